This design comes from an exercise in tuning for small area, a short achievable clock period and few clock cycles per item on the open sky130 flow, not from production work.
Where RTL was checked, it was by simulation tests only, not by an equivalence proof against the original.
Runs are listed by start time; runs that overlapped did not see each other's results, and the first one shown may already differ from the original design.
Not every run is shown, and edits may drop behaviour that the tests do not exercise.
The RTL of runs 2 to 11, 14, 20, 21, 23 to 26, 30, 40 to 42 and 49 was laid out without a check of its function.

==> flow/design.v <==
`default_nettype none
package brm_pkg;
   localparam int IN_W      = 16;
   localparam int PRODUCT_W = 32;
   localparam int MAG_W     = 31;
   localparam int CFG_W     = 5;
   localparam logic [CFG_W-1:0] CFG_RESET = 5'd16;
   localparam logic [CFG_W-1:0] MIN_WIDTH = 5'd2;
   localparam int ROUNDS_PER_STAGE = 2;
endpackage
`default_nettype wire
`default_nettype none
module brm_prep #(
   parameter int W  = 16,
   parameter int NW = 5
) (
   input  logic                      clock,
   input  logic                      reset,
   input  logic                      in_valid,
   output logic                      in_ready,
   input  logic [brm_pkg::IN_W-1:0]  in_mcand,
   input  logic [brm_pkg::IN_W-1:0]  in_mplier,
   input  logic [brm_pkg::CFG_W-1:0] cfg_width,
   output logic                      out_valid,
   input  logic                      out_ready,
   output logic [W-1:0]              out_mcand,
   output logic [W-1:0]              out_mplier,
   output logic [W-1:0]              out_mask,
   output logic [NW-1:0]             out_width
);
   localparam int CW = brm_pkg::CFG_W;
   logic                 valid_ff;
   logic [W-1:0]         mcand_ff, mcand_in;
   logic [W-1:0]         mplier_ff, mplier_in;
   logic [W-1:0]         mask_ff, mask_in;
   logic [NW-1:0]        width_ff, width_in;
   logic [CW-1:0]        width_clamped;
   always_comb begin
      if (cfg_width < brm_pkg::MIN_WIDTH) begin
         width_clamped = brm_pkg::MIN_WIDTH;
      end else if (cfg_width > CW'(W)) begin
         width_clamped = CW'(W);
      end else begin
         width_clamped = cfg_width;
      end
      for (int i = 0; i < W; i++) begin
         mask_in[i] = (CW'(i) < width_clamped);
      end
      width_in  = NW'(width_clamped);
      mcand_in  = W'(in_mcand) & mask_in;
      mplier_in = W'(in_mplier) & mask_in;
   end
   assign in_ready = !valid_ff || out_ready;
   always_ff @(posedge clock) begin
      if (reset) begin
         valid_ff <= 1'b0;
      end else if (in_ready) begin
         valid_ff <= in_valid;
      end
   end
   always_ff @(posedge clock) begin
      if (in_valid && in_ready) begin
         mcand_ff  <= mcand_in;
         mplier_ff <= mplier_in;
         mask_ff   <= mask_in;
         width_ff  <= width_in;
      end
   end
   assign out_valid  = valid_ff;
   assign out_mcand  = mcand_ff;
   assign out_mplier = mplier_ff;
   assign out_mask   = mask_ff;
   assign out_width  = width_ff;
endmodule
`default_nettype wire
`default_nettype none
module brm_booth_stage #(
   parameter int W     = 16,
   parameter int NW    = 5,
   parameter int FIRST = 0
) (
   input  logic          clock,
   input  logic          reset,
   input  logic          in_valid,
   output logic          in_ready,
   input  logic [W:0]    in_acc,
   input  logic [W-1:0]  in_mplier,
   input  logic          in_extra,
   input  logic [W-1:0]  in_mcand,
   input  logic [W-1:0]  in_mask,
   input  logic [NW-1:0] in_width,
   output logic          out_valid,
   input  logic          out_ready,
   output logic [W:0]    out_acc,
   output logic [W-1:0]  out_mplier,
   output logic          out_extra,
   output logic [W-1:0]  out_mcand,
   output logic [W-1:0]  out_mask,
   output logic [NW-1:0] out_width
);
   localparam int SPAN = W - FIRST;
   localparam int HERE = (SPAN < brm_pkg::ROUNDS_PER_STAGE) ? SPAN
                                                             : brm_pkg::ROUNDS_PER_STAGE;
   logic          valid_ff;
   logic [W:0]    acc_ff, acc_in;
   logic [W-1:0]  q_ff, q_in;
   logic          extra_ff, extra_in;
   logic [W-1:0]  mcand_ff;
   logic [W-1:0]  mask_ff;
   logic [NW-1:0] width_ff;
   logic [W-1:0]  top;
   logic [W:0]    acc_mask, acc_top, mcand_x;
   always_comb begin
      top      = in_mask & ~(in_mask >> 1);
      acc_mask = {in_mask, 1'b1};
      acc_top  = {top, 1'b0};
      mcand_x  = {1'b0, in_mcand} | ((|(in_mcand & top)) ? acc_top : '0);
      acc_in   = in_acc;
      q_in     = in_mplier;
      extra_in = in_extra;
      for (int j = 0; j < HERE; j++) begin
         if (in_mask[FIRST + j]) begin
            if (!q_in[0] && extra_in) begin
               acc_in = (acc_in + mcand_x) & acc_mask;
            end else if (q_in[0] && !extra_in) begin
               acc_in = (acc_in - mcand_x) & acc_mask;
            end
            extra_in = q_in[0];
            q_in     = (q_in >> 1) | ({W{acc_in[0]}} & top);
            acc_in   = (acc_in >> 1) | (acc_in & acc_top);
         end
      end
   end
   assign in_ready = !valid_ff || out_ready;
   always_ff @(posedge clock) begin
      if (reset) begin
         valid_ff <= 1'b0;
      end else if (in_ready) begin
         valid_ff <= in_valid;
      end
   end
   always_ff @(posedge clock) begin
      if (in_valid && in_ready) begin
         acc_ff   <= acc_in;
         q_ff     <= q_in;
         extra_ff <= extra_in;
         mcand_ff <= in_mcand;
         mask_ff  <= in_mask;
         width_ff <= in_width;
      end
   end
   assign out_valid  = valid_ff;
   assign out_acc    = acc_ff;
   assign out_mplier = q_ff;
   assign out_extra  = extra_ff;
   assign out_mcand  = mcand_ff;
   assign out_mask   = mask_ff;
   assign out_width  = width_ff;
endmodule
`default_nettype wire
`default_nettype none
module brm_finish #(
   parameter int W  = 16,
   parameter int NW = 5
) (
   input  logic                          clock,
   input  logic                          reset,
   input  logic                          in_valid,
   output logic                          in_ready,
   input  logic [W-1:0]                  in_acc,
   input  logic [W-1:0]                  in_mplier,
   input  logic [W-1:0]                  in_mask,
   input  logic [NW-1:0]                 in_width,
   output logic                          out_valid,
   input  logic                          out_ready,
   output logic [brm_pkg::PRODUCT_W-1:0] out_product,
   output logic                          out_negative,
   output logic [brm_pkg::MAG_W-1:0]     out_magnitude
);
   localparam int PW  = 2 * W;
   localparam int POW = brm_pkg::PRODUCT_W;
   localparam int MOW = brm_pkg::MAG_W;
   logic           valid_ff;
   logic [POW-1:0] product_ff, product_in;
   logic           negative_ff, negative_in;
   logic [MOW-1:0] magnitude_ff, magnitude_in;
   logic [W-1:0]   top;
   logic [PW-1:0]  wide;
   logic [PW-1:0]  wide_mask;
   logic [PW-1:0]  wide_mag;
   always_comb begin
      top          = in_mask & ~(in_mask >> 1);
      wide         = ({{W{1'b0}}, in_acc} << in_width) | {{W{1'b0}}, in_mplier};
      wide_mask    = ({{W{1'b0}}, in_mask} << in_width) | {{W{1'b0}}, in_mask};
      negative_in  = |(in_acc & top);
      wide_mag     = negative_in ? ((-wide) & wide_mask) : wide;
      product_in   = POW'(wide);
      magnitude_in = MOW'(wide_mag);
   end
   assign in_ready = !valid_ff || out_ready;
   always_ff @(posedge clock) begin
      if (reset) begin
         valid_ff <= 1'b0;
      end else if (in_ready) begin
         valid_ff <= in_valid;
      end
   end
   always_ff @(posedge clock) begin
      if (in_valid && in_ready) begin
         product_ff   <= product_in;
         negative_ff  <= negative_in;
         magnitude_ff <= magnitude_in;
      end
   end
   assign out_valid     = valid_ff;
   assign out_product   = product_ff;
   assign out_negative  = negative_ff;
   assign out_magnitude = magnitude_ff;
endmodule
`default_nettype wire
`default_nettype none
module booth_radix2_multiplier_core #(
   parameter int MAX_WIDTH = 16
) (
   input  logic                      clock,
   input  logic                      reset,
   input  logic                          req_valid,
   output logic                          req_ready,
   input  logic [brm_pkg::IN_W-1:0]      req_multiplicand_bits,
   input  logic [brm_pkg::IN_W-1:0]      req_multiplier_bits,
   output logic                          rsp_valid,
   input  logic                          rsp_ready,
   output logic [brm_pkg::PRODUCT_W-1:0] rsp_product_bits,
   output logic                          rsp_negative,
   output logic [brm_pkg::MAG_W-1:0]     rsp_magnitude,
   input  logic                      csr_write_enable,
   input  logic [brm_pkg::CFG_W-1:0] csr_write_data
);
   localparam int W   = MAX_WIDTH;
   localparam int NW  = $clog2(W + 1);
   localparam int RPS = brm_pkg::ROUNDS_PER_STAGE;
   localparam int NS  = (W + RPS - 1) / RPS;
   logic [brm_pkg::CFG_W-1:0] operand_bits_ff;
   logic [NS:0]   st_valid;
   logic [NS:0]   st_ready;
   logic [W:0]    st_acc    [NS+1];
   logic [W-1:0]  st_mplier [NS+1];
   logic          st_extra  [NS+1];
   logic [W-1:0]  st_mcand  [NS+1];
   logic [W-1:0]  st_mask   [NS+1];
   logic [NW-1:0] st_width  [NS+1];
   always_ff @(posedge clock) begin
      if (reset) begin
         operand_bits_ff <= brm_pkg::CFG_RESET;
      end else if (csr_write_enable) begin
         operand_bits_ff <= csr_write_data;
      end
   end
   brm_prep #(
      .W  (W),
      .NW (NW)
   ) u_prep (
      .clock      (clock),
      .reset      (reset),
      .in_valid   (req_valid),
      .in_ready   (req_ready),
      .in_mcand   (req_multiplicand_bits),
      .in_mplier  (req_multiplier_bits),
      .cfg_width  (operand_bits_ff),
      .out_valid  (st_valid[0]),
      .out_ready  (st_ready[0]),
      .out_mcand  (st_mcand[0]),
      .out_mplier (st_mplier[0]),
      .out_mask   (st_mask[0]),
      .out_width  (st_width[0])
   );
   assign st_acc[0]   = '0;
   assign st_extra[0] = 1'b0;
   for (genvar k = 0; k < NS; k++) begin : g_booth
      brm_booth_stage #(
         .W     (W),
         .NW    (NW),
         .FIRST (k * RPS)
      ) u_stage (
         .clock      (clock),
         .reset      (reset),
         .in_valid   (st_valid[k]),
         .in_ready   (st_ready[k]),
         .in_acc     (st_acc[k]),
         .in_mplier  (st_mplier[k]),
         .in_extra   (st_extra[k]),
         .in_mcand   (st_mcand[k]),
         .in_mask    (st_mask[k]),
         .in_width   (st_width[k]),
         .out_valid  (st_valid[k+1]),
         .out_ready  (st_ready[k+1]),
         .out_acc    (st_acc[k+1]),
         .out_mplier (st_mplier[k+1]),
         .out_extra  (st_extra[k+1]),
         .out_mcand  (st_mcand[k+1]),
         .out_mask   (st_mask[k+1]),
         .out_width  (st_width[k+1])
      );
   end
   brm_finish #(
      .W  (W),
      .NW (NW)
   ) u_finish (
      .clock         (clock),
      .reset         (reset),
      .in_valid      (st_valid[NS]),
      .in_ready      (st_ready[NS]),
      .in_acc        (st_acc[NS][W-1:0] & st_mask[NS]),
      .in_mplier     (st_mplier[NS]),
      .in_mask       (st_mask[NS]),
      .in_width      (st_width[NS]),
      .out_valid     (rsp_valid),
      .out_ready     (rsp_ready),
      .out_product   (rsp_product_bits),
      .out_negative  (rsp_negative),
      .out_magnitude (rsp_magnitude)
   );
endmodule
`default_nettype wire
==> flow/run.sh <==
#!/bin/bash
# synth_recipe.tcl (not shown) runs the flow's synth.tcl, then flattens the netlist and writes it again
# the make line also repeats each setting of config.mk as NAME=value (left out here)
make -C /OpenROAD-flow-scripts/flow DESIGN_CONFIG=/design/flow/config.mk WORK_HOME=/design/flow/orfs CLKGATE_MAP_FILE= SYNTH_SCRIPT=/design/flow/synth_recipe.tcl finish
==> flow/config.mk <==
export PLATFORM = sky130hd
export DESIGN_NAME = booth_radix2_multiplier_core
export DESIGN_NICKNAME = booth_radix2_multiplier_core
export VERILOG_FILES = /design/flow/design.v
export SDC_FILE = /design/flow/constraint.sdc
export NUM_CORES = 4
export LEC_CHECK = 0
export CAP_MARGIN = 20
export CORE_MARGIN = 2
export CORE_UTILIZATION = 40
export PLACE_DENSITY = 0.6
export SLEW_MARGIN = 20
==> flow/constraint.sdc <==
create_clock -name core_clock -period 7.2 [get_ports {clock}]
set_input_delay 1.4400 -clock core_clock [delete_from_list [all_inputs] [get_ports {clock}]]
set_output_delay 1.4400 -clock core_clock [all_outputs]
set_load 0.01 [all_outputs]
==> impl_metrics.ini, run 1 <==
[detailed_routing]
drc = 0
ant_nets = 0
viasPerCell = 6.15
routedWlPerCell_um = 24.2
vias = 64700
drt-initial-drc-count = 7184
totalWireLength_um = 255000
dr.pass1.iters = 8

[clock_network]
clk_latency_ns = 0.68
cts_max_path_buffers = 3
clk_pin_slew_ns = 0.06
clock-sinks = 673
clk_root_buffer_cell = clkbuf_16
holdBufCountCts = 0
cts_buffers = 81
cts_tree = done
cts_max_level = 3

[timing]
holdWs_ns = 0.407
fin_crit_sh_pct = 96.2
maxSlewViolCount = 0
fin_skew_ns = 0.0173
max_slew_margin_pct = 19.7
tightest_slew_ns = 1.20
hold_viol = 0
setup_slack_ns = 0.276
grt_setup_unrepaired = true
setup-tns-final_ns = 0
period_minus_slack_ns = 6.92
max_freq_mhz = 144
finalSetupViolCount = 0

[placement]
place_ws_ns = -0.114
io_buffers = 107
gp_congestion = 0.972
dp_hpwl_um = 203000
post_dp_cell_area_um2 = 72100

[setup_path]
worstSetupPathType = flop to flop
worst-path-max-fanout = 7
cp.required_ns = 7.61
reg2reg_depth = 27
crit_arrival_ns = 7.33
endpoint_kind = flop
crit_path_start_kind = flop

[synth]
synth_area_um2 = 65400
synth_edf_count = 658
synth_ff_type = edfxtp_1
synth.distinct_cells = 98
synthCells = 7902
yosysSeqAreaShare_pct = 30.7
ys_async_sr_fraction_pct = 0
yosys_warnings = 19
ys_seq_elements = 673
synth_top_cell_area_share_pct = 30.2
synth_area_leaders = edfxtp_1, ha_1, a21oi_1, nor2_1, nand2_1
synth_area_per_cell_um2 = 8.28
synth_top_area_cell = edfxtp_1

[global_route]
grt_pass1_vias = 60000
antenna_found_initial = 9
grt_use_total_pct = 29.2
grt_pass1_wl_um = 379000
overflow = 0
grt_max_degree = 77

[cells_and_area]
final_area_um2 = 75400
drive_above_1_share_pct = 11.9
finalNetCount = 8859
area_delta_synth_final_pct = 15.2
num_antenna_cells = 0
fillCellCount = 16100

[floorplanning]
coreArea_um2 = 163000
io_pins = 108
chipWidth_um = 408
row_count = 148
die_area_um2 = 167000
die_y_um = 408
start_util_pct = 40.2

[run]
maxCapViolations = 0

[worst_hold_path]
hp-class = flop to flop
min_delay_path_depth = 0

[status]
status = timing/DRC/antenna clean
-- layout by cell type, fill, tap and decap left out, types with 34 or more instances in the layout --
cell,Yosys,routed
nand3b_1,51,51
and2_1,62,61
a221oi_1,63,57
xor2_1,45,45
a211oi_1,90,82
o211ai_1,112,112
o31ai_1,68,62
a21o_1,199,199
a21oi_1,889,877
clkdlybuf4s50_1,0,107
nand3_1,162,162
inv_1,498,498
edfxtp_1,658,658
buf_4,1,607
nor2_1,782,780
nand4_1,34,34
o21ai_0,423,416
or3_1,43,41
or2_2,59,59
o21a_1,72,71
nand2b_1,124,124
a22oi_1,65,64
o221ai_1,80,79
o21bai_1,90,90
a221o_1,58,58
a31oi_1,130,124
and3_1,67,67
xnor2_1,166,164
a22o_1,53,53
nor4_1,43,40
mux2i_1,106,102
nor2b_1,221,212
clkbuf_16,0,82
nand2_1,594,592
nor3_1,188,181
o311ai_0,39,35
ha_1,503,494
o22ai_1,76,74
-- layout make-up --
type,instances,area [µm²],area share (%)
inverters,513,1930,2.56
flip-flops and latches,673,20100,26.6
repair buffers,714,5630,7.46
well taps,2175,2720,3.61
clock buffers,97,2140,2.84
clock inverters,49,453,0.601
multi-input cells,6301,42500,56.3
-- per-layer routing --
metal	GRT usage (%)	up-vias	routed length, µm	part of all wire, %
met1	41.9	31200	115000	45
met4	7.97	2	7180	2.8
met3	4.24	391	19200	7.5
li1	-	30300	-	-
met5	0	-	16	0.0063
met2	45.6	2732	113000	44
-- sequential cells by signal (all words and copies together), names as in the netlist --
name / flops
u_finish.magnitude_ff: 31
g_booth.u_stage.q_ff: 128
u_prep.mplier_ff: 16
g_booth.u_stage.mask_ff: 128
g_booth.u_stage.valid_ff: 8
u_prep.mask_ff: 15
operand_bits_ff: 5
u_finish.negative_ff: 1
u_prep.mcand_ff: 16
g_booth.u_stage.width_ff: 32
u_finish.valid_ff: 1
u_prep.valid_ff: 1
u_finish.product_ff: 32
g_booth.u_stage.extra_ff: 7
u_prep.width_ff: 5
g_booth.u_stage.mcand_ff: 112
g_booth.u_stage.acc_ff: 135
-- cells by family (layout without fill, tap and decap cells) --
family | after synthesis | in the layout | share of synthesized area, %
adders and majority gates | 533 | 533 | 10.5
other | 1 | 2 | 0.00573
xor gates and xnor gates | 211 | 211 | 2.82
AOI/OAI and AO/OA | 2908 | 2908 | 29.7
buffers and inverters | 929 | 1373 | 5.37
muxes | 150 | 150 | 2.64
and+or+nand+nor | 2497 | 2497 | 18.3
DFF | 673 | 673 | 30.7
-- cells in the mapped netlist, types with 26 or more instances --
cell,number
a2111oi_0,27
a211oi_1,90
a21boi_0,31
a21o_1,199
a21oi_1,889
a221o_1,58
a221oi_1,63
a22o_1,53
a22oi_1,65
a31oi_1,130
and2_1,62
and3_1,67
buf_1,29
clkbuf_1,369
edfxtp_1,658
fa_1,30
ha_1,503
inv_1,498
mux2_2,28
mux2i_1,106
nand2_1,594
nand2b_1,124
nand3_1,162
nand3b_1,51
nand4_1,34
nor2_1,782
nor2b_1,221
nor3_1,188
nor4_1,43
o211ai_1,112
o21a_1,72
o21ai_0,423
o21bai_1,90
o221ai_1,80
o22ai_1,76
o2bb2ai_1,26
o311ai_0,39
o31ai_1,68
o41ai_1,26
or2_2,59
or3_1,43
xnor2_1,166
xor2_1,45
-- path summary, 6_finish.rpt --
path	from	end	slack (ns)
max reg2reg	g_booth[6].u_stage.mask_ff[4]	g_booth[7].u_stage.acc_ff[15]	0.28
min reg2reg	g_booth[3].u_stage.width_ff[0]	g_booth[4].u_stage.width_ff[0]	0.41
min	g_booth[3].u_stage.width_ff[0]	g_booth[4].u_stage.width_ff[0]	0.41
max	g_booth[6].u_stage.mask_ff[4]	g_booth[7].u_stage.acc_ff[15]	0.28
-- what timing repair did --
action	CTS	global route
setup buffers	0	33
pin swaps	0	5
resized for setup	4	112
setup endpoints to repair	2	46
-- critical path, cell delays in order, from the launching register on --
cell and delay (ns):
edfxtp_1 0.48, nor2b_1 0.22, a22o_1 0.26, or4_1 0.60, nor2_1 0.30, o21ai_0 0.24
ha_2 0.48, nor3b_1 0.20, a211o_1 0.16, nor2b_1 0.25, a21oi_2 0.07, xnor2_1 0.14
a221oi_1 0.25, a31oi_1 0.10, a311o_1 0.37, o21ai_0 0.11, inv_1 0.10, ha_1 0.30
inv_1 0.09, nor3_2 0.24, a21oi_1 0.12, o41a_1 0.48, nor2_1 0.16, o21ai_2 0.09
a211oi_2 0.29, xor2_1 0.11, a311oi_1 0.29, a31oi_1 0.14
-- stage by stage --
stage,util (%),std cells
3_3_place_gp,44.3,10300
3_5_place_dp,44.3,10300
2_1_floorplan,-,7903
6_report,46.4,10500
5_1_grt,46.4,10500
4_1_cts,45.9,10500
Testbench counts, summed over its fixed seeds: cycles 8,080, items 8,000.
Power of run 1 is not shown: the default activity estimate is doubtful for this run.
==> run 2: too many edits to list; what changed since run 1 <==
flow/design.v: 324 -> 953 lines; modules unchanged: 0
  booth_radix2_multiplier_core: edited, 102 -> 940 lines, shown in part
  removed: brm_prep, brm_booth_stage, brm_finish
  code outside the modules changed too, not shown
==> module booth_radix2_multiplier_core, changes in run 2, first 63 of 1005 lines <==
@@ -16,87 +16,925 @@
    input  logic [brm_pkg::CFG_W-1:0] csr_write_data
 );
-   localparam int W   = MAX_WIDTH;
-   localparam int NW  = $clog2(W + 1);
-   localparam int RPS = brm_pkg::ROUNDS_PER_STAGE;
-   localparam int NS  = (W + RPS - 1) / RPS;
-   logic [brm_pkg::CFG_W-1:0] operand_bits_ff;
-   logic [NS:0]   st_valid;
-   logic [NS:0]   st_ready;
-   logic [W:0]    st_acc    [NS+1];
-   logic [W-1:0]  st_mplier [NS+1];
-   logic          st_extra  [NS+1];
-   logic [W-1:0]  st_mcand  [NS+1];
-   logic [W-1:0]  st_mask   [NS+1];
-   logic [NW-1:0] st_width  [NS+1];
+   logic [15:0] wm, wtop;
+   logic [31:0] pmask;
+   logic [15:2] wm_ff;
+   logic [15:2] wm_in;
+   always_comb begin
+      for (int i = 2; i < 16; i++) begin
+         wm_in[i] = (csr_write_data > 5'(i));
+      end
+   end
    always_ff @(posedge clock) begin
       if (reset) begin
-         operand_bits_ff <= brm_pkg::CFG_RESET;
+         wm_ff <= '1;
       end else if (csr_write_enable) begin
-         operand_bits_ff <= csr_write_data;
+         wm_ff <= wm_in;
+      end
+   end
+   assign wm = {wm_ff, 2'b11};
+   assign wtop = wm & ~(wm >> 1);
+   always_comb begin
+      for (int i = 0; i < 16; i++) begin
+         pmask[2*i]   = wm[i];
+         pmask[2*i+1] = wm[i];
+      end
+   end
+   logic        en;
+   logic        req_sa, req_sb;
+   logic [15:0] ax;
+   logic [7:0] one;
+   logic [7:0] two;
+   logic [7:0] neg;
+   logic ng;
+   logic [15:0] ax_c;
+   logic [15:0] bx_c;
+   logic [7:0] one_c;
+   logic [7:0] two_c;
+   logic [7:0] neg_c;
+   logic ng_c;
+   logic sx_c;
+   logic bl_c;
+   assign req_sa = |(req_multiplicand_bits & wtop);
+   assign req_sb = |(req_multiplier_bits & wtop);
+   logic sk_v;
+   logic [15:0] ax_s;
+   logic [7:0] one_s;
+   logic [7:0] two_s;
--- a/flow/config.mk
+++ b/flow/config.mk
@@ -6,7 +6,9 @@
 export NUM_CORES = 4
 export LEC_CHECK = 0
+export ABC_CLOCK_PERIOD_IN_PS = 2800
 export CAP_MARGIN = 20
 export CORE_MARGIN = 2
 export CORE_UTILIZATION = 40
 export PLACE_DENSITY = 0.6
+export SETUP_SLACK_MARGIN = 4.4
 export SLEW_MARGIN = 20
==> impl_metrics.ini, run 2 <==
[status]
status = timing/DRC/antenna clean

[detailed_routing]
drc = 0
viasPerCell = 5.23
drt-initial-drc-count = 964
routed-wl-met3_um = 2700
met2_length_um = 20800
vias = 12900
totalWireLength_um = 45100
ant_nets = 0
highest_layer = met5
routedWlPerCell_um = 18.2
dr.pass1.iters = 4
wl_met1_um = 20200

[cells_and_area]
register_area_um2 = 6170
area_delta_synth_final_pct = 40.2
largest_reg_flops = 32
final_core_util_pct = 56.6
num_antenna_cells = 0
layout_commonest_cell = inv_1
top_regs = prod_ff (32), mag_ff (30)
multiInputGateArea_um2 = 10500
fillCellCount = 3363
finalNetCount = 2140
top_register = prod_ff
layout_common_cells = inv_1, edfxtp_1, buf_4
drive_above_1_share_pct = 33.6

[setup_path]
critPathLaunch = ax_q[8]
r2r_end = mid_31
crit_slowest_cell = fa_2
cp.depth = 9
r2r_start = ax_q[8]
worst-path-max-fanout = 7
reg2reg_depth = 9
worstSetupPathType = flop to flop
cp_top_family = adder cells
crit_path_start_kind = flop
cp_num_buf_inv = 3
cp_slowest_stage_delay_ns = 0.51
cp.required_ns = 7.49
reg2reg_slack_ns = 3.80
crit_chain = buf_12 -> buf_6 -> a22oi_2 -> xor2_1 -> fa_2 -> fa_1 -> inv_1 -> fa_1 -> fa_2
endpoint_kind = flop
crit_arrival_ns = 3.69
crit_end = mid_31

[floorplanning]
row_count = 74
die_y_um = 207
coreArea_um2 = 40600
start_util_pct = 40.4
die_area_um2 = 42700
chipWidth_um = 207
io_pins = 108

[worst_hold_path]
hp-class = flop to flop

[clock_network]
cts_buffers = 26
cts_max_path_buffers = 3
cts_tree = done
cts_max_level = 1
clk_root_buffer_cell = clkbuf_16
clock-sinks = 225
clk_latency_ns = 0.57
holdBufCountCts = 0
clk_pin_slew_ns = 0.06

[synth]
synth.distinct_cells = 79
synth_area_um2 = 16400
synth_area_per_cell_um2 = 10.1
synth_most_common_cell = inv_1
synth_top_area_cell = edfxtp_1
synth_area_leaders = edfxtp_1, fa_1, dfxtp_1, ha_1, xnor2_1
yosysSeqAreaShare_pct = 37.6
yosys_warnings = 1
ys_async_sr_fraction_pct = 0
synthCells = 1622
synth_top_cell_area_share_pct = 30.4
yosys-top-cells-count = inv_1, edfxtp_1, a22oi_1
synth_edf_count = 166
ys_seq_elements = 225
synth_ff_type = edfxtp_1

[global_route]
antenna_found_initial = 1
grt_max_degree = 91
grt_use_total_pct = 20.6
overflow = 0
grt_pass1_vias = 12700
grt_pass1_wl_um = 68900

[timing]
grt_setup_unrepaired = true
setup-tns-final_ns = 0
fin_crit_sh_pct = 47.3
hold_viol = 0
finalSetupViolCount = 0
max_slew_margin_pct = 36.5
period_minus_slack_ns = 3.40
maxSlewViolCount = 0
tightest_slew_ns = 0.951
max_freq_mhz = 294
fin_skew_ns = 0.0352

[run]
maxCapViolations = 0

[placement]
gp_congestion = 0.894
io_buffers = 107
dp_hpwl_um = 29000
==> run 2: cell count changes after synthesis, sizes merged, moves of 142 or more <==
cell | before | now
nand3 | 162 | 20
edfxtp | 658 | 166
ha | 503 | 85
a21oi | 889 | 42
nor3 | 189 | 15
clkbuf | 369 | 105
nor2 | 782 | 49
o21ai | 426 | 81
inv | 500 | 219
nor2b | 222 | 12
nand2 | 594 | 108
a21o | 199 | 3
==> run 2: cells by family (layout without fill, tap and decap cells) <==
| family | count (synthesis) | after routing | synth area share (%) |
|---|---|---|---|
| DFF | 225 | 225 | 37.6 |
| adders and majority gates | 179 | 179 | 17.9 |
| xor gates and xnor gates | 184 | 184 | 9.82 |
| AOI/OAI and AO/OA | 345 | 345 | 14.4 |
| buffers and inverters | 342 | 659 | 8.43 |
| muxes | 37 | 37 | 2.31 |
| and+or+nand+nor | 310 | 310 | 9.53 |
==> run 2: metrics by stage <==
step | setup WS, ns | cells | hold slack [ns] | instance area (µm²)
6_report | 3.80 | 2471 | 0.421 | 23000
5_1_grt | 3.72 | 2471 | 0.440 | 23000
4_1_cts | 3.82 | 2422 | 0.425 | 21700
3_5_place_dp | 2.87 | 2147 | 0.411 | 18100
3_3_place_gp | 2.93 | 2147 | 0.401 | 18100
2_1_floorplan | 3.77 | 1622 | 0.400 | 17500
==> run 2: how the worst min path moves through the flow <==
stage,startpoint,to,depth (start not counted)
5_1_grt,ng_q,mid_61,0
3_3_place_gp,ng_q,mid_61,0
6_report,ng_q,mid_61,0
3_5_place_dp,ng_q,mid_61,0
2_1_floorplan,ng_q,mid_61,0
4_1_cts,ng_q,mid_61,0
==> run 2: timing repair <==
| item | 4_1_cts | 5_1_grt |
|---|---|---|
| endpoints found under the setup margin | 350 | 236 |
| pin swaps | 104 | 111 |
| setup buffers | 226 | 47 |
| gates resized for setup | 318 | 206 |
| hold endpoints to repair | 0 | 0 |
| gates cloned | 1 | 2 |
==> run 2: cell type report <==
type / count / area share (%)
tap: 532 / 2.89
timing repair buffer: 390 / 17.0
clock buffer: 35 / 3.34
multi-input combinational: 1055 / 45.7
inverter: 221 / 3.66
sequential: 225 / 26.8
clock inverter: 13 / 0.522
==> run 2: layer usage <==
metal | vias up | global-route usage [%]
li1 | 6129 | -
met1 | 6277 | 29.0
met2 | 428 | 32.6
met3 | 95 | 2.84
met4 | 2 | 7.17
met5 | - | 0
Power of run 2 is not shown: the default activity estimate is doubtful for this run.
==> inputs of run 3 (changes only) <==
--- a/flow/design.v
+++ b/flow/design.v
@@ -69,29 +69,5 @@
    assign req_sa = |(req_multiplicand_bits & wtop);
    assign req_sb = |(req_multiplier_bits & wtop);
-   logic sk_v;
-   logic [15:0] ax_s;
-   logic [7:0] one_s;
-   logic [7:0] two_s;
-   logic [7:0] neg_s;
-   logic ng_s;
-   assign req_ready = !sk_v;
-   always_ff @(posedge clock) begin
-      if (reset) begin
-         sk_v <= 1'b0;
-      end else if (en) begin
-         sk_v <= 1'b0;
-      end else if (req_valid) begin
-         sk_v <= 1'b1;
-      end
-   end
-   always_ff @(posedge clock) begin
-      if (!sk_v) begin
-         ax_s <= ax_c;
-         one_s <= one_c;
-         two_s <= two_c;
-         neg_s <= neg_c;
-         ng_s <= ng_c;
-      end
-   end
+   assign req_ready = en;
    logic        op_v;
    logic [15:0] ax_q;
@@ -104,14 +80,14 @@
          op_v <= 1'b0;
       end else if (en) begin
-         op_v <= sk_v || req_valid;
+         op_v <= req_valid;
       end
    end
    always_ff @(posedge clock) begin
       if (en) begin
-         ax_q <= sk_v ? ax_s : ax_c;
-         one_q <= sk_v ? one_s : one_c;
-         two_q <= sk_v ? two_s : two_c;
-         neg_q <= sk_v ? neg_s : neg_c;
-         ng_q <= sk_v ? ng_s : ng_c;
+         ax_q <= ax_c;
+         one_q <= one_c;
+         two_q <= two_c;
+         neg_q <= neg_c;
+         ng_q <= ng_c;
       end
    end
--- a/flow/config.mk
+++ b/flow/config.mk
@@ -6,9 +6,9 @@
 export NUM_CORES = 4
 export LEC_CHECK = 0
-export ABC_CLOCK_PERIOD_IN_PS = 2800
+export ABC_CLOCK_PERIOD_IN_PS = 3200
 export CAP_MARGIN = 20
 export CORE_MARGIN = 2
 export CORE_UTILIZATION = 40
 export PLACE_DENSITY = 0.6
-export SETUP_SLACK_MARGIN = 4.4
+export SETUP_SLACK_MARGIN = 4.0
 export SLEW_MARGIN = 20
==> impl_metrics.ini, run 3 <==
[status]
status = timing/DRC/antenna clean

[cells_and_area]
top_register = prod_ff
top_regs = prod_ff (32), mag_ff (30), ax_q (16)
largest_reg_flops = 32
layout_common_cells = inv_1, edfxtp_1, buf_4
drive_above_1_share_pct = 21.5
area_delta_synth_final_pct = 27.2
finalNetCount = 1898
layout_commonest_cell = inv_1

[clock_network]
cts_buffers = 17
clk_root_buffer_cell = clkbuf_16
cts_max_level = 4
cts_tree = done
clock-sinks = 183
clk_pin_slew_ns = 0.07
clk_latency_ns = 0.46
cts_max_path_buffers = 2

[placement]
dp_hpwl_um = 27800
gp_congestion = 0.886
io_buffers = 107

[detailed_routing]
totalWireLength_um = 39800
drt-initial-drc-count = 972
viasPerCell = 5.23
ant_nets = 0
dr.pass1.iters = 6
drc = 0
routedWlPerCell_um = 18.1
vias = 11500

[synth]
synthCells = 1489
synth_edf_count = 166
yosysSeqAreaShare_pct = 35.0
yosys-top-cells-count = inv_1, edfxtp_1, a22oi_1
synth_ff_type = edfxtp_1
ys_async_sr_fraction_pct = 0
synth_top_cell_area_share_pct = 32.8
synth.distinct_cells = 82
yosys_warnings = 1
synth_area_leaders = edfxtp_1, fa_1, ha_1, xnor2_1, a22oi_1
synth_area_um2 = 15200
synth_top_area_cell = edfxtp_1
ys_seq_elements = 183
synth_area_per_cell_um2 = 10.2
synth_most_common_cell = inv_1

[floorplanning]
die_y_um = 199
start_util_pct = 40.5
die_area_um2 = 39600
row_count = 71
coreArea_um2 = 37600
io_pins = 108
chipWidth_um = 199

[timing]
setup-tns-final_ns = 0
max_slew_margin_pct = 32.7
maxSlewViolCount = 0
period_minus_slack_ns = 3.41
fin_crit_sh_pct = 47.4
finalSetupViolCount = 0
tightest_slew_ns = 1.01
fin_skew_ns = 0.0142
grt_setup_unrepaired = true
max_freq_mhz = 293
hold_viol = 0

[setup_path]
crit_arrival_ns = 3.62
worstSetupPathType = flop to flop
crit_slowest_cell = fa_1
worst-path-max-fanout = 5
cp_slowest_stage_delay_ns = 0.55
r2r_end = mid_35
cp_num_buf_inv = 2
r2r_start = one_q[4]
crit_path_start_kind = flop
reg2reg_depth = 8
reg2reg_slack_ns = 3.79
endpoint_kind = flop
crit_chain = buf_4 -> a22oi_2 -> xor2_1 -> fa_1 -> fa_1 -> inv_1 -> fa_2 -> fa_2
cp.required_ns = 7.40
cp_top_family = adder cells

[global_route]
grt_pass1_vias = 11200
grt_max_degree = 77
grt_pass1_wl_um = 62200
overflow = 0
antenna_found_initial = 0
grt_use_total_pct = 20.4

[worst_hold_path]
hp-class = flop to flop
min_to = out_v
min_delay_path_depth = 2
hp-start = mid_v

[run]
maxCapViolations = 0
[run 3: cell types whose count changed after synthesis, sizes merged, moves of 10 or more]
cell    previous run  this run
clkbuf           105        93
dfxtp             59        17
mux2               4        18
nand2            108        81
nand3             20        10
o21ai             81        44
[run 3: layer usage]
metal	up-vias	part of all wire (%)	global-route usage, %
li1	5462	-	-
met2	461	44	31.5
met3	72	6.5	3.71
met1	5522	47	29.0
met5	-	0	0
met4	0	2.5	6.74
[run 3: cell families (layout without fill, tap and decap cells)]
logic type | Yosys count | in the layout | share of synthesized area [%]
compound gates | 310 | 310 | 14.7
xor+xnor | 197 | 197 | 11.3
fa+ha+maj | 179 | 179 | 19.4
buf+inv | 328 | 526 | 8.22
flops | 183 | 183 | 35.0
mux | 42 | 42 | 2.99
other cells | 0 | 1 | 0
simple gates | 250 | 253 | 8.34
[run 3: repair_timing]
action	in CTS	in global routing
endpoints found under the setup margin	146	80
gates resized for setup	57	68
pin swaps	44	56
gates cloned	5	1
hold buffers	0	0
setup buffers	139	20
[run 3: worst max path at each step]
| stage | cells after the start | end | startpoint | slack (ns) |
|---|---|---|---|---|
| final | 8 | mid_35 | one_q[4] | 3.79 |
| after global routing | 8 | mid_31 | one_q[4] | 3.68 |
| after CTS | 10 | mid_27 | ax_q[8] | 3.83 |
| after detailed placement | 3 | req_ready | rsp_ready | 2.65 |
| after global placement | 3 | req_ready | rsp_ready | 2.66 |
| after floorplan | 1 | req_ready | rsp_ready | 3.08 |
[run 3: stage by stage]
step	std cells	setup slack, ns	hold slack (ns)	util, %	cell area, µm²
final	2202	3.79	0.461	51.5	19300
after floorplan	1489	3.08	0.400	-	15900
after detailed placement	2004	2.65	0.446	44.7	16800
after global routing	2201	3.68	0.488	51.5	19300
after global placement	2004	2.66	0.431	44.7	16800
after CTS	2180	3.83	0.462	50.4	19000
[run 3: layout make-up]
type	count	area (µm²)
fillers	3292	18200
multi-input cells	981	9220
flip-flops and latches	183	5330
repair buffers	275	2730
inverters	219	831
well taps	511	639
clock buffers	17	425
clock inverters	15	174
diodes	1	2.50
[run 3: worst min-delay path, cell delays in order (launching register included)]
cell     delay (ns)
dfxtp_1        0.31
inv_1          0.05
a21oi_1        0.05
Power of run 3 is not shown: the default activity estimate is doubtful for this run.
--- run 4: outline of the changes from run 3 ---
flow/design.v: 929 -> 993 lines; modules unchanged: 0
  booth_radix2_multiplier_core: edited, 916 -> 980 lines, shown in part
==> module booth_radix2_multiplier_core, changes in run 4, first 67 of 565 lines <==
@@ -18,19 +18,17 @@
    logic [15:0] wm, wtop;
    logic [31:0] pmask;
-   logic [15:2] wm_ff;
-   logic [15:2] wm_in;
-   always_comb begin
-      for (int i = 2; i < 16; i++) begin
-         wm_in[i] = (csr_write_data > 5'(i));
-      end
-   end
+   logic [3:0] nm1_ff;
    always_ff @(posedge clock) begin
       if (reset) begin
-         wm_ff <= '1;
+         nm1_ff <= 4'd15;
       end else if (csr_write_enable) begin
-         wm_ff <= wm_in;
+         nm1_ff <= (csr_write_data < 5'd2) ? 4'd1 : (csr_write_data > 5'd16) ? 4'd15 : 4'(csr_write_data - 5'd1);
+      end
+   end
+   always_comb begin
+      for (int i = 0; i < 16; i++) begin
+         wm[i] = (4'(i) <= nm1_ff);
       end
    end
-   assign wm = {wm_ff, 2'b11};
    assign wtop = wm & ~(wm >> 1);
    always_comb begin
@@ -57,39 +55,58 @@
    assign req_sa = |(req_multiplicand_bits & wtop);
    assign req_sb = |(req_multiplier_bits & wtop);
-   assign req_ready = en;
+   logic sk_v;
+   logic [15:0] oa_s;
+   logic [15:0] ob_s;
+   logic osa_s;
+   logic osb_s;
+   assign req_ready = !sk_v;
+   always_ff @(posedge clock) begin
+      if (reset) begin
+         sk_v <= 1'b0;
+      end else if (en) begin
+         sk_v <= 1'b0;
+      end else if (req_valid) begin
+         sk_v <= 1'b1;
+      end
+   end
+   always_ff @(posedge clock) begin
+      if (!sk_v) begin
+         oa_s <= req_multiplicand_bits;
+         ob_s <= req_multiplier_bits;
+         osa_s <= req_sa;
+         osb_s <= req_sb;
+      end
+   end
    logic        op_v;
-   logic [15:0] ax_q;
-   logic [7:0] one_q;
-   logic [7:0] two_q;
-   logic [7:0] neg_q;
-   logic ng_q;
+   logic [15:0] oa_q;
+   logic [15:0] ob_q;
+   logic osa_q;
+   logic osb_q;
    always_ff @(posedge clock) begin
       if (reset) begin
--- a/flow/config.mk
+++ b/flow/config.mk
@@ -6,9 +6,9 @@
 export NUM_CORES = 4
 export LEC_CHECK = 0
-export ABC_CLOCK_PERIOD_IN_PS = 3200
+export ABC_CLOCK_PERIOD_IN_PS = 2800
 export CAP_MARGIN = 20
 export CORE_MARGIN = 2
 export CORE_UTILIZATION = 40
 export PLACE_DENSITY = 0.6
-export SETUP_SLACK_MARGIN = 4.0
+export SETUP_SLACK_MARGIN = 4.4
 export SLEW_MARGIN = 20
==> impl_metrics.ini, run 4 <==
[timing]
finalSetupViolCount = 0
fin_crit_sh_pct = 55.0
fin_skew_ns = 0.0328
tightest_slew_ns = 1.44
period_minus_slack_ns = 3.96
setup-tns-final_ns = 0
grt_setup_unrepaired = true
maxSlewViolCount = 0
hold_viol = 0
max_slew_margin_pct = 4.25
max_freq_mhz = 253

[cells_and_area]
layout_commonest_cell = edfxtp_1
largest_reg_flops = 32
drive_above_1_share_pct = 34.5
layout_common_cells = edfxtp_1, inv_1, buf_4
top_regs = prod_ff (32), mag_ff (30)
area_delta_synth_final_pct = 38.1
fillCellCount = 3417
finalNetCount = 2012
top_register = prod_ff

[synth]
yosys_warnings = 1
synthCells = 1515
synth_top_cell_area_share_pct = 32.8
ys_async_sr_fraction_pct = 0
synth_compound_area_share_pct = 12.9
synth_ff_type = edfxtp_1
yosysSeqAreaShare_pct = 37.9
synth_comb_area_leader = adder cells
synth_area_per_cell_um2 = 10.9
synth_edf_count = 180
synth.area.mux_share_pct = 5.20
yosys-top-cells-count = edfxtp_1, inv_1, xnor2_1
synth.distinct_cells = 86
synth_top_area_cell = edfxtp_1
synth_xor_xnor_area_share_pct = 11.7
yosys.area_share.adder_pct = 18.3
synth_most_common_cell = edfxtp_1
synth_area_um2 = 16500
synthSimpleGateAreaFrac_pct = 8.03
ys_seq_elements = 222
synth_area_leaders = edfxtp_1, fa_1, xnor2_1, ha_1, dfxtp_1

[clock_network]
clk_pin_slew_ns = 0.06
cts_max_path_buffers = 3
holdBufCountCts = 0
cts_buffers = 27
clk_root_buffer_cell = clkbuf_16
cts_tree = done
cts_max_level = 1
clk_latency_ns = 0.57
clock-sinks = 222

[floorplanning]
io_pins = 108
die_area_um2 = 42800
die_y_um = 207
start_util_pct = 40.5
chipWidth_um = 207
row_count = 74
coreArea_um2 = 40700

[run]
maxCapViolations = 0

[global_route]
antenna_found_initial = 0
grt_max_degree = 187
overflow = 0
grt_use_total_pct = 22.3
grt_pass1_wl_um = 73000
grt_pass1_vias = 12800

[status]
status = timing/DRC/antenna clean

[detailed_routing]
vias = 12700
drt-initial-drc-count = 916
drc = 0
viasPerCell = 5.43
routedWlPerCell_um = 20.7
dr.pass1.iters = 7
ant_nets = 0
totalWireLength_um = 48400

[setup_path]
reg2reg_depth = 13
cp.required_ns = 7.48
worst-path-max-fanout = 6
worstSetupPathType = flop to flop
crit_arrival_ns = 4.24
crit_path_start_kind = flop
endpoint_kind = flop

[placement]
gp_congestion = 0.919
dp_hpwl_um = 31700
io_buffers = 107

[worst_hold_path]
hp-class = flop to flop
min_delay_path_depth = 1
run 4: changes by cell type in the layout (fill, tap and decap cells not counted), moves of 28 or more:
cell / delta
clkdlybuf4s50_1: -48
a22oi_2: -37
dlygate4sd2_1: +59
a22oi_1: -35
xor2_1: -28
inv_1: -64
buf_6: +28
run 4: metrics by stage:
stage	util, %	setup WS, ns	area [µm²]	instances	hold slack, ns
global route	55.9	3.14	22800	2339	0.489
global placement	45.3	1.96	18500	2107	0.433
detailed placement	45.3	1.78	18500	2107	0.443
finish	55.9	3.24	22800	2341	0.459
floorplan	-	3.46	16900	1515	0.422
CTS	53.3	3.34	21700	2296	0.458
run 4: path summary, 6_finish.rpt:
check	from	slack, ns	end
max	nm1_ff[0]	3.24	mid_36
min reg2reg	osb_s	0.46	osb_s
max reg2reg	nm1_ff[0]	3.24	mid_36
min	osb_s	0.46	osb_s
run 4: cell type report:
cell class | instances | area (µm²) | area share (%)
repair buffers | 312 | 3160 | 13.9
inverters | 166 | 627 | 2.75
flip-flops and latches | 222 | 6260 | 27.5
clock buffers | 39 | 782 | 3.44
clock inverters | 11 | 129 | 0.566
diodes | 2 | 5.00 | 0.0220
multi-input cells | 1057 | 11100 | 48.9
well taps | 532 | 666 | 2.92
run 4: critical path: stages, from the launching register on:
cell	delay, ns
dfxtp_4	0.38
buf_12	0.13
and2_4	0.18
a21oi_4	0.15
mux2_4	0.38
buf_6	0.15
xnor2_4	0.24
buf_12	0.17
a22oi_2	0.08
xnor2_2	0.18
fa_1	0.57
inv_2	0.05
fa_1	0.56
fa_2	0.44
run 4: cell families (layout without fill, tap and decap cells):
group                      count (synthesis)  count (layout)
AOI/OAI and AO/OA                        314             314
and+or+nand+nor                          272             273
buffers and inverters                    237             528
DFF                                      222             222
xor gates and xnor gates                 210             210
adders and majority gates                184             184
muxes                                     76              76
other                                      0               2
run 4: repair_timing:
item / 4_1_cts / 5_1_grt
setup buffers: 134 / 39
resized for setup: 317 / 139
setup endpoints to repair: 194 / 115
gates cloned: 5 / 4
pin swaps: 146 / 93
run 4: layer usage:
layer,GRT usage [%],wire length [µm]
met3,3.36,3030
met5,0,0
met2,37.2,23100
met4,7.62,1470
met1,29.5,20800
Power of run 4 is not shown: default switching activity piles up to over one toggle a cycle in this logic, so the estimate is an artifact.
--- run 5: outline of the changes from run 4 ---
flow/design.v: 993 -> 913 lines; modules unchanged: 0
  booth_radix2_multiplier_core: edited, 980 -> 900 lines, shown in part
==> module booth_radix2_multiplier_core, changes in run 5, first 67 of 657 lines <==
@@ -18,17 +18,19 @@
    logic [15:0] wm, wtop;
    logic [31:0] pmask;
-   logic [3:0] nm1_ff;
+   logic [15:2] wm_ff;
+   logic [15:2] wm_in;
+   always_comb begin
+      for (int i = 2; i < 16; i++) begin
+         wm_in[i] = (csr_write_data > 5'(i));
+      end
+   end
    always_ff @(posedge clock) begin
       if (reset) begin
-         nm1_ff <= 4'd15;
+         wm_ff <= '1;
       end else if (csr_write_enable) begin
-         nm1_ff <= (csr_write_data < 5'd2) ? 4'd1 : (csr_write_data > 5'd16) ? 4'd15 : 4'(csr_write_data - 5'd1);
-      end
-   end
-   always_comb begin
-      for (int i = 0; i < 16; i++) begin
-         wm[i] = (4'(i) <= nm1_ff);
+         wm_ff <= wm_in;
       end
    end
+   assign wm = {wm_ff, 2'b11};
    assign wtop = wm & ~(wm >> 1);
    always_comb begin
@@ -55,58 +57,39 @@
    assign req_sa = |(req_multiplicand_bits & wtop);
    assign req_sb = |(req_multiplier_bits & wtop);
-   logic sk_v;
-   logic [15:0] oa_s;
-   logic [15:0] ob_s;
-   logic osa_s;
-   logic osb_s;
-   assign req_ready = !sk_v;
-   always_ff @(posedge clock) begin
-      if (reset) begin
-         sk_v <= 1'b0;
-      end else if (en) begin
-         sk_v <= 1'b0;
-      end else if (req_valid) begin
-         sk_v <= 1'b1;
-      end
-   end
-   always_ff @(posedge clock) begin
-      if (!sk_v) begin
-         oa_s <= req_multiplicand_bits;
-         ob_s <= req_multiplier_bits;
-         osa_s <= req_sa;
-         osb_s <= req_sb;
-      end
-   end
+   assign req_ready = en;
    logic        op_v;
-   logic [15:0] oa_q;
-   logic [15:0] ob_q;
-   logic osa_q;
-   logic osb_q;
+   logic [15:0] ax_q;
+   logic [7:0] one_q;
+   logic [7:0] two_q;
+   logic [7:0] neg_q;
+   logic ng_q;
    always_ff @(posedge clock) begin
       if (reset) begin
--- a/flow/config.mk
+++ b/flow/config.mk
@@ -6,9 +6,9 @@
 export NUM_CORES = 4
 export LEC_CHECK = 0
-export ABC_CLOCK_PERIOD_IN_PS = 2800
+export ABC_CLOCK_PERIOD_IN_PS = 3600
 export CAP_MARGIN = 20
 export CORE_MARGIN = 2
 export CORE_UTILIZATION = 40
 export PLACE_DENSITY = 0.6
-export SETUP_SLACK_MARGIN = 4.4
+export SETUP_SLACK_MARGIN = 3.6
 export SLEW_MARGIN = 20
==> impl_metrics.ini, run 5 <==
[floorplanning]
row_count = 65
chipWidth_um = 182
start_util_pct = 40.4
io_pins = 108
coreArea_um2 = 31300
die_y_um = 182
die_area_um2 = 33000

[cells_and_area]
largest_reg_flops = 16
finalNetCount = 1799
fillCellCount = 2528
drive_above_1_share_pct = 36.6
area_delta_synth_final_pct = 41.0
layout_common_cells = buf_4, inv_1, edfxtp_1
layout_commonest_cell = buf_4
top_register = ax_q
top_regs = ax_q (16), wm_ff (14)
num_antenna_cells = 0

[placement]
dp_hpwl_um = 24900
gp_congestion = 0.885
io_buffers = 107

[setup_path]
crit_arrival_ns = 2.93
worst-path-max-fanout = 5
worstSetupPathType = flop to primary output
endpoint_kind = primary output
cp.required_ns = 5.76
crit_path_start_kind = flop

[detailed_routing]
vias = 11500
totalWireLength_um = 41200
viasPerCell = 5.66
drt-initial-drc-count = 1045
ant_nets = 0
routedWlPerCell_um = 20.3
drc = 0
dr.pass1.iters = 5

[timing]
tightest_slew_ns = 0.821
period_minus_slack_ns = 4.37
maxSlewViolCount = 0
fin_crit_sh_pct = 60.7
fin_skew_ns = 0.0151
max_slew_margin_pct = 45.2
setup-tns-final_ns = 0
grt_setup_unrepaired = true
hold_viol = 0
finalSetupViolCount = 0
max_freq_mhz = 229

[synth]
yosysSeqAreaShare_pct = 27.2
synth_top_cell_area_share_pct = 24.7
yosys-top-cells-count = inv_1, a22oi_1, xnor2_1
synth_top_area_cell = edfxtp_1
synth_edf_count = 104
synth_ff_type = edfxtp_1
synth_area_leaders = edfxtp_1, fa_1, xnor2_1, a22oi_1, ha_1
yosys_warnings = 1
ys_async_sr_fraction_pct = 0
ys_seq_elements = 120
synth_area_per_cell_um2 = 9.42
synth_area_um2 = 12600
synth.distinct_cells = 82
synthCells = 1342
synth_most_common_cell = inv_1

[status]
status = timing/DRC/antenna clean

[global_route]
grt_use_total_pct = 23.9
top_usage_layer = met2
grt_use_met2_pct = 37.2
grt_pass1_vias = 11100
grt_pass1_wl_um = 61700
overflow = 0
antenna_found_initial = 1
met1_usage_pct = 32.8
use_met3_pct = 4.83
grt_max_degree = 64

[clock_network]
clock-sinks = 120
cts_tree = done
clk_root_buffer_cell = clkbuf_16
cts_max_level = 4
clk_latency_ns = 0.45
cts_max_path_buffers = 2
clk_pin_slew_ns = 0.06
holdBufCountCts = 0
cts_buffers = 17

[run]
maxCapViolations = 0

[worst_hold_path]
hp-class = flop to flop
==> run 5: path summary, 6_finish.rpt <==
check / start / end / slack (ns) / cells after the start
worst min-delay path: ng_q / mid_62 / 0.43 / 0
worst max register to register: one_q[1] / mid_13 / 3.43 / 11
worst max-delay path: mid_6 / rsp_product_bits[28] / 2.83 / 10
worst min register to register: ng_q / mid_62 / 0.43 / 0
==> run 5: cells by family (layout without fill, tap and decap cells) <==
logic type                 count (synthesis)  count (layout)  share of synthesized area, %
AOI/OAI and AO/OA                        318             318                          17.9
muxes                                     46              46                          3.87
buffers and inverters                    269             549                          8.30
and+or+nand+nor                          248             251                          9.42
DFF                                      120             120                          27.2
adders and majority gates                145             145                          19.6
xor gates and xnor gates                 196             196                          13.6
==> run 5: layout make-up <==
type                       count  area, µm²  share of cell area (%)
tap                          402        503                    2.82
multi-input combinational    956       9390                    52.7
sequential                   120       3440                    19.3
clock inverter                13        105                   0.590
timing repair buffer         370       3360                    18.9
clock buffer                  19        458                    2.57
inverter                     147        564                    3.17
==> run 5: critical path, cell delays in order (launching register included) <==
cell and delay [ns]:
edfxtp_1 0.42, nor2_2 0.09, or3b_4 0.41, and3_4 0.19, o21a_4 0.25, a31oi_4 0.30, a221oi_2 0.12, buf_4 0.16
mux2i_2 0.16, mux2i_1 0.23, buf_2 0.16
==> run 5: what timing repair did <==
action                                  CTS  global route
setup buffers                           201            56
cloned                                    5             1
endpoints found under the setup margin  108            97
pin swaps                               135           141
gates resized for setup                 361           153
==> run 5: layer usage <==
layer,vias to the layer above,wire length [µm]
li1,5146,-
met1,5559,17200
met2,630,19000
met3,128,3490
met4,2,1480
met5,-,10
==> run 5: per-stage QoR <==
stage,area [µm²],setup slack [ns],std cells,util (%),hold WS (ns)
global route,17800,2.72,2027,56.9,0.432
detailed placement,13800,2.65,1732,44.2,0.412
global placement,13800,2.64,1732,44.2,0.409
CTS,16800,2.84,1970,53.8,0.428
floorplan,12900,3.44,1342,-,0.400
finish,17800,2.83,2027,56.9,0.430
Power of run 5 is left out for the same reason.
==> inputs of run 6 (changes only) <==
==> flow/design.v: back to that of run 3 <==
--- a/flow/config.mk
+++ b/flow/config.mk
@@ -6,9 +6,9 @@
 export NUM_CORES = 4
 export LEC_CHECK = 0
-export ABC_CLOCK_PERIOD_IN_PS = 3600
+export ABC_CLOCK_PERIOD_IN_PS = 2900
 export CAP_MARGIN = 20
 export CORE_MARGIN = 2
 export CORE_UTILIZATION = 40
 export PLACE_DENSITY = 0.6
-export SETUP_SLACK_MARGIN = 3.6
+export SETUP_SLACK_MARGIN = 4.3
 export SLEW_MARGIN = 20
==> impl_metrics.ini, run 6 <==
[synth]
synth_ff_type = edfxtp_1
synth_area_um2 = 15200
synth_area_per_cell_um2 = 10.2
synth_top_area_cell = edfxtp_1
yosys-top-cells-count = inv_1, edfxtp_1, a22oi_1
synthCells = 1489
synth_most_common_cell = inv_1
synth_edf_count = 166
ys_seq_elements = 183
yosysSeqAreaShare_pct = 35.0
synth.distinct_cells = 82
synth_area_leaders = edfxtp_1, fa_1, ha_1, xnor2_1, a22oi_1
yosys_warnings = 1
ys_async_sr_fraction_pct = 0
synth_top_cell_area_share_pct = 32.8

[global_route]
grt_pass1_wl_um = 63800
grt_max_degree = 68
antenna_found_initial = 0
overflow = 0
grt_pass1_vias = 11400
grt_use_total_pct = 21.1

[cells_and_area]
drive_above_1_share_pct = 29.5
fillCellCount = 3219
num_antenna_cells = 0
finalNetCount = 1928
layout_commonest_cell = inv_1
layout_common_cells = inv_1, edfxtp_1, buf_4
largest_reg_flops = 32
area_delta_synth_final_pct = 33.7
top_regs = prod_ff (32), mag_ff (30), ax_q (16)
top_register = prod_ff

[timing]
tightest_slew_ns = 1.01
maxSlewViolCount = 0
period_minus_slack_ns = 3.37
max_slew_margin_pct = 32.4
fin_skew_ns = 0.0138
holdWs_ns = 0.440
finalSetupViolCount = 0
hold_viol = 0
grt_setup_unrepaired = true
max_freq_mhz = 297
fin_crit_sh_pct = 46.8
setup-tns-final_ns = 0

[clock_network]
clk_latency_ns = 0.46
cts_max_level = 4
cts_buffers = 17
cts_max_path_buffers = 2
clk_root_buffer_cell = clkbuf_16
cts_tree = done
holdBufCountCts = 0
clock-sinks = 183
clk_pin_slew_ns = 0.07

[detailed_routing]
drc = 0
dr.pass1.iters = 6
ant_nets = 0
routedWlPerCell_um = 18.7
viasPerCell = 5.20
drt-initial-drc-count = 902
totalWireLength_um = 41700
vias = 11600

[floorplanning]
die_area_um2 = 39600
start_util_pct = 40.5
row_count = 71
die_y_um = 199
io_pins = 108
chipWidth_um = 199
coreArea_um2 = 37600

[setup_path]
cp.required_ns = 7.40
worst-path-max-fanout = 6
crit_arrival_ns = 3.57
worstSetupPathType = flop to flop
crit_path_start_kind = flop
endpoint_kind = flop

[placement]
gp_congestion = 0.832
io_buffers = 107
dp_hpwl_um = 28200

[worst_hold_path]
hp-class = flop to flop

[run]
maxCapViolations = 0

[status]
status = timing/DRC/antenna clean
run 6: cell types whose count changed after synthesis, moves of 11 or more:
cell / before / now
a21o_1: 12 / 1
o22ai_1: 19 / 7
nor3_1: 22 / 10
nand2_1: 92 / 80
ha_1: 56 / 85
nor2_1: 43 / 54
edfxtp_1: 104 / 166
inv_1: 146 / 216
o21ai_0: 53 / 41
run 6: what timing repair did:
item	CTS	global route
setup buffers	152	40
pin swaps	48	84
endpoints found under the setup margin	221	107
gates resized for setup	172	134
endpoints found under the hold margin	0	0
gates cloned	4	0
run 6: cell families after synthesis:
| family | Yosys count | share of synthesized area, % |
|---|---|---|
| DFF | 183 | 35.0 |
| AOI/OAI and AO/OA | 310 | 14.7 |
| xor gates and xnor gates | 197 | 11.3 |
| muxes | 42 | 2.99 |
| and+or+nand+nor | 250 | 8.34 |
| buffers and inverters | 328 | 8.22 |
| adders and majority gates | 179 | 19.4 |
run 6: through the flow:
stage                     setup WS [ns]  instances  utilization (%)  area (µm²)
after floorplan                    3.08       1489                -       16200
after global placement             2.54       2003             45.0       16900
after detailed placement           2.54       2003             45.0       16900
after CTS                          3.87       2191             51.9       19500
after global routing               3.71       2231             54.1       20300
final                              3.83       2231             54.1       20300
run 6: layout make-up:
cell class              instances  area (µm²)  area share [%]
clock buffers                  18         429            2.11
well taps                     511         639            3.14
repair buffers                305        3070            15.1
clock inverters                14         150           0.738
multi-input cells             981        9880            48.6
flip-flops and latches        183        5330            26.2
inverters                     219         833            4.10
run 6: worst max-delay path: stages (launching register included):
cell and delay (ns):
edfxtp_1 0.41, buf_4 0.17, buf_12 0.14, a22oi_2 0.16, xor2_1 0.23, fa_1 0.49
fa_1 0.52, inv_1 0.05, fa_1 0.51, fa_2 0.44
run 6: routing by layer:
layer	vias to the layer above	part of all wire, %	track usage (%)
li1	5503	-	-
met2	417	46	33.2
met5	-	0	0
met4	0	2.4	7.46
met3	74	5.1	2.80
met1	5611	46	29.9
run 6: path summary, 6_finish.rpt:
path | start | end | slack [ns] | cells past startpoint
setup / recovery | ax_q[5] | mid_23 | 3.83 | 9
hold / removal | mid_v | out_v | 0.44 | 2
setup reg to reg | ax_q[5] | mid_23 | 3.83 | 9
hold reg to reg | mid_v | out_v | 0.44 | 2
Power of run 6 is not shown: the default activity estimate is doubtful for this run.
==> inputs of run 7 (changes only) <==
==> flow/flow/run.sh (new file) <==
#!/bin/bash
# Layout flow: the standard ORFS flow, with the port buffers made from
# sky130_fd_sc_hd__buf_2 instead of the delay cell buffer_ports picks by default.
set -euo pipefail
sed 's|"\${@:-finish}"|BUFFER_PORTS_ARGS="-buffer_cell sky130_fd_sc_hd__buf_2" "${@:-finish}"|' standard.sh > flow_standard_mod.sh
bash flow_standard_mod.sh > flow_make.log 2>&1
==> flow/standard.sh (new file) <==
#!/bin/bash
# synth_recipe.tcl (not shown) runs the flow's synth.tcl, then flattens the netlist and writes it again
# the make line also repeats each setting of config.mk as NAME=value (left out here)
make -C /OpenROAD-flow-scripts/flow DESIGN_CONFIG=/design/flow/config.mk WORK_HOME=/design/flow/orfs CLKGATE_MAP_FILE= SYNTH_SCRIPT=/design/flow/synth_recipe.tcl "${@:-finish}"
--- a/flow/config.mk
+++ b/flow/config.mk
@@ -6,9 +6,9 @@
 export NUM_CORES = 4
 export LEC_CHECK = 0
-export ABC_CLOCK_PERIOD_IN_PS = 2900
+export ABC_CLOCK_PERIOD_IN_PS = 3200
 export CAP_MARGIN = 20
 export CORE_MARGIN = 2
 export CORE_UTILIZATION = 40
 export PLACE_DENSITY = 0.6
-export SETUP_SLACK_MARGIN = 4.3
+export SETUP_SLACK_MARGIN = 4.0
 export SLEW_MARGIN = 20
removed: flow/run.sh
==> impl_metrics.ini, run 7 <==
[status]
status = timing/DRC/antenna clean

[cells_and_area]
fillCellCount = 3379
drive_above_1_share_pct = 25.0
layout_common_cells = inv_1, edfxtp_1, xnor2_1, buf_4, buf_2
area_delta_synth_final_pct = 21.5
layout_commonest_cell = inv_1
top_register = prod_ff
final_core_util_pct = 49.2
top_regs = prod_ff (32), mag_ff (30), ax_q (16)
final_area_um2 = 18500
largest_reg_flops = 32
finalNetCount = 1872
num_antenna_cells = 0

[floorplanning]
chipWidth_um = 199
coreArea_um2 = 37600
die_area_um2 = 39600
io_pins = 108
row_count = 71
start_util_pct = 40.5
die_y_um = 199

[timing]
grt_setup_unrepaired = true
hold_viol = 0
max_slew_margin_pct = 30.6
tightest_slew_ns = 1.04
max_freq_mhz = 296
period_minus_slack_ns = 3.38
fin_skew_ns = 0.0178
finalSetupViolCount = 0
maxSlewViolCount = 0
setup-tns-final_ns = 0
fin_crit_sh_pct = 46.9
setup_slack_ns = 3.82

[setup_path]
crit_path_start_kind = flop
reg2reg_slack_ns = 3.82
cp.required_ns = 7.38
cp_slowest_stage_delay_ns = 0.52
worst-path-max-fanout = 9
crit_slowest_cell = fa_2
critPathMostFrequentCell = fa_1
crit_arrival_ns = 3.56
endpoint_kind = flop
cp_num_buf_inv = 2
cp_top_family = adder cells
worstSetupPathType = flop to flop
crit_chain = buf_4 -> a22oi_2 -> xor2_1 -> fa_2 -> fa_1 -> inv_1 -> fa_1 -> fa_1

[synth]
yosysSeqAreaShare_pct = 35.0
synth_top_area_cell = edfxtp_1
synth_most_common_cell = inv_1
synthCells = 1489
yosys_warnings = 1
yosys-top-cells-count = inv_1, edfxtp_1, a22oi_1
synth_top_cell_area_share_pct = 32.8
synth.distinct_cells = 82
synth_area_leaders = edfxtp_1, fa_1, ha_1, xnor2_1, a22oi_1
synth_edf_count = 166
synth_ff_type = edfxtp_1
synth_area_per_cell_um2 = 10.2
ys_seq_elements = 183
ys_async_sr_fraction_pct = 0
synth_area_um2 = 15200

[global_route]
antenna_found_initial = 2
grt_use_total_pct = 20.3
grt_max_degree = 81
grt_pass1_wl_um = 62000
grt_pass1_vias = 11500
overflow = 0

[detailed_routing]
drc = 0
routedWlPerCell_um = 17.9
drt-initial-drc-count = 956
ant_nets = 0
viasPerCell = 5.27
vias = 11500
dr.pass1.iters = 5
totalWireLength_um = 39000

[placement]
post_dp_cell_area_um2 = 16300
place_ws_ns = 3.31
io_buffers = 107
gp_congestion = 0.858
dp_hpwl_um = 27700

[clock_network]
cts_max_level = 4
clk_pin_slew_ns = 0.07
cts_buffers = 17
clk_latency_ns = 0.45
clk_root_buffer_cell = clkbuf_16
cts_tree = done
cts_max_path_buffers = 2
clock-sinks = 183

[run]
maxCapViolations = 0

[worst_hold_path]
hp-class = flop to flop
[run 7: cell count changes in the layout (fill, tap and decap cells not counted), moves of 10 or more]
cell,change
nand2_2,-12
a21oi_1,+11
a22oi_2,-10
buf_2,+98
a22oi_1,+10
fa_2,-19
buf_6,-10
buf_4,-33
fa_1,+19
o21ai_0,+15
nand2_1,+16
buf_12,-10
clkdlybuf4s50_1,-78
[run 7: repair_timing]
action,4_1_cts,5_1_grt
pin swaps,24,29
endpoints found under the setup margin,57,50
hold buffers,0,0
setup buffers,127,9
resized for setup,24,36
cloned,2,0
[run 7: kinds of logic (layout without fill, tap and decap cells)]
group                    count (synthesis)  in the layout  share of synthesized area, %
adder cells (fa/ha/maj)                179            179                          19.4
XOR/XNOR                               197            197                          11.3
AO/OA/AOI/OAI                          310            310                          14.7
AND/OR/NAND/NOR                        250            251                          8.34
multiplexers                            42             42                          2.99
flip-flops                             183            183                          35.0
buffers and inverters                  328            501                          8.22
[run 7: through the flow]
stage          hold WS (ns)  std cells
2_1_floorplan         0.400       1489
3_3_place_gp          0.431       2005
3_5_place_dp          0.448       2005
4_1_cts               0.457       2165
5_1_grt               0.467       2174
6_report              0.452       2174
[run 7: layer usage]
metal | routed length [µm] | GRT usage, %
met3 | 2680 | 3.90
met2 | 17300 | 31.5
met4 | 777 | 6.41
met5 | 0 | 0
met1 | 18200 | 28.5
[run 7: final cells by class]
type | instances | area (µm²) | area share [%]
multi-input combinational | 979 | 9110 | 49.3
timing repair buffer | 251 | 2000 | 10.8
clock inverter | 14 | 149 | 0.805
sequential | 183 | 5330 | 28.8
inverter | 219 | 831 | 4.49
clock buffer | 17 | 425 | 2.30
tap | 511 | 639 | 3.46
[run 7: final timing paths]
check	start	to	depth (start not counted)
max	two_q[2]	mid_23	8
min	mid_v	out_v	2
min reg2reg	mid_v	out_v	2
max reg2reg	two_q[2]	mid_23	8
[run 7: worst reg2reg max path, stage by stage, from the launching register on]
cell and delay (ns):
edfxtp_1 0.46, buf_4 0.23, a22oi_2 0.21, xor2_1 0.24, fa_2 0.52, fa_1 0.50, inv_1 0.06, fa_1 0.50
fa_1 0.41
Power of run 7 is not shown: the default activity estimate is doubtful for this run.
==> inputs of run 8 (changes only) <==
--- a/flow/design.v
+++ b/flow/design.v
@@ -30,19 +30,17 @@
    logic [15:0] wm, wtop;
    logic [31:0] pmask;
-   logic [15:2] wm_ff;
-   logic [15:2] wm_in;
-   always_comb begin
-      for (int i = 2; i < 16; i++) begin
-         wm_in[i] = (csr_write_data > 5'(i));
-      end
-   end
+   logic [3:0] nm1_ff;
    always_ff @(posedge clock) begin
       if (reset) begin
-         wm_ff <= '1;
+         nm1_ff <= 4'd15;
       end else if (csr_write_enable) begin
-         wm_ff <= wm_in;
+         nm1_ff <= (csr_write_data < 5'd2) ? 4'd1 : (csr_write_data > 5'd16) ? 4'd15 : 4'(csr_write_data - 5'd1);
+      end
+   end
+   always_comb begin
+      for (int i = 0; i < 16; i++) begin
+         wm[i] = (4'(i) <= nm1_ff);
       end
    end
-   assign wm = {wm_ff, 2'b11};
    assign wtop = wm & ~(wm >> 1);
    always_comb begin
@@ -905,5 +903,5 @@
    logic        out_v;
    logic [31:0] prod_ff;
-   logic [30:0] mag_ff;
+   logic [29:1] mag_ff;
    logic        neg_ff;
    assign en = !out_v || rsp_ready;
@@ -918,5 +916,5 @@
       if (en) begin
          prod_ff <= prod_w;
-         mag_ff  <= mag_w;
+         mag_ff  <= mag_w[29:1];
          neg_ff  <= mid_61;
       end
@@ -924,5 +922,5 @@
    assign rsp_valid        = out_v;
    assign rsp_product_bits = prod_ff;
-   assign rsp_magnitude    = mag_ff;
+   assign rsp_magnitude    = {prod_ff[30] & ~neg_ff, mag_ff, prod_ff[0]};
    assign rsp_negative     = neg_ff;
 endmodule
--- a/flow/config.mk
+++ b/flow/config.mk
@@ -6,9 +6,9 @@
 export NUM_CORES = 4
 export LEC_CHECK = 0
-export ABC_CLOCK_PERIOD_IN_PS = 3200
+export ABC_CLOCK_PERIOD_IN_PS = 3100
 export CAP_MARGIN = 20
 export CORE_MARGIN = 2
 export CORE_UTILIZATION = 40
 export PLACE_DENSITY = 0.6
-export SETUP_SLACK_MARGIN = 4.0
+export SETUP_SLACK_MARGIN = 4.1
 export SLEW_MARGIN = 20
==> impl_metrics.ini, run 8 <==
[status]
status = timing/DRC/antenna clean

[synth]
synthSimpleGateAreaFrac_pct = 8.28
synth_top_area_cell = edfxtp_1
synth_ff_type = edfxtp_1
synthCells = 1460
synth_area_leaders = edfxtp_1, fa_1, ha_1, xnor2_1, a22oi_1
ys_async_sr_fraction_pct = 0
yosys-top-cells-count = inv_1, edfxtp_1, a22oi_1
yosys_warnings = 1
synth_edf_count = 165
synth_compound_area_share_pct = 15.1
synth_xor_xnor_area_share_pct = 11.3
synth_area_um2 = 14800
yosys.area_share.adder_pct = 19.9
ys_seq_elements = 172
yosysSeqAreaShare_pct = 34.4
synth.area.mux_share_pct = 2.73
synth.distinct_cells = 81
synth_area_per_cell_um2 = 10.2
synth_top_cell_area_share_pct = 33.4
synth_comb_area_leader = adder cells
synth_most_common_cell = inv_1

[clock_network]
clk_pin_slew_ns = 0.07
clk_latency_ns = 0.45
clock-sinks = 172
cts_max_path_buffers = 2
cts_max_level = 4
cts_tree = done
cts_buffers = 17
holdBufCountCts = 0
clk_root_buffer_cell = clkbuf_16

[worst_hold_path]
hp-class = flop to flop
min_delay_path_depth = 0

[cells_and_area]
drive_above_1_share_pct = 30.7
layout_commonest_cell = inv_1
largest_reg_flops = 32
num_antenna_cells = 0
layout_common_cells = inv_1, edfxtp_1, buf_4
fillCellCount = 3097
area_delta_synth_final_pct = 27.2
top_register = prod_ff
finalNetCount = 1900
top_regs = prod_ff (32), mag_ff (29), ax_q (16)
final_core_util_pct = 51.6

[floorplanning]
chipWidth_um = 197
die_y_um = 197
io_pins = 108
start_util_pct = 40.6
coreArea_um2 = 36500
row_count = 70
die_area_um2 = 38600

[setup_path]
endpoint_kind = flop
crit_arrival_ns = 3.58
worstSetupPathType = flop to flop
crit_path_start_kind = flop
cp.required_ns = 7.37
reg2reg_depth = 8
worst-path-max-fanout = 9

[timing]
hold_viol = 0
fin_skew_ns = 0.0189
tightest_slew_ns = 1.12
fin_crit_sh_pct = 47.4
period_minus_slack_ns = 3.41
grt_setup_unrepaired = true
holdWs_ns = 0.427
finalSetupViolCount = 0
setup-tns-final_ns = 0
setup_slack_ns = 3.79
max_slew_margin_pct = 25.0
maxSlewViolCount = 0
max_freq_mhz = 293

[detailed_routing]
routedWlPerCell_um = 20.1
totalWireLength_um = 43400
drc = 0
viasPerCell = 5.49
drt-initial-drc-count = 948
ant_nets = 0
vias = 11900
dr.pass1.iters = 6

[placement]
place_ws_ns = 3.33
gp_congestion = 0.902
dp_hpwl_um = 29400
io_buffers = 107

[global_route]
antenna_found_initial = 1
overflow = 0
grt_pass1_wl_um = 66700
grt_use_total_pct = 22.7
grt_max_degree = 73
grt_pass1_vias = 11700

[run]
maxCapViolations = 0
-- run 8: routing by layer --
metal	wire length, µm	vias up	global-route usage (%)
li1	-	5415	-
met1	17700	5767	29.3
met2	20700	555	37.9
met3	3020	120	2.96
met4	1960	2	10.7
met5	13	-	0
-- run 8: cell families (layout without fill, tap and decap cells) --
group,Yosys count,count (layout)
and+or+nand+nor,246,248
muxes,34,34
xor gates and xnor gates,191,191
buffers and inverters,323,552
DFF,172,172
adders and majority gates,180,180
AOI/OAI and AO/OA,314,314
-- run 8: layout make-up --
cell class	count	area, µm²	share of cell area [%]
flip-flops and latches	172	5090	27.0
multi-input cells	967	9240	49.0
clock inverters	15	176	0.935
clock buffers	17	425	2.26
repair buffers	297	2500	13.2
inverters	223	845	4.48
well taps	468	586	3.10
-- run 8: path summary, 6_finish.rpt --
path,start,to,slack (ns)
setup reg to reg,one_q[1],mid_29,3.79
hold / removal,ng_q,mid_61,0.43
hold reg to reg,ng_q,mid_61,0.43
setup / recovery,one_q[1],mid_29,3.79
-- run 8: repair_timing --
action                     CTS  global route
gates cloned                 2             0
setup endpoints to repair   80            59
pin swaps                   52            74
setup buffers              148            27
gates resized for setup     47            87
-- run 8: worst max-delay path, cell delays in order, from the launching register on --
cell and delay (ns):
edfxtp_1 0.49, buf_12 0.20, a22oi_2 0.20, xnor2_2 0.18, fa_1 0.48, fa_1 0.53
inv_2 0.05, fa_2 0.58, fa_2 0.43
-- run 8: metrics by stage --
step / instance area [µm²] / cells
after CTS: 18300 / 2132
after floorplan: 15700 / 1460
after detailed placement: 16000 / 1950
after global placement: 16000 / 1950
final: 18900 / 2159
after global routing: 18900 / 2159
Power of run 8 is not shown: the default activity estimate is doubtful for this run.
==> inputs of run 9 (changes only) <==
--- a/flow/config.mk
+++ b/flow/config.mk
@@ -6,9 +6,9 @@
 export NUM_CORES = 4
 export LEC_CHECK = 0
-export ABC_CLOCK_PERIOD_IN_PS = 3100
+export ABC_CLOCK_PERIOD_IN_PS = 3300
 export CAP_MARGIN = 20
 export CORE_MARGIN = 2
 export CORE_UTILIZATION = 40
 export PLACE_DENSITY = 0.6
-export SETUP_SLACK_MARGIN = 4.1
+export SETUP_SLACK_MARGIN = 3.9
 export SLEW_MARGIN = 20
==> impl_metrics.ini, run 9 <==
[status]
status = timing/DRC/antenna clean

[synth]
synth_top_cell_area_share_pct = 33.4
synth_most_common_cell = inv_1
synth.distinct_cells = 81
yosys-top-cells-count = inv_1, edfxtp_1, a22oi_1
synth_area_per_cell_um2 = 10.2
synth_edf_count = 165
yosys_warnings = 1
yosysSeqAreaShare_pct = 34.4
synth_top_area_cell = edfxtp_1
synth_ff_type = edfxtp_1
ys_seq_elements = 172
synthCells = 1460
ys_async_sr_fraction_pct = 0
synth_area_leaders = edfxtp_1, fa_1, ha_1, xnor2_1, a22oi_1
synth_area_um2 = 14800

[floorplanning]
io_pins = 108
die_y_um = 197
start_util_pct = 40.6
chipWidth_um = 197
coreArea_um2 = 36500
die_area_um2 = 38600
row_count = 70

[placement]
dp_hpwl_um = 28700
placed_cells = 1950
gp_congestion = 0.867
io_buffers = 107

[setup_path]
crit_arrival_ns = 3.61
worstSetupPathType = flop to flop
crit_chain = buf_12 -> buf_4 -> a22oi_2 -> xor2_2 -> fa_2 -> fa_1 -> inv_1 -> fa_2 -> fa_1
endpoint_kind = flop
cp_slowest_stage_delay_ns = 0.53
cp_num_buf_inv = 3
reg2reg_depth = 9
cp.required_ns = 7.40
r2r_end = mid_37
crit_path_start_kind = flop
worst-path-max-fanout = 6
r2r_start = ax_q[15]
cp_top_family = adder cells
reg2reg_slack_ns = 3.79
crit_slowest_cell = fa_2

[clock_network]
cts_buffers = 17
cts_max_path_buffers = 2
clk_pin_slew_ns = 0.08
cts_tree = done
cts_max_level = 4
clk_root_buffer_cell = clkbuf_16
holdBufCountCts = 0
clk_latency_ns = 0.45
clock-sinks = 172

[cells_and_area]
top_register = prod_ff
final_core_util_pct = 48.8
drive_above_1_share_pct = 23.1
largest_reg_flops = 32
finalNetCount = 1829
top_regs = prod_ff (32), mag_ff (29), ax_q (16)
area_delta_synth_final_pct = 20.2
layout.cells.non_filler = 2088
num_antenna_cells = 0
layout_commonest_cell = inv_1
fillCellCount = 3215
layout_common_cells = inv_1, edfxtp_1, buf_2

[worst_hold_path]
hp-class = flop to flop
hp-start = ng_q
min_to = mid_61
min_delay_path_depth = 0

[timing]
holdWs_ns = 0.428
fin_crit_sh_pct = 47.3
fin_skew_ns = 0.0176
period_minus_slack_ns = 3.41
grt_setup_unrepaired = true
tightest_slew_ns = 1.11
finalSetupViolCount = 0
hold_viol = 0
setup-tns-final_ns = 0
maxSlewViolCount = 0
max_slew_margin_pct = 25.0
max_freq_mhz = 293

[global_route]
grt_max_degree = 82
overflow = 0
antenna_found_initial = 0
grt_pass1_wl_um = 66500
grt_pass1_vias = 11700
grt_use_total_pct = 22.6

[detailed_routing]
viasPerCell = 5.56
dr.pass1.iters = 7
routedWlPerCell_um = 20.4
drc = 0
drt-initial-drc-count = 1120
totalWireLength_um = 42600
vias = 11600
ant_nets = 0

[run]
maxCapViolations = 0
## run 9: cell types whose count changed in the layout (fill, tap and decap cells not counted), moves of 7 or more
| cell | change |
|---|---|
| buf_6 | -18 |
| inv_2 | -12 |
| fa_2 | -11 |
| a22oi_1 | +26 |
| buf_12 | -7 |
| inv_1 | +12 |
| a22oi_2 | -26 |
| fa_1 | +11 |
| buf_4 | -53 |
## run 9: worst register-to-register path: stages, from the launching register on
cell      delay (ns)
edfxtp_1        0.42
buf_12          0.16
buf_4           0.15
a22oi_2         0.23
xor2_2          0.20
fa_2            0.48
fa_1            0.52
inv_1           0.06
fa_2            0.53
fa_1            0.42
## run 9: logic make-up after synthesis
logic type | count (synthesis) | share of synthesized area, %
xor+xnor | 191 | 11.3
simple gates | 246 | 8.28
buf+inv | 323 | 8.34
flops | 172 | 34.4
compound gates | 314 | 15.1
mux | 34 | 2.73
fa+ha+maj | 180 | 19.9
## run 9: final cells by class
type	count	area [µm²]	share of cell area (%)
Tap cell	468	586	3.29
Inverter	223	845	4.74
Timing Repair Buffer	227	1830	10.3
Clock inverter	15	168	0.941
Multi-Input combinational cell	966	8870	49.8
Clock buffer	17	425	2.39
Sequential cell	172	5090	28.6
## run 9: worst max path at each step
stage	from	end	slack [ns]	cells past startpoint
2_1_floorplan	rsp_ready	req_ready	3.09	1
4_1_cts	one_q[1]	mid_19	3.82	12
6_report	ax_q[15]	mid_37	3.79	9
3_5_place_dp	rsp_ready	ax_q[7]	3.17	4
5_1_grt	ax_q[15]	mid_37	3.69	9
3_3_place_gp	rsp_ready	mid_24	3.24	4
## run 9: layer usage
layer	vias up	track usage (%)	routed length (µm)
met5	-	0	0
met4	0	8.56	1500
met3	102	5.00	3640
met2	563	36.1	19700
met1	5671	30.1	17700
li1	5279	-	-
## run 9: what timing repair did
item	4_1_cts	5_1_grt
endpoints found under the setup margin	139	106
hold endpoints to repair	0	0
cloned	2	0
pin swaps	41	30
setup buffers	98	6
gates resized for setup	24	51
## run 9: per-stage QoR
stage / setup WS, ns / instance area, µm²
after detailed placement: 3.17 / 15700
final: 3.79 / 17800
after floorplan: 3.09 / 15100
after global placement: 3.24 / 15700
after global routing: 3.69 / 17800
after CTS: 3.82 / 17500
Power of run 9 is not shown: the default activity estimate is doubtful for this run.
==> inputs of run 10 (changes only) <==
--- a/flow/config.mk
+++ b/flow/config.mk
@@ -6,9 +6,9 @@
 export NUM_CORES = 4
 export LEC_CHECK = 0
-export ABC_CLOCK_PERIOD_IN_PS = 3300
+export ABC_CLOCK_PERIOD_IN_PS = 3500
 export CAP_MARGIN = 20
 export CORE_MARGIN = 2
 export CORE_UTILIZATION = 40
 export PLACE_DENSITY = 0.6
-export SETUP_SLACK_MARGIN = 3.9
+export SETUP_SLACK_MARGIN = 3.7
 export SLEW_MARGIN = 20
==> impl_metrics.ini, run 10 <==
[status]
status = timing/DRC/antenna clean

[setup_path]
cp_num_buf_inv = 4
cp_top_family = adder cells
worstSetupPathType = flop to flop
crit_slowest_cell = fa_1
worst-path-max-fanout = 4
crit_arrival_ns = 3.67
reg2reg_slack_ns = 3.72
critPathMostFrequentCell = fa_1
cp.required_ns = 7.39
r2r_start = ax_q[8]
cp_slowest_stage_delay_ns = 0.53
crit_path_start_kind = flop
reg2reg_depth = 10
crit_chain = buf_4 -> buf_4 -> a22oi_2 -> xnor2_1 -> fa_1 -> inv_1 -> fa_1 -> inv_1 -> fa_1 -> fa_1
endpoint_kind = flop
r2r_end = mid_21

[detailed_routing]
drt-initial-drc-count = 974
totalWireLength_um = 41400
viasPerCell = 5.50
drc = 0
dr.pass1.iters = 7
vias = 11500
routedWlPerCell_um = 19.8
ant_nets = 0

[synth]
ys_seq_elements = 172
synth_edf_count = 165
yosys_warnings = 1
yosysSeqAreaShare_pct = 34.4
synthCells = 1460
synth.distinct_cells = 81
synth_ff_type = edfxtp_1
synth_area_per_cell_um2 = 10.2
synth_top_area_cell = edfxtp_1
synth_area_leaders = edfxtp_1, fa_1, ha_1, xnor2_1, a22oi_1
yosys-top-cells-count = inv_1, edfxtp_1, a22oi_1
ys_async_sr_fraction_pct = 0
synth_most_common_cell = inv_1
synth_top_cell_area_share_pct = 33.4
synth_area_um2 = 14800

[floorplanning]
row_count = 70
coreArea_um2 = 36500
die_area_um2 = 38600
start_util_pct = 40.6
die_y_um = 197
io_pins = 108
chipWidth_um = 197

[clock_network]
cts_buffers = 17
clock-sinks = 172
cts_max_path_buffers = 2
cts_max_level = 4
holdBufCountCts = 0
cts_tree = done
clk_root_buffer_cell = clkbuf_16
clk_latency_ns = 0.45
clk_pin_slew_ns = 0.07

[cells_and_area]
layout_commonest_cell = inv_1
area_delta_synth_final_pct = 18.6
drive_above_1_share_pct = 20.9
top_regs = prod_ff (32), mag_ff (29), ax_q (16)
fillCellCount = 3269
largest_reg_flops = 32
top_register = prod_ff
finalNetCount = 1833
layout_common_cells = inv_1, edfxtp_1, xnor2_1, buf_2, a22oi_1
num_antenna_cells = 0

[worst_hold_path]
hp-start = ng_q
hp-class = flop to flop
min_delay_path_depth = 0
min_to = mid_61

[timing]
grt_setup_unrepaired = true
finalSetupViolCount = 0
maxSlewViolCount = 0
max_freq_mhz = 287
period_minus_slack_ns = 3.48
setup-tns-final_ns = 0
fin_skew_ns = 0.00961
tightest_slew_ns = 0.980
hold_viol = 0
fin_crit_sh_pct = 48.3
max_slew_margin_pct = 34.1

[placement]
io_buffers = 107
dp_hpwl_um = 28800
gp_congestion = 0.904

[global_route]
met1_usage_pct = 30.9
use_met3_pct = 3.08
overflow = 0
grt_use_met2_pct = 34.6
top_usage_layer = met2
grt_pass1_vias = 11400
antenna_found_initial = 1
grt_pass1_wl_um = 64700
grt_max_degree = 75
grt_use_total_pct = 21.8

[run]
maxCapViolations = 0
run 10: cell counts after synthesis:
Identical to the previous run, type by type.
run 10: metal layers:
metal  share of wire [%]  up-vias
met1                  44     5668
met5                   0        -
met3                 7.4       62
met2                  46      490
met4                 2.3        0
li1                    -     5279
run 10: timing repair:
item | CTS | global route
endpoints found under the setup margin | 27 | 29
gates resized for setup | 2 | 37
setup buffers | 97 | 8
cloned | 2 | 0
hold endpoints to repair | 0 | 0
pin swaps | 8 | 46
run 10: area by class of cell:
cell class | instances | area, µm² | area share (%)
well taps | 468 | 586 | 3.33
multi-input cells | 967 | 8710 | 49.5
clock inverters | 12 | 163 | 0.925
clock buffers | 20 | 447 | 2.54
inverters | 223 | 842 | 4.79
repair buffers | 230 | 1750 | 9.93
flip-flops and latches | 172 | 5090 | 29.0
run 10: kinds of logic (layout without fill, tap and decap cells):
| kind of cell | Yosys count | in the layout | synth area share (%) |
|---|---|---|---|
| AOI/OAI and AO/OA | 314 | 314 | 15.1 |
| xor gates and xnor gates | 191 | 191 | 11.3 |
| adders and majority gates | 180 | 180 | 19.9 |
| buffers and inverters | 323 | 485 | 8.34 |
| DFF | 172 | 172 | 34.4 |
| muxes | 34 | 34 | 2.73 |
| and+or+nand+nor | 246 | 248 | 8.28 |
run 10: metrics by stage:
| step | hold slack, ns | util (%) | setup slack (ns) | std cells | cell area, µm² |
|---|---|---|---|---|---|
| floorplan | 0.400 | - | 3.09 | 1460 | 14900 |
| finish | 0.435 | 48.1 | 3.72 | 2092 | 17600 |
| detailed placement | 0.411 | 43.0 | 3.33 | 1953 | 15700 |
| global placement | 0.401 | 43.0 | 3.39 | 1953 | 15700 |
| CTS | 0.427 | 47.4 | 3.70 | 2084 | 17300 |
| global route | 0.444 | 48.1 | 3.65 | 2092 | 17600 |
run 10: worst max path at each step:
| stage | start | endpoint | slack, ns | cells after the start |
|---|---|---|---|---|
| floorplan | rsp_ready | req_ready | 3.09 | 1 |
| global placement | neg_q[5] | mid_35 | 3.39 | 7 |
| detailed placement | neg_q[5] | mid_35 | 3.33 | 7 |
| CTS | neg_q[5] | mid_35 | 3.70 | 7 |
| global route | ax_q[6] | mid_19 | 3.65 | 11 |
| finish | ax_q[8] | mid_21 | 3.72 | 10 |
Power of run 10 is not shown: the default activity estimate is doubtful for this run.
==> inputs of run 11 (changes only) <==
--- a/flow/config.mk
+++ b/flow/config.mk
@@ -6,9 +6,9 @@
 export NUM_CORES = 4
 export LEC_CHECK = 0
-export ABC_CLOCK_PERIOD_IN_PS = 3500
+export ABC_CLOCK_PERIOD_IN_PS = 3800
 export CAP_MARGIN = 20
 export CORE_MARGIN = 2
 export CORE_UTILIZATION = 40
 export PLACE_DENSITY = 0.6
-export SETUP_SLACK_MARGIN = 3.7
+export SETUP_SLACK_MARGIN = 3.4
 export SLEW_MARGIN = 20
==> impl_metrics.ini, run 11 <==
[cells_and_area]
top_register = prod_ff
register_area_um2 = 5090
area_delta_synth_final_pct = 14.9
finalNetCount = 1797
drive_above_1_share_pct = 17.1
layout_commonest_cell = inv_1
layout_common_cells = inv_1, edfxtp_1, a22oi_1
multiInputGateArea_um2 = 8510
fillCellCount = 3370
largest_reg_flops = 32
top_regs = prod_ff (32), mag_ff (29), ax_q (16)

[worst_hold_path]
hp-class = flop to flop

[floorplanning]
row_count = 70
die_area_um2 = 38600
start_util_pct = 40.6
coreArea_um2 = 36500
die_y_um = 197
chipWidth_um = 197
io_pins = 108

[synth]
yosys_warnings = 1
synth_most_common_cell = inv_1
synth_area_leaders = edfxtp_1, fa_1, ha_1, xnor2_1, a22oi_1
synth_area_per_cell_um2 = 10.2
synth_ff_type = edfxtp_1
synthCells = 1460
synth_area_um2 = 14800
synth_top_area_cell = edfxtp_1
ys_seq_elements = 172
synth.distinct_cells = 81
synth_edf_count = 165
synth_top_cell_area_share_pct = 33.4
yosysSeqAreaShare_pct = 34.4
yosys-top-cells-count = inv_1, edfxtp_1, a22oi_1
ys_async_sr_fraction_pct = 0

[timing]
hold_viol = 0
max_slew_margin_pct = 24.0
fin_skew_ns = 0.00981
period_minus_slack_ns = 3.75
max_freq_mhz = 267
maxSlewViolCount = 0
fin_crit_sh_pct = 52.0
tightest_slew_ns = 1.13
grt_setup_unrepaired = false
setup-tns-final_ns = 0
finalSetupViolCount = 0

[global_route]
grt_pass1_vias = 10800
antenna_found_initial = 1
overflow = 0
grt_pass1_wl_um = 61200
grt_use_total_pct = 20.5
grt_max_degree = 78

[setup_path]
cp_num_buf_inv = 1
crit_chain = a22oi_1 -> xnor2_1 -> fa_1 -> fa_1 -> inv_1 -> fa_1 -> fa_1
crit_path_start_kind = flop
critPathMostFrequentCell = fa_1
crit_arrival_ns = 3.93
worst-path-max-fanout = 16
cp_top_family = adder cells
crit_slowest_cell = edfxtp_1
cp_slowest_stage_delay_ns = 0.89
endpoint_kind = flop
cp.required_ns = 7.39
worstSetupPathType = flop to flop

[clock_network]
clock-sinks = 172
clk_root_buffer_cell = clkbuf_16
cts_tree = done
cts_buffers = 17
clk_latency_ns = 0.45
cts_max_path_buffers = 2
clk_pin_slew_ns = 0.07
cts_max_level = 4

[placement]
dp_hpwl_um = 28200
gp_congestion = 0.897
io_buffers = 107

[detailed_routing]
vias = 11300
totalWireLength_um = 39600
routedWlPerCell_um = 19.3
drt-initial-drc-count = 928
ant_nets = 0
drc = 0
viasPerCell = 5.48
dr.pass1.iters = 5

[status]
status = timing/DRC/antenna clean

[run]
maxCapViolations = 0
## run 11: per-layer routing
| metal | vias up | global-route usage [%] | wire (µm) |
|---|---|---|---|
| met5 | - | 0 | 0 |
| met4 | 0 | 8.59 | 1210 |
| met3 | 65 | 2.70 | 2660 |
| met2 | 460 | 31.6 | 18000 |
| met1 | 5541 | 29.1 | 17700 |
| li1 | 5212 | - | - |
## run 11: worst reg2reg max path, stage by stage, from the launching register on
cell,delay (ns)
edfxtp_1,0.89
a22oi_1,0.26
xnor2_1,0.28
fa_1,0.49
fa_1,0.52
inv_1,0.06
fa_1,0.50
fa_1,0.49
## run 11: cells by family after synthesis
kind of cell               share of synthesized area, %
DFF                                                34.4
and+or+nand+nor                                    8.28
AOI/OAI and AO/OA                                  15.1
xor gates and xnor gates                           11.3
muxes                                              2.73
buffers and inverters                              8.34
adders and majority gates                          19.9
## run 11: final timing paths
path                start     end  slack, ns  cells past startpoint
setup / recovery  ax_q[2]  mid_23       3.45                      7
hold / removal       ng_q  mid_61       0.42                      0
setup reg to reg  ax_q[2]  mid_23       3.45                      7
hold reg to reg      ng_q  mid_61       0.42                      0
## run 11: area by class of cell
cell class / count / share of cell area [%]
inverter: 223 / 4.94
multi-input combinational: 965 / 49.9
antenna: 1 / 0.0147
tap: 468 / 3.44
clock inverter: 15 / 0.822
clock buffer: 17 / 2.50
sequential: 172 / 29.9
timing repair buffer: 196 / 8.46
## run 11: stage by stage
step	area [µm²]	util [%]	hold WS, ns	worst slack, ns	std cells
floorplan	14800	-	0.400	3.09	1460
global placement	15700	43.0	0.404	3.41	1953
detailed placement	15700	43.0	0.408	3.33	1953
CTS	16300	44.5	0.424	3.41	1985
global route	17000	46.6	0.427	3.33	2057
finish	17000	46.6	0.421	3.45	2057
## run 11: what timing repair did
item                                    CTS  global route
setup buffers                             0            71
hold buffers                              0             0
pin swaps                                 0             1
endpoints found under the setup margin    6            10
gates resized for setup                   1             0
Power of run 11 is not shown: the default activity estimate is doubtful for this run.
--- run 12: outline of the changes from run 11 ---
flow/design.v: 927 -> 896 lines; modules unchanged: 0
  booth_radix2_multiplier_core: edited, 914 -> 883 lines, shown in part
==> module booth_radix2_multiplier_core, changes in run 12, first 58 of 365 lines <==
@@ -558,195 +558,164 @@
    wire p460 = mid_59 ^ mid_60;
    wire g461 = mid_59 & mid_60;
-   wire t462 = p401 | mid_0;
-   wire t463 = p402 | g403;
-   wire t464 = p404 | g405;
-   wire t465 = p406 | g407;
-   wire t466 = p408 | g409;
-   wire t467 = p410 | g411;
-   wire t468 = p412 | g413;
-   wire t469 = p414 | g415;
-   wire t470 = p416 | g417;
-   wire t471 = p418 | g419;
-   wire t472 = p420 | g421;
-   wire t473 = p422 | g423;
-   wire t474 = p424 | g425;
-   wire t475 = p426 | g427;
-   wire t476 = p428 | g429;
-   wire t477 = p430 | g431;
-   wire t478 = p432 | g433;
-   wire t479 = p434 | g435;
-   wire t480 = p436 | g437;
-   wire t481 = p438 | g439;
-   wire t482 = p440 | g441;
-   wire t483 = p442 | g443;
-   wire t484 = p444 | g445;
-   wire t485 = p446 | g447;
-   wire t486 = p448 | g449;
-   wire t487 = p450 | g451;
-   wire t488 = p452 | g453;
-   wire t489 = p454 | g455;
-   wire t490 = p456 | g457;
-   wire t491 = p458 | g459;
-   wire t492 = p460 | g461;
-   wire G493 = g403 | (t463 & mid_0);
-   wire T494 = t463 & t462;
-   wire G495 = g407 | (t465 & g405);
-   wire T496 = t465 & t464;
-   wire G497 = g411 | (t467 & g409);
-   wire T498 = t467 & t466;
-   wire G499 = g415 | (t469 & g413);
-   wire T500 = t469 & t468;
-   wire G501 = g419 | (t471 & g417);
-   wire T502 = t471 & t470;
-   wire G503 = g423 | (t473 & g421);
-   wire T504 = t473 & t472;
-   wire G505 = g427 | (t475 & g425);
-   wire T506 = t475 & t474;
-   wire G507 = g431 | (t477 & g429);
-   wire T508 = t477 & t476;
-   wire G509 = g435 | (t479 & g433);
-   wire T510 = t479 & t478;
-   wire G511 = g439 | (t481 & g437);
-   wire T512 = t481 & t480;
-   wire G513 = g443 | (t483 & g441);
-   wire T514 = t483 & t482;
-   wire G515 = g447 | (t485 & g445);
-   wire T516 = t485 & t484;
--- a/flow/config.mk
+++ b/flow/config.mk
@@ -6,9 +6,9 @@
 export NUM_CORES = 4
 export LEC_CHECK = 0
-export ABC_CLOCK_PERIOD_IN_PS = 3800
+export ABC_CLOCK_PERIOD_IN_PS = 3300
 export CAP_MARGIN = 20
 export CORE_MARGIN = 2
 export CORE_UTILIZATION = 40
 export PLACE_DENSITY = 0.6
-export SETUP_SLACK_MARGIN = 3.4
+export SETUP_SLACK_MARGIN = 3.9
 export SLEW_MARGIN = 20
==> impl_metrics.ini, run 12 <==
[status]
status = timing/DRC/antenna clean

[synth]
yosysSeqAreaShare_pct = 35.8
synth_ff_type = edfxtp_1
synth_area_per_cell_um2 = 10.3
synth.area.mux_share_pct = 2.64
yosys-top-cells-count = edfxtp_1, inv_1, a22oi_1
synth.distinct_cells = 74
ys_seq_elements = 172
synth_edf_count = 165
synthCells = 1386
synth_top_cell_area_share_pct = 34.9
synth_xor_xnor_area_share_pct = 11.6
yosys.area_share.adder_pct = 18.3
synth_area_um2 = 14200
synth_most_common_cell = edfxtp_1
yosys_warnings = 1
synth_area_leaders = edfxtp_1, fa_1, xnor2_1, a22oi_1, ha_1
ys_async_sr_fraction_pct = 0
synthSimpleGateAreaFrac_pct = 8.26
synth_compound_area_share_pct = 16.1
synth_top_area_cell = edfxtp_1
synth_comb_area_leader = adder cells

[setup_path]
endpoint_kind = flop
cp_top_family = adder cells
crit_slowest_cell = fa_1
cp_slowest_stage_delay_ns = 0.56
cp_num_buf_inv = 5
reg2reg_depth = 11
worst-path-max-fanout = 4
r2r_start = ax_q[5]
cp.depth = 11
r2r_end = mid_19
worstSetupPathType = flop to flop
crit_chain = buf_12 -> a22oi_2 -> xnor2_1 -> fa_1 -> inv_1 -> fa_1 -> inv_1 -> fa_1 -> inv_1 -> fa_1 -> inv_1
crit_arrival_ns = 3.64
reg2reg_slack_ns = 3.74
crit_path_start_kind = flop
cp.required_ns = 7.39

[timing]
hold_viol = 0
grt_setup_unrepaired = true
fin_crit_sh_pct = 48.0
max_freq_mhz = 289
fin_skew_ns = 0.0151
maxSlewViolCount = 0
tightest_slew_ns = 1.06
period_minus_slack_ns = 3.46
finalSetupViolCount = 0
setup-tns-final_ns = 0
max_slew_margin_pct = 29.0

[detailed_routing]
dr.pass1.iters = 6
drc = 0
viasPerCell = 5.66
routedWlPerCell_um = 21.0
ant_nets = 0
totalWireLength_um = 42300
drt-initial-drc-count = 1264
vias = 11400

[cells_and_area]
drive_above_1_share_pct = 25.6
fillCellCount = 3121
area_delta_synth_final_pct = 22.2
top_register = prod_ff
top_regs = prod_ff (32), mag_ff (29), ax_q (16)
final_core_util_pct = 49.2
num_antenna_cells = 0
finalNetCount = 1730
layout_common_cells = edfxtp_1, inv_1, xnor2_1
final_area_um2 = 17400
largest_reg_flops = 32
layout_commonest_cell = edfxtp_1

[worst_hold_path]
hp-start = ng_q
hp-class = flop to flop
min_to = mid_61
min_delay_path_depth = 0

[clock_network]
clk_pin_slew_ns = 0.07
clk_latency_ns = 0.44
cts_buffers = 17
cts_tree = done
cts_max_path_buffers = 2
clk_root_buffer_cell = clkbuf_16
cts_max_level = 4
clock-sinks = 172

[global_route]
grt_pass1_wl_um = 65100
overflow = 0
antenna_found_initial = 2
grt_use_total_pct = 23.3
grt_pass1_vias = 11200
grt_max_degree = 71

[floorplanning]
row_count = 69
io_pins = 108
start_util_pct = 40.3
die_y_um = 193
coreArea_um2 = 35300
die_area_um2 = 37100
chipWidth_um = 193

[run]
maxCapViolations = 0

[placement]
post_dp_cell_area_um2 = 15000
gp_congestion = 1.00
dp_hpwl_um = 28500
io_buffers = 107
[run 12: cell types whose count changed in the layout (fill, tap and decap cells not counted), sizes merged, moves of 7 or more]
cell and delta:
inv -73, ha -28, nand3 +7, a21oi +23, o31ai -8, o21a +9, buf +50
[run 12: how the worst max path moves through the flow]
stage                      startpoint        end  slack, ns
2_1_floorplan               rsp_ready  req_ready       3.09
3_3_place_gp   req_multiplier_bits[2]   one_q[5]       3.26
3_5_place_dp                rsp_ready      mid_0       3.20
4_1_cts                      two_q[2]     mid_19       3.76
5_1_grt                       ax_q[5]     mid_19       3.64
6_report                      ax_q[5]     mid_19       3.74
[run 12: repair_timing]
action	CTS	global route
pin swaps	61	31
cloned	3	0
resized for setup	48	52
setup buffers	120	7
endpoints found under the setup margin	126	43
hold buffers	0	0
[run 12: final cells by class]
class                   instances  area [µm²]  share of cell area (%)
clock inverters                15         163                   0.936
repair buffers                246        2040                    11.7
clock buffers                  17         425                    2.45
flip-flops and latches        172        5090                    29.3
inverters                     149         564                    3.25
multi-input cells             950        8520                    49.0
well taps                     461         577                    3.32
[run 12: worst reg2reg max path: cells and delay by family, from the launching register on]
| kind | cells | cell delay, ns |
|---|---|---|
| flops | 1 | 0.43 |
| buf+inv | 5 | 0.39 |
| fa+ha+maj | 4 | 2.08 |
| compound gates | 1 | 0.17 |
| xor+xnor | 1 | 0.13 |
[run 12: stage by stage]
step,setup slack (ns),cells,hold WS [ns]
2_1_floorplan,3.09,1386,0.400
3_3_place_gp,3.26,1848,0.410
3_5_place_dp,3.20,1848,0.414
4_1_cts,3.76,2003,0.436
5_1_grt,3.64,2010,0.447
6_report,3.74,2010,0.447
[run 12: kinds of logic after synthesis]
kind of cell    after synthesis
fa+ha+maj                   152
xor+xnor                    187
compound gates              334
mux                          32
simple gates                243
buf+inv                     266
flops                       172
[run 12: routing by layer]
layer  track usage (%)  part of all wire, %  vias to the layer above
li1                  -                    -                     5127
met1              31.6                   41                     5557
met2              37.5                   47                      596
met3              4.00                  8.8                       97
met4              8.37                  3.3                        4
met5                 0                0.064                        -
Testbench counts for the RTL of run 12, summed over its fixed seeds: cycles 8,024, items 8,000.
Power of run 12 is left out: the tool's default activity adds up to more than one toggle a clock period on the data nets, which glitch-free logic cannot reach.
==> inputs of run 13 (changes only) <==
==> flow/flow/run.sh (replaced) <==
#!/bin/bash
# Layout flow: the standard ORFS flow (standard.sh) with two changes:
#  1. synthesis: the same script, except that Yosys's "synth -run fine:" step
#     gets -noabc, so the quick ABC pass there does not re-encode the adder
#     trees before extract_fa (it leaves fewer inverters around the fa/ha
#     cells); flops, hierarchy flattening and renaming are as in synth_recipe.tcl.
#  2. port buffers are sky130_fd_sc_hd__buf_2 instead of the delay cell that
#     buffer_ports picks by default.
# Each tool's output goes to the ORFS logs under orfs/logs; make's own output
# goes to flow_make.log here.
set -euo pipefail
here=$(pwd)
sed 's|^proc synth {args} { yosys synth -nofsm -noshare {\*}\$args }|proc synth {args} { if {[lsearch -exact $args fine:] >= 0} { lappend args -noabc }; yosys synth -nofsm -noshare {*}$args }|' synth_recipe.tcl > flow_synth.tcl
grep -q -- '-noabc' flow_synth.tcl
sed -e "s|SYNTH_SCRIPT=[^ ]*|SYNTH_SCRIPT=$here/flow_synth.tcl|" \
    -e 's|"\${@:-finish}"|BUFFER_PORTS_ARGS="-buffer_cell sky130_fd_sc_hd__buf_2" "${@:-finish}"|' standard.sh > flow_standard_mod.sh
grep -q flow_synth.tcl flow_standard_mod.sh
bash flow_standard_mod.sh > flow_make.log 2>&1
==> impl_metrics.ini, run 13 <==
[status]
status = timing/DRC/antenna clean

[setup_path]
cp_slowest_stage_delay_ns = 0.58
reg2reg_slack_ns = 3.90
crit_slowest_cell = fa_2
reg2reg_depth = 7
cp_num_buf_inv = 1
r2r_start = ax_q[5]
cp_top_family = adder cells
worstSetupPathType = flop to flop
crit_arrival_ns = 3.48
worst-path-max-fanout = 5
r2r_end = mid_27
critPathMostFrequentCell = fa_1
cp.required_ns = 7.38
endpoint_kind = flop
crit_path_start_kind = flop
cp.depth = 7
crit_chain = buf_4 -> a22oi_1 -> xnor2_1 -> fa_1 -> fa_2 -> fa_1 -> fa_1
critPathLaunch = ax_q[5]

[placement]
dp_hpwl_um = 28900
io_buffers = 107
placed_cells = 1794
post_dp_cell_area_um2 = 15000
gp_congestion = 0.927

[detailed_routing]
drt-initial-drc-count = 1157
routedWlPerCell_um = 22.0
viasPerCell = 5.76
vias = 11200
ant_nets = 0
dr.pass1.iters = 5
drc = 0
totalWireLength_um = 42700

[global_route]
grt_use_total_pct = 23.5
grt_pass1_vias = 11000
grt_max_degree = 72
antenna_found_initial = 0
grt_pass1_wl_um = 65100
overflow = 0

[cells_and_area]
top_register = prod_ff
layout.cells.non_filler = 1946
finalNetCount = 1675
area_delta_synth_final_pct = 19.4
drive_above_1_share_pct = 23.0
layout_common_cells = edfxtp_1, xnor2_1, buf_2
final_area_um2 = 17000
largest_reg_flops = 32
top_regs = prod_ff (32), mag_ff (29), ax_q (16)
layout_commonest_cell = edfxtp_1

[synth]
ys_seq_elements = 172
ys_async_sr_fraction_pct = 0
synth_area_leaders = edfxtp_1, fa_1, xnor2_1, a22oi_1, ha_1
yosys-top-cells-count = edfxtp_1, xnor2_1, a22oi_1
synth_area_per_cell_um2 = 10.7
synth_most_common_cell = edfxtp_1
synth.distinct_cells = 87
synth_edf_count = 165
synth_area_um2 = 14200
yosys_warnings = 1
yosysSeqAreaShare_pct = 35.9
synth_ff_type = edfxtp_1
synth_top_cell_area_share_pct = 34.9
synthCells = 1325
synth_top_area_cell = edfxtp_1

[floorplanning]
die_y_um = 192
io_pins = 108
die_area_um2 = 37000
row_count = 69
start_util_pct = 40.2
coreArea_um2 = 35300
chipWidth_um = 192

[run]
maxCapViolations = 0

[timing]
maxSlewViolCount = 0
period_minus_slack_ns = 3.30
finalSetupViolCount = 0
hold_viol = 0
grt_setup_unrepaired = true
setup-tns-final_ns = 0
fin_skew_ns = 0.0131
fin_crit_sh_pct = 45.8
holdWs_ns = 0.438
max_freq_mhz = 303
tightest_slew_ns = 1.03
max_slew_margin_pct = 30.8

[clock_network]
cts_max_level = 4
cts_max_path_buffers = 2
cts_tree = done
clock-sinks = 172
clk_pin_slew_ns = 0.07
cts_buffers = 17
holdBufCountCts = 0
clk_root_buffer_cell = clkbuf_16
clk_latency_ns = 0.44

[worst_hold_path]
hp-class = flop to flop
hp-start = ng_q
min_to = mid_61
min_delay_path_depth = 0
run 13: how the worst max path moves through the flow:
stage                endpoint  slack [ns]
floorplan           req_ready        3.09
detailed placement   ax_q[13]        3.43
CTS                 req_ready        3.80
global route           mid_35        3.83
finish                 mid_27        3.90
global placement     ax_q[13]        3.45
run 13: through the flow:
step / util (%) / setup WS, ns
floorplan: - / 3.09
detailed placement: 42.4 / 3.43
global route: 48.1 / 3.83
CTS: 47.3 / 3.80
global placement: 42.4 / 3.45
finish: 48.1 / 3.90
run 13: per-layer routing:
metal / up-vias / part of all wire [%] / track usage (%)
met5: - / 0 / 0
met4: 0 / 2.7 / 7.78
met3: 71 / 8.2 / 4.22
met2: 531 / 47 / 37.5
met1: 5581 / 43 / 32.2
li1: 5032 / - / -
run 13: cell type report:
class,instances,area [µm²]
fillers,3187,18300
multi-input cells,940,8480
flip-flops and latches,172,5100
repair buffers,236,1850
well taps,461,577
clock buffers,18,429
inverters,105,394
clock inverters,13,143
diodes,1,2.50
run 13: cells by family (layout without fill, tap and decap cells):
family	count (synthesis)	after routing	share of synthesized area [%]
AOI/OAI and AO/OA	339	339	17.1
and+or+nand+nor	217	219	7.71
buffers and inverters	215	372	5.98
xor gates and xnor gates	187	187	11.5
DFF	172	172	35.9
adders and majority gates	161	161	19.2
muxes	34	34	2.63
other	0	1	0
run 13: worst reg2reg max path, stage by stage (launching register included):
cell      delay (ns)
edfxtp_1        0.51
buf_4           0.20
a22oi_1         0.19
xnor2_1         0.17
fa_1            0.50
fa_2            0.58
fa_1            0.45
fa_1            0.44
run 13: timing repair:
item                       4_1_cts  5_1_grt
setup endpoints to repair       34       37
gates resized for setup          2       46
pin swaps                        1       37
cloned                           2        0
setup buffers                  109        9
Power of run 13 is not shown: the default activity estimate is doubtful for this run.
==> inputs of run 14 (changes only) <==
--- a/flow/design.v
+++ b/flow/design.v
@@ -602,132 +602,86 @@
    wire G492 = 1'b1 & g461;
    wire T493 = 1'b1 & p460;
-   wire G494 = g405 | (p404 & G462);
-   wire T495 = p404 & T463;
-   wire G496 = G464 | (T465 & G462);
-   wire T497 = T465 & T463;
-   wire G498 = g413 | (p412 & G466);
-   wire T499 = p412 & T467;
-   wire G500 = G468 | (T469 & G466);
-   wire T501 = T469 & T467;
-   wire G502 = g421 | (p420 & G470);
-   wire T503 = p420 & T471;
-   wire G504 = G472 | (T473 & G470);
-   wire T505 = T473 & T471;
-   wire G506 = g429 | (p428 & G474);
-   wire T507 = p428 & T475;
-   wire G508 = G476 | (T477 & G474);
-   wire T509 = T477 & T475;
-   wire G510 = g437 | (p436 & G478);
-   wire T511 = p436 & T479;
-   wire G512 = G480 | (T481 & G478);
-   wire T513 = T481 & T479;
-   wire G514 = g445 | (p444 & G482);
-   wire T515 = p444 & T483;
-   wire G516 = G484 | (T485 & G482);
-   wire T517 = T485 & T483;
-   wire G518 = g453 | (p452 & G486);
-   wire T519 = p452 & T487;
-   wire G520 = G488 | (T489 & G486);
-   wire T521 = T489 & T487;
-   wire G522 = g461 | (p460 & G490);
-   wire T523 = p460 & T491;
-   wire G524 = G492 | (T493 & G490);
-   wire T525 = T493 & T491;
-   wire G526 = g409 | (p408 & G496);
-   wire T527 = p408 & T497;
-   wire G528 = G466 | (T467 & G496);
-   wire T529 = T467 & T497;
-   wire G530 = G498 | (T499 & G496);
-   wire T531 = T499 & T497;
-   wire G532 = G500 | (T501 & G496);
-   wire T533 = T501 & T497;
-   wire G534 = g425 | (p424 & G504);
-   wire T535 = p424 & T505;
-   wire G536 = G474 | (T475 & G504);
-   wire T537 = T475 & T505;
-   wire G538 = G506 | (T507 & G504);
-   wire T539 = T507 & T505;
-   wire G540 = G508 | (T509 & G504);
-   wire T541 = T509 & T505;
-   wire G542 = g441 | (p440 & G512);
-   wire T543 = p440 & T513;
-   wire G544 = G482 | (T483 & G512);
-   wire T545 = T483 & T513;
-   wire G546 = G514 | (T515 & G512);
-   wire T547 = T515 & T513;
-   wire G548 = G516 | (T517 & G512);
-   wire T549 = T517 & T513;
-   wire G550 = g457 | (p456 & G520);
-   wire T551 = p456 & T521;
-   wire G552 = G490 | (T491 & G520);
-   wire T553 = T491 & T521;
-   wire G554 = G522 | (T523 & G520);
-   wire T555 = T523 & T521;
-   wire G556 = G524 | (T525 & G520);
-   wire T557 = T525 & T521;
-   wire G558 = g417 | (p416 & G532);
-   wire T559 = p416 & T533;
-   wire G560 = G470 | (T471 & G532);
-   wire T561 = T471 & T533;
-   wire G562 = G502 | (T503 & G532);
-   wire T563 = T503 & T533;
-   wire G564 = G504 | (T505 & G532);
-   wire T565 = T505 & T533;
-   wire G566 = G534 | (T535 & G532);
-   wire T567 = T535 & T533;
-   wire G568 = G536 | (T537 & G532);
-   wire T569 = T537 & T533;
-   wire G570 = G538 | (T539 & G532);
-   wire T571 = T539 & T533;
-   wire G572 = G540 | (T541 & G532);
-   wire T573 = T541 & T533;
-   wire G574 = g449 | (p448 & G548);
-   wire T575 = p448 & T549;
-   wire G576 = G486 | (T487 & G548);
-   wire T577 = T487 & T549;
-   wire G578 = G518 | (T519 & G548);
-   wire T579 = T519 & T549;
-   wire G580 = G520 | (T521 & G548);
-   wire T581 = T521 & T549;
-   wire G582 = G550 | (T551 & G548);
-   wire T583 = T551 & T549;
-   wire G584 = G552 | (T553 & G548);
-   wire T585 = T553 & T549;
-   wire G586 = G554 | (T555 & G548);
-   wire T587 = T555 & T549;
-   wire G588 = G556 | (T557 & G548);
-   wire T589 = T557 & T549;
-   wire G590 = g433 | (p432 & G572);
-   wire T591 = p432 & T573;
-   wire G592 = G478 | (T479 & G572);
-   wire T593 = T479 & T573;
-   wire G594 = G510 | (T511 & G572);
-   wire T595 = T511 & T573;
-   wire G596 = G512 | (T513 & G572);
-   wire T597 = T513 & T573;
-   wire G598 = G542 | (T543 & G572);
-   wire T599 = T543 & T573;
-   wire G600 = G544 | (T545 & G572);
-   wire T601 = T545 & T573;
-   wire G602 = G546 | (T547 & G572);
-   wire T603 = T547 & T573;
-   wire G604 = G548 | (T549 & G572);
-   wire T605 = T549 & T573;
-   wire G606 = G574 | (T575 & G572);
-   wire T607 = T575 & T573;
-   wire G608 = G576 | (T577 & G572);
-   wire T609 = T577 & T573;
-   wire G610 = G578 | (T579 & G572);
-   wire T611 = T579 & T573;
-   wire G612 = G580 | (T581 & G572);
-   wire T613 = T581 & T573;
-   wire G614 = G582 | (T583 & G572);
-   wire T615 = T583 & T573;
-   wire G616 = G584 | (T585 & G572);
-   wire T617 = T585 & T573;
-   wire G618 = G586 | (T587 & G572);
-   wire T619 = T587 & T573;
-   wire G620 = G588 | (T589 & G572);
-   wire T621 = T589 & T573;
+   wire G494 = G464 | (T465 & G462);
+   wire T495 = T465 & T463;
+   wire G496 = G468 | (T469 & G466);
+   wire T497 = T469 & T467;
+   wire G498 = G472 | (T473 & G470);
+   wire T499 = T473 & T471;
+   wire G500 = G476 | (T477 & G474);
+   wire T501 = T477 & T475;
+   wire G502 = G480 | (T481 & G478);
+   wire T503 = T481 & T479;
+   wire G504 = G484 | (T485 & G482);
+   wire T505 = T485 & T483;
+   wire G506 = G488 | (T489 & G486);
+   wire T507 = T489 & T487;
+   wire G508 = G492 | (T493 & G490);
+   wire T509 = T493 & T491;
+   wire G510 = G496 | (T497 & G494);
+   wire T511 = T497 & T495;
+   wire G512 = G500 | (T501 & G498);
+   wire T513 = T501 & T499;
+   wire G514 = G504 | (T505 & G502);
+   wire T515 = T505 & T503;
+   wire G516 = G508 | (T509 & G506);
+   wire T517 = T509 & T507;
+   wire G518 = G512 | (T513 & G510);
+   wire T519 = T513 & T511;
+   wire G520 = G516 | (T517 & G514);
+   wire T521 = T517 & T515;
+   wire G522 = G520 | (T521 & G518);
+   wire T523 = T521 & T519;
+   wire G524 = G514 | (T515 & G518);
+   wire T525 = T515 & T519;
+   wire G526 = G498 | (T499 & G510);
+   wire T527 = T499 & T511;
+   wire G528 = G502 | (T503 & G518);
+   wire T529 = T503 & T519;
+   wire G530 = G506 | (T507 & G524);
+   wire T531 = T507 & T525;
+   wire G532 = G466 | (T467 & G494);
+   wire T533 = T467 & T495;
+   wire G534 = G470 | (T471 & G510);
+   wire T535 = T471 & T511;
+   wire G536 = G474 | (T475 & G526);
+   wire T537 = T475 & T527;
+   wire G538 = G478 | (T479 & G518);
+   wire T539 = T479 & T519;
+   wire G540 = G482 | (T483 & G528);
+   wire T541 = T483 & T529;
+   wire G542 = G486 | (T487 & G524);
+   wire T543 = T487 & T525;
+   wire G544 = G490 | (T491 & G530);
+   wire T545 = T491 & T531;
+   wire G546 = g405 | (p404 & G462);
+   wire T547 = p404 & T463;
+   wire G548 = g409 | (p408 & G494);
+   wire T549 = p408 & T495;
+   wire G550 = g413 | (p412 & G532);
+   wire T551 = p412 & T533;
+   wire G552 = g417 | (p416 & G510);
+   wire T553 = p416 & T511;
+   wire G554 = g421 | (p420 & G534);
+   wire T555 = p420 & T535;
+   wire G556 = g425 | (p424 & G526);
+   wire T557 = p424 & T527;
+   wire G558 = g429 | (p428 & G536);
+   wire T559 = p428 & T537;
+   wire G560 = g433 | (p432 & G518);
+   wire T561 = p432 & T519;
+   wire G562 = g437 | (p436 & G538);
+   wire T563 = p436 & T539;
+   wire G564 = g441 | (p440 & G528);
+   wire T565 = p440 & T529;
+   wire G566 = g445 | (p444 & G540);
+   wire T567 = p444 & T541;
+   wire G568 = g449 | (p448 & G524);
+   wire T569 = p448 & T525;
+   wire G570 = g453 | (p452 & G542);
+   wire T571 = p452 & T543;
+   wire G572 = g457 | (p456 & G530);
+   wire T573 = p456 & T531;
+   wire G574 = g461 | (p460 & G544);
+   wire T575 = p460 & T545;
    logic mid_v;
    logic mid_0;
@@ -868,6 +822,6 @@
    logic [31:0] prod_w;
    logic [30:0] mag_w;
-   assign prod_w = {(mid_61 ? ~(1'b1 ^ G618) : (1'b1 ^ (G618 | T619))), (mid_61 ? ~(p460 ^ G616) : (p460 ^ (G616 | T617))), (mid_61 ? ~(p458 ^ G614) : (p458 ^ (G614 | T615))), (mid_61 ? ~(p456 ^ G612) : (p456 ^ (G612 | T613))), (mid_61 ? ~(p454 ^ G610) : (p454 ^ (G610 | T611))), (mid_61 ? ~(p452 ^ G608) : (p452 ^ (G608 | T609))), (mid_61 ? ~(p450 ^ G606) : (p450 ^ (G606 | T607))), (mid_61 ? ~(p448 ^ G604) : (p448 ^ (G604 | T605))), (mid_61 ? ~(p446 ^ G602) : (p446 ^ (G602 | T603))), (mid_61 ? ~(p444 ^ G600) : (p444 ^ (G600 | T601))), (mid_61 ? ~(p442 ^ G598) : (p442 ^ (G598 | T599))), (mid_61 ? ~(p440 ^ G596) : (p440 ^ (G596 | T597))), (mid_61 ? ~(p438 ^ G594) : (p438 ^ (G594 | T595))), (mid_61 ? ~(p436 ^ G592) : (p436 ^ (G592 | T593))), (mid_61 ? ~(p434 ^ G590) : (p434 ^ (G590 | T591))), (mid_61 ? ~(p432 ^ G572) : (p432 ^ (G572 | T573))), (mid_61 ? ~(p430 ^ G570) : (p430 ^ (G570 | T571))), (mid_61 ? ~(p428 ^ G568) : (p428 ^ (G568 | T569))), (mid_61 ? ~(p426 ^ G566) : (p426 ^ (G566 | T567))), (mid_61 ? ~(p424 ^ G564) : (p424 ^ (G564 | T565))), (mid_61 ? ~(p422 ^ G562) : (p422 ^ (G562 | T563))), (mid_61 ? ~(p420 ^ G560) : (p420 ^ (G560 | T561))), (mid_61 ? ~(p418 ^ G558) : (p418 ^ (G558 | T559))), (mid_61 ? ~(p416 ^ G532) : (p416 ^ (G532 | T533))), (mid_61 ? ~(p414 ^ G530) : (p414 ^ (G530 | T531))), (mid_61 ? ~(p412 ^ G528) : (p412 ^ (G528 | T529))), (mid_61 ? ~(p410 ^ G526) : (p410 ^ (G526 | T527))), (mid_61 ? ~(p408 ^ G496) : (p408 ^ (G496 | T497))), (mid_61 ? ~(p406 ^ G494) : (p406 ^ (G494 | T495))), (mid_61 ? ~(p404 ^ G462) : (p404 ^ (G462 | T463))), (mid_61 ? ~(p402 ^ mid_0) : (p402 ^ (mid_0 | p401))), (mid_61 ? ~p401 : ~p401)} & pmask;
-   assign mag_w  = {(p460 ^ (G616 | T617)), (p458 ^ (G614 | T615)), (p456 ^ (G612 | T613)), (p454 ^ (G610 | T611)), (p452 ^ (G608 | T609)), (p450 ^ (G606 | T607)), (p448 ^ (G604 | T605)), (p446 ^ (G602 | T603)), (p444 ^ (G600 | T601)), (p442 ^ (G598 | T599)), (p440 ^ (G596 | T597)), (p438 ^ (G594 | T595)), (p436 ^ (G592 | T593)), (p434 ^ (G590 | T591)), (p432 ^ (G572 | T573)), (p430 ^ (G570 | T571)), (p428 ^ (G568 | T569)), (p426 ^ (G566 | T567)), (p424 ^ (G564 | T565)), (p422 ^ (G562 | T563)), (p420 ^ (G560 | T561)), (p418 ^ (G558 | T559)), (p416 ^ (G532 | T533)), (p414 ^ (G530 | T531)), (p412 ^ (G528 | T529)), (p410 ^ (G526 | T527)), (p408 ^ (G496 | T497)), (p406 ^ (G494 | T495)), (p404 ^ (G462 | T463)), (p402 ^ (mid_0 | p401)), ~p401};
+   assign prod_w = {(mid_61 ? ~(1'b1 ^ G574) : (1'b1 ^ (G574 | T575))), (mid_61 ? ~(p460 ^ G544) : (p460 ^ (G544 | T545))), (mid_61 ? ~(p458 ^ G572) : (p458 ^ (G572 | T573))), (mid_61 ? ~(p456 ^ G530) : (p456 ^ (G530 | T531))), (mid_61 ? ~(p454 ^ G570) : (p454 ^ (G570 | T571))), (mid_61 ? ~(p452 ^ G542) : (p452 ^ (G542 | T543))), (mid_61 ? ~(p450 ^ G568) : (p450 ^ (G568 | T569))), (mid_61 ? ~(p448 ^ G524) : (p448 ^ (G524 | T525))), (mid_61 ? ~(p446 ^ G566) : (p446 ^ (G566 | T567))), (mid_61 ? ~(p444 ^ G540) : (p444 ^ (G540 | T541))), (mid_61 ? ~(p442 ^ G564) : (p442 ^ (G564 | T565))), (mid_61 ? ~(p440 ^ G528) : (p440 ^ (G528 | T529))), (mid_61 ? ~(p438 ^ G562) : (p438 ^ (G562 | T563))), (mid_61 ? ~(p436 ^ G538) : (p436 ^ (G538 | T539))), (mid_61 ? ~(p434 ^ G560) : (p434 ^ (G560 | T561))), (mid_61 ? ~(p432 ^ G518) : (p432 ^ (G518 | T519))), (mid_61 ? ~(p430 ^ G558) : (p430 ^ (G558 | T559))), (mid_61 ? ~(p428 ^ G536) : (p428 ^ (G536 | T537))), (mid_61 ? ~(p426 ^ G556) : (p426 ^ (G556 | T557))), (mid_61 ? ~(p424 ^ G526) : (p424 ^ (G526 | T527))), (mid_61 ? ~(p422 ^ G554) : (p422 ^ (G554 | T555))), (mid_61 ? ~(p420 ^ G534) : (p420 ^ (G534 | T535))), (mid_61 ? ~(p418 ^ G552) : (p418 ^ (G552 | T553))), (mid_61 ? ~(p416 ^ G510) : (p416 ^ (G510 | T511))), (mid_61 ? ~(p414 ^ G550) : (p414 ^ (G550 | T551))), (mid_61 ? ~(p412 ^ G532) : (p412 ^ (G532 | T533))), (mid_61 ? ~(p410 ^ G548) : (p410 ^ (G548 | T549))), (mid_61 ? ~(p408 ^ G494) : (p408 ^ (G494 | T495))), (mid_61 ? ~(p406 ^ G546) : (p406 ^ (G546 | T547))), (mid_61 ? ~(p404 ^ G462) : (p404 ^ (G462 | T463))), (mid_61 ? ~(p402 ^ mid_0) : (p402 ^ (mid_0 | p401))), (mid_61 ? ~p401 : ~p401)} & pmask;
+   assign mag_w  = {(p460 ^ (G544 | T545)), (p458 ^ (G572 | T573)), (p456 ^ (G530 | T531)), (p454 ^ (G570 | T571)), (p452 ^ (G542 | T543)), (p450 ^ (G568 | T569)), (p448 ^ (G524 | T525)), (p446 ^ (G566 | T567)), (p444 ^ (G540 | T541)), (p442 ^ (G564 | T565)), (p440 ^ (G528 | T529)), (p438 ^ (G562 | T563)), (p436 ^ (G538 | T539)), (p434 ^ (G560 | T561)), (p432 ^ (G518 | T519)), (p430 ^ (G558 | T559)), (p428 ^ (G536 | T537)), (p426 ^ (G556 | T557)), (p424 ^ (G526 | T527)), (p422 ^ (G554 | T555)), (p420 ^ (G534 | T535)), (p418 ^ (G552 | T553)), (p416 ^ (G510 | T511)), (p414 ^ (G550 | T551)), (p412 ^ (G532 | T533)), (p410 ^ (G548 | T549)), (p408 ^ (G494 | T495)), (p406 ^ (G546 | T547)), (p404 ^ (G462 | T463)), (p402 ^ (mid_0 | p401)), ~p401};
    logic        out_v;
    logic [31:0] prod_ff;
==> impl_metrics.ini, run 14 <==
[status]
status = timing/DRC/antenna clean

[floorplanning]
start_util_pct = 40.5
row_count = 68
die_area_um2 = 36400
coreArea_um2 = 34500
die_y_um = 191
io_pins = 108
chipWidth_um = 191

[placement]
post_dp_cell_area_um2 = 14700
dp_hpwl_um = 26000
io_buffers = 107
gp_congestion = 0.941

[cells_and_area]
layout_common_cells = xnor2_1, edfxtp_1, buf_4
largest_reg_flops = 32
layout_commonest_cell = xnor2_1
num_antenna_cells = 0
area_delta_synth_final_pct = 20.2
top_regs = prod_ff (32), mag_ff (29), ax_q (16)
final_core_util_pct = 48.7
finalNetCount = 1661
top_register = prod_ff
drive_above_1_share_pct = 24.2
final_area_um2 = 16800

[timing]
grt_setup_unrepaired = true
setup-tns-final_ns = 0
fin_skew_ns = 0.0164
period_minus_slack_ns = 3.40
tightest_slew_ns = 1.10
finalSetupViolCount = 0
maxSlewViolCount = 0
max_freq_mhz = 294
max_slew_margin_pct = 26.0
fin_crit_sh_pct = 47.2
hold_viol = 0

[setup_path]
cp_slowest_stage_delay_ns = 0.44
crit_chain = fa_2 -> a211oi_4 -> o21ai_2 -> and2_4 -> a211o_4 -> a21o_1 -> a21o_1 -> a21o_1 -> fa_2 -> a31oi_4 -> mux2i_1 -> xnor2_1 -> nor2_1
worst-path-max-fanout = 4
cp.required_ns = 7.36
r2r_start = mid_2
crit_slowest_cell = fa_2
worstSetupPathType = flop to flop
endpoint_kind = flop
crit_path_start_kind = flop
cp_num_buf_inv = 0
cp_top_family = compound AO/OA/AOI/OAI gates
critPathMostFrequentCell = a21o_1
crit_arrival_ns = 3.56
critPathLaunch = mid_2

[detailed_routing]
totalWireLength_um = 37500
drt-initial-drc-count = 864
dr.pass1.iters = 5
viasPerCell = 5.47
drc = 0
ant_nets = 0
vias = 10500
routedWlPerCell_um = 19.6

[synth]
ys_seq_elements = 172
synth_top_cell_area_share_pct = 35.5
synth_top_area_cell = edfxtp_1
yosys_warnings = 1
synth_area_leaders = edfxtp_1, fa_1, xnor2_1, a22oi_1, ha_1
yosysSeqAreaShare_pct = 36.5
synth.distinct_cells = 66
synth_area_per_cell_um2 = 10.8
ys_async_sr_fraction_pct = 0
synth_area_um2 = 14000
synthCells = 1293
synth_most_common_cell = xnor2_1
yosys-top-cells-count = xnor2_1, edfxtp_1, a22oi_1
synth_ff_type = edfxtp_1
synth_edf_count = 165

[worst_hold_path]
hp-start = ng_q
hp-class = flop to flop

[clock_network]
clk_root_buffer_cell = clkbuf_16
clk_pin_slew_ns = 0.07
holdBufCountCts = 0
cts_tree = done
clock-sinks = 172
cts_max_path_buffers = 2
clk_latency_ns = 0.45
cts_buffers = 17
cts_max_level = 4

[global_route]
grt_use_total_pct = 21.1
grt_pass1_vias = 10500
overflow = 0
grt_max_degree = 76
grt_pass1_wl_um = 58900
antenna_found_initial = 0

[run]
maxCapViolations = 0
-- run 14: changes by cell type in the layout (fill, tap and decap cells not counted), sizes merged, moves of 7 or more --
cell    delta
xnor2     +16
nor2      +15
a211oi    -13
o21ai     -12
fa        +11
inv        -9
xor2       -9
a21boi     -8
a21o       +8
buf        +7
-- run 14: path summary, 6_finish.rpt --
path	endpoint	depth (start not counted)	slack, ns
max	prod_ff[23]	13	3.80
min	mid_61	0	0.43
max reg2reg	prod_ff[23]	13	3.80
min reg2reg	mid_61	0	0.43
-- run 14: layer usage --
layer / vias up / track usage [%] / share of wire, %
met1: 5058 / 29.0 / 44
met4: 0 / 7.54 / 2.9
met2: 482 / 33.5 / 46
li1: 4835 / - / -
met5: - / 0 / 0
met3: 93 / 3.79 / 7.8
-- run 14: layout make-up --
| cell class | count | area (µm²) |
|---|---|---|
| inverters | 99 | 372 |
| well taps | 455 | 569 |
| flip-flops and latches | 172 | 5100 |
| clock inverters | 10 | 103 |
| clock buffers | 19 | 433 |
| multi-input cells | 914 | 8360 |
| fillers | 3112 | 17700 |
| repair buffers | 243 | 1850 |
-- run 14: what timing repair did --
action / CTS / global route
pin swaps: 17 / 50
hold endpoints to repair: 0 / 0
endpoints found under the setup margin: 144 / 127
gates resized for setup: 25 / 47
setup buffers: 106 / 18
cloned: 2 / 0
-- run 14: cell families after synthesis --
family | Yosys count | share of synthesized area [%]
simple gates | 220 | 7.49
buf+inv | 209 | 5.94
fa+ha+maj | 172 | 21.1
mux | 32 | 2.41
flops | 172 | 36.5
compound gates | 294 | 14.4
xor+xnor | 194 | 12.2
-- run 14: per-stage QoR --
stage	setup WS, ns	hold WS (ns)	cells
floorplan	3.09	0.400	1293
global placement	3.24	0.413	1757
detailed placement	3.20	0.421	1757
CTS	3.70	0.429	1894
global route	3.68	0.438	1912
finish	3.80	0.426	1912
Power of run 14 is not shown: the default activity estimate is doubtful for this run.
==> inputs of run 15 (changes only) <==
==> flow/design.v: back to that of run 12 <==
--- a/flow/config.mk
+++ b/flow/config.mk
@@ -9,6 +9,6 @@
 export CAP_MARGIN = 20
 export CORE_MARGIN = 2
-export CORE_UTILIZATION = 40
-export PLACE_DENSITY = 0.6
+export CORE_UTILIZATION = 60
+export PLACE_DENSITY = 0.75
 export SETUP_SLACK_MARGIN = 3.9
 export SLEW_MARGIN = 20
==> impl_metrics.ini, run 15 <==
[status]
status = timing/DRC/antenna clean

[setup_path]
reg2reg_depth = 8
r2r_end = mid_25
r2r_start = one_q[2]
endpoint_kind = flop
critPathMostFrequentCell = fa_1
cp.required_ns = 7.37
crit_arrival_ns = 3.51
crit_slowest_cell = fa_2
crit_chain = buf_12 -> buf_12 -> a22oi_2 -> xnor2_1 -> fa_1 -> fa_2 -> fa_1 -> fa_1
cp_slowest_stage_delay_ns = 0.59
crit_path_start_kind = flop
reg2reg_slack_ns = 3.86
worstSetupPathType = flop to flop
worst-path-max-fanout = 8

[detailed_routing]
dr.pass1.iters = 6
vias = 11700
ant_nets = 0
drt-initial-drc-count = 1542
viasPerCell = 6.52
drc = 0
routedWlPerCell_um = 24.2
totalWireLength_um = 43500

[timing]
fin_skew_ns = 0.0155
max_freq_mhz = 299
setup-tns-final_ns = 0
hold_viol = 0
period_minus_slack_ns = 3.34
max_slew_margin_pct = 31.0
tightest_slew_ns = 1.03
maxSlewViolCount = 0
holdWs_ns = 0.449
grt_setup_unrepaired = true
fin_crit_sh_pct = 46.4
finalSetupViolCount = 0

[placement]
dp_hpwl_um = 27500
gp_congestion = 0.951
io_buffers = 107
post_dp_cell_area_um2 = 14800

[worst_hold_path]
min_delay_path_depth = 2
hp-start = mid_v
min_to = out_v
hp-class = flop to flop

[floorplanning]
io_pins = 108
die_y_um = 158
die_area_um2 = 24900
row_count = 56
coreArea_um2 = 23300
start_util_pct = 60.9
chipWidth_um = 158

[global_route]
met1_usage_pct = 49.1
grt_use_total_pct = 35.6
overflow = 0
grt_max_degree = 77
use_met3_pct = 8.60
grt_pass1_vias = 11300
grt_pass1_wl_um = 65800
top_usage_layer = met2
grt_use_met2_pct = 54.9
antenna_found_initial = 1

[synth]
synth_most_common_cell = edfxtp_1
ys_seq_elements = 172
ys_async_sr_fraction_pct = 0
synth.distinct_cells = 87
yosys_warnings = 1
synth_ff_type = edfxtp_1
synth_area_per_cell_um2 = 10.7
synth_top_cell_area_share_pct = 34.9
yosys-top-cells-count = edfxtp_1, xnor2_1, a22oi_1
synth_top_area_cell = edfxtp_1
synth_area_um2 = 14200
synthCells = 1325
synth_area_leaders = edfxtp_1, fa_1, xnor2_1, a22oi_1, ha_1
synth_edf_count = 165
yosysSeqAreaShare_pct = 35.9

[cells_and_area]
top_register = prod_ff
drive_above_1_share_pct = 23.0
layout_common_cells = edfxtp_1, xnor2_1, a22oi_1
area_delta_synth_final_pct = 18.2
largest_reg_flops = 32
layout_commonest_cell = edfxtp_1
top_regs = prod_ff (32), mag_ff (29), ax_q (16)
finalNetCount = 1670
final_area_um2 = 16800

[clock_network]
clk_pin_slew_ns = 0.07
cts_buffers = 17
cts_tree = done
cts_max_path_buffers = 2
clk_root_buffer_cell = clkbuf_16
clock-sinks = 172
clk_latency_ns = 0.44
cts_max_level = 4

[run]
maxCapViolations = 0
==> run 15: cell types whose count changed after synthesis, moves of 8 or more <==
cell      previous run  this run
fa_1               106        95
nor2_1              76        61
a21o_1              19        11
xnor2_1            170       154
a211oi_1             4        12
xor2_1              24        33
==> run 15: worst max-delay path by stage <==
stage / startpoint / to / slack [ns] / cells after the start
final: one_q[2] / mid_25 / 3.86 / 8
after global routing: ax_q[12] / mid_31 / 3.80 / 8
after detailed placement: req_multiplicand_bits[0] / ax_q[13] / 3.34 / 7
after CTS: rsp_ready / req_ready / 3.82 / 3
after floorplan: rsp_ready / req_ready / 3.09 / 1
after global placement: req_multiplicand_bits[0] / ax_q[13] / 3.42 / 7
==> run 15: what timing repair did <==
action                                 CTS  global route
resized for setup                        4            45
hold buffers                             0             0
gates cloned                             2             0
endpoints found under the hold margin    0             0
setup buffers                          103             9
setup endpoints to repair               32            31
pin swaps                                3            40
==> run 15: logic make-up (layout without fill, tap and decap cells) <==
logic type	after synthesis	in the layout	synth area share, %
adder cells (fa/ha/maj)	161	161	19.2
buffers and inverters	215	368	5.98
multiplexers	34	34	2.63
AND/OR/NAND/NOR	217	219	7.71
AO/OA/AOI/OAI	339	339	17.1
XOR/XNOR	187	187	11.5
flip-flops	172	172	35.9
other	0	1	0
==> run 15: layer usage <==
metal | wire [µm] | up-vias
li1 | - | 5005
met5 | 0 | -
met1 | 16800 | 5686
met4 | 1410 | 0
met3 | 5520 | 141
met2 | 19800 | 900
==> run 15: stage by stage <==
step | util [%] | cells | setup WS [ns]
floorplan | - | 1325 | 3.09
global route | 72.0 | 1799 | 3.80
finish | 72.0 | 1800 | 3.86
global placement | 63.4 | 1653 | 3.42
detailed placement | 63.4 | 1653 | 3.34
CTS | 70.9 | 1790 | 3.82
==> run 15: final cells by class <==
type                       count  area, µm²
tap                          319        399
sequential                   172       5090
fill                        1627       6530
clock inverter                12       97.6
multi-input combinational    940       8470
antenna                        1       2.50
timing repair buffer         231       1860
clock buffer                  20        479
inverter                     105        398
==> run 15: worst max-delay path, delay by kind of cell (launching register included) <==
family,cells,cell delay [ns]
adder cells (fa/ha/maj),4,2.02
AO/OA/AOI/OAI,1,0.19
flip-flops,1,0.44
buffers and inverters,2,0.31
XOR/XNOR,1,0.13
Testbench counts for the RTL of run 15, summed over its fixed seeds: cycles 8,024, items 8,000.
Power of run 15 is not shown: the default activity estimate is doubtful for this run.
--- run 16: outline of the changes from run 15 ---
flow/design.v: 896 -> 894 lines; modules unchanged: 0
  booth_radix2_multiplier_core: edited, 883 -> 881 lines, shown in part
==> module booth_radix2_multiplier_core as of run 16, first 12 of 881 lines <==
module booth_radix2_multiplier_core #(
   parameter int MAX_WIDTH = 16
) (
   input  logic                      clock,
   input  logic                      reset,
   input  logic                          req_valid,
   output logic                          req_ready,
   input  logic [brm_pkg::IN_W-1:0]      req_multiplicand_bits,
   input  logic [brm_pkg::IN_W-1:0]      req_multiplier_bits,
   output logic                          rsp_valid,
   input  logic                          rsp_ready,
   output logic [brm_pkg::PRODUCT_W-1:0] rsp_product_bits,
new, not shown: flow/flow/fixinv.py
==> flow/flow/run.sh (replaced) <==
#!/bin/bash
# Layout flow: the standard ORFS flow (standard.sh) with three changes:
#  1. synthesis: the same script, except that Yosys's "synth -run fine:" step
#     gets -noabc, so the quick ABC pass there does not re-encode the adder
#     trees before extract_fa (it leaves fewer inverters around the fa/ha
#     cells); flops, hierarchy flattening and renaming are as in synth_recipe.tcl.
#  2. after synthesis, flow/fixinv.py moves inverters across the fa cells
#     (a full adder is self-dual) and drops the ones that cancel; it touches
#     no flip-flop and no port, and the netlist's function is unchanged.
#  3. port buffers are sky130_fd_sc_hd__buf_2 instead of the delay cell that
#     buffer_ports picks by default.
# Each tool's output goes to the ORFS logs under orfs/logs; make's own output
# goes to flow_make_*.log here and fixinv's report to flow_fixinv.log.
set -euo pipefail
here=$(pwd)
sed 's|^proc synth {args} { yosys synth -nofsm -noshare {\*}\$args }|proc synth {args} { if {[lsearch -exact $args fine:] >= 0} { lappend args -noabc }; yosys synth -nofsm -noshare {*}$args }|' synth_recipe.tcl > flow_synth.tcl
grep -q -- '-noabc' flow_synth.tcl
sed -e "s|SYNTH_SCRIPT=[^ ]*|SYNTH_SCRIPT=$here/flow_synth.tcl|" \
    -e 's|"\${@:-finish}"|BUFFER_PORTS_ARGS="-buffer_cell sky130_fd_sc_hd__buf_2" "${@:-finish}"|' standard.sh > flow_standard_mod.sh
grep -q flow_synth.tcl flow_standard_mod.sh
bash flow_standard_mod.sh synth > flow_make_synth.log 2>&1
res=$(ls -d orfs/results/*/*/base)
cp $res/1_2_yosys.v flow_yosys_before_fixinv.v
python3 flow/fixinv.py flow_yosys_before_fixinv.v $res/1_2_yosys.v > flow_fixinv.log 2>&1
rm -f $res/1_synth.odb $res/1_synth.sdc
bash flow_standard_mod.sh > flow_make_finish.log 2>&1
--- a/flow/config.mk
+++ b/flow/config.mk
@@ -9,6 +9,6 @@
 export CAP_MARGIN = 20
 export CORE_MARGIN = 2
-export CORE_UTILIZATION = 60
-export PLACE_DENSITY = 0.75
+export CORE_UTILIZATION = 40
+export PLACE_DENSITY = 0.6
 export SETUP_SLACK_MARGIN = 3.9
 export SLEW_MARGIN = 20
==> impl_metrics.ini, run 16 <==
[status]
status = timing/DRC/antenna clean

[clock_network]
cts_buffers = 17
clk_root_buffer_cell = clkbuf_16
holdBufCountCts = 0
cts_tree = done
clock-sinks = 172
clk_pin_slew_ns = 0.07
cts_max_level = 4
cts_max_path_buffers = 2
clk_latency_ns = 0.44

[detailed_routing]
totalWireLength_um = 37800
drt-initial-drc-count = 994
viasPerCell = 5.59
vias = 10500
drc = 0
dr.pass1.iters = 6
routedWlPerCell_um = 20.1
ant_nets = 0

[placement]
io_buffers = 107
gp_congestion = 0.901
dp_hpwl_um = 26200
placed_cells = 1732
post_dp_cell_area_um2 = 14600

[setup_path]
cp_num_buf_inv = 2
cp_top_family = buffers and inverters
crit_arrival_ns = 1.89
worstSetupPathType = primary input to primary output
crit_chain = buf_6 -> nand2b_4 -> buf_6
crit_slowest_cell = nand2b_4
cp.required_ns = 5.76
crit_path_start_kind = primary input
critPathMostFrequentCell = buf_6
cp_slowest_stage_delay_ns = 0.20
worst-path-max-fanout = 2
endpoint_kind = primary output

[timing]
fin_crit_sh_pct = 46.2
max_freq_mhz = 300
fin_skew_ns = 0.0120
tightest_slew_ns = 1.04
grt_setup_unrepaired = true
maxSlewViolCount = 0
hold_viol = 0
setup-tns-final_ns = 0
holdWs_ns = 0.433
period_minus_slack_ns = 3.33
max_slew_margin_pct = 30.7
finalSetupViolCount = 0

[cells_and_area]
finalNetCount = 1596
top_register = prod_ff
largest_reg_flops = 32
top_regs = prod_ff (32), mag_ff (29), ax_q (16)
area_delta_synth_final_pct = 18.5
fillCellCount = 3072
final_area_um2 = 16400
layout.cells.non_filler = 1875
num_antenna_cells = 0
layout_commonest_cell = edfxtp_1
drive_above_1_share_pct = 22.9
layout_common_cells = edfxtp_1, xnor2_1, a22oi_1

[floorplanning]
die_area_um2 = 36100
row_count = 68
io_pins = 108
die_y_um = 190
chipWidth_um = 190
coreArea_um2 = 34300
start_util_pct = 40.4

[global_route]
overflow = 0
grt_pass1_wl_um = 58600
grt_max_degree = 154
grt_use_total_pct = 21.1
antenna_found_initial = 0
grt_pass1_vias = 10200

[synth]
synth_area_per_cell_um2 = 10.9
yosys_warnings = 1
synth_area_um2 = 13800
synthCells = 1269

[run]
maxCapViolations = 0

[worst_hold_path]
hp-class = flop to flop
-- run 16: per-layer routing --
| layer | share of wire, % | GRT usage (%) |
|---|---|---|
| met1 | 44 | 29.2 |
| met2 | 47 | 33.5 |
| met5 | 0 | 0 |
| met4 | 3.1 | 8.17 |
| met3 | 6.2 | 2.95 |
-- run 16: cell type report --
| type | count | area [µm²] | area share (%) |
|---|---|---|---|
| clock inverter | 13 | 141 | 0.863 |
| clock buffer | 18 | 429 | 2.62 |
| multi-input combinational | 932 | 8200 | 50.0 |
| tap | 455 | 569 | 3.47 |
| timing repair buffer | 233 | 1760 | 10.7 |
| sequential | 172 | 5100 | 31.1 |
| inverter | 52 | 195 | 1.19 |
-- run 16: worst paths after layout --
check,startpoint,end,slack (ns),depth (start not counted)
worst min register to register,ng_q,mid_61,0.43,0
worst max-delay path,rsp_ready,req_ready,3.87,3
worst max register to register,two_q[1],mid_21,3.89,7
worst min-delay path,ng_q,mid_61,0.43,0
-- run 16: metrics by stage --
step | setup slack, ns | utilization (%)
floorplan | 3.09 | -
global placement | 3.51 | 42.5
detailed placement | 3.44 | 42.5
CTS | 3.85 | 47.1
global route | 3.80 | 47.8
finish | 3.87 | 47.8
-- run 16: repair_timing --
action | in CTS | in global routing
setup buffers | 100 | 10
cloned | 0 | 1
resized for setup | 8 | 25
endpoints found under the setup margin | 27 | 27
pin swaps | 2 | 32
Testbench counts for the RTL of run 16, summed over its fixed seeds: cycles 8,024, items 8,000.
Power of run 16 is not shown: the default activity estimate is doubtful for this run.
==> inputs of run 17 (changes only) <==
==> flow/flow/run.sh (replaced) <==
#!/bin/bash
# Layout flow: the standard ORFS flow (standard.sh) with two changes:
#  1. synthesis: the same script, except that Yosys's "synth -run fine:" step
#     gets -noabc, so the quick ABC pass there does not re-encode the adder
#     trees before extract_fa (it leaves fewer inverters around the fa/ha
#     cells); flops, hierarchy flattening and renaming are as in synth_recipe.tcl.
#  2. port buffers are sky130_fd_sc_hd__buf_2 instead of the delay cell that
#     buffer_ports picks by default.
# Each tool's output goes to the ORFS logs under orfs/logs; make's own output
# goes to flow_make.log here.
set -euo pipefail
here=$(pwd)
sed 's|^proc synth {args} { yosys synth -nofsm -noshare {\*}\$args }|proc synth {args} { if {[lsearch -exact $args fine:] >= 0} { lappend args -noabc }; yosys synth -nofsm -noshare {*}$args }|' synth_recipe.tcl > flow_synth.tcl
grep -q -- '-noabc' flow_synth.tcl
sed -e "s|SYNTH_SCRIPT=[^ ]*|SYNTH_SCRIPT=$here/flow_synth.tcl|" \
    -e 's|"\${@:-finish}"|BUFFER_PORTS_ARGS="-buffer_cell sky130_fd_sc_hd__buf_2" "${@:-finish}"|' standard.sh > flow_standard_mod.sh
grep -q flow_synth.tcl flow_standard_mod.sh
bash flow_standard_mod.sh > flow_make.log 2>&1
removed: flow/flow/fixinv.py
==> impl_metrics.ini, run 17 <==
[cells_and_area]
finalNetCount = 1619
num_antenna_cells = 0
layout_commonest_cell = edfxtp_1
largest_reg_flops = 32
area_delta_synth_final_pct = 18.4
top_register = prod_ff
drive_above_1_share_pct = 22.0
layout_common_cells = edfxtp_1, xnor2_1, a22oi_1
top_regs = prod_ff (32), mag_ff (29), ax_q (16)

[floorplanning]
row_count = 68
die_area_um2 = 36300
die_y_um = 190
coreArea_um2 = 34400
chipWidth_um = 190
io_pins = 108
start_util_pct = 40.5

[synth]
yosys-top-cells-count = edfxtp_1, xnor2_1, a22oi_1
synth_top_area_cell = edfxtp_1
ys_async_sr_fraction_pct = 0
synth.distinct_cells = 78
yosys_warnings = 1
synth_area_leaders = edfxtp_1, fa_1, xnor2_1, a22oi_1, ha_1
synthCells = 1288
synth_ff_type = edfxtp_1
yosysSeqAreaShare_pct = 36.6
ys_seq_elements = 172
synth_area_um2 = 13900
synth_most_common_cell = edfxtp_1
synth_area_per_cell_um2 = 10.8
synth_top_cell_area_share_pct = 35.6
synth_edf_count = 165

[clock_network]
holdBufCountCts = 0
clock-sinks = 172
clk_pin_slew_ns = 0.07
cts_max_level = 4
cts_max_path_buffers = 2
cts_buffers = 17
clk_root_buffer_cell = clkbuf_16
cts_tree = done
clk_latency_ns = 0.44

[setup_path]
crit_path_start_kind = primary input
endpoint_kind = primary output
r2r_start = ax_q[11]
worstSetupPathType = primary input to primary output
cp.required_ns = 5.76
worst-path-max-fanout = 2
reg2reg_depth = 8
crit_arrival_ns = 1.85
reg2reg_slack_ns = 3.97
r2r_end = mid_39

[timing]
setup-tns-final_ns = 0
max_freq_mhz = 304
tightest_slew_ns = 1.02
hold_viol = 0
max_slew_margin_pct = 32.0
grt_setup_unrepaired = true
finalSetupViolCount = 0
period_minus_slack_ns = 3.29
maxSlewViolCount = 0
fin_crit_sh_pct = 45.6
fin_skew_ns = 0.0119

[placement]
gp_congestion = 0.881
io_buffers = 107
dp_hpwl_um = 26300

[detailed_routing]
totalWireLength_um = 37900
drt-initial-drc-count = 908
dr.pass1.iters = 5
ant_nets = 0
viasPerCell = 5.54
drc = 0
vias = 10500
routedWlPerCell_um = 20.0

[global_route]
grt_pass1_wl_um = 58300
overflow = 0
grt_pass1_vias = 10000
grt_max_degree = 137
grt_use_total_pct = 20.9
antenna_found_initial = 0

[worst_hold_path]
min_to = mid_61
hp-start = ng_q
hp-class = flop to flop
min_delay_path_depth = 0

[status]
status = timing/DRC/antenna clean

[run]
maxCapViolations = 0
[run 17: cell types whose count changed in the layout (fill, tap and decap cells not counted), sizes merged]
cell / previous run / this run
clkinvlp: 3 / 1
inv: 56 / 75
buf: 232 / 235
nand2b: 10 / 11
clkinv: 4 / 7
[run 17: metrics by stage]
| stage | utilization, % | instances | hold slack [ns] | setup slack [ns] | instance area, µm² |
|---|---|---|---|---|---|
| 6_report | 47.9 | 1899 | 0.426 | 3.91 | 16500 |
| 5_1_grt | 47.9 | 1899 | 0.438 | 3.85 | 16500 |
| 2_1_floorplan | - | 1288 | 0.400 | 3.09 | 13900 |
| 3_5_place_dp | 42.7 | 1751 | 0.405 | 3.45 | 14700 |
| 3_3_place_gp | 42.7 | 1751 | 0.401 | 3.53 | 14700 |
| 4_1_cts | 47.3 | 1883 | 0.427 | 3.83 | 16300 |
[run 17: how the worst max path moves through the flow]
stage                                       from        end  slack, ns  cells after the start
after floorplan                        rsp_ready  req_ready       3.09                      1
after global placement    req_multiplier_bits[4]   two_q[2]       3.53                      7
after detailed placement  req_multiplier_bits[4]   two_q[2]       3.45                      7
after CTS                              rsp_ready  req_ready       3.83                      3
after global routing                    ax_q[13]     mid_31       3.85                      8
final                                  rsp_ready  req_ready       3.91                      3
[run 17: timing repair]
item,in CTS,in global routing
gates cloned,1,0
pin swaps,1,16
setup endpoints to repair,28,18
gates resized for setup,7,16
setup buffers,99,15
[run 17: logic make-up after synthesis]
logic type	share of synthesized area, %
flip-flops	36.6
XOR/XNOR	11.8
multiplexers	2.96
adder cells (fa/ha/maj)	18.5
AO/OA/AOI/OAI	16.5
buffers and inverters	5.38
AND/OR/NAND/NOR	8.30
[run 17: cell type report]
| type | instances | area [µm²] |
|---|---|---|
| clock inverters | 14 | 144 |
| fillers | 3146 | 17900 |
| flip-flops and latches | 172 | 5090 |
| multi-input cells | 933 | 8170 |
| inverters | 71 | 267 |
| clock buffers | 18 | 429 |
| repair buffers | 236 | 1790 |
| well taps | 455 | 569 |
[run 17: critical path: stages]
cell and delay, ns:
buf_8 0.09, nand2b_4 0.17, buf_6 0.14
[run 17: metal layers]
layer,wire length [µm],vias up,track usage [%]
li1,-,4876,-
met1,16500,5190,28.6
met2,18200,394,34.1
met3,2270,54,3.13
met4,990,0,7.19
met5,0,-,0
Power of run 17 is not shown: the default activity estimate is doubtful for this run.
==> inputs of run 18 (changes only) <==
--- a/flow/config.mk
+++ b/flow/config.mk
@@ -6,4 +6,5 @@
 export NUM_CORES = 4
 export LEC_CHECK = 0
+export ABC_AREA = 1
 export ABC_CLOCK_PERIOD_IN_PS = 3300
 export CAP_MARGIN = 20
==> impl_metrics.ini, run 18 <==
[status]
status = timing/DRC/antenna clean

[clock_network]
clk_pin_slew_ns = 0.07
holdBufCountCts = 0
clock-sinks = 172
clk_latency_ns = 0.45
cts_buffers = 17
cts_max_level = 4
clk_root_buffer_cell = clkbuf_16
cts_max_path_buffers = 2
cts_tree = done

[detailed_routing]
totalWireLength_um = 39900
routedWlPerCell_um = 18.5
viasPerCell = 5.27
drc = 0
ant_nets = 0
dr.pass1.iters = 6
drt-initial-drc-count = 1040
vias = 11400

[synth]
yosys-top-cells-count = nand2_1, inv_1, edfxtp_1
synth_area_per_cell_um2 = 9.23
synth.distinct_cells = 49
ys_seq_elements = 172
synth_top_cell_area_share_pct = 36.1
synth_edf_count = 165
synth_top_area_cell = edfxtp_1
synth_ff_type = edfxtp_1
yosys_warnings = 1
synth_most_common_cell = nand2_1
ys_async_sr_fraction_pct = 0
synthCells = 1487
synth_area_leaders = edfxtp_1, fa_1, xor2_1, nand2_1, inv_1
yosysSeqAreaShare_pct = 37.1
synth_area_um2 = 13700

[placement]
gp_congestion = 0.949
placed_cells = 1983
io_buffers = 107
place_ws_ns = 3.17
post_dp_cell_area_um2 = 14600
dp_hpwl_um = 26400

[timing]
max_freq_mhz = 287
finalSetupViolCount = 0
hold_viol = 0
fin_crit_sh_pct = 48.5
fin_skew_ns = 0.0121
maxSlewViolCount = 0
setup_slack_ns = 3.71
setup-tns-final_ns = 0
grt_setup_unrepaired = true
period_minus_slack_ns = 3.49
tightest_slew_ns = 0.946
max_slew_margin_pct = 36.5

[cells_and_area]
drive_above_1_share_pct = 24.5
area_delta_synth_final_pct = 23.6
finalNetCount = 1880
layout_common_cells = nand2_1, inv_1, edfxtp_1
largest_reg_flops = 32
layout_commonest_cell = nand2_1
final_area_um2 = 17000
top_regs = prod_ff (32), mag_ff (29), ax_q (16)
top_register = prod_ff
num_antenna_cells = 0
layout.cells.non_filler = 2153

[setup_path]
crit_path_start_kind = primary input
worstSetupPathType = primary input to primary output
worst-path-max-fanout = 4
crit_arrival_ns = 2.05
cp.required_ns = 5.76
endpoint_kind = primary output

[floorplanning]
coreArea_um2 = 33700
chipWidth_um = 189
io_pins = 108
start_util_pct = 40.7
row_count = 67
die_area_um2 = 35800
die_y_um = 189

[global_route]
grt_max_degree = 85
grt_pass1_vias = 10900
grt_use_total_pct = 22.1
grt_pass1_wl_um = 60700
overflow = 0
antenna_found_initial = 0

[run]
maxCapViolations = 0

[worst_hold_path]
hp-class = flop to flop
[run 18: cell count changes after synthesis, moves of 24 or more]
cell / previous run / this run
nor2_1: 57 / 81
xnor2_1: 142 / 14
inv_1: 70 / 202
clkbuf_1: 87 / 38
xor2_1: 43 / 147
nand2_1: 76 / 263
o22ai_1: 2 / 121
a22oi_1: 121 / 0
nand3_1: 18 / 87
[run 18: final timing paths]
path	slack, ns	cells after the start	to	startpoint
hold reg to reg	0.42	0	mid_61	ng_q
setup reg to reg	3.78	8	mid_25	ax_q[5]
setup / recovery	3.71	5	req_ready	rsp_ready
hold / removal	0.42	0	mid_61	ng_q
[run 18: kinds of logic after synthesis]
group                    after synthesis  synth area share (%)
flip-flops                           172                  37.1
adder cells (fa/ha/maj)              146                  18.7
AO/OA/AOI/OAI                        232                  9.88
buffers and inverters                280                  7.93
AND/OR/NAND/NOR                      495                  16.0
XOR/XNOR                             161                  10.3
multiplexers                           1                0.0729
[run 18: layout make-up]
class                   count  area (µm²)
clock buffers              19         433
well taps                 448         561
inverters                 218         945
flip-flops and latches    172        5090
clock inverters            13         140
repair buffers            236        1770
multi-input cells        1035        7930
fillers                  3085       16700
repair inverters           12        87.6
[run 18: worst max-delay path: stages]
cell	delay, ns
buf_6	0.09
nor2_4	0.12
clkinvlp_4	0.13
clkbuf_16	0.15
buf_6	0.11
[run 18: layer usage]
| layer | GRT usage (%) | vias up | routed length (µm) |
|---|---|---|---|
| li1 | - | 5355 | - |
| met1 | 31.0 | 5351 | 17700 |
| met2 | 34.3 | 563 | 17600 |
| met3 | 4.65 | 87 | 3480 |
| met4 | 6.83 | 0 | 1150 |
| met5 | 0 | - | 0 |
[run 18: metrics by stage]
stage	utilization (%)	hold WS (ns)
finish	50.3	0.422
global route	50.3	0.435
CTS	48.7	0.417
detailed placement	43.3	0.408
global placement	43.3	0.403
floorplan	-	0.400
[run 18: what timing repair did]
item / 4_1_cts / 5_1_grt
cloned: 13 / 3
setup endpoints to repair: 29 / 27
pin swaps: 24 / 36
setup buffers: 92 / 30
gates resized for setup: 75 / 57
Power of run 18 is not shown: the default activity estimate is doubtful for this run.
==> inputs of run 19 (changes only) <==
--- a/flow/config.mk
+++ b/flow/config.mk
@@ -6,10 +6,9 @@
 export NUM_CORES = 4
 export LEC_CHECK = 0
-export ABC_AREA = 1
-export ABC_CLOCK_PERIOD_IN_PS = 3300
+export ABC_CLOCK_PERIOD_IN_PS = 3200
 export CAP_MARGIN = 20
 export CORE_MARGIN = 2
 export CORE_UTILIZATION = 40
 export PLACE_DENSITY = 0.6
-export SETUP_SLACK_MARGIN = 3.9
+export SETUP_SLACK_MARGIN = 4.0
 export SLEW_MARGIN = 20
==> impl_metrics.ini, run 19 <==
[status]
status = timing/DRC/antenna clean

[floorplanning]
io_pins = 108
chipWidth_um = 190
start_util_pct = 40.5
row_count = 68
coreArea_um2 = 34400
die_area_um2 = 36300
die_y_um = 190

[setup_path]
crit_chain = buf_8 -> nand2b_4 -> buf_6
cp_top_family = buffers and inverters
cp.depth = 3
cp_num_buf_inv = 2
r2r_start = one_q[2]
crit_slowest_cell = nand2b_4
cp.required_ns = 5.76
reg2reg_slack_ns = 3.98
critPathLaunch = rsp_ready
crit_end = req_ready
cp_slowest_stage_delay_ns = 0.13
worstSetupPathType = primary input to primary output
crit_arrival_ns = 1.80
worst-path-max-fanout = 2
r2r_end = mid_21
crit_path_start_kind = primary input
reg2reg_depth = 8
endpoint_kind = primary output

[worst_hold_path]
hp-class = flop to flop

[cells_and_area]
layout_commonest_cell = edfxtp_1
fillCellCount = 3182
multiInputGateArea_um2 = 8300
layout_common_cells = edfxtp_1, xnor2_1, buf_2
drive_above_1_share_pct = 23.3
largest_reg_flops = 32
top_regs = prod_ff (32), mag_ff (29), ax_q (16)
register_area_um2 = 5100
top_register = prod_ff
area_delta_synth_final_pct = 18.6
finalNetCount = 1612

[placement]
gp_congestion = 0.885
dp_hpwl_um = 25400
io_buffers = 107

[detailed_routing]
ant_nets = 0
drt-initial-drc-count = 870
totalWireLength_um = 36800
dr.pass1.iters = 7
routedWlPerCell_um = 19.5
drc = 0
vias = 10300
viasPerCell = 5.45

[clock_network]
clk_pin_slew_ns = 0.07
clk_latency_ns = 0.44
cts_buffers = 17
cts_tree = done
clock-sinks = 172
cts_max_level = 4
clk_root_buffer_cell = clkbuf_16
cts_max_path_buffers = 2

[synth]
synth_area_per_cell_um2 = 10.8
yosysSeqAreaShare_pct = 36.6
ys_seq_elements = 172
synth_edf_count = 165
yosys_warnings = 1
synth.distinct_cells = 78
yosys-top-cells-count = edfxtp_1, xnor2_1, a22oi_1
synth_most_common_cell = edfxtp_1
synthCells = 1288
synth_top_area_cell = edfxtp_1
synth_top_cell_area_share_pct = 35.6
synth_area_leaders = edfxtp_1, fa_1, xnor2_1, a22oi_1, ha_1
synth_area_um2 = 13900
synth_ff_type = edfxtp_1
ys_async_sr_fraction_pct = 0

[timing]
grt_setup_unrepaired = true
fin_crit_sh_pct = 44.9
hold_viol = 0
fin_skew_ns = 0.0124
setup-tns-final_ns = 0
max_slew_margin_pct = 16.9
tightest_slew_ns = 1.24
max_freq_mhz = 309
maxSlewViolCount = 0
finalSetupViolCount = 0
period_minus_slack_ns = 3.24

[global_route]
grt_max_degree = 70
antenna_found_initial = 0
grt_pass1_wl_um = 57400
overflow = 0
grt_use_total_pct = 20.6
grt_pass1_vias = 10000

[run]
maxCapViolations = 0
-- run 19: area by class of cell --
class / instances / share of cell area, %
diodes: 1 / 0.0152
clock buffers: 26 / 3.23
clock inverters: 6 / 0.258
inverters: 71 / 1.62
multi-input cells: 934 / 50.3
flip-flops and latches: 172 / 30.9
well taps: 455 / 3.45
repair buffers: 228 / 10.2
-- run 19: how the worst min path moves through the flow --
stage / from / slack [ns] / cells after the start / to
global route: ng_q / 0.44 / 0 / mid_61
floorplan: ng_q / 0.40 / 0 / mid_61
detailed placement: ng_q / 0.41 / 0 / mid_61
CTS: ng_q / 0.42 / 0 / mid_61
finish: ng_q / 0.44 / 0 / mid_61
global placement: ng_q / 0.40 / 0 / mid_61
-- run 19: routing by layer --
layer	up-vias	track usage, %	share of wire, %
met3	54	5.30	8.6
met4	0	6.38	2.4
met2	407	31.5	45
met1	4985	28.7	44
li1	4873	-	-
met5	-	0	0
-- run 19: cell families after synthesis --
logic type	after synthesis	synth area share [%]
multiplexers	34	2.96
XOR/XNOR	186	11.8
AND/OR/NAND/NOR	239	8.30
flip-flops	172	36.6
adder cells (fa/ha/maj)	146	18.5
AO/OA/AOI/OAI	327	16.5
buffers and inverters	184	5.38
-- run 19: through the flow --
stage               area [µm²]  utilization [%]  instances  hold slack (ns)  worst slack, ns
floorplan                14000                -       1288            0.400             3.09
global placement         14600             42.6       1749            0.402             3.28
detailed placement       14600             42.6       1749            0.407             3.22
CTS                      16200             47.3       1882            0.421             3.91
global route             16500             48.0       1892            0.445             3.88
finish                   16500             48.0       1893            0.436             3.96
-- run 19: what timing repair did --
| action | in CTS | in global routing |
|---|---|---|
| setup endpoints to repair | 104 | 27 |
| pin swaps | 5 | 33 |
| setup buffers | 99 | 10 |
| gates cloned | 2 | 0 |
| hold buffers | 0 | 0 |
| hold endpoints to repair | 0 | 0 |
| gates resized for setup | 14 | 38 |
Power of run 19 is not shown: the default activity estimate is doubtful for this run.
==> inputs of run 20 (changes only) <==
--- a/flow/design.v
+++ b/flow/design.v
@@ -872,5 +872,5 @@
    logic [29:1] mag_ff;
    logic        neg_ff;
-   assign en = !out_v || rsp_ready;
+   assign en = rsp_ready;
    always_ff @(posedge clock) begin
       if (reset) begin
--- a/flow/config.mk
+++ b/flow/config.mk
@@ -6,9 +6,10 @@
 export NUM_CORES = 4
 export LEC_CHECK = 0
-export ABC_CLOCK_PERIOD_IN_PS = 3200
+export ABC_CLOCK_PERIOD_IN_PS = 3000
 export CAP_MARGIN = 20
 export CORE_MARGIN = 2
 export CORE_UTILIZATION = 40
+export CTS_BUF_LIST = sky130_fd_sc_hd__clkbuf_8
 export PLACE_DENSITY = 0.6
-export SETUP_SLACK_MARGIN = 4.0
+export SETUP_SLACK_MARGIN = 4.2
 export SLEW_MARGIN = 20
==> impl_metrics.ini, run 20 <==
[run]
maxCapViolations = 0

[global_route]
grt_pass1_wl_um = 59600
top_usage_layer = met2
grt_use_met2_pct = 32.1
grt_max_degree = 72
overflow = 0
grt_pass1_vias = 10600
met1_usage_pct = 29.6
antenna_found_initial = 0
use_met3_pct = 6.33
grt_use_total_pct = 21.4

[placement]
io_buffers = 107
place_ws_ns = 3.13
dp_hpwl_um = 26400
gp_congestion = 0.828

[timing]
tightest_slew_ns = 0.990
fin_crit_sh_pct = 46.1
hold_viol = 0
max_slew_margin_pct = 33.6
finalSetupViolCount = 0
grt_setup_unrepaired = true
fin_skew_ns = 0.0187
period_minus_slack_ns = 3.32
holdWs_ns = 0.429
setup-tns-final_ns = 0
maxSlewViolCount = 0
max_freq_mhz = 301
setup_slack_ns = 3.88

[cells_and_area]
top_regs = prod_ff (32), mag_ff (29), ax_q (16)
final_core_util_pct = 50.5
register_area_um2 = 5100
multiInputGateArea_um2 = 8830
top_register = prod_ff
layout_common_cells = edfxtp_1, xnor2_1, buf_2
fillCellCount = 3009
area_delta_synth_final_pct = 24.9
drive_above_1_share_pct = 31.1
layout_commonest_cell = edfxtp_1
finalNetCount = 1666
num_antenna_cells = 0
largest_reg_flops = 32

[detailed_routing]
vias = 10800
drt-initial-drc-count = 939
routedWlPerCell_um = 20.0
drc = 0
dr.pass1.iters = 5
viasPerCell = 5.54
ant_nets = 0
totalWireLength_um = 39000

[synth]
yosys-top-cells-count = edfxtp_1, xnor2_1, a22oi_1
synth_top_area_cell = edfxtp_1
ys_seq_elements = 172
synth.distinct_cells = 68
synth_area_um2 = 13900
synth_area_leaders = edfxtp_1, fa_1, xnor2_1, a22oi_1, ha_1
ys_async_sr_fraction_pct = 0
yosysSeqAreaShare_pct = 36.6
yosys_warnings = 1
synth_most_common_cell = edfxtp_1
synth_ff_type = edfxtp_1
synth_top_cell_area_share_pct = 35.6
synth_edf_count = 165
synth_area_per_cell_um2 = 10.6
synthCells = 1309

[clock_network]
holdBufCountCts = 0
clk_root_buffer_cell = clkbuf_8
cts_max_level = 4
clk_latency_ns = 0.51
clk_pin_slew_ns = 0.09
cts_max_path_buffers = 2
clock-sinks = 172
cts_buffers = 17
cts_tree = done

[setup_path]
cp.required_ns = 7.45
crit_path_start_kind = flop
worstSetupPathType = flop to flop
endpoint_kind = flop
crit_arrival_ns = 3.57
worst-path-max-fanout = 6

[floorplanning]
chipWidth_um = 191
die_area_um2 = 36300
coreArea_um2 = 34500
die_y_um = 191
io_pins = 108
start_util_pct = 40.4
row_count = 68

[worst_hold_path]
hp-class = flop to flop

[status]
status = timing/DRC/antenna clean
[run 20: cell count changes in the layout (fill, tap and decap cells not counted), moves of 10 or more]
cell	delta
buf_6	+18
nand2_1	-10
clkbuf_16	-19
buf_12	+12
a22oi_2	+33
nor2_1	+13
clkbuf_8	+16
xnor2_2	+11
a22oi_1	-32
fa_2	+29
fa_1	-29
[run 20: metal layers]
metal	up-vias	part of all wire (%)
met5	-	0
met4	0	2.1
met3	59	9.4
met2	494	45
met1	5242	44
li1	4985	-
[run 20: timing repair]
item	CTS	global route
endpoints found under the setup margin	70	62
pin swaps	35	44
setup buffers	127	12
cloned	1	1
endpoints found under the hold margin	0	0
gates resized for setup	52	64
[run 20: area by class of cell]
cell class                      count  share of cell area, %
Inverter                           76                   1.64
Sequential cell                   172                   29.3
Timing Repair Buffer              261                   12.7
Clock buffer                       17                   1.34
Multi-Input combinational cell    950                   50.8
Clock inverter                     15                  0.992
Tap cell                          455                   3.27
[run 20: path summary, 6_finish.rpt]
check | start | end | slack, ns | cells past startpoint
worst max-delay path | ax_q[15] | mid_39 | 3.88 | 9
worst min-delay path | ng_q | mid_61 | 0.43 | 0
worst max register to register | ax_q[15] | mid_39 | 3.88 | 9
worst min register to register | ng_q | mid_61 | 0.43 | 0
[run 20: worst max-delay path: stages (launching register included)]
cell and delay [ns]:
edfxtp_1 0.57, buf_4 0.18, buf_6 0.09, o21ai_4 0.05
xnor2_2 0.15, fa_1 0.56, inv_2 0.05, fa_2 0.45
fa_2 0.54, fa_2 0.42
[run 20: cell families after synthesis]
family / synth area share (%)
multiplexers: 3.23
flip-flops: 36.6
AND/OR/NAND/NOR: 8.30
XOR/XNOR: 11.9
adder cells (fa/ha/maj): 18.4
buffers and inverters: 5.26
AO/OA/AOI/OAI: 16.3
[run 20: through the flow]
| step | std cells | cell area (µm²) |
|---|---|---|
| 2_1_floorplan | 1309 | 14700 |
| 3_3_place_gp | 1773 | 15000 |
| 3_5_place_dp | 1773 | 15000 |
| 4_1_cts | 1933 | 17000 |
| 5_1_grt | 1946 | 17400 |
| 6_report | 1946 | 17400 |
Power of run 20 is not shown: the default activity estimate is doubtful for this run.
==> inputs of run 21 (changes only) <==
--- a/flow/config.mk
+++ b/flow/config.mk
@@ -6,5 +6,5 @@
 export NUM_CORES = 4
 export LEC_CHECK = 0
-export ABC_CLOCK_PERIOD_IN_PS = 3000
+export ABC_CLOCK_PERIOD_IN_PS = 3200
 export CAP_MARGIN = 20
 export CORE_MARGIN = 2
@@ -12,4 +12,4 @@
 export CTS_BUF_LIST = sky130_fd_sc_hd__clkbuf_8
 export PLACE_DENSITY = 0.6
-export SETUP_SLACK_MARGIN = 4.2
+export SETUP_SLACK_MARGIN = 4.0
 export SLEW_MARGIN = 20
==> impl_metrics.ini, run 21 <==
[detailed_routing]
dr.pass1.iters = 6
viasPerCell = 5.62
drt-initial-drc-count = 1113
totalWireLength_um = 40500
vias = 10800
routedWlPerCell_um = 21.1
ant_nets = 0
drc = 0

[synth]
synthSimpleGateAreaFrac_pct = 8.30
synth_area_leaders = edfxtp_1, fa_1, xnor2_1, a22oi_1, ha_1
synth_top_area_cell = edfxtp_1
synth_compound_area_share_pct = 16.3
synth_ff_type = edfxtp_1
synth_top_cell_area_share_pct = 35.6
yosys_warnings = 1
synth_xor_xnor_area_share_pct = 11.9
synth.area.mux_share_pct = 3.23
synth_area_per_cell_um2 = 10.6
yosys.area_share.adder_pct = 18.4
synth.distinct_cells = 68
synth_comb_area_leader = adder cells
yosys-top-cells-count = edfxtp_1, xnor2_1, a22oi_1
yosysSeqAreaShare_pct = 36.6
ys_async_sr_fraction_pct = 0
synth_most_common_cell = edfxtp_1
ys_seq_elements = 172
synth_edf_count = 165
synth_area_um2 = 13900
synthCells = 1309

[cells_and_area]
largest_reg_flops = 32
layout_common_cells = edfxtp_1, xnor2_1, buf_2
top_register = prod_ff
drive_above_1_share_pct = 24.8
fillCellCount = 3084
top_regs = prod_ff (32), mag_ff (29), ax_q (16)
layout_commonest_cell = edfxtp_1
area_delta_synth_final_pct = 19.9
finalNetCount = 1641
num_antenna_cells = 0

[global_route]
grt_max_degree = 74
grt_pass1_wl_um = 61300
grt_use_total_pct = 22.1
grt_pass1_vias = 10500
antenna_found_initial = 0
overflow = 0

[clock_network]
cts_buffers = 17
holdBufCountCts = 0
clk_root_buffer_cell = clkbuf_8
clock-sinks = 172
cts_max_level = 4
cts_max_path_buffers = 2
clk_pin_slew_ns = 0.09
clk_latency_ns = 0.48
cts_tree = done

[floorplanning]
start_util_pct = 40.4
die_area_um2 = 36300
die_y_um = 191
io_pins = 108
chipWidth_um = 191
row_count = 68
coreArea_um2 = 34500

[timing]
setup-tns-final_ns = 0
max_slew_margin_pct = 32.9
finalSetupViolCount = 0
tightest_slew_ns = 1.01
fin_crit_sh_pct = 45.6
maxSlewViolCount = 0
period_minus_slack_ns = 3.28
fin_skew_ns = 0.0193
grt_setup_unrepaired = true
hold_viol = 0
max_freq_mhz = 304

[placement]
io_buffers = 107
dp_hpwl_um = 27700
gp_congestion = 0.906

[setup_path]
critPathMostFrequentCell = fa_1
critPathLaunch = one_q[2]
crit_path_start_kind = flop
cp_slowest_stage_delay_ns = 0.53
crit_chain = buf_4 -> a22oi_2 -> xor2_1 -> fa_1 -> inv_1 -> fa_1 -> fa_1 -> fa_2
cp.required_ns = 7.41
crit_slowest_cell = fa_1
worst-path-max-fanout = 4
r2r_start = one_q[2]
crit_arrival_ns = 3.50
worstSetupPathType = flop to flop
endpoint_kind = flop

[worst_hold_path]
hp-start = ng_q
hp-class = flop to flop

[run]
maxCapViolations = 0

[status]
status = timing/DRC/antenna clean
-- run 21: changes by cell type in the layout (fill, tap and decap cells not counted), moves of 8 or more --
cell     delta
buf_12      -8
a22oi_2    -26
buf_6      -13
fa_2       -22
a22oi_1    +26
fa_1       +22
-- run 21: metrics by stage --
stage	util (%)	cells	hold slack, ns	setup slack (ns)	area, µm²
3_3_place_gp	42.7	1774	0.410	3.21	14700
5_1_grt	48.5	1920	0.454	3.88	16700
2_1_floorplan	-	1309	0.400	3.93	14000
4_1_cts	47.5	1915	0.436	3.88	16400
3_5_place_dp	42.8	1775	0.408	3.23	14700
6_report	48.5	1920	0.434	3.92	16700
-- run 21: area by class of cell --
class	count	area [µm²]	share of cell area [%]
tap	455	569	3.41
inverter	76	285	1.71
clock buffer	17	234	1.40
multi-input combinational	950	8470	50.7
timing repair buffer	236	1880	11.2
clock inverter	14	170	1.02
sequential	172	5090	30.5
-- run 21: repair_timing --
item / CTS / global route
setup buffers: 108 / 3
pin swaps: 39 / 41
gates cloned: 1 / 2
setup endpoints to repair: 47 / 37
resized for setup: 30 / 53
-- run 21: metal layers --
| layer | share of wire [%] | track usage [%] | wire length, µm |
|---|---|---|---|
| met1 | 44 | 30.0 | 17600 |
| met2 | 46 | 34.7 | 18700 |
| met3 | 6.6 | 4.42 | 2690 |
| met4 | 3.6 | 8.88 | 1480 |
| met5 | 0 | 0 | 0 |
-- run 21: cells by family after synthesis --
kind of cell               after synthesis
DFF                                    172
muxes                                   39
xor gates and xnor gates               188
AOI/OAI and AO/OA                      333
adders and majority gates              146
buffers and inverters                  187
and+or+nand+nor                        244
-- run 21: final timing paths --
| check | end | slack (ns) | cells after the start |
|---|---|---|---|
| min | mid_61 | 0.43 | 0 |
| min reg2reg | mid_61 | 0.43 | 0 |
| max | mid_35 | 3.92 | 8 |
| max reg2reg | mid_35 | 3.92 | 8 |
-- run 21: critical path: cells and delay by family (launching register included) --
family,cells,cell delay (ns)
AO/OA/AOI/OAI,1,0.18
adder cells (fa/ha/maj),4,1.88
flip-flops,1,0.47
XOR/XNOR,1,0.22
buffers and inverters,2,0.27
Power of run 21 is not shown: the default activity estimate is doubtful for this run.
==> inputs of run 22 (changes only) <==
--- a/flow/design.v
+++ b/flow/design.v
@@ -872,5 +872,5 @@
    logic [29:1] mag_ff;
    logic        neg_ff;
-   assign en = rsp_ready;
+   assign en = !out_v || rsp_ready;
    always_ff @(posedge clock) begin
       if (reset) begin
==> impl_metrics.ini, run 22 <==
[setup_path]
critPathLaunch = ax_q[12]
crit_slowest_cell = fa_1
reg2reg_depth = 8
r2r_end = mid_31
reg2reg_slack_ns = 3.95
cp.required_ns = 7.43
crit_end = mid_31
endpoint_kind = flop
worst-path-max-fanout = 10
cp_slowest_stage_delay_ns = 0.58
worstSetupPathType = flop to flop
crit_chain = buf_12 -> a22oi_2 -> xor2_2 -> fa_1 -> inv_1 -> fa_1 -> fa_1 -> fa_1
crit_path_start_kind = flop
critPathMostFrequentCell = fa_1
r2r_start = ax_q[12]
crit_arrival_ns = 3.48

[detailed_routing]
routedWlPerCell_um = 19.5
ant_nets = 0
vias = 10400
drt-initial-drc-count = 917
drc = 0
viasPerCell = 5.50
totalWireLength_um = 36900
dr.pass1.iters = 5

[synth]
synth_edf_count = 165
yosysSeqAreaShare_pct = 36.6
yosys_warnings = 1
yosys-top-cells-count = edfxtp_1, xnor2_1, a22oi_1
ys_seq_elements = 172
synth_area_um2 = 13900
synthCells = 1288
ys_async_sr_fraction_pct = 0
synth_top_cell_area_share_pct = 35.6
synth_ff_type = edfxtp_1
synth.distinct_cells = 78
synth_top_area_cell = edfxtp_1
synth_most_common_cell = edfxtp_1
synth_area_per_cell_um2 = 10.8
synth_area_leaders = edfxtp_1, fa_1, xnor2_1, a22oi_1, ha_1

[floorplanning]
io_pins = 108
chipWidth_um = 190
coreArea_um2 = 34400
start_util_pct = 40.5
row_count = 68
die_y_um = 190
die_area_um2 = 36300

[clock_network]
clk_pin_slew_ns = 0.09
clk_root_buffer_cell = clkbuf_8
clk_latency_ns = 0.50
cts_buffers = 17
cts_tree = done
clock-sinks = 172
cts_max_path_buffers = 2
cts_max_level = 4

[placement]
gp_congestion = 0.885
dp_hpwl_um = 25400
place_ws_ns = 3.22
post_dp_cell_area_um2 = 14600
io_buffers = 107

[status]
status = timing/DRC/antenna clean

[timing]
tightest_slew_ns = 1.05
fin_skew_ns = 0.0214
setup-tns-final_ns = 0
grt_setup_unrepaired = true
maxSlewViolCount = 0
fin_crit_sh_pct = 45.1
max_slew_margin_pct = 29.8
finalSetupViolCount = 0
hold_viol = 0
setup_slack_ns = 3.95
period_minus_slack_ns = 3.25
max_freq_mhz = 308

[cells_and_area]
num_antenna_cells = 0
layout_common_cells = edfxtp_1, xnor2_1, buf_2
layout_commonest_cell = edfxtp_1
final_area_um2 = 16300
finalNetCount = 1610
fillCellCount = 3177
drive_above_1_share_pct = 23.6
area_delta_synth_final_pct = 17.4
top_regs = prod_ff (32), mag_ff (29), ax_q (16)
largest_reg_flops = 32
top_register = prod_ff

[global_route]
grt_max_degree = 70
grt_pass1_vias = 9959
overflow = 0
antenna_found_initial = 0
grt_use_total_pct = 20.6
grt_pass1_wl_um = 57200

[worst_hold_path]
hp-class = flop to flop
hp-start = ng_q

[run]
maxCapViolations = 0
[run 22: cell count changes in the layout (fill, tap and decap cells not counted), moves of 6 or more]
cell,previous run,this run
nor2_1,69,56
fa_1,87,94
nand2_1,66,76
fa_2,12,5
a22oi_2,29,23
buf_6,8,2
a211oi_1,7,13
xnor2_2,12,6
[run 22: layout make-up]
type                            count  area (µm²)  area share [%]
Tap cell                          455         569            3.49
Clock buffer                       18         248            1.52
Inverter                           71         267            1.63
Multi-Input combinational cell    934        8340            51.1
Sequential cell                   172        5100            31.2
Clock inverter                     14         151           0.927
Timing Repair Buffer              226        1660            10.2
[run 22: how the worst min path moves through the flow]
stage	cells past startpoint	endpoint	slack [ns]
6_report	0	mid_61	0.44
5_1_grt	0	mid_61	0.43
4_1_cts	0	mid_61	0.43
3_5_place_dp	0	mid_61	0.41
3_3_place_gp	0	mid_61	0.40
2_1_floorplan	0	mid_61	0.40
[run 22: layer usage]
metal / part of all wire [%] / vias up / wire (µm) / GRT usage (%)
li1: - / 4864 / - / -
met1: 44 / 5057 / 16400 / 28.9
met2: 45 / 405 / 16700 / 31.2
met3: 7.4 / 59 / 2720 / 4.47
met4: 2.5 / 2 / 919 / 7.30
met5: 0.35 / - / 129 / 2.61
[run 22: kinds of logic (layout without fill, tap and decap cells)]
group           count (synthesis)  after routing  share of synthesized area (%)
compound gates                327            327                           16.5
simple gates                  239            241                           8.30
xor+xnor                      186            186                           11.8
buf+inv                       184            329                           5.38
flops                         172            172                           36.6
fa+ha+maj                     146            146                           18.5
mux                            34             34                           2.96
[run 22: per-stage QoR]
step | util (%) | std cells | hold WS [ns]
global placement | 42.6 | 1749 | 0.402
global route | 47.5 | 1890 | 0.432
CTS | 46.7 | 1882 | 0.427
finish | 47.5 | 1890 | 0.436
detailed placement | 42.6 | 1749 | 0.407
floorplan | - | 1288 | 0.400
[run 22: worst max-delay path, delay by kind of cell (launching register included)]
family                   cells  cell delay, ns
AO/OA/AOI/OAI                1            0.20
XOR/XNOR                     1            0.11
buffers and inverters        2            0.24
adder cells (fa/ha/maj)      4            1.97
flip-flops                   1            0.45
[run 22: repair_timing]
| action | CTS | global route |
|---|---|---|
| setup buffers | 99 | 8 |
| pin swaps | 7 | 40 |
| cloned | 2 | 0 |
| hold buffers | 0 | 0 |
| endpoints found under the setup margin | 104 | 97 |
| resized for setup | 13 | 43 |
Testbench counts for the RTL of run 22, summed over its fixed seeds: cycles 8,024, items 8,000.
Power of run 22 is not shown: the default activity estimate is doubtful for this run.
==> run 23: too many edits to list; what changed since run 22 <==
flow/design.v: 894 -> 1036 lines; modules unchanged: 0
  booth_radix2_multiplier_core: edited, 881 -> 1023 lines, shown in part
==> module booth_radix2_multiplier_core as of run 23, first 55 of 1023 lines <==
module booth_radix2_multiplier_core #(
   parameter int MAX_WIDTH = 16
) (
   input  logic                      clock,
   input  logic                      reset,
   input  logic                          req_valid,
   output logic                          req_ready,
   input  logic [brm_pkg::IN_W-1:0]      req_multiplicand_bits,
   input  logic [brm_pkg::IN_W-1:0]      req_multiplier_bits,
   output logic                          rsp_valid,
   input  logic                          rsp_ready,
   output logic [brm_pkg::PRODUCT_W-1:0] rsp_product_bits,
   output logic                          rsp_negative,
   output logic [brm_pkg::MAG_W-1:0]     rsp_magnitude,
   input  logic                      csr_write_enable,
   input  logic [brm_pkg::CFG_W-1:0] csr_write_data
);
   logic [15:0] wm, wtop;
   logic [31:0] pmask;
   logic [3:0] nm1_ff;
   always_ff @(posedge clock) begin
      if (reset) begin
         nm1_ff <= 4'd15;
      end else if (csr_write_enable) begin
         nm1_ff <= (csr_write_data < 5'd2) ? 4'd1 : (csr_write_data > 5'd16) ? 4'd15 : 4'(csr_write_data - 5'd1);
      end
   end
   always_comb begin
      for (int i = 0; i < 16; i++) begin
         wm[i] = (4'(i) <= nm1_ff);
      end
   end
   assign wtop = wm & ~(wm >> 1);
   always_comb begin
      for (int i = 0; i < 16; i++) begin
         pmask[2*i]   = wm[i];
         pmask[2*i+1] = wm[i];
      end
   end
   logic        en;
   logic        req_sa, req_sb;
   logic [15:0] ax;
   logic [7:0] one;
   logic [7:0] two;
   logic [7:0] neg;
   logic ng;
   logic [15:0] ax_c;
   logic [15:0] bx_c;
   logic [7:0] one_c;
   logic [7:0] two_c;
   logic [7:0] neg_c;
   logic ng_c;
   logic sx_c;
   logic bl_c;
   assign req_sa = |(req_multiplicand_bits & wtop);
--- a/flow/config.mk
+++ b/flow/config.mk
@@ -6,5 +6,5 @@
 export NUM_CORES = 4
 export LEC_CHECK = 0
-export ABC_CLOCK_PERIOD_IN_PS = 3200
+export ABC_CLOCK_PERIOD_IN_PS = 3100
 export CAP_MARGIN = 20
 export CORE_MARGIN = 2
@@ -12,4 +12,4 @@
 export CTS_BUF_LIST = sky130_fd_sc_hd__clkbuf_8
 export PLACE_DENSITY = 0.6
-export SETUP_SLACK_MARGIN = 4.0
+export SETUP_SLACK_MARGIN = 4.1
 export SLEW_MARGIN = 20
==> impl_metrics.ini, run 23 <==
[clock_network]
cts_tree = done
cts_max_path_buffers = 2
cts_max_level = 4
clk_root_buffer_cell = clkbuf_8
clk_pin_slew_ns = 0.12
cts_buffers = 17
holdBufCountCts = 0
clk_latency_ns = 0.50
clock-sinks = 196

[synth]
ys_async_sr_fraction_pct = 0
synth_area_um2 = 15000
synth_most_common_cell = edfxtp_1
synthCells = 1419
yosys_warnings = 1
synth_top_cell_area_share_pct = 37.8
synth_area_leaders = edfxtp_1, fa_1, xnor2_1, a22oi_1, ha_1
synth_edf_count = 189
yosys-top-cells-count = edfxtp_1, xnor2_1, a22oi_1
synth_ff_type = edfxtp_1
ys_seq_elements = 196
synth_top_area_cell = edfxtp_1
synth.distinct_cells = 77
yosysSeqAreaShare_pct = 38.7
synth_area_per_cell_um2 = 10.6

[cells_and_area]
area_delta_synth_final_pct = 19.7
drive_above_1_share_pct = 24.1
largest_reg_flops = 32
top_register = prod_ff
fillCellCount = 3370
layout_common_cells = edfxtp_1, xnor2_1, a22oi_1
num_antenna_cells = 0
layout_commonest_cell = edfxtp_1
finalNetCount = 1727
top_regs = prod_ff (32), mag_ff (29), ax_q (16)
final_area_um2 = 18000

[timing]
fin_skew_ns = 0.0250
max_slew_margin_pct = 30.9
max_freq_mhz = 318
grt_setup_unrepaired = true
hold_viol = 0
setup_slack_ns = 4.05
period_minus_slack_ns = 3.15
tightest_slew_ns = 1.04
maxSlewViolCount = 0
setup-tns-final_ns = 0
fin_crit_sh_pct = 43.7
finalSetupViolCount = 0

[status]
status = timing/DRC/antenna clean

[detailed_routing]
ant_nets = 0
drc = 0
dr.pass1.iters = 5
routedWlPerCell_um = 24.0
totalWireLength_um = 48700
drt-initial-drc-count = 1497
viasPerCell = 6.01
vias = 12200

[setup_path]
crit_arrival_ns = 3.40
r2r_start = mid_12
r2r_end = prod_ff[26]
cp_slowest_stage_delay_ns = 0.62
cp_top_family = compound AO/OA/AOI/OAI gates
critPathMostFrequentCell = o211ai_1
cp.depth = 10
worst-path-max-fanout = 7
crit_slowest_cell = fa_1
crit_path_start_kind = flop
reg2reg_depth = 10
crit_chain = fa_1 -> ha_4 -> a21oi_4 -> o211ai_1 -> buf_4 -> a22oi_2 -> a21oi_2 -> o211ai_1 -> a311oi_1 -> a41o_1
cp_num_buf_inv = 1
cp.required_ns = 7.45
reg2reg_slack_ns = 4.05
endpoint_kind = flop
worstSetupPathType = flop to flop

[global_route]
antenna_found_initial = 1
overflow = 0
grt_pass1_wl_um = 71800
grt_max_degree = 76
grt_use_met2_pct = 40.7
grt_pass1_vias = 11700
grt_use_total_pct = 24.7
top_usage_layer = met2
use_met3_pct = 3.92
met1_usage_pct = 32.3

[placement]
io_buffers = 107
dp_hpwl_um = 32600
post_dp_cell_area_um2 = 15800
place_ws_ns = 3.29
gp_congestion = 0.927

[floorplanning]
chipWidth_um = 198
io_pins = 108
row_count = 71
start_util_pct = 40.3
die_area_um2 = 39100
coreArea_um2 = 37300
die_y_um = 198

[worst_hold_path]
hp-start = nm1_ff[3]
min_delay_path_depth = 1
min_to = nm1_ff[3]
hp-class = flop to flop

[run]
maxCapViolations = 0
[run 23: cell count changes in the layout (fill, tap and decap cells not counted), moves of 11 or more]
| cell | change |
|---|---|
| nor2_1 | +30 |
| a21oi_1 | +11 |
| edfxtp_1 | +24 |
| a22oi_1 | +24 |
| ha_1 | -21 |
| ha_4 | +22 |
| nand2_1 | -12 |
| a21oi_2 | +12 |
| a22oi_2 | -22 |
[run 23: metal layers]
metal	wire, µm	vias up
met5	0	-
met4	1830	0
met3	3900	117
met2	23000	689
met1	20000	6043
li1	-	5346
[run 23: area by class of cell]
| cell class | count | area [µm²] | area share [%] |
|---|---|---|---|
| Inverter | 69 | 259 | 1.44 |
| Sequential cell | 196 | 5820 | 32.3 |
| Tap cell | 474 | 593 | 3.30 |
| Timing Repair Buffer | 232 | 1860 | 10.3 |
| Clock inverter | 15 | 119 | 0.661 |
| Clock buffer | 17 | 234 | 1.30 |
| Multi-Input combinational cell | 1026 | 9110 | 50.6 |
[run 23: cells by family after synthesis]
| kind of cell | share of synthesized area [%] |
|---|---|
| and+or+nand+nor | 8.83 |
| DFF | 38.7 |
| AOI/OAI and AO/OA | 17.2 |
| buffers and inverters | 5.18 |
| adders and majority gates | 16.8 |
| xor gates and xnor gates | 11.1 |
| muxes | 2.18 |
[run 23: worst max path at each step]
stage                                   from           to  slack, ns
finish                                mid_12  prod_ff[26]       4.05
CTS                                rsp_ready    req_ready       3.99
detailed placement  req_multiplicand_bits[5]     neg_q[0]       3.29
global placement    req_multiplicand_bits[5]     neg_q[0]       3.33
global route                          mid_42  prod_ff[24]       3.98
floorplan           req_multiplicand_bits[7]     neg_q[0]       3.99
[run 23: timing repair]
item | CTS | global route
pin swaps | 10 | 18
setup endpoints to repair | 69 | 42
hold endpoints to repair | 0 | 0
resized for setup | 102 | 43
setup buffers | 64 | 41
gates cloned | 3 | 0
[run 23: metrics by stage]
| stage | util (%) | cells | hold slack (ns) |
|---|---|---|---|
| 2_1_floorplan | - | 1419 | 0.400 |
| 4_1_cts | 46.5 | 1988 | 0.477 |
| 3_3_place_gp | 42.3 | 1889 | 0.442 |
| 6_report | 48.2 | 2029 | 0.491 |
| 3_5_place_dp | 42.3 | 1889 | 0.437 |
| 5_1_grt | 48.2 | 2029 | 0.499 |
[run 23: worst reg2reg max path: stages (launching register included)]
cell and delay, ns:
edfxtp_1 0.49, fa_1 0.63, ha_4 0.26, a21oi_4 0.22, o211ai_1 0.12, buf_4 0.16, a22oi_2 0.26, a21oi_2 0.15
o211ai_1 0.24, a311oi_1 0.13, a41o_1 0.24
Power of run 23 is not shown: the default activity estimate is doubtful for this run.
==> inputs of run 24 (changes only) <==
==> flow/design.v: back to that of run 20 <==
--- a/flow/config.mk
+++ b/flow/config.mk
@@ -6,5 +6,5 @@
 export NUM_CORES = 4
 export LEC_CHECK = 0
-export ABC_CLOCK_PERIOD_IN_PS = 3100
+export ABC_CLOCK_PERIOD_IN_PS = 3300
 export CAP_MARGIN = 20
 export CORE_MARGIN = 2
@@ -12,4 +12,4 @@
 export CTS_BUF_LIST = sky130_fd_sc_hd__clkbuf_8
 export PLACE_DENSITY = 0.6
-export SETUP_SLACK_MARGIN = 4.1
+export SETUP_SLACK_MARGIN = 3.9
 export SLEW_MARGIN = 20
==> impl_metrics.ini, run 24 <==
[setup_path]
crit_slowest_cell = fa_1
r2r_start = one_q[6]
crit_path_start_kind = flop
worst-path-max-fanout = 5
cp.required_ns = 7.42
cp_slowest_stage_delay_ns = 0.59
crit_arrival_ns = 3.55
endpoint_kind = flop
worstSetupPathType = flop to flop
crit_chain = buf_4 -> a22oi_1 -> xnor2_1 -> fa_1 -> fa_2 -> fa_2 -> fa_2
critPathMostFrequentCell = fa_2
reg2reg_depth = 7
critPathLaunch = one_q[6]

[timing]
period_minus_slack_ns = 3.33
fin_crit_sh_pct = 46.2
hold_viol = 0
grt_setup_unrepaired = true
setup-tns-final_ns = 0
maxSlewViolCount = 0
max_freq_mhz = 301
tightest_slew_ns = 0.963
finalSetupViolCount = 0
max_slew_margin_pct = 35.4
holdWs_ns = 0.444
fin_skew_ns = 0.0211

[synth]
synth.distinct_cells = 68
synth_area_per_cell_um2 = 10.6
yosys-top-cells-count = edfxtp_1, xnor2_1, a22oi_1
yosysSeqAreaShare_pct = 36.6
synth_most_common_cell = edfxtp_1
yosys_warnings = 1
ys_async_sr_fraction_pct = 0
synth_top_cell_area_share_pct = 35.6
synth_top_area_cell = edfxtp_1
ys_seq_elements = 172
synth_area_um2 = 13900
synthCells = 1309
synth_ff_type = edfxtp_1
synth_area_leaders = edfxtp_1, fa_1, xnor2_1, a22oi_1, ha_1
synth_edf_count = 165

[clock_network]
cts_max_level = 4
clock-sinks = 172
cts_tree = done
cts_max_path_buffers = 2
clk_root_buffer_cell = clkbuf_8
cts_buffers = 17
clk_pin_slew_ns = 0.10
clk_latency_ns = 0.47
holdBufCountCts = 0

[placement]
post_dp_cell_area_um2 = 14700
gp_congestion = 0.888
dp_hpwl_um = 27000
io_buffers = 107

[floorplanning]
die_area_um2 = 36300
coreArea_um2 = 34500
row_count = 68
chipWidth_um = 191
io_pins = 108
die_y_um = 191
start_util_pct = 40.4

[cells_and_area]
fillCellCount = 3129
top_register = prod_ff
num_antenna_cells = 0
largest_reg_flops = 32
layout_commonest_cell = edfxtp_1
drive_above_1_share_pct = 21.8
top_regs = prod_ff (32), mag_ff (29), ax_q (16)
finalNetCount = 1636
final_area_um2 = 16300
area_delta_synth_final_pct = 17.3
layout_common_cells = edfxtp_1, xnor2_1, a22oi_1

[global_route]
antenna_found_initial = 1
grt_use_total_pct = 21.1
grt_pass1_vias = 10400
grt_max_degree = 74
overflow = 0
grt_pass1_wl_um = 59000

[worst_hold_path]
hp-class = flop to flop
min_delay_path_depth = 0
hp-start = ng_q

[detailed_routing]
dr.pass1.iters = 5
drt-initial-drc-count = 1053
routedWlPerCell_um = 19.7
ant_nets = 0
drc = 0
vias = 10700
totalWireLength_um = 37800
viasPerCell = 5.56

[status]
status = timing/DRC/antenna clean

[run]
maxCapViolations = 0
==> run 24: cell types whose count changed after synthesis, sizes merged, moves of 5 or more <==
cell / change
edfxtp: -24
or3: +5
buf: -11
clkbuf: -6
nor3: +8
and2: +10
o21ai: -18
nand3: -8
a21oi: -30
a211oi: +6
nand4: -12
inv: +7
nand3b: -5
nor2: -20
==> run 24: area by class of cell <==
class	instances	area [µm²]	area share [%]
multi-input combinational	950	8240	50.4
sequential	172	5090	31.2
timing repair buffer	231	1800	11.0
tap	455	569	3.48
inverter	76	285	1.75
clock buffer	17	234	1.43
clock inverter	15	116	0.712
==> run 24: per-stage QoR <==
| stage | setup slack [ns] | utilization [%] | cells |
|---|---|---|---|
| 3_5_place_dp | 3.27 | 42.7 | 1774 |
| 5_1_grt | 3.81 | 47.4 | 1916 |
| 4_1_cts | 3.89 | 46.8 | 1904 |
| 6_report | 3.87 | 47.4 | 1916 |
| 3_3_place_gp | 3.29 | 42.7 | 1774 |
| 2_1_floorplan | 3.90 | - | 1309 |
==> run 24: worst max-delay path, delay by kind of cell, from the launching register on <==
family	cells	cell delay, ns
xor+xnor	1	0.14
fa+ha+maj	4	2.06
compound gates	1	0.20
buf+inv	1	0.18
flops	1	0.51
==> run 24: kinds of logic (layout without fill, tap and decap cells) <==
family / after synthesis / after routing / synth area share, %
AO/OA/AOI/OAI: 333 / 333 / 16.3
XOR/XNOR: 188 / 188 / 11.9
AND/OR/NAND/NOR: 244 / 244 / 8.30
adder cells (fa/ha/maj): 146 / 146 / 18.4
flip-flops: 172 / 172 / 36.6
multiplexers: 39 / 39 / 3.23
buffers and inverters: 187 / 339 / 5.26
==> run 24: routing by layer <==
layer / track usage [%] / routed length (µm) / part of all wire (%) / vias up
met5: 0 / 0 / 0 / -
met4: 6.80 / 991 / 2.6 / 0
met3: 3.33 / 2370 / 6.3 / 54
met2: 34.1 / 17700 / 47 / 452
met1: 29.2 / 16700 / 44 / 5217
li1: - / - / - / 4935
==> run 24: worst paths after layout <==
path                  to  slack, ns
setup / recovery  mid_35       3.87
setup reg to reg  mid_35       3.87
hold / removal    mid_61       0.44
hold reg to reg   mid_61       0.44
==> run 24: what timing repair did <==
item                                    4_1_cts  5_1_grt
setup buffers                                97       12
cloned                                        1        0
gates resized for setup                       8       30
endpoints found under the setup margin       32       27
pin swaps                                     4       38
Power of run 24 is not shown: the default activity estimate is doubtful for this run.
==> inputs of run 25 (changes only) <==
--- a/flow/flow/run.sh
+++ b/flow/flow/run.sh
@@ -5,5 +5,5 @@
 #     trees before extract_fa (it leaves fewer inverters around the fa/ha
 #     cells); flops, hierarchy flattening and renaming are as in synth_recipe.tcl.
-#  2. port buffers are sky130_fd_sc_hd__buf_2 instead of the delay cell that
+#  2. port buffers are sky130_fd_sc_hd__buf_1 instead of the delay cell that
 #     buffer_ports picks by default.
 # Each tool's output goes to the ORFS logs under orfs/logs; make's own output
@@ -14,5 +14,5 @@
 grep -q -- '-noabc' flow_synth.tcl
 sed -e "s|SYNTH_SCRIPT=[^ ]*|SYNTH_SCRIPT=$here/flow_synth.tcl|" \
-    -e 's|"\${@:-finish}"|BUFFER_PORTS_ARGS="-buffer_cell sky130_fd_sc_hd__buf_2" "${@:-finish}"|' standard.sh > flow_standard_mod.sh
+    -e 's|"\${@:-finish}"|BUFFER_PORTS_ARGS="-buffer_cell sky130_fd_sc_hd__buf_1" "${@:-finish}"|' standard.sh > flow_standard_mod.sh
 grep -q flow_synth.tcl flow_standard_mod.sh
 bash flow_standard_mod.sh > flow_make.log 2>&1
==> impl_metrics.ini, run 25 <==
[floorplanning]
io_pins = 108
start_util_pct = 40.4
row_count = 68
coreArea_um2 = 34500
die_area_um2 = 36300
chipWidth_um = 191
die_y_um = 191

[timing]
period_minus_slack_ns = 3.34
fin_crit_sh_pct = 46.3
max_slew_margin_pct = 36.5
max_freq_mhz = 300
tightest_slew_ns = 0.946
hold_viol = 0
setup-tns-final_ns = 0
fin_skew_ns = 0.0219
maxSlewViolCount = 0
grt_setup_unrepaired = true
finalSetupViolCount = 0

[clock_network]
holdBufCountCts = 0
cts_max_path_buffers = 2
cts_tree = done
clk_pin_slew_ns = 0.10
clock-sinks = 172
clk_root_buffer_cell = clkbuf_8
cts_buffers = 17
cts_max_level = 4
clk_latency_ns = 0.48

[cells_and_area]
largest_reg_flops = 32
layout_common_cells = edfxtp_1, xnor2_1, buf_4
drive_above_1_share_pct = 15.4
finalNetCount = 1639
num_antenna_cells = 0
fillCellCount = 3204
top_register = prod_ff
area_delta_synth_final_pct = 16.6
top_regs = prod_ff (32), mag_ff (29), ax_q (16)
layout_commonest_cell = edfxtp_1

[setup_path]
worstSetupPathType = flop to flop
cp.required_ns = 7.41
critPathMostFrequentCell = fa_1
r2r_end = mid_35
crit_slowest_cell = fa_1
cp_top_family = adder cells
reg2reg_slack_ns = 3.86
cp_slowest_stage_delay_ns = 0.57
endpoint_kind = flop
worst-path-max-fanout = 7
crit_arrival_ns = 3.55
crit_chain = a22oi_2 -> xor2_1 -> fa_1 -> inv_1 -> fa_1 -> fa_1 -> fa_2
r2r_start = one_q[2]
reg2reg_depth = 7
crit_path_start_kind = flop
cp_num_buf_inv = 1

[synth]
yosysSeqAreaShare_pct = 36.6
ys_seq_elements = 172
synth.distinct_cells = 68
synth_comb_area_leader = adder cells
synth_area_leaders = edfxtp_1, fa_1, xnor2_1, a22oi_1, ha_1
yosys_warnings = 1
ys_async_sr_fraction_pct = 0
synth_area_per_cell_um2 = 10.6
synth.area.mux_share_pct = 3.23
synth_compound_area_share_pct = 16.3
synthCells = 1309
synth_top_area_cell = edfxtp_1
yosys-top-cells-count = edfxtp_1, xnor2_1, a22oi_1
synth_most_common_cell = edfxtp_1
synth_xor_xnor_area_share_pct = 11.9
synth_ff_type = edfxtp_1
yosys.area_share.adder_pct = 18.4
synth_edf_count = 165
synth_top_cell_area_share_pct = 35.6
synthSimpleGateAreaFrac_pct = 8.30
synth_area_um2 = 13900

[detailed_routing]
totalWireLength_um = 38200
drt-initial-drc-count = 990
drc = 0
routedWlPerCell_um = 19.9
dr.pass1.iters = 6
ant_nets = 0
viasPerCell = 5.57
vias = 10700

[global_route]
grt_pass1_wl_um = 59000
grt_max_degree = 66
grt_pass1_vias = 10300
antenna_found_initial = 0
overflow = 0
grt_use_total_pct = 21.1

[run]
maxCapViolations = 0

[placement]
gp_congestion = 0.891
dp_hpwl_um = 27200
io_buffers = 107

[worst_hold_path]
hp-start = ng_q
min_delay_path_depth = 0
min_to = mid_61
hp-class = flop to flop

[status]
status = timing/DRC/antenna clean
==> run 25: cell count changes in the layout (fill, tap and decap cells not counted), sizes merged <==
cell / previous run / this run
buf: 230 / 232
bufbuf: 1 / 0
bufinv: 0 / 3
clkbuf: 17 / 19
clkinvlp: 5 / 1
inv: 81 / 82
==> run 25: per-layer routing <==
metal  global-route usage, %  vias up  share of wire, %
li1                        -     4932                 -
met1                    29.1     5216                44
met2                    33.7      472                46
met3                    3.50       66               7.2
met4                    7.51        0               2.6
met5                       0        -                 0
==> run 25: worst register-to-register path, stage by stage (launching register included) <==
cell and delay (ns):
edfxtp_1 0.55, a22oi_2 0.22, xor2_1 0.21, fa_1 0.45, inv_1 0.11, fa_1 0.47, fa_1 0.57, fa_2 0.48
==> run 25: cell type report <==
type	instances	area (µm²)	share of cell area, %
multi-input cells	950	8290	51.0
flip-flops and latches	172	5090	31.4
repair buffers	234	1590	9.80
well taps	455	569	3.50
inverters	76	285	1.76
clock buffers	17	234	1.44
clock inverters	15	186	1.15
==> run 25: what timing repair did <==
action	in CTS	in global routing
resized for setup	11	35
setup buffers	101	10
setup endpoints to repair	33	28
pin swaps	9	41
gates cloned	0	1
==> run 25: how the worst max path moves through the flow <==
stage / startpoint / end / cells past startpoint
floorplan: req_multiplier_bits[14] / neg_q[2] / 8
CTS: rsp_ready / req_ready / 2
global route: one_q[3] / mid_37 / 7
detailed placement: req_multiplier_bits[14] / two_q[6] / 8
finish: one_q[2] / mid_35 / 7
global placement: req_multiplier_bits[14] / two_q[6] / 8
==> run 25: cell families (layout without fill, tap and decap cells) <==
family / count (synthesis) / in the layout
compound gates: 333 / 333
mux: 39 / 39
simple gates: 244 / 244
xor+xnor: 188 / 188
flops: 172 / 172
fa+ha+maj: 146 / 146
buf+inv: 187 / 342
==> run 25: per-stage QoR <==
| step | setup slack (ns) | hold slack (ns) | area [µm²] | util (%) | instances |
|---|---|---|---|---|---|
| floorplan | 3.90 | 0.400 | 13900 | - | 1309 |
| global placement | 3.28 | 0.414 | 14600 | 42.3 | 1775 |
| detailed placement | 3.24 | 0.426 | 14600 | 42.3 | 1775 |
| CTS | 3.81 | 0.446 | 16000 | 46.4 | 1908 |
| global route | 3.82 | 0.447 | 16200 | 47.2 | 1919 |
| finish | 3.86 | 0.439 | 16200 | 47.2 | 1919 |
Power of run 25 is not shown: the default activity estimate is doubtful for this run.
--- run 26: outline of the changes from run 25 ---
flow/design.v: 894 -> 894 lines; modules unchanged: 0
  booth_radix2_multiplier_core: edited, 881 -> 881 lines, not shown
--- a/flow/flow/run.sh
+++ b/flow/flow/run.sh
@@ -5,5 +5,5 @@
 #     trees before extract_fa (it leaves fewer inverters around the fa/ha
 #     cells); flops, hierarchy flattening and renaming are as in synth_recipe.tcl.
-#  2. port buffers are sky130_fd_sc_hd__buf_1 instead of the delay cell that
+#  2. port buffers are sky130_fd_sc_hd__buf_2 instead of the delay cell that
 #     buffer_ports picks by default.
 # Each tool's output goes to the ORFS logs under orfs/logs; make's own output
@@ -14,5 +14,5 @@
 grep -q -- '-noabc' flow_synth.tcl
 sed -e "s|SYNTH_SCRIPT=[^ ]*|SYNTH_SCRIPT=$here/flow_synth.tcl|" \
-    -e 's|"\${@:-finish}"|BUFFER_PORTS_ARGS="-buffer_cell sky130_fd_sc_hd__buf_1" "${@:-finish}"|' standard.sh > flow_standard_mod.sh
+    -e 's|"\${@:-finish}"|BUFFER_PORTS_ARGS="-buffer_cell sky130_fd_sc_hd__buf_2" "${@:-finish}"|' standard.sh > flow_standard_mod.sh
 grep -q flow_synth.tcl flow_standard_mod.sh
 bash flow_standard_mod.sh > flow_make.log 2>&1
--- a/flow/config.mk
+++ b/flow/config.mk
@@ -6,5 +6,5 @@
 export NUM_CORES = 4
 export LEC_CHECK = 0
-export ABC_CLOCK_PERIOD_IN_PS = 3300
+export ABC_CLOCK_PERIOD_IN_PS = 3200
 export CAP_MARGIN = 20
 export CORE_MARGIN = 2
@@ -12,4 +12,4 @@
 export CTS_BUF_LIST = sky130_fd_sc_hd__clkbuf_8
 export PLACE_DENSITY = 0.6
-export SETUP_SLACK_MARGIN = 3.9
+export SETUP_SLACK_MARGIN = 4.0
 export SLEW_MARGIN = 20
==> impl_metrics.ini, run 26 <==
[status]
status = timing/DRC/antenna clean

[synth]
ys_seq_elements = 172
synth_area_leaders = edfxtp_1, fa_1, xnor2_1, a22oi_1, ha_1
synth_area_per_cell_um2 = 10.8
synth_compound_area_share_pct = 15.9
synth.area.mux_share_pct = 2.82
yosys-top-cells-count = edfxtp_1, xnor2_1, a22oi_1
ys_async_sr_fraction_pct = 0
synthCells = 1271
synth_area_um2 = 13700
yosys.area_share.adder_pct = 18.8
synth.distinct_cells = 70
synth_most_common_cell = edfxtp_1
synth_top_cell_area_share_pct = 36.3
synthSimpleGateAreaFrac_pct = 7.40
synth_edf_count = 165
yosysSeqAreaShare_pct = 37.3
synth_ff_type = edfxtp_1
synth_xor_xnor_area_share_pct = 12.5
synth_comb_area_leader = adder cells
yosys_warnings = 1
synth_top_area_cell = edfxtp_1

[floorplanning]
chipWidth_um = 189
start_util_pct = 40.7
row_count = 67
coreArea_um2 = 33600
die_y_um = 189
die_area_um2 = 35700
io_pins = 108

[setup_path]
crit_chain = buf_8 -> nand2b_4 -> buf_6
worst-path-max-fanout = 2
reg2reg_slack_ns = 4.05
crit_arrival_ns = 1.79
crit_path_start_kind = primary input
crit_slowest_cell = nand2b_4
cp.required_ns = 5.76
endpoint_kind = primary output
cp_slowest_stage_delay_ns = 0.13
worstSetupPathType = primary input to primary output

[placement]
placed_cells = 1724
io_buffers = 107
gp_congestion = 0.920
dp_hpwl_um = 25100

[clock_network]
clk_root_buffer_cell = clkbuf_8
cts_max_level = 4
clk_latency_ns = 0.49
cts_buffers = 17
cts_max_path_buffers = 2
cts_tree = done
clk_pin_slew_ns = 0.09
clock-sinks = 172

[timing]
fin_skew_ns = 0.0139
max_slew_margin_pct = 27.3
hold_viol = 0
maxSlewViolCount = 0
period_minus_slack_ns = 3.23
grt_setup_unrepaired = true
setup-tns-final_ns = 0
fin_crit_sh_pct = 44.8
max_freq_mhz = 310
tightest_slew_ns = 1.09
finalSetupViolCount = 0

[cells_and_area]
num_antenna_cells = 0
layout_common_cells = edfxtp_1, xnor2_1, buf_4
multiInputGateArea_um2 = 8170
fillCellCount = 3031
layout_commonest_cell = edfxtp_1
largest_reg_flops = 32
drive_above_1_share_pct = 25.2
layout.cells.non_filler = 1887
finalNetCount = 1613
area_delta_synth_final_pct = 19.5
top_register = prod_ff
top_regs = prod_ff (32), mag_ff (29), ax_q (16)
register_area_um2 = 5100

[detailed_routing]
ant_nets = 0
viasPerCell = 5.45
vias = 10300
drc = 0
drt-initial-drc-count = 916
routedWlPerCell_um = 19.1
totalWireLength_um = 36100
dr.pass1.iters = 5

[global_route]
overflow = 0
antenna_found_initial = 0
grt_max_degree = 71
grt_use_total_pct = 20.3
grt_pass1_wl_um = 56200
grt_pass1_vias = 9974

[run]
maxCapViolations = 0

[worst_hold_path]
hp-class = flop to flop
## run 26: cell types whose count changed in the layout (fill, tap and decap cells not counted), moves of 9 or more
cell and change:
buf_1 -105, buf_2 +105, nand2_1 -12, nor3_1 -12, o21ai_0 -10, buf_4 +9
## run 26: logic make-up after synthesis
| family | Yosys count |
|---|---|
| simple gates | 217 |
| buf+inv | 190 |
| xor+xnor | 195 |
| mux | 36 |
| flops | 172 |
| compound gates | 316 |
| fa+ha+maj | 145 |
## run 26: worst max-delay path, delay by kind of cell
| family | cells | cell delay, ns |
|---|---|---|
| buffers and inverters | 2 | 0.21 |
| AND/OR/NAND/NOR | 1 | 0.13 |
## run 26: path summary, 6_finish.rpt
path | start | endpoint | depth (start not counted)
hold / removal | mid_v | out_v | 2
setup / recovery | rsp_ready | req_ready | 3
hold reg to reg | mid_v | out_v | 2
setup reg to reg | one_q[1] | mid_31 | 7
## run 26: stage by stage
step | cell area [µm²] | worst slack [ns] | hold WS (ns) | util, %
floorplan | 13700 | 3.09 | 0.400 | -
global route | 16300 | 3.96 | 0.475 | 48.6
global placement | 14400 | 3.28 | 0.435 | 42.9
detailed placement | 14400 | 3.24 | 0.435 | 42.9
finish | 16300 | 3.97 | 0.452 | 48.6
CTS | 16000 | 3.92 | 0.459 | 47.6
## run 26: repair_timing
action / 4_1_cts / 5_1_grt
gates resized for setup: 19 / 56
pin swaps: 5 / 27
setup buffers: 113 / 16
hold buffers: 0 / 0
setup endpoints to repair: 115 / 51
cloned: 2 / 0
## run 26: layout make-up
cell class	count	share of cell area [%]
Clock buffer	17	1.43
Tap cell	448	3.43
Sequential cell	172	31.2
Multi-Input combinational cell	911	50.0
Inverter	82	1.88
Clock inverter	15	1.14
Timing Repair Buffer	242	10.9
## run 26: metal layers
| metal | GRT usage (%) | wire length (µm) | vias to the layer above |
|---|---|---|---|
| met1 | 29.2 | 16400 | 4917 |
| met5 | 0 | 0 | - |
| met4 | 7.54 | 1080 | 0 |
| li1 | - | - | 4820 |
| met3 | 4.21 | 2900 | 76 |
| met2 | 30.2 | 15600 | 469 |
Power of run 26 is not shown: the default activity estimate is doubtful for this run.
==> inputs of run 27 (changes only) <==
--- a/flow/design.v
+++ b/flow/design.v
@@ -872,5 +872,5 @@
    logic [29:1] mag_ff;
    logic        neg_ff;
-   assign en = !out_v || rsp_ready;
+   assign en = rsp_ready;
    always_ff @(posedge clock) begin
       if (reset) begin
==> flow/flow/run.sh (replaced) <==
#!/bin/bash
# Layout flow: the standard ORFS flow (standard.sh) with three changes:
#  1. synthesis: the same script, except that Yosys's "synth -run fine:" step
#     gets -noabc, so the quick ABC pass there does not re-encode the adder
#     trees before extract_fa (it leaves fewer inverters around the fa/ha
#     cells); flops, hierarchy flattening and renaming are as in synth_recipe.tcl.
#  2. after synthesis, flow/fixinv.py moves inverters across the fa cells
#     (a full adder is self-dual) and drops the ones that cancel; it touches
#     no flip-flop and no port, and the netlist's function is unchanged.
#  3. port buffers are sky130_fd_sc_hd__buf_2 instead of the delay cell that
#     buffer_ports picks by default.
# Each tool's output goes to the ORFS logs under orfs/logs; make's own output
# goes to flow_make_*.log here and fixinv's report to flow_fixinv.log.
set -euo pipefail
here=$(pwd)
sed 's|^proc synth {args} { yosys synth -nofsm -noshare {\*}\$args }|proc synth {args} { if {[lsearch -exact $args fine:] >= 0} { lappend args -noabc }; yosys synth -nofsm -noshare {*}$args }|' synth_recipe.tcl > flow_synth.tcl
grep -q -- '-noabc' flow_synth.tcl
sed -e "s|SYNTH_SCRIPT=[^ ]*|SYNTH_SCRIPT=$here/flow_synth.tcl|" \
    -e 's|"\${@:-finish}"|BUFFER_PORTS_ARGS="-buffer_cell sky130_fd_sc_hd__buf_2" "${@:-finish}"|' standard.sh > flow_standard_mod.sh
grep -q flow_synth.tcl flow_standard_mod.sh
bash flow_standard_mod.sh synth > flow_make_synth.log 2>&1
res=$(ls -d orfs/results/*/*/base)
cp $res/1_2_yosys.v flow_yosys_before_fixinv.v
python3 flow/fixinv.py flow_yosys_before_fixinv.v $res/1_2_yosys.v > flow_fixinv.log 2>&1
rm -f $res/1_synth.odb $res/1_synth.sdc
bash flow_standard_mod.sh > flow_make_finish.log 2>&1
==> flow/flow/fixinv.py: back to that of run 16 <==
==> impl_metrics.ini, run 27 <==
[clock_network]
cts_buffers = 17
cts_tree = done
clk_root_buffer_cell = clkbuf_8
clock-sinks = 172
cts_max_level = 4
cts_max_path_buffers = 2
clk_pin_slew_ns = 0.12
clk_latency_ns = 0.49

[cells_and_area]
top_regs = prod_ff (32), mag_ff (29), ax_q (16)
layout.cells.non_filler = 1839
layout_commonest_cell = edfxtp_1
drive_above_1_share_pct = 25.7
finalNetCount = 1566
top_register = prod_ff
layout_common_cells = edfxtp_1, xnor2_1, buf_2
area_delta_synth_final_pct = 19.5
largest_reg_flops = 32
num_antenna_cells = 0
fillCellCount = 3015

[timing]
grt_setup_unrepaired = true
fin_crit_sh_pct = 45.3
finalSetupViolCount = 0
hold_viol = 0
max_freq_mhz = 307
period_minus_slack_ns = 3.26
tightest_slew_ns = 1.17
fin_skew_ns = 0.0359
max_slew_margin_pct = 21.7
setup-tns-final_ns = 0
maxSlewViolCount = 0

[synth]
synth_area_um2 = 13600
yosys_warnings = 1
synth_area_per_cell_um2 = 11.0
synthCells = 1239

[status]
status = timing/DRC/antenna clean

[floorplanning]
io_pins = 108
chipWidth_um = 188
start_util_pct = 40.5
die_area_um2 = 35500
coreArea_um2 = 33500
row_count = 67
die_y_um = 188

[worst_hold_path]
hp-class = flop to flop

[detailed_routing]
dr.pass1.iters = 5
viasPerCell = 5.56
vias = 10200
totalWireLength_um = 37200
drc = 0
routedWlPerCell_um = 20.2
ant_nets = 0
drt-initial-drc-count = 1019

[global_route]
grt_use_total_pct = 21.0
grt_pass1_vias = 10100
grt_pass1_wl_um = 57500
antenna_found_initial = 2
overflow = 0
grt_max_degree = 74

[setup_path]
crit_arrival_ns = 3.49
worstSetupPathType = flop to flop
cp.required_ns = 7.43
endpoint_kind = flop
worst-path-max-fanout = 7
crit_path_start_kind = flop

[run]
maxCapViolations = 0

[placement]
placed_cells = 1695
gp_congestion = 0.911
dp_hpwl_um = 26100
io_buffers = 107
==> run 27: worst max-delay path, stage by stage, from the launching register on <==
cell        delay, ns
edfxtp_1         0.45
ha_4             0.31
a21oi_4          0.21
a211oi_2         0.14
nor4_4           0.37
o21ba_4          0.24
clkinvlp_4       0.16
fa_1             0.49
a21oi_2          0.16
mux2i_1          0.11
xor2_1           0.19
and2_1           0.16
==> run 27: worst paths after layout <==
check / start / end / slack (ns) / cells past startpoint
hold / removal: ng_q / mid_61 / 0.46 / 0
setup reg to reg: mid_5 / prod_ff[17] / 3.94 / 11
hold reg to reg: ng_q / mid_61 / 0.46 / 0
setup / recovery: mid_5 / prod_ff[17] / 3.94 / 11
==> run 27: area by class of cell <==
cell class              count  area [µm²]  share of cell area (%)
multi-input cells         904        8170                    50.3
clock inverters            14         211                    1.30
clock buffers              17         234                    1.44
flip-flops and latches    172        5090                    31.4
inverters                  53         203                    1.25
well taps                 448         561                    3.45
repair buffers            231        1770                    10.9
==> run 27: routing by layer <==
layer | wire length, µm | global-route usage (%)
met3 | 2470 | 3.04
met2 | 17500 | 34.6
met1 | 16200 | 28.8
met4 | 953 | 6.25
met5 | 0 | 0
==> run 27: repair_timing <==
action / in CTS / in global routing
setup endpoints to repair: 80 / 44
setup buffers: 101 / 11
cloned: 1 / 0
hold buffers: 0 / 0
pin swaps: 2 / 32
resized for setup: 16 / 68
==> run 27: per-stage QoR <==
step / instance area [µm²] / hold slack (ns) / worst slack [ns] / util (%)
floorplan: 13600 / 0.400 / 4.00 / -
global placement: 14400 / 0.427 / 3.45 / 42.8
detailed placement: 14400 / 0.435 / 3.38 / 42.8
CTS: 15900 / 0.463 / 3.95 / 47.3
global route: 16200 / 0.484 / 3.82 / 48.5
finish: 16200 / 0.460 / 3.94 / 48.5
Testbench counts for the RTL of run 27, summed over its fixed seeds: cycles 8,024, items 8,000.
Power of run 27 is not shown: the default activity estimate is doubtful for this run.
==> inputs of run 28 (changes only) <==
==> flow/flow/run.sh (replaced) <==
#!/bin/bash
# Layout flow: the standard ORFS flow (standard.sh) with two changes:
#  1. synthesis: the same script, except that Yosys's "synth -run fine:" step
#     gets -noabc, so the quick ABC pass there does not re-encode the adder
#     trees before extract_fa (it leaves fewer inverters around the fa/ha
#     cells); flops, hierarchy flattening and renaming are as in synth_recipe.tcl.
#  2. port buffers are sky130_fd_sc_hd__buf_2 instead of the delay cell that
#     buffer_ports picks by default.
# Each tool's output goes to the ORFS logs under orfs/logs; make's own output
# goes to flow_make.log here.
set -euo pipefail
here=$(pwd)
sed 's|^proc synth {args} { yosys synth -nofsm -noshare {\*}\$args }|proc synth {args} { if {[lsearch -exact $args fine:] >= 0} { lappend args -noabc }; yosys synth -nofsm -noshare {*}$args }|' synth_recipe.tcl > flow_synth.tcl
grep -q -- '-noabc' flow_synth.tcl
sed -e "s|SYNTH_SCRIPT=[^ ]*|SYNTH_SCRIPT=$here/flow_synth.tcl|" \
    -e 's|"\${@:-finish}"|BUFFER_PORTS_ARGS="-buffer_cell sky130_fd_sc_hd__buf_2" "${@:-finish}"|' standard.sh > flow_standard_mod.sh
grep -q flow_synth.tcl flow_standard_mod.sh
bash flow_standard_mod.sh > flow_make.log 2>&1
--- a/flow/config.mk
+++ b/flow/config.mk
@@ -6,5 +6,5 @@
 export NUM_CORES = 4
 export LEC_CHECK = 0
-export ABC_CLOCK_PERIOD_IN_PS = 3200
+export ABC_CLOCK_PERIOD_IN_PS = 3100
 export CAP_MARGIN = 20
 export CORE_MARGIN = 2
@@ -12,4 +12,4 @@
 export CTS_BUF_LIST = sky130_fd_sc_hd__clkbuf_8
 export PLACE_DENSITY = 0.6
-export SETUP_SLACK_MARGIN = 4.0
+export SETUP_SLACK_MARGIN = 4.1
 export SLEW_MARGIN = 20
removed: flow/flow/fixinv.py
==> impl_metrics.ini, run 28 <==
[synth]
synth_top_cell_area_share_pct = 36.3
synth_most_common_cell = edfxtp_1
synth_top_area_cell = edfxtp_1
synthSimpleGateAreaFrac_pct = 7.96
synthCells = 1257
synth_area_um2 = 13700
synth_comb_area_leader = adder cells
synth.area.mux_share_pct = 2.44
ys_seq_elements = 172
yosys-top-cells-count = edfxtp_1, xnor2_1, a22oi_1
synth_area_per_cell_um2 = 10.9
yosys.area_share.adder_pct = 18.8
synth_area_leaders = edfxtp_1, fa_1, xnor2_1, a22oi_1, ha_1
synth_compound_area_share_pct = 15.7
synth_edf_count = 165
ys_async_sr_fraction_pct = 0
yosys_warnings = 1
synth_ff_type = edfxtp_1
yosysSeqAreaShare_pct = 37.3
synth_xor_xnor_area_share_pct = 12.6
synth.distinct_cells = 78

[cells_and_area]
layout_common_cells = edfxtp_1, xnor2_1, buf_4
fillCellCount = 2921
area_delta_synth_final_pct = 20.7
num_antenna_cells = 0
largest_reg_flops = 32
layout_commonest_cell = edfxtp_1
top_regs = prod_ff (32), mag_ff (29), ax_q (16)
finalNetCount = 1595
drive_above_1_share_pct = 27.7
top_register = prod_ff

[setup_path]
endpoint_kind = flop
crit_path_start_kind = flop
crit_chain = buf_12 -> a22oi_1 -> xnor2_1 -> fa_2 -> fa_2 -> fa_2 -> fa_1
worst-path-max-fanout = 9
critPathMostFrequentCell = fa_2
crit_slowest_cell = fa_2
cp_slowest_stage_delay_ns = 0.55
worstSetupPathType = flop to flop
crit_arrival_ns = 3.46
cp.required_ns = 7.44

[floorplanning]
coreArea_um2 = 33600
io_pins = 108
die_area_um2 = 35600
chipWidth_um = 189
die_y_um = 189
start_util_pct = 40.6
row_count = 67

[global_route]
overflow = 0
grt_pass1_vias = 10100
grt_pass1_wl_um = 56400
grt_max_degree = 78
grt_use_total_pct = 20.5
antenna_found_initial = 0

[detailed_routing]
drc = 0
vias = 10300
ant_nets = 0
routedWlPerCell_um = 19.7
drt-initial-drc-count = 924
viasPerCell = 5.52
totalWireLength_um = 36800
dr.pass1.iters = 5

[placement]
io_buffers = 107
gp_congestion = 0.904
dp_hpwl_um = 25200

[timing]
setup-tns-final_ns = 0
grt_setup_unrepaired = true
hold_viol = 0
maxSlewViolCount = 0
tightest_slew_ns = 1.11
fin_crit_sh_pct = 44.8
max_freq_mhz = 310
max_slew_margin_pct = 25.2
period_minus_slack_ns = 3.22
finalSetupViolCount = 0
fin_skew_ns = 0.0236

[clock_network]
clk_latency_ns = 0.51
holdBufCountCts = 0
cts_tree = done
clk_pin_slew_ns = 0.11
clock-sinks = 172
cts_max_level = 4
cts_buffers = 17
clk_root_buffer_cell = clkbuf_8
cts_max_path_buffers = 2

[worst_hold_path]
hp-class = flop to flop

[status]
status = timing/DRC/antenna clean

[run]
maxCapViolations = 0
[run 28: what timing repair did]
action | in CTS | in global routing
setup endpoints to repair | 38 | 58
gates cloned | 1 | 0
pin swaps | 4 | 43
gates resized for setup | 26 | 78
setup buffers | 105 | 19
[run 28: logic make-up (layout without fill, tap and decap cells)]
| family | Yosys count | in the layout |
|---|---|---|
| AO/OA/AOI/OAI | 309 | 309 |
| AND/OR/NAND/NOR | 224 | 224 |
| XOR/XNOR | 196 | 196 |
| buffers and inverters | 181 | 345 |
| flip-flops | 172 | 172 |
| adder cells (fa/ha/maj) | 145 | 145 |
| multiplexers | 30 | 30 |
[run 28: layout make-up]
class	count	area, µm²	share of cell area, %
tap	448	561	3.40
timing repair buffer	242	1900	11.5
clock buffer	17	234	1.42
sequential	172	5100	30.9
multi-input combinational	904	8280	50.3
inverter	71	267	1.62
clock inverter	15	141	0.858
[run 28: final timing paths]
path             from  endpoint  slack (ns)  cells past startpoint
max reg2reg  two_q[1]    mid_27        3.98                      7
min reg2reg      ng_q    mid_61        0.44                      0
min              ng_q    mid_61        0.44                      0
max          two_q[1]    mid_27        3.98                      7
[run 28: worst max-delay path, delay by kind of cell (launching register included)]
family                   cells  cell delay, ns
adder cells (fa/ha/maj)      4            1.85
flip-flops                   1            0.43
AO/OA/AOI/OAI                1            0.28
buffers and inverters        1            0.17
XOR/XNOR                     1            0.21
[run 28: metrics by stage]
stage          cells  utilization [%]  worst slack, ns  hold WS (ns)  instance area, µm²
6_report        1869             49.0             3.98         0.444               16500
5_1_grt         1869             49.0             3.90         0.451               16500
4_1_cts         1850             47.6             3.98         0.443               16000
3_5_place_dp    1712             42.9             3.56         0.420               14400
3_3_place_gp    1712             42.9             3.60         0.413               14400
2_1_floorplan   1257                -             4.06         0.400               13800
[run 28: layer usage]
| layer | vias up | GRT usage, % | share of wire (%) |
|---|---|---|---|
| li1 | 4757 | - | - |
| met1 | 5045 | 28.1 | 44 |
| met2 | 426 | 32.3 | 46 |
| met3 | 83 | 3.61 | 7.0 |
| met4 | 0 | 8.44 | 3.1 |
| met5 | - | 0 | 0 |
Power of run 28 is not shown: the default activity estimate is doubtful for this run.
==> inputs of run 29 (changes only) <==
--- a/flow/config.mk
+++ b/flow/config.mk
@@ -6,5 +6,5 @@
 export NUM_CORES = 4
 export LEC_CHECK = 0
-export ABC_CLOCK_PERIOD_IN_PS = 3100
+export ABC_CLOCK_PERIOD_IN_PS = 3200
 export CAP_MARGIN = 20
 export CORE_MARGIN = 2
@@ -12,4 +12,4 @@
 export CTS_BUF_LIST = sky130_fd_sc_hd__clkbuf_8
 export PLACE_DENSITY = 0.6
-export SETUP_SLACK_MARGIN = 4.1
+export SETUP_SLACK_MARGIN = 4.0
 export SLEW_MARGIN = 20
==> impl_metrics.ini, run 29 <==
[timing]
maxSlewViolCount = 0
holdWs_ns = 0.453
fin_crit_sh_pct = 44.4
hold_viol = 0
fin_skew_ns = 0.0191
tightest_slew_ns = 1.05
grt_setup_unrepaired = true
setup-tns-final_ns = 0
finalSetupViolCount = 0
max_slew_margin_pct = 29.4
max_freq_mhz = 313
period_minus_slack_ns = 3.20

[cells_and_area]
layout_common_cells = edfxtp_1, xnor2_1, buf_2
drive_above_1_share_pct = 24.7
top_register = prod_ff
layout_commonest_cell = edfxtp_1
fillCellCount = 3015
finalNetCount = 1582
top_regs = prod_ff (32), mag_ff (29), ax_q (16)
num_antenna_cells = 0
final_area_um2 = 16300
layout.cells.non_filler = 1855
largest_reg_flops = 32
area_delta_synth_final_pct = 19.1

[global_route]
overflow = 0
grt_pass1_vias = 10200
grt_max_degree = 66
grt_use_total_pct = 21.3
grt_pass1_wl_um = 58800
antenna_found_initial = 0

[setup_path]
worst-path-max-fanout = 3
endpoint_kind = flop
cp.required_ns = 7.40
worstSetupPathType = flop to flop
crit_arrival_ns = 3.40
crit_path_start_kind = flop

[detailed_routing]
drc = 0
viasPerCell = 5.47
dr.pass1.iters = 6
routedWlPerCell_um = 20.2
ant_nets = 0
vias = 10200
drt-initial-drc-count = 836
totalWireLength_um = 37400

[clock_network]
clk_pin_slew_ns = 0.10
cts_buffers = 17
clk_root_buffer_cell = clkbuf_8
clock-sinks = 172
clk_latency_ns = 0.46
holdBufCountCts = 0
cts_max_level = 4
cts_max_path_buffers = 2
cts_tree = done

[floorplanning]
io_pins = 108
start_util_pct = 40.6
row_count = 67
coreArea_um2 = 33600
die_area_um2 = 35600
die_y_um = 189
chipWidth_um = 189

[worst_hold_path]
hp-class = flop to flop

[placement]
placed_cells = 1713
io_buffers = 107
gp_congestion = 0.935
dp_hpwl_um = 25400
post_dp_cell_area_um2 = 14400

[synth]
synth_top_cell_area_share_pct = 36.3
synth_edf_count = 165
yosys_warnings = 1
synth.distinct_cells = 78
synth_ff_type = edfxtp_1
synth_area_um2 = 13700
yosysSeqAreaShare_pct = 37.3
synth_area_per_cell_um2 = 10.9
synthCells = 1257
ys_seq_elements = 172
yosys-top-cells-count = edfxtp_1, xnor2_1, a22oi_1
synth_top_area_cell = edfxtp_1
synth_most_common_cell = edfxtp_1
ys_async_sr_fraction_pct = 0
synth_area_leaders = edfxtp_1, fa_1, xnor2_1, a22oi_1, ha_1

[run]
maxCapViolations = 0

[status]
status = timing/DRC/antenna clean
## run 29: cell counts after synthesis
No cell type changed its count.
## run 29: routing by layer
metal	up-vias	global-route usage [%]	wire (µm)
met5	-	0	0
met4	0	8.02	1130
met3	72	3.22	2440
met2	422	34.5	17400
met1	4926	29.1	16500
li1	4731	-	-
## run 29: final timing paths
path,end,cells past startpoint,slack [ns],start
max,mid_37,9,4.00,one_q[2]
max reg2reg,mid_37,9,4.00,one_q[2]
min reg2reg,mid_61,0,0.45,ng_q
min,mid_61,0,0.45,ng_q
## run 29: stage by stage
step,worst slack [ns],utilization (%)
global placement,3.28,42.9
floorplan,4.00,-
detailed placement,3.26,42.9
finish,4.00,48.4
CTS,3.96,47.6
global route,3.94,48.4
## run 29: critical path, stage by stage (launching register included)
cell      delay [ns]
edfxtp_1        0.42
buf_4           0.15
buf_4           0.14
a22oi_2         0.21
xor2_1          0.11
fa_1            0.52
inv_1           0.06
fa_2            0.40
fa_1            0.53
fa_1            0.40
## run 29: cell type report
class | instances | area (µm²) | area share (%)
multi-input combinational | 904 | 8130 | 50.0
timing repair buffer | 229 | 1840 | 11.3
sequential | 172 | 5090 | 31.3
clock inverter | 14 | 146 | 0.900
inverter | 71 | 270 | 1.66
clock buffer | 17 | 234 | 1.44
tap | 448 | 561 | 3.45
## run 29: repair_timing
| item | in CTS | in global routing |
|---|---|---|
| endpoints found under the setup margin | 38 | 37 |
| hold endpoints to repair | 0 | 0 |
| cloned | 2 | 1 |
| pin swaps | 2 | 18 |
| setup buffers | 102 | 6 |
| resized for setup | 20 | 49 |
## run 29: kinds of logic (layout without fill, tap and decap cells)
kind of cell             after synthesis  after routing  share of synthesized area (%)
AO/OA/AOI/OAI                        309            309                           15.7
multiplexers                          30             30                           2.44
buffers and inverters                181            331                           5.17
AND/OR/NAND/NOR                      224            224                           7.96
flip-flops                           172            172                           37.3
XOR/XNOR                             196            196                           12.6
adder cells (fa/ha/maj)              145            145                           18.8
Power of run 29 is not shown: the default activity estimate is doubtful for this run.
==> inputs of run 30 (changes only) <==
--- a/flow/design.v
+++ b/flow/design.v
@@ -600,132 +600,86 @@
    wire G490 = 1'b1 & g460;
    wire T491 = 1'b1 & p459;
-   wire G492 = g404 | (p403 & g402);
-   wire T493 = p403 & T461;
-   wire G494 = G462 | (T463 & g402);
-   wire T495 = T463 & T461;
-   wire G496 = g412 | (p411 & G464);
-   wire T497 = p411 & T465;
-   wire G498 = G466 | (T467 & G464);
-   wire T499 = T467 & T465;
-   wire G500 = g420 | (p419 & G468);
-   wire T501 = p419 & T469;
-   wire G502 = G470 | (T471 & G468);
-   wire T503 = T471 & T469;
-   wire G504 = g428 | (p427 & G472);
-   wire T505 = p427 & T473;
-   wire G506 = G474 | (T475 & G472);
-   wire T507 = T475 & T473;
-   wire G508 = g436 | (p435 & G476);
-   wire T509 = p435 & T477;
-   wire G510 = G478 | (T479 & G476);
-   wire T511 = T479 & T477;
-   wire G512 = g444 | (p443 & G480);
-   wire T513 = p443 & T481;
-   wire G514 = G482 | (T483 & G480);
-   wire T515 = T483 & T481;
-   wire G516 = g452 | (p451 & G484);
-   wire T517 = p451 & T485;
-   wire G518 = G486 | (T487 & G484);
-   wire T519 = T487 & T485;
-   wire G520 = g460 | (p459 & G488);
-   wire T521 = p459 & T489;
-   wire G522 = G490 | (T491 & G488);
-   wire T523 = T491 & T489;
-   wire G524 = g408 | (p407 & G494);
-   wire T525 = p407 & T495;
-   wire G526 = G464 | (T465 & G494);
-   wire T527 = T465 & T495;
-   wire G528 = G496 | (T497 & G494);
-   wire T529 = T497 & T495;
-   wire G530 = G498 | (T499 & G494);
-   wire T531 = T499 & T495;
-   wire G532 = g424 | (p423 & G502);
-   wire T533 = p423 & T503;
-   wire G534 = G472 | (T473 & G502);
-   wire T535 = T473 & T503;
-   wire G536 = G504 | (T505 & G502);
-   wire T537 = T505 & T503;
-   wire G538 = G506 | (T507 & G502);
-   wire T539 = T507 & T503;
-   wire G540 = g440 | (p439 & G510);
-   wire T541 = p439 & T511;
-   wire G542 = G480 | (T481 & G510);
-   wire T543 = T481 & T511;
-   wire G544 = G512 | (T513 & G510);
-   wire T545 = T513 & T511;
-   wire G546 = G514 | (T515 & G510);
-   wire T547 = T515 & T511;
-   wire G548 = g456 | (p455 & G518);
-   wire T549 = p455 & T519;
-   wire G550 = G488 | (T489 & G518);
-   wire T551 = T489 & T519;
-   wire G552 = G520 | (T521 & G518);
-   wire T553 = T521 & T519;
-   wire G554 = G522 | (T523 & G518);
-   wire T555 = T523 & T519;
-   wire G556 = g416 | (p415 & G530);
-   wire T557 = p415 & T531;
-   wire G558 = G468 | (T469 & G530);
-   wire T559 = T469 & T531;
-   wire G560 = G500 | (T501 & G530);
-   wire T561 = T501 & T531;
-   wire G562 = G502 | (T503 & G530);
-   wire T563 = T503 & T531;
-   wire G564 = G532 | (T533 & G530);
-   wire T565 = T533 & T531;
-   wire G566 = G534 | (T535 & G530);
-   wire T567 = T535 & T531;
-   wire G568 = G536 | (T537 & G530);
-   wire T569 = T537 & T531;
-   wire G570 = G538 | (T539 & G530);
-   wire T571 = T539 & T531;
-   wire G572 = g448 | (p447 & G546);
-   wire T573 = p447 & T547;
-   wire G574 = G484 | (T485 & G546);
-   wire T575 = T485 & T547;
-   wire G576 = G516 | (T517 & G546);
-   wire T577 = T517 & T547;
-   wire G578 = G518 | (T519 & G546);
-   wire T579 = T519 & T547;
-   wire G580 = G548 | (T549 & G546);
-   wire T581 = T549 & T547;
-   wire G582 = G550 | (T551 & G546);
-   wire T583 = T551 & T547;
-   wire G584 = G552 | (T553 & G546);
-   wire T585 = T553 & T547;
-   wire G586 = G554 | (T555 & G546);
-   wire T587 = T555 & T547;
-   wire G588 = g432 | (p431 & G570);
-   wire T589 = p431 & T571;
-   wire G590 = G476 | (T477 & G570);
-   wire T591 = T477 & T571;
-   wire G592 = G508 | (T509 & G570);
-   wire T593 = T509 & T571;
-   wire G594 = G510 | (T511 & G570);
-   wire T595 = T511 & T571;
-   wire G596 = G540 | (T541 & G570);
-   wire T597 = T541 & T571;
-   wire G598 = G542 | (T543 & G570);
-   wire T599 = T543 & T571;
-   wire G600 = G544 | (T545 & G570);
-   wire T601 = T545 & T571;
-   wire G602 = G546 | (T547 & G570);
-   wire T603 = T547 & T571;
-   wire G604 = G572 | (T573 & G570);
-   wire T605 = T573 & T571;
-   wire G606 = G574 | (T575 & G570);
-   wire T607 = T575 & T571;
-   wire G608 = G576 | (T577 & G570);
-   wire T609 = T577 & T571;
-   wire G610 = G578 | (T579 & G570);
-   wire T611 = T579 & T571;
-   wire G612 = G580 | (T581 & G570);
-   wire T613 = T581 & T571;
-   wire G614 = G582 | (T583 & G570);
-   wire T615 = T583 & T571;
-   wire G616 = G584 | (T585 & G570);
-   wire T617 = T585 & T571;
-   wire G618 = G586 | (T587 & G570);
-   wire T619 = T587 & T571;
+   wire G492 = G462 | (T463 & g402);
+   wire T493 = T463 & T461;
+   wire G494 = G466 | (T467 & G464);
+   wire T495 = T467 & T465;
+   wire G496 = G470 | (T471 & G468);
+   wire T497 = T471 & T469;
+   wire G498 = G474 | (T475 & G472);
+   wire T499 = T475 & T473;
+   wire G500 = G478 | (T479 & G476);
+   wire T501 = T479 & T477;
+   wire G502 = G482 | (T483 & G480);
+   wire T503 = T483 & T481;
+   wire G504 = G486 | (T487 & G484);
+   wire T505 = T487 & T485;
+   wire G506 = G490 | (T491 & G488);
+   wire T507 = T491 & T489;
+   wire G508 = G494 | (T495 & G492);
+   wire T509 = T495 & T493;
+   wire G510 = G498 | (T499 & G496);
+   wire T511 = T499 & T497;
+   wire G512 = G502 | (T503 & G500);
+   wire T513 = T503 & T501;
+   wire G514 = G506 | (T507 & G504);
+   wire T515 = T507 & T505;
+   wire G516 = G510 | (T511 & G508);
+   wire T517 = T511 & T509;
+   wire G518 = G514 | (T515 & G512);
+   wire T519 = T515 & T513;
+   wire G520 = G518 | (T519 & G516);
+   wire T521 = T519 & T517;
+   wire G522 = G512 | (T513 & G516);
+   wire T523 = T513 & T517;
+   wire G524 = G496 | (T497 & G508);
+   wire T525 = T497 & T509;
+   wire G526 = G500 | (T501 & G516);
+   wire T527 = T501 & T517;
+   wire G528 = G504 | (T505 & G522);
+   wire T529 = T505 & T523;
+   wire G530 = G464 | (T465 & G492);
+   wire T531 = T465 & T493;
+   wire G532 = G468 | (T469 & G508);
+   wire T533 = T469 & T509;
+   wire G534 = G472 | (T473 & G524);
+   wire T535 = T473 & T525;
+   wire G536 = G476 | (T477 & G516);
+   wire T537 = T477 & T517;
+   wire G538 = G480 | (T481 & G526);
+   wire T539 = T481 & T527;
+   wire G540 = G484 | (T485 & G522);
+   wire T541 = T485 & T523;
+   wire G542 = G488 | (T489 & G528);
+   wire T543 = T489 & T529;
+   wire G544 = g404 | (p403 & g402);
+   wire T545 = p403 & T461;
+   wire G546 = g408 | (p407 & G492);
+   wire T547 = p407 & T493;
+   wire G548 = g412 | (p411 & G530);
+   wire T549 = p411 & T531;
+   wire G550 = g416 | (p415 & G508);
+   wire T551 = p415 & T509;
+   wire G552 = g420 | (p419 & G532);
+   wire T553 = p419 & T533;
+   wire G554 = g424 | (p423 & G524);
+   wire T555 = p423 & T525;
+   wire G556 = g428 | (p427 & G534);
+   wire T557 = p427 & T535;
+   wire G558 = g432 | (p431 & G516);
+   wire T559 = p431 & T517;
+   wire G560 = g436 | (p435 & G536);
+   wire T561 = p435 & T537;
+   wire G562 = g440 | (p439 & G526);
+   wire T563 = p439 & T527;
+   wire G564 = g444 | (p443 & G538);
+   wire T565 = p443 & T539;
+   wire G566 = g448 | (p447 & G522);
+   wire T567 = p447 & T523;
+   wire G568 = g452 | (p451 & G540);
+   wire T569 = p451 & T541;
+   wire G570 = g456 | (p455 & G528);
+   wire T571 = p455 & T529;
+   wire G572 = g460 | (p459 & G542);
+   wire T573 = p459 & T543;
    logic mid_v;
    logic mid_0;
@@ -866,6 +820,6 @@
    logic [31:0] prod_w;
    logic [30:0] mag_w;
-   assign prod_w = {(mid_61 ? ~(1'b1 ^ G616) : (1'b1 ^ (G616 | T617))), (mid_61 ? ~(p459 ^ G614) : (p459 ^ (G614 | T615))), (mid_61 ? ~(p457 ^ G612) : (p457 ^ (G612 | T613))), (mid_61 ? ~(p455 ^ G610) : (p455 ^ (G610 | T611))), (mid_61 ? ~(p453 ^ G608) : (p453 ^ (G608 | T609))), (mid_61 ? ~(p451 ^ G606) : (p451 ^ (G606 | T607))), (mid_61 ? ~(p449 ^ G604) : (p449 ^ (G604 | T605))), (mid_61 ? ~(p447 ^ G602) : (p447 ^ (G602 | T603))), (mid_61 ? ~(p445 ^ G600) : (p445 ^ (G600 | T601))), (mid_61 ? ~(p443 ^ G598) : (p443 ^ (G598 | T599))), (mid_61 ? ~(p441 ^ G596) : (p441 ^ (G596 | T597))), (mid_61 ? ~(p439 ^ G594) : (p439 ^ (G594 | T595))), (mid_61 ? ~(p437 ^ G592) : (p437 ^ (G592 | T593))), (mid_61 ? ~(p435 ^ G590) : (p435 ^ (G590 | T591))), (mid_61 ? ~(p433 ^ G588) : (p433 ^ (G588 | T589))), (mid_61 ? ~(p431 ^ G570) : (p431 ^ (G570 | T571))), (mid_61 ? ~(p429 ^ G568) : (p429 ^ (G568 | T569))), (mid_61 ? ~(p427 ^ G566) : (p427 ^ (G566 | T567))), (mid_61 ? ~(p425 ^ G564) : (p425 ^ (G564 | T565))), (mid_61 ? ~(p423 ^ G562) : (p423 ^ (G562 | T563))), (mid_61 ? ~(p421 ^ G560) : (p421 ^ (G560 | T561))), (mid_61 ? ~(p419 ^ G558) : (p419 ^ (G558 | T559))), (mid_61 ? ~(p417 ^ G556) : (p417 ^ (G556 | T557))), (mid_61 ? ~(p415 ^ G530) : (p415 ^ (G530 | T531))), (mid_61 ? ~(p413 ^ G528) : (p413 ^ (G528 | T529))), (mid_61 ? ~(p411 ^ G526) : (p411 ^ (G526 | T527))), (mid_61 ? ~(p409 ^ G524) : (p409 ^ (G524 | T525))), (mid_61 ? ~(p407 ^ G494) : (p407 ^ (G494 | T495))), (mid_61 ? ~(p405 ^ G492) : (p405 ^ (G492 | T493))), (mid_61 ? ~(p403 ^ g402) : (p403 ^ (g402 | T461))), (mid_61 ? ~(p401 ^ 1'b0) : (p401 ^ (1'b0 | mid_0))), (mid_61 ? ~mid_0 : ~mid_0)} & pmask;
-   assign mag_w  = {(p459 ^ (G614 | T615)), (p457 ^ (G612 | T613)), (p455 ^ (G610 | T611)), (p453 ^ (G608 | T609)), (p451 ^ (G606 | T607)), (p449 ^ (G604 | T605)), (p447 ^ (G602 | T603)), (p445 ^ (G600 | T601)), (p443 ^ (G598 | T599)), (p441 ^ (G596 | T597)), (p439 ^ (G594 | T595)), (p437 ^ (G592 | T593)), (p435 ^ (G590 | T591)), (p433 ^ (G588 | T589)), (p431 ^ (G570 | T571)), (p429 ^ (G568 | T569)), (p427 ^ (G566 | T567)), (p425 ^ (G564 | T565)), (p423 ^ (G562 | T563)), (p421 ^ (G560 | T561)), (p419 ^ (G558 | T559)), (p417 ^ (G556 | T557)), (p415 ^ (G530 | T531)), (p413 ^ (G528 | T529)), (p411 ^ (G526 | T527)), (p409 ^ (G524 | T525)), (p407 ^ (G494 | T495)), (p405 ^ (G492 | T493)), (p403 ^ (g402 | T461)), (p401 ^ (1'b0 | mid_0)), ~mid_0};
+   assign prod_w = {(mid_61 ? ~(1'b1 ^ G572) : (1'b1 ^ (G572 | T573))), (mid_61 ? ~(p459 ^ G542) : (p459 ^ (G542 | T543))), (mid_61 ? ~(p457 ^ G570) : (p457 ^ (G570 | T571))), (mid_61 ? ~(p455 ^ G528) : (p455 ^ (G528 | T529))), (mid_61 ? ~(p453 ^ G568) : (p453 ^ (G568 | T569))), (mid_61 ? ~(p451 ^ G540) : (p451 ^ (G540 | T541))), (mid_61 ? ~(p449 ^ G566) : (p449 ^ (G566 | T567))), (mid_61 ? ~(p447 ^ G522) : (p447 ^ (G522 | T523))), (mid_61 ? ~(p445 ^ G564) : (p445 ^ (G564 | T565))), (mid_61 ? ~(p443 ^ G538) : (p443 ^ (G538 | T539))), (mid_61 ? ~(p441 ^ G562) : (p441 ^ (G562 | T563))), (mid_61 ? ~(p439 ^ G526) : (p439 ^ (G526 | T527))), (mid_61 ? ~(p437 ^ G560) : (p437 ^ (G560 | T561))), (mid_61 ? ~(p435 ^ G536) : (p435 ^ (G536 | T537))), (mid_61 ? ~(p433 ^ G558) : (p433 ^ (G558 | T559))), (mid_61 ? ~(p431 ^ G516) : (p431 ^ (G516 | T517))), (mid_61 ? ~(p429 ^ G556) : (p429 ^ (G556 | T557))), (mid_61 ? ~(p427 ^ G534) : (p427 ^ (G534 | T535))), (mid_61 ? ~(p425 ^ G554) : (p425 ^ (G554 | T555))), (mid_61 ? ~(p423 ^ G524) : (p423 ^ (G524 | T525))), (mid_61 ? ~(p421 ^ G552) : (p421 ^ (G552 | T553))), (mid_61 ? ~(p419 ^ G532) : (p419 ^ (G532 | T533))), (mid_61 ? ~(p417 ^ G550) : (p417 ^ (G550 | T551))), (mid_61 ? ~(p415 ^ G508) : (p415 ^ (G508 | T509))), (mid_61 ? ~(p413 ^ G548) : (p413 ^ (G548 | T549))), (mid_61 ? ~(p411 ^ G530) : (p411 ^ (G530 | T531))), (mid_61 ? ~(p409 ^ G546) : (p409 ^ (G546 | T547))), (mid_61 ? ~(p407 ^ G492) : (p407 ^ (G492 | T493))), (mid_61 ? ~(p405 ^ G544) : (p405 ^ (G544 | T545))), (mid_61 ? ~(p403 ^ g402) : (p403 ^ (g402 | T461))), (mid_61 ? ~(p401 ^ 1'b0) : (p401 ^ (1'b0 | mid_0))), (mid_61 ? ~mid_0 : ~mid_0)} & pmask;
+   assign mag_w  = {(p459 ^ (G542 | T543)), (p457 ^ (G570 | T571)), (p455 ^ (G528 | T529)), (p453 ^ (G568 | T569)), (p451 ^ (G540 | T541)), (p449 ^ (G566 | T567)), (p447 ^ (G522 | T523)), (p445 ^ (G564 | T565)), (p443 ^ (G538 | T539)), (p441 ^ (G562 | T563)), (p439 ^ (G526 | T527)), (p437 ^ (G560 | T561)), (p435 ^ (G536 | T537)), (p433 ^ (G558 | T559)), (p431 ^ (G516 | T517)), (p429 ^ (G556 | T557)), (p427 ^ (G534 | T535)), (p425 ^ (G554 | T555)), (p423 ^ (G524 | T525)), (p421 ^ (G552 | T553)), (p419 ^ (G532 | T533)), (p417 ^ (G550 | T551)), (p415 ^ (G508 | T509)), (p413 ^ (G548 | T549)), (p411 ^ (G530 | T531)), (p409 ^ (G546 | T547)), (p407 ^ (G492 | T493)), (p405 ^ (G544 | T545)), (p403 ^ (g402 | T461)), (p401 ^ (1'b0 | mid_0)), ~mid_0};
    logic        out_v;
    logic [31:0] prod_ff;
==> impl_metrics.ini, run 30 <==
[status]
status = timing/DRC/antenna clean

[setup_path]
cp.required_ns = 5.76
cp_top_family = buffers and inverters
reg2reg_depth = 12
worst-path-max-fanout = 14
worstSetupPathType = primary input to primary output
crit_arrival_ns = 1.75
crit_slowest_cell = buf_4
cp_slowest_stage_delay_ns = 0.16
crit_chain = buf_16 -> buf_4
endpoint_kind = primary output
reg2reg_slack_ns = 4.04
cp_num_buf_inv = 2
crit_path_start_kind = primary input
r2r_start = mid_22
r2r_end = prod_ff[27]

[timing]
fin_crit_sh_pct = 44.4
maxSlewViolCount = 0
setup-tns-final_ns = 0
period_minus_slack_ns = 3.19
hold_viol = 0
tightest_slew_ns = 1.11
grt_setup_unrepaired = true
finalSetupViolCount = 0
max_slew_margin_pct = 26.0
fin_skew_ns = 0.0186
max_freq_mhz = 313

[global_route]
antenna_found_initial = 0
grt_use_total_pct = 21.8
grt_pass1_vias = 10400
grt_max_degree = 62
grt_pass1_wl_um = 59800
overflow = 0

[cells_and_area]
drive_above_1_share_pct = 28.0
layout_common_cells = edfxtp_1, xnor2_1, buf_4
largest_reg_flops = 32
layout_commonest_cell = edfxtp_1
finalNetCount = 1634
num_antenna_cells = 0
area_delta_synth_final_pct = 23.1
top_register = prod_ff
top_regs = prod_ff (32), mag_ff (29), ax_q (16)

[clock_network]
cts_buffers = 17
cts_tree = done
cts_max_level = 4
cts_max_path_buffers = 2
clk_root_buffer_cell = clkbuf_8
clk_latency_ns = 0.47
clk_pin_slew_ns = 0.09
clock-sinks = 172

[detailed_routing]
drt-initial-drc-count = 979
vias = 10500
totalWireLength_um = 39100
viasPerCell = 5.55
routedWlPerCell_um = 20.6
dr.pass1.iters = 5
ant_nets = 0
drc = 0

[worst_hold_path]
min_to = mid_61
min_delay_path_depth = 0
hp-class = flop to flop
hp-start = ng_q

[floorplanning]
row_count = 67
start_util_pct = 40.9
io_pins = 108
chipWidth_um = 190
die_area_um2 = 35900
die_y_um = 190
coreArea_um2 = 33700

[synth]
synth_edf_count = 165
synth.distinct_cells = 72
synth_area_per_cell_um2 = 11.0
synth_area_leaders = edfxtp_1, fa_1, xnor2_1, a22oi_1, ha_1
yosys-top-cells-count = edfxtp_1, xnor2_1, a22oi_1
synth_top_area_cell = edfxtp_1
yosysSeqAreaShare_pct = 37.0
synthCells = 1249
ys_async_sr_fraction_pct = 0
yosys_warnings = 1
synth_area_um2 = 13800
synth_most_common_cell = edfxtp_1
ys_seq_elements = 172
synth_top_cell_area_share_pct = 36.0
synth_ff_type = edfxtp_1

[placement]
gp_congestion = 0.907
io_buffers = 107
dp_hpwl_um = 26500

[run]
maxCapViolations = 0
[run 30: changes by cell type after synthesis, moves of 5 or more]
cell      before  now
fa_1         100  111
xor2_1        45   34
nor3_1        12   19
buf_1         11    5
nand3b_1       6    0
a211o_1        7    2
mux2i_1       24   19
nand2b_1       6   11
o21ai_1        5    0
o311ai_0       0    5
[run 30: final cells by class]
cell class / count / area (µm²)
Clock buffer: 17 / 234
Clock inverter: 13 / 153
Fill cell: 2948 / 16700
Inverter: 74 / 278
Multi-Input combinational cell: 898 / 8470
Sequential cell: 172 / 5100
Tap cell: 448 / 561
Timing Repair Buffer: 273 / 2170
[run 30: worst max-delay path by stage]
stage	end	from	slack (ns)	cells after the start
final	req_ready	rsp_ready	4.01	2
after global routing	prod_ff[31]	mid_22	3.90	13
after CTS	prod_ff[30]	mid_26	3.95	11
after detailed placement	neg_q[1]	req_multiplicand_bits[4]	3.41	6
after global placement	neg_q[1]	req_multiplicand_bits[4]	3.44	6
after floorplan	neg_q[5]	req_multiplier_bits[7]	3.92	8
[run 30: cell families (layout without fill, tap and decap cells)]
kind of cell	count (synthesis)	after routing	share of synthesized area [%]
xor gates and xnor gates	185	185	11.8
and+or+nand+nor	231	231	8.26
DFF	172	172	37.0
AOI/OAI and AO/OA	300	300	15.3
buffers and inverters	179	377	5.20
adders and majority gates	156	156	20.2
muxes	26	26	2.23
[run 30: layer usage]
layer / share of wire (%) / up-vias / global-route usage (%)
met5: 0 / - / 0
met4: 3.0 / 0 / 7.87
met3: 6.9 / 78 / 4.65
met2: 46 / 448 / 34.6
met1: 44 / 5188 / 29.4
li1: - / 4799 / -
[run 30: stage by stage]
step	worst slack, ns	area [µm²]	hold WS, ns	std cells	util [%]
floorplan	3.92	13800	0.400	1249	-
global route	3.90	17000	0.463	1895	50.3
CTS	3.95	16500	0.455	1871	49.0
detailed placement	3.41	14500	0.425	1708	43.1
global placement	3.44	14500	0.423	1708	43.1
finish	4.01	17000	0.442	1895	50.3
[run 30: worst reg2reg max path: stages, from the launching register on]
cell and delay [ns]:
edfxtp_1 0.43, ha_4 0.29, a21oi_4 0.17, o21ai_4 0.12
a21oi_4 0.21, a2bb2oi_4 0.23, a41oi_4 0.19, a31o_2 0.28
fa_1 0.46, a21oi_2 0.17, mux2i_1 0.11, xnor2_1 0.20
nor2_1 0.06
[run 30: repair_timing]
action,4_1_cts,5_1_grt
gates resized for setup,44,64
cloned,2,0
pin swaps,5,32
setup buffers,131,24
hold buffers,0,0
setup endpoints to repair,54,33
Power of run 30 is not shown: the default activity estimate is doubtful for this run.
==> inputs of run 31 (changes only) <==
==> flow/design.v: back to that of run 27 <==
--- a/flow/config.mk
+++ b/flow/config.mk
@@ -14,2 +14,3 @@
 export SETUP_SLACK_MARGIN = 4.0
 export SLEW_MARGIN = 20
+export TNS_END_PERCENT = 10
==> impl_metrics.ini, run 31 <==
[status]
status = timing/DRC/antenna clean

[timing]
grt_setup_unrepaired = true
tightest_slew_ns = 1.06
setup-tns-final_ns = 0
max_slew_margin_pct = 28.6
period_minus_slack_ns = 3.23
fin_skew_ns = 0.0239
fin_crit_sh_pct = 44.8
finalSetupViolCount = 0
hold_viol = 0
maxSlewViolCount = 0
max_freq_mhz = 310

[detailed_routing]
wl_met1_um = 16200
highest_layer = met4
drc = 0
dr.pass1.iters = 5
viasPerCell = 5.51
drt-initial-drc-count = 964
vias = 10200
met2_length_um = 16900
ant_nets = 0
routedWlPerCell_um = 20.0
totalWireLength_um = 37100
routed-wl-met3_um = 2680

[synth]
synth.distinct_cells = 78
yosys.area_share.adder_pct = 18.8
synth_comb_area_leader = adder cells
synth_area_leaders = edfxtp_1, fa_1, xnor2_1, a22oi_1, ha_1
synth_area_um2 = 13700
synthSimpleGateAreaFrac_pct = 7.96
synth_compound_area_share_pct = 15.7
ys_seq_elements = 172
synth_area_per_cell_um2 = 10.9
synth_ff_type = edfxtp_1
synth_top_area_cell = edfxtp_1
ys_async_sr_fraction_pct = 0
synth_xor_xnor_area_share_pct = 12.6
synth_edf_count = 165
yosys-top-cells-count = edfxtp_1, xnor2_1, a22oi_1
synth_top_cell_area_share_pct = 36.3
synth.area.mux_share_pct = 2.44
synth_most_common_cell = edfxtp_1
yosys_warnings = 1
yosysSeqAreaShare_pct = 37.3
synthCells = 1257

[setup_path]
critPathLaunch = ax_q[15]
cp.required_ns = 7.42
worst-path-max-fanout = 3
reg2reg_slack_ns = 3.97
cp_slowest_stage_delay_ns = 0.55
crit_path_start_kind = flop
crit_arrival_ns = 3.45
endpoint_kind = flop
crit_slowest_cell = fa_1
critPathMostFrequentCell = fa_1
crit_chain = buf_4 -> a22oi_1 -> xnor2_1 -> fa_1 -> fa_1 -> fa_1 -> fa_1
worstSetupPathType = flop to flop
r2r_start = ax_q[15]

[cells_and_area]
area_delta_synth_final_pct = 17.6
finalNetCount = 1579
largest_reg_flops = 32
layout_commonest_cell = edfxtp_1
drive_above_1_share_pct = 21.9
register_area_um2 = 5100
top_register = prod_ff
top_regs = prod_ff (32), mag_ff (29), ax_q (16)
num_antenna_cells = 0
fillCellCount = 3053
multiInputGateArea_um2 = 7950
layout_common_cells = edfxtp_1, xnor2_1, a22oi_1

[placement]
io_buffers = 107
gp_congestion = 0.918
dp_hpwl_um = 25900

[floorplanning]
coreArea_um2 = 33600
chipWidth_um = 189
row_count = 67
start_util_pct = 40.6
io_pins = 108
die_area_um2 = 35600
die_y_um = 189

[worst_hold_path]
hp-start = ng_q
hp-class = flop to flop

[run]
maxCapViolations = 0

[global_route]
antenna_found_initial = 0
overflow = 0
grt_use_total_pct = 21.1
grt_pass1_vias = 10000
grt_max_degree = 70
grt_pass1_wl_um = 57700

[clock_network]
cts_buffers = 17
clock-sinks = 172
holdBufCountCts = 0
clk_latency_ns = 0.49
cts_max_level = 4
clk_pin_slew_ns = 0.10
clk_root_buffer_cell = clkbuf_8
cts_tree = done
cts_max_path_buffers = 2
==> run 31: final cells by class <==
type                            count  share of cell area (%)
Multi-Input combinational cell    904                    49.5
Sequential cell                   172                    31.7
Timing Repair Buffer              226                    11.2
Tap cell                          448                    3.49
Inverter                           71                    1.66
Clock buffer                       17                    1.46
Clock inverter                     15                    1.04
==> run 31: final timing paths <==
check	to	cells past startpoint
worst min register to register	mid_61	0
worst min-delay path	mid_61	0
worst max register to register	mid_31	7
worst max-delay path	mid_31	7
==> run 31: per-stage QoR <==
stage	instance area [µm²]	std cells	hold WS, ns	utilization, %	setup slack, ns
floorplan	13700	1257	0.400	-	3.99
global route	16100	1853	0.477	47.8	3.88
CTS	16000	1851	0.452	47.7	3.86
global placement	14400	1714	0.407	42.9	3.49
detailed placement	14400	1714	0.409	42.9	3.43
finish	16100	1853	0.446	47.8	3.97
==> run 31: routing by layer <==
| metal | GRT usage, % | up-vias |
|---|---|---|
| met1 | 28.6 | 4979 |
| li1 | - | 4726 |
| met2 | 32.9 | 444 |
| met3 | 4.30 | 68 |
| met4 | 9.25 | 0 |
| met5 | 0 | - |
==> run 31: critical path, delay by kind of cell, from the launching register on <==
kind                     cells  cell delay (ns)
XOR/XNOR                     1             0.12
flip-flops                   1             0.47
AO/OA/AOI/OAI                1             0.20
adder cells (fa/ha/maj)      4             1.98
buffers and inverters        1             0.19
==> run 31: logic make-up (layout without fill, tap and decap cells) <==
family / Yosys count / in the layout
XOR/XNOR: 196 / 196
adder cells (fa/ha/maj): 145 / 145
multiplexers: 30 / 30
buffers and inverters: 181 / 329
AO/OA/AOI/OAI: 309 / 309
AND/OR/NAND/NOR: 224 / 224
flip-flops: 172 / 172
==> run 31: repair_timing <==
item,in CTS,in global routing
pin swaps,1,3
setup endpoints to repair,93,39
cloned,2,0
setup buffers,103,2
gates resized for setup,16,11
Testbench counts for the RTL of run 31, summed over its fixed seeds: cycles 8,024, items 8,000.
Power of run 31 is not shown: the default activity estimate is doubtful for this run.
==> inputs of run 32 (changes only) <==
--- a/flow/config.mk
+++ b/flow/config.mk
@@ -14,3 +14,3 @@
 export SETUP_SLACK_MARGIN = 4.0
 export SLEW_MARGIN = 20
-export TNS_END_PERCENT = 10
+export TNS_END_PERCENT = 30
==> impl_metrics.ini, run 32 <==
[clock_network]
clk_root_buffer_cell = clkbuf_8
cts_max_path_buffers = 2
clock-sinks = 172
cts_buffers = 17
cts_max_level = 4
clk_pin_slew_ns = 0.09
cts_tree = done
holdBufCountCts = 0
clk_latency_ns = 0.46

[detailed_routing]
vias = 10100
ant_nets = 0
viasPerCell = 5.47
drt-initial-drc-count = 907
routedWlPerCell_um = 20.0
totalWireLength_um = 37000
dr.pass1.iters = 5
drc = 0

[setup_path]
cp.required_ns = 5.76
crit_path_start_kind = primary input
crit_arrival_ns = 1.79
endpoint_kind = primary output
reg2reg_depth = 7
r2r_end = mid_31
cp_top_family = buffers and inverters
crit_end = req_ready
cp_num_buf_inv = 2
crit_chain = buf_16 -> buf_2
cp.depth = 2
worstSetupPathType = primary input to primary output
worst-path-max-fanout = 27
critPathLaunch = rsp_ready
crit_slowest_cell = buf_16
cp_slowest_stage_delay_ns = 0.16
reg2reg_slack_ns = 4.00
r2r_start = one_q[2]

[synth]
synth_top_area_cell = edfxtp_1
synth_ff_type = edfxtp_1
synthCells = 1257
ys_seq_elements = 172
yosys_warnings = 1
synth_most_common_cell = edfxtp_1
synth_top_cell_area_share_pct = 36.3
synth_area_per_cell_um2 = 10.9
yosys-top-cells-count = edfxtp_1, xnor2_1, a22oi_1
synth_area_um2 = 13700
synth.distinct_cells = 78
synth_edf_count = 165
yosysSeqAreaShare_pct = 37.3
ys_async_sr_fraction_pct = 0
synth_area_leaders = edfxtp_1, fa_1, xnor2_1, a22oi_1, ha_1

[cells_and_area]
largest_reg_flops = 32
layout.cells.non_filler = 1851
layout_commonest_cell = edfxtp_1
drive_above_1_share_pct = 22.7
top_regs = prod_ff (32), mag_ff (29), ax_q (16)
num_antenna_cells = 0
layout_common_cells = edfxtp_1, xnor2_1, a22oi_1
area_delta_synth_final_pct = 17.8
finalNetCount = 1578
top_register = prod_ff

[floorplanning]
chipWidth_um = 189
coreArea_um2 = 33600
io_pins = 108
die_area_um2 = 35600
row_count = 67
die_y_um = 189
start_util_pct = 40.6

[timing]
grt_setup_unrepaired = true
max_slew_margin_pct = 28.1
max_freq_mhz = 310
maxSlewViolCount = 0
setup-tns-final_ns = 0
finalSetupViolCount = 0
fin_crit_sh_pct = 44.8
hold_viol = 0
fin_skew_ns = 0.0204
period_minus_slack_ns = 3.23
tightest_slew_ns = 1.07

[global_route]
grt_pass1_vias = 10200
grt_max_degree = 66
grt_use_total_pct = 21.3
overflow = 0
antenna_found_initial = 0
grt_pass1_wl_um = 58800

[run]
maxCapViolations = 0

[placement]
io_buffers = 107
dp_hpwl_um = 25400
gp_congestion = 0.935
placed_cells = 1713

[status]
status = timing/DRC/antenna clean

[worst_hold_path]
hp-class = flop to flop
run 32: layout make-up:
cell class | count | area, µm²
timing repair buffer | 225 | 1780
sequential | 172 | 5090
fill | 3039 | 17500
tap | 448 | 561
clock buffer | 17 | 234
clock inverter | 14 | 146
multi-input combinational | 904 | 8010
inverter | 71 | 267
run 32: worst register-to-register path, cell delays in order, from the launching register on:
cell and delay (ns):
edfxtp_1 0.42, buf_4 0.19, a22oi_1 0.21, xnor2_1 0.17
fa_1 0.49, fa_1 0.47, fa_2 0.58, fa_1 0.42
run 32: repair_timing:
action | in CTS | in global routing
gates cloned | 2 | 0
endpoints found under the setup margin | 38 | 36
resized for setup | 18 | 21
setup buffers | 102 | 3
endpoints found under the hold margin | 0 | 0
pin swaps | 2 | 8
run 32: routing by layer:
metal	vias to the layer above	GRT usage (%)	routed length [µm]
met1	4962	29.1	16300
li1	4726	-	-
met3	53	3.22	2350
met5	-	0	0
met2	377	34.5	17400
met4	0	8.02	1020
run 32: cell families (layout without fill, tap and decap cells):
group	count (synthesis)	count (layout)	synth area share, %
adders and majority gates	145	145	18.8
and+or+nand+nor	224	224	7.96
AOI/OAI and AO/OA	309	309	15.7
buffers and inverters	181	327	5.17
xor gates and xnor gates	196	196	12.6
DFF	172	172	37.3
muxes	30	30	2.44
run 32: per-stage QoR:
step,utilization [%],hold slack (ns),instance area (µm²),worst slack [ns]
2_1_floorplan,-,0.400,13700,4.00
3_3_place_gp,42.9,0.403,14400,3.28
3_5_place_dp,42.9,0.416,14400,3.26
4_1_cts,47.6,0.451,16000,3.92
5_1_grt,47.9,0.453,16100,3.90
6_report,47.9,0.444,16100,3.97
run 32: worst min path at each step:
stage | from | endpoint | slack (ns) | cells past startpoint
after floorplan | ng_q | mid_61 | 0.40 | 0
after global placement | ng_q | mid_61 | 0.40 | 0
after detailed placement | ng_q | mid_61 | 0.42 | 0
after CTS | ng_q | mid_61 | 0.45 | 0
after global routing | ng_q | mid_61 | 0.45 | 0
final | ng_q | mid_61 | 0.44 | 0
Power of run 32 is not shown: the default activity estimate is doubtful for this run.
==> inputs of run 33 (changes only) <==
--- a/flow/flow/run.sh
+++ b/flow/flow/run.sh
@@ -5,5 +5,5 @@
 #     trees before extract_fa (it leaves fewer inverters around the fa/ha
 #     cells); flops, hierarchy flattening and renaming are as in synth_recipe.tcl.
-#  2. port buffers are sky130_fd_sc_hd__buf_2 instead of the delay cell that
+#  2. port buffers are sky130_fd_sc_hd__buf_1 instead of the delay cell that
 #     buffer_ports picks by default.
 # Each tool's output goes to the ORFS logs under orfs/logs; make's own output
@@ -14,5 +14,5 @@
 grep -q -- '-noabc' flow_synth.tcl
 sed -e "s|SYNTH_SCRIPT=[^ ]*|SYNTH_SCRIPT=$here/flow_synth.tcl|" \
-    -e 's|"\${@:-finish}"|BUFFER_PORTS_ARGS="-buffer_cell sky130_fd_sc_hd__buf_2" "${@:-finish}"|' standard.sh > flow_standard_mod.sh
+    -e 's|"\${@:-finish}"|BUFFER_PORTS_ARGS="-buffer_cell sky130_fd_sc_hd__buf_1" "${@:-finish}"|' standard.sh > flow_standard_mod.sh
 grep -q flow_synth.tcl flow_standard_mod.sh
 bash flow_standard_mod.sh > flow_make.log 2>&1
==> impl_metrics.ini, run 33 <==
[floorplanning]
row_count = 67
die_area_um2 = 35600
chipWidth_um = 189
io_pins = 108
coreArea_um2 = 33600
start_util_pct = 40.6
die_y_um = 189

[synth]
synth_top_cell_area_share_pct = 36.3
synth.distinct_cells = 78
synth_area_um2 = 13700
synthCells = 1257
synth.area.mux_share_pct = 2.44
ys_seq_elements = 172
synth_top_area_cell = edfxtp_1
synth_area_per_cell_um2 = 10.9
yosys-top-cells-count = edfxtp_1, xnor2_1, a22oi_1
yosys_warnings = 1
synth_compound_area_share_pct = 15.7
yosys.area_share.adder_pct = 18.8
ys_async_sr_fraction_pct = 0
synth_xor_xnor_area_share_pct = 12.6
synth_edf_count = 165
synth_ff_type = edfxtp_1
synth_comb_area_leader = adder cells
yosysSeqAreaShare_pct = 37.3
synth_most_common_cell = edfxtp_1
synthSimpleGateAreaFrac_pct = 7.96
synth_area_leaders = edfxtp_1, fa_1, xnor2_1, a22oi_1, ha_1

[timing]
fin_skew_ns = 0.0303
maxSlewViolCount = 0
grt_setup_unrepaired = true
setup-tns-final_ns = 0
max_slew_margin_pct = 31.2
max_freq_mhz = 307
finalSetupViolCount = 0
fin_crit_sh_pct = 45.2
period_minus_slack_ns = 3.25
hold_viol = 0
tightest_slew_ns = 1.03

[setup_path]
worst-path-max-fanout = 6
endpoint_kind = primary output
reg2reg_slack_ns = 4.00
cp.depth = 2
r2r_start = one_q[3]
cp_num_buf_inv = 2
crit_slowest_cell = clkbuf_4
cp_slowest_stage_delay_ns = 0.20
crit_chain = clkbuf_4 -> buf_1
r2r_end = mid_35
reg2reg_depth = 7
cp.required_ns = 5.76
crit_end = req_ready
crit_arrival_ns = 1.81
crit_path_start_kind = primary input
critPathLaunch = rsp_ready
worstSetupPathType = primary input to primary output
cp_top_family = buffers and inverters

[clock_network]
holdBufCountCts = 0
clk_latency_ns = 0.49
clock-sinks = 172
cts_buffers = 17
cts_tree = done
clk_pin_slew_ns = 0.09
clk_root_buffer_cell = clkbuf_8
cts_max_path_buffers = 2
cts_max_level = 4

[placement]
io_buffers = 107
placed_cells = 1714
gp_congestion = 0.941
dp_hpwl_um = 25500

[global_route]
antenna_found_initial = 0
overflow = 0
grt_pass1_vias = 10200
grt_max_degree = 166
grt_use_total_pct = 20.7
grt_pass1_wl_um = 57300

[cells_and_area]
largest_reg_flops = 32
layout_common_cells = edfxtp_1, xnor2_1, a22oi_1
top_regs = prod_ff (32), mag_ff (29), ax_q (16)
drive_above_1_share_pct = 15.8
top_register = prod_ff
layout.cells.non_filler = 1849
finalNetCount = 1574
area_delta_synth_final_pct = 17.2
layout_commonest_cell = edfxtp_1

[detailed_routing]
drc = 0
routedWlPerCell_um = 19.6
totalWireLength_um = 36200
dr.pass1.iters = 6
vias = 10200
ant_nets = 0
viasPerCell = 5.51
drt-initial-drc-count = 917

[worst_hold_path]
hp-class = flop to flop

[status]
status = timing/DRC/antenna clean

[run]
maxCapViolations = 0
[run 33: worst min path at each step]
| stage | start | endpoint | slack (ns) | cells past startpoint |
|---|---|---|---|---|
| floorplan | ng_q | mid_61 | 0.40 | 0 |
| global placement | ng_q | mid_61 | 0.41 | 0 |
| detailed placement | ng_q | mid_61 | 0.41 | 0 |
| CTS | ng_q | mid_61 | 0.43 | 0 |
| global route | ng_q | mid_61 | 0.44 | 0 |
| finish | ng_q | mid_61 | 0.43 | 0 |
[run 33: metal layers]
metal  global-route usage [%]  vias to the layer above  part of all wire (%)
li1                         -                     4715                     -
met1                     27.9                     5004                    45
met2                     33.2                      396                    46
met3                     3.93                       73                   6.2
met4                     8.02                        0                   3.4
met5                        0                        -                     0
[run 33: cell families (layout without fill, tap and decap cells)]
logic type / count (synthesis) / count (layout)
AO/OA/AOI/OAI: 309 / 309
AND/OR/NAND/NOR: 224 / 224
XOR/XNOR: 196 / 196
buffers and inverters: 181 / 324
flip-flops: 172 / 172
adder cells (fa/ha/maj): 145 / 145
multiplexers: 30 / 30
other: 0 / 1
[run 33: timing repair]
action                     CTS  global route
setup buffers               97             5
setup endpoints to repair   36            41
pin swaps                    2            18
gates resized for setup      4            49
[run 33: area by class of cell]
| class | count | area [µm²] |
|---|---|---|
| Timing Repair Buffer | 221 | 1590 |
| Fill cell | 3016 | 17600 |
| Tap cell | 448 | 561 |
| Multi-Input combinational cell | 904 | 8090 |
| Antenna cell | 1 | 2.50 |
| Clock inverter | 15 | 173 |
| Clock buffer | 17 | 234 |
| Inverter | 71 | 267 |
| Sequential cell | 172 | 5090 |
[run 33: metrics by stage]
stage / instance area, µm² / hold WS (ns) / setup slack [ns] / utilization (%)
detailed placement: 14300 / 0.410 / 3.53 / 42.6
finish: 16000 / 0.430 / 3.95 / 47.6
CTS: 15700 / 0.431 / 3.82 / 46.8
global placement: 14300 / 0.406 / 3.56 / 42.6
global route: 16000 / 0.436 / 3.89 / 47.6
floorplan: 13700 / 0.400 / 4.00 / -
Power of run 33 is not shown: the default activity estimate is doubtful for this run.
==> inputs of run 34 (changes only) <==
--- a/flow/flow/run.sh
+++ b/flow/flow/run.sh
@@ -5,5 +5,5 @@
 #     trees before extract_fa (it leaves fewer inverters around the fa/ha
 #     cells); flops, hierarchy flattening and renaming are as in synth_recipe.tcl.
-#  2. port buffers are sky130_fd_sc_hd__buf_1 instead of the delay cell that
+#  2. port buffers are sky130_fd_sc_hd__buf_2 instead of the delay cell that
 #     buffer_ports picks by default.
 # Each tool's output goes to the ORFS logs under orfs/logs; make's own output
@@ -14,5 +14,5 @@
 grep -q -- '-noabc' flow_synth.tcl
 sed -e "s|SYNTH_SCRIPT=[^ ]*|SYNTH_SCRIPT=$here/flow_synth.tcl|" \
-    -e 's|"\${@:-finish}"|BUFFER_PORTS_ARGS="-buffer_cell sky130_fd_sc_hd__buf_1" "${@:-finish}"|' standard.sh > flow_standard_mod.sh
+    -e 's|"\${@:-finish}"|BUFFER_PORTS_ARGS="-buffer_cell sky130_fd_sc_hd__buf_2" "${@:-finish}"|' standard.sh > flow_standard_mod.sh
 grep -q flow_synth.tcl flow_standard_mod.sh
 bash flow_standard_mod.sh > flow_make.log 2>&1
--- a/flow/config.mk
+++ b/flow/config.mk
@@ -6,5 +6,5 @@
 export NUM_CORES = 4
 export LEC_CHECK = 0
-export ABC_CLOCK_PERIOD_IN_PS = 3200
+export ABC_CLOCK_PERIOD_IN_PS = 2900
 export CAP_MARGIN = 20
 export CORE_MARGIN = 2
@@ -12,5 +12,5 @@
 export CTS_BUF_LIST = sky130_fd_sc_hd__clkbuf_8
 export PLACE_DENSITY = 0.6
-export SETUP_SLACK_MARGIN = 4.0
+export SETUP_SLACK_MARGIN = 4.3
 export SLEW_MARGIN = 20
 export TNS_END_PERCENT = 30
==> impl_metrics.ini, run 34 <==
[cells_and_area]
layout_commonest_cell = edfxtp_1
top_register = prod_ff
largest_reg_flops = 32
fillCellCount = 2970
finalNetCount = 1620
top_regs = prod_ff (32), mag_ff (29), ax_q (16)
area_delta_synth_final_pct = 23.9
drive_above_1_share_pct = 31.2
layout_common_cells = edfxtp_1, xnor2_1, buf_4
num_antenna_cells = 0

[synth]
synth.distinct_cells = 78
synthCells = 1257
ys_async_sr_fraction_pct = 0
synth_ff_type = edfxtp_1
synth_most_common_cell = edfxtp_1
yosys_warnings = 1
synth_area_um2 = 13700
yosys-top-cells-count = edfxtp_1, xnor2_1, a22oi_1
synth_area_per_cell_um2 = 10.9
synth_top_area_cell = edfxtp_1
ys_seq_elements = 172
synth_top_cell_area_share_pct = 36.3
yosysSeqAreaShare_pct = 37.3
synth_edf_count = 165
synth_area_leaders = edfxtp_1, fa_1, xnor2_1, a22oi_1, ha_1

[worst_hold_path]
hp-start = ng_q
min_to = mid_61
min_delay_path_depth = 0
hp-class = flop to flop

[global_route]
grt_pass1_wl_um = 58500
grt_pass1_vias = 10300
overflow = 0
antenna_found_initial = 0
grt_use_total_pct = 21.3
grt_max_degree = 79

[timing]
finalSetupViolCount = 0
fin_skew_ns = 0.0124
tightest_slew_ns = 0.981
fin_crit_sh_pct = 44.2
max_slew_margin_pct = 34.2
hold_viol = 0
max_freq_mhz = 314
period_minus_slack_ns = 3.19
grt_setup_unrepaired = true
maxSlewViolCount = 0
setup-tns-final_ns = 0

[floorplanning]
start_util_pct = 40.6
row_count = 67
io_pins = 108
coreArea_um2 = 33600
chipWidth_um = 189
die_y_um = 189
die_area_um2 = 35600

[clock_network]
cts_tree = done
clk_root_buffer_cell = clkbuf_8
cts_max_path_buffers = 2
cts_max_level = 4
clk_pin_slew_ns = 0.10
clock-sinks = 172
clk_latency_ns = 0.50
cts_buffers = 17

[placement]
io_buffers = 107
dp_hpwl_um = 25200
gp_congestion = 0.869

[setup_path]
cp.depth = 7
crit_chain = buf_6 -> a22oi_2 -> xnor2_2 -> fa_2 -> fa_2 -> fa_1 -> fa_2
crit_slowest_cell = edfxtp_1
endpoint_kind = flop
cp_num_buf_inv = 1
worst-path-max-fanout = 5
cp.required_ns = 7.45
cp_top_family = adder cells
crit_path_start_kind = flop
reg2reg_slack_ns = 4.01
crit_arrival_ns = 3.44
worstSetupPathType = flop to flop
r2r_start = one_q[0]
r2r_end = mid_27
critPathMostFrequentCell = fa_2
cp_slowest_stage_delay_ns = 0.56
reg2reg_depth = 7

[detailed_routing]
viasPerCell = 5.48
drt-initial-drc-count = 829
routedWlPerCell_um = 19.9
vias = 10400
drc = 0
ant_nets = 0
totalWireLength_um = 37600
dr.pass1.iters = 5

[status]
status = timing/DRC/antenna clean

[run]
maxCapViolations = 0
run 34: cell counts after synthesis:
No cell type changed its count.
run 34: worst max-delay path by stage:
stage / start / to
detailed placement: mid_17 / prod_ff[17]
floorplan: req_multiplier_bits[9] / two_q[6]
global route: mid_5 / prod_ff[17]
global placement: mid_9 / prod_ff[17]
finish: one_q[0] / mid_27
CTS: one_q[0] / mid_31
run 34: layer usage:
metal  track usage (%)  vias up  wire length [µm]
met5                 0        -                 0
met4              6.79        0               854
met3              4.67       67              2890
met2              33.1      410             17200
met1              29.6     5089             16700
li1                  -     4813                 -
run 34: timing repair:
| action | in CTS | in global routing |
|---|---|---|
| endpoints found under the setup margin | 76 | 76 |
| pin swaps | 34 | 17 |
| hold buffers | 0 | 0 |
| gates cloned | 1 | 1 |
| setup buffers | 129 | 19 |
| gates resized for setup | 46 | 37 |
run 34: cell families after synthesis:
| group | synth area share (%) |
|---|---|
| DFF | 37.3 |
| adders and majority gates | 18.8 |
| and+or+nand+nor | 7.96 |
| buffers and inverters | 5.17 |
| muxes | 2.44 |
| xor gates and xnor gates | 12.6 |
| AOI/OAI and AO/OA | 15.7 |
run 34: cell type report:
cell class	count	area, µm²	share of cell area, %
multi-input combinational	905	8440	49.9
sequential	172	5090	30.1
timing repair buffer	266	2170	12.8
tap	448	561	3.31
inverter	71	267	1.57
clock buffer	17	234	1.38
clock inverter	14	161	0.953
run 34: metrics by stage:
stage / instance area (µm²) / setup WS [ns] / std cells / hold slack [ns] / util [%]
6_report: 16900 / 4.01 / 1893 / 0.432 / 50.4
5_1_grt: 16900 / 3.95 / 1893 / 0.439 / 50.4
4_1_cts: 16600 / 4.07 / 1873 / 0.435 / 49.4
3_5_place_dp: 14700 / 3.50 / 1712 / 0.411 / 43.6
3_3_place_gp: 14700 / 3.53 / 1712 / 0.411 / 43.6
2_1_floorplan: 14300 / 4.11 / 1257 / 0.400 / -
Power of run 34 is not shown: the default activity estimate is doubtful for this run.
==> inputs of run 35 (changes only) <==
--- a/flow/config.mk
+++ b/flow/config.mk
@@ -6,5 +6,5 @@
 export NUM_CORES = 4
 export LEC_CHECK = 0
-export ABC_CLOCK_PERIOD_IN_PS = 2900
+export ABC_CLOCK_PERIOD_IN_PS = 3000
 export CAP_MARGIN = 20
 export CORE_MARGIN = 2
@@ -12,5 +12,5 @@
 export CTS_BUF_LIST = sky130_fd_sc_hd__clkbuf_8
 export PLACE_DENSITY = 0.6
-export SETUP_SLACK_MARGIN = 4.3
+export SETUP_SLACK_MARGIN = 4.2
 export SLEW_MARGIN = 20
 export TNS_END_PERCENT = 30
==> impl_metrics.ini, run 35 <==
[status]
status = timing/DRC/antenna clean

[synth]
yosysSeqAreaShare_pct = 37.3
synth_xor_xnor_area_share_pct = 12.6
yosys-top-cells-count = edfxtp_1, xnor2_1, a22oi_1
synth.distinct_cells = 78
synth_compound_area_share_pct = 15.7
synth_ff_type = edfxtp_1
synth.area.mux_share_pct = 2.44
synth_area_um2 = 13700
synthSimpleGateAreaFrac_pct = 7.96
synth_most_common_cell = edfxtp_1
yosys_warnings = 1
synth_top_area_cell = edfxtp_1
synth_area_leaders = edfxtp_1, fa_1, xnor2_1, a22oi_1, ha_1
ys_seq_elements = 172
synth_edf_count = 165
synthCells = 1257
yosys.area_share.adder_pct = 18.8
ys_async_sr_fraction_pct = 0
synth_top_cell_area_share_pct = 36.3
synth_area_per_cell_um2 = 10.9
synth_comb_area_leader = adder cells

[timing]
period_minus_slack_ns = 3.17
max_freq_mhz = 316
fin_crit_sh_pct = 44.0
setup-tns-final_ns = 0
grt_setup_unrepaired = true
fin_skew_ns = 0.0170
max_slew_margin_pct = 27.9
finalSetupViolCount = 0
hold_viol = 0
tightest_slew_ns = 1.07
maxSlewViolCount = 0
holdWs_ns = 0.435

[floorplanning]
chipWidth_um = 189
row_count = 67
start_util_pct = 40.6
io_pins = 108
coreArea_um2 = 33600
die_y_um = 189
die_area_um2 = 35600

[detailed_routing]
drt-initial-drc-count = 852
vias = 10400
routedWlPerCell_um = 19.6
ant_nets = 0
totalWireLength_um = 37000
dr.pass1.iters = 6
drc = 0
viasPerCell = 5.53

[setup_path]
crit_slowest_cell = edfxtp_1
cp_slowest_stage_delay_ns = 0.55
cp.required_ns = 7.44
crit_arrival_ns = 3.41
reg2reg_slack_ns = 4.03
worstSetupPathType = flop to flop
crit_chain = buf_12 -> a22oi_2 -> xnor2_2 -> fa_2 -> fa_2 -> fa_2 -> fa_1
critPathMostFrequentCell = fa_2
worst-path-max-fanout = 4
endpoint_kind = flop
crit_path_start_kind = flop

[clock_network]
cts_tree = done
cts_buffers = 17
cts_max_level = 4
clk_root_buffer_cell = clkbuf_8
holdBufCountCts = 0
clk_pin_slew_ns = 0.10
clock-sinks = 172
cts_max_path_buffers = 2
clk_latency_ns = 0.49

[placement]
gp_congestion = 0.876
placed_cells = 1709
dp_hpwl_um = 24900
io_buffers = 107

[global_route]
grt_pass1_wl_um = 58000
overflow = 0
grt_pass1_vias = 10200
grt_max_degree = 80
grt_use_total_pct = 21.0
antenna_found_initial = 1

[cells_and_area]
final_core_util_pct = 49.8
finalNetCount = 1613
top_regs = prod_ff (32), mag_ff (29), ax_q (16)
largest_reg_flops = 32
num_antenna_cells = 0
drive_above_1_share_pct = 30.4
top_register = prod_ff
layout.cells.non_filler = 1887
layout_commonest_cell = edfxtp_1
area_delta_synth_final_pct = 22.6
layout_common_cells = edfxtp_1, xnor2_1, buf_4

[run]
maxCapViolations = 0

[worst_hold_path]
hp-class = flop to flop
[run 35: cell counts after synthesis]
Identical to the previous run, type by type.
[run 35: kinds of logic after synthesis]
family / after synthesis
muxes: 30
DFF: 172
and+or+nand+nor: 224
buffers and inverters: 181
adders and majority gates: 145
xor gates and xnor gates: 196
AOI/OAI and AO/OA: 309
[run 35: area by class of cell]
cell class | instances | area, µm²
multi-input cells | 904 | 8390
fillers | 2911 | 16900
clock inverters | 15 | 160
flip-flops and latches | 172 | 5100
clock buffers | 17 | 234
inverters | 71 | 275
repair buffers | 260 | 2030
well taps | 448 | 561
[run 35: final timing paths]
path            start  endpoint  cells past startpoint
max          ax_q[14]    mid_29                      7
min reg2reg      ng_q    mid_61                      0
min              ng_q    mid_61                      0
max reg2reg  ax_q[14]    mid_29                      7
[run 35: worst max-delay path: cells and delay by family, from the launching register on]
family	cells	cell delay (ns)
DFF	1	0.55
adders and majority gates	4	1.82
AOI/OAI and AO/OA	1	0.20
buffers and inverters	1	0.20
xor gates and xnor gates	1	0.15
[run 35: repair_timing]
action                     in CTS  in global routing
resized for setup              71                 43
pin swaps                      45                 25
setup buffers                 128                 18
setup endpoints to repair      75                 71
[run 35: per-layer routing]
layer | vias up | track usage [%] | part of all wire, %
li1 | 4787 | - | -
met1 | 5136 | 29.6 | 44
met2 | 448 | 31.9 | 45
met3 | 55 | 4.71 | 8.2
met4 | 0 | 6.94 | 2.3
met5 | - | 0 | 0
[run 35: through the flow]
| stage | cell area (µm²) | setup WS (ns) |
|---|---|---|
| global route | 16800 | 3.97 |
| global placement | 14500 | 3.52 |
| finish | 16800 | 4.03 |
| floorplan | 14000 | 4.11 |
| detailed placement | 14500 | 3.46 |
| CTS | 16400 | 4.04 |
Power of run 35 is not shown: the default activity estimate is doubtful for this run.
==> inputs of run 36 (changes only) <==
--- a/flow/config.mk
+++ b/flow/config.mk
@@ -6,5 +6,5 @@
 export NUM_CORES = 4
 export LEC_CHECK = 0
-export ABC_CLOCK_PERIOD_IN_PS = 3000
+export ABC_CLOCK_PERIOD_IN_PS = 3100
 export CAP_MARGIN = 20
 export CORE_MARGIN = 2
@@ -12,5 +12,5 @@
 export CTS_BUF_LIST = sky130_fd_sc_hd__clkbuf_8
 export PLACE_DENSITY = 0.6
-export SETUP_SLACK_MARGIN = 4.2
+export SETUP_SLACK_MARGIN = 4.1
 export SLEW_MARGIN = 20
 export TNS_END_PERCENT = 30
==> impl_metrics.ini, run 36 <==
[status]
status = timing/DRC/antenna clean

[placement]
io_buffers = 107
gp_congestion = 0.909
dp_hpwl_um = 25400

[run]
maxCapViolations = 0

[floorplanning]
start_util_pct = 40.6
coreArea_um2 = 33600
die_y_um = 189
chipWidth_um = 189
row_count = 67
die_area_um2 = 35600
io_pins = 108

[detailed_routing]
dr.pass1.iters = 6
vias = 10300
ant_nets = 0
drc = 0
drt-initial-drc-count = 1137
totalWireLength_um = 37400
viasPerCell = 5.54
routedWlPerCell_um = 20.1

[setup_path]
crit_chain = buf_16 -> buf_6
cp_top_family = buffers and inverters
cp_num_buf_inv = 2
cp.required_ns = 5.76
reg2reg_depth = 7
endpoint_kind = primary output
crit_slowest_cell = buf_16
crit_arrival_ns = 1.66
crit_path_start_kind = primary input
worstSetupPathType = primary input to primary output
reg2reg_slack_ns = 4.11
worst-path-max-fanout = 3
cp_slowest_stage_delay_ns = 0.11
cp.depth = 2

[timing]
fin_skew_ns = 0.0232
grt_setup_unrepaired = true
maxSlewViolCount = 0
max_slew_margin_pct = 28.1
hold_viol = 0
tightest_slew_ns = 1.08
fin_crit_sh_pct = 43.1
max_freq_mhz = 322
setup-tns-final_ns = 0
finalSetupViolCount = 0
period_minus_slack_ns = 3.10

[clock_network]
cts_tree = done
clk_root_buffer_cell = clkbuf_8
cts_buffers = 17
clk_latency_ns = 0.51
clock-sinks = 172
cts_max_level = 4
clk_pin_slew_ns = 0.10
cts_max_path_buffers = 2
holdBufCountCts = 0

[global_route]
grt_max_degree = 68
overflow = 0
grt_pass1_vias = 10000
grt_use_total_pct = 21.0
grt_pass1_wl_um = 57500
antenna_found_initial = 0

[synth]
yosysSeqAreaShare_pct = 37.3
synth_area_um2 = 13700
yosys-top-cells-count = edfxtp_1, xnor2_1, a22oi_1
synth_ff_type = edfxtp_1
synth_top_cell_area_share_pct = 36.3
synthCells = 1257
synth.distinct_cells = 78
synth_most_common_cell = edfxtp_1
synth_edf_count = 165
synth_top_area_cell = edfxtp_1
synth_area_per_cell_um2 = 10.9
ys_async_sr_fraction_pct = 0
yosys_warnings = 1
ys_seq_elements = 172
synth_area_leaders = edfxtp_1, fa_1, xnor2_1, a22oi_1, ha_1

[worst_hold_path]
hp-class = flop to flop
min_delay_path_depth = 0

[cells_and_area]
top_register = prod_ff
fillCellCount = 3009
drive_above_1_share_pct = 26.3
area_delta_synth_final_pct = 19.8
finalNetCount = 1586
num_antenna_cells = 0
largest_reg_flops = 32
layout_commonest_cell = edfxtp_1
top_regs = prod_ff (32), mag_ff (29), ax_q (16)
layout_common_cells = edfxtp_1, xnor2_1, buf_2
-- run 36: cell counts after synthesis --
Identical to the previous run, type by type.
-- run 36: stage by stage --
stage | util, % | hold slack, ns | instances | area (µm²) | setup WS, ns
after floorplan | - | 0.400 | 1257 | 13800 | 4.06
after global placement | 42.9 | 0.406 | 1710 | 14400 | 3.58
after detailed placement | 42.9 | 0.412 | 1710 | 14400 | 3.56
after CTS | 47.7 | 0.430 | 1854 | 16000 | 4.06
after global routing | 48.7 | 0.452 | 1860 | 16400 | 4.02
final | 48.7 | 0.438 | 1860 | 16400 | 4.10
-- run 36: what timing repair did --
item,CTS,global route
resized for setup,25,67
setup buffers,110,5
cloned,2,1
endpoints found under the hold margin,0,0
endpoints found under the setup margin,45,50
pin swaps,4,27
-- run 36: layout make-up --
type	instances	area, µm²	share of cell area (%)
Sequential cell	172	5100	31.2
Inverter	71	270	1.65
Multi-Input combinational cell	905	8230	50.3
Timing Repair Buffer	232	1780	10.9
Clock buffer	17	234	1.43
Clock inverter	15	189	1.15
Tap cell	448	561	3.43
-- run 36: kinds of logic (layout without fill, tap and decap cells) --
group,count (synthesis),after routing,synth area share [%]
AO/OA/AOI/OAI,309,310,15.7
XOR/XNOR,196,196,12.6
adder cells (fa/ha/maj),145,145,18.8
AND/OR/NAND/NOR,224,224,7.96
flip-flops,172,172,37.3
buffers and inverters,181,335,5.17
multiplexers,30,30,2.44
-- run 36: routing by layer --
| metal | wire length, µm | part of all wire [%] | vias up | global-route usage, % |
|---|---|---|---|---|
| met5 | 0 | 0 | - | 0 |
| met4 | 1210 | 3.2 | 0 | 8.56 |
| met3 | 2410 | 6.4 | 85 | 3.78 |
| met2 | 17600 | 47 | 428 | 33.4 |
| met1 | 16200 | 43 | 5050 | 28.4 |
| li1 | - | - | 4742 | - |
-- run 36: path summary, 6_finish.rpt --
check	from	endpoint
worst max-delay path	rsp_ready	req_ready
worst min-delay path	ng_q	mid_61
worst max register to register	ax_q[9]	mid_25
worst min register to register	ng_q	mid_61
Power of run 36 is not shown: the default activity estimate is doubtful for this run.
==> inputs of run 37 (changes only) <==
--- a/flow/config.mk
+++ b/flow/config.mk
@@ -9,7 +9,7 @@
 export CAP_MARGIN = 20
 export CORE_MARGIN = 2
-export CORE_UTILIZATION = 40
+export CORE_UTILIZATION = 50
 export CTS_BUF_LIST = sky130_fd_sc_hd__clkbuf_8
-export PLACE_DENSITY = 0.6
+export PLACE_DENSITY = 0.7
 export SETUP_SLACK_MARGIN = 4.1
 export SLEW_MARGIN = 20
==> impl_metrics.ini, run 37 <==
[synth]
synth_comb_area_leader = adder cells
yosys_warnings = 1
yosys.area_share.adder_pct = 18.8
synth_top_area_cell = edfxtp_1
synthCells = 1257
synth_most_common_cell = edfxtp_1
ys_async_sr_fraction_pct = 0
synth_edf_count = 165
synth_xor_xnor_area_share_pct = 12.6
synth_ff_type = edfxtp_1
synth_area_um2 = 13700
ys_seq_elements = 172
yosys-top-cells-count = edfxtp_1, xnor2_1, a22oi_1
synth.distinct_cells = 78
synth_area_leaders = edfxtp_1, fa_1, xnor2_1, a22oi_1, ha_1
synth_top_cell_area_share_pct = 36.3
yosysSeqAreaShare_pct = 37.3
synthSimpleGateAreaFrac_pct = 7.96
synth_compound_area_share_pct = 15.7
synth.area.mux_share_pct = 2.44
synth_area_per_cell_um2 = 10.9

[placement]
place_ws_ns = 3.54
dp_hpwl_um = 24800
io_buffers = 107
gp_congestion = 0.940

[clock_network]
cts_buffers = 17
holdBufCountCts = 0
clk_root_buffer_cell = clkbuf_8
cts_max_level = 4
cts_tree = done
clk_latency_ns = 0.48
clock-sinks = 172
cts_max_path_buffers = 2
clk_pin_slew_ns = 0.10

[setup_path]
crit_end = mid_35
critPathLaunch = ax_q[12]
r2r_end = mid_35
endpoint_kind = flop
crit_arrival_ns = 3.50
reg2reg_depth = 10
r2r_start = ax_q[12]
cp.required_ns = 7.41
worst-path-max-fanout = 8
worstSetupPathType = flop to flop
crit_path_start_kind = flop
reg2reg_slack_ns = 3.91

[floorplanning]
coreArea_um2 = 26900
start_util_pct = 50.8
die_y_um = 169
io_pins = 108
chipWidth_um = 169
row_count = 60
die_area_um2 = 28700

[global_route]
overflow = 0
grt_use_total_pct = 26.1
antenna_found_initial = 0
grt_pass1_wl_um = 57500
grt_max_degree = 137
grt_pass1_vias = 10300

[timing]
finalSetupViolCount = 0
max_slew_margin_pct = 35.2
fin_skew_ns = 0.0237
period_minus_slack_ns = 3.29
setup-tns-final_ns = 0
fin_crit_sh_pct = 45.7
hold_viol = 0
setup_slack_ns = 3.91
max_freq_mhz = 304
grt_setup_unrepaired = true
maxSlewViolCount = 0
tightest_slew_ns = 0.968

[detailed_routing]
viasPerCell = 6.08
vias = 10600
routedWlPerCell_um = 21.5
ant_nets = 0
totalWireLength_um = 37700
dr.pass1.iters = 6
drt-initial-drc-count = 1208
drc = 0

[cells_and_area]
num_antenna_cells = 0
largest_reg_flops = 32
area_delta_synth_final_pct = 18.4
fillCellCount = 2049
top_regs = prod_ff (32), mag_ff (29), ax_q (16)
drive_above_1_share_pct = 26.3
top_register = prod_ff
finalNetCount = 1586
layout_common_cells = edfxtp_1, xnor2_1, buf_2
layout_commonest_cell = edfxtp_1

[status]
status = timing/DRC/antenna clean

[run]
maxCapViolations = 0

[worst_hold_path]
hp-class = flop to flop
==> run 37: per-layer routing <==
| metal | GRT usage [%] | share of wire [%] | vias to the layer above |
|---|---|---|---|
| met5 | 0 | 0 | - |
| met4 | 12.9 | 4.9 | 0 |
| met3 | 5.43 | 10 | 127 |
| met2 | 40.1 | 45 | 682 |
| met1 | 35.3 | 41 | 5109 |
| li1 | - | - | 4728 |
==> run 37: metrics by stage <==
stage / cells / hold WS [ns] / area [µm²] / utilization, %
floorplan: 1257 / 0.400 / 13800 / -
global placement: 1605 / 0.403 / 14300 / 53.2
detailed placement: 1605 / 0.406 / 14300 / 53.2
CTS: 1742 / 0.446 / 15800 / 58.9
global route: 1752 / 0.485 / 16200 / 60.2
finish: 1752 / 0.463 / 16200 / 60.2
==> run 37: kinds of logic after synthesis <==
family / after synthesis
compound gates: 309
fa+ha+maj: 145
xor+xnor: 196
flops: 172
mux: 30
simple gates: 224
buf+inv: 181
==> run 37: worst min-delay path by stage <==
stage,start,to,depth (start not counted)
after CTS,ng_q,mid_61,0
after detailed placement,ng_q,mid_61,0
final,ng_q,mid_61,0
after floorplan,ng_q,mid_61,0
after global routing,ng_q,mid_61,0
after global placement,ng_q,mid_61,0
==> run 37: worst max-delay path, cell delays in order, from the launching register on <==
cell and delay [ns]:
edfxtp_1 0.46, buf_4 0.18, clkbuf_16 0.15, buf_4 0.17, a22oi_2 0.19, xor2_1 0.21
ha_2 0.22, inv_2 0.04, fa_2 0.52, fa_1 0.43, fa_1 0.45
==> run 37: timing repair <==
action	in CTS	in global routing
setup endpoints to repair	35	48
gates cloned	1	1
gates resized for setup	34	62
setup buffers	105	8
pin swaps	21	43
==> run 37: area by class of cell <==
cell class	count	area (µm²)	share of cell area, %
multi-input cells	904	8180	50.6
flip-flops and latches	172	5090	31.5
repair buffers	233	1820	11.2
well taps	341	427	2.64
inverters	71	267	1.65
clock buffers	17	234	1.45
clock inverters	14	159	0.982
Power of run 37 is not shown: the default activity estimate is doubtful for this run.
==> inputs of run 38 (changes only) <==
--- a/flow/config.mk
+++ b/flow/config.mk
@@ -9,8 +9,8 @@
 export CAP_MARGIN = 20
 export CORE_MARGIN = 2
-export CORE_UTILIZATION = 50
+export CORE_UTILIZATION = 40
 export CTS_BUF_LIST = sky130_fd_sc_hd__clkbuf_8
-export PLACE_DENSITY = 0.7
+export PLACE_DENSITY = 0.6
 export SETUP_SLACK_MARGIN = 4.1
 export SLEW_MARGIN = 20
-export TNS_END_PERCENT = 30
+export TNS_END_PERCENT = 20
==> impl_metrics.ini, run 38 <==
[synth]
synth_edf_count = 165
synth_top_area_cell = edfxtp_1
synth_most_common_cell = edfxtp_1
synth.distinct_cells = 78
synth_area_leaders = edfxtp_1, fa_1, xnor2_1, a22oi_1, ha_1
ys_seq_elements = 172
synth_top_cell_area_share_pct = 36.3
yosys-top-cells-count = edfxtp_1, xnor2_1, a22oi_1
synthCells = 1257
yosys_warnings = 1
synth_area_per_cell_um2 = 10.9
ys_async_sr_fraction_pct = 0
yosysSeqAreaShare_pct = 37.3
synth_area_um2 = 13700
synth_ff_type = edfxtp_1

[placement]
placed_cells = 1713
io_buffers = 107
gp_congestion = 0.924
dp_hpwl_um = 25800
post_dp_cell_area_um2 = 14400

[detailed_routing]
totalWireLength_um = 36900
ant_nets = 0
dr.pass1.iters = 5
drc = 0
drt-initial-drc-count = 789
routedWlPerCell_um = 19.8
viasPerCell = 5.43
vias = 10100

[clock_network]
cts_max_path_buffers = 2
clk_root_buffer_cell = clkbuf_8
clock-sinks = 172
clk_pin_slew_ns = 0.09
cts_max_level = 4
clk_latency_ns = 0.50
cts_tree = done
cts_buffers = 17
holdBufCountCts = 0

[global_route]
grt_pass1_wl_um = 57600
grt_use_total_pct = 21.1
grt_pass1_vias = 10100
antenna_found_initial = 1
grt_max_degree = 66
overflow = 0

[setup_path]
cp_slowest_stage_delay_ns = 0.15
crit_arrival_ns = 1.75
cp_num_buf_inv = 2
cp_top_family = buffers and inverters
endpoint_kind = primary output
cp.required_ns = 5.76
worstSetupPathType = primary input to primary output
crit_path_start_kind = primary input
crit_slowest_cell = buf_2
worst-path-max-fanout = 18
crit_chain = buf_16 -> buf_2

[floorplanning]
die_area_um2 = 35600
io_pins = 108
row_count = 67
die_y_um = 189
chipWidth_um = 189
coreArea_um2 = 33600
start_util_pct = 40.6

[cells_and_area]
top_register = prod_ff
layout.cells.non_filler = 1857
finalNetCount = 1581
top_regs = prod_ff (32), mag_ff (29), ax_q (16)
drive_above_1_share_pct = 24.7
layout_commonest_cell = edfxtp_1
largest_reg_flops = 32
layout_common_cells = edfxtp_1, xnor2_1, a22oi_1, buf_2, buf_4
final_area_um2 = 16200
area_delta_synth_final_pct = 18.8

[timing]
max_slew_margin_pct = 28.5
maxSlewViolCount = 0
grt_setup_unrepaired = true
tightest_slew_ns = 1.07
finalSetupViolCount = 0
hold_viol = 0
period_minus_slack_ns = 3.19
fin_skew_ns = 0.0206
setup-tns-final_ns = 0
fin_crit_sh_pct = 44.3
max_freq_mhz = 314

[status]
status = timing/DRC/antenna clean

[worst_hold_path]
hp-class = flop to flop

[run]
maxCapViolations = 0
==> run 38: cell counts after synthesis <==
No cell type changed its count.
==> run 38: layout make-up <==
cell class,instances,area (µm²)
Inverter,71,267
Clock inverter,15,165
Timing Repair Buffer,228,1800
Fill cell,2998,17400
Sequential cell,172,5100
Tap cell,448,561
Multi-Input combinational cell,904,8100
Clock buffer,17,234
Antenna cell,2,5.00
==> run 38: worst paths after layout <==
path	startpoint	end	slack [ns]	depth (start not counted)
setup / recovery	rsp_ready	req_ready	4.01	2
hold / removal	ng_q	mid_61	0.43	0
setup reg to reg	mid_1	prod_ff[31]	4.03	10
hold reg to reg	ng_q	mid_61	0.43	0
==> run 38: repair_timing <==
action / CTS / global route
cloned: 2 / 0
setup buffers: 105 / 3
endpoints found under the setup margin: 41 / 48
gates resized for setup: 27 / 38
pin swaps: 4 / 22
==> run 38: stage by stage <==
stage                     setup slack, ns  hold WS [ns]  util (%)
after global placement               3.52         0.412      42.9
after floorplan                      4.06         0.400         -
after global routing                 3.95         0.435      48.3
after CTS                            3.98         0.430      47.7
final                                4.01         0.435      48.3
after detailed placement             3.51         0.407      42.9
==> run 38: metal layers <==
metal | wire length, µm | part of all wire [%] | global-route usage (%) | up-vias
met4 | 1000 | 2.7 | 8.38 | 0
met1 | 16200 | 44 | 29.0 | 4891
met3 | 2430 | 6.6 | 3.97 | 68
met2 | 17200 | 47 | 33.0 | 398
li1 | - | - | - | 4730
met5 | 0 | 0 | 0 | -
==> run 38: kinds of logic (layout without fill, tap and decap cells) <==
group	count (synthesis)	in the layout	synth area share (%)
AOI/OAI and AO/OA	309	309	15.7
and+or+nand+nor	224	224	7.96
xor gates and xnor gates	196	196	12.6
buffers and inverters	181	331	5.17
DFF	172	172	37.3
adders and majority gates	145	145	18.8
muxes	30	30	2.44
other	0	2	0
Power of run 38 is not shown: the default activity estimate is doubtful for this run.
==> inputs of run 39 (changes only) <==
--- a/flow/config.mk
+++ b/flow/config.mk
@@ -14,3 +14,3 @@
 export SETUP_SLACK_MARGIN = 4.1
 export SLEW_MARGIN = 20
-export TNS_END_PERCENT = 20
+export TNS_END_PERCENT = 50
==> impl_metrics.ini, run 39 <==
[status]
status = timing/DRC/antenna clean

[timing]
max_freq_mhz = 321
fin_crit_sh_pct = 43.3
grt_setup_unrepaired = true
tightest_slew_ns = 1.06
max_slew_margin_pct = 29.6
fin_skew_ns = 0.0234
finalSetupViolCount = 0
period_minus_slack_ns = 3.12
maxSlewViolCount = 0
hold_viol = 0
setup-tns-final_ns = 0

[detailed_routing]
routed-wl-met3_um = 2550
met2_length_um = 17500
dr.pass1.iters = 6
viasPerCell = 5.56
vias = 10300
ant_nets = 0
highest_layer = met4
wl_met1_um = 16200
totalWireLength_um = 37600
routedWlPerCell_um = 20.2
drc = 0
drt-initial-drc-count = 1128

[run]
maxCapViolations = 0

[synth]
synthCells = 1257
synth_edf_count = 165
yosys_warnings = 1
ys_async_sr_fraction_pct = 0
synth_top_cell_area_share_pct = 36.3
yosys-top-cells-count = edfxtp_1, xnor2_1, a22oi_1
synth_area_per_cell_um2 = 10.9
synth_area_um2 = 13700
yosysSeqAreaShare_pct = 37.3
synth.distinct_cells = 78
synth_top_area_cell = edfxtp_1
ys_seq_elements = 172
synth_area_leaders = edfxtp_1, fa_1, xnor2_1, a22oi_1, ha_1
synth_ff_type = edfxtp_1
synth_most_common_cell = edfxtp_1

[clock_network]
cts_buffers = 17
cts_max_level = 4
clk_pin_slew_ns = 0.11
clk_latency_ns = 0.51
holdBufCountCts = 0
clock-sinks = 172
cts_tree = done
cts_max_path_buffers = 2
clk_root_buffer_cell = clkbuf_8

[cells_and_area]
top_regs = prod_ff (32), mag_ff (29), ax_q (16)
area_delta_synth_final_pct = 20.3
layout_commonest_cell = edfxtp_1
largest_reg_flops = 32
top_register = prod_ff
register_area_um2 = 5100
finalNetCount = 1586
multiInputGateArea_um2 = 8300
layout_common_cells = edfxtp_1, xnor2_1, buf_2
final_core_util_pct = 48.9
drive_above_1_share_pct = 27.3
fillCellCount = 3002

[floorplanning]
start_util_pct = 40.6
coreArea_um2 = 33600
chipWidth_um = 189
row_count = 67
die_y_um = 189
io_pins = 108
die_area_um2 = 35600

[setup_path]
crit_chain = buf_4 -> a22oi_2 -> xnor2_1 -> fa_1 -> inv_1 -> fa_1 -> inv_1 -> fa_2 -> fa_1
critPathLaunch = one_q[0]
worst-path-max-fanout = 7
endpoint_kind = flop
crit_slowest_cell = fa_1
worstSetupPathType = flop to flop
critPathMostFrequentCell = fa_1
cp.depth = 9
cp_top_family = adder cells
reg2reg_depth = 9
crit_arrival_ns = 3.39
r2r_start = one_q[0]
crit_path_start_kind = flop
cp_slowest_stage_delay_ns = 0.45
cp_num_buf_inv = 3
cp.required_ns = 7.47

[global_route]
overflow = 0
grt_pass1_vias = 10000
grt_pass1_wl_um = 57500
grt_use_total_pct = 21.0
antenna_found_initial = 0
grt_max_degree = 68

[worst_hold_path]
min_delay_path_depth = 0
hp-class = flop to flop
hp-start = ng_q

[placement]
dp_hpwl_um = 25400
gp_congestion = 0.909
io_buffers = 107
[run 39: kinds of logic after synthesis]
kind of cell,Yosys count,share of synthesized area [%]
flops,172,37.3
buf+inv,181,5.17
fa+ha+maj,145,18.8
xor+xnor,196,12.6
mux,30,2.44
simple gates,224,7.96
compound gates,309,15.7
[run 39: final timing paths]
kind                               end  slack (ns)
worst max-delay path            mid_27        4.08
worst min-delay path            mid_61        0.44
worst max register to register  mid_27        4.08
worst min register to register  mid_61        0.44
[run 39: routing by layer]
layer	vias to the layer above	GRT usage (%)
met3	88	3.78
met2	440	33.4
met5	-	0
met1	5066	28.4
met4	0	8.56
li1	4747	-
[run 39: timing repair]
action,CTS,global route
gates cloned,2,1
resized for setup,25,83
setup buffers,110,5
pin swaps,4,48
setup endpoints to repair,45,50
[run 39: through the flow]
step           instance area, µm²  setup WS (ns)  hold WS [ns]  cells
3_5_place_dp                14400           3.56         0.412   1710
3_3_place_gp                14400           3.58         0.406   1710
5_1_grt                     16400           4.01         0.452   1860
4_1_cts                     16000           4.06         0.430   1854
6_report                    16400           4.08         0.443   1861
2_1_floorplan               13800           4.06         0.400   1257
[run 39: cell type report]
cell class	instances	share of cell area (%)
diodes	1	0.0152
clock buffers	17	1.42
clock inverters	15	1.15
inverters	71	1.64
multi-input cells	905	50.5
flip-flops and latches	172	31.0
well taps	448	3.41
repair buffers	232	10.9
[run 39: worst register-to-register path, cell delays in order (launching register included)]
cell,delay (ns)
edfxtp_1,0.39
buf_4,0.19
a22oi_2,0.22
xnor2_1,0.13
fa_1,0.45
inv_1,0.14
fa_1,0.43
inv_1,0.08
fa_2,0.43
fa_1,0.43
Power of run 39 is not shown: the default activity estimate is doubtful for this run.
==> inputs of run 40 (changes only) <==
--- a/flow/design.v
+++ b/flow/design.v
@@ -70,7 +70,6 @@
    logic        op_v;
    logic [15:0] ax_q;
-   logic [7:0] one_q;
-   logic [7:0] two_q;
-   logic [7:0] neg_q;
+   logic [15:0] bx_q;
+   logic sx_q;
    logic ng_q;
    always_ff @(posedge clock) begin
@@ -84,14 +83,10 @@
       if (en) begin
          ax_q <= ax_c;
-         one_q <= one_c;
-         two_q <= two_c;
-         neg_q <= neg_c;
+         bx_q <= bx_c;
+         sx_q <= sx_c;
          ng_q <= ng_c;
       end
    end
    assign ax = ax_q;
-   assign one = one_q;
-   assign two = two_q;
-   assign neg = neg_q;
    assign ng = ng_q;
    always_comb begin
@@ -109,4 +104,13 @@
       end
    end
+   logic bl_q;
+   always_comb begin
+      for (int i = 0; i < 8; i++) begin
+         bl_q = (i == 0) ? 1'b0 : bx_q[2*i-1];
+         one[i] = bx_q[2*i] ^ bl_q;
+         two[i] = (bx_q[2*i+1] & ~bx_q[2*i] & ~bl_q) | (~bx_q[2*i+1] & bx_q[2*i] & bl_q);
+         neg[i] = bx_q[2*i+1] ^ sx_q;
+      end
+   end
    wire pp1 = (one[0] & ax[0]) ^ neg[0];
    wire pp2 = ((one[0] & ax[1]) | (two[0] & ax[0])) ^ neg[0];
--- a/flow/config.mk
+++ b/flow/config.mk
@@ -6,5 +6,5 @@
 export NUM_CORES = 4
 export LEC_CHECK = 0
-export ABC_CLOCK_PERIOD_IN_PS = 3100
+export ABC_CLOCK_PERIOD_IN_PS = 3200
 export CAP_MARGIN = 20
 export CORE_MARGIN = 2
@@ -12,5 +12,5 @@
 export CTS_BUF_LIST = sky130_fd_sc_hd__clkbuf_8
 export PLACE_DENSITY = 0.6
-export SETUP_SLACK_MARGIN = 4.1
+export SETUP_SLACK_MARGIN = 4.0
 export SLEW_MARGIN = 20
-export TNS_END_PERCENT = 50
+export TNS_END_PERCENT = 30
==> impl_metrics.ini, run 40 <==
[cells_and_area]
finalNetCount = 1852
top_register = prod_ff
fillCellCount = 3648
layout_common_cells = edfxtp_1, xor2_1, nand2b_1
layout_commonest_cell = edfxtp_1
largest_reg_flops = 32
area_delta_synth_final_pct = 14.3
drive_above_1_share_pct = 20.6
top_regs = prod_ff (32), mag_ff (29)

[run]
maxCapViolations = 0

[synth]
synth_ff_type = edfxtp_1
synth_top_cell_area_share_pct = 30.2
synth_edf_count = 158
yosysSeqAreaShare_pct = 31.1
yosys_warnings = 1
ys_async_sr_fraction_pct = 0
synthCells = 1593
synth_area_per_cell_um2 = 9.86
synth.distinct_cells = 68
synth_area_um2 = 15700
yosys-top-cells-count = edfxtp_1, clkbuf_1, xor2_1
synth_most_common_cell = edfxtp_1
synth_top_area_cell = edfxtp_1
synth_area_leaders = edfxtp_1, fa_1, xor2_1, a222oi_1, o211ai_1
ys_seq_elements = 165

[placement]
gp_congestion = 0.916
io_buffers = 107
dp_hpwl_um = 31100

[clock_network]
clock-sinks = 165
cts_buffers = 17
clk_pin_slew_ns = 0.10
cts_max_path_buffers = 2
cts_max_level = 4
clk_latency_ns = 0.50
cts_tree = done
clk_root_buffer_cell = clkbuf_8
holdBufCountCts = 0

[worst_hold_path]
min_delay_path_depth = 2
hp-start = out_v
hp-class = flop to flop
min_to = out_v

[detailed_routing]
routedWlPerCell_um = 20.4
drc = 0
drt-initial-drc-count = 1773
dr.pass1.iters = 10
ant_nets = 0
totalWireLength_um = 44800
viasPerCell = 5.86
vias = 12900

[global_route]
grt_use_total_pct = 21.9
grt_pass1_wl_um = 69500
antenna_found_initial = 0
grt_max_degree = 137
grt_pass1_vias = 11900
overflow = 0

[setup_path]
crit_arrival_ns = 3.99
reg2reg_depth = 9
worst-path-max-fanout = 6
cp_top_family = adder cells
worstSetupPathType = flop to flop
cp.required_ns = 7.43
r2r_end = mid_27
cp_num_buf_inv = 2
endpoint_kind = flop
r2r_start = bx_q[9]
crit_path_start_kind = flop
crit_chain = buf_4 -> buf_6 -> and2_4 -> a222oi_1 -> xor2_1 -> fa_1 -> fa_2 -> fa_2 -> fa_1
cp_slowest_stage_delay_ns = 0.55
reg2reg_slack_ns = 3.44
crit_slowest_cell = fa_2

[timing]
grt_setup_unrepaired = true
tightest_slew_ns = 1.15
finalSetupViolCount = 0
setup-tns-final_ns = 0
fin_skew_ns = 0.0330
max_freq_mhz = 266
fin_crit_sh_pct = 52.3
period_minus_slack_ns = 3.76
max_slew_margin_pct = 23.3
maxSlewViolCount = 0
hold_viol = 0

[floorplanning]
coreArea_um2 = 38700
io_pins = 108
chipWidth_um = 202
start_util_pct = 40.6
row_count = 72
die_y_um = 202
die_area_um2 = 40900

[status]
status = timing/DRC/antenna clean
-- run 40: area by class of cell --
cell class              count  area, µm²  share of cell area [%]
inverters                  89        354                    1.97
clock buffers              17        234                    1.30
clock inverters            15        140                   0.781
diodes                      1       2.50                  0.0139
multi-input cells        1172      10200                    56.7
well taps                 518        648                    3.61
repair buffers            220       1500                    8.36
flip-flops and latches    165       4880                    27.2
-- run 40: per-stage QoR --
stage,instance area [µm²],hold slack [ns],utilization [%],setup WS (ns),std cells
finish,18000,0.495,46.3,3.44,2197
global route,17900,0.497,46.3,3.35,2196
CTS,17900,0.486,46.1,3.54,2189
detailed placement,16500,0.464,42.5,2.37,2068
global placement,16400,0.442,42.4,2.53,2068
floorplan,15900,0.400,-,3.59,1593
-- run 40: how the worst max path moves through the flow --
stage,slack (ns),cells after the start,end,start
finish,3.44,9,mid_27,bx_q[9]
global route,3.35,10,mid_31,bx_q[9]
CTS,3.54,8,mid_27,bx_q[5]
detailed placement,2.37,9,mid_31,bx_q[1]
global placement,2.53,10,mid_33,bx_q[1]
floorplan,3.59,12,mid_33,bx_q[3]
-- run 40: cell families after synthesis --
family | after synthesis | share of synthesized area, %
AND/OR/NAND/NOR | 348 | 11.5
multiplexers | 35 | 2.57
flip-flops | 165 | 31.1
XOR/XNOR | 207 | 11.5
AO/OA/AOI/OAI | 426 | 20.3
buffers and inverters | 265 | 6.55
adder cells (fa/ha/maj) | 147 | 16.5
-- run 40: metal layers --
metal,track usage [%],share of wire (%),up-vias
met1,31.8,44,6231
met5,0,0,-
met4,6.70,2.2,0
li1,-,-,5951
met2,33.8,45,647
met3,3.16,8.5,45
-- run 40: worst register-to-register path, delay by kind of cell, from the launching register on --
family	cells	cell delay, ns
AO/OA/AOI/OAI	1	0.36
XOR/XNOR	1	0.27
flip-flops	1	0.50
adder cells (fa/ha/maj)	4	1.88
AND/OR/NAND/NOR	1	0.16
buffers and inverters	2	0.32
-- run 40: repair_timing --
| action | 4_1_cts | 5_1_grt |
|---|---|---|
| pin swaps | 55 | 26 |
| cloned | 7 | 2 |
| endpoints found under the setup margin | 51 | 52 |
| hold endpoints to repair | 0 | 0 |
| setup buffers | 82 | 5 |
| gates resized for setup | 98 | 10 |
Power of run 40 is not shown: the default activity estimate is doubtful for this run.
==> inputs of run 41 (changes only) <==
--- a/flow/config.mk
+++ b/flow/config.mk
@@ -6,5 +6,5 @@
 export NUM_CORES = 4
 export LEC_CHECK = 0
-export ABC_CLOCK_PERIOD_IN_PS = 3200
+export ABC_CLOCK_PERIOD_IN_PS = 3100
 export CAP_MARGIN = 20
 export CORE_MARGIN = 2
@@ -12,5 +12,5 @@
 export CTS_BUF_LIST = sky130_fd_sc_hd__clkbuf_8
 export PLACE_DENSITY = 0.6
-export SETUP_SLACK_MARGIN = 4.0
+export SETUP_SLACK_MARGIN = 4.1
 export SLEW_MARGIN = 20
 export TNS_END_PERCENT = 30
==> impl_metrics.ini, run 41 <==
[cells_and_area]
final_core_util_pct = 46.5
layout_commonest_cell = edfxtp_1
layout_common_cells = edfxtp_1, xor2_1, nand2b_1
top_regs = prod_ff (32), mag_ff (29)
largest_reg_flops = 32
finalNetCount = 1857
multiInputGateArea_um2 = 10200
register_area_um2 = 4880
layout.cells.non_filler = 2202
drive_above_1_share_pct = 20.9
top_register = prod_ff
fillCellCount = 3636
area_delta_synth_final_pct = 14.7

[timing]
period_minus_slack_ns = 3.73
finalSetupViolCount = 0
setup_slack_ns = 3.47
setup-tns-final_ns = 0
tightest_slew_ns = 1.17
max_freq_mhz = 268
maxSlewViolCount = 0
max_slew_margin_pct = 22.0
hold_viol = 0
fin_crit_sh_pct = 51.7
grt_setup_unrepaired = true
fin_skew_ns = 0.0272

[setup_path]
endpoint_kind = flop
worst-path-max-fanout = 8
crit_arrival_ns = 3.96
cp.required_ns = 7.44
r2r_start = bx_q[9]
worstSetupPathType = flop to flop
crit_path_start_kind = flop
critPathLaunch = bx_q[9]

[global_route]
grt_use_total_pct = 21.9
overflow = 0
grt_pass1_vias = 11900
antenna_found_initial = 0
grt_pass1_wl_um = 69500
grt_max_degree = 137

[detailed_routing]
drc = 0
routedWlPerCell_um = 20.4
totalWireLength_um = 44900
ant_nets = 0
vias = 12900
viasPerCell = 5.87
dr.pass1.iters = 13
drt-initial-drc-count = 1933

[synth]
ys_async_sr_fraction_pct = 0
synth.distinct_cells = 68
synth_area_leaders = edfxtp_1, fa_1, xor2_1, a222oi_1, o211ai_1
synth_ff_type = edfxtp_1
yosys-top-cells-count = edfxtp_1, clkbuf_1, xor2_1
ys_seq_elements = 165
synth_area_per_cell_um2 = 9.86
synthCells = 1593
synth_top_area_cell = edfxtp_1
synth_most_common_cell = edfxtp_1
synth_top_cell_area_share_pct = 30.2
synth_edf_count = 158
yosysSeqAreaShare_pct = 31.1
synth_area_um2 = 15700
yosys_warnings = 1

[clock_network]
clock-sinks = 165
cts_buffers = 17
clk_latency_ns = 0.50
clk_root_buffer_cell = clkbuf_8
clk_pin_slew_ns = 0.10
cts_max_level = 4
cts_max_path_buffers = 2
holdBufCountCts = 0
cts_tree = done

[floorplanning]
chipWidth_um = 202
die_area_um2 = 40900
io_pins = 108
row_count = 72
die_y_um = 202
start_util_pct = 40.6
coreArea_um2 = 38700

[worst_hold_path]
hp-start = ng_q
hp-class = flop to flop

[placement]
dp_hpwl_um = 31100
placed_cells = 2068
io_buffers = 107
gp_congestion = 0.916
place_ws_ns = 2.37

[status]
status = timing/DRC/antenna clean

[run]
maxCapViolations = 0
## run 41: cell counts after synthesis
Identical to the previous run, type by type.
## run 41: layout make-up
| class | instances | share of cell area, % |
|---|---|---|
| diodes | 1 | 0.0139 |
| inverters | 89 | 1.96 |
| multi-input cells | 1172 | 56.5 |
| clock buffers | 17 | 1.30 |
| well taps | 518 | 3.60 |
| flip-flops and latches | 165 | 27.1 |
| clock inverters | 15 | 0.777 |
| repair buffers | 225 | 8.71 |
## run 41: critical path, cell delays in order, from the launching register on
cell and delay [ns]:
edfxtp_1 0.51, xor2_1 0.21, and2_4 0.20, a222oi_1 0.41, xor2_1 0.26, fa_2 0.52
fa_2 0.40, fa_1 0.52, fa_1 0.43
## run 41: final timing paths
path,slack [ns],endpoint,cells after the start
setup reg to reg,3.47,mid_31,8
hold reg to reg,0.49,mid_61,0
setup / recovery,3.47,mid_31,8
hold / removal,0.49,mid_61,0
## run 41: per-layer routing
layer,up-vias,wire [µm],track usage [%]
li1,5968,-,-
met1,6229,19600,31.9
met2,657,20200,33.9
met3,61,3970,3.06
met4,0,1200,6.57
met5,-,0,0
## run 41: logic make-up after synthesis
| group | after synthesis | synth area share [%] |
|---|---|---|
| adders and majority gates | 147 | 16.5 |
| and+or+nand+nor | 348 | 11.5 |
| buffers and inverters | 265 | 6.55 |
| DFF | 165 | 31.1 |
| AOI/OAI and AO/OA | 426 | 20.3 |
| xor gates and xnor gates | 207 | 11.5 |
| muxes | 35 | 2.57 |
## run 41: what timing repair did
item	in CTS	in global routing
setup buffers	83	9
hold endpoints to repair	0	0
pin swaps	57	18
resized for setup	102	14
cloned	7	2
setup endpoints to repair	60	69
## run 41: per-stage QoR
stage / area, µm² / hold WS (ns)
global route: 18000 / 0.499
global placement: 16400 / 0.442
floorplan: 15900 / 0.400
detailed placement: 16500 / 0.464
finish: 18000 / 0.487
CTS: 17900 / 0.486
Power of run 41 is not shown: the default activity estimate is doubtful for this run.
--- run 42: outline of the changes from run 41 ---
flow/design.v: 898 -> 988 lines; modules unchanged: 0
  booth_radix2_multiplier_core: edited, 885 -> 975 lines, shown in part
==> module booth_radix2_multiplier_core, changes in run 42, first 63 of 465 lines <==
@@ -58,6 +58,7 @@
    logic        op_v;
    logic [15:0] ax_q;
-   logic [15:0] bx_q;
-   logic sx_q;
+   logic [7:0] one_q;
+   logic [7:0] two_q;
+   logic [7:0] neg_q;
    logic ng_q;
    always_ff @(posedge clock) begin
@@ -71,10 +72,14 @@
       if (en) begin
          ax_q <= ax_c;
-         bx_q <= bx_c;
-         sx_q <= sx_c;
+         one_q <= one_c;
+         two_q <= two_c;
+         neg_q <= neg_c;
          ng_q <= ng_c;
       end
    end
    assign ax = ax_q;
+   assign one = one_q;
+   assign two = two_q;
+   assign neg = neg_q;
    assign ng = ng_q;
    always_comb begin
@@ -92,13 +97,4 @@
       end
    end
-   logic bl_q;
-   always_comb begin
-      for (int i = 0; i < 8; i++) begin
-         bl_q = (i == 0) ? 1'b0 : bx_q[2*i-1];
-         one[i] = bx_q[2*i] ^ bl_q;
-         two[i] = (bx_q[2*i+1] & ~bx_q[2*i] & ~bl_q) | (~bx_q[2*i+1] & bx_q[2*i] & bl_q);
-         neg[i] = bx_q[2*i+1] ^ sx_q;
-      end
-   end
    wire pp1 = (one[0] & ax[0]) ^ neg[0];
    wire pp2 = ((one[0] & ax[1]) | (two[0] & ax[0])) ^ neg[0];
@@ -562,162 +558,256 @@
    wire g460 = mid_59 & mid_60;
    wire T461 = p401 & mid_0;
-   wire G462 = g406 | (p405 & g404);
-   wire T463 = p405 & p403;
-   wire G464 = g410 | (p409 & g408);
-   wire T465 = p409 & p407;
-   wire G466 = g414 | (p413 & g412);
-   wire T467 = p413 & p411;
-   wire G468 = g418 | (p417 & g416);
-   wire T469 = p417 & p415;
-   wire G470 = g422 | (p421 & g420);
-   wire T471 = p421 & p419;
-   wire G472 = g426 | (p425 & g424);
-   wire T473 = p425 & p423;
-   wire G474 = g430 | (p429 & g428);
-   wire T475 = p429 & p427;
-   wire G476 = g434 | (p433 & g432);
-   wire T477 = p433 & p431;
-   wire G478 = g438 | (p437 & g436);
-   wire T479 = p437 & p435;
-   wire G480 = g442 | (p441 & g440);
==> impl_metrics.ini, run 42 <==
[status]
status = timing/DRC/antenna clean

[synth]
synth_top_cell_area_share_pct = 34.8
ys_seq_elements = 172
synth_ff_type = edfxtp_1
yosysSeqAreaShare_pct = 35.8
synth_top_area_cell = edfxtp_1
synth_area_um2 = 14200
yosys_warnings = 1
synth_area_leaders = edfxtp_1, fa_1, xnor2_1, a22oi_1, ha_1
synth.distinct_cells = 74
synth_most_common_cell = edfxtp_1
synth_edf_count = 165
ys_async_sr_fraction_pct = 0
synth_area_per_cell_um2 = 10.3
yosys-top-cells-count = edfxtp_1, xnor2_1, a22oi_1
synthCells = 1387

[cells_and_area]
multiInputGateArea_um2 = 8580
drive_above_1_share_pct = 21.8
area_delta_synth_final_pct = 17.8
num_antenna_cells = 0
largest_reg_flops = 32
register_area_um2 = 5100
layout_commonest_cell = edfxtp_1
fillCellCount = 3305
layout_common_cells = edfxtp_1, xnor2_1, a22oi_1
top_register = prod_ff
final_core_util_pct = 47.5
top_regs = prod_ff (32), mag_ff (29), ax_q (16)
finalNetCount = 1692

[timing]
maxSlewViolCount = 0
max_slew_margin_pct = 24.2
setup-tns-final_ns = 0
tightest_slew_ns = 1.13
max_freq_mhz = 317
period_minus_slack_ns = 3.16
hold_viol = 0
grt_setup_unrepaired = true
setup_slack_ns = 4.04
fin_crit_sh_pct = 43.9
finalSetupViolCount = 0
fin_skew_ns = 0.0195

[detailed_routing]
dr.pass1.iters = 7
ant_nets = 0
viasPerCell = 5.72
totalWireLength_um = 40400
vias = 11300
routedWlPerCell_um = 20.4
drt-initial-drc-count = 1036
drc = 0

[floorplanning]
coreArea_um2 = 35300
die_area_um2 = 37100
io_pins = 108
start_util_pct = 40.3
die_y_um = 193
chipWidth_um = 193
row_count = 69

[setup_path]
crit_arrival_ns = 1.72
worstSetupPathType = primary input to primary output
cp.required_ns = 5.76
crit_chain = buf_16 -> buf_6
cp.depth = 2
reg2reg_depth = 9
crit_slowest_cell = buf_16
crit_path_start_kind = primary input
worst-path-max-fanout = 22
cp_top_family = buffers and inverters
endpoint_kind = primary output
cp_num_buf_inv = 2
cp_slowest_stage_delay_ns = 0.15

[global_route]
grt_max_degree = 86
overflow = 0
grt_pass1_wl_um = 63200
grt_use_total_pct = 22.4
antenna_found_initial = 0
grt_pass1_vias = 11100

[placement]
io_buffers = 107
gp_congestion = 0.893
place_ws_ns = 3.46
dp_hpwl_um = 28300

[run]
maxCapViolations = 0

[clock_network]
clock-sinks = 172
cts_tree = done
clk_root_buffer_cell = clkbuf_8
cts_buffers = 17
holdBufCountCts = 0
clk_pin_slew_ns = 0.11
cts_max_path_buffers = 2
cts_max_level = 4
clk_latency_ns = 0.52

[worst_hold_path]
hp-class = flop to flop
min_delay_path_depth = 0
-- run 42: path summary, 6_finish.rpt --
kind | startpoint | endpoint | slack [ns]
hold reg to reg | ng_q | mid_61 | 0.47
hold / removal | ng_q | mid_61 | 0.47
setup reg to reg | ax_q[11] | mid_23 | 4.07
setup / recovery | rsp_ready | req_ready | 4.04
-- run 42: kinds of logic (layout without fill, tap and decap cells) --
logic type	Yosys count	after routing	synth area share, %
DFF	172	172	35.8
adders and majority gates	143	143	17.7
buffers and inverters	200	334	5.57
AOI/OAI and AO/OA	374	374	17.6
and+or+nand+nor	273	273	9.00
muxes	30	30	2.36
xor gates and xnor gates	195	195	12.0
-- run 42: layer usage --
metal	share of wire [%]	vias to the layer above	track usage, %
met4	2.5	0	7.22
li1	-	5187	-
met3	8.2	73	5.18
met1	44	5549	30.8
met2	45	531	34.9
met5	0	-	0
-- run 42: per-stage QoR --
stage	area, µm²	hold WS (ns)	instances
6_report	16800	0.473	1982
5_1_grt	16800	0.482	1982
4_1_cts	16600	0.475	1979
3_5_place_dp	14900	0.426	1835
3_3_place_gp	14900	0.418	1835
2_1_floorplan	14200	0.400	1387
-- run 42: timing repair --
item                                    CTS  global route
resized for setup                        32            44
endpoints found under the setup margin   49            64
pin swaps                                11             7
endpoints found under the hold margin     0             0
setup buffers                           110             3
cloned                                    2             0
-- run 42: worst reg2reg max path, cell delays in order (launching register included) --
cell and delay (ns):
edfxtp_1 0.42, buf_12 0.17, a22oi_2 0.22, xnor2_2 0.10, fa_1 0.57, inv_1 0.07, fa_1 0.36, inv_1 0.08
fa_1 0.43, fa_1 0.44
-- run 42: cell type report --
class                   instances  area share [%]
flip-flops and latches        172            30.4
clock buffers                  17            1.40
inverters                      72            1.61
clock inverters                15           0.844
multi-input cells            1015            51.2
repair buffers                230            11.1
well taps                     461            3.44
Power of run 42 is not shown: the default activity estimate is doubtful for this run.
==> inputs of run 43 (changes only) <==
==> flow/design.v: back to that of run 27 <==
--- a/flow/config.mk
+++ b/flow/config.mk
@@ -7,5 +7,5 @@
 export LEC_CHECK = 0
 export ABC_CLOCK_PERIOD_IN_PS = 3100
-export CAP_MARGIN = 20
+export CAP_MARGIN = 5
 export CORE_MARGIN = 2
 export CORE_UTILIZATION = 40
@@ -13,4 +13,4 @@
 export PLACE_DENSITY = 0.6
 export SETUP_SLACK_MARGIN = 4.1
-export SLEW_MARGIN = 20
+export SLEW_MARGIN = 5
 export TNS_END_PERCENT = 30
==> impl_metrics.ini, run 43 <==
[synth]
synth_area_um2 = 13700
synth_ff_type = edfxtp_1
yosys_warnings = 1
synth_top_area_cell = edfxtp_1
synthCells = 1257
ys_seq_elements = 172
synth.distinct_cells = 78
synth_area_leaders = edfxtp_1, fa_1, xnor2_1, a22oi_1, ha_1
synth_most_common_cell = edfxtp_1
yosys-top-cells-count = edfxtp_1, xnor2_1, a22oi_1
synth_top_cell_area_share_pct = 36.3
synth_edf_count = 165
synth_area_per_cell_um2 = 10.9
ys_async_sr_fraction_pct = 0
yosysSeqAreaShare_pct = 37.3

[setup_path]
worst-path-max-fanout = 3
cp_top_family = buffers and inverters
r2r_end = mid_25
cp.required_ns = 5.76
crit_slowest_cell = buf_16
crit_arrival_ns = 1.66
reg2reg_slack_ns = 4.11
r2r_start = ax_q[9]
endpoint_kind = primary output
crit_path_start_kind = primary input
crit_chain = buf_16 -> buf_6
worstSetupPathType = primary input to primary output
cp_slowest_stage_delay_ns = 0.11
cp_num_buf_inv = 2
reg2reg_depth = 7

[floorplanning]
row_count = 67
io_pins = 108
chipWidth_um = 189
die_area_um2 = 35600
die_y_um = 189
coreArea_um2 = 33600
start_util_pct = 40.6

[detailed_routing]
drt-initial-drc-count = 1137
routedWlPerCell_um = 20.1
drc = 0
vias = 10300
ant_nets = 0
viasPerCell = 5.54
totalWireLength_um = 37400
dr.pass1.iters = 6

[worst_hold_path]
min_delay_path_depth = 0
min_to = mid_61
hp-start = ng_q
hp-class = flop to flop

[global_route]
grt_use_total_pct = 21.0
overflow = 0
grt_pass1_wl_um = 57500
grt_max_degree = 68
grt_pass1_vias = 10000
antenna_found_initial = 0

[clock_network]
cts_max_level = 4
clk_root_buffer_cell = clkbuf_8
clk_pin_slew_ns = 0.10
cts_max_path_buffers = 2
cts_buffers = 17
cts_tree = done
clk_latency_ns = 0.51
clock-sinks = 172

[cells_and_area]
area_delta_synth_final_pct = 19.8
final_core_util_pct = 48.7
layout_common_cells = edfxtp_1, xnor2_1, buf_2
layout_commonest_cell = edfxtp_1
top_regs = prod_ff (32), mag_ff (29), ax_q (16)
finalNetCount = 1586
num_antenna_cells = 0
layout.cells.non_filler = 1860
largest_reg_flops = 32
top_register = prod_ff
drive_above_1_share_pct = 26.3

[timing]
maxSlewViolCount = 0
grt_setup_unrepaired = true
finalSetupViolCount = 0
max_slew_margin_pct = 28.1
hold_viol = 0
max_freq_mhz = 322
fin_crit_sh_pct = 43.1
fin_skew_ns = 0.0232
setup-tns-final_ns = 0
period_minus_slack_ns = 3.10
tightest_slew_ns = 1.08

[status]
status = timing/DRC/antenna clean

[placement]
dp_hpwl_um = 25400
io_buffers = 107
placed_cells = 1710
gp_congestion = 0.909

[run]
maxCapViolations = 0
## run 43: cell count changes after synthesis, moves of 7 or more
cell and delta:
buf_1 +7, xnor2_1 +8, a21o_1 +10, clkbuf_1 -19, o21a_1 -10, o21ai_0 -44
nand2_1 -25, a21oi_1 -8, nor2_1 -7, xor2_1 -8, nand4_1 -9, nand3_1 -10
## run 43: per-layer routing
layer  global-route usage [%]  share of wire, %  vias up
li1                         -                 -     4742
met2                     33.4                47      428
met5                        0                 0        -
met1                     28.4                43     5050
met3                     3.78               6.4       85
met4                     8.56               3.2        0
## run 43: cell type report
type                       instances  area, µm²
multi-input combinational        905       8230
sequential                       172       5100
clock buffer                      17        234
timing repair buffer             232       1780
clock inverter                    15        189
fill                            3009      17300
tap                              448        561
inverter                          71        270
## run 43: per-stage QoR
stage / area, µm² / setup slack (ns) / hold WS [ns]
after floorplan: 13800 / 4.06 / 0.400
after global placement: 14400 / 3.58 / 0.406
after detailed placement: 14400 / 3.56 / 0.412
after CTS: 16000 / 4.06 / 0.430
after global routing: 16400 / 4.02 / 0.452
final: 16400 / 4.10 / 0.438
## run 43: kinds of logic (layout without fill, tap and decap cells)
logic type,count (synthesis),count (layout),share of synthesized area [%]
compound gates,309,310,15.7
simple gates,224,224,7.96
xor+xnor,196,196,12.6
buf+inv,181,335,5.17
flops,172,172,37.3
fa+ha+maj,145,145,18.8
mux,30,30,2.44
## run 43: worst max-delay path by stage
| stage | start | endpoint | slack, ns | cells past startpoint |
|---|---|---|---|---|
| 3_5_place_dp | req_multiplicand_bits[6] | neg_q[0] | 3.56 | 6 |
| 4_1_cts | mid_21 | prod_ff[17] | 4.06 | 11 |
| 3_3_place_gp | req_multiplicand_bits[9] | neg_q[1] | 3.58 | 7 |
| 6_report | rsp_ready | req_ready | 4.10 | 2 |
| 2_1_floorplan | ax_q[0] | mid_31 | 4.06 | 8 |
| 5_1_grt | one_q[4] | mid_39 | 4.02 | 7 |
## run 43: worst reg2reg max path: stages, from the launching register on
cell and delay, ns:
edfxtp_1 0.44, buf_12 0.18, a22oi_1 0.22, xnor2_1 0.18, fa_1 0.49, fa_2 0.41, fa_1 0.53, fa_1 0.41
## run 43: repair_timing
| item | in CTS | in global routing |
|---|---|---|
| gates cloned | 2 | 1 |
| pin swaps | 4 | 27 |
| hold buffers | 0 | 0 |
| setup buffers | 110 | 5 |
| endpoints found under the setup margin | 45 | 50 |
| resized for setup | 25 | 67 |
Testbench counts for the RTL of run 43, summed over its fixed seeds: cycles 8,024, items 8,000.
Power of run 43 is not shown: the default activity estimate is doubtful for this run.
==> inputs of run 44 (changes only) <==
==> flow/flow/run.sh (replaced) <==
#!/bin/bash
# Layout flow: the standard ORFS flow (standard.sh) with three changes:
#  1. synthesis: the same script, except that Yosys's "synth -run fine:" step
#     gets -noabc, so the quick ABC pass there does not re-encode the adder
#     trees before extract_fa (it leaves fewer inverters around the fa/ha
#     cells); flops, hierarchy flattening and renaming are as in synth_recipe.tcl.
#  2. after synthesis, flow/fixinv.py moves inverters across the fa cells
#     (a full adder is self-dual) and drops the ones that cancel; it touches
#     no flip-flop and no port, and the netlist's function is unchanged.
#  3. port buffers are sky130_fd_sc_hd__buf_2 instead of the delay cell that
#     buffer_ports picks by default.
# Each tool's output goes to the ORFS logs under orfs/logs; make's own output
# goes to flow_make_*.log here and fixinv's report to flow_fixinv.log.
set -euo pipefail
here=$(pwd)
sed 's|^proc synth {args} { yosys synth -nofsm -noshare {\*}\$args }|proc synth {args} { if {[lsearch -exact $args fine:] >= 0} { lappend args -noabc }; yosys synth -nofsm -noshare {*}$args }|' synth_recipe.tcl > flow_synth.tcl
grep -q -- '-noabc' flow_synth.tcl
sed -e "s|SYNTH_SCRIPT=[^ ]*|SYNTH_SCRIPT=$here/flow_synth.tcl|" \
    -e 's|"\${@:-finish}"|BUFFER_PORTS_ARGS="-buffer_cell sky130_fd_sc_hd__buf_2" "${@:-finish}"|' standard.sh > flow_standard_mod.sh
grep -q flow_synth.tcl flow_standard_mod.sh
bash flow_standard_mod.sh synth > flow_make_synth.log 2>&1
res=$(ls -d orfs/results/*/*/base)
cp $res/1_2_yosys.v flow_yosys_before_fixinv.v
python3 flow/fixinv.py flow_yosys_before_fixinv.v $res/1_2_yosys.v > flow_fixinv.log 2>&1
rm -f $res/1_synth.odb $res/1_synth.sdc
bash flow_standard_mod.sh > flow_make_finish.log 2>&1
==> flow/flow/fixinv.py: back to that of run 16 <==
--- a/flow/config.mk
+++ b/flow/config.mk
@@ -7,5 +7,5 @@
 export LEC_CHECK = 0
 export ABC_CLOCK_PERIOD_IN_PS = 3100
-export CAP_MARGIN = 5
+export CAP_MARGIN = 20
 export CORE_MARGIN = 2
 export CORE_UTILIZATION = 40
@@ -13,4 +13,4 @@
 export PLACE_DENSITY = 0.6
 export SETUP_SLACK_MARGIN = 4.1
-export SLEW_MARGIN = 5
+export SLEW_MARGIN = 20
 export TNS_END_PERCENT = 30
==> impl_metrics.ini, run 44 <==
[cells_and_area]
final_area_um2 = 16300
area_delta_synth_final_pct = 19.8
layout_commonest_cell = edfxtp_1
drive_above_1_share_pct = 26.8
largest_reg_flops = 32
top_register = prod_ff
fillCellCount = 2999
layout_common_cells = edfxtp_1, xnor2_1, buf_4
layout.cells.non_filler = 1848
multiInputGateArea_um2 = 8240
num_antenna_cells = 0
register_area_um2 = 5100
top_regs = prod_ff (32), mag_ff (29), ax_q (16)
finalNetCount = 1574

[status]
status = timing/DRC/antenna clean

[setup_path]
cp.required_ns = 7.40
critPathLaunch = one_q[0]
reg2reg_slack_ns = 4.00
worst-path-max-fanout = 3
crit_path_start_kind = flop
endpoint_kind = flop
r2r_end = mid_31
crit_arrival_ns = 3.41
reg2reg_depth = 7
r2r_start = one_q[0]
worstSetupPathType = flop to flop

[placement]
gp_congestion = 0.893
io_buffers = 107
place_ws_ns = 3.57
post_dp_cell_area_um2 = 14400
placed_cells = 1696
dp_hpwl_um = 25400

[clock_network]
clock-sinks = 172
clk_pin_slew_ns = 0.10
clk_root_buffer_cell = clkbuf_8
cts_max_level = 4
clk_latency_ns = 0.47
cts_tree = done
cts_max_path_buffers = 2
cts_buffers = 17

[floorplanning]
chipWidth_um = 188
start_util_pct = 40.5
io_pins = 108
coreArea_um2 = 33500
die_y_um = 188
row_count = 67
die_area_um2 = 35500

[worst_hold_path]
min_to = mid_61
hp-start = ng_q
min_delay_path_depth = 0
hp-class = flop to flop

[detailed_routing]
totalWireLength_um = 37300
vias = 10300
viasPerCell = 5.57
routedWlPerCell_um = 20.2
drc = 0
dr.pass1.iters = 8
drt-initial-drc-count = 1029
ant_nets = 0

[global_route]
grt_max_degree = 67
grt_pass1_wl_um = 58700
overflow = 0
antenna_found_initial = 0
grt_use_total_pct = 21.3
grt_pass1_vias = 10400

[timing]
max_slew_margin_pct = 37.6
hold_viol = 0
finalSetupViolCount = 0
tightest_slew_ns = 0.932
max_freq_mhz = 312
fin_crit_sh_pct = 44.5
maxSlewViolCount = 0
period_minus_slack_ns = 3.20
grt_setup_unrepaired = true
fin_skew_ns = 0.0206
setup_slack_ns = 4.00
setup-tns-final_ns = 0

[synth]
synth_area_um2 = 13600
yosys_warnings = 1
synthCells = 1239
synth_area_per_cell_um2 = 11.0

[run]
maxCapViolations = 0
==> run 44: what timing repair did <==
item / CTS / global route
endpoints found under the setup margin: 47 / 46
hold buffers: 0 / 0
setup buffers: 114 / 4
resized for setup: 35 / 58
pin swaps: 8 / 34
gates cloned: 2 / 0
==> run 44: per-stage QoR <==
stage / hold WS (ns) / utilization [%]
after floorplan: 0.400 / -
after global placement: 0.418 / 42.9
after detailed placement: 0.426 / 42.9
after CTS: 0.458 / 47.7
after global routing: 0.473 / 48.6
final: 0.456 / 48.6
==> run 44: worst max-delay path, stage by stage, from the launching register on <==
cell	delay, ns
edfxtp_1	0.44
buf_4	0.16
a22oi_1	0.24
xnor2_1	0.14
fa_2	0.42
fa_1	0.56
fa_1	0.48
fa_1	0.50
==> run 44: how the worst max path moves through the flow <==
stage / to / slack [ns] / depth (start not counted)
finish: mid_31 / 4.00 / 7
global route: mid_31 / 3.97 / 7
CTS: prod_ff[31] / 4.06 / 10
detailed placement: prod_ff[17] / 3.57 / 11
global placement: neg_q[1] / 3.57 / 7
floorplan: mid_21 / 4.08 / 7
==> run 44: layer usage <==
metal	share of wire, %	global-route usage [%]
met1	43	28.8
met2	46	34.2
met3	7.0	3.56
met4	3.3	8.74
met5	0	0
==> run 44: area by class of cell <==
type                            count  area share (%)
Clock buffer                       17            1.44
Timing Repair Buffer              239            11.3
Clock inverter                     15           0.761
Inverter                           53            1.24
Sequential cell                   172            31.3
Multi-Input combinational cell    904            50.6
Tap cell                          448            3.44
Power of run 44 is not shown: the default activity estimate is doubtful for this run.
==> inputs of run 45 (changes only) <==
==> flow/flow/run.sh (replaced) <==
#!/bin/bash
# Layout flow: the standard ORFS flow (standard.sh) with two changes:
#  1. synthesis: the same script, except that Yosys's "synth -run fine:" step
#     gets -noabc, so the quick ABC pass there does not re-encode the adder
#     trees before extract_fa (it leaves fewer inverters around the fa/ha
#     cells); flops, hierarchy flattening and renaming are as in synth_recipe.tcl.
#  2. port buffers are sky130_fd_sc_hd__buf_2 instead of the delay cell that
#     buffer_ports picks by default.
# Each tool's output goes to the ORFS logs under orfs/logs; make's own output
# goes to flow_make.log here.
set -euo pipefail
here=$(pwd)
sed 's|^proc synth {args} { yosys synth -nofsm -noshare {\*}\$args }|proc synth {args} { if {[lsearch -exact $args fine:] >= 0} { lappend args -noabc }; yosys synth -nofsm -noshare {*}$args }|' synth_recipe.tcl > flow_synth.tcl
grep -q -- '-noabc' flow_synth.tcl
sed -e "s|SYNTH_SCRIPT=[^ ]*|SYNTH_SCRIPT=$here/flow_synth.tcl|" \
    -e 's|"\${@:-finish}"|BUFFER_PORTS_ARGS="-buffer_cell sky130_fd_sc_hd__buf_2" "${@:-finish}"|' standard.sh > flow_standard_mod.sh
grep -q flow_synth.tcl flow_standard_mod.sh
bash flow_standard_mod.sh > flow_make.log 2>&1
--- a/flow/config.mk
+++ b/flow/config.mk
@@ -11,5 +11,5 @@
 export CORE_UTILIZATION = 40
 export CTS_BUF_LIST = sky130_fd_sc_hd__clkbuf_8
-export PLACE_DENSITY = 0.6
+export PLACE_DENSITY = 0.5
 export SETUP_SLACK_MARGIN = 4.1
 export SLEW_MARGIN = 20
removed: flow/flow/fixinv.py
==> impl_metrics.ini, run 45 <==
[status]
status = timing/DRC/antenna clean

[setup_path]
crit_arrival_ns = 1.70
crit_slowest_cell = buf_16
worstSetupPathType = primary input to primary output
cp.required_ns = 5.76
cp_slowest_stage_delay_ns = 0.13
cp_top_family = buffers and inverters
cp_num_buf_inv = 2
worst-path-max-fanout = 3
endpoint_kind = primary output
crit_path_start_kind = primary input
crit_chain = buf_16 -> buf_6

[global_route]
grt_use_met2_pct = 34.5
top_usage_layer = met2
grt_pass1_vias = 9948
met1_usage_pct = 33.0
grt_pass1_wl_um = 60900
overflow = 0
use_met3_pct = 4.75
grt_use_total_pct = 22.8
antenna_found_initial = 0
grt_max_degree = 58

[timing]
period_minus_slack_ns = 3.14
fin_skew_ns = 0.0200
max_freq_mhz = 319
grt_setup_unrepaired = true
finalSetupViolCount = 0
fin_crit_sh_pct = 43.6
maxSlewViolCount = 0
tightest_slew_ns = 0.963
setup-tns-final_ns = 0
hold_viol = 0
max_slew_margin_pct = 35.5
holdWs_ns = 0.484

[cells_and_area]
largest_reg_flops = 32
top_register = prod_ff
layout.cells.non_filler = 1869
final_area_um2 = 16400
multiInputGateArea_um2 = 8160
area_delta_synth_final_pct = 20.2
fillCellCount = 3061
register_area_um2 = 5100
drive_above_1_share_pct = 25.3
top_regs = prod_ff (32), mag_ff (29), ax_q (16)
layout_common_cells = edfxtp_1, xnor2_1, a22oi_1
finalNetCount = 1595
layout_commonest_cell = edfxtp_1
num_antenna_cells = 0

[worst_hold_path]
hp-class = flop to flop

[placement]
gp_congestion = 0.846
dp_hpwl_um = 27900
placed_cells = 1717
io_buffers = 107
post_dp_cell_area_um2 = 14500

[floorplanning]
die_area_um2 = 35600
row_count = 67
chipWidth_um = 189
start_util_pct = 40.6
die_y_um = 189
coreArea_um2 = 33600
io_pins = 108

[detailed_routing]
vias = 10200
totalWireLength_um = 39900
ant_nets = 0
routedWlPerCell_um = 21.4
viasPerCell = 5.45
drt-initial-drc-count = 831
dr.pass1.iters = 7
drc = 0

[clock_network]
cts_max_level = 4
cts_max_path_buffers = 2
clk_pin_slew_ns = 0.09
clock-sinks = 172
holdBufCountCts = 0
cts_buffers = 17
clk_root_buffer_cell = clkbuf_8
cts_tree = done
clk_latency_ns = 0.50

[synth]
synthCells = 1257
synth_area_per_cell_um2 = 10.9
synth_area_leaders = edfxtp_1, fa_1, xnor2_1, a22oi_1, ha_1
synth_most_common_cell = edfxtp_1
yosys_warnings = 1
synth_area_um2 = 13700
synth_edf_count = 165
yosys-top-cells-count = edfxtp_1, xnor2_1, a22oi_1
synth_ff_type = edfxtp_1
synth_top_cell_area_share_pct = 36.3
ys_seq_elements = 172
yosysSeqAreaShare_pct = 37.3
synth_top_area_cell = edfxtp_1
synth.distinct_cells = 78
ys_async_sr_fraction_pct = 0

[run]
maxCapViolations = 0
## run 45: cell types whose count changed in the layout (fill, tap and decap cells not counted), moves of 3 or more
cell,previous run,this run
clkinv_4,2,5
a22oi_1,98,114
inv_1,54,70
a22oi_2,24,8
buf_12,17,28
buf_4,109,105
buf_6,5,1
## run 45: layer usage
| layer | up-vias | wire (µm) |
|---|---|---|
| li1 | 4755 | - |
| met2 | 330 | 17700 |
| met1 | 5057 | 18700 |
| met5 | - | 0 |
| met3 | 47 | 2520 |
| met4 | 0 | 936 |
## run 45: cell families after synthesis
family,after synthesis,share of synthesized area (%)
fa+ha+maj,145,18.8
simple gates,224,7.96
mux,30,2.44
flops,172,37.3
buf+inv,181,5.17
compound gates,309,15.7
xor+xnor,196,12.6
## run 45: final timing paths
| check | to | from | cells after the start | slack, ns |
|---|---|---|---|---|
| max | req_ready | rsp_ready | 2 | 4.06 |
| min | nm1_ff[1] | nm1_ff[1] | 1 | 0.48 |
| max reg2reg | mid_33 | one_q[0] | 7 | 4.07 |
| min reg2reg | nm1_ff[1] | nm1_ff[1] | 1 | 0.48 |
## run 45: cell type report
type	count	share of cell area, %
sequential	172	31.0
inverter	71	1.62
multi-input combinational	904	49.7
clock buffer	17	1.42
tap	448	3.41
clock inverter	15	0.770
timing repair buffer	242	12.0
## run 45: through the flow
step,utilization (%),setup slack [ns]
2_1_floorplan,-,4.06
3_3_place_gp,43.0,3.55
3_5_place_dp,43.0,3.55
4_1_cts,48.0,4.04
5_1_grt,48.8,3.97
6_report,48.8,4.06
## run 45: what timing repair did
| action | 4_1_cts | 5_1_grt |
|---|---|---|
| setup endpoints to repair | 40 | 52 |
| cloned | 2 | 0 |
| pin swaps | 10 | 15 |
| setup buffers | 106 | 12 |
| gates resized for setup | 30 | 41 |
## run 45: worst reg2reg max path, cell delays in order, from the launching register on
cell,delay [ns]
edfxtp_1,0.55
o21ai_1,0.22
xnor2_1,0.11
fa_1,0.59
inv_1,0.08
fa_2,0.39
fa_2,0.54
fa_1,0.41
Power of run 45 is not shown: the default activity estimate is doubtful for this run.
==> inputs of run 46 (changes only) <==
--- a/flow/config.mk
+++ b/flow/config.mk
@@ -11,5 +11,7 @@
 export CORE_UTILIZATION = 40
 export CTS_BUF_LIST = sky130_fd_sc_hd__clkbuf_8
-export PLACE_DENSITY = 0.5
+export CTS_CLUSTER_DIAMETER = 60
+export CTS_CLUSTER_SIZE = 30
+export PLACE_DENSITY = 0.6
 export SETUP_SLACK_MARGIN = 4.1
 export SLEW_MARGIN = 20
==> impl_metrics.ini, run 46 <==
[clock_network]
clk_pin_slew_ns = 0.10
clk_root_buffer_cell = clkbuf_8
holdBufCountCts = 0
cts_buffers = 17
cts_max_level = 4
clock-sinks = 172
cts_max_path_buffers = 2
cts_tree = done
clk_latency_ns = 0.51

[synth]
synthCells = 1257
synth_area_um2 = 13700
synth_ff_type = edfxtp_1
yosys-top-cells-count = edfxtp_1, xnor2_1, a22oi_1
synth.distinct_cells = 78
yosysSeqAreaShare_pct = 37.3
synth_area_per_cell_um2 = 10.9
synth_edf_count = 165
synth_area_leaders = edfxtp_1, fa_1, xnor2_1, a22oi_1, ha_1
yosys_warnings = 1
ys_async_sr_fraction_pct = 0
synth_top_cell_area_share_pct = 36.3
ys_seq_elements = 172
synth_most_common_cell = edfxtp_1
synth_top_area_cell = edfxtp_1

[setup_path]
reg2reg_slack_ns = 4.11
r2r_end = mid_25
crit_end = req_ready
reg2reg_depth = 7
cp.required_ns = 5.76
crit_path_start_kind = primary input
r2r_start = ax_q[9]
cp.depth = 2
endpoint_kind = primary output
worstSetupPathType = primary input to primary output
crit_chain = buf_16 -> buf_6
cp_num_buf_inv = 2
crit_arrival_ns = 1.66
crit_slowest_cell = buf_16
cp_top_family = buffers and inverters
critPathLaunch = rsp_ready
worst-path-max-fanout = 3
cp_slowest_stage_delay_ns = 0.11

[placement]
dp_hpwl_um = 25400
gp_congestion = 0.909
io_buffers = 107
place_ws_ns = 3.56

[floorplanning]
io_pins = 108
die_area_um2 = 35600
chipWidth_um = 189
row_count = 67
start_util_pct = 40.6
die_y_um = 189
coreArea_um2 = 33600

[timing]
tightest_slew_ns = 1.08
fin_skew_ns = 0.0232
hold_viol = 0
period_minus_slack_ns = 3.10
maxSlewViolCount = 0
setup_slack_ns = 4.10
max_freq_mhz = 322
finalSetupViolCount = 0
fin_crit_sh_pct = 43.1
grt_setup_unrepaired = true
holdWs_ns = 0.438
setup-tns-final_ns = 0
max_slew_margin_pct = 28.1

[cells_and_area]
top_register = prod_ff
top_regs = prod_ff (32), mag_ff (29), ax_q (16)
num_antenna_cells = 0
drive_above_1_share_pct = 26.3
finalNetCount = 1586
layout_commonest_cell = edfxtp_1
layout_common_cells = edfxtp_1, xnor2_1, buf_2
area_delta_synth_final_pct = 19.8
largest_reg_flops = 32
fillCellCount = 3009

[detailed_routing]
drt-initial-drc-count = 1137
drc = 0
ant_nets = 0
dr.pass1.iters = 6
routedWlPerCell_um = 20.1
totalWireLength_um = 37400
viasPerCell = 5.54
vias = 10300

[status]
status = timing/DRC/antenna clean

[global_route]
grt_pass1_wl_um = 57500
grt_use_total_pct = 21.0
grt_max_degree = 68
top_usage_layer = met2
overflow = 0
antenna_found_initial = 0
met1_usage_pct = 28.4
use_met3_pct = 3.78
grt_use_met2_pct = 33.4
grt_pass1_vias = 10000

[worst_hold_path]
hp-class = flop to flop

[run]
maxCapViolations = 0
[run 46: cell counts after synthesis]
No cell type changed its count.
[run 46: repair_timing]
action,CTS,global route
setup buffers,110,5
pin swaps,4,27
setup endpoints to repair,45,50
resized for setup,25,67
gates cloned,2,1
endpoints found under the hold margin,0,0
[run 46: worst min path at each step]
stage / from / to / slack (ns) / cells after the start
6_report: ng_q / mid_61 / 0.44 / 0
3_5_place_dp: ng_q / mid_61 / 0.41 / 0
2_1_floorplan: ng_q / mid_61 / 0.40 / 0
5_1_grt: ng_q / mid_61 / 0.45 / 0
4_1_cts: ng_q / mid_61 / 0.43 / 0
3_3_place_gp: ng_q / mid_61 / 0.41 / 0
[run 46: logic make-up (layout without fill, tap and decap cells)]
family,after synthesis,in the layout,share of synthesized area (%)
AO/OA/AOI/OAI,309,310,15.7
buffers and inverters,181,335,5.17
adder cells (fa/ha/maj),145,145,18.8
multiplexers,30,30,2.44
flip-flops,172,172,37.3
XOR/XNOR,196,196,12.6
AND/OR/NAND/NOR,224,224,7.96
[run 46: routing by layer]
layer	wire, µm	part of all wire, %
met1	16200	43
met2	17600	47
met3	2410	6.4
met4	1210	3.2
met5	0	0
[run 46: final cells by class]
type	instances	area, µm²	share of cell area, %
clock buffer	17	234	1.43
clock inverter	15	189	1.15
multi-input combinational	905	8230	50.3
inverter	71	270	1.65
tap	448	561	3.43
sequential	172	5100	31.2
timing repair buffer	232	1780	10.9
[run 46: metrics by stage]
step	area, µm²	cells	util [%]
after floorplan	13800	1257	-
after global placement	14400	1710	42.9
after detailed placement	14400	1710	42.9
after CTS	16000	1854	47.7
after global routing	16400	1860	48.7
final	16400	1860	48.7
[run 46: worst register-to-register path: stages, from the launching register on]
cell and delay [ns]:
edfxtp_1 0.44, buf_12 0.18, a22oi_1 0.22, xnor2_1 0.18, fa_1 0.49, fa_2 0.41, fa_1 0.53, fa_1 0.41
Power of run 46 is not shown: the default activity estimate is doubtful for this run.
==> inputs of run 47 (changes only) <==
--- a/flow/config.mk
+++ b/flow/config.mk
@@ -6,11 +6,9 @@
 export NUM_CORES = 4
 export LEC_CHECK = 0
-export ABC_CLOCK_PERIOD_IN_PS = 3100
+export ABC_CLOCK_PERIOD_IN_PS = 2600
 export CAP_MARGIN = 20
 export CORE_MARGIN = 2
 export CORE_UTILIZATION = 40
 export CTS_BUF_LIST = sky130_fd_sc_hd__clkbuf_8
-export CTS_CLUSTER_DIAMETER = 60
-export CTS_CLUSTER_SIZE = 30
 export PLACE_DENSITY = 0.6
 export SETUP_SLACK_MARGIN = 4.1
==> impl_metrics.ini, run 47 <==
[global_route]
grt_pass1_vias = 10000
grt_use_total_pct = 21.0
grt_max_degree = 68
grt_pass1_wl_um = 57500
overflow = 0
antenna_found_initial = 0

[synth]
synth.distinct_cells = 78
synth_top_cell_area_share_pct = 36.3
ys_async_sr_fraction_pct = 0
synth_most_common_cell = edfxtp_1
synth_compound_area_share_pct = 15.7
yosysSeqAreaShare_pct = 37.3
synthSimpleGateAreaFrac_pct = 7.96
synth_area_leaders = edfxtp_1, fa_1, xnor2_1, a22oi_1, ha_1
synth.area.mux_share_pct = 2.44
synth_xor_xnor_area_share_pct = 12.6
yosys.area_share.adder_pct = 18.8
yosys-top-cells-count = edfxtp_1, xnor2_1, a22oi_1
synthCells = 1257
synth_ff_type = edfxtp_1
synth_top_area_cell = edfxtp_1
ys_seq_elements = 172
synth_comb_area_leader = adder cells
synth_area_per_cell_um2 = 10.9
synth_area_um2 = 13700
synth_edf_count = 165
yosys_warnings = 1

[floorplanning]
row_count = 67
die_y_um = 189
die_area_um2 = 35600
start_util_pct = 40.6
chipWidth_um = 189
io_pins = 108
coreArea_um2 = 33600

[setup_path]
worstSetupPathType = primary input to primary output
crit_slowest_cell = buf_16
cp.required_ns = 5.76
endpoint_kind = primary output
crit_path_start_kind = primary input
cp_slowest_stage_delay_ns = 0.11
reg2reg_slack_ns = 4.11
r2r_start = ax_q[9]
worst-path-max-fanout = 3
crit_arrival_ns = 1.66
cp_num_buf_inv = 2
crit_chain = buf_16 -> buf_6
cp_top_family = buffers and inverters
critPathLaunch = rsp_ready

[placement]
dp_hpwl_um = 25400
gp_congestion = 0.909
io_buffers = 107

[detailed_routing]
drt-initial-drc-count = 1137
dr.pass1.iters = 6
totalWireLength_um = 37400
viasPerCell = 5.54
vias = 10300
ant_nets = 0
routedWlPerCell_um = 20.1
drc = 0

[cells_and_area]
top_register = prod_ff
num_antenna_cells = 0
layout_common_cells = edfxtp_1, xnor2_1, buf_2
register_area_um2 = 5100
top_regs = prod_ff (32), mag_ff (29), ax_q (16)
drive_above_1_share_pct = 26.3
area_delta_synth_final_pct = 19.8
finalNetCount = 1586
layout_commonest_cell = edfxtp_1
largest_reg_flops = 32
multiInputGateArea_um2 = 8230
fillCellCount = 3009

[clock_network]
cts_buffers = 17
holdBufCountCts = 0
clk_latency_ns = 0.51
cts_tree = done
cts_max_level = 4
cts_max_path_buffers = 2
clk_pin_slew_ns = 0.10
clock-sinks = 172
clk_root_buffer_cell = clkbuf_8

[worst_hold_path]
hp-start = ng_q
hp-class = flop to flop

[timing]
max_slew_margin_pct = 28.1
max_freq_mhz = 322
grt_setup_unrepaired = true
hold_viol = 0
maxSlewViolCount = 0
setup-tns-final_ns = 0
fin_skew_ns = 0.0232
fin_crit_sh_pct = 43.1
period_minus_slack_ns = 3.10
tightest_slew_ns = 1.08
finalSetupViolCount = 0

[run]
maxCapViolations = 0

[status]
status = timing/DRC/antenna clean
==> run 47: cell counts after synthesis <==
No cell type changed its count.
==> run 47: routing by layer <==
metal / GRT usage [%] / vias up / part of all wire (%)
li1: - / 4742 / -
met1: 28.4 / 5050 / 43
met2: 33.4 / 428 / 47
met3: 3.78 / 85 / 6.4
met4: 8.56 / 0 / 3.2
met5: 0 / - / 0
==> run 47: cell type report <==
type / instances / area share (%)
clock buffer: 17 / 1.43
inverter: 71 / 1.65
timing repair buffer: 232 / 10.9
clock inverter: 15 / 1.15
tap: 448 / 3.43
multi-input combinational: 905 / 50.3
sequential: 172 / 31.2
==> run 47: stage by stage <==
step,instances,cell area (µm²),setup WS (ns),hold WS (ns),util [%]
floorplan,1257,13800,4.06,0.400,-
global placement,1710,14400,3.58,0.406,42.9
detailed placement,1710,14400,3.56,0.412,42.9
CTS,1854,16000,4.06,0.430,47.7
global route,1860,16400,4.02,0.452,48.7
finish,1860,16400,4.10,0.438,48.7
==> run 47: what timing repair did <==
item | CTS | global route
setup endpoints to repair | 45 | 50
gates resized for setup | 25 | 67
cloned | 2 | 1
pin swaps | 4 | 27
setup buffers | 110 | 5
==> run 47: cells by family after synthesis <==
logic type	Yosys count
AO/OA/AOI/OAI	309
XOR/XNOR	196
adder cells (fa/ha/maj)	145
buffers and inverters	181
flip-flops	172
multiplexers	30
AND/OR/NAND/NOR	224
==> run 47: final timing paths <==
kind / endpoint / cells after the start
setup / recovery: req_ready / 2
hold / removal: mid_61 / 0
setup reg to reg: mid_25 / 7
hold reg to reg: mid_61 / 0
Power of run 47 is not shown: the default activity estimate is doubtful for this run.
==> inputs of run 48 (changes only) <==
--- a/flow/config.mk
+++ b/flow/config.mk
@@ -6,5 +6,5 @@
 export NUM_CORES = 4
 export LEC_CHECK = 0
-export ABC_CLOCK_PERIOD_IN_PS = 2600
+export ABC_CLOCK_PERIOD_IN_PS = 4000
 export CAP_MARGIN = 20
 export CORE_MARGIN = 2
==> impl_metrics.ini, run 48 <==
[synth]
synthCells = 1257
synth_area_per_cell_um2 = 10.9
synth.distinct_cells = 78
synth_edf_count = 165
synth_area_um2 = 13700
yosys-top-cells-count = edfxtp_1, xnor2_1, a22oi_1
synth_ff_type = edfxtp_1
ys_async_sr_fraction_pct = 0
synth_top_cell_area_share_pct = 36.3
ys_seq_elements = 172
yosysSeqAreaShare_pct = 37.3
synth_top_area_cell = edfxtp_1
yosys_warnings = 1
synth_most_common_cell = edfxtp_1
synth_area_leaders = edfxtp_1, fa_1, xnor2_1, a22oi_1, ha_1

[floorplanning]
chipWidth_um = 189
die_area_um2 = 35600
coreArea_um2 = 33600
row_count = 67
start_util_pct = 40.6
io_pins = 108
die_y_um = 189

[setup_path]
cp_num_buf_inv = 2
crit_path_start_kind = primary input
worstSetupPathType = primary input to primary output
cp.required_ns = 5.76
crit_slowest_cell = buf_16
crit_arrival_ns = 1.66
cp_slowest_stage_delay_ns = 0.11
cp_top_family = buffers and inverters
worst-path-max-fanout = 3
endpoint_kind = primary output
crit_chain = buf_16 -> buf_6

[detailed_routing]
totalWireLength_um = 37400
dr.pass1.iters = 6
vias = 10300
ant_nets = 0
viasPerCell = 5.54
drc = 0
drt-initial-drc-count = 1137
routedWlPerCell_um = 20.1

[cells_and_area]
top_regs = prod_ff (32), mag_ff (29), ax_q (16)
drive_above_1_share_pct = 26.3
largest_reg_flops = 32
top_register = prod_ff
num_antenna_cells = 0
layout_common_cells = edfxtp_1, xnor2_1, buf_2
final_core_util_pct = 48.7
area_delta_synth_final_pct = 19.8
finalNetCount = 1586
fillCellCount = 3009
layout_commonest_cell = edfxtp_1
final_area_um2 = 16400
register_area_um2 = 5100
multiInputGateArea_um2 = 8230

[timing]
hold_viol = 0
fin_crit_sh_pct = 43.1
period_minus_slack_ns = 3.10
finalSetupViolCount = 0
maxSlewViolCount = 0
max_freq_mhz = 322
fin_skew_ns = 0.0232
holdWs_ns = 0.438
max_slew_margin_pct = 28.1
setup-tns-final_ns = 0
tightest_slew_ns = 1.08
grt_setup_unrepaired = true

[clock_network]
cts_tree = done
clk_pin_slew_ns = 0.10
clk_root_buffer_cell = clkbuf_8
cts_buffers = 17
clock-sinks = 172
clk_latency_ns = 0.51
cts_max_level = 4
cts_max_path_buffers = 2

[run]
maxCapViolations = 0

[placement]
gp_congestion = 0.909
io_buffers = 107
dp_hpwl_um = 25400
post_dp_cell_area_um2 = 14400

[global_route]
grt_max_degree = 68
grt_pass1_vias = 10000
overflow = 0
antenna_found_initial = 0
grt_pass1_wl_um = 57500
grt_use_total_pct = 21.0

[worst_hold_path]
hp-class = flop to flop

[status]
status = timing/DRC/antenna clean
[run 48: path summary, 6_finish.rpt]
path	slack, ns	depth (start not counted)	start	end
hold / removal	0.44	0	ng_q	mid_61
setup reg to reg	4.11	7	ax_q[9]	mid_25
setup / recovery	4.10	2	rsp_ready	req_ready
hold reg to reg	0.44	0	ng_q	mid_61
[run 48: layout make-up]
cell class              instances  area share (%)
flip-flops and latches        172            31.2
clock buffers                  17            1.43
inverters                      71            1.65
multi-input cells             905            50.3
well taps                     448            3.43
repair buffers                232            10.9
clock inverters                15            1.15
[run 48: per-layer routing]
layer  global-route usage (%)  vias to the layer above  part of all wire [%]
li1                         -                     4742                     -
met1                     28.4                     5050                    43
met2                     33.4                      428                    47
met3                     3.78                       85                   6.4
met4                     8.56                        0                   3.2
met5                        0                        -                     0
[run 48: what timing repair did]
action,CTS,global route
gates resized for setup,25,67
setup buffers,110,5
hold endpoints to repair,0,0
pin swaps,4,27
cloned,2,1
hold buffers,0,0
endpoints found under the setup margin,45,50
[run 48: cells by family after synthesis]
kind of cell / count (synthesis) / share of synthesized area (%)
buf+inv: 181 / 5.17
compound gates: 309 / 15.7
xor+xnor: 196 / 12.6
mux: 30 / 2.44
fa+ha+maj: 145 / 18.8
simple gates: 224 / 7.96
flops: 172 / 37.3
[run 48: through the flow]
| step | worst slack [ns] | cells |
|---|---|---|
| 2_1_floorplan | 4.06 | 1257 |
| 3_3_place_gp | 3.58 | 1710 |
| 3_5_place_dp | 3.56 | 1710 |
| 4_1_cts | 4.06 | 1854 |
| 5_1_grt | 4.02 | 1860 |
| 6_report | 4.10 | 1860 |
[run 48: worst register-to-register path, delay by kind of cell, from the launching register on]
kind | cells | cell delay (ns)
fa+ha+maj | 4 | 1.84
flops | 1 | 0.44
compound gates | 1 | 0.22
buf+inv | 1 | 0.18
xor+xnor | 1 | 0.18
Power of run 48 is not shown: the default activity estimate is doubtful for this run.
==> inputs of run 49 (changes only) <==
--- a/flow/design.v
+++ b/flow/design.v
@@ -872,5 +872,5 @@
    logic [29:1] mag_ff;
    logic        neg_ff;
-   assign en = rsp_ready;
+   assign en = !out_v || rsp_ready;
    always_ff @(posedge clock) begin
       if (reset) begin
--- a/flow/config.mk
+++ b/flow/config.mk
@@ -6,5 +6,5 @@
 export NUM_CORES = 4
 export LEC_CHECK = 0
-export ABC_CLOCK_PERIOD_IN_PS = 4000
+export ABC_CLOCK_PERIOD_IN_PS = 3100
 export CAP_MARGIN = 20
 export CORE_MARGIN = 2
==> impl_metrics.ini, run 49 <==
[detailed_routing]
dr.pass1.iters = 7
ant_nets = 0
drc = 0
totalWireLength_um = 37300
routedWlPerCell_um = 19.7
drt-initial-drc-count = 1030
vias = 10400
viasPerCell = 5.46

[floorplanning]
die_y_um = 189
start_util_pct = 40.7
row_count = 67
coreArea_um2 = 33600
die_area_um2 = 35700
chipWidth_um = 189
io_pins = 108

[clock_network]
cts_buffers = 17
clk_latency_ns = 0.47
clk_pin_slew_ns = 0.09
clock-sinks = 172
cts_max_path_buffers = 2
cts_tree = done
cts_max_level = 4
clk_root_buffer_cell = clkbuf_8

[timing]
max_freq_mhz = 309
tightest_slew_ns = 1.06
fin_crit_sh_pct = 44.9
hold_viol = 0
fin_skew_ns = 0.0190
period_minus_slack_ns = 3.23
finalSetupViolCount = 0
max_slew_margin_pct = 29.5
setup_slack_ns = 3.97
holdWs_ns = 0.451
grt_setup_unrepaired = true
setup-tns-final_ns = 0
maxSlewViolCount = 0

[synth]
ys_async_sr_fraction_pct = 0
ys_seq_elements = 172
yosys_warnings = 1
synth_edf_count = 165
synth_ff_type = edfxtp_1
yosysSeqAreaShare_pct = 37.3
synth_most_common_cell = edfxtp_1
synth_top_area_cell = edfxtp_1
synth_area_um2 = 13700
synth_area_leaders = edfxtp_1, fa_1, xnor2_1, a22oi_1, ha_1
synth_area_per_cell_um2 = 10.8
synthCells = 1271
yosys-top-cells-count = edfxtp_1, xnor2_1, a22oi_1
synth.distinct_cells = 70
synth_top_cell_area_share_pct = 36.3

[placement]
dp_hpwl_um = 25500
placed_cells = 1726
io_buffers = 107
place_ws_ns = 3.14
gp_congestion = 0.949

[cells_and_area]
fillCellCount = 2970
drive_above_1_share_pct = 29.5
top_register = prod_ff
multiInputGateArea_um2 = 8470
layout_common_cells = edfxtp_1, xnor2_1, buf_4
register_area_um2 = 5100
area_delta_synth_final_pct = 22.9
top_regs = prod_ff (32), mag_ff (29), ax_q (16)
finalNetCount = 1623
num_antenna_cells = 0
largest_reg_flops = 32
layout_commonest_cell = edfxtp_1
layout.cells.non_filler = 1896

[setup_path]
crit_arrival_ns = 1.79
endpoint_kind = primary output
worstSetupPathType = primary input to primary output
crit_path_start_kind = primary input
worst-path-max-fanout = 2
cp.required_ns = 5.76

[global_route]
grt_use_total_pct = 20.7
grt_max_degree = 71
top_usage_layer = met2
grt_use_met2_pct = 31.1
grt_pass1_vias = 10100
overflow = 0
grt_pass1_wl_um = 57600
use_met3_pct = 4.34
antenna_found_initial = 0
met1_usage_pct = 29.8

[status]
status = timing/DRC/antenna clean

[worst_hold_path]
hp-class = flop to flop

[run]
maxCapViolations = 0
## run 49: what timing repair did
item                       in CTS  in global routing
setup endpoints to repair     146                121
gates resized for setup        34                120
pin swaps                      12                 72
gates cloned                    2                  2
setup buffers                 112                 23
hold buffers                    0                  0
## run 49: metal layers
layer | up-vias | share of wire, % | routed length [µm]
li1 | 4838 | - | -
met5 | - | 0 | 0
met3 | 57 | 8.2 | 3040
met4 | 0 | 2.1 | 780
met1 | 5042 | 45 | 16900
met2 | 422 | 45 | 16600
## run 49: per-stage QoR
stage / util [%] / cell area (µm²)
3_3_place_gp: 42.9 / 14400
2_1_floorplan: - / 13700
6_report: 50.0 / 16800
4_1_cts: 47.8 / 16100
3_5_place_dp: 42.9 / 14400
5_1_grt: 50.0 / 16800
## run 49: final cells by class
type | count | share of cell area, %
clock buffers | 17 | 1.39
clock inverters | 14 | 0.924
inverters | 82 | 1.83
multi-input cells | 911 | 50.4
flip-flops and latches | 172 | 30.3
well taps | 448 | 3.34
repair buffers | 252 | 11.7
## run 49: worst paths after layout
kind                   from         to  slack, ns  cells past startpoint
hold reg to reg        ng_q     mid_61       0.45                      0
hold / removal         ng_q     mid_61       0.45                      0
setup reg to reg   ax_q[10]     mid_29       4.03                      7
setup / recovery  rsp_ready  req_ready       3.97                      3
## run 49: worst max-delay path, stage by stage
cell,delay [ns]
buf_8,0.09
nand2b_4,0.13
buf_6,0.12
## run 49: logic make-up (layout without fill, tap and decap cells)
family          count (synthesis)  after routing  share of synthesized area [%]
compound gates                316            316                           15.9
xor+xnor                      195            195                           12.5
mux                            36             36                           2.82
buf+inv                       190            365                           5.32
simple gates                  217            219                           7.40
fa+ha+maj                     145            145                           18.8
flops                         172            172                           37.3
Power of run 49 is not shown: the default activity estimate is doubtful for this run.

[separate check: timing with driven ports]
How much do the figures lean on ideal ports? The routed layouts below were timed once more, with nothing changed but the port constraints. Step 1, drivers: a clkbuf_16 drives clock and a buf_2 each remaining input, both assumed. Step 2 moves the port delays by t, midway between the first and last clock arrival at a register: inputs arrive t later, outputs are due t later. That takes back most of the time a late clock gives input paths. Slacks: no drivers / after step 1 / after step 2; pairs: no drivers / after step 1.
run | shift t [ns] | setup slack, ns | latest minus earliest clock arrival (ns) | cell pins on the clock port's net
run 1 | 0.754 | 0.276 / 0.276 / 0.276 | 0.017 / 0.017 | 1
run 2 | 0.609 | 3.798 / 3.798 / 3.547 | 0.035 / 0.035 | 1
run 3 | 0.510 | 3.786 / 3.786 / 3.538 | 0.015 / 0.015 | 1
run 4 | 0.607 | 3.240 / 3.240 / 3.240 | 0.035 / 0.036 | 1
run 5 | 0.483 | 2.827 / 2.785 / 3.237 | 0.015 / 0.015 | 1
run 6 | 0.506 | 3.830 / 3.830 / 3.706 | 0.015 / 0.015 | 1
run 7 | 0.496 | 3.823 / 3.823 / 3.612 | 0.020 / 0.021 | 1
run 8 | 0.491 | 3.789 / 3.789 / 3.613 | 0.019 / 0.019 | 1
run 9 | 0.492 | 3.792 / 3.792 / 3.422 | 0.018 / 0.018 | 1
run 10 | 0.491 | 3.721 / 3.721 / 3.323 | 0.010 / 0.010 | 1
run 11 | 0.496 | 3.455 / 3.455 / 3.419 | 0.010 / 0.010 | 1
run 12 | 0.484 | 3.741 / 3.741 / 3.508 | 0.015 / 0.016 | 1
run 13 | 0.489 | 3.899 / 3.860 / 3.519 | 0.013 / 0.014 | 1
run 14 | 0.494 | 3.799 / 3.799 / 3.585 | 0.016 / 0.017 | 1
run 15 | 0.481 | 3.861 / 3.853 / 3.495 | 0.017 / 0.017 | 1
run 16 | 0.484 | 3.872 / 3.842 / 3.635 | 0.013 / 0.013 | 1
run 17 | 0.484 | 3.915 / 3.877 / 3.594 | 0.013 / 0.014 | 1
run 18 | 0.493 | 3.711 / 3.678 / 3.678 | 0.013 / 0.013 | 1
run 19 | 0.486 | 3.965 / 3.925 / 3.669 | 0.012 / 0.012 | 1
run 20 | 0.546 | 3.880 / 3.719 / 3.713 | 0.019 / 0.019 | 1
run 21 | 0.516 | 3.916 / 3.801 / 3.698 | 0.020 / 0.020 | 1
run 22 | 0.534 | 3.954 / 3.930 / 3.602 | 0.021 / 0.021 | 1
run 23 | 0.538 | 4.051 / 3.868 / 3.703 | 0.026 / 0.027 | 1
run 24 | 0.506 | 3.875 / 3.772 / 3.578 | 0.021 / 0.021 | 1
run 25 | 0.524 | 3.863 / 3.764 / 3.625 | 0.022 / 0.022 | 1
run 26 | 0.532 | 3.971 / 3.933 / 3.565 | 0.015 / 0.016 | 1
run 27 | 0.521 | 3.942 / 3.903 / 3.541 | 0.038 / 0.038 | 1
run 28 | 0.545 | 3.975 / 3.975 / 3.706 | 0.025 / 0.024 | 1
run 29 | 0.502 | 4.003 / 3.725 / 3.687 | 0.021 / 0.020 | 1
run 30 | 0.512 | 4.007 / 3.809 / 3.658 | 0.022 / 0.022 | 1
run 31 | 0.530 | 3.972 / 3.805 / 3.567 | 0.024 / 0.024 | 1
run 32 | 0.503 | 3.973 / 3.712 / 3.643 | 0.020 / 0.020 | 1
run 33 | 0.520 | 3.947 / 3.925 / 3.465 | 0.031 / 0.031 | 1
run 34 | 0.539 | 4.015 / 4.012 / 3.745 | 0.012 / 0.012 | 1
run 35 | 0.524 | 4.031 / 3.990 / 3.824 | 0.017 / 0.017 | 1
run 36 | 0.548 | 4.096 / 3.958 / 3.644 | 0.025 / 0.025 | 1
run 37 | 0.505 | 3.910 / 3.868 / 3.692 | 0.024 / 0.024 | 1
run 38 | 0.546 | 4.011 / 3.840 / 3.677 | 0.023 / 0.023 | 1
run 39 | 0.546 | 4.081 / 3.956 / 3.648 | 0.025 / 0.025 | 1
run 40 | 0.532 | 3.437 / 3.437 / 3.437 | 0.033 / 0.033 | 1
run 41 | 0.544 | 3.474 / 3.474 / 3.474 | 0.027 / 0.027 | 1
run 42 | 0.554 | 4.041 / 3.846 / 3.582 | 0.020 / 0.020 | 1
run 43 | 0.548 | 4.096 / 3.958 / 3.644 | 0.025 / 0.025 | 1
run 44 | 0.516 | 3.996 / 3.952 / 3.711 | 0.021 / 0.021 | 1
run 45 | 0.542 | 4.061 / 3.826 / 3.725 | 0.021 / 0.021 | 1
run 46 | 0.548 | 4.096 / 3.958 / 3.644 | 0.025 / 0.025 | 1
run 47 | 0.548 | 4.096 / 3.958 / 3.644 | 0.025 / 0.025 | 1
run 48 | 0.548 | 4.096 / 3.958 / 3.644 | 0.025 / 0.025 | 1
run 49 | 0.502 | 3.968 / 3.930 / 3.790 | 0.020 / 0.019 | 1
After both steps every run listed still meets setup and hold. For run 33, which loses most, drivers alone change the setup slack by -0.022 ns; drivers and shift together by -0.482 ns.
